Context: an optimization exercise on an open-source flow, tuned for small area, a short achievable clock period and few clock cycles per item. The choices shown serve that exercise and are no tape-out recipe. RTL that was checked went through simulation tests only; none was proved equivalent to the original. The runs stand in the order in which they began. Some may have run side by side, so a run need not build on the results above it, and the first need not be the original design. The series may have gaps, and a smaller design here may also do less where the tests do not look. For run 1, only the layout was checked, not whether the RTL still works.

File: design.v
package matmul_pkg;
  localparam int DIM    = 4;
  localparam int N_ELEM = DIM * DIM;
  localparam int N_IN   = 2 * N_ELEM;
endpackage
module mm_mul_cs (
  input  logic [31:0] a,
  input  logic [15:0] neg,
  input  logic [15:0] one,
  input  logic [15:0] two,
  output logic [65:0] s,
  output logic [65:0] c
);
  logic [33:0] ax;
  assign ax = {{2{a[31]}}, a};
  logic pp0_0;
  logic pp0_1;
  logic pp0_2;
  logic pp0_3;
  logic pp0_4;
  logic pp0_5;
  logic pp0_6;
  logic pp0_7;
  logic pp0_8;
  logic pp0_9;
  logic pp0_10;
  logic pp0_11;
  logic pp0_12;
  logic pp0_13;
  logic pp0_14;
  logic pp0_15;
  logic pp0_16;
  logic pp0_17;
  logic pp0_18;
  logic pp0_19;
  logic pp0_20;
  logic pp0_21;
  logic pp0_22;
  logic pp0_23;
  logic pp0_24;
  logic pp0_25;
  logic pp0_26;
  logic pp0_27;
  logic pp0_28;
  logic pp0_29;
  logic pp0_30;
  logic pp0_31;
  logic pp0_32;
  logic pp0_33;
  logic pp1_0;
  logic pp1_1;
  logic pp1_2;
  logic pp1_3;
  logic pp1_4;
  logic pp1_5;
  logic pp1_6;
  logic pp1_7;
  logic pp1_8;
  logic pp1_9;
  logic pp1_10;
  logic pp1_11;
  logic pp1_12;
  logic pp1_13;
  logic pp1_14;
  logic pp1_15;
  logic pp1_16;
  logic pp1_17;
  logic pp1_18;
  logic pp1_19;
  logic pp1_20;
  logic pp1_21;
  logic pp1_22;
  logic pp1_23;
  logic pp1_24;
  logic pp1_25;
  logic pp1_26;
  logic pp1_27;
  logic pp1_28;
  logic pp1_29;
  logic pp1_30;
  logic pp1_31;
  logic pp1_32;
  logic pp1_33;
  logic pp2_0;
  logic pp2_1;
  logic pp2_2;
  logic pp2_3;
  logic pp2_4;
  logic pp2_5;
  logic pp2_6;
  logic pp2_7;
  logic pp2_8;
  logic pp2_9;
  logic pp2_10;
  logic pp2_11;
  logic pp2_12;
  logic pp2_13;
  logic pp2_14;
  logic pp2_15;
  logic pp2_16;
  logic pp2_17;
  logic pp2_18;
  logic pp2_19;
  logic pp2_20;
  logic pp2_21;
  logic pp2_22;
  logic pp2_23;
  logic pp2_24;
  logic pp2_25;
  logic pp2_26;
  logic pp2_27;
  logic pp2_28;
  logic pp2_29;
  logic pp2_30;
  logic pp2_31;
  logic pp2_32;
  logic pp2_33;
  logic pp3_0;
  logic pp3_1;
  logic pp3_2;
  logic pp3_3;
  logic pp3_4;
  logic pp3_5;
  logic pp3_6;
  logic pp3_7;
  logic pp3_8;
  logic pp3_9;
  logic pp3_10;
  logic pp3_11;
  logic pp3_12;
  logic pp3_13;
  logic pp3_14;
  logic pp3_15;
  logic pp3_16;
  logic pp3_17;
  logic pp3_18;
  logic pp3_19;
  logic pp3_20;
  logic pp3_21;
  logic pp3_22;
  logic pp3_23;
  logic pp3_24;
  logic pp3_25;
  logic pp3_26;
  logic pp3_27;
  logic pp3_28;
  logic pp3_29;
  logic pp3_30;
  logic pp3_31;
  logic pp3_32;
  logic pp3_33;
  logic pp4_0;
  logic pp4_1;
  logic pp4_2;
  logic pp4_3;
  logic pp4_4;
  logic pp4_5;
  logic pp4_6;
  logic pp4_7;
  logic pp4_8;
  logic pp4_9;
  logic pp4_10;
  logic pp4_11;
  logic pp4_12;
  logic pp4_13;
  logic pp4_14;
  logic pp4_15;
  logic pp4_16;
  logic pp4_17;
  logic pp4_18;
  logic pp4_19;
  logic pp4_20;
  logic pp4_21;
  logic pp4_22;
  logic pp4_23;
  logic pp4_24;
  logic pp4_25;
  logic pp4_26;
  logic pp4_27;
  logic pp4_28;
  logic pp4_29;
  logic pp4_30;
  logic pp4_31;
  logic pp4_32;
  logic pp4_33;
  logic pp5_0;
  logic pp5_1;
  logic pp5_2;
  logic pp5_3;
  logic pp5_4;
  logic pp5_5;
  logic pp5_6;
  logic pp5_7;
  logic pp5_8;
  logic pp5_9;
  logic pp5_10;
  logic pp5_11;
  logic pp5_12;
  logic pp5_13;
  logic pp5_14;
  logic pp5_15;
  logic pp5_16;
  logic pp5_17;
  logic pp5_18;
  logic pp5_19;
  logic pp5_20;
  logic pp5_21;
  logic pp5_22;
  logic pp5_23;
  logic pp5_24;
  logic pp5_25;
  logic pp5_26;
  logic pp5_27;
  logic pp5_28;
  logic pp5_29;
  logic pp5_30;
  logic pp5_31;
  logic pp5_32;
  logic pp5_33;
  logic pp6_0;
  logic pp6_1;
  logic pp6_2;
  logic pp6_3;
  logic pp6_4;
  logic pp6_5;
  logic pp6_6;
  logic pp6_7;
  logic pp6_8;
  logic pp6_9;
  logic pp6_10;
  logic pp6_11;
  logic pp6_12;
  logic pp6_13;
  logic pp6_14;
  logic pp6_15;
  logic pp6_16;
  logic pp6_17;
  logic pp6_18;
  logic pp6_19;
  logic pp6_20;
  logic pp6_21;
  logic pp6_22;
  logic pp6_23;
  logic pp6_24;
  logic pp6_25;
  logic pp6_26;
  logic pp6_27;
  logic pp6_28;
  logic pp6_29;
  logic pp6_30;
  logic pp6_31;
  logic pp6_32;
  logic pp6_33;
  logic pp7_0;
  logic pp7_1;
  logic pp7_2;
  logic pp7_3;
  logic pp7_4;
  logic pp7_5;
  logic pp7_6;
  logic pp7_7;
  logic pp7_8;
  logic pp7_9;
  logic pp7_10;
  logic pp7_11;
  logic pp7_12;
  logic pp7_13;
  logic pp7_14;
  logic pp7_15;
  logic pp7_16;
  logic pp7_17;
  logic pp7_18;
  logic pp7_19;
  logic pp7_20;
  logic pp7_21;
  logic pp7_22;
  logic pp7_23;
  logic pp7_24;
  logic pp7_25;
  logic pp7_26;
  logic pp7_27;
  logic pp7_28;
  logic pp7_29;
  logic pp7_30;
  logic pp7_31;
  logic pp7_32;
  logic pp7_33;
  logic pp8_0;
  logic pp8_1;
  logic pp8_2;
  logic pp8_3;
  logic pp8_4;
  logic pp8_5;
  logic pp8_6;
  logic pp8_7;
  logic pp8_8;
  logic pp8_9;
  logic pp8_10;
  logic pp8_11;
  logic pp8_12;
  logic pp8_13;
  logic pp8_14;
  logic pp8_15;
  logic pp8_16;
  logic pp8_17;
  logic pp8_18;
  logic pp8_19;
  logic pp8_20;
  logic pp8_21;
  logic pp8_22;
  logic pp8_23;
  logic pp8_24;
  logic pp8_25;
  logic pp8_26;
  logic pp8_27;
  logic pp8_28;
  logic pp8_29;
  logic pp8_30;
  logic pp8_31;
  logic pp8_32;
  logic pp8_33;
  logic pp9_0;
  logic pp9_1;
  logic pp9_2;
  logic pp9_3;
  logic pp9_4;
  logic pp9_5;
  logic pp9_6;
  logic pp9_7;
  logic pp9_8;
  logic pp9_9;
  logic pp9_10;
  logic pp9_11;
  logic pp9_12;
  logic pp9_13;
  logic pp9_14;
  logic pp9_15;
  logic pp9_16;
  logic pp9_17;
  logic pp9_18;
  logic pp9_19;
  logic pp9_20;
  logic pp9_21;
  logic pp9_22;
  logic pp9_23;
  logic pp9_24;
  logic pp9_25;
  logic pp9_26;
  logic pp9_27;
  logic pp9_28;
  logic pp9_29;
  logic pp9_30;
  logic pp9_31;
  logic pp9_32;
  logic pp9_33;
  logic pp10_0;
  logic pp10_1;
  logic pp10_2;
  logic pp10_3;
  logic pp10_4;
  logic pp10_5;
  logic pp10_6;
  logic pp10_7;
  logic pp10_8;
  logic pp10_9;
  logic pp10_10;
  logic pp10_11;
  logic pp10_12;
  logic pp10_13;
  logic pp10_14;
  logic pp10_15;
  logic pp10_16;
  logic pp10_17;
  logic pp10_18;
  logic pp10_19;
  logic pp10_20;
  logic pp10_21;
  logic pp10_22;
  logic pp10_23;
  logic pp10_24;
  logic pp10_25;
  logic pp10_26;
  logic pp10_27;
  logic pp10_28;
  logic pp10_29;
  logic pp10_30;
  logic pp10_31;
  logic pp10_32;
  logic pp10_33;
  logic pp11_0;
  logic pp11_1;
  logic pp11_2;
  logic pp11_3;
  logic pp11_4;
  logic pp11_5;
  logic pp11_6;
  logic pp11_7;
  logic pp11_8;
  logic pp11_9;
  logic pp11_10;
  logic pp11_11;
  logic pp11_12;
  logic pp11_13;
  logic pp11_14;
  logic pp11_15;
  logic pp11_16;
  logic pp11_17;
  logic pp11_18;
  logic pp11_19;
  logic pp11_20;
  logic pp11_21;
  logic pp11_22;
  logic pp11_23;
  logic pp11_24;
  logic pp11_25;
  logic pp11_26;
  logic pp11_27;
  logic pp11_28;
  logic pp11_29;
  logic pp11_30;
  logic pp11_31;
  logic pp11_32;
  logic pp11_33;
  logic pp12_0;
  logic pp12_1;
  logic pp12_2;
  logic pp12_3;
  logic pp12_4;
  logic pp12_5;
  logic pp12_6;
  logic pp12_7;
  logic pp12_8;
  logic pp12_9;
  logic pp12_10;
  logic pp12_11;
  logic pp12_12;
  logic pp12_13;
  logic pp12_14;
  logic pp12_15;
  logic pp12_16;
  logic pp12_17;
  logic pp12_18;
  logic pp12_19;
  logic pp12_20;
  logic pp12_21;
  logic pp12_22;
  logic pp12_23;
  logic pp12_24;
  logic pp12_25;
  logic pp12_26;
  logic pp12_27;
  logic pp12_28;
  logic pp12_29;
  logic pp12_30;
  logic pp12_31;
  logic pp12_32;
  logic pp12_33;
  logic pp13_0;
  logic pp13_1;
  logic pp13_2;
  logic pp13_3;
  logic pp13_4;
  logic pp13_5;
  logic pp13_6;
  logic pp13_7;
  logic pp13_8;
  logic pp13_9;
  logic pp13_10;
  logic pp13_11;
  logic pp13_12;
  logic pp13_13;
  logic pp13_14;
  logic pp13_15;
  logic pp13_16;
  logic pp13_17;
  logic pp13_18;
  logic pp13_19;
  logic pp13_20;
  logic pp13_21;
  logic pp13_22;
  logic pp13_23;
  logic pp13_24;
  logic pp13_25;
  logic pp13_26;
  logic pp13_27;
  logic pp13_28;
  logic pp13_29;
  logic pp13_30;
  logic pp13_31;
  logic pp13_32;
  logic pp13_33;
  logic pp14_0;
  logic pp14_1;
  logic pp14_2;
  logic pp14_3;
  logic pp14_4;
  logic pp14_5;
  logic pp14_6;
  logic pp14_7;
  logic pp14_8;
  logic pp14_9;
  logic pp14_10;
  logic pp14_11;
  logic pp14_12;
  logic pp14_13;
  logic pp14_14;
  logic pp14_15;
  logic pp14_16;
  logic pp14_17;
  logic pp14_18;
  logic pp14_19;
  logic pp14_20;
  logic pp14_21;
  logic pp14_22;
  logic pp14_23;
  logic pp14_24;
  logic pp14_25;
  logic pp14_26;
  logic pp14_27;
  logic pp14_28;
  logic pp14_29;
  logic pp14_30;
  logic pp14_31;
  logic pp14_32;
  logic pp14_33;
  logic pp15_0;
  logic pp15_1;
  logic pp15_2;
  logic pp15_3;
  logic pp15_4;
  logic pp15_5;
  logic pp15_6;
  logic pp15_7;
  logic pp15_8;
  logic pp15_9;
  logic pp15_10;
  logic pp15_11;
  logic pp15_12;
  logic pp15_13;
  logic pp15_14;
  logic pp15_15;
  logic pp15_16;
  logic pp15_17;
  logic pp15_18;
  logic pp15_19;
  logic pp15_20;
  logic pp15_21;
  logic pp15_22;
  logic pp15_23;
  logic pp15_24;
  logic pp15_25;
  logic pp15_26;
  logic pp15_27;
  logic pp15_28;
  logic pp15_29;
  logic pp15_30;
  logic pp15_31;
  logic pp15_32;
  logic pp15_33;
  logic s1;
  logic c2;
  logic s3;
  logic c4;
  logic s5;
  logic c6;
  logic s7;
  logic c8;
  logic s9;
  logic c10;
  logic s11;
  logic c12;
  logic s13;
  logic c14;
  logic s15;
  logic c16;
  logic s17;
  logic c18;
  logic s19;
  logic c20;
  logic s21;
  logic c22;
  logic s23;
  logic c24;
  logic s25;
  logic c26;
  logic s27;
  logic c28;
  logic s29;
  logic c30;
  logic s31;
  logic c32;
  logic s33;
  logic c34;
  logic s35;
  logic c36;
  logic s37;
  logic c38;
  logic s39;
  logic c40;
  logic s41;
  logic c42;
  logic s43;
  logic c44;
  logic s45;
  logic c46;
  logic s47;
  logic c48;
  logic s49;
  logic c50;
  logic s51;
  logic c52;
  logic s53;
  logic c54;
  logic s55;
  logic c56;
  logic s57;
  logic c58;
  logic s59;
  logic c60;
  logic s61;
  logic c62;
  logic s63;
  logic c64;
  logic s65;
  logic c66;
  logic s67;
  logic c68;
  logic s69;
  logic c70;
  logic s71;
  logic c72;
  logic s73;
  logic c74;
  logic s75;
  logic c76;
  logic s77;
  logic c78;
  logic s79;
  logic c80;
  logic s81;
  logic c82;
  logic s83;
  logic c84;
  logic s85;
  logic c86;
  logic s87;
  logic c88;
  logic s89;
  logic c90;
  logic s91;
  logic c92;
  logic s93;
  logic c94;
  logic s95;
  logic c96;
  logic s97;
  logic c98;
  logic s99;
  logic c100;
  logic s101;
  logic c102;
  logic s103;
  logic c104;
  logic s105;
  logic c106;
  logic s107;
  logic c108;
  logic s109;
  logic c110;
  logic s111;
  logic c112;
  logic s113;
  logic c114;
  logic s115;
  logic c116;
  logic s117;
  logic c118;
  logic s119;
  logic c120;
  logic s121;
  logic c122;
  logic s123;
  logic c124;
  logic s125;
  logic c126;
  logic s127;
  logic c128;
  logic s129;
  logic c130;
  logic s131;
  logic c132;
  logic s133;
  logic c134;
  logic s135;
  logic c136;
  logic s137;
  logic c138;
  logic s139;
  logic c140;
  logic s141;
  logic c142;
  logic s143;
  logic c144;
  logic s145;
  logic c146;
  logic s147;
  logic c148;
  logic s149;
  logic c150;
  logic s151;
  logic c152;
  logic s153;
  logic c154;
  logic s155;
  logic c156;
  logic s157;
  logic c158;
  logic s159;
  logic c160;
  logic s161;
  logic c162;
  logic s163;
  logic c164;
  logic s165;
  logic c166;
  logic s167;
  logic c168;
  logic s169;
  logic c170;
  logic s171;
  logic c172;
  logic s173;
  logic c174;
  logic s175;
  logic c176;
  logic s177;
  logic c178;
  logic s179;
  logic c180;
  logic s181;
  logic c182;
  logic s183;
  logic c184;
  logic s185;
  logic c186;
  logic s187;
  logic c188;
  logic s189;
  logic c190;
  logic s191;
  logic c192;
  logic s193;
  logic c194;
  logic s195;
  logic c196;
  logic s197;
  logic c198;
  logic s199;
  logic c200;
  logic s201;
  logic c202;
  logic s203;
  logic c204;
  logic s205;
  logic c206;
  logic s207;
  logic c208;
  logic s209;
  logic c210;
  logic s211;
  logic c212;
  logic s213;
  logic c214;
  logic s215;
  logic c216;
  logic s217;
  logic c218;
  logic s219;
  logic c220;
  logic s221;
  logic c222;
  logic s223;
  logic c224;
  logic s225;
  logic c226;
  logic s227;
  logic c228;
  logic s229;
  logic c230;
  logic s231;
  logic c232;
  logic s233;
  logic c234;
  logic s235;
  logic c236;
  logic s237;
  logic c238;
  logic s239;
  logic c240;
  logic s241;
  logic c242;
  logic s243;
  logic c244;
  logic s245;
  logic c246;
  logic s247;
  logic c248;
  logic s249;
  logic c250;
  logic s251;
  logic c252;
  logic s253;
  logic c254;
  logic s255;
  logic c256;
  logic s257;
  logic c258;
  logic s259;
  logic c260;
  logic s261;
  logic c262;
  logic s263;
  logic c264;
  logic s265;
  logic c266;
  logic s267;
  logic c268;
  logic s269;
  logic c270;
  logic s271;
  logic c272;
  logic s273;
  logic c274;
  logic s275;
  logic c276;
  logic s277;
  logic c278;
  logic s279;
  logic c280;
  logic s281;
  logic c282;
  logic s283;
  logic c284;
  logic s285;
  logic c286;
  logic s287;
  logic c288;
  logic s289;
  logic c290;
  logic s291;
  logic c292;
  logic s293;
  logic c294;
  logic s295;
  logic c296;
  logic s297;
  logic c298;
  logic s299;
  logic c300;
  logic s301;
  logic c302;
  logic s303;
  logic c304;
  logic s305;
  logic c306;
  logic s307;
  logic c308;
  logic s309;
  logic c310;
  logic s311;
  logic c312;
  logic s313;
  logic c314;
  logic s315;
  logic c316;
  logic s317;
  logic c318;
  logic s319;
  logic c320;
  logic s321;
  logic c322;
  logic s323;
  logic c324;
  logic s325;
  logic c326;
  logic s327;
  logic c328;
  logic s329;
  logic c330;
  logic s331;
  logic c332;
  logic s333;
  logic c334;
  logic s335;
  logic c336;
  logic s337;
  logic c338;
  logic s339;
  logic c340;
  logic s341;
  logic c342;
  logic s343;
  logic c344;
  logic s345;
  logic c346;
  logic s347;
  logic c348;
  logic s349;
  logic c350;
  logic s351;
  logic c352;
  logic s353;
  logic c354;
  logic s355;
  logic c356;
  logic s357;
  logic c358;
  logic s359;
  logic c360;
  logic s361;
  logic c362;
  logic s363;
  logic c364;
  logic s365;
  logic c366;
  logic s367;
  logic c368;
  logic s369;
  logic c370;
  logic s371;
  logic c372;
  logic s373;
  logic c374;
  logic s375;
  logic c376;
  logic s377;
  logic c378;
  logic s379;
  logic c380;
  logic s381;
  logic c382;
  logic s383;
  logic c384;
  logic s385;
  logic c386;
  logic s387;
  logic c388;
  logic s389;
  logic c390;
  logic s391;
  logic c392;
  logic s393;
  logic c394;
  logic s395;
  logic c396;
  logic s397;
  logic c398;
  logic s399;
  logic c400;
  logic s401;
  logic c402;
  logic s403;
  logic c404;
  logic s405;
  logic c406;
  logic s407;
  logic c408;
  logic s409;
  logic c410;
  logic s411;
  logic c412;
  logic s413;
  logic c414;
  logic s415;
  logic c416;
  logic s417;
  logic c418;
  logic s419;
  logic c420;
  logic s421;
  logic c422;
  logic s423;
  logic c424;
  logic s425;
  logic c426;
  logic s427;
  logic c428;
  logic s429;
  logic c430;
  logic s431;
  logic c432;
  logic s433;
  logic c434;
  logic s435;
  logic c436;
  logic s437;
  logic c438;
  logic s439;
  logic c440;
  logic s441;
  logic c442;
  logic s443;
  logic c444;
  logic s445;
  logic c446;
  logic s447;
  logic c448;
  logic s449;
  logic c450;
  logic s451;
  logic c452;
  logic s453;
  logic c454;
  logic s455;
  logic c456;
  logic s457;
  logic c458;
  logic s459;
  logic c460;
  logic s461;
  logic c462;
  logic s463;
  logic c464;
  logic s465;
  logic c466;
  logic s467;
  logic c468;
  logic s469;
  logic c470;
  logic s471;
  logic c472;
  logic s473;
  logic c474;
  logic s475;
  logic c476;
  logic s477;
  logic c478;
  logic s479;
  logic c480;
  logic s481;
  logic c482;
  logic s483;
  logic c484;
  logic s485;
  logic c486;
  logic s487;
  logic c488;
  logic s489;
  logic c490;
  logic s491;
  logic c492;
  logic s493;
  logic c494;
  logic s495;
  logic c496;
  logic s497;
  logic c498;
  logic s499;
  logic c500;
  logic s501;
  logic c502;
  logic s503;
  logic c504;
  logic s505;
  logic c506;
  logic s507;
  logic c508;
  logic s509;
  logic c510;
  logic s511;
  logic c512;
  logic s513;
  logic c514;
  logic s515;
  logic c516;
  logic s517;
  logic c518;
  logic s519;
  logic c520;
  logic s521;
  logic c522;
  logic s523;
  logic c524;
  logic s525;
  logic c526;
  logic s527;
  logic c528;
  logic s529;
  logic c530;
  logic s531;
  logic c532;
  logic s533;
  logic c534;
  logic s535;
  logic c536;
  logic s537;
  logic c538;
  logic s539;
  logic c540;
  logic s541;
  logic c542;
  logic s543;
  logic c544;
  logic s545;
  logic c546;
  logic s547;
  logic c548;
  logic s549;
  logic c550;
  logic s551;
  logic c552;
  logic s553;
  logic c554;
  logic s555;
  logic c556;
  logic s557;
  logic c558;
  logic s559;
  logic c560;
  logic s561;
  logic c562;
  logic s563;
  logic c564;
  logic s565;
  logic c566;
  logic s567;
  logic c568;
  logic s569;
  logic c570;
  logic s571;
  logic c572;
  logic s573;
  logic c574;
  logic s575;
  logic c576;
  logic s577;
  logic c578;
  logic s579;
  logic c580;
  logic s581;
  logic c582;
  logic s583;
  logic c584;
  logic s585;
  logic c586;
  logic s587;
  logic c588;
  logic s589;
  logic c590;
  logic s591;
  logic c592;
  logic s593;
  logic c594;
  logic s595;
  logic c596;
  logic s597;
  logic c598;
  logic s599;
  logic c600;
  logic s601;
  logic c602;
  logic s603;
  logic c604;
  logic s605;
  logic c606;
  logic s607;
  logic c608;
  logic s609;
  logic c610;
  logic s611;
  logic c612;
  logic s613;
  logic c614;
  logic s615;
  logic c616;
  logic s617;
  logic c618;
  logic s619;
  logic c620;
  logic s621;
  logic c622;
  logic s623;
  logic c624;
  logic s625;
  logic c626;
  logic s627;
  logic c628;
  logic s629;
  logic c630;
  logic s631;
  logic c632;
  logic s633;
  logic c634;
  logic s635;
  logic c636;
  logic s637;
  logic c638;
  logic s639;
  logic c640;
  logic s641;
  logic c642;
  logic s643;
  logic c644;
  logic s645;
  logic c646;
  logic s647;
  logic c648;
  logic s649;
  logic c650;
  logic s651;
  logic c652;
  logic s653;
  logic c654;
  logic s655;
  logic c656;
  logic s657;
  logic c658;
  logic s659;
  logic c660;
  logic s661;
  logic c662;
  logic s663;
  logic c664;
  logic s665;
  logic c666;
  logic s667;
  logic c668;
  logic s669;
  logic c670;
  logic s671;
  logic c672;
  logic s673;
  logic c674;
  logic s675;
  logic c676;
  logic s677;
  logic c678;
  logic s679;
  logic c680;
  logic s681;
  logic c682;
  logic s683;
  logic c684;
  logic s685;
  logic c686;
  logic s687;
  logic c688;
  logic s689;
  logic c690;
  logic s691;
  logic c692;
  logic s693;
  logic c694;
  logic s695;
  logic c696;
  logic s697;
  logic c698;
  logic s699;
  logic c700;
  logic s701;
  logic c702;
  logic s703;
  logic c704;
  logic s705;
  logic c706;
  logic s707;
  logic c708;
  logic s709;
  logic c710;
  logic s711;
  logic c712;
  logic s713;
  logic c714;
  logic s715;
  logic c716;
  logic s717;
  logic c718;
  logic s719;
  logic c720;
  logic s721;
  logic c722;
  logic s723;
  logic c724;
  logic s725;
  logic c726;
  logic s727;
  logic c728;
  logic s729;
  logic c730;
  logic s731;
  logic c732;
  logic s733;
  logic c734;
  logic s735;
  logic c736;
  logic s737;
  logic c738;
  logic s739;
  logic c740;
  logic s741;
  logic c742;
  logic s743;
  logic c744;
  logic s745;
  logic c746;
  logic s747;
  logic c748;
  logic s749;
  logic c750;
  logic s751;
  logic c752;
  logic s753;
  logic c754;
  logic s755;
  logic c756;
  logic s757;
  logic c758;
  logic s759;
  logic c760;
  logic s761;
  logic c762;
  logic s763;
  logic c764;
  logic s765;
  logic c766;
  logic s767;
  logic c768;
  logic s769;
  logic c770;
  logic s771;
  logic c772;
  logic s773;
  logic c774;
  logic s775;
  logic c776;
  logic s777;
  logic c778;
  logic s779;
  logic c780;
  logic s781;
  logic c782;
  logic s783;
  logic c784;
  logic s785;
  logic c786;
  logic s787;
  logic c788;
  logic s789;
  logic c790;
  logic s791;
  logic c792;
  logic s793;
  logic c794;
  logic s795;
  logic c796;
  logic s797;
  logic c798;
  logic s799;
  logic c800;
  logic s801;
  logic c802;
  logic s803;
  logic c804;
  logic s805;
  logic c806;
  logic s807;
  logic c808;
  logic s809;
  logic c810;
  logic s811;
  logic c812;
  logic s813;
  logic c814;
  logic s815;
  logic c816;
  logic s817;
  logic c818;
  logic s819;
  logic c820;
  logic s821;
  logic c822;
  logic s823;
  logic c824;
  logic s825;
  logic c826;
  logic s827;
  logic c828;
  logic s829;
  logic c830;
  logic s831;
  logic c832;
  logic s833;
  logic c834;
  logic s835;
  logic c836;
  logic s837;
  logic c838;
  logic s839;
  logic c840;
  logic s841;
  logic c842;
  logic s843;
  logic c844;
  logic s845;
  logic c846;
  logic s847;
  logic c848;
  logic s849;
  logic c850;
  logic s851;
  logic c852;
  logic s853;
  logic c854;
  logic s855;
  logic c856;
  logic s857;
  logic c858;
  logic s859;
  logic c860;
  logic s861;
  logic c862;
  logic s863;
  logic c864;
  logic s865;
  logic c866;
  logic s867;
  logic c868;
  logic s869;
  logic c870;
  logic s871;
  logic c872;
  logic s873;
  logic c874;
  logic s875;
  logic c876;
  logic s877;
  logic c878;
  logic s879;
  logic c880;
  logic s881;
  logic c882;
  logic s883;
  logic c884;
  logic s885;
  logic c886;
  logic s887;
  logic c888;
  logic s889;
  logic c890;
  logic s891;
  logic c892;
  logic s893;
  logic c894;
  logic s895;
  logic c896;
  logic s897;
  logic c898;
  logic s899;
  logic c900;
  logic s901;
  logic c902;
  logic s903;
  logic c904;
  logic s905;
  logic c906;
  logic s907;
  logic c908;
  logic s909;
  logic c910;
  logic s911;
  logic c912;
  logic s913;
  logic c914;
  logic s915;
  logic c916;
  logic s917;
  logic c918;
  logic s919;
  logic c920;
  logic s921;
  logic c922;
  logic s923;
  logic c924;
  logic s925;
  logic c926;
  logic s927;
  logic c928;
  logic s929;
  logic c930;
  logic s931;
  logic c932;
  logic s933;
  logic c934;
  logic s935;
  logic c936;
  logic s937;
  logic c938;
  logic s939;
  logic c940;
  logic s941;
  logic c942;
  logic s943;
  logic c944;
  logic s945;
  logic c946;
  logic s947;
  logic c948;
  logic s949;
  logic c950;
  logic s951;
  logic c952;
  logic s953;
  logic c954;
  logic s955;
  logic c956;
  logic s957;
  logic c958;
  logic s959;
  logic c960;
  logic s961;
  logic c962;
  logic s963;
  logic c964;
  logic s965;
  logic c966;
  logic s967;
  logic c968;
  logic s969;
  logic c970;
  logic s971;
  logic c972;
  logic s973;
  logic c974;
  logic s975;
  logic c976;
  logic s977;
  logic c978;
  logic s979;
  logic c980;
  logic s981;
  logic c982;
  logic s983;
  logic c984;
  logic s985;
  logic c986;
  logic s987;
  logic c988;
  logic s989;
  logic c990;
  assign pp0_0 = ((one[0] & ax[0]) | (two[0] & 1'b0)) ^ neg[0];
  assign pp0_1 = ((one[0] & ax[1]) | (two[0] & ax[0])) ^ neg[0];
  assign pp0_2 = ((one[0] & ax[2]) | (two[0] & ax[1])) ^ neg[0];
  assign pp0_3 = ((one[0] & ax[3]) | (two[0] & ax[2])) ^ neg[0];
  assign pp0_4 = ((one[0] & ax[4]) | (two[0] & ax[3])) ^ neg[0];
  assign pp0_5 = ((one[0] & ax[5]) | (two[0] & ax[4])) ^ neg[0];
  assign pp0_6 = ((one[0] & ax[6]) | (two[0] & ax[5])) ^ neg[0];
  assign pp0_7 = ((one[0] & ax[7]) | (two[0] & ax[6])) ^ neg[0];
  assign pp0_8 = ((one[0] & ax[8]) | (two[0] & ax[7])) ^ neg[0];
  assign pp0_9 = ((one[0] & ax[9]) | (two[0] & ax[8])) ^ neg[0];
  assign pp0_10 = ((one[0] & ax[10]) | (two[0] & ax[9])) ^ neg[0];
  assign pp0_11 = ((one[0] & ax[11]) | (two[0] & ax[10])) ^ neg[0];
  assign pp0_12 = ((one[0] & ax[12]) | (two[0] & ax[11])) ^ neg[0];
  assign pp0_13 = ((one[0] & ax[13]) | (two[0] & ax[12])) ^ neg[0];
  assign pp0_14 = ((one[0] & ax[14]) | (two[0] & ax[13])) ^ neg[0];
  assign pp0_15 = ((one[0] & ax[15]) | (two[0] & ax[14])) ^ neg[0];
  assign pp0_16 = ((one[0] & ax[16]) | (two[0] & ax[15])) ^ neg[0];
  assign pp0_17 = ((one[0] & ax[17]) | (two[0] & ax[16])) ^ neg[0];
  assign pp0_18 = ((one[0] & ax[18]) | (two[0] & ax[17])) ^ neg[0];
  assign pp0_19 = ((one[0] & ax[19]) | (two[0] & ax[18])) ^ neg[0];
  assign pp0_20 = ((one[0] & ax[20]) | (two[0] & ax[19])) ^ neg[0];
  assign pp0_21 = ((one[0] & ax[21]) | (two[0] & ax[20])) ^ neg[0];
  assign pp0_22 = ((one[0] & ax[22]) | (two[0] & ax[21])) ^ neg[0];
  assign pp0_23 = ((one[0] & ax[23]) | (two[0] & ax[22])) ^ neg[0];
  assign pp0_24 = ((one[0] & ax[24]) | (two[0] & ax[23])) ^ neg[0];
  assign pp0_25 = ((one[0] & ax[25]) | (two[0] & ax[24])) ^ neg[0];
  assign pp0_26 = ((one[0] & ax[26]) | (two[0] & ax[25])) ^ neg[0];
  assign pp0_27 = ((one[0] & ax[27]) | (two[0] & ax[26])) ^ neg[0];
  assign pp0_28 = ((one[0] & ax[28]) | (two[0] & ax[27])) ^ neg[0];
  assign pp0_29 = ((one[0] & ax[29]) | (two[0] & ax[28])) ^ neg[0];
  assign pp0_30 = ((one[0] & ax[30]) | (two[0] & ax[29])) ^ neg[0];
  assign pp0_31 = ((one[0] & ax[31]) | (two[0] & ax[30])) ^ neg[0];
  assign pp0_32 = ((one[0] & ax[32]) | (two[0] & ax[31])) ^ neg[0];
  assign pp0_33 = ~(((one[0] & ax[33]) | (two[0] & ax[32])) ^ neg[0]);
  assign pp1_0 = ((one[1] & ax[0]) | (two[1] & 1'b0)) ^ neg[1];
  assign pp1_1 = ((one[1] & ax[1]) | (two[1] & ax[0])) ^ neg[1];
  assign pp1_2 = ((one[1] & ax[2]) | (two[1] & ax[1])) ^ neg[1];
  assign pp1_3 = ((one[1] & ax[3]) | (two[1] & ax[2])) ^ neg[1];
  assign pp1_4 = ((one[1] & ax[4]) | (two[1] & ax[3])) ^ neg[1];
  assign pp1_5 = ((one[1] & ax[5]) | (two[1] & ax[4])) ^ neg[1];
  assign pp1_6 = ((one[1] & ax[6]) | (two[1] & ax[5])) ^ neg[1];
  assign pp1_7 = ((one[1] & ax[7]) | (two[1] & ax[6])) ^ neg[1];
  assign pp1_8 = ((one[1] & ax[8]) | (two[1] & ax[7])) ^ neg[1];
  assign pp1_9 = ((one[1] & ax[9]) | (two[1] & ax[8])) ^ neg[1];
  assign pp1_10 = ((one[1] & ax[10]) | (two[1] & ax[9])) ^ neg[1];
  assign pp1_11 = ((one[1] & ax[11]) | (two[1] & ax[10])) ^ neg[1];
  assign pp1_12 = ((one[1] & ax[12]) | (two[1] & ax[11])) ^ neg[1];
  assign pp1_13 = ((one[1] & ax[13]) | (two[1] & ax[12])) ^ neg[1];
  assign pp1_14 = ((one[1] & ax[14]) | (two[1] & ax[13])) ^ neg[1];
  assign pp1_15 = ((one[1] & ax[15]) | (two[1] & ax[14])) ^ neg[1];
  assign pp1_16 = ((one[1] & ax[16]) | (two[1] & ax[15])) ^ neg[1];
  assign pp1_17 = ((one[1] & ax[17]) | (two[1] & ax[16])) ^ neg[1];
  assign pp1_18 = ((one[1] & ax[18]) | (two[1] & ax[17])) ^ neg[1];
  assign pp1_19 = ((one[1] & ax[19]) | (two[1] & ax[18])) ^ neg[1];
  assign pp1_20 = ((one[1] & ax[20]) | (two[1] & ax[19])) ^ neg[1];
  assign pp1_21 = ((one[1] & ax[21]) | (two[1] & ax[20])) ^ neg[1];
  assign pp1_22 = ((one[1] & ax[22]) | (two[1] & ax[21])) ^ neg[1];
  assign pp1_23 = ((one[1] & ax[23]) | (two[1] & ax[22])) ^ neg[1];
  assign pp1_24 = ((one[1] & ax[24]) | (two[1] & ax[23])) ^ neg[1];
  assign pp1_25 = ((one[1] & ax[25]) | (two[1] & ax[24])) ^ neg[1];
  assign pp1_26 = ((one[1] & ax[26]) | (two[1] & ax[25])) ^ neg[1];
  assign pp1_27 = ((one[1] & ax[27]) | (two[1] & ax[26])) ^ neg[1];
  assign pp1_28 = ((one[1] & ax[28]) | (two[1] & ax[27])) ^ neg[1];
  assign pp1_29 = ((one[1] & ax[29]) | (two[1] & ax[28])) ^ neg[1];
  assign pp1_30 = ((one[1] & ax[30]) | (two[1] & ax[29])) ^ neg[1];
  assign pp1_31 = ((one[1] & ax[31]) | (two[1] & ax[30])) ^ neg[1];
  assign pp1_32 = ((one[1] & ax[32]) | (two[1] & ax[31])) ^ neg[1];
  assign pp1_33 = ~(((one[1] & ax[33]) | (two[1] & ax[32])) ^ neg[1]);
  assign pp2_0 = ((one[2] & ax[0]) | (two[2] & 1'b0)) ^ neg[2];
  assign pp2_1 = ((one[2] & ax[1]) | (two[2] & ax[0])) ^ neg[2];
  assign pp2_2 = ((one[2] & ax[2]) | (two[2] & ax[1])) ^ neg[2];
  assign pp2_3 = ((one[2] & ax[3]) | (two[2] & ax[2])) ^ neg[2];
  assign pp2_4 = ((one[2] & ax[4]) | (two[2] & ax[3])) ^ neg[2];
  assign pp2_5 = ((one[2] & ax[5]) | (two[2] & ax[4])) ^ neg[2];
  assign pp2_6 = ((one[2] & ax[6]) | (two[2] & ax[5])) ^ neg[2];
  assign pp2_7 = ((one[2] & ax[7]) | (two[2] & ax[6])) ^ neg[2];
  assign pp2_8 = ((one[2] & ax[8]) | (two[2] & ax[7])) ^ neg[2];
  assign pp2_9 = ((one[2] & ax[9]) | (two[2] & ax[8])) ^ neg[2];
  assign pp2_10 = ((one[2] & ax[10]) | (two[2] & ax[9])) ^ neg[2];
  assign pp2_11 = ((one[2] & ax[11]) | (two[2] & ax[10])) ^ neg[2];
  assign pp2_12 = ((one[2] & ax[12]) | (two[2] & ax[11])) ^ neg[2];
  assign pp2_13 = ((one[2] & ax[13]) | (two[2] & ax[12])) ^ neg[2];
  assign pp2_14 = ((one[2] & ax[14]) | (two[2] & ax[13])) ^ neg[2];
  assign pp2_15 = ((one[2] & ax[15]) | (two[2] & ax[14])) ^ neg[2];
  assign pp2_16 = ((one[2] & ax[16]) | (two[2] & ax[15])) ^ neg[2];
  assign pp2_17 = ((one[2] & ax[17]) | (two[2] & ax[16])) ^ neg[2];
  assign pp2_18 = ((one[2] & ax[18]) | (two[2] & ax[17])) ^ neg[2];
  assign pp2_19 = ((one[2] & ax[19]) | (two[2] & ax[18])) ^ neg[2];
  assign pp2_20 = ((one[2] & ax[20]) | (two[2] & ax[19])) ^ neg[2];
  assign pp2_21 = ((one[2] & ax[21]) | (two[2] & ax[20])) ^ neg[2];
  assign pp2_22 = ((one[2] & ax[22]) | (two[2] & ax[21])) ^ neg[2];
  assign pp2_23 = ((one[2] & ax[23]) | (two[2] & ax[22])) ^ neg[2];
  assign pp2_24 = ((one[2] & ax[24]) | (two[2] & ax[23])) ^ neg[2];
  assign pp2_25 = ((one[2] & ax[25]) | (two[2] & ax[24])) ^ neg[2];
  assign pp2_26 = ((one[2] & ax[26]) | (two[2] & ax[25])) ^ neg[2];
  assign pp2_27 = ((one[2] & ax[27]) | (two[2] & ax[26])) ^ neg[2];
  assign pp2_28 = ((one[2] & ax[28]) | (two[2] & ax[27])) ^ neg[2];
  assign pp2_29 = ((one[2] & ax[29]) | (two[2] & ax[28])) ^ neg[2];
  assign pp2_30 = ((one[2] & ax[30]) | (two[2] & ax[29])) ^ neg[2];
  assign pp2_31 = ((one[2] & ax[31]) | (two[2] & ax[30])) ^ neg[2];
  assign pp2_32 = ((one[2] & ax[32]) | (two[2] & ax[31])) ^ neg[2];
  assign pp2_33 = ~(((one[2] & ax[33]) | (two[2] & ax[32])) ^ neg[2]);
  assign pp3_0 = ((one[3] & ax[0]) | (two[3] & 1'b0)) ^ neg[3];
  assign pp3_1 = ((one[3] & ax[1]) | (two[3] & ax[0])) ^ neg[3];
  assign pp3_2 = ((one[3] & ax[2]) | (two[3] & ax[1])) ^ neg[3];
  assign pp3_3 = ((one[3] & ax[3]) | (two[3] & ax[2])) ^ neg[3];
  assign pp3_4 = ((one[3] & ax[4]) | (two[3] & ax[3])) ^ neg[3];
  assign pp3_5 = ((one[3] & ax[5]) | (two[3] & ax[4])) ^ neg[3];
  assign pp3_6 = ((one[3] & ax[6]) | (two[3] & ax[5])) ^ neg[3];
  assign pp3_7 = ((one[3] & ax[7]) | (two[3] & ax[6])) ^ neg[3];
  assign pp3_8 = ((one[3] & ax[8]) | (two[3] & ax[7])) ^ neg[3];
  assign pp3_9 = ((one[3] & ax[9]) | (two[3] & ax[8])) ^ neg[3];
  assign pp3_10 = ((one[3] & ax[10]) | (two[3] & ax[9])) ^ neg[3];
  assign pp3_11 = ((one[3] & ax[11]) | (two[3] & ax[10])) ^ neg[3];
  assign pp3_12 = ((one[3] & ax[12]) | (two[3] & ax[11])) ^ neg[3];
  assign pp3_13 = ((one[3] & ax[13]) | (two[3] & ax[12])) ^ neg[3];
  assign pp3_14 = ((one[3] & ax[14]) | (two[3] & ax[13])) ^ neg[3];
  assign pp3_15 = ((one[3] & ax[15]) | (two[3] & ax[14])) ^ neg[3];
  assign pp3_16 = ((one[3] & ax[16]) | (two[3] & ax[15])) ^ neg[3];
  assign pp3_17 = ((one[3] & ax[17]) | (two[3] & ax[16])) ^ neg[3];
  assign pp3_18 = ((one[3] & ax[18]) | (two[3] & ax[17])) ^ neg[3];
  assign pp3_19 = ((one[3] & ax[19]) | (two[3] & ax[18])) ^ neg[3];
  assign pp3_20 = ((one[3] & ax[20]) | (two[3] & ax[19])) ^ neg[3];
  assign pp3_21 = ((one[3] & ax[21]) | (two[3] & ax[20])) ^ neg[3];
  assign pp3_22 = ((one[3] & ax[22]) | (two[3] & ax[21])) ^ neg[3];
  assign pp3_23 = ((one[3] & ax[23]) | (two[3] & ax[22])) ^ neg[3];
  assign pp3_24 = ((one[3] & ax[24]) | (two[3] & ax[23])) ^ neg[3];
  assign pp3_25 = ((one[3] & ax[25]) | (two[3] & ax[24])) ^ neg[3];
  assign pp3_26 = ((one[3] & ax[26]) | (two[3] & ax[25])) ^ neg[3];
  assign pp3_27 = ((one[3] & ax[27]) | (two[3] & ax[26])) ^ neg[3];
  assign pp3_28 = ((one[3] & ax[28]) | (two[3] & ax[27])) ^ neg[3];
  assign pp3_29 = ((one[3] & ax[29]) | (two[3] & ax[28])) ^ neg[3];
  assign pp3_30 = ((one[3] & ax[30]) | (two[3] & ax[29])) ^ neg[3];
  assign pp3_31 = ((one[3] & ax[31]) | (two[3] & ax[30])) ^ neg[3];
  assign pp3_32 = ((one[3] & ax[32]) | (two[3] & ax[31])) ^ neg[3];
  assign pp3_33 = ~(((one[3] & ax[33]) | (two[3] & ax[32])) ^ neg[3]);
  assign pp4_0 = ((one[4] & ax[0]) | (two[4] & 1'b0)) ^ neg[4];
  assign pp4_1 = ((one[4] & ax[1]) | (two[4] & ax[0])) ^ neg[4];
  assign pp4_2 = ((one[4] & ax[2]) | (two[4] & ax[1])) ^ neg[4];
  assign pp4_3 = ((one[4] & ax[3]) | (two[4] & ax[2])) ^ neg[4];
  assign pp4_4 = ((one[4] & ax[4]) | (two[4] & ax[3])) ^ neg[4];
  assign pp4_5 = ((one[4] & ax[5]) | (two[4] & ax[4])) ^ neg[4];
  assign pp4_6 = ((one[4] & ax[6]) | (two[4] & ax[5])) ^ neg[4];
  assign pp4_7 = ((one[4] & ax[7]) | (two[4] & ax[6])) ^ neg[4];
  assign pp4_8 = ((one[4] & ax[8]) | (two[4] & ax[7])) ^ neg[4];
  assign pp4_9 = ((one[4] & ax[9]) | (two[4] & ax[8])) ^ neg[4];
  assign pp4_10 = ((one[4] & ax[10]) | (two[4] & ax[9])) ^ neg[4];
  assign pp4_11 = ((one[4] & ax[11]) | (two[4] & ax[10])) ^ neg[4];
  assign pp4_12 = ((one[4] & ax[12]) | (two[4] & ax[11])) ^ neg[4];
  assign pp4_13 = ((one[4] & ax[13]) | (two[4] & ax[12])) ^ neg[4];
  assign pp4_14 = ((one[4] & ax[14]) | (two[4] & ax[13])) ^ neg[4];
  assign pp4_15 = ((one[4] & ax[15]) | (two[4] & ax[14])) ^ neg[4];
  assign pp4_16 = ((one[4] & ax[16]) | (two[4] & ax[15])) ^ neg[4];
  assign pp4_17 = ((one[4] & ax[17]) | (two[4] & ax[16])) ^ neg[4];
  assign pp4_18 = ((one[4] & ax[18]) | (two[4] & ax[17])) ^ neg[4];
  assign pp4_19 = ((one[4] & ax[19]) | (two[4] & ax[18])) ^ neg[4];
  assign pp4_20 = ((one[4] & ax[20]) | (two[4] & ax[19])) ^ neg[4];
  assign pp4_21 = ((one[4] & ax[21]) | (two[4] & ax[20])) ^ neg[4];
  assign pp4_22 = ((one[4] & ax[22]) | (two[4] & ax[21])) ^ neg[4];
  assign pp4_23 = ((one[4] & ax[23]) | (two[4] & ax[22])) ^ neg[4];
  assign pp4_24 = ((one[4] & ax[24]) | (two[4] & ax[23])) ^ neg[4];
  assign pp4_25 = ((one[4] & ax[25]) | (two[4] & ax[24])) ^ neg[4];
  assign pp4_26 = ((one[4] & ax[26]) | (two[4] & ax[25])) ^ neg[4];
  assign pp4_27 = ((one[4] & ax[27]) | (two[4] & ax[26])) ^ neg[4];
  assign pp4_28 = ((one[4] & ax[28]) | (two[4] & ax[27])) ^ neg[4];
  assign pp4_29 = ((one[4] & ax[29]) | (two[4] & ax[28])) ^ neg[4];
  assign pp4_30 = ((one[4] & ax[30]) | (two[4] & ax[29])) ^ neg[4];
  assign pp4_31 = ((one[4] & ax[31]) | (two[4] & ax[30])) ^ neg[4];
  assign pp4_32 = ((one[4] & ax[32]) | (two[4] & ax[31])) ^ neg[4];
  assign pp4_33 = ~(((one[4] & ax[33]) | (two[4] & ax[32])) ^ neg[4]);
  assign pp5_0 = ((one[5] & ax[0]) | (two[5] & 1'b0)) ^ neg[5];
  assign pp5_1 = ((one[5] & ax[1]) | (two[5] & ax[0])) ^ neg[5];
  assign pp5_2 = ((one[5] & ax[2]) | (two[5] & ax[1])) ^ neg[5];
  assign pp5_3 = ((one[5] & ax[3]) | (two[5] & ax[2])) ^ neg[5];
  assign pp5_4 = ((one[5] & ax[4]) | (two[5] & ax[3])) ^ neg[5];
  assign pp5_5 = ((one[5] & ax[5]) | (two[5] & ax[4])) ^ neg[5];
  assign pp5_6 = ((one[5] & ax[6]) | (two[5] & ax[5])) ^ neg[5];
  assign pp5_7 = ((one[5] & ax[7]) | (two[5] & ax[6])) ^ neg[5];
  assign pp5_8 = ((one[5] & ax[8]) | (two[5] & ax[7])) ^ neg[5];
  assign pp5_9 = ((one[5] & ax[9]) | (two[5] & ax[8])) ^ neg[5];
  assign pp5_10 = ((one[5] & ax[10]) | (two[5] & ax[9])) ^ neg[5];
  assign pp5_11 = ((one[5] & ax[11]) | (two[5] & ax[10])) ^ neg[5];
  assign pp5_12 = ((one[5] & ax[12]) | (two[5] & ax[11])) ^ neg[5];
  assign pp5_13 = ((one[5] & ax[13]) | (two[5] & ax[12])) ^ neg[5];
  assign pp5_14 = ((one[5] & ax[14]) | (two[5] & ax[13])) ^ neg[5];
  assign pp5_15 = ((one[5] & ax[15]) | (two[5] & ax[14])) ^ neg[5];
  assign pp5_16 = ((one[5] & ax[16]) | (two[5] & ax[15])) ^ neg[5];
  assign pp5_17 = ((one[5] & ax[17]) | (two[5] & ax[16])) ^ neg[5];
  assign pp5_18 = ((one[5] & ax[18]) | (two[5] & ax[17])) ^ neg[5];
  assign pp5_19 = ((one[5] & ax[19]) | (two[5] & ax[18])) ^ neg[5];
  assign pp5_20 = ((one[5] & ax[20]) | (two[5] & ax[19])) ^ neg[5];
  assign pp5_21 = ((one[5] & ax[21]) | (two[5] & ax[20])) ^ neg[5];
  assign pp5_22 = ((one[5] & ax[22]) | (two[5] & ax[21])) ^ neg[5];
  assign pp5_23 = ((one[5] & ax[23]) | (two[5] & ax[22])) ^ neg[5];
  assign pp5_24 = ((one[5] & ax[24]) | (two[5] & ax[23])) ^ neg[5];
  assign pp5_25 = ((one[5] & ax[25]) | (two[5] & ax[24])) ^ neg[5];
  assign pp5_26 = ((one[5] & ax[26]) | (two[5] & ax[25])) ^ neg[5];
  assign pp5_27 = ((one[5] & ax[27]) | (two[5] & ax[26])) ^ neg[5];
  assign pp5_28 = ((one[5] & ax[28]) | (two[5] & ax[27])) ^ neg[5];
  assign pp5_29 = ((one[5] & ax[29]) | (two[5] & ax[28])) ^ neg[5];
  assign pp5_30 = ((one[5] & ax[30]) | (two[5] & ax[29])) ^ neg[5];
  assign pp5_31 = ((one[5] & ax[31]) | (two[5] & ax[30])) ^ neg[5];
  assign pp5_32 = ((one[5] & ax[32]) | (two[5] & ax[31])) ^ neg[5];
  assign pp5_33 = ~(((one[5] & ax[33]) | (two[5] & ax[32])) ^ neg[5]);
  assign pp6_0 = ((one[6] & ax[0]) | (two[6] & 1'b0)) ^ neg[6];
  assign pp6_1 = ((one[6] & ax[1]) | (two[6] & ax[0])) ^ neg[6];
  assign pp6_2 = ((one[6] & ax[2]) | (two[6] & ax[1])) ^ neg[6];
  assign pp6_3 = ((one[6] & ax[3]) | (two[6] & ax[2])) ^ neg[6];
  assign pp6_4 = ((one[6] & ax[4]) | (two[6] & ax[3])) ^ neg[6];
  assign pp6_5 = ((one[6] & ax[5]) | (two[6] & ax[4])) ^ neg[6];
  assign pp6_6 = ((one[6] & ax[6]) | (two[6] & ax[5])) ^ neg[6];
  assign pp6_7 = ((one[6] & ax[7]) | (two[6] & ax[6])) ^ neg[6];
  assign pp6_8 = ((one[6] & ax[8]) | (two[6] & ax[7])) ^ neg[6];
  assign pp6_9 = ((one[6] & ax[9]) | (two[6] & ax[8])) ^ neg[6];
  assign pp6_10 = ((one[6] & ax[10]) | (two[6] & ax[9])) ^ neg[6];
  assign pp6_11 = ((one[6] & ax[11]) | (two[6] & ax[10])) ^ neg[6];
  assign pp6_12 = ((one[6] & ax[12]) | (two[6] & ax[11])) ^ neg[6];
  assign pp6_13 = ((one[6] & ax[13]) | (two[6] & ax[12])) ^ neg[6];
  assign pp6_14 = ((one[6] & ax[14]) | (two[6] & ax[13])) ^ neg[6];
  assign pp6_15 = ((one[6] & ax[15]) | (two[6] & ax[14])) ^ neg[6];
  assign pp6_16 = ((one[6] & ax[16]) | (two[6] & ax[15])) ^ neg[6];
  assign pp6_17 = ((one[6] & ax[17]) | (two[6] & ax[16])) ^ neg[6];
  assign pp6_18 = ((one[6] & ax[18]) | (two[6] & ax[17])) ^ neg[6];
  assign pp6_19 = ((one[6] & ax[19]) | (two[6] & ax[18])) ^ neg[6];
  assign pp6_20 = ((one[6] & ax[20]) | (two[6] & ax[19])) ^ neg[6];
  assign pp6_21 = ((one[6] & ax[21]) | (two[6] & ax[20])) ^ neg[6];
  assign pp6_22 = ((one[6] & ax[22]) | (two[6] & ax[21])) ^ neg[6];
  assign pp6_23 = ((one[6] & ax[23]) | (two[6] & ax[22])) ^ neg[6];
  assign pp6_24 = ((one[6] & ax[24]) | (two[6] & ax[23])) ^ neg[6];
  assign pp6_25 = ((one[6] & ax[25]) | (two[6] & ax[24])) ^ neg[6];
  assign pp6_26 = ((one[6] & ax[26]) | (two[6] & ax[25])) ^ neg[6];
  assign pp6_27 = ((one[6] & ax[27]) | (two[6] & ax[26])) ^ neg[6];
  assign pp6_28 = ((one[6] & ax[28]) | (two[6] & ax[27])) ^ neg[6];
  assign pp6_29 = ((one[6] & ax[29]) | (two[6] & ax[28])) ^ neg[6];
  assign pp6_30 = ((one[6] & ax[30]) | (two[6] & ax[29])) ^ neg[6];
  assign pp6_31 = ((one[6] & ax[31]) | (two[6] & ax[30])) ^ neg[6];
  assign pp6_32 = ((one[6] & ax[32]) | (two[6] & ax[31])) ^ neg[6];
  assign pp6_33 = ~(((one[6] & ax[33]) | (two[6] & ax[32])) ^ neg[6]);
  assign pp7_0 = ((one[7] & ax[0]) | (two[7] & 1'b0)) ^ neg[7];
  assign pp7_1 = ((one[7] & ax[1]) | (two[7] & ax[0])) ^ neg[7];
  assign pp7_2 = ((one[7] & ax[2]) | (two[7] & ax[1])) ^ neg[7];
  assign pp7_3 = ((one[7] & ax[3]) | (two[7] & ax[2])) ^ neg[7];
  assign pp7_4 = ((one[7] & ax[4]) | (two[7] & ax[3])) ^ neg[7];
  assign pp7_5 = ((one[7] & ax[5]) | (two[7] & ax[4])) ^ neg[7];
  assign pp7_6 = ((one[7] & ax[6]) | (two[7] & ax[5])) ^ neg[7];
  assign pp7_7 = ((one[7] & ax[7]) | (two[7] & ax[6])) ^ neg[7];
  assign pp7_8 = ((one[7] & ax[8]) | (two[7] & ax[7])) ^ neg[7];
  assign pp7_9 = ((one[7] & ax[9]) | (two[7] & ax[8])) ^ neg[7];
  assign pp7_10 = ((one[7] & ax[10]) | (two[7] & ax[9])) ^ neg[7];
  assign pp7_11 = ((one[7] & ax[11]) | (two[7] & ax[10])) ^ neg[7];
  assign pp7_12 = ((one[7] & ax[12]) | (two[7] & ax[11])) ^ neg[7];
  assign pp7_13 = ((one[7] & ax[13]) | (two[7] & ax[12])) ^ neg[7];
  assign pp7_14 = ((one[7] & ax[14]) | (two[7] & ax[13])) ^ neg[7];
  assign pp7_15 = ((one[7] & ax[15]) | (two[7] & ax[14])) ^ neg[7];
  assign pp7_16 = ((one[7] & ax[16]) | (two[7] & ax[15])) ^ neg[7];
  assign pp7_17 = ((one[7] & ax[17]) | (two[7] & ax[16])) ^ neg[7];
  assign pp7_18 = ((one[7] & ax[18]) | (two[7] & ax[17])) ^ neg[7];
  assign pp7_19 = ((one[7] & ax[19]) | (two[7] & ax[18])) ^ neg[7];
  assign pp7_20 = ((one[7] & ax[20]) | (two[7] & ax[19])) ^ neg[7];
  assign pp7_21 = ((one[7] & ax[21]) | (two[7] & ax[20])) ^ neg[7];
  assign pp7_22 = ((one[7] & ax[22]) | (two[7] & ax[21])) ^ neg[7];
  assign pp7_23 = ((one[7] & ax[23]) | (two[7] & ax[22])) ^ neg[7];
  assign pp7_24 = ((one[7] & ax[24]) | (two[7] & ax[23])) ^ neg[7];
  assign pp7_25 = ((one[7] & ax[25]) | (two[7] & ax[24])) ^ neg[7];
  assign pp7_26 = ((one[7] & ax[26]) | (two[7] & ax[25])) ^ neg[7];
  assign pp7_27 = ((one[7] & ax[27]) | (two[7] & ax[26])) ^ neg[7];
  assign pp7_28 = ((one[7] & ax[28]) | (two[7] & ax[27])) ^ neg[7];
  assign pp7_29 = ((one[7] & ax[29]) | (two[7] & ax[28])) ^ neg[7];
  assign pp7_30 = ((one[7] & ax[30]) | (two[7] & ax[29])) ^ neg[7];
  assign pp7_31 = ((one[7] & ax[31]) | (two[7] & ax[30])) ^ neg[7];
  assign pp7_32 = ((one[7] & ax[32]) | (two[7] & ax[31])) ^ neg[7];
  assign pp7_33 = ~(((one[7] & ax[33]) | (two[7] & ax[32])) ^ neg[7]);
  assign pp8_0 = ((one[8] & ax[0]) | (two[8] & 1'b0)) ^ neg[8];
  assign pp8_1 = ((one[8] & ax[1]) | (two[8] & ax[0])) ^ neg[8];
  assign pp8_2 = ((one[8] & ax[2]) | (two[8] & ax[1])) ^ neg[8];
  assign pp8_3 = ((one[8] & ax[3]) | (two[8] & ax[2])) ^ neg[8];
  assign pp8_4 = ((one[8] & ax[4]) | (two[8] & ax[3])) ^ neg[8];
  assign pp8_5 = ((one[8] & ax[5]) | (two[8] & ax[4])) ^ neg[8];
  assign pp8_6 = ((one[8] & ax[6]) | (two[8] & ax[5])) ^ neg[8];
  assign pp8_7 = ((one[8] & ax[7]) | (two[8] & ax[6])) ^ neg[8];
  assign pp8_8 = ((one[8] & ax[8]) | (two[8] & ax[7])) ^ neg[8];
  assign pp8_9 = ((one[8] & ax[9]) | (two[8] & ax[8])) ^ neg[8];
  assign pp8_10 = ((one[8] & ax[10]) | (two[8] & ax[9])) ^ neg[8];
  assign pp8_11 = ((one[8] & ax[11]) | (two[8] & ax[10])) ^ neg[8];
  assign pp8_12 = ((one[8] & ax[12]) | (two[8] & ax[11])) ^ neg[8];
  assign pp8_13 = ((one[8] & ax[13]) | (two[8] & ax[12])) ^ neg[8];
  assign pp8_14 = ((one[8] & ax[14]) | (two[8] & ax[13])) ^ neg[8];
  assign pp8_15 = ((one[8] & ax[15]) | (two[8] & ax[14])) ^ neg[8];
  assign pp8_16 = ((one[8] & ax[16]) | (two[8] & ax[15])) ^ neg[8];
  assign pp8_17 = ((one[8] & ax[17]) | (two[8] & ax[16])) ^ neg[8];
  assign pp8_18 = ((one[8] & ax[18]) | (two[8] & ax[17])) ^ neg[8];
  assign pp8_19 = ((one[8] & ax[19]) | (two[8] & ax[18])) ^ neg[8];
  assign pp8_20 = ((one[8] & ax[20]) | (two[8] & ax[19])) ^ neg[8];
  assign pp8_21 = ((one[8] & ax[21]) | (two[8] & ax[20])) ^ neg[8];
  assign pp8_22 = ((one[8] & ax[22]) | (two[8] & ax[21])) ^ neg[8];
  assign pp8_23 = ((one[8] & ax[23]) | (two[8] & ax[22])) ^ neg[8];
  assign pp8_24 = ((one[8] & ax[24]) | (two[8] & ax[23])) ^ neg[8];
  assign pp8_25 = ((one[8] & ax[25]) | (two[8] & ax[24])) ^ neg[8];
  assign pp8_26 = ((one[8] & ax[26]) | (two[8] & ax[25])) ^ neg[8];
  assign pp8_27 = ((one[8] & ax[27]) | (two[8] & ax[26])) ^ neg[8];
  assign pp8_28 = ((one[8] & ax[28]) | (two[8] & ax[27])) ^ neg[8];
  assign pp8_29 = ((one[8] & ax[29]) | (two[8] & ax[28])) ^ neg[8];
  assign pp8_30 = ((one[8] & ax[30]) | (two[8] & ax[29])) ^ neg[8];
  assign pp8_31 = ((one[8] & ax[31]) | (two[8] & ax[30])) ^ neg[8];
  assign pp8_32 = ((one[8] & ax[32]) | (two[8] & ax[31])) ^ neg[8];
  assign pp8_33 = ~(((one[8] & ax[33]) | (two[8] & ax[32])) ^ neg[8]);
  assign pp9_0 = ((one[9] & ax[0]) | (two[9] & 1'b0)) ^ neg[9];
  assign pp9_1 = ((one[9] & ax[1]) | (two[9] & ax[0])) ^ neg[9];
  assign pp9_2 = ((one[9] & ax[2]) | (two[9] & ax[1])) ^ neg[9];
  assign pp9_3 = ((one[9] & ax[3]) | (two[9] & ax[2])) ^ neg[9];
  assign pp9_4 = ((one[9] & ax[4]) | (two[9] & ax[3])) ^ neg[9];
  assign pp9_5 = ((one[9] & ax[5]) | (two[9] & ax[4])) ^ neg[9];
  assign pp9_6 = ((one[9] & ax[6]) | (two[9] & ax[5])) ^ neg[9];
  assign pp9_7 = ((one[9] & ax[7]) | (two[9] & ax[6])) ^ neg[9];
  assign pp9_8 = ((one[9] & ax[8]) | (two[9] & ax[7])) ^ neg[9];
  assign pp9_9 = ((one[9] & ax[9]) | (two[9] & ax[8])) ^ neg[9];
  assign pp9_10 = ((one[9] & ax[10]) | (two[9] & ax[9])) ^ neg[9];
  assign pp9_11 = ((one[9] & ax[11]) | (two[9] & ax[10])) ^ neg[9];
  assign pp9_12 = ((one[9] & ax[12]) | (two[9] & ax[11])) ^ neg[9];
  assign pp9_13 = ((one[9] & ax[13]) | (two[9] & ax[12])) ^ neg[9];
  assign pp9_14 = ((one[9] & ax[14]) | (two[9] & ax[13])) ^ neg[9];
  assign pp9_15 = ((one[9] & ax[15]) | (two[9] & ax[14])) ^ neg[9];
  assign pp9_16 = ((one[9] & ax[16]) | (two[9] & ax[15])) ^ neg[9];
  assign pp9_17 = ((one[9] & ax[17]) | (two[9] & ax[16])) ^ neg[9];
  assign pp9_18 = ((one[9] & ax[18]) | (two[9] & ax[17])) ^ neg[9];
  assign pp9_19 = ((one[9] & ax[19]) | (two[9] & ax[18])) ^ neg[9];
  assign pp9_20 = ((one[9] & ax[20]) | (two[9] & ax[19])) ^ neg[9];
  assign pp9_21 = ((one[9] & ax[21]) | (two[9] & ax[20])) ^ neg[9];
  assign pp9_22 = ((one[9] & ax[22]) | (two[9] & ax[21])) ^ neg[9];
  assign pp9_23 = ((one[9] & ax[23]) | (two[9] & ax[22])) ^ neg[9];
  assign pp9_24 = ((one[9] & ax[24]) | (two[9] & ax[23])) ^ neg[9];
  assign pp9_25 = ((one[9] & ax[25]) | (two[9] & ax[24])) ^ neg[9];
  assign pp9_26 = ((one[9] & ax[26]) | (two[9] & ax[25])) ^ neg[9];
  assign pp9_27 = ((one[9] & ax[27]) | (two[9] & ax[26])) ^ neg[9];
  assign pp9_28 = ((one[9] & ax[28]) | (two[9] & ax[27])) ^ neg[9];
  assign pp9_29 = ((one[9] & ax[29]) | (two[9] & ax[28])) ^ neg[9];
  assign pp9_30 = ((one[9] & ax[30]) | (two[9] & ax[29])) ^ neg[9];
  assign pp9_31 = ((one[9] & ax[31]) | (two[9] & ax[30])) ^ neg[9];
  assign pp9_32 = ((one[9] & ax[32]) | (two[9] & ax[31])) ^ neg[9];
  assign pp9_33 = ~(((one[9] & ax[33]) | (two[9] & ax[32])) ^ neg[9]);
  assign pp10_0 = ((one[10] & ax[0]) | (two[10] & 1'b0)) ^ neg[10];
  assign pp10_1 = ((one[10] & ax[1]) | (two[10] & ax[0])) ^ neg[10];
  assign pp10_2 = ((one[10] & ax[2]) | (two[10] & ax[1])) ^ neg[10];
  assign pp10_3 = ((one[10] & ax[3]) | (two[10] & ax[2])) ^ neg[10];
  assign pp10_4 = ((one[10] & ax[4]) | (two[10] & ax[3])) ^ neg[10];
  assign pp10_5 = ((one[10] & ax[5]) | (two[10] & ax[4])) ^ neg[10];
  assign pp10_6 = ((one[10] & ax[6]) | (two[10] & ax[5])) ^ neg[10];
  assign pp10_7 = ((one[10] & ax[7]) | (two[10] & ax[6])) ^ neg[10];
  assign pp10_8 = ((one[10] & ax[8]) | (two[10] & ax[7])) ^ neg[10];
  assign pp10_9 = ((one[10] & ax[9]) | (two[10] & ax[8])) ^ neg[10];
  assign pp10_10 = ((one[10] & ax[10]) | (two[10] & ax[9])) ^ neg[10];
  assign pp10_11 = ((one[10] & ax[11]) | (two[10] & ax[10])) ^ neg[10];
  assign pp10_12 = ((one[10] & ax[12]) | (two[10] & ax[11])) ^ neg[10];
  assign pp10_13 = ((one[10] & ax[13]) | (two[10] & ax[12])) ^ neg[10];
  assign pp10_14 = ((one[10] & ax[14]) | (two[10] & ax[13])) ^ neg[10];
  assign pp10_15 = ((one[10] & ax[15]) | (two[10] & ax[14])) ^ neg[10];
  assign pp10_16 = ((one[10] & ax[16]) | (two[10] & ax[15])) ^ neg[10];
  assign pp10_17 = ((one[10] & ax[17]) | (two[10] & ax[16])) ^ neg[10];
  assign pp10_18 = ((one[10] & ax[18]) | (two[10] & ax[17])) ^ neg[10];
  assign pp10_19 = ((one[10] & ax[19]) | (two[10] & ax[18])) ^ neg[10];
  assign pp10_20 = ((one[10] & ax[20]) | (two[10] & ax[19])) ^ neg[10];
  assign pp10_21 = ((one[10] & ax[21]) | (two[10] & ax[20])) ^ neg[10];
  assign pp10_22 = ((one[10] & ax[22]) | (two[10] & ax[21])) ^ neg[10];
  assign pp10_23 = ((one[10] & ax[23]) | (two[10] & ax[22])) ^ neg[10];
  assign pp10_24 = ((one[10] & ax[24]) | (two[10] & ax[23])) ^ neg[10];
  assign pp10_25 = ((one[10] & ax[25]) | (two[10] & ax[24])) ^ neg[10];
  assign pp10_26 = ((one[10] & ax[26]) | (two[10] & ax[25])) ^ neg[10];
  assign pp10_27 = ((one[10] & ax[27]) | (two[10] & ax[26])) ^ neg[10];
  assign pp10_28 = ((one[10] & ax[28]) | (two[10] & ax[27])) ^ neg[10];
  assign pp10_29 = ((one[10] & ax[29]) | (two[10] & ax[28])) ^ neg[10];
  assign pp10_30 = ((one[10] & ax[30]) | (two[10] & ax[29])) ^ neg[10];
  assign pp10_31 = ((one[10] & ax[31]) | (two[10] & ax[30])) ^ neg[10];
  assign pp10_32 = ((one[10] & ax[32]) | (two[10] & ax[31])) ^ neg[10];
  assign pp10_33 = ~(((one[10] & ax[33]) | (two[10] & ax[32])) ^ neg[10]);
  assign pp11_0 = ((one[11] & ax[0]) | (two[11] & 1'b0)) ^ neg[11];
  assign pp11_1 = ((one[11] & ax[1]) | (two[11] & ax[0])) ^ neg[11];
  assign pp11_2 = ((one[11] & ax[2]) | (two[11] & ax[1])) ^ neg[11];
  assign pp11_3 = ((one[11] & ax[3]) | (two[11] & ax[2])) ^ neg[11];
  assign pp11_4 = ((one[11] & ax[4]) | (two[11] & ax[3])) ^ neg[11];
  assign pp11_5 = ((one[11] & ax[5]) | (two[11] & ax[4])) ^ neg[11];
  assign pp11_6 = ((one[11] & ax[6]) | (two[11] & ax[5])) ^ neg[11];
  assign pp11_7 = ((one[11] & ax[7]) | (two[11] & ax[6])) ^ neg[11];
  assign pp11_8 = ((one[11] & ax[8]) | (two[11] & ax[7])) ^ neg[11];
  assign pp11_9 = ((one[11] & ax[9]) | (two[11] & ax[8])) ^ neg[11];
  assign pp11_10 = ((one[11] & ax[10]) | (two[11] & ax[9])) ^ neg[11];
  assign pp11_11 = ((one[11] & ax[11]) | (two[11] & ax[10])) ^ neg[11];
  assign pp11_12 = ((one[11] & ax[12]) | (two[11] & ax[11])) ^ neg[11];
  assign pp11_13 = ((one[11] & ax[13]) | (two[11] & ax[12])) ^ neg[11];
  assign pp11_14 = ((one[11] & ax[14]) | (two[11] & ax[13])) ^ neg[11];
  assign pp11_15 = ((one[11] & ax[15]) | (two[11] & ax[14])) ^ neg[11];
  assign pp11_16 = ((one[11] & ax[16]) | (two[11] & ax[15])) ^ neg[11];
  assign pp11_17 = ((one[11] & ax[17]) | (two[11] & ax[16])) ^ neg[11];
  assign pp11_18 = ((one[11] & ax[18]) | (two[11] & ax[17])) ^ neg[11];
  assign pp11_19 = ((one[11] & ax[19]) | (two[11] & ax[18])) ^ neg[11];
  assign pp11_20 = ((one[11] & ax[20]) | (two[11] & ax[19])) ^ neg[11];
  assign pp11_21 = ((one[11] & ax[21]) | (two[11] & ax[20])) ^ neg[11];
  assign pp11_22 = ((one[11] & ax[22]) | (two[11] & ax[21])) ^ neg[11];
  assign pp11_23 = ((one[11] & ax[23]) | (two[11] & ax[22])) ^ neg[11];
  assign pp11_24 = ((one[11] & ax[24]) | (two[11] & ax[23])) ^ neg[11];
  assign pp11_25 = ((one[11] & ax[25]) | (two[11] & ax[24])) ^ neg[11];
  assign pp11_26 = ((one[11] & ax[26]) | (two[11] & ax[25])) ^ neg[11];
  assign pp11_27 = ((one[11] & ax[27]) | (two[11] & ax[26])) ^ neg[11];
  assign pp11_28 = ((one[11] & ax[28]) | (two[11] & ax[27])) ^ neg[11];
  assign pp11_29 = ((one[11] & ax[29]) | (two[11] & ax[28])) ^ neg[11];
  assign pp11_30 = ((one[11] & ax[30]) | (two[11] & ax[29])) ^ neg[11];
  assign pp11_31 = ((one[11] & ax[31]) | (two[11] & ax[30])) ^ neg[11];
  assign pp11_32 = ((one[11] & ax[32]) | (two[11] & ax[31])) ^ neg[11];
  assign pp11_33 = ~(((one[11] & ax[33]) | (two[11] & ax[32])) ^ neg[11]);
  assign pp12_0 = ((one[12] & ax[0]) | (two[12] & 1'b0)) ^ neg[12];
  assign pp12_1 = ((one[12] & ax[1]) | (two[12] & ax[0])) ^ neg[12];
  assign pp12_2 = ((one[12] & ax[2]) | (two[12] & ax[1])) ^ neg[12];
  assign pp12_3 = ((one[12] & ax[3]) | (two[12] & ax[2])) ^ neg[12];
  assign pp12_4 = ((one[12] & ax[4]) | (two[12] & ax[3])) ^ neg[12];
  assign pp12_5 = ((one[12] & ax[5]) | (two[12] & ax[4])) ^ neg[12];
  assign pp12_6 = ((one[12] & ax[6]) | (two[12] & ax[5])) ^ neg[12];
  assign pp12_7 = ((one[12] & ax[7]) | (two[12] & ax[6])) ^ neg[12];
  assign pp12_8 = ((one[12] & ax[8]) | (two[12] & ax[7])) ^ neg[12];
  assign pp12_9 = ((one[12] & ax[9]) | (two[12] & ax[8])) ^ neg[12];
  assign pp12_10 = ((one[12] & ax[10]) | (two[12] & ax[9])) ^ neg[12];
  assign pp12_11 = ((one[12] & ax[11]) | (two[12] & ax[10])) ^ neg[12];
  assign pp12_12 = ((one[12] & ax[12]) | (two[12] & ax[11])) ^ neg[12];
  assign pp12_13 = ((one[12] & ax[13]) | (two[12] & ax[12])) ^ neg[12];
  assign pp12_14 = ((one[12] & ax[14]) | (two[12] & ax[13])) ^ neg[12];
  assign pp12_15 = ((one[12] & ax[15]) | (two[12] & ax[14])) ^ neg[12];
  assign pp12_16 = ((one[12] & ax[16]) | (two[12] & ax[15])) ^ neg[12];
  assign pp12_17 = ((one[12] & ax[17]) | (two[12] & ax[16])) ^ neg[12];
  assign pp12_18 = ((one[12] & ax[18]) | (two[12] & ax[17])) ^ neg[12];
  assign pp12_19 = ((one[12] & ax[19]) | (two[12] & ax[18])) ^ neg[12];
  assign pp12_20 = ((one[12] & ax[20]) | (two[12] & ax[19])) ^ neg[12];
  assign pp12_21 = ((one[12] & ax[21]) | (two[12] & ax[20])) ^ neg[12];
  assign pp12_22 = ((one[12] & ax[22]) | (two[12] & ax[21])) ^ neg[12];
  assign pp12_23 = ((one[12] & ax[23]) | (two[12] & ax[22])) ^ neg[12];
  assign pp12_24 = ((one[12] & ax[24]) | (two[12] & ax[23])) ^ neg[12];
  assign pp12_25 = ((one[12] & ax[25]) | (two[12] & ax[24])) ^ neg[12];
  assign pp12_26 = ((one[12] & ax[26]) | (two[12] & ax[25])) ^ neg[12];
  assign pp12_27 = ((one[12] & ax[27]) | (two[12] & ax[26])) ^ neg[12];
  assign pp12_28 = ((one[12] & ax[28]) | (two[12] & ax[27])) ^ neg[12];
  assign pp12_29 = ((one[12] & ax[29]) | (two[12] & ax[28])) ^ neg[12];
  assign pp12_30 = ((one[12] & ax[30]) | (two[12] & ax[29])) ^ neg[12];
  assign pp12_31 = ((one[12] & ax[31]) | (two[12] & ax[30])) ^ neg[12];
  assign pp12_32 = ((one[12] & ax[32]) | (two[12] & ax[31])) ^ neg[12];
  assign pp12_33 = ~(((one[12] & ax[33]) | (two[12] & ax[32])) ^ neg[12]);
  assign pp13_0 = ((one[13] & ax[0]) | (two[13] & 1'b0)) ^ neg[13];
  assign pp13_1 = ((one[13] & ax[1]) | (two[13] & ax[0])) ^ neg[13];
  assign pp13_2 = ((one[13] & ax[2]) | (two[13] & ax[1])) ^ neg[13];
  assign pp13_3 = ((one[13] & ax[3]) | (two[13] & ax[2])) ^ neg[13];
  assign pp13_4 = ((one[13] & ax[4]) | (two[13] & ax[3])) ^ neg[13];
  assign pp13_5 = ((one[13] & ax[5]) | (two[13] & ax[4])) ^ neg[13];
  assign pp13_6 = ((one[13] & ax[6]) | (two[13] & ax[5])) ^ neg[13];
  assign pp13_7 = ((one[13] & ax[7]) | (two[13] & ax[6])) ^ neg[13];
  assign pp13_8 = ((one[13] & ax[8]) | (two[13] & ax[7])) ^ neg[13];
  assign pp13_9 = ((one[13] & ax[9]) | (two[13] & ax[8])) ^ neg[13];
  assign pp13_10 = ((one[13] & ax[10]) | (two[13] & ax[9])) ^ neg[13];
  assign pp13_11 = ((one[13] & ax[11]) | (two[13] & ax[10])) ^ neg[13];
  assign pp13_12 = ((one[13] & ax[12]) | (two[13] & ax[11])) ^ neg[13];
  assign pp13_13 = ((one[13] & ax[13]) | (two[13] & ax[12])) ^ neg[13];
  assign pp13_14 = ((one[13] & ax[14]) | (two[13] & ax[13])) ^ neg[13];
  assign pp13_15 = ((one[13] & ax[15]) | (two[13] & ax[14])) ^ neg[13];
  assign pp13_16 = ((one[13] & ax[16]) | (two[13] & ax[15])) ^ neg[13];
  assign pp13_17 = ((one[13] & ax[17]) | (two[13] & ax[16])) ^ neg[13];
  assign pp13_18 = ((one[13] & ax[18]) | (two[13] & ax[17])) ^ neg[13];
  assign pp13_19 = ((one[13] & ax[19]) | (two[13] & ax[18])) ^ neg[13];
  assign pp13_20 = ((one[13] & ax[20]) | (two[13] & ax[19])) ^ neg[13];
  assign pp13_21 = ((one[13] & ax[21]) | (two[13] & ax[20])) ^ neg[13];
  assign pp13_22 = ((one[13] & ax[22]) | (two[13] & ax[21])) ^ neg[13];
  assign pp13_23 = ((one[13] & ax[23]) | (two[13] & ax[22])) ^ neg[13];
  assign pp13_24 = ((one[13] & ax[24]) | (two[13] & ax[23])) ^ neg[13];
  assign pp13_25 = ((one[13] & ax[25]) | (two[13] & ax[24])) ^ neg[13];
  assign pp13_26 = ((one[13] & ax[26]) | (two[13] & ax[25])) ^ neg[13];
  assign pp13_27 = ((one[13] & ax[27]) | (two[13] & ax[26])) ^ neg[13];
  assign pp13_28 = ((one[13] & ax[28]) | (two[13] & ax[27])) ^ neg[13];
  assign pp13_29 = ((one[13] & ax[29]) | (two[13] & ax[28])) ^ neg[13];
  assign pp13_30 = ((one[13] & ax[30]) | (two[13] & ax[29])) ^ neg[13];
  assign pp13_31 = ((one[13] & ax[31]) | (two[13] & ax[30])) ^ neg[13];
  assign pp13_32 = ((one[13] & ax[32]) | (two[13] & ax[31])) ^ neg[13];
  assign pp13_33 = ~(((one[13] & ax[33]) | (two[13] & ax[32])) ^ neg[13]);
  assign pp14_0 = ((one[14] & ax[0]) | (two[14] & 1'b0)) ^ neg[14];
  assign pp14_1 = ((one[14] & ax[1]) | (two[14] & ax[0])) ^ neg[14];
  assign pp14_2 = ((one[14] & ax[2]) | (two[14] & ax[1])) ^ neg[14];
  assign pp14_3 = ((one[14] & ax[3]) | (two[14] & ax[2])) ^ neg[14];
  assign pp14_4 = ((one[14] & ax[4]) | (two[14] & ax[3])) ^ neg[14];
  assign pp14_5 = ((one[14] & ax[5]) | (two[14] & ax[4])) ^ neg[14];
  assign pp14_6 = ((one[14] & ax[6]) | (two[14] & ax[5])) ^ neg[14];
  assign pp14_7 = ((one[14] & ax[7]) | (two[14] & ax[6])) ^ neg[14];
  assign pp14_8 = ((one[14] & ax[8]) | (two[14] & ax[7])) ^ neg[14];
  assign pp14_9 = ((one[14] & ax[9]) | (two[14] & ax[8])) ^ neg[14];
  assign pp14_10 = ((one[14] & ax[10]) | (two[14] & ax[9])) ^ neg[14];
  assign pp14_11 = ((one[14] & ax[11]) | (two[14] & ax[10])) ^ neg[14];
  assign pp14_12 = ((one[14] & ax[12]) | (two[14] & ax[11])) ^ neg[14];
  assign pp14_13 = ((one[14] & ax[13]) | (two[14] & ax[12])) ^ neg[14];
  assign pp14_14 = ((one[14] & ax[14]) | (two[14] & ax[13])) ^ neg[14];
  assign pp14_15 = ((one[14] & ax[15]) | (two[14] & ax[14])) ^ neg[14];
  assign pp14_16 = ((one[14] & ax[16]) | (two[14] & ax[15])) ^ neg[14];
  assign pp14_17 = ((one[14] & ax[17]) | (two[14] & ax[16])) ^ neg[14];
  assign pp14_18 = ((one[14] & ax[18]) | (two[14] & ax[17])) ^ neg[14];
  assign pp14_19 = ((one[14] & ax[19]) | (two[14] & ax[18])) ^ neg[14];
  assign pp14_20 = ((one[14] & ax[20]) | (two[14] & ax[19])) ^ neg[14];
  assign pp14_21 = ((one[14] & ax[21]) | (two[14] & ax[20])) ^ neg[14];
  assign pp14_22 = ((one[14] & ax[22]) | (two[14] & ax[21])) ^ neg[14];
  assign pp14_23 = ((one[14] & ax[23]) | (two[14] & ax[22])) ^ neg[14];
  assign pp14_24 = ((one[14] & ax[24]) | (two[14] & ax[23])) ^ neg[14];
  assign pp14_25 = ((one[14] & ax[25]) | (two[14] & ax[24])) ^ neg[14];
  assign pp14_26 = ((one[14] & ax[26]) | (two[14] & ax[25])) ^ neg[14];
  assign pp14_27 = ((one[14] & ax[27]) | (two[14] & ax[26])) ^ neg[14];
  assign pp14_28 = ((one[14] & ax[28]) | (two[14] & ax[27])) ^ neg[14];
  assign pp14_29 = ((one[14] & ax[29]) | (two[14] & ax[28])) ^ neg[14];
  assign pp14_30 = ((one[14] & ax[30]) | (two[14] & ax[29])) ^ neg[14];
  assign pp14_31 = ((one[14] & ax[31]) | (two[14] & ax[30])) ^ neg[14];
  assign pp14_32 = ((one[14] & ax[32]) | (two[14] & ax[31])) ^ neg[14];
  assign pp14_33 = ~(((one[14] & ax[33]) | (two[14] & ax[32])) ^ neg[14]);
  assign pp15_0 = ((one[15] & ax[0]) | (two[15] & 1'b0)) ^ neg[15];
  assign pp15_1 = ((one[15] & ax[1]) | (two[15] & ax[0])) ^ neg[15];
  assign pp15_2 = ((one[15] & ax[2]) | (two[15] & ax[1])) ^ neg[15];
  assign pp15_3 = ((one[15] & ax[3]) | (two[15] & ax[2])) ^ neg[15];
  assign pp15_4 = ((one[15] & ax[4]) | (two[15] & ax[3])) ^ neg[15];
  assign pp15_5 = ((one[15] & ax[5]) | (two[15] & ax[4])) ^ neg[15];
  assign pp15_6 = ((one[15] & ax[6]) | (two[15] & ax[5])) ^ neg[15];
  assign pp15_7 = ((one[15] & ax[7]) | (two[15] & ax[6])) ^ neg[15];
  assign pp15_8 = ((one[15] & ax[8]) | (two[15] & ax[7])) ^ neg[15];
  assign pp15_9 = ((one[15] & ax[9]) | (two[15] & ax[8])) ^ neg[15];
  assign pp15_10 = ((one[15] & ax[10]) | (two[15] & ax[9])) ^ neg[15];
  assign pp15_11 = ((one[15] & ax[11]) | (two[15] & ax[10])) ^ neg[15];
  assign pp15_12 = ((one[15] & ax[12]) | (two[15] & ax[11])) ^ neg[15];
  assign pp15_13 = ((one[15] & ax[13]) | (two[15] & ax[12])) ^ neg[15];
  assign pp15_14 = ((one[15] & ax[14]) | (two[15] & ax[13])) ^ neg[15];
  assign pp15_15 = ((one[15] & ax[15]) | (two[15] & ax[14])) ^ neg[15];
  assign pp15_16 = ((one[15] & ax[16]) | (two[15] & ax[15])) ^ neg[15];
  assign pp15_17 = ((one[15] & ax[17]) | (two[15] & ax[16])) ^ neg[15];
  assign pp15_18 = ((one[15] & ax[18]) | (two[15] & ax[17])) ^ neg[15];
  assign pp15_19 = ((one[15] & ax[19]) | (two[15] & ax[18])) ^ neg[15];
  assign pp15_20 = ((one[15] & ax[20]) | (two[15] & ax[19])) ^ neg[15];
  assign pp15_21 = ((one[15] & ax[21]) | (two[15] & ax[20])) ^ neg[15];
  assign pp15_22 = ((one[15] & ax[22]) | (two[15] & ax[21])) ^ neg[15];
  assign pp15_23 = ((one[15] & ax[23]) | (two[15] & ax[22])) ^ neg[15];
  assign pp15_24 = ((one[15] & ax[24]) | (two[15] & ax[23])) ^ neg[15];
  assign pp15_25 = ((one[15] & ax[25]) | (two[15] & ax[24])) ^ neg[15];
  assign pp15_26 = ((one[15] & ax[26]) | (two[15] & ax[25])) ^ neg[15];
  assign pp15_27 = ((one[15] & ax[27]) | (two[15] & ax[26])) ^ neg[15];
  assign pp15_28 = ((one[15] & ax[28]) | (two[15] & ax[27])) ^ neg[15];
  assign pp15_29 = ((one[15] & ax[29]) | (two[15] & ax[28])) ^ neg[15];
  assign pp15_30 = ((one[15] & ax[30]) | (two[15] & ax[29])) ^ neg[15];
  assign pp15_31 = ((one[15] & ax[31]) | (two[15] & ax[30])) ^ neg[15];
  assign pp15_32 = ((one[15] & ax[32]) | (two[15] & ax[31])) ^ neg[15];
  assign pp15_33 = ~(((one[15] & ax[33]) | (two[15] & ax[32])) ^ neg[15]);
  assign s1 = pp0_24 ^ pp1_22;
  assign c2 = pp0_24 & pp1_22;
  assign s3 = pp0_25 ^ pp1_23;
  assign c4 = pp0_25 & pp1_23;
  assign s5 = pp0_26 ^ pp1_24 ^ pp2_22;
  assign c6 = (pp0_26 & pp1_24) | (pp0_26 & pp2_22) | (pp1_24 & pp2_22);
  assign s7 = pp3_20 ^ pp4_18;
  assign c8 = pp3_20 & pp4_18;
  assign s9 = pp0_27 ^ pp1_25 ^ pp2_23;
  assign c10 = (pp0_27 & pp1_25) | (pp0_27 & pp2_23) | (pp1_25 & pp2_23);
  assign s11 = pp3_21 ^ pp4_19;
  assign c12 = pp3_21 & pp4_19;
  assign s13 = pp0_28 ^ pp1_26 ^ pp2_24;
  assign c14 = (pp0_28 & pp1_26) | (pp0_28 & pp2_24) | (pp1_26 & pp2_24);
  assign s15 = pp3_22 ^ pp4_20 ^ pp5_18;
  assign c16 = (pp3_22 & pp4_20) | (pp3_22 & pp5_18) | (pp4_20 & pp5_18);
  assign s17 = pp6_16 ^ pp7_14;
  assign c18 = pp6_16 & pp7_14;
  assign s19 = pp0_29 ^ pp1_27 ^ pp2_25;
  assign c20 = (pp0_29 & pp1_27) | (pp0_29 & pp2_25) | (pp1_27 & pp2_25);
  assign s21 = pp3_23 ^ pp4_21 ^ pp5_19;
  assign c22 = (pp3_23 & pp4_21) | (pp3_23 & pp5_19) | (pp4_21 & pp5_19);
  assign s23 = pp6_17 ^ pp7_15;
  assign c24 = pp6_17 & pp7_15;
  assign s25 = pp0_30 ^ pp1_28 ^ pp2_26;
  assign c26 = (pp0_30 & pp1_28) | (pp0_30 & pp2_26) | (pp1_28 & pp2_26);
  assign s27 = pp3_24 ^ pp4_22 ^ pp5_20;
  assign c28 = (pp3_24 & pp4_22) | (pp3_24 & pp5_20) | (pp4_22 & pp5_20);
  assign s29 = pp6_18 ^ pp7_16 ^ pp8_14;
  assign c30 = (pp6_18 & pp7_16) | (pp6_18 & pp8_14) | (pp7_16 & pp8_14);
  assign s31 = pp9_12 ^ pp10_10;
  assign c32 = pp9_12 & pp10_10;
  assign s33 = pp0_31 ^ pp1_29 ^ pp2_27;
  assign c34 = (pp0_31 & pp1_29) | (pp0_31 & pp2_27) | (pp1_29 & pp2_27);
  assign s35 = pp3_25 ^ pp4_23 ^ pp5_21;
  assign c36 = (pp3_25 & pp4_23) | (pp3_25 & pp5_21) | (pp4_23 & pp5_21);
  assign s37 = pp6_19 ^ pp7_17 ^ pp8_15;
  assign c38 = (pp6_19 & pp7_17) | (pp6_19 & pp8_15) | (pp7_17 & pp8_15);
  assign s39 = pp9_13 ^ pp10_11;
  assign c40 = pp9_13 & pp10_11;
  assign s41 = pp0_32 ^ pp1_30 ^ pp2_28;
  assign c42 = (pp0_32 & pp1_30) | (pp0_32 & pp2_28) | (pp1_30 & pp2_28);
  assign s43 = pp3_26 ^ pp4_24 ^ pp5_22;
  assign c44 = (pp3_26 & pp4_24) | (pp3_26 & pp5_22) | (pp4_24 & pp5_22);
  assign s45 = pp6_20 ^ pp7_18 ^ pp8_16;
  assign c46 = (pp6_20 & pp7_18) | (pp6_20 & pp8_16) | (pp7_18 & pp8_16);
  assign s47 = pp9_14 ^ pp10_12;
  assign c48 = pp9_14 & pp10_12;
  assign s49 = pp0_33 ^ pp1_31 ^ pp2_29;
  assign c50 = (pp0_33 & pp1_31) | (pp0_33 & pp2_29) | (pp1_31 & pp2_29);
  assign s51 = pp3_27 ^ pp4_25 ^ pp5_23;
  assign c52 = (pp3_27 & pp4_25) | (pp3_27 & pp5_23) | (pp4_25 & pp5_23);
  assign s53 = pp6_21 ^ pp7_19 ^ pp8_17;
  assign c54 = (pp6_21 & pp7_19) | (pp6_21 & pp8_17) | (pp7_19 & pp8_17);
  assign s55 = pp9_15 ^ pp10_13 ^ pp11_11;
  assign c56 = (pp9_15 & pp10_13) | (pp9_15 & pp11_11) | (pp10_13 & pp11_11);
  assign s57 = pp1_32 ^ pp2_30 ^ pp3_28;
  assign c58 = (pp1_32 & pp2_30) | (pp1_32 & pp3_28) | (pp2_30 & pp3_28);
  assign s59 = pp4_26 ^ pp5_24 ^ pp6_22;
  assign c60 = (pp4_26 & pp5_24) | (pp4_26 & pp6_22) | (pp5_24 & pp6_22);
  assign s61 = pp7_20 ^ pp8_18 ^ pp9_16;
  assign c62 = (pp7_20 & pp8_18) | (pp7_20 & pp9_16) | (pp8_18 & pp9_16);
  assign s63 = pp10_14 ^ pp11_12;
  assign c64 = pp10_14 & pp11_12;
  assign s65 = pp1_33 ^ pp2_31 ^ pp3_29;
  assign c66 = (pp1_33 & pp2_31) | (pp1_33 & pp3_29) | (pp2_31 & pp3_29);
  assign s67 = pp4_27 ^ pp5_25 ^ pp6_23;
  assign c68 = (pp4_27 & pp5_25) | (pp4_27 & pp6_23) | (pp5_25 & pp6_23);
  assign s69 = pp7_21 ^ pp8_19 ^ pp9_17;
  assign c70 = (pp7_21 & pp8_19) | (pp7_21 & pp9_17) | (pp8_19 & pp9_17);
  assign s71 = pp2_32 ^ pp3_30 ^ pp4_28;
  assign c72 = (pp2_32 & pp3_30) | (pp2_32 & pp4_28) | (pp3_30 & pp4_28);
  assign s73 = pp5_26 ^ pp6_24 ^ pp7_22;
  assign c74 = (pp5_26 & pp6_24) | (pp5_26 & pp7_22) | (pp6_24 & pp7_22);
  assign s75 = pp8_20 ^ pp9_18;
  assign c76 = pp8_20 & pp9_18;
  assign s77 = pp2_33 ^ pp3_31 ^ pp4_29;
  assign c78 = (pp2_33 & pp3_31) | (pp2_33 & pp4_29) | (pp3_31 & pp4_29);
  assign s79 = pp5_27 ^ pp6_25 ^ pp7_23;
  assign c80 = (pp5_27 & pp6_25) | (pp5_27 & pp7_23) | (pp6_25 & pp7_23);
  assign s81 = pp3_32 ^ pp4_30 ^ pp5_28;
  assign c82 = (pp3_32 & pp4_30) | (pp3_32 & pp5_28) | (pp4_30 & pp5_28);
  assign s83 = pp6_26 ^ pp7_24;
  assign c84 = pp6_26 & pp7_24;
  assign s85 = pp3_33 ^ pp4_31 ^ pp5_29;
  assign c86 = (pp3_33 & pp4_31) | (pp3_33 & pp5_29) | (pp4_31 & pp5_29);
  assign s87 = pp4_32 ^ pp5_30;
  assign c88 = pp4_32 & pp5_30;
  assign s89 = pp0_16 ^ pp1_14;
  assign c90 = pp0_16 & pp1_14;
  assign s91 = pp0_17 ^ pp1_15;
  assign c92 = pp0_17 & pp1_15;
  assign s93 = pp0_18 ^ pp1_16 ^ pp2_14;
  assign c94 = (pp0_18 & pp1_16) | (pp0_18 & pp2_14) | (pp1_16 & pp2_14);
  assign s95 = pp3_12 ^ pp4_10;
  assign c96 = pp3_12 & pp4_10;
  assign s97 = pp0_19 ^ pp1_17 ^ pp2_15;
  assign c98 = (pp0_19 & pp1_17) | (pp0_19 & pp2_15) | (pp1_17 & pp2_15);
  assign s99 = pp3_13 ^ pp4_11;
  assign c100 = pp3_13 & pp4_11;
  assign s101 = pp0_20 ^ pp1_18 ^ pp2_16;
  assign c102 = (pp0_20 & pp1_18) | (pp0_20 & pp2_16) | (pp1_18 & pp2_16);
  assign s103 = pp3_14 ^ pp4_12 ^ pp5_10;
  assign c104 = (pp3_14 & pp4_12) | (pp3_14 & pp5_10) | (pp4_12 & pp5_10);
  assign s105 = pp6_8 ^ pp7_6;
  assign c106 = pp6_8 & pp7_6;
  assign s107 = pp0_21 ^ pp1_19 ^ pp2_17;
  assign c108 = (pp0_21 & pp1_19) | (pp0_21 & pp2_17) | (pp1_19 & pp2_17);
  assign s109 = pp3_15 ^ pp4_13 ^ pp5_11;
  assign c110 = (pp3_15 & pp4_13) | (pp3_15 & pp5_11) | (pp4_13 & pp5_11);
  assign s111 = pp6_9 ^ pp7_7;
  assign c112 = pp6_9 & pp7_7;
  assign s113 = pp0_22 ^ pp1_20 ^ pp2_18;
  assign c114 = (pp0_22 & pp1_20) | (pp0_22 & pp2_18) | (pp1_20 & pp2_18);
  assign s115 = pp3_16 ^ pp4_14 ^ pp5_12;
  assign c116 = (pp3_16 & pp4_14) | (pp3_16 & pp5_12) | (pp4_14 & pp5_12);
  assign s117 = pp6_10 ^ pp7_8 ^ pp8_6;
  assign c118 = (pp6_10 & pp7_8) | (pp6_10 & pp8_6) | (pp7_8 & pp8_6);
  assign s119 = pp9_4 ^ pp10_2;
  assign c120 = pp9_4 & pp10_2;
  assign s121 = pp0_23 ^ pp1_21 ^ pp2_19;
  assign c122 = (pp0_23 & pp1_21) | (pp0_23 & pp2_19) | (pp1_21 & pp2_19);
  assign s123 = pp3_17 ^ pp4_15 ^ pp5_13;
  assign c124 = (pp3_17 & pp4_15) | (pp3_17 & pp5_13) | (pp4_15 & pp5_13);
  assign s125 = pp6_11 ^ pp7_9 ^ pp8_7;
  assign c126 = (pp6_11 & pp7_9) | (pp6_11 & pp8_7) | (pp7_9 & pp8_7);
  assign s127 = pp9_5 ^ pp10_3;
  assign c128 = pp9_5 & pp10_3;
  assign s129 = s1 ^ pp2_20 ^ pp3_18;
  assign c130 = (s1 & pp2_20) | (s1 & pp3_18) | (pp2_20 & pp3_18);
  assign s131 = pp4_16 ^ pp5_14 ^ pp6_12;
  assign c132 = (pp4_16 & pp5_14) | (pp4_16 & pp6_12) | (pp5_14 & pp6_12);
  assign s133 = pp7_10 ^ pp8_8 ^ pp9_6;
  assign c134 = (pp7_10 & pp8_8) | (pp7_10 & pp9_6) | (pp8_8 & pp9_6);
  assign s135 = pp10_4 ^ pp11_2 ^ pp12_0;
  assign c136 = (pp10_4 & pp11_2) | (pp10_4 & pp12_0) | (pp11_2 & pp12_0);
  assign s137 = c2 ^ s3 ^ pp2_21;
  assign c138 = (c2 & s3) | (c2 & pp2_21) | (s3 & pp2_21);
  assign s139 = pp3_19 ^ pp4_17 ^ pp5_15;
  assign c140 = (pp3_19 & pp4_17) | (pp3_19 & pp5_15) | (pp4_17 & pp5_15);
  assign s141 = pp6_13 ^ pp7_11 ^ pp8_9;
  assign c142 = (pp6_13 & pp7_11) | (pp6_13 & pp8_9) | (pp7_11 & pp8_9);
  assign s143 = pp9_7 ^ pp10_5 ^ pp11_3;
  assign c144 = (pp9_7 & pp10_5) | (pp9_7 & pp11_3) | (pp10_5 & pp11_3);
  assign s145 = c4 ^ s5 ^ s7;
  assign c146 = (c4 & s5) | (c4 & s7) | (s5 & s7);
  assign s147 = pp5_16 ^ pp6_14 ^ pp7_12;
  assign c148 = (pp5_16 & pp6_14) | (pp5_16 & pp7_12) | (pp6_14 & pp7_12);
  assign s149 = pp8_10 ^ pp9_8 ^ pp10_6;
  assign c150 = (pp8_10 & pp9_8) | (pp8_10 & pp10_6) | (pp9_8 & pp10_6);
  assign s151 = pp11_4 ^ pp12_2 ^ pp13_0;
  assign c152 = (pp11_4 & pp12_2) | (pp11_4 & pp13_0) | (pp12_2 & pp13_0);
  assign s153 = c6 ^ c8 ^ s9;
  assign c154 = (c6 & c8) | (c6 & s9) | (c8 & s9);
  assign s155 = s11 ^ pp5_17 ^ pp6_15;
  assign c156 = (s11 & pp5_17) | (s11 & pp6_15) | (pp5_17 & pp6_15);
  assign s157 = pp7_13 ^ pp8_11 ^ pp9_9;
  assign c158 = (pp7_13 & pp8_11) | (pp7_13 & pp9_9) | (pp8_11 & pp9_9);
  assign s159 = pp10_7 ^ pp11_5 ^ pp12_3;
  assign c160 = (pp10_7 & pp11_5) | (pp10_7 & pp12_3) | (pp11_5 & pp12_3);
  assign s161 = c10 ^ c12 ^ s13;
  assign c162 = (c10 & c12) | (c10 & s13) | (c12 & s13);
  assign s163 = s15 ^ s17 ^ pp8_12;
  assign c164 = (s15 & s17) | (s15 & pp8_12) | (s17 & pp8_12);
  assign s165 = pp9_10 ^ pp10_8 ^ pp11_6;
  assign c166 = (pp9_10 & pp10_8) | (pp9_10 & pp11_6) | (pp10_8 & pp11_6);
  assign s167 = pp12_4 ^ pp13_2 ^ pp14_0;
  assign c168 = (pp12_4 & pp13_2) | (pp12_4 & pp14_0) | (pp13_2 & pp14_0);
  assign s169 = c14 ^ c16 ^ c18;
  assign c170 = (c14 & c16) | (c14 & c18) | (c16 & c18);
  assign s171 = s19 ^ s21 ^ s23;
  assign c172 = (s19 & s21) | (s19 & s23) | (s21 & s23);
  assign s173 = pp8_13 ^ pp9_11 ^ pp10_9;
  assign c174 = (pp8_13 & pp9_11) | (pp8_13 & pp10_9) | (pp9_11 & pp10_9);
  assign s175 = pp11_7 ^ pp12_5 ^ pp13_3;
  assign c176 = (pp11_7 & pp12_5) | (pp11_7 & pp13_3) | (pp12_5 & pp13_3);
  assign s177 = c20 ^ c22 ^ c24;
  assign c178 = (c20 & c22) | (c20 & c24) | (c22 & c24);
  assign s179 = s25 ^ s27 ^ s29;
  assign c180 = (s25 & s27) | (s25 & s29) | (s27 & s29);
  assign s181 = s31 ^ pp11_8 ^ pp12_6;
  assign c182 = (s31 & pp11_8) | (s31 & pp12_6) | (pp11_8 & pp12_6);
  assign s183 = pp13_4 ^ pp14_2 ^ pp15_0;
  assign c184 = (pp13_4 & pp14_2) | (pp13_4 & pp15_0) | (pp14_2 & pp15_0);
  assign s185 = c26 ^ c28 ^ c30;
  assign c186 = (c26 & c28) | (c26 & c30) | (c28 & c30);
  assign s187 = c32 ^ s33 ^ s35;
  assign c188 = (c32 & s33) | (c32 & s35) | (s33 & s35);
  assign s189 = s37 ^ s39 ^ pp11_9;
  assign c190 = (s37 & s39) | (s37 & pp11_9) | (s39 & pp11_9);
  assign s191 = pp12_7 ^ pp13_5 ^ pp14_3;
  assign c192 = (pp12_7 & pp13_5) | (pp12_7 & pp14_3) | (pp13_5 & pp14_3);
  assign s193 = c34 ^ c36 ^ c38;
  assign c194 = (c34 & c36) | (c34 & c38) | (c36 & c38);
  assign s195 = c40 ^ s41 ^ s43;
  assign c196 = (c40 & s41) | (c40 & s43) | (s41 & s43);
  assign s197 = s45 ^ s47 ^ pp11_10;
  assign c198 = (s45 & s47) | (s45 & pp11_10) | (s47 & pp11_10);
  assign s199 = pp12_8 ^ pp13_6 ^ pp14_4;
  assign c200 = (pp12_8 & pp13_6) | (pp12_8 & pp14_4) | (pp13_6 & pp14_4);
  assign s201 = c42 ^ c44 ^ c46;
  assign c202 = (c42 & c44) | (c42 & c46) | (c44 & c46);
  assign s203 = c48 ^ s49 ^ s51;
  assign c204 = (c48 & s49) | (c48 & s51) | (s49 & s51);
  assign s205 = s53 ^ s55 ^ pp12_9;
  assign c206 = (s53 & s55) | (s53 & pp12_9) | (s55 & pp12_9);
  assign s207 = pp13_7 ^ pp14_5 ^ pp15_3;
  assign c208 = (pp13_7 & pp14_5) | (pp13_7 & pp15_3) | (pp14_5 & pp15_3);
  assign s209 = c50 ^ c52 ^ c54;
  assign c210 = (c50 & c52) | (c50 & c54) | (c52 & c54);
  assign s211 = c56 ^ s57 ^ s59;
  assign c212 = (c56 & s57) | (c56 & s59) | (s57 & s59);
  assign s213 = s61 ^ s63 ^ pp12_10;
  assign c214 = (s61 & s63) | (s61 & pp12_10) | (s63 & pp12_10);
  assign s215 = pp13_8 ^ pp14_6 ^ pp15_4;
  assign c216 = (pp13_8 & pp14_6) | (pp13_8 & pp15_4) | (pp14_6 & pp15_4);
  assign s217 = c58 ^ c60 ^ c62;
  assign c218 = (c58 & c60) | (c58 & c62) | (c60 & c62);
  assign s219 = c64 ^ s65 ^ s67;
  assign c220 = (c64 & s65) | (c64 & s67) | (s65 & s67);
  assign s221 = s69 ^ pp10_15 ^ pp11_13;
  assign c222 = (s69 & pp10_15) | (s69 & pp11_13) | (pp10_15 & pp11_13);
  assign s223 = pp12_11 ^ pp13_9 ^ pp14_7;
  assign c224 = (pp12_11 & pp13_9) | (pp12_11 & pp14_7) | (pp13_9 & pp14_7);
  assign s225 = c66 ^ c68 ^ c70;
  assign c226 = (c66 & c68) | (c66 & c70) | (c68 & c70);
  assign s227 = s71 ^ s73 ^ s75;
  assign c228 = (s71 & s73) | (s71 & s75) | (s73 & s75);
  assign s229 = pp10_16 ^ pp11_14 ^ pp12_12;
  assign c230 = (pp10_16 & pp11_14) | (pp10_16 & pp12_12) | (pp11_14 & pp12_12);
  assign s231 = pp13_10 ^ pp14_8 ^ pp15_6;
  assign c232 = (pp13_10 & pp14_8) | (pp13_10 & pp15_6) | (pp14_8 & pp15_6);
  assign s233 = c72 ^ c74 ^ c76;
  assign c234 = (c72 & c74) | (c72 & c76) | (c74 & c76);
  assign s235 = s77 ^ s79 ^ pp8_21;
  assign c236 = (s77 & s79) | (s77 & pp8_21) | (s79 & pp8_21);
  assign s237 = pp9_19 ^ pp10_17 ^ pp11_15;
  assign c238 = (pp9_19 & pp10_17) | (pp9_19 & pp11_15) | (pp10_17 & pp11_15);
  assign s239 = pp12_13 ^ pp13_11 ^ pp14_9;
  assign c240 = (pp12_13 & pp13_11) | (pp12_13 & pp14_9) | (pp13_11 & pp14_9);
  assign s241 = c78 ^ c80 ^ s81;
  assign c242 = (c78 & c80) | (c78 & s81) | (c80 & s81);
  assign s243 = s83 ^ pp8_22 ^ pp9_20;
  assign c244 = (s83 & pp8_22) | (s83 & pp9_20) | (pp8_22 & pp9_20);
  assign s245 = pp10_18 ^ pp11_16 ^ pp12_14;
  assign c246 = (pp10_18 & pp11_16) | (pp10_18 & pp12_14) | (pp11_16 & pp12_14);
  assign s247 = pp13_12 ^ pp14_10 ^ pp15_8;
  assign c248 = (pp13_12 & pp14_10) | (pp13_12 & pp15_8) | (pp14_10 & pp15_8);
  assign s249 = c82 ^ c84 ^ s85;
  assign c250 = (c82 & c84) | (c82 & s85) | (c84 & s85);
  assign s251 = pp6_27 ^ pp7_25 ^ pp8_23;
  assign c252 = (pp6_27 & pp7_25) | (pp6_27 & pp8_23) | (pp7_25 & pp8_23);
  assign s253 = pp9_21 ^ pp10_19 ^ pp11_17;
  assign c254 = (pp9_21 & pp10_19) | (pp9_21 & pp11_17) | (pp10_19 & pp11_17);
  assign s255 = pp12_15 ^ pp13_13 ^ pp14_11;
  assign c256 = (pp12_15 & pp13_13) | (pp12_15 & pp14_11) | (pp13_13 & pp14_11);
  assign s257 = c86 ^ s87 ^ pp6_28;
  assign c258 = (c86 & s87) | (c86 & pp6_28) | (s87 & pp6_28);
  assign s259 = pp7_26 ^ pp8_24 ^ pp9_22;
  assign c260 = (pp7_26 & pp8_24) | (pp7_26 & pp9_22) | (pp8_24 & pp9_22);
  assign s261 = pp10_20 ^ pp11_18 ^ pp12_16;
  assign c262 = (pp10_20 & pp11_18) | (pp10_20 & pp12_16) | (pp11_18 & pp12_16);
  assign s263 = pp13_14 ^ pp14_12 ^ pp15_10;
  assign c264 = (pp13_14 & pp14_12) | (pp13_14 & pp15_10) | (pp14_12 & pp15_10);
  assign s265 = c88 ^ pp4_33 ^ pp5_31;
  assign c266 = (c88 & pp4_33) | (c88 & pp5_31) | (pp4_33 & pp5_31);
  assign s267 = pp6_29 ^ pp7_27 ^ pp8_25;
  assign c268 = (pp6_29 & pp7_27) | (pp6_29 & pp8_25) | (pp7_27 & pp8_25);
  assign s269 = pp9_23 ^ pp10_21 ^ pp11_19;
  assign c270 = (pp9_23 & pp10_21) | (pp9_23 & pp11_19) | (pp10_21 & pp11_19);
  assign s271 = pp12_17 ^ pp13_15 ^ pp14_13;
  assign c272 = (pp12_17 & pp13_15) | (pp12_17 & pp14_13) | (pp13_15 & pp14_13);
  assign s273 = pp5_32 ^ pp6_30 ^ pp7_28;
  assign c274 = (pp5_32 & pp6_30) | (pp5_32 & pp7_28) | (pp6_30 & pp7_28);
  assign s275 = pp8_26 ^ pp9_24 ^ pp10_22;
  assign c276 = (pp8_26 & pp9_24) | (pp8_26 & pp10_22) | (pp9_24 & pp10_22);
  assign s277 = pp11_20 ^ pp12_18 ^ pp13_16;
  assign c278 = (pp11_20 & pp12_18) | (pp11_20 & pp13_16) | (pp12_18 & pp13_16);
  assign s279 = pp14_14 ^ pp15_12;
  assign c280 = pp14_14 & pp15_12;
  assign s281 = pp5_33 ^ pp6_31 ^ pp7_29;
  assign c282 = (pp5_33 & pp6_31) | (pp5_33 & pp7_29) | (pp6_31 & pp7_29);
  assign s283 = pp8_27 ^ pp9_25 ^ pp10_23;
  assign c284 = (pp8_27 & pp9_25) | (pp8_27 & pp10_23) | (pp9_25 & pp10_23);
  assign s285 = pp11_21 ^ pp12_19 ^ pp13_17;
  assign c286 = (pp11_21 & pp12_19) | (pp11_21 & pp13_17) | (pp12_19 & pp13_17);
  assign s287 = pp6_32 ^ pp7_30 ^ pp8_28;
  assign c288 = (pp6_32 & pp7_30) | (pp6_32 & pp8_28) | (pp7_30 & pp8_28);
  assign s289 = pp9_26 ^ pp10_24 ^ pp11_22;
  assign c290 = (pp9_26 & pp10_24) | (pp9_26 & pp11_22) | (pp10_24 & pp11_22);
  assign s291 = pp12_20 ^ pp13_18;
  assign c292 = pp12_20 & pp13_18;
  assign s293 = pp6_33 ^ pp7_31 ^ pp8_29;
  assign c294 = (pp6_33 & pp7_31) | (pp6_33 & pp8_29) | (pp7_31 & pp8_29);
  assign s295 = pp9_27 ^ pp10_25 ^ pp11_23;
  assign c296 = (pp9_27 & pp10_25) | (pp9_27 & pp11_23) | (pp10_25 & pp11_23);
  assign s297 = pp7_32 ^ pp8_30 ^ pp9_28;
  assign c298 = (pp7_32 & pp8_30) | (pp7_32 & pp9_28) | (pp8_30 & pp9_28);
  assign s299 = pp10_26 ^ pp11_24;
  assign c300 = pp10_26 & pp11_24;
  assign s301 = pp7_33 ^ pp8_31 ^ pp9_29;
  assign c302 = (pp7_33 & pp8_31) | (pp7_33 & pp9_29) | (pp8_31 & pp9_29);
  assign s303 = pp8_32 ^ pp9_30;
  assign c304 = pp8_32 & pp9_30;
  assign s305 = pp0_10 ^ pp1_8;
  assign c306 = pp0_10 & pp1_8;
  assign s307 = pp0_11 ^ pp1_9;
  assign c308 = pp0_11 & pp1_9;
  assign s309 = pp0_12 ^ pp1_10 ^ pp2_8;
  assign c310 = (pp0_12 & pp1_10) | (pp0_12 & pp2_8) | (pp1_10 & pp2_8);
  assign s311 = pp3_6 ^ pp4_4;
  assign c312 = pp3_6 & pp4_4;
  assign s313 = pp0_13 ^ pp1_11 ^ pp2_9;
  assign c314 = (pp0_13 & pp1_11) | (pp0_13 & pp2_9) | (pp1_11 & pp2_9);
  assign s315 = pp3_7 ^ pp4_5;
  assign c316 = pp3_7 & pp4_5;
  assign s317 = pp0_14 ^ pp1_12 ^ pp2_10;
  assign c318 = (pp0_14 & pp1_12) | (pp0_14 & pp2_10) | (pp1_12 & pp2_10);
  assign s319 = pp3_8 ^ pp4_6 ^ pp5_4;
  assign c320 = (pp3_8 & pp4_6) | (pp3_8 & pp5_4) | (pp4_6 & pp5_4);
  assign s321 = pp6_2 ^ pp7_0;
  assign c322 = pp6_2 & pp7_0;
  assign s323 = pp0_15 ^ pp1_13 ^ pp2_11;
  assign c324 = (pp0_15 & pp1_13) | (pp0_15 & pp2_11) | (pp1_13 & pp2_11);
  assign s325 = pp3_9 ^ pp4_7 ^ pp5_5;
  assign c326 = (pp3_9 & pp4_7) | (pp3_9 & pp5_5) | (pp4_7 & pp5_5);
  assign s327 = pp6_3 ^ pp7_1;
  assign c328 = pp6_3 & pp7_1;
  assign s329 = s89 ^ pp2_12 ^ pp3_10;
  assign c330 = (s89 & pp2_12) | (s89 & pp3_10) | (pp2_12 & pp3_10);
  assign s331 = pp4_8 ^ pp5_6 ^ pp6_4;
  assign c332 = (pp4_8 & pp5_6) | (pp4_8 & pp6_4) | (pp5_6 & pp6_4);
  assign s333 = pp7_2 ^ pp8_0 ^ neg[8];
  assign c334 = (pp7_2 & pp8_0) | (pp7_2 & neg[8]) | (pp8_0 & neg[8]);
  assign s335 = c90 ^ s91 ^ pp2_13;
  assign c336 = (c90 & s91) | (c90 & pp2_13) | (s91 & pp2_13);
  assign s337 = pp3_11 ^ pp4_9 ^ pp5_7;
  assign c338 = (pp3_11 & pp4_9) | (pp3_11 & pp5_7) | (pp4_9 & pp5_7);
  assign s339 = pp6_5 ^ pp7_3 ^ pp8_1;
  assign c340 = (pp6_5 & pp7_3) | (pp6_5 & pp8_1) | (pp7_3 & pp8_1);
  assign s341 = c92 ^ s93 ^ s95;
  assign c342 = (c92 & s93) | (c92 & s95) | (s93 & s95);
  assign s343 = pp5_8 ^ pp6_6 ^ pp7_4;
  assign c344 = (pp5_8 & pp6_6) | (pp5_8 & pp7_4) | (pp6_6 & pp7_4);
  assign s345 = pp8_2 ^ pp9_0 ^ neg[9];
  assign c346 = (pp8_2 & pp9_0) | (pp8_2 & neg[9]) | (pp9_0 & neg[9]);
  assign s347 = c94 ^ c96 ^ s97;
  assign c348 = (c94 & c96) | (c94 & s97) | (c96 & s97);
  assign s349 = s99 ^ pp5_9 ^ pp6_7;
  assign c350 = (s99 & pp5_9) | (s99 & pp6_7) | (pp5_9 & pp6_7);
  assign s351 = pp7_5 ^ pp8_3 ^ pp9_1;
  assign c352 = (pp7_5 & pp8_3) | (pp7_5 & pp9_1) | (pp8_3 & pp9_1);
  assign s353 = c98 ^ c100 ^ s101;
  assign c354 = (c98 & c100) | (c98 & s101) | (c100 & s101);
  assign s355 = s103 ^ s105 ^ pp8_4;
  assign c356 = (s103 & s105) | (s103 & pp8_4) | (s105 & pp8_4);
  assign s357 = pp9_2 ^ pp10_0 ^ neg[10];
  assign c358 = (pp9_2 & pp10_0) | (pp9_2 & neg[10]) | (pp10_0 & neg[10]);
  assign s359 = c102 ^ c104 ^ c106;
  assign c360 = (c102 & c104) | (c102 & c106) | (c104 & c106);
  assign s361 = s107 ^ s109 ^ s111;
  assign c362 = (s107 & s109) | (s107 & s111) | (s109 & s111);
  assign s363 = pp8_5 ^ pp9_3 ^ pp10_1;
  assign c364 = (pp8_5 & pp9_3) | (pp8_5 & pp10_1) | (pp9_3 & pp10_1);
  assign s365 = c108 ^ c110 ^ c112;
  assign c366 = (c108 & c110) | (c108 & c112) | (c110 & c112);
  assign s367 = s113 ^ s115 ^ s117;
  assign c368 = (s113 & s115) | (s113 & s117) | (s115 & s117);
  assign s369 = s119 ^ pp11_0 ^ neg[11];
  assign c370 = (s119 & pp11_0) | (s119 & neg[11]) | (pp11_0 & neg[11]);
  assign s371 = c114 ^ c116 ^ c118;
  assign c372 = (c114 & c116) | (c114 & c118) | (c116 & c118);
  assign s373 = c120 ^ s121 ^ s123;
  assign c374 = (c120 & s121) | (c120 & s123) | (s121 & s123);
  assign s375 = s125 ^ s127 ^ pp11_1;
  assign c376 = (s125 & s127) | (s125 & pp11_1) | (s127 & pp11_1);
  assign s377 = c122 ^ c124 ^ c126;
  assign c378 = (c122 & c124) | (c122 & c126) | (c124 & c126);
  assign s379 = c128 ^ s129 ^ s131;
  assign c380 = (c128 & s129) | (c128 & s131) | (s129 & s131);
  assign s381 = s133 ^ s135 ^ neg[12];
  assign c382 = (s133 & s135) | (s133 & neg[12]) | (s135 & neg[12]);
  assign s383 = c130 ^ c132 ^ c134;
  assign c384 = (c130 & c132) | (c130 & c134) | (c132 & c134);
  assign s385 = c136 ^ s137 ^ s139;
  assign c386 = (c136 & s137) | (c136 & s139) | (s137 & s139);
  assign s387 = s141 ^ s143 ^ pp12_1;
  assign c388 = (s141 & s143) | (s141 & pp12_1) | (s143 & pp12_1);
  assign s389 = c138 ^ c140 ^ c142;
  assign c390 = (c138 & c140) | (c138 & c142) | (c140 & c142);
  assign s391 = c144 ^ s145 ^ s147;
  assign c392 = (c144 & s145) | (c144 & s147) | (s145 & s147);
  assign s393 = s149 ^ s151 ^ neg[13];
  assign c394 = (s149 & s151) | (s149 & neg[13]) | (s151 & neg[13]);
  assign s395 = c146 ^ c148 ^ c150;
  assign c396 = (c146 & c148) | (c146 & c150) | (c148 & c150);
  assign s397 = c152 ^ s153 ^ s155;
  assign c398 = (c152 & s153) | (c152 & s155) | (s153 & s155);
  assign s399 = s157 ^ s159 ^ pp13_1;
  assign c400 = (s157 & s159) | (s157 & pp13_1) | (s159 & pp13_1);
  assign s401 = c154 ^ c156 ^ c158;
  assign c402 = (c154 & c156) | (c154 & c158) | (c156 & c158);
  assign s403 = c160 ^ s161 ^ s163;
  assign c404 = (c160 & s161) | (c160 & s163) | (s161 & s163);
  assign s405 = s165 ^ s167 ^ neg[14];
  assign c406 = (s165 & s167) | (s165 & neg[14]) | (s167 & neg[14]);
  assign s407 = c162 ^ c164 ^ c166;
  assign c408 = (c162 & c164) | (c162 & c166) | (c164 & c166);
  assign s409 = c168 ^ s169 ^ s171;
  assign c410 = (c168 & s169) | (c168 & s171) | (s169 & s171);
  assign s411 = s173 ^ s175 ^ pp14_1;
  assign c412 = (s173 & s175) | (s173 & pp14_1) | (s175 & pp14_1);
  assign s413 = c170 ^ c172 ^ c174;
  assign c414 = (c170 & c172) | (c170 & c174) | (c172 & c174);
  assign s415 = c176 ^ s177 ^ s179;
  assign c416 = (c176 & s177) | (c176 & s179) | (s177 & s179);
  assign s417 = s181 ^ s183 ^ neg[15];
  assign c418 = (s181 & s183) | (s181 & neg[15]) | (s183 & neg[15]);
  assign s419 = c178 ^ c180 ^ c182;
  assign c420 = (c178 & c180) | (c178 & c182) | (c180 & c182);
  assign s421 = c184 ^ s185 ^ s187;
  assign c422 = (c184 & s185) | (c184 & s187) | (s185 & s187);
  assign s423 = s189 ^ s191 ^ pp15_1;
  assign c424 = (s189 & s191) | (s189 & pp15_1) | (s191 & pp15_1);
  assign s425 = c186 ^ c188 ^ c190;
  assign c426 = (c186 & c188) | (c186 & c190) | (c188 & c190);
  assign s427 = c192 ^ s193 ^ s195;
  assign c428 = (c192 & s193) | (c192 & s195) | (s193 & s195);
  assign s429 = s197 ^ s199 ^ pp15_2;
  assign c430 = (s197 & s199) | (s197 & pp15_2) | (s199 & pp15_2);
  assign s431 = c194 ^ c196 ^ c198;
  assign c432 = (c194 & c196) | (c194 & c198) | (c196 & c198);
  assign s433 = c200 ^ s201 ^ s203;
  assign c434 = (c200 & s201) | (c200 & s203) | (s201 & s203);
  assign s435 = s205 ^ s207 ^ 1'b1;
  assign c436 = (s205 & s207) | (s205 & 1'b1) | (s207 & 1'b1);
  assign s437 = c202 ^ c204 ^ c206;
  assign c438 = (c202 & c204) | (c202 & c206) | (c204 & c206);
  assign s439 = c208 ^ s209 ^ s211;
  assign c440 = (c208 & s209) | (c208 & s211) | (s209 & s211);
  assign s441 = s213 ^ s215 ^ 1'b1;
  assign c442 = (s213 & s215) | (s213 & 1'b1) | (s215 & 1'b1);
  assign s443 = c210 ^ c212 ^ c214;
  assign c444 = (c210 & c212) | (c210 & c214) | (c212 & c214);
  assign s445 = c216 ^ s217 ^ s219;
  assign c446 = (c216 & s217) | (c216 & s219) | (s217 & s219);
  assign s447 = s221 ^ s223 ^ pp15_5;
  assign c448 = (s221 & s223) | (s221 & pp15_5) | (s223 & pp15_5);
  assign s449 = c218 ^ c220 ^ c222;
  assign c450 = (c218 & c220) | (c218 & c222) | (c220 & c222);
  assign s451 = c224 ^ s225 ^ s227;
  assign c452 = (c224 & s225) | (c224 & s227) | (s225 & s227);
  assign s453 = s229 ^ s231 ^ 1'b1;
  assign c454 = (s229 & s231) | (s229 & 1'b1) | (s231 & 1'b1);
  assign s455 = c226 ^ c228 ^ c230;
  assign c456 = (c226 & c228) | (c226 & c230) | (c228 & c230);
  assign s457 = c232 ^ s233 ^ s235;
  assign c458 = (c232 & s233) | (c232 & s235) | (s233 & s235);
  assign s459 = s237 ^ s239 ^ pp15_7;
  assign c460 = (s237 & s239) | (s237 & pp15_7) | (s239 & pp15_7);
  assign s461 = c234 ^ c236 ^ c238;
  assign c462 = (c234 & c236) | (c234 & c238) | (c236 & c238);
  assign s463 = c240 ^ s241 ^ s243;
  assign c464 = (c240 & s241) | (c240 & s243) | (s241 & s243);
  assign s465 = s245 ^ s247 ^ 1'b1;
  assign c466 = (s245 & s247) | (s245 & 1'b1) | (s247 & 1'b1);
  assign s467 = c242 ^ c244 ^ c246;
  assign c468 = (c242 & c244) | (c242 & c246) | (c244 & c246);
  assign s469 = c248 ^ s249 ^ s251;
  assign c470 = (c248 & s249) | (c248 & s251) | (s249 & s251);
  assign s471 = s253 ^ s255 ^ pp15_9;
  assign c472 = (s253 & s255) | (s253 & pp15_9) | (s255 & pp15_9);
  assign s473 = c250 ^ c252 ^ c254;
  assign c474 = (c250 & c252) | (c250 & c254) | (c252 & c254);
  assign s475 = c256 ^ s257 ^ s259;
  assign c476 = (c256 & s257) | (c256 & s259) | (s257 & s259);
  assign s477 = s261 ^ s263 ^ 1'b1;
  assign c478 = (s261 & s263) | (s261 & 1'b1) | (s263 & 1'b1);
  assign s479 = c258 ^ c260 ^ c262;
  assign c480 = (c258 & c260) | (c258 & c262) | (c260 & c262);
  assign s481 = c264 ^ s265 ^ s267;
  assign c482 = (c264 & s265) | (c264 & s267) | (s265 & s267);
  assign s483 = s269 ^ s271 ^ pp15_11;
  assign c484 = (s269 & s271) | (s269 & pp15_11) | (s271 & pp15_11);
  assign s485 = c266 ^ c268 ^ c270;
  assign c486 = (c266 & c268) | (c266 & c270) | (c268 & c270);
  assign s487 = c272 ^ s273 ^ s275;
  assign c488 = (c272 & s273) | (c272 & s275) | (s273 & s275);
  assign s489 = s277 ^ s279 ^ 1'b1;
  assign c490 = (s277 & s279) | (s277 & 1'b1) | (s279 & 1'b1);
  assign s491 = c274 ^ c276 ^ c278;
  assign c492 = (c274 & c276) | (c274 & c278) | (c276 & c278);
  assign s493 = c280 ^ s281 ^ s283;
  assign c494 = (c280 & s281) | (c280 & s283) | (s281 & s283);
  assign s495 = s285 ^ pp14_15 ^ pp15_13;
  assign c496 = (s285 & pp14_15) | (s285 & pp15_13) | (pp14_15 & pp15_13);
  assign s497 = c282 ^ c284 ^ c286;
  assign c498 = (c282 & c284) | (c282 & c286) | (c284 & c286);
  assign s499 = s287 ^ s289 ^ s291;
  assign c500 = (s287 & s289) | (s287 & s291) | (s289 & s291);
  assign s501 = pp14_16 ^ pp15_14 ^ 1'b1;
  assign c502 = (pp14_16 & pp15_14) | (pp14_16 & 1'b1) | (pp15_14 & 1'b1);
  assign s503 = c288 ^ c290 ^ c292;
  assign c504 = (c288 & c290) | (c288 & c292) | (c290 & c292);
  assign s505 = s293 ^ s295 ^ pp12_21;
  assign c506 = (s293 & s295) | (s293 & pp12_21) | (s295 & pp12_21);
  assign s507 = pp13_19 ^ pp14_17 ^ pp15_15;
  assign c508 = (pp13_19 & pp14_17) | (pp13_19 & pp15_15) | (pp14_17 & pp15_15);
  assign s509 = c294 ^ c296 ^ s297;
  assign c510 = (c294 & c296) | (c294 & s297) | (c296 & s297);
  assign s511 = s299 ^ pp12_22 ^ pp13_20;
  assign c512 = (s299 & pp12_22) | (s299 & pp13_20) | (pp12_22 & pp13_20);
  assign s513 = pp14_18 ^ pp15_16 ^ 1'b1;
  assign c514 = (pp14_18 & pp15_16) | (pp14_18 & 1'b1) | (pp15_16 & 1'b1);
  assign s515 = c298 ^ c300 ^ s301;
  assign c516 = (c298 & c300) | (c298 & s301) | (c300 & s301);
  assign s517 = pp10_27 ^ pp11_25 ^ pp12_23;
  assign c518 = (pp10_27 & pp11_25) | (pp10_27 & pp12_23) | (pp11_25 & pp12_23);
  assign s519 = pp13_21 ^ pp14_19 ^ pp15_17;
  assign c520 = (pp13_21 & pp14_19) | (pp13_21 & pp15_17) | (pp14_19 & pp15_17);
  assign s521 = c302 ^ s303 ^ pp10_28;
  assign c522 = (c302 & s303) | (c302 & pp10_28) | (s303 & pp10_28);
  assign s523 = pp11_26 ^ pp12_24 ^ pp13_22;
  assign c524 = (pp11_26 & pp12_24) | (pp11_26 & pp13_22) | (pp12_24 & pp13_22);
  assign s525 = pp14_20 ^ pp15_18 ^ 1'b1;
  assign c526 = (pp14_20 & pp15_18) | (pp14_20 & 1'b1) | (pp15_18 & 1'b1);
  assign s527 = c304 ^ pp8_33 ^ pp9_31;
  assign c528 = (c304 & pp8_33) | (c304 & pp9_31) | (pp8_33 & pp9_31);
  assign s529 = pp10_29 ^ pp11_27 ^ pp12_25;
  assign c530 = (pp10_29 & pp11_27) | (pp10_29 & pp12_25) | (pp11_27 & pp12_25);
  assign s531 = pp13_23 ^ pp14_21 ^ pp15_19;
  assign c532 = (pp13_23 & pp14_21) | (pp13_23 & pp15_19) | (pp14_21 & pp15_19);
  assign s533 = pp9_32 ^ pp10_30 ^ pp11_28;
  assign c534 = (pp9_32 & pp10_30) | (pp9_32 & pp11_28) | (pp10_30 & pp11_28);
  assign s535 = pp12_26 ^ pp13_24 ^ pp14_22;
  assign c536 = (pp12_26 & pp13_24) | (pp12_26 & pp14_22) | (pp13_24 & pp14_22);
  assign s537 = pp15_20 ^ 1'b1;
  assign c538 = pp15_20 & 1'b1;
  assign s539 = pp9_33 ^ pp10_31 ^ pp11_29;
  assign c540 = (pp9_33 & pp10_31) | (pp9_33 & pp11_29) | (pp10_31 & pp11_29);
  assign s541 = pp12_27 ^ pp13_25 ^ pp14_23;
  assign c542 = (pp12_27 & pp13_25) | (pp12_27 & pp14_23) | (pp13_25 & pp14_23);
  assign s543 = pp10_32 ^ pp11_30 ^ pp12_28;
  assign c544 = (pp10_32 & pp11_30) | (pp10_32 & pp12_28) | (pp11_30 & pp12_28);
  assign s545 = pp13_26 ^ pp14_24;
  assign c546 = pp13_26 & pp14_24;
  assign s547 = pp10_33 ^ pp11_31 ^ pp12_29;
  assign c548 = (pp10_33 & pp11_31) | (pp10_33 & pp12_29) | (pp11_31 & pp12_29);
  assign s549 = pp11_32 ^ pp12_30;
  assign c550 = pp11_32 & pp12_30;
  assign s551 = pp0_6 ^ pp1_4;
  assign c552 = pp0_6 & pp1_4;
  assign s553 = pp0_7 ^ pp1_5;
  assign c554 = pp0_7 & pp1_5;
  assign s555 = pp0_8 ^ pp1_6 ^ pp2_4;
  assign c556 = (pp0_8 & pp1_6) | (pp0_8 & pp2_4) | (pp1_6 & pp2_4);
  assign s557 = pp3_2 ^ pp4_0;
  assign c558 = pp3_2 & pp4_0;
  assign s559 = pp0_9 ^ pp1_7 ^ pp2_5;
  assign c560 = (pp0_9 & pp1_7) | (pp0_9 & pp2_5) | (pp1_7 & pp2_5);
  assign s561 = pp3_3 ^ pp4_1;
  assign c562 = pp3_3 & pp4_1;
  assign s563 = s305 ^ pp2_6 ^ pp3_4;
  assign c564 = (s305 & pp2_6) | (s305 & pp3_4) | (pp2_6 & pp3_4);
  assign s565 = pp4_2 ^ pp5_0 ^ neg[5];
  assign c566 = (pp4_2 & pp5_0) | (pp4_2 & neg[5]) | (pp5_0 & neg[5]);
  assign s567 = c306 ^ s307 ^ pp2_7;
  assign c568 = (c306 & s307) | (c306 & pp2_7) | (s307 & pp2_7);
  assign s569 = pp3_5 ^ pp4_3 ^ pp5_1;
  assign c570 = (pp3_5 & pp4_3) | (pp3_5 & pp5_1) | (pp4_3 & pp5_1);
  assign s571 = c308 ^ s309 ^ s311;
  assign c572 = (c308 & s309) | (c308 & s311) | (s309 & s311);
  assign s573 = pp5_2 ^ pp6_0 ^ neg[6];
  assign c574 = (pp5_2 & pp6_0) | (pp5_2 & neg[6]) | (pp6_0 & neg[6]);
  assign s575 = c310 ^ c312 ^ s313;
  assign c576 = (c310 & c312) | (c310 & s313) | (c312 & s313);
  assign s577 = s315 ^ pp5_3 ^ pp6_1;
  assign c578 = (s315 & pp5_3) | (s315 & pp6_1) | (pp5_3 & pp6_1);
  assign s579 = c314 ^ c316 ^ s317;
  assign c580 = (c314 & c316) | (c314 & s317) | (c316 & s317);
  assign s581 = s319 ^ s321 ^ neg[7];
  assign c582 = (s319 & s321) | (s319 & neg[7]) | (s321 & neg[7]);
  assign s583 = c318 ^ c320 ^ c322;
  assign c584 = (c318 & c320) | (c318 & c322) | (c320 & c322);
  assign s585 = s323 ^ s325 ^ s327;
  assign c586 = (s323 & s325) | (s323 & s327) | (s325 & s327);
  assign s587 = c324 ^ c326 ^ c328;
  assign c588 = (c324 & c326) | (c324 & c328) | (c326 & c328);
  assign s589 = s329 ^ s331 ^ s333;
  assign c590 = (s329 & s331) | (s329 & s333) | (s331 & s333);
  assign s591 = c330 ^ c332 ^ c334;
  assign c592 = (c330 & c332) | (c330 & c334) | (c332 & c334);
  assign s593 = s335 ^ s337 ^ s339;
  assign c594 = (s335 & s337) | (s335 & s339) | (s337 & s339);
  assign s595 = c336 ^ c338 ^ c340;
  assign c596 = (c336 & c338) | (c336 & c340) | (c338 & c340);
  assign s597 = s341 ^ s343 ^ s345;
  assign c598 = (s341 & s343) | (s341 & s345) | (s343 & s345);
  assign s599 = c342 ^ c344 ^ c346;
  assign c600 = (c342 & c344) | (c342 & c346) | (c344 & c346);
  assign s601 = s347 ^ s349 ^ s351;
  assign c602 = (s347 & s349) | (s347 & s351) | (s349 & s351);
  assign s603 = c348 ^ c350 ^ c352;
  assign c604 = (c348 & c350) | (c348 & c352) | (c350 & c352);
  assign s605 = s353 ^ s355 ^ s357;
  assign c606 = (s353 & s355) | (s353 & s357) | (s355 & s357);
  assign s607 = c354 ^ c356 ^ c358;
  assign c608 = (c354 & c356) | (c354 & c358) | (c356 & c358);
  assign s609 = s359 ^ s361 ^ s363;
  assign c610 = (s359 & s361) | (s359 & s363) | (s361 & s363);
  assign s611 = c360 ^ c362 ^ c364;
  assign c612 = (c360 & c362) | (c360 & c364) | (c362 & c364);
  assign s613 = s365 ^ s367 ^ s369;
  assign c614 = (s365 & s367) | (s365 & s369) | (s367 & s369);
  assign s615 = c366 ^ c368 ^ c370;
  assign c616 = (c366 & c368) | (c366 & c370) | (c368 & c370);
  assign s617 = s371 ^ s373 ^ s375;
  assign c618 = (s371 & s373) | (s371 & s375) | (s373 & s375);
  assign s619 = c372 ^ c374 ^ c376;
  assign c620 = (c372 & c374) | (c372 & c376) | (c374 & c376);
  assign s621 = s377 ^ s379 ^ s381;
  assign c622 = (s377 & s379) | (s377 & s381) | (s379 & s381);
  assign s623 = c378 ^ c380 ^ c382;
  assign c624 = (c378 & c380) | (c378 & c382) | (c380 & c382);
  assign s625 = s383 ^ s385 ^ s387;
  assign c626 = (s383 & s385) | (s383 & s387) | (s385 & s387);
  assign s627 = c384 ^ c386 ^ c388;
  assign c628 = (c384 & c386) | (c384 & c388) | (c386 & c388);
  assign s629 = s389 ^ s391 ^ s393;
  assign c630 = (s389 & s391) | (s389 & s393) | (s391 & s393);
  assign s631 = c390 ^ c392 ^ c394;
  assign c632 = (c390 & c392) | (c390 & c394) | (c392 & c394);
  assign s633 = s395 ^ s397 ^ s399;
  assign c634 = (s395 & s397) | (s395 & s399) | (s397 & s399);
  assign s635 = c396 ^ c398 ^ c400;
  assign c636 = (c396 & c398) | (c396 & c400) | (c398 & c400);
  assign s637 = s401 ^ s403 ^ s405;
  assign c638 = (s401 & s403) | (s401 & s405) | (s403 & s405);
  assign s639 = c402 ^ c404 ^ c406;
  assign c640 = (c402 & c404) | (c402 & c406) | (c404 & c406);
  assign s641 = s407 ^ s409 ^ s411;
  assign c642 = (s407 & s409) | (s407 & s411) | (s409 & s411);
  assign s643 = c408 ^ c410 ^ c412;
  assign c644 = (c408 & c410) | (c408 & c412) | (c410 & c412);
  assign s645 = s413 ^ s415 ^ s417;
  assign c646 = (s413 & s415) | (s413 & s417) | (s415 & s417);
  assign s647 = c414 ^ c416 ^ c418;
  assign c648 = (c414 & c416) | (c414 & c418) | (c416 & c418);
  assign s649 = s419 ^ s421 ^ s423;
  assign c650 = (s419 & s421) | (s419 & s423) | (s421 & s423);
  assign s651 = c420 ^ c422 ^ c424;
  assign c652 = (c420 & c422) | (c420 & c424) | (c422 & c424);
  assign s653 = s425 ^ s427 ^ s429;
  assign c654 = (s425 & s427) | (s425 & s429) | (s427 & s429);
  assign s655 = c426 ^ c428 ^ c430;
  assign c656 = (c426 & c428) | (c426 & c430) | (c428 & c430);
  assign s657 = s431 ^ s433 ^ s435;
  assign c658 = (s431 & s433) | (s431 & s435) | (s433 & s435);
  assign s659 = c432 ^ c434 ^ c436;
  assign c660 = (c432 & c434) | (c432 & c436) | (c434 & c436);
  assign s661 = s437 ^ s439 ^ s441;
  assign c662 = (s437 & s439) | (s437 & s441) | (s439 & s441);
  assign s663 = c438 ^ c440 ^ c442;
  assign c664 = (c438 & c440) | (c438 & c442) | (c440 & c442);
  assign s665 = s443 ^ s445 ^ s447;
  assign c666 = (s443 & s445) | (s443 & s447) | (s445 & s447);
  assign s667 = c444 ^ c446 ^ c448;
  assign c668 = (c444 & c446) | (c444 & c448) | (c446 & c448);
  assign s669 = s449 ^ s451 ^ s453;
  assign c670 = (s449 & s451) | (s449 & s453) | (s451 & s453);
  assign s671 = c450 ^ c452 ^ c454;
  assign c672 = (c450 & c452) | (c450 & c454) | (c452 & c454);
  assign s673 = s455 ^ s457 ^ s459;
  assign c674 = (s455 & s457) | (s455 & s459) | (s457 & s459);
  assign s675 = c456 ^ c458 ^ c460;
  assign c676 = (c456 & c458) | (c456 & c460) | (c458 & c460);
  assign s677 = s461 ^ s463 ^ s465;
  assign c678 = (s461 & s463) | (s461 & s465) | (s463 & s465);
  assign s679 = c462 ^ c464 ^ c466;
  assign c680 = (c462 & c464) | (c462 & c466) | (c464 & c466);
  assign s681 = s467 ^ s469 ^ s471;
  assign c682 = (s467 & s469) | (s467 & s471) | (s469 & s471);
  assign s683 = c468 ^ c470 ^ c472;
  assign c684 = (c468 & c470) | (c468 & c472) | (c470 & c472);
  assign s685 = s473 ^ s475 ^ s477;
  assign c686 = (s473 & s475) | (s473 & s477) | (s475 & s477);
  assign s687 = c474 ^ c476 ^ c478;
  assign c688 = (c474 & c476) | (c474 & c478) | (c476 & c478);
  assign s689 = s479 ^ s481 ^ s483;
  assign c690 = (s479 & s481) | (s479 & s483) | (s481 & s483);
  assign s691 = c480 ^ c482 ^ c484;
  assign c692 = (c480 & c482) | (c480 & c484) | (c482 & c484);
  assign s693 = s485 ^ s487 ^ s489;
  assign c694 = (s485 & s487) | (s485 & s489) | (s487 & s489);
  assign s695 = c486 ^ c488 ^ c490;
  assign c696 = (c486 & c488) | (c486 & c490) | (c488 & c490);
  assign s697 = s491 ^ s493 ^ s495;
  assign c698 = (s491 & s493) | (s491 & s495) | (s493 & s495);
  assign s699 = c492 ^ c494 ^ c496;
  assign c700 = (c492 & c494) | (c492 & c496) | (c494 & c496);
  assign s701 = s497 ^ s499 ^ s501;
  assign c702 = (s497 & s499) | (s497 & s501) | (s499 & s501);
  assign s703 = c498 ^ c500 ^ c502;
  assign c704 = (c498 & c500) | (c498 & c502) | (c500 & c502);
  assign s705 = s503 ^ s505 ^ s507;
  assign c706 = (s503 & s505) | (s503 & s507) | (s505 & s507);
  assign s707 = c504 ^ c506 ^ c508;
  assign c708 = (c504 & c506) | (c504 & c508) | (c506 & c508);
  assign s709 = s509 ^ s511 ^ s513;
  assign c710 = (s509 & s511) | (s509 & s513) | (s511 & s513);
  assign s711 = c510 ^ c512 ^ c514;
  assign c712 = (c510 & c512) | (c510 & c514) | (c512 & c514);
  assign s713 = s515 ^ s517 ^ s519;
  assign c714 = (s515 & s517) | (s515 & s519) | (s517 & s519);
  assign s715 = c516 ^ c518 ^ c520;
  assign c716 = (c516 & c518) | (c516 & c520) | (c518 & c520);
  assign s717 = s521 ^ s523 ^ s525;
  assign c718 = (s521 & s523) | (s521 & s525) | (s523 & s525);
  assign s719 = c522 ^ c524 ^ c526;
  assign c720 = (c522 & c524) | (c522 & c526) | (c524 & c526);
  assign s721 = s527 ^ s529 ^ s531;
  assign c722 = (s527 & s529) | (s527 & s531) | (s529 & s531);
  assign s723 = c528 ^ c530 ^ c532;
  assign c724 = (c528 & c530) | (c528 & c532) | (c530 & c532);
  assign s725 = s533 ^ s535 ^ s537;
  assign c726 = (s533 & s535) | (s533 & s537) | (s535 & s537);
  assign s727 = c534 ^ c536 ^ c538;
  assign c728 = (c534 & c536) | (c534 & c538) | (c536 & c538);
  assign s729 = s539 ^ s541 ^ pp15_21;
  assign c730 = (s539 & s541) | (s539 & pp15_21) | (s541 & pp15_21);
  assign s731 = c540 ^ c542 ^ s543;
  assign c732 = (c540 & c542) | (c540 & s543) | (c542 & s543);
  assign s733 = s545 ^ pp15_22 ^ 1'b1;
  assign c734 = (s545 & pp15_22) | (s545 & 1'b1) | (pp15_22 & 1'b1);
  assign s735 = c544 ^ c546 ^ s547;
  assign c736 = (c544 & c546) | (c544 & s547) | (c546 & s547);
  assign s737 = pp13_27 ^ pp14_25 ^ pp15_23;
  assign c738 = (pp13_27 & pp14_25) | (pp13_27 & pp15_23) | (pp14_25 & pp15_23);
  assign s739 = c548 ^ s549 ^ pp13_28;
  assign c740 = (c548 & s549) | (c548 & pp13_28) | (s549 & pp13_28);
  assign s741 = pp14_26 ^ pp15_24 ^ 1'b1;
  assign c742 = (pp14_26 & pp15_24) | (pp14_26 & 1'b1) | (pp15_24 & 1'b1);
  assign s743 = c550 ^ pp11_33 ^ pp12_31;
  assign c744 = (c550 & pp11_33) | (c550 & pp12_31) | (pp11_33 & pp12_31);
  assign s745 = pp13_29 ^ pp14_27 ^ pp15_25;
  assign c746 = (pp13_29 & pp14_27) | (pp13_29 & pp15_25) | (pp14_27 & pp15_25);
  assign s747 = pp12_32 ^ pp13_30 ^ pp14_28;
  assign c748 = (pp12_32 & pp13_30) | (pp12_32 & pp14_28) | (pp13_30 & pp14_28);
  assign s749 = pp15_26 ^ 1'b1;
  assign c750 = pp15_26 & 1'b1;
  assign s751 = pp12_33 ^ pp13_31 ^ pp14_29;
  assign c752 = (pp12_33 & pp13_31) | (pp12_33 & pp14_29) | (pp13_31 & pp14_29);
  assign s753 = pp13_32 ^ pp14_30;
  assign c754 = pp13_32 & pp14_30;
  assign s755 = pp0_4 ^ pp1_2;
  assign c756 = pp0_4 & pp1_2;
  assign s757 = pp0_5 ^ pp1_3;
  assign c758 = pp0_5 & pp1_3;
  assign s759 = s551 ^ pp2_2 ^ pp3_0;
  assign c760 = (s551 & pp2_2) | (s551 & pp3_0) | (pp2_2 & pp3_0);
  assign s761 = c552 ^ s553 ^ pp2_3;
  assign c762 = (c552 & s553) | (c552 & pp2_3) | (s553 & pp2_3);
  assign s763 = c554 ^ s555 ^ s557;
  assign c764 = (c554 & s555) | (c554 & s557) | (s555 & s557);
  assign s765 = c556 ^ c558 ^ s559;
  assign c766 = (c556 & c558) | (c556 & s559) | (c558 & s559);
  assign s767 = c560 ^ c562 ^ s563;
  assign c768 = (c560 & c562) | (c560 & s563) | (c562 & s563);
  assign s769 = c564 ^ c566 ^ s567;
  assign c770 = (c564 & c566) | (c564 & s567) | (c566 & s567);
  assign s771 = c568 ^ c570 ^ s571;
  assign c772 = (c568 & c570) | (c568 & s571) | (c570 & s571);
  assign s773 = c572 ^ c574 ^ s575;
  assign c774 = (c572 & c574) | (c572 & s575) | (c574 & s575);
  assign s775 = c576 ^ c578 ^ s579;
  assign c776 = (c576 & c578) | (c576 & s579) | (c578 & s579);
  assign s777 = c580 ^ c582 ^ s583;
  assign c778 = (c580 & c582) | (c580 & s583) | (c582 & s583);
  assign s779 = c584 ^ c586 ^ s587;
  assign c780 = (c584 & c586) | (c584 & s587) | (c586 & s587);
  assign s781 = c588 ^ c590 ^ s591;
  assign c782 = (c588 & c590) | (c588 & s591) | (c590 & s591);
  assign s783 = c592 ^ c594 ^ s595;
  assign c784 = (c592 & c594) | (c592 & s595) | (c594 & s595);
  assign s785 = c596 ^ c598 ^ s599;
  assign c786 = (c596 & c598) | (c596 & s599) | (c598 & s599);
  assign s787 = c600 ^ c602 ^ s603;
  assign c788 = (c600 & c602) | (c600 & s603) | (c602 & s603);
  assign s789 = c604 ^ c606 ^ s607;
  assign c790 = (c604 & c606) | (c604 & s607) | (c606 & s607);
  assign s791 = c608 ^ c610 ^ s611;
  assign c792 = (c608 & c610) | (c608 & s611) | (c610 & s611);
  assign s793 = c612 ^ c614 ^ s615;
  assign c794 = (c612 & c614) | (c612 & s615) | (c614 & s615);
  assign s795 = c616 ^ c618 ^ s619;
  assign c796 = (c616 & c618) | (c616 & s619) | (c618 & s619);
  assign s797 = c620 ^ c622 ^ s623;
  assign c798 = (c620 & c622) | (c620 & s623) | (c622 & s623);
  assign s799 = c624 ^ c626 ^ s627;
  assign c800 = (c624 & c626) | (c624 & s627) | (c626 & s627);
  assign s801 = c628 ^ c630 ^ s631;
  assign c802 = (c628 & c630) | (c628 & s631) | (c630 & s631);
  assign s803 = c632 ^ c634 ^ s635;
  assign c804 = (c632 & c634) | (c632 & s635) | (c634 & s635);
  assign s805 = c636 ^ c638 ^ s639;
  assign c806 = (c636 & c638) | (c636 & s639) | (c638 & s639);
  assign s807 = c640 ^ c642 ^ s643;
  assign c808 = (c640 & c642) | (c640 & s643) | (c642 & s643);
  assign s809 = c644 ^ c646 ^ s647;
  assign c810 = (c644 & c646) | (c644 & s647) | (c646 & s647);
  assign s811 = c648 ^ c650 ^ s651;
  assign c812 = (c648 & c650) | (c648 & s651) | (c650 & s651);
  assign s813 = c652 ^ c654 ^ s655;
  assign c814 = (c652 & c654) | (c652 & s655) | (c654 & s655);
  assign s815 = c656 ^ c658 ^ s659;
  assign c816 = (c656 & c658) | (c656 & s659) | (c658 & s659);
  assign s817 = c660 ^ c662 ^ s663;
  assign c818 = (c660 & c662) | (c660 & s663) | (c662 & s663);
  assign s819 = c664 ^ c666 ^ s667;
  assign c820 = (c664 & c666) | (c664 & s667) | (c666 & s667);
  assign s821 = c668 ^ c670 ^ s671;
  assign c822 = (c668 & c670) | (c668 & s671) | (c670 & s671);
  assign s823 = c672 ^ c674 ^ s675;
  assign c824 = (c672 & c674) | (c672 & s675) | (c674 & s675);
  assign s825 = c676 ^ c678 ^ s679;
  assign c826 = (c676 & c678) | (c676 & s679) | (c678 & s679);
  assign s827 = c680 ^ c682 ^ s683;
  assign c828 = (c680 & c682) | (c680 & s683) | (c682 & s683);
  assign s829 = c684 ^ c686 ^ s687;
  assign c830 = (c684 & c686) | (c684 & s687) | (c686 & s687);
  assign s831 = c688 ^ c690 ^ s691;
  assign c832 = (c688 & c690) | (c688 & s691) | (c690 & s691);
  assign s833 = c692 ^ c694 ^ s695;
  assign c834 = (c692 & c694) | (c692 & s695) | (c694 & s695);
  assign s835 = c696 ^ c698 ^ s699;
  assign c836 = (c696 & c698) | (c696 & s699) | (c698 & s699);
  assign s837 = c700 ^ c702 ^ s703;
  assign c838 = (c700 & c702) | (c700 & s703) | (c702 & s703);
  assign s839 = c704 ^ c706 ^ s707;
  assign c840 = (c704 & c706) | (c704 & s707) | (c706 & s707);
  assign s841 = c708 ^ c710 ^ s711;
  assign c842 = (c708 & c710) | (c708 & s711) | (c710 & s711);
  assign s843 = c712 ^ c714 ^ s715;
  assign c844 = (c712 & c714) | (c712 & s715) | (c714 & s715);
  assign s845 = c716 ^ c718 ^ s719;
  assign c846 = (c716 & c718) | (c716 & s719) | (c718 & s719);
  assign s847 = c720 ^ c722 ^ s723;
  assign c848 = (c720 & c722) | (c720 & s723) | (c722 & s723);
  assign s849 = c724 ^ c726 ^ s727;
  assign c850 = (c724 & c726) | (c724 & s727) | (c726 & s727);
  assign s851 = c728 ^ c730 ^ s731;
  assign c852 = (c728 & c730) | (c728 & s731) | (c730 & s731);
  assign s853 = c732 ^ c734 ^ s735;
  assign c854 = (c732 & c734) | (c732 & s735) | (c734 & s735);
  assign s855 = c736 ^ c738 ^ s739;
  assign c856 = (c736 & c738) | (c736 & s739) | (c738 & s739);
  assign s857 = c740 ^ c742 ^ s743;
  assign c858 = (c740 & c742) | (c740 & s743) | (c742 & s743);
  assign s859 = c744 ^ c746 ^ s747;
  assign c860 = (c744 & c746) | (c744 & s747) | (c746 & s747);
  assign s861 = c748 ^ c750 ^ s751;
  assign c862 = (c748 & c750) | (c748 & s751) | (c750 & s751);
  assign s863 = c752 ^ s753 ^ pp15_28;
  assign c864 = (c752 & s753) | (c752 & pp15_28) | (s753 & pp15_28);
  assign s865 = c754 ^ pp13_33 ^ pp14_31;
  assign c866 = (c754 & pp13_33) | (c754 & pp14_31) | (pp13_33 & pp14_31);
  assign s867 = pp14_32 ^ pp15_30;
  assign c868 = pp14_32 & pp15_30;
  assign s869 = pp0_2 ^ pp1_0;
  assign c870 = pp0_2 & pp1_0;
  assign s871 = pp0_3 ^ pp1_1;
  assign c872 = pp0_3 & pp1_1;
  assign s873 = s755 ^ pp2_0 ^ neg[2];
  assign c874 = (s755 & pp2_0) | (s755 & neg[2]) | (pp2_0 & neg[2]);
  assign s875 = c756 ^ s757 ^ pp2_1;
  assign c876 = (c756 & s757) | (c756 & pp2_1) | (s757 & pp2_1);
  assign s877 = c758 ^ s759 ^ neg[3];
  assign c878 = (c758 & s759) | (c758 & neg[3]) | (s759 & neg[3]);
  assign s879 = c760 ^ s761 ^ pp3_1;
  assign c880 = (c760 & s761) | (c760 & pp3_1) | (s761 & pp3_1);
  assign s881 = c762 ^ s763 ^ neg[4];
  assign c882 = (c762 & s763) | (c762 & neg[4]) | (s763 & neg[4]);
  assign s883 = c764 ^ s765 ^ s561;
  assign c884 = (c764 & s765) | (c764 & s561) | (s765 & s561);
  assign s885 = c766 ^ s767 ^ s565;
  assign c886 = (c766 & s767) | (c766 & s565) | (s767 & s565);
  assign s887 = c768 ^ s769 ^ s569;
  assign c888 = (c768 & s769) | (c768 & s569) | (s769 & s569);
  assign s889 = c770 ^ s771 ^ s573;
  assign c890 = (c770 & s771) | (c770 & s573) | (s771 & s573);
  assign s891 = c772 ^ s773 ^ s577;
  assign c892 = (c772 & s773) | (c772 & s577) | (s773 & s577);
  assign s893 = c774 ^ s775 ^ s581;
  assign c894 = (c774 & s775) | (c774 & s581) | (s775 & s581);
  assign s895 = c776 ^ s777 ^ s585;
  assign c896 = (c776 & s777) | (c776 & s585) | (s777 & s585);
  assign s897 = c778 ^ s779 ^ s589;
  assign c898 = (c778 & s779) | (c778 & s589) | (s779 & s589);
  assign s899 = c780 ^ s781 ^ s593;
  assign c900 = (c780 & s781) | (c780 & s593) | (s781 & s593);
  assign s901 = c782 ^ s783 ^ s597;
  assign c902 = (c782 & s783) | (c782 & s597) | (s783 & s597);
  assign s903 = c784 ^ s785 ^ s601;
  assign c904 = (c784 & s785) | (c784 & s601) | (s785 & s601);
  assign s905 = c786 ^ s787 ^ s605;
  assign c906 = (c786 & s787) | (c786 & s605) | (s787 & s605);
  assign s907 = c788 ^ s789 ^ s609;
  assign c908 = (c788 & s789) | (c788 & s609) | (s789 & s609);
  assign s909 = c790 ^ s791 ^ s613;
  assign c910 = (c790 & s791) | (c790 & s613) | (s791 & s613);
  assign s911 = c792 ^ s793 ^ s617;
  assign c912 = (c792 & s793) | (c792 & s617) | (s793 & s617);
  assign s913 = c794 ^ s795 ^ s621;
  assign c914 = (c794 & s795) | (c794 & s621) | (s795 & s621);
  assign s915 = c796 ^ s797 ^ s625;
  assign c916 = (c796 & s797) | (c796 & s625) | (s797 & s625);
  assign s917 = c798 ^ s799 ^ s629;
  assign c918 = (c798 & s799) | (c798 & s629) | (s799 & s629);
  assign s919 = c800 ^ s801 ^ s633;
  assign c920 = (c800 & s801) | (c800 & s633) | (s801 & s633);
  assign s921 = c802 ^ s803 ^ s637;
  assign c922 = (c802 & s803) | (c802 & s637) | (s803 & s637);
  assign s923 = c804 ^ s805 ^ s641;
  assign c924 = (c804 & s805) | (c804 & s641) | (s805 & s641);
  assign s925 = c806 ^ s807 ^ s645;
  assign c926 = (c806 & s807) | (c806 & s645) | (s807 & s645);
  assign s927 = c808 ^ s809 ^ s649;
  assign c928 = (c808 & s809) | (c808 & s649) | (s809 & s649);
  assign s929 = c810 ^ s811 ^ s653;
  assign c930 = (c810 & s811) | (c810 & s653) | (s811 & s653);
  assign s931 = c812 ^ s813 ^ s657;
  assign c932 = (c812 & s813) | (c812 & s657) | (s813 & s657);
  assign s933 = c814 ^ s815 ^ s661;
  assign c934 = (c814 & s815) | (c814 & s661) | (s815 & s661);
  assign s935 = c816 ^ s817 ^ s665;
  assign c936 = (c816 & s817) | (c816 & s665) | (s817 & s665);
  assign s937 = c818 ^ s819 ^ s669;
  assign c938 = (c818 & s819) | (c818 & s669) | (s819 & s669);
  assign s939 = c820 ^ s821 ^ s673;
  assign c940 = (c820 & s821) | (c820 & s673) | (s821 & s673);
  assign s941 = c822 ^ s823 ^ s677;
  assign c942 = (c822 & s823) | (c822 & s677) | (s823 & s677);
  assign s943 = c824 ^ s825 ^ s681;
  assign c944 = (c824 & s825) | (c824 & s681) | (s825 & s681);
  assign s945 = c826 ^ s827 ^ s685;
  assign c946 = (c826 & s827) | (c826 & s685) | (s827 & s685);
  assign s947 = c828 ^ s829 ^ s689;
  assign c948 = (c828 & s829) | (c828 & s689) | (s829 & s689);
  assign s949 = c830 ^ s831 ^ s693;
  assign c950 = (c830 & s831) | (c830 & s693) | (s831 & s693);
  assign s951 = c832 ^ s833 ^ s697;
  assign c952 = (c832 & s833) | (c832 & s697) | (s833 & s697);
  assign s953 = c834 ^ s835 ^ s701;
  assign c954 = (c834 & s835) | (c834 & s701) | (s835 & s701);
  assign s955 = c836 ^ s837 ^ s705;
  assign c956 = (c836 & s837) | (c836 & s705) | (s837 & s705);
  assign s957 = c838 ^ s839 ^ s709;
  assign c958 = (c838 & s839) | (c838 & s709) | (s839 & s709);
  assign s959 = c840 ^ s841 ^ s713;
  assign c960 = (c840 & s841) | (c840 & s713) | (s841 & s713);
  assign s961 = c842 ^ s843 ^ s717;
  assign c962 = (c842 & s843) | (c842 & s717) | (s843 & s717);
  assign s963 = c844 ^ s845 ^ s721;
  assign c964 = (c844 & s845) | (c844 & s721) | (s845 & s721);
  assign s965 = c846 ^ s847 ^ s725;
  assign c966 = (c846 & s847) | (c846 & s725) | (s847 & s725);
  assign s967 = c848 ^ s849 ^ s729;
  assign c968 = (c848 & s849) | (c848 & s729) | (s849 & s729);
  assign s969 = c850 ^ s851 ^ s733;
  assign c970 = (c850 & s851) | (c850 & s733) | (s851 & s733);
  assign s971 = c852 ^ s853 ^ s737;
  assign c972 = (c852 & s853) | (c852 & s737) | (s853 & s737);
  assign s973 = c854 ^ s855 ^ s741;
  assign c974 = (c854 & s855) | (c854 & s741) | (s855 & s741);
  assign s975 = c856 ^ s857 ^ s745;
  assign c976 = (c856 & s857) | (c856 & s745) | (s857 & s745);
  assign s977 = c858 ^ s859 ^ s749;
  assign c978 = (c858 & s859) | (c858 & s749) | (s859 & s749);
  assign s979 = c860 ^ s861 ^ pp15_27;
  assign c980 = (c860 & s861) | (c860 & pp15_27) | (s861 & pp15_27);
  assign s981 = c862 ^ s863 ^ 1'b1;
  assign c982 = (c862 & s863) | (c862 & 1'b1) | (s863 & 1'b1);
  assign s983 = c864 ^ s865 ^ pp15_29;
  assign c984 = (c864 & s865) | (c864 & pp15_29) | (s865 & pp15_29);
  assign s985 = c866 ^ s867 ^ 1'b1;
  assign c986 = (c866 & s867) | (c866 & 1'b1) | (s867 & 1'b1);
  assign s987 = c868 ^ pp14_33 ^ pp15_31;
  assign c988 = (c868 & pp14_33) | (c868 & pp15_31) | (pp14_33 & pp15_31);
  assign s989 = pp15_32 ^ 1'b1;
  assign c990 = pp15_32 & 1'b1;
  assign s[0] = pp0_0;
  assign c[0] = neg[0];
  assign s[1] = pp0_1;
  assign c[1] = 1'b0;
  assign s[2] = s869;
  assign c[2] = neg[1];
  assign s[3] = c870;
  assign c[3] = s871;
  assign s[4] = c872;
  assign c[4] = s873;
  assign s[5] = c874;
  assign c[5] = s875;
  assign s[6] = c876;
  assign c[6] = s877;
  assign s[7] = c878;
  assign c[7] = s879;
  assign s[8] = c880;
  assign c[8] = s881;
  assign s[9] = c882;
  assign c[9] = s883;
  assign s[10] = c884;
  assign c[10] = s885;
  assign s[11] = c886;
  assign c[11] = s887;
  assign s[12] = c888;
  assign c[12] = s889;
  assign s[13] = c890;
  assign c[13] = s891;
  assign s[14] = c892;
  assign c[14] = s893;
  assign s[15] = c894;
  assign c[15] = s895;
  assign s[16] = c896;
  assign c[16] = s897;
  assign s[17] = c898;
  assign c[17] = s899;
  assign s[18] = c900;
  assign c[18] = s901;
  assign s[19] = c902;
  assign c[19] = s903;
  assign s[20] = c904;
  assign c[20] = s905;
  assign s[21] = c906;
  assign c[21] = s907;
  assign s[22] = c908;
  assign c[22] = s909;
  assign s[23] = c910;
  assign c[23] = s911;
  assign s[24] = c912;
  assign c[24] = s913;
  assign s[25] = c914;
  assign c[25] = s915;
  assign s[26] = c916;
  assign c[26] = s917;
  assign s[27] = c918;
  assign c[27] = s919;
  assign s[28] = c920;
  assign c[28] = s921;
  assign s[29] = c922;
  assign c[29] = s923;
  assign s[30] = c924;
  assign c[30] = s925;
  assign s[31] = c926;
  assign c[31] = s927;
  assign s[32] = c928;
  assign c[32] = s929;
  assign s[33] = c930;
  assign c[33] = s931;
  assign s[34] = c932;
  assign c[34] = s933;
  assign s[35] = c934;
  assign c[35] = s935;
  assign s[36] = c936;
  assign c[36] = s937;
  assign s[37] = c938;
  assign c[37] = s939;
  assign s[38] = c940;
  assign c[38] = s941;
  assign s[39] = c942;
  assign c[39] = s943;
  assign s[40] = c944;
  assign c[40] = s945;
  assign s[41] = c946;
  assign c[41] = s947;
  assign s[42] = c948;
  assign c[42] = s949;
  assign s[43] = c950;
  assign c[43] = s951;
  assign s[44] = c952;
  assign c[44] = s953;
  assign s[45] = c954;
  assign c[45] = s955;
  assign s[46] = c956;
  assign c[46] = s957;
  assign s[47] = c958;
  assign c[47] = s959;
  assign s[48] = c960;
  assign c[48] = s961;
  assign s[49] = c962;
  assign c[49] = s963;
  assign s[50] = c964;
  assign c[50] = s965;
  assign s[51] = c966;
  assign c[51] = s967;
  assign s[52] = c968;
  assign c[52] = s969;
  assign s[53] = c970;
  assign c[53] = s971;
  assign s[54] = c972;
  assign c[54] = s973;
  assign s[55] = c974;
  assign c[55] = s975;
  assign s[56] = c976;
  assign c[56] = s977;
  assign s[57] = c978;
  assign c[57] = s979;
  assign s[58] = c980;
  assign c[58] = s981;
  assign s[59] = c982;
  assign c[59] = s983;
  assign s[60] = c984;
  assign c[60] = s985;
  assign s[61] = c986;
  assign c[61] = s987;
  assign s[62] = c988;
  assign c[62] = s989;
  assign s[63] = c990;
  assign c[63] = pp15_33;
  assign s[64] = 1'b1;
  assign c[64] = 1'b0;
  assign s[65] = 1'b1;
  assign c[65] = 1'b0;
endmodule
module matmul_4x4_seq #(
  parameter int w         = 32,
  parameter int WIDTH_OUT = 2*w+2
) (
  input  logic                        clk,
  input  logic                        rst_n,
  input  logic                        in_valid,
  output logic                        in_ready,
  input  logic signed [w-1:0]         in_data,
  output logic                        out_valid,
  input  logic                        out_ready,
  output logic signed [WIDTH_OUT-1:0] out_data,
  output logic                        out_last,
  output logic                        busy
);
  logic       in_ready_q, in_hs, out_hs;
  logic [4:0] ecnt_q, ecnt_d;            
  logic       pend_q, pend_d;            
  logic       out_valid_q, out_last_q, busy_q;
  logic [3:0] ocnt_q;                    
  logic        v0_q;
  logic [4:0]  e0_q;
  logic [31:0] d0_q;
  logic [15:0] neg0_q, one0_q, two0_q;   
  logic [15:0] neg_d, one_d, two_d;
  logic [32:0] bx;
  logic        v1_q, clr1_q, last1_q;
  logic [65:0] s1_q [4];
  logic [65:0] c1_q [4];
  logic [65:0] s_w [4];
  logic [65:0] c_w [4];
  logic [31:0] a_q [16];
  logic [65:0] c_q [4][4];
  logic [65:0] acc_in [4];
  logic [65:0] new_c [4];
  logic        a_en, c_en;
  assign in_hs  = in_valid && in_ready_q;
  assign out_hs = out_valid_q && out_ready;
  always_comb begin
    ecnt_d = in_hs ? ecnt_q + 5'd1 : ecnt_q;
    pend_d = (pend_q && !(out_hs && out_last_q)) || (in_hs && ecnt_q == 5'd16);
  end
  always_ff @(posedge clk or negedge rst_n) begin
    if (!rst_n) begin
      in_ready_q  <= 1'b1;
      ecnt_q      <= '0;
      pend_q      <= 1'b0;
      v0_q        <= 1'b0;
      v1_q        <= 1'b0;
      out_valid_q <= 1'b0;
      out_last_q  <= 1'b0;
      ocnt_q      <= '0;
      busy_q      <= 1'b0;
    end else begin
      ecnt_q     <= ecnt_d;
      pend_q     <= pend_d;
      in_ready_q <= (ecnt_d != 5'd16) || !pend_d;
      v0_q       <= in_hs;
      v1_q       <= v0_q && e0_q[4];
      if (in_hs && ecnt_q == 5'd31) busy_q <= 1'b1;
      else if (out_hs && out_last_q) busy_q <= 1'b0;
      if (v1_q && last1_q) begin
        out_valid_q <= 1'b1;
        out_last_q  <= 1'b0;
        ocnt_q      <= '0;
      end else if (out_hs) begin
        ocnt_q     <= ocnt_q + 4'd1;
        out_last_q <= (ocnt_q == 4'd14);
        if (out_last_q) out_valid_q <= 1'b0;
      end
    end
  end
  always_comb begin
    bx = {in_data, 1'b0};
    for (int j = 0; j < 16; j++) begin
      one_d[j] = bx[2*j+1] ^ bx[2*j];
      two_d[j] = (bx[2*j+2] & ~bx[2*j+1] & ~bx[2*j]) | (~bx[2*j+2] & bx[2*j+1] & bx[2*j]);
      neg_d[j] = bx[2*j+2] & ~(bx[2*j+1] & bx[2*j]);
    end
  end
  always_ff @(posedge clk) begin
    e0_q   <= ecnt_q;
    d0_q   <= in_data;
    neg0_q <= neg_d;
    one0_q <= one_d;
    two0_q <= two_d;
  end
  assign a_en = v0_q && (!e0_q[4] || e0_q[1:0] == 2'd3);
  always_ff @(posedge clk) begin
    if (a_en) begin
      for (int p = 0; p < 15; p++) a_q[p] <= a_q[p+1];
      a_q[15] <= d0_q;
    end
  end
  for (genvar i = 0; i < 4; i++) begin : g_mul
    mm_mul_cs u_mul (
      .a   (a_q[4*i]),
      .neg (neg0_q),
      .one (one0_q),
      .two (two0_q),
      .s   (s_w[i]),
      .c   (c_w[i])
    );
  end
  always_ff @(posedge clk) begin
    clr1_q  <= (e0_q[3:2] == 2'd0);
    last1_q <= (e0_q == 5'd31);
    for (int i = 0; i < 4; i++) begin
      s1_q[i] <= s_w[i];
      c1_q[i] <= c_w[i];
    end
  end
  for (genvar i = 0; i < 4; i++) begin : g_acc
    assign acc_in[i] = clr1_q ? '0 : c_q[i][0];
    assign new_c[i]  = (acc_in[i] ^ s1_q[i] ^ c1_q[i]) +
                       {(acc_in[i][64:0] & s1_q[i][64:0]) | (acc_in[i][64:0] & c1_q[i][64:0]) |
                        (s1_q[i][64:0] & c1_q[i][64:0]), 1'b0};
  end
  assign c_en = v1_q || out_hs;
  always_ff @(posedge clk) begin
    if (c_en) begin
      for (int i = 0; i < 4; i++) begin
        for (int r = 0; r < 3; r++) c_q[i][r] <= c_q[i][r+1];
        if (v1_q)       c_q[i][3] <= new_c[i];
        else if (i < 3) c_q[i][3] <= c_q[(i+1)%4][0];
      end
    end
  end
  assign in_ready  = in_ready_q;
  assign out_valid = out_valid_q;
  assign out_data  = c_q[0][0];
  assign out_last  = out_last_q;
  assign busy      = busy_q;
endmodule
File: run.sh
#!/bin/bash
# synth_recipe.tcl (not shown) runs the flow's synth.tcl, then flattens the netlist and writes it again
# the make line also repeats each setting of config.mk as NAME=value (left out here)
make -C /OpenROAD-flow-scripts/flow DESIGN_CONFIG=/design/flow/config.mk WORK_HOME=/design/flow/orfs CLKGATE_MAP_FILE= SYNTH_SCRIPT=/design/flow/synth_recipe.tcl finish
File: config.mk
export PLATFORM = sky130hd
export DESIGN_NAME = matmul_4x4_seq
export DESIGN_NICKNAME = matmul_4x4_seq
export VERILOG_FILES = /design/flow/design.v
export SDC_FILE = /design/flow/constraint.sdc
export NUM_CORES = 4
export LEC_CHECK = 0
export CAP_MARGIN = 20
export CORE_MARGIN = 2
export CORE_UTILIZATION = 40
export SLEW_MARGIN = 20
File: constraint.sdc
create_clock -name core_clock -period 12.0 [get_ports {clk}]
set_input_delay 2.4000 -clock core_clock [delete_from_list [all_inputs] [get_ports {clk}]]
set_output_delay 2.4000 -clock core_clock [all_outputs]
set_load 0.01 [all_outputs]
==> impl_results.md, run 1 <==
- Run status: no timing/DRC/antenna violations
- Port bufs: 105
- CTS H-tree lvls: 4
- Max Fclk: 158 MHz
- Via count of the first global-routing pass: 122,058
- Peak fanout along the critical path: 111
- Area grow syn2layout: 8.27%
- Resized Gates After CTS: 0
- Die ar.: 426,000 um2
- Core Box Area: 420,000 um2
- Antenna violations before repair: 40
- Final hold viol count: 0
- Vias per cell: 5.78
- Register Area: 59,300 um2
- Mapped Area: 168,000 um2
- #FFs+latches synth: 2,167
- Die Wd: 653 um
- Relative slew margins: 15.9%
- Post-CTS Hold Buffers: 0
- Synth Instances: 14,985
- Tmin final: 6.34 ns
- Post-synth EDFFs: 1,568
- Main synth FF type: edfxtp_1
- Post-synth cell types: 83
- First-pass iteration count of the detailed router: 7
- Ratio of cells with drive above 1 in the final layout: 6.03%
- CTS max path bufs: 4
- DRC viols: 0
- DP HPWL: 358,000 um
- Setup TNS: 0 ns
- Clk sinks: 2,167
- Yosys warnings: 15
- Clock Latency Late Sink: 1.07 ns
- Final critical-path share of the clock period: 52.8%
- Fill cell count: 39,117
- Placer congestion estimate: 0.944
- Seq/Total Area, Yosys: 35.1%
- Hold Path Class: register to register
- Root Buffer: clkbuf_16
- Grt ovf: 0
- Total CTS buffers: 236
- First-pass GRT wire length: 822,000 um
- WL/cell: 27.7 um
- Post-synthesis async set-or-reset flop share: 0.738%
- Worst EP arrival: 7.07 ns
- Rows: 238
- Commonest non-fill, non-tap cell in the layout: inv_1
- Die height: 653 um
- Nature of the critical path startpoint: register
- Overall routed net length: 557,000 um
- Top Ports: 106
- Initial Util: 40.1%
- Worst slew pin tran: 1.26 ns
- CTS clk-pin slew, worst paths: 0.06 ns
- CTS tree: built
- Layout net count: 16,863
- Largest net degree at the start of global routing: 176
- Number of setup buffers added after CTS: 0
- Worst setup EP type: register
- Mapped Nets: 17,465
- DRT iter0 DRCs: 12,522
- DR vias: 116,254
- Area taken by multi-input logic gates: 95,300 um2
- Average cell area after synthesis: 11.2 um2
- Setup Viol. Count Final: 0
- Commonest non-fill, non-tap cells in the layout: inv_1, a22oi_1, fa_1, edfxtp_1, xnor2_1
- Routed Antenna Nets: 0
- RSZ-0062 raised after global routing: no
- Layout Skew: 0.161 ns
- Max-Cap Viols: 0
- Critical Path RT: 12.73 ns
- Slew Viols, Final: 0
- Total GRT Usage: 26.0%
- WS Path Type: register to register
==> registers in the layout (all words and copies together) (netlist names), 4 cells and up <==
name / flops
neg0_q: 16
one0_q: 16
c1_q: 242
a_q: 512
c_q: 1056
d0_q: 30
two0_q: 16
ecnt_q: 5
s1_q: 256
e0_q: 5
ocnt_q: 4
==> cells in the mapped netlist, types with 9 or more instances <==
master    count  share of area (%)
inv_1      2475                5.5
a22oi_1    1988                8.9
fa_1       1920                 23
edfxtp_1   1568                 28
xnor2_1    1243                6.5
xor2_1     1183                6.2
clkbuf_1   1003                2.2
dfxtp_1     583                6.9
ha_1        524                3.9
nand2_1     291               0.65
a21oi_1     289               0.86
o21ai_0     232               0.69
nand2b_1    218               0.81
buf_1       196               0.44
nor2_1      164               0.37
mux2_2      161                1.1
a21o_1      157               0.70
nor2b_1     114               0.42
nand4_1      73               0.27
maj3_1       48               0.29
o21bai_1     44               0.20
nand3_1      43               0.13
a31oi_1      39               0.14
nor3_1       35               0.10
and3_1       33               0.12
mux2i_1      24               0.14
a211oi_1     23               0.10
o31ai_1      22              0.098
and2_1       20              0.074
o21a_1       20              0.089
nand3b_1     19              0.085
o211ai_1     19              0.085
dfrtp_1      15               0.22
nor4_1       15              0.056
o21ai_1      12              0.036
a21boi_0     11              0.049
a221oi_1     11              0.057
buf_2        10              0.030
or2_2        10              0.037
a41oi_1       9              0.047
==> metal layers <==
| layer | track usage [%] | wire length [um] | up-vias |
|---|---|---|---|
| met4 | 14.4 | 35800 | 24 |
| met5 | 0 | 160 | - |
| met3 | 6.45 | 57700 | 2171 |
| li1 | - | - | 48401 |
| met2 | 42.0 | 257000 | 6889 |
| met1 | 31.9 | 207000 | 58769 |
==> per-stage QoR <==
| stage | hold slack (ns) | setup slack (ns) | instances | util [%] | instance area, um2 |
|---|---|---|---|---|---|
| 2_1_floorplan | 0.329 | 2.28 | 14985 | - | 168000 |
| 3_3_place_gp | 0.386 | 5.44 | 19664 | 41.5 | 174000 |
| 3_5_place_dp | 0.389 | 5.69 | 19665 | 41.5 | 174000 |
| 4_1_cts | 0.351 | 5.69 | 20109 | 43.4 | 182000 |
| 5_1_grt | 0.360 | 5.33 | 20110 | 43.4 | 182000 |
| 6_report | 0.339 | 5.66 | 20113 | 43.4 | 182000 |
==> worst paths after layout <==
| kind | startpoint | to | slack [ns] | depth (start not counted) |
|---|---|---|---|---|
| max in group asynchronous | rst_n | v1_q$_DFF_PN0_ | 9.54 | 1 |
| min reg2reg | c_q[13][22]$_DFFE_PN_ | c_q[12][22]$_DFFE_PN_ | 0.34 | 0 |
| min | c_q[13][22]$_DFFE_PN_ | c_q[12][22]$_DFFE_PN_ | 0.34 | 0 |
| max | clr1_q$_DFF_P_ | c_q[11][62]$_DFFE_PN_ | 5.66 | 16 |
| max reg2reg | clr1_q$_DFF_P_ | c_q[11][62]$_DFFE_PN_ | 5.66 | 16 |
| min in group asynchronous | rst_n | ocnt_q[3]$_DFFE_PN0P_ | 1.90 | 1 |
==> final cells by class <==
cell class,count,share of cell area (%)
Clock buffer,312,3.54
Inverter,2476,5.10
Timing Repair Buffer,371,1.87
Multi-Input combinational cell,9131,52.3
Sequential cell,2167,32.6
Antenna cell,4,0.00549
Tap cell,5520,3.79
Clock inverter,132,0.807
==> worst max-delay path, stage by stage (launching register included) <==
cell and delay (ns):
dfxtp_4 0.66, buf_12 0.52, buf_4 0.74, nand2b_1 0.22, fa_1 0.41, inv_1 0.07, ha_1 0.27, a21oi_1 0.24
nand2_1 0.14, o211ai_1 0.28, a211oi_1 0.20, a211o_1 0.41, a211oi_1 0.89, nor2_1 0.24, a211oi_1 0.31, xnor2_1 0.09
mux2_2 0.26
==> logic make-up (layout without fill, tap and decap cells) <==
logic type	Yosys count	after routing	share of synthesized area, %
buf+inv	3687	3291	8.24
compound gates	2961	2961	12.5
fa+ha+maj	2492	2492	27.0
xor+xnor	2426	2426	12.6
flops	2167	2167	35.1
simple gates	1067	1067	3.27
mux	185	185	1.22
other cells	0	4	0
Power of run 1 is left out: the tool's default activity adds up to more than one toggle a clock period on the data nets, which glitch-free logic cannot reach.
==> run 2: changes to the inputs <==
--- a/design.v
+++ b/design.v
@@ -3231,9 +3231,15 @@
 );
   logic       in_ready_q, in_hs, out_hs;
   logic [4:0] ecnt_q, ecnt_d;            
-  logic       pend_q, pend_d;            
+  logic       drain_left;                
+  logic       blk0, s0_free;             
   logic       out_valid_q, out_last_q, busy_q;
   logic [3:0] ocnt_q;                    
+  logic        vs_q, vs_d;
+  logic [4:0]  es_q;
+  logic [31:0] ds_q;
+  logic [31:0] d_in;
+  logic [4:0]  e_in;
   logic        v0_q;
   logic [4:0]  e0_q;
   logic [31:0] d0_q;
@@ -3253,14 +3259,19 @@
   assign in_hs  = in_valid && in_ready_q;
   assign out_hs = out_valid_q && out_ready;
   always_comb begin
-    ecnt_d = in_hs ? ecnt_q + 5'd1 : ecnt_q;
-    pend_d = (pend_q && !(out_hs && out_last_q)) || (in_hs && ecnt_q == 5'd16);
+    ecnt_d     = in_hs ? ecnt_q + 5'd1 : ecnt_q;
+    drain_left = out_valid_q && !(out_hs && out_last_q);
+    blk0       = v0_q && e0_q == 5'd16 && drain_left;
+    s0_free    = !blk0;
+    vs_d       = s0_free ? 1'b0 : (vs_q || in_hs);
+    d_in       = vs_q ? ds_q : in_data;
+    e_in       = vs_q ? es_q : ecnt_q;
   end
   always_ff @(posedge clk or negedge rst_n) begin
     if (!rst_n) begin
       in_ready_q  <= 1'b1;
       ecnt_q      <= '0;
-      pend_q      <= 1'b0;
+      vs_q        <= 1'b0;
       v0_q        <= 1'b0;
       v1_q        <= 1'b0;
       out_valid_q <= 1'b0;
@@ -3269,10 +3280,10 @@
       busy_q      <= 1'b0;
     end else begin
       ecnt_q     <= ecnt_d;
-      pend_q     <= pend_d;
-      in_ready_q <= (ecnt_d != 5'd16) || !pend_d;
-      v0_q       <= in_hs;
-      v1_q       <= v0_q && e0_q[4];
+      vs_q       <= vs_d;
+      in_ready_q <= !vs_d;
+      if (s0_free) v0_q <= vs_q || in_hs;
+      v1_q       <= v0_q && s0_free && e0_q[4];
       if (in_hs && ecnt_q == 5'd31) busy_q <= 1'b1;
       else if (out_hs && out_last_q) busy_q <= 1'b0;
       if (v1_q && last1_q) begin
@@ -3287,7 +3298,7 @@
     end
   end
   always_comb begin
-    bx = {in_data, 1'b0};
+    bx = {d_in, 1'b0};
     for (int j = 0; j < 16; j++) begin
       one_d[j] = bx[2*j+1] ^ bx[2*j];
       two_d[j] = (bx[2*j+2] & ~bx[2*j+1] & ~bx[2*j]) | (~bx[2*j+2] & bx[2*j+1] & bx[2*j]);
@@ -3295,13 +3306,19 @@
     end
   end
   always_ff @(posedge clk) begin
-    e0_q   <= ecnt_q;
-    d0_q   <= in_data;
-    neg0_q <= neg_d;
-    one0_q <= one_d;
-    two0_q <= two_d;
+    if (s0_free) begin
+      e0_q   <= e_in;
+      d0_q   <= d_in;
+      neg0_q <= neg_d;
+      one0_q <= one_d;
+      two0_q <= two_d;
+    end
+    if (!s0_free && !vs_q) begin
+      es_q <= ecnt_q;
+      ds_q <= in_data;
+    end
   end
-  assign a_en = v0_q && (!e0_q[4] || e0_q[1:0] == 2'd3);
+  assign a_en = v0_q && s0_free && (!e0_q[4] || e0_q[1:0] == 2'd3);
   always_ff @(posedge clk) begin
     if (a_en) begin
       for (int p = 0; p < 15; p++) a_q[p] <= a_q[p+1];
==> impl_results.md, run 2 <==
- Run status: no timing/DRC/antenna violations
- Top Ports: 106 (unchanged)
- Relative slew margins: 21.6% (+5.7 points)
- Max-Cap Viols: 0 (unchanged)
- Initial Util: 40.1% (about the same)
- WL/cell: 28.3 um (+2.1%)
- Worst setup EP type: register
- Fill cell count: 39,815 (+1.8%)
- Worst path slowest cell: buf_4
- First-pass GRT wire length: 849,000 um (+3.3%)
- Ratio of cells with drive above 1 in the final layout: 6.18% (+0.14 points)
- DRC viols: 0 (unchanged)
- Die height: 658 um (+0.82%)
- Critical Path RT: 12.79 ns (+0.06 ns)
- CTS H-tree lvls: 4 (unchanged)
- Setup TNS: 0 ns (unchanged)
- Grt ovf: 0 (unchanged)
- Core Box Area: 427,000 um2 (+1.7%)
- #FFs+latches synth: 2,204 (+1.7%)
- CTS tree: built
- Root Buffer: clkbuf_16
- Commonest non-fill, non-tap cell in the layout: inv_1
- Post-CTS Hold Buffers: 0 (unchanged)
- Top cell by count, worst path: fa_1
- Area taken by multi-input logic gates: 96,100 um2 (+0.80%)
- Tmin final: 6.52 ns (+0.181 ns)
- Antenna violations before repair: 47 (+18%)
- Largest net degree at the start of global routing: 167 (-5.1%)
- Adder-cell area share of the yosys netlist: 26.6% (-0.45 points)
- Total GRT Usage: 26.5% (+0.50 points)
- Slew Viols, Final: 0 (unchanged)
- Hold Path Class: register to register
- Commonest non-fill, non-tap cells in the layout: inv_1, a22oi_1, fa_1, edfxtp_1, xnor2_1
- CTS clk-pin slew, worst paths: 0.07 ns (about the same)
- Total CTS buffers: 236 (unchanged)
- Die ar.: 433,000 um2 (+1.7%)
- Resized Gates After CTS: 0 (unchanged)
- Most common cell in the netlist: inv_1
- Worst EP arrival: 7.31 ns (+0.24 ns)
- Vias per cell: 5.82 (+0.64%)
- Mapped Area: 171,000 um2 (+1.7%)
- Simple-gate share of the synthesized area: 3.19% (-0.087 points)
- Cell family with most CP delay: adder cells
- Layout Skew: 0.127 ns (-0.0340 ns)
- Layout net count: 17,021 (+0.94%)
- Synth Instances: 15,137 (+1.0%)
- Final critical-path share of the clock period: 54.3% (+1.5 points)
- Max reg flops: 1,056 (unchanged)
- Placer congestion estimate: 0.918 (-2.7%)
- Post-synthesis xor/xnor area fraction: 12.5% (-0.14 points)
- Via count of the first global-routing pass: 125,405 (+2.7%)
- Hold WS: 0.344 ns (+0.00425 ns)
- Final hold viol count: 0 (unchanged)
- First-pass iteration count of the detailed router: 7 (unchanged)
- Clk sinks: 2,204 (+1.7%)
- Register Area: 61,100 um2 (+3.0%)
- Port bufs: 105 (unchanged)
- Largest family of logic cells by synthesized area: adder cells
- Post-synthesis compound-gate area fraction: 12.4% (-0.049 points)
- Max Fclk: 153 MHz (-2.8%)
- Peak fanout along the critical path: 51 (-54%)
- Average cell area after synthesis: 11.3 um2 (+0.65%)
- CTS max path bufs: 4 (unchanged)
- Biggest register: c_q
- Largest regs: c_q (1056), a_q (512), s1_q (256)
- Die Wd: 658 um (+0.82%)
- Nature of the critical path startpoint: register
- Post-synthesis async set-or-reset flop share: 0.726% (-0.012 points)
- Number of setup buffers added after CTS: 0 (unchanged)
- Overall routed net length: 579,000 um (+3.8%)
- Post-synth EDFFs: 1,688 (+7.7%)
- Post-synth top cells: inv_1, a22oi_1, fa_1
- Post-synth cell types: 90 (+8.4%)
- Routed Antenna Nets: 0 (unchanged)
- Main synth FF type: edfxtp_1
- Clock Latency Late Sink: 1.04 ns (-0.03 ns)
- Mapped Nets: 17,616 (+0.86%)
- Worst-path cell chain: buf_4 -> buf_4 -> buf_4 -> a22oi_1 -> xnor2_1 -> fa_1 -> inv_1 -> fa_1 -> inv_1 -> fa_1 -> inv_1 -> fa_1 -> fa_1 -> inv_1 -> fa_1
- Rows: 240 (+0.84%)
- Yosys warnings: 15 (unchanged)
- CP Buf/Inv Count: 7 (+4)
- Leading area contributor after synthesis: edfxtp_1
- DRT iter0 DRCs: 13,283 (+6.1%)
- Area contributors post-synth: edfxtp_1, fa_1, a22oi_1
- Max stage delay on crit path: 0.94 ns (+0.05 ns)
- Yosys top cell area share: 29.6% (+1.6 points)
- Worst slew pin tran: 1.18 ns (-0.0854 ns)
- DR vias: 118,962 (+2.3%)
- WS Path Type: register to register
- Seq/Total Area, Yosys: 35.7% (+0.56 points)
- RSZ-0062 raised after global routing: no
- Setup Viol. Count Final: 0 (unchanged)
- Mux share of post-synthesis cell area: 1.46% (+0.24 points)
- Util after Layout: 43.5% (+0.081 points)
- Area grow syn2layout: 8.51%
- DP HPWL: 371,000 um (+3.5%)
run 2: layer usage:
layer	vias to the layer above	wire length (um)	GRT usage, %
met5	-	285	0.133
li1	49073	-	-
met1	60016	213000	32.2
met3	2383	63200	7.10
met2	7452	263000	42.5
met4	38	38800	15.2
run 2: area by class of cell:
class / count / area share, %
tap: 5687 / 3.83
multi-input combinational: 9214 / 51.7
clock buffer: 292 / 3.41
inverter: 2480 / 5.02
antenna: 13 / 0.0175
timing repair buffer: 406 / 2.04
clock inverter: 154 / 1.02
sequential: 2204 / 32.9
run 2: cells by family after synthesis:
group,count (synthesis)
adder cells (fa/ha/maj),2491
flip-flops,2204
AND/OR/NAND/NOR,1068
buffers and inverters,3719
AO/OA/AOI/OAI,2990
multiplexers,226
XOR/XNOR,2439
run 2: per-stage QoR:
| stage | std cells | setup slack [ns] | instance area [um2] |
|---|---|---|---|
| 3_3_place_gp | 19991 | 5.67 | 177000 |
| 5_1_grt | 20438 | 5.30 | 186000 |
| 2_1_floorplan | 15137 | 2.27 | 171000 |
| 3_5_place_dp | 19991 | 5.53 | 177000 |
| 6_report | 20450 | 5.48 | 186000 |
| 4_1_cts | 20437 | 5.62 | 186000 |
run 2: path summary, 6_finish.rpt:
kind                                          to  slack [ns]  depth (start not counted)                start
max in group asynchronous         v1_q$_DFF_PN0_        9.61                          1                rst_n
hold reg to reg              c_q[8][0]$_DFFE_PN_        0.34                          0  c_q[9][0]$_DFFE_PN_
setup / recovery             c1_q[0][31]$_DFF_P_        5.48                         15  one0_q[2]$_DFFE_PN_
hold / removal               c_q[8][0]$_DFFE_PN_        0.34                          0  c_q[9][0]$_DFFE_PN_
setup reg to reg             c1_q[0][31]$_DFF_P_        5.48                         15  one0_q[2]$_DFFE_PN_
min in group asynchronous  ocnt_q[2]$_DFFE_PN0P_        1.84                          1                rst_n
Testbench counts for the RTL of run 2, summed over its fixed seeds: cycles 2,192, jobs 64.
Power of run 2 is left out for the same reason.
--- run 3: outline of the changes from run 2 ---
design.v: 3367 -> 2740 lines; modules unchanged: 0
  mm_mul_cs: edited, 3211 -> 2539 lines, shown in part
  matmul_4x4_seq: edited, 151 -> 196 lines
==> module mm_mul_cs, changes in run 3, first 97 of 5074 lines <==
@@ -1,13 +1,15 @@
 module mm_mul_cs (
   input  logic [31:0] a,
-  input  logic [15:0] neg,
-  input  logic [15:0] one,
-  input  logic [15:0] two,
+  input  logic [33:0] a3,
+  input  logic [10:0] neg,
+  input  logic [10:0] s1,
+  input  logic [10:0] s2,
+  input  logic [10:0] s3,
+  input  logic [10:0] s4,
+  input  logic [65:0] acc,
   output logic [65:0] s,
   output logic [65:0] c
 );
-  logic [33:0] ax;
-  assign ax = {{2{a[31]}}, a};
   logic pp0_0;
   logic pp0_1;
   logic pp0_2;
@@ -42,6 +44,7 @@
   logic pp0_31;
   logic pp0_32;
   logic pp0_33;
+  logic pp0_34;
   logic pp1_0;
   logic pp1_1;
   logic pp1_2;
@@ -76,6 +79,7 @@
   logic pp1_31;
   logic pp1_32;
   logic pp1_33;
+  logic pp1_34;
   logic pp2_0;
   logic pp2_1;
   logic pp2_2;
@@ -110,6 +114,7 @@
   logic pp2_31;
   logic pp2_32;
   logic pp2_33;
+  logic pp2_34;
   logic pp3_0;
   logic pp3_1;
   logic pp3_2;
@@ -144,6 +149,7 @@
   logic pp3_31;
   logic pp3_32;
   logic pp3_33;
+  logic pp3_34;
   logic pp4_0;
   logic pp4_1;
   logic pp4_2;
@@ -178,6 +184,7 @@
   logic pp4_31;
   logic pp4_32;
   logic pp4_33;
+  logic pp4_34;
   logic pp5_0;
   logic pp5_1;
   logic pp5_2;
@@ -212,6 +219,7 @@
   logic pp5_31;
   logic pp5_32;
   logic pp5_33;
+  logic pp5_34;
   logic pp6_0;
   logic pp6_1;
   logic pp6_2;
@@ -246,6 +254,7 @@
   logic pp6_31;
   logic pp6_32;
   logic pp6_33;
+  logic pp6_34;
   logic pp7_0;
   logic pp7_1;
   logic pp7_2;
@@ -280,6 +289,7 @@
   logic pp7_31;
   logic pp7_32;
   logic pp7_33;
+  logic pp7_34;
   logic pp8_0;
   logic pp8_1;
   logic pp8_2;
@@ -314,6 +324,7 @@
   logic pp8_31;
   logic pp8_32;
   logic pp8_33;
+  logic pp8_34;
   logic pp9_0;
   logic pp9_1;
   logic pp9_2;
@@ -348,6 +359,7 @@
   logic pp9_31;
   logic pp9_32;
   logic pp9_33;
==> module matmul_4x4_seq as of run 3 <==
module matmul_4x4_seq #(
  parameter int w         = 32,
  parameter int WIDTH_OUT = 2*w+2
) (
  input  logic                        clk,
  input  logic                        rst_n,
  input  logic                        in_valid,
  output logic                        in_ready,
  input  logic signed [w-1:0]         in_data,
  output logic                        out_valid,
  input  logic                        out_ready,
  output logic signed [WIDTH_OUT-1:0] out_data,
  output logic                        out_last,
  output logic                        busy
);
  logic       in_ready_q, in_hs, out_hs;
  logic [4:0] ecnt_q;                    
  logic       out_valid_q, out_last_q, busy_q;
  logic [3:0] ocnt_q;                    
  logic       drain_left;                
  logic       go0, s0_free, is_b0, ph_next;
  logic        vs_q, vs_d;
  logic [4:0]  es_q;
  logic [31:0] ds_q;
  logic [31:0] d_in;
  logic [4:0]  e_in;
  logic        v0_q, ph0_q;
  logic [4:0]  e0_q;
  logic [31:0] d0_q;
  logic [10:0] neg0_q, m1_q, m2_q, m3_q, m4_q;   
  logic [10:0] neg_d, m1_d, m2_d, m3_d, m4_d;
  logic [34:0] bx;
  logic [31:0] a_op_q [2];               
  logic [33:0] a3_op_q [2];              
  logic [31:0] a_op_d [2];
  logic [33:0] a3_op_d [2];
  logic        v1_q, ph1_q, last1_q;
  logic [65:0] s1_q [2];
  logic [65:0] c1_q [2];
  logic [65:0] s_w [2];
  logic [65:0] c_w [2];
  logic [31:0] a_q [16];
  logic [65:0] c_q [4][4];
  logic [65:0] acc_q [2];                
  logic [65:0] acc_d [2];
  logic        pend;                     
  logic        kz_next;                  
  logic [65:0] new_c [2];
  logic [65:0] fill [4];
  logic [3:0]  row_en;
  logic        a_en, shift_all;
  assign in_hs  = in_valid && in_ready_q;
  assign out_hs = out_valid_q && out_ready;
  assign drain_left = out_valid_q && !(out_hs && out_last_q);
  assign is_b0      = e0_q[4];
  assign go0        = v0_q && !(is_b0 && e0_q[3:0] == 4'd0 && !ph0_q && out_valid_q);
  assign s0_free    = !v0_q || (go0 && (!is_b0 || ph0_q));
  assign vs_d       = s0_free ? 1'b0 : (vs_q || in_hs);
  assign d_in       = vs_q ? ds_q : in_data;
  assign e_in       = vs_q ? es_q : ecnt_q;
  assign ph_next    = s0_free ? 1'b0 : (go0 || ph0_q);
  assign kz_next    = s0_free ? (e_in[3:2] == 2'd0) : (e0_q[3:2] == 2'd0);
  assign pend       = v1_q && (ph1_q == ph_next);
  always_ff @(posedge clk or negedge rst_n) begin
    if (!rst_n) begin
      in_ready_q  <= 1'b1;
      ecnt_q      <= '0;
      vs_q        <= 1'b0;
      v0_q        <= 1'b0;
      ph0_q       <= 1'b0;
      v1_q        <= 1'b0;
      out_valid_q <= 1'b0;
      out_last_q  <= 1'b0;
      ocnt_q      <= '0;
      busy_q      <= 1'b0;
    end else begin
      if (in_hs) ecnt_q <= ecnt_q + 5'd1;
      vs_q       <= vs_d;
      in_ready_q <= !vs_d;
      if (s0_free) begin
        v0_q  <= vs_q || in_hs;
        ph0_q <= 1'b0;
      end else if (go0) begin
        ph0_q <= 1'b1;
      end
      v1_q <= go0 && is_b0;
      if (in_hs && ecnt_q == 5'd31) busy_q <= 1'b1;
      else if (out_hs && out_last_q) busy_q <= 1'b0;
      if (v1_q && last1_q) begin
        out_valid_q <= 1'b1;
        out_last_q  <= 1'b0;
        ocnt_q      <= '0;
      end else if (out_hs) begin
        ocnt_q     <= ocnt_q + 4'd1;
        out_last_q <= (ocnt_q == 4'd14);
        if (out_last_q) out_valid_q <= 1'b0;
      end
    end
  end
  always_comb begin
    bx = {{2{d_in[31]}}, d_in, 1'b0};
    for (int i = 0; i < 11; i++) begin
      m1_d[i]  = ~(bx[3*i+3] ^ bx[3*i+2]) & (bx[3*i+1] ^ bx[3*i]);
      m2_d[i]  = (bx[3*i+2] & ~bx[3*i+1] & ~bx[3*i]) | (~bx[3*i+2] & bx[3*i+1] & bx[3*i]);
      m3_d[i]  = (bx[3*i+3] ^ bx[3*i+2]) & (bx[3*i+1] ^ bx[3*i]);
      m4_d[i]  = bx[3*i+3] ? (~bx[3*i+2] & ~bx[3*i+1] & ~bx[3*i]) : (bx[3*i+2] & bx[3*i+1] & bx[3*i]);
      neg_d[i] = bx[3*i+3] & ~(bx[3*i+2] & bx[3*i+1] & bx[3*i]);
    end
  end
  always_ff @(posedge clk) begin
    if (s0_free) begin
      e0_q   <= e_in;
      d0_q   <= d_in;
      neg0_q <= neg_d;
      m1_q   <= m1_d;
      m2_q   <= m2_d;
      m3_q   <= m3_d;
      m4_q   <= m4_d;
    end
    if (!s0_free && !vs_q) begin
      es_q <= ecnt_q;
      ds_q <= in_data;
    end
  end
  assign a_en = v0_q && (!is_b0 || (e0_q[1:0] == 2'd3 && ph0_q));
  always_ff @(posedge clk) begin
    if (a_en) begin
      for (int p = 0; p < 15; p++) a_q[p] <= a_q[p+1];
      a_q[15] <= d0_q;
    end
  end
  for (genvar m = 0; m < 2; m++) begin : g_op
    logic [33:0] t_hi, t_sh, t_lo;
    assign t_hi = {{2{a_q[4*m+8][31]}}, a_q[4*m+8]} + {a_q[4*m+8][31], a_q[4*m+8], 1'b0};
    assign t_sh = {{2{a_q[4*m+1][31]}}, a_q[4*m+1]} + {a_q[4*m+1][31], a_q[4*m+1], 1'b0};
    assign t_lo = {{2{a_q[4*m][31]}},   a_q[4*m]}   + {a_q[4*m][31],   a_q[4*m],   1'b0};
    assign a_op_d[m]  = ph_next ? a_q[4*m+8] : (a_en ? a_q[4*m+1] : a_q[4*m]);
    assign a3_op_d[m] = ph_next ? t_hi : (a_en ? t_sh : t_lo);
    assign acc_d[m]   = kz_next ? '0 :
                        ph_next ? (pend ? c_q[m+2][1] : c_q[m+2][0]) : (pend ? c_q[m][1] : c_q[m][0]);
  end
  always_ff @(posedge clk) begin
    for (int m = 0; m < 2; m++) begin
      a_op_q[m]  <= a_op_d[m];
      a3_op_q[m] <= a3_op_d[m];
      acc_q[m]   <= acc_d[m];
    end
  end
  for (genvar m = 0; m < 2; m++) begin : g_mul
    mm_mul_cs u_mul (
      .a   (a_op_q[m]),
      .a3  (a3_op_q[m]),
      .neg (neg0_q),
      .s1  (m1_q),
      .s2  (m2_q),
      .s3  (m3_q),
      .s4  (m4_q),
      .acc (acc_q[m]),
      .s   (s_w[m]),
      .c   (c_w[m])
    );
  end
  always_ff @(posedge clk) begin
    ph1_q   <= ph0_q;
    last1_q <= (e0_q == 5'd31) && ph0_q;
    for (int m = 0; m < 2; m++) begin
      s1_q[m]  <= s_w[m];
      c1_q[m]  <= c_w[m];
    end
  end
  for (genvar m = 0; m < 2; m++) begin : g_acc
    assign new_c[m] = s1_q[m] + c1_q[m];
  end
  assign shift_all = out_hs;
  assign row_en[0] = shift_all || (v1_q && !ph1_q);
  assign row_en[1] = shift_all || (v1_q && !ph1_q);
  assign row_en[2] = shift_all || (v1_q && ph1_q);
  assign row_en[3] = shift_all || (v1_q && ph1_q);
  assign fill[0]   = v1_q ? new_c[0] : c_q[1][0];
  assign fill[1]   = v1_q ? new_c[1] : c_q[2][0];
  assign fill[2]   = v1_q ? new_c[0] : c_q[3][0];
  assign fill[3]   = v1_q ? new_c[1] : '0;
  always_ff @(posedge clk) begin
    for (int i = 0; i < 4; i++) begin
      if (row_en[i]) begin
        for (int r = 0; r < 3; r++) c_q[i][r] <= c_q[i][r+1];
        c_q[i][3] <= fill[i];
      end
    end
  end
  assign in_ready  = in_ready_q;
  assign out_valid = out_valid_q;
  assign out_data  = c_q[0][0];
  assign out_last  = out_last_q;
  assign busy      = busy_q;
endmodule
removed: run.sh
==> flow/run.sh (new file) <==
#!/bin/bash
set -o pipefail
export SETUP_SLACK_MARGIN=8.5
bash standard.sh > standard.log 2>&1
==> standard.sh (new file) <==
#!/bin/bash
# synth_recipe.tcl (not shown) runs the flow's synth.tcl, then flattens the netlist and writes it again
# the make line also repeats each setting of config.mk as NAME=value (left out here)
make -C /OpenROAD-flow-scripts/flow DESIGN_CONFIG=/design/flow/config.mk WORK_HOME=/design/flow/orfs CLKGATE_MAP_FILE= SYNTH_SCRIPT=/design/flow/synth_recipe.tcl "${@:-finish}"
==> impl_results.md, run 3 <==
- Run status: no timing/DRC/antenna violations
- Post-placement setup slack: 6.33 ns (+0.807 ns)
- Overall routed net length: 519,000 um (-10%)
- Max Fclk: 234 MHz (+52%)
- Nature of the critical path startpoint: register
- #FFs+latches synth: 2,238 (+1.5%)
- Total GRT Usage: 30.8% (+4.3 points)
- Routed Antenna Nets: 0 (unchanged)
- Worst slew pin tran: 1.23 ns (+0.0590 ns)
- Relative slew margins: 17.0% (-4.6 points)
- Antenna violations before repair: 35 (-26%)
- Seq/Total Area, Yosys: 47.8% (+12 points)
- Util after Layout: 48.9% (+5.4 points)
- Grt ovf: 0 (unchanged)
- Area contributors post-synth: edfxtp_1, fa_1, dfxtp_1
- Mapped Nets: 12,244 (-30%)
- Port bufs: 105 (unchanged)
- Core Box Area: 318,000 um2 (-25%)
- Tmin final: 4.28 ns (-2.24 ns)
- Cell area after placement: 133,000 um2 (-25%)
- Rows: 207 (-14%)
- Synth Instances: 11,106 (-27%)
- Die ar.: 325,000 um2 (-25%)
- CTS max path bufs: 4 (unchanged)
- Area grow syn2layout: 21.5%
- Via count of the first global-routing pass: 98,383 (-22%)
- Commonest non-fill, non-tap cells in the layout: edfxtp_1, nand2_1, inv_1, xnor2_1, a22o_1
- Mapped Area: 128,000 um2 (-25%)
- Average cell area after synthesis: 11.5 um2 (+2.1%)
- Worst path slowest cell: edfxtp_1
- CTS clk-pin slew, worst paths: 0.07 ns (about the same)
- Biggest register: c_q
- Post-synth top cells: edfxtp_1, inv_1, nand2_1
- Final hold viol count: 0 (unchanged)
- WS Path Type: register to register
- Crit Reg-Reg Startpoint: m2_q[8]$_DFFE_PN_
- Clk sinks: 2,238 (+1.5%)
- DR vias: 100,857 (-15%)
- Placer congestion estimate: 0.996 (+8.5%)
- Final critical-path share of the clock period: 35.7% (-19 points)
- CTS H-tree lvls: 5 (+1)
- Peak fanout along the critical path: 48 (-5.9%)
- DRT iter0 DRCs: 15,023 (+13%)
- Worst EP arrival: 5.06 ns (-2.25 ns)
- Commonest non-fill, non-tap cell in the layout: edfxtp_1
- Vias per cell: 6.43 (+11%)
- Largest regs: c_q (1056), a_q (512)
- Yosys top cell area share: 38.2% (+8.6 points)
- Clock Latency Late Sink: 0.93 ns (-0.11 ns)
- Max stage delay on crit path: 0.63 ns (-0.31 ns)
- Layout net count: 12,404 (-27%)
- RSZ-0062 raised after global routing: yes
- Slew Viols, Final: 0 (unchanged)
- Final Cell Area: 156,000 um2 (-16%)
- Initial Util: 40.3% (+0.15 points)
- Most common cell in the netlist: edfxtp_1
- Root Buffer: clkbuf_16
- Total CTS buffers: 262 (+11%)
- Hold Path Class: register to register
- Setup Viol. Count Final: 0 (unchanged)
- Final WS setup: 7.72 ns (+2.24 ns)
- Die Wd: 570 um (-13%)
- Leading area contributor after synthesis: edfxtp_1
- Layout Skew: 0.0674 ns (-0.0601 ns)
- Main synth FF type: edfxtp_1
- Max-Cap Viols: 0 (unchanged)
- WL/cell: 33.1 um (+17%)
- Critical Path RT: 12.78 ns (about the same)
- Worst setup EP type: register
- Worst-path cell chain: buf_12 -> a221oi_2 -> xor2_1 -> fa_1 -> inv_2 -> fa_2 -> fa_1 -> inv_2 -> fa_1 -> inv_2 -> fa_1
- Top cell by count, worst path: fa_1
- First-pass GRT wire length: 723,000 um (-15%)
- DP HPWL: 311,000 um (-16%)
- Ratio of cells with drive above 1 in the final layout: 22.8% (+17 points)
- Max reg flops: 1,056 (unchanged)
- Die height: 570 um (-13%)
- Largest net degree at the start of global routing: 137 (-18%)
- Yosys warnings: 27 (+12)
- Post-synth cell types: 88 (-2.2%)
- Hold Crit Start: acc_q[0][0]$_SDFF_PP0_
- Crit path from: m2_q[8]$_DFFE_PN_
- Post-synthesis async set-or-reset flop share: 0.760% (+0.034 points)
- CTS tree: built
- Fill cell count: 27,691 (-30%)
- Top Ports: 106 (unchanged)
- First-pass iteration count of the detailed router: 15 (+8)
- Post-CTS Hold Buffers: 0 (unchanged)
- Setup TNS: 0 ns (unchanged)
- DRC viols: 0 (unchanged)
- Post-synth EDFFs: 1,631 (-3.4%)
-- run 3: final cells by class --
cell class              instances  area, um2  area share, %
multi-input cells            6960      65600           42.2
flip-flops and latches       2238      61300           39.4
repair buffers                832      11000           7.09
clock buffers                 341       7190           4.62
well taps                    4180       5230           3.36
inverters                     972       3680           2.37
clock inverters               136       1540          0.989
diodes                         20       50.0         0.0322
-- run 3: final timing paths --
path                                        to  slack, ns  depth (start not counted)
hold / removal              c1_q[0][0]$_DFF_P_       0.34                          0
max in group asynchronous       v1_q$_DFF_PN0_       9.44                          1
setup reg to reg           c1_q[1][34]$_DFF_P_       7.72                         11
setup / recovery           c1_q[1][34]$_DFF_P_       7.72                         11
hold reg to reg             c1_q[0][0]$_DFF_P_       0.34                          0
min in group asynchronous   busy_q$_DFFE_PN0P_       1.98                          1
-- run 3: critical path, delay by kind of cell, from the launching register on --
kind	cells	cell delay, ns
DFF	1	0.63
adders and majority gates	5	2.40
xor gates and xnor gates	1	0.13
buffers and inverters	4	0.42
AOI/OAI and AO/OA	1	0.38
-- run 3: per-stage QoR --
stage               std cells  hold WS (ns)
floorplan               11106         0.310
global placement        14710         0.315
detailed placement      14711         0.325
CTS                     15499         0.339
global route            15667         0.341
finish                  15679         0.335
-- run 3: timing repair --
action	CTS	global route
setup endpoints to repair	1740	710
gates cloned	96	20
gates resized for setup	1642	590
endpoints found under the hold margin	0	0
pin swaps	468	339
setup buffers	215	140
-- run 3: layer usage --
layer / up-vias / share of wire, % / track usage [%] / routed length, um
li1: 41001 / - / - / -
met3: 2484 / 13 / 12.4 / 67200
met4: 45 / 8.8 / 19.6 / 45900
met2: 7382 / 41 / 43.7 / 211000
met5: - / 0.33 / 1.80 / 1710
met1: 49945 / 37 / 38.4 / 193000
-- run 3: kinds of logic (layout without fill, tap and decap cells) --
logic type,after synthesis,count (layout),synth area share [%]
and+or+nand+nor,1689,1694,5.99
xor gates and xnor gates,1064,1064,7.30
buffers and inverters,1914,2281,5.63
other,1,21,0.00293
muxes,167,167,1.41
AOI/OAI and AO/OA,2917,2918,17.3
adders and majority gates,1116,1116,14.6
DFF,2238,2238,47.8
Testbench counts for the RTL of run 3, summed over its fixed seeds: cycles 3,272, jobs 64.
Power of run 3 is left out for the same reason.
==> run 4: changes to the inputs <==
==> run.sh (new file) <==
#!/bin/bash
# synth_recipe.tcl (not shown) runs the flow's synth.tcl, then flattens the netlist and writes it again
# the make line also repeats each setting of config.mk as NAME=value (left out here)
make -C /OpenROAD-flow-scripts/flow DESIGN_CONFIG=/design/flow/config.mk WORK_HOME=/design/flow/orfs CLKGATE_MAP_FILE= SYNTH_SCRIPT=/design/flow/synth_recipe.tcl finish
removed: flow/run.sh
removed: standard.sh
==> impl_results.md, run 4 <==
- Run status: no timing/DRC/antenna violations
- Clock Latency Late Sink: 0.97 ns (+0.04 ns)
- Die ar.: 325,000 um2 (unchanged)
- R2r worst-path depth: 12 (+1)
- Post-synth cell types: 88 (unchanged)
- Register Area: 61,200 um2 (-0.11%)
- Die Wd: 570 um (unchanged)
- Vias per cell: 6.28 (-2.4%)
- DR vias: 95,292 (-5.5%)
- Worst EP arrival: 5.87 ns (+0.81 ns)
- Post-synth EDFFs: 1,631 (unchanged)
- Die height: 570 um (unchanged)
- DRT iter0 DRCs: 13,223 (-12%)
- Synth Instances: 11,106 (unchanged)
- Commonest non-fill, non-tap cell in the layout: edfxtp_1
- First-pass GRT wire length: 673,000 um (-6.9%)
- CTS max path bufs: 4 (unchanged)
- #FFs+latches synth: 2,238 (unchanged)
- Area contributors post-synth: edfxtp_1, fa_1, dfxtp_1
- Post-CTS Hold Buffers: 0 (unchanged)
- Hold Path Class: register to register
- Seq/Total Area, Yosys: 47.8% (unchanged)
- Max-Cap Viols: 0 (unchanged)
- Area taken by multi-input logic gates: 59,800 um2 (-8.9%)
- Final hold viol count: 0 (unchanged)
- Biggest register: c_q
- First-pass iteration count of the detailed router: 13 (-2)
- Post-synth top cells: edfxtp_1, inv_1, nand2_1
- Number of setup buffers added after CTS: 0 (-100%)
- Placer congestion estimate: 0.999 (+0.30%)
- Post-synthesis async set-or-reset flop share: 0.760% (unchanged)
- Commonest non-fill, non-tap cells in the layout: edfxtp_1, inv_1, nand2_1, xnor2_1, fa_1
- Peak fanout along the critical path: 49 (+2.1%)
- Overall routed net length: 467,000 um (-10%)
- WS Path Type: register to register
- Initial Util: 40.3% (unchanged)
- Top Ports: 106 (unchanged)
- Resized Gates After CTS: 0 (-100%)
- Leading area contributor after synthesis: edfxtp_1
- Largest regs: c_q (1056), a_q (512)
- Mapped Nets: 12,244 (unchanged)
- Tmin final: 5.08 ns (+0.800 ns)
- Dpl cells: 14,712 (+0.0068%)
- Setup Viol. Count Final: 0 (unchanged)
- RSZ-0062 raised after global routing: no
- Most common cell in the netlist: edfxtp_1
- Rows: 207 (unchanged)
- Finished Layout Cells: 15,181 (-3.2%)
- Relative slew margins: 13.7% (-3.3 points)
- Yosys top cell area share: 38.2% (unchanged)
- Max Fclk: 197 MHz (-16%)
- DP HPWL: 307,000 um (-1.5%)
- Flop2flop setup slack: 6.92 ns (-0.80 ns)
- Worst setup EP type: register
- WL/cell: 30.7 um (-7.0%)
- CTS clk-pin slew, worst paths: 0.06 ns (about the same)
- Layout net count: 11,915 (-3.9%)
- CTS tree: built
- Clk sinks: 2,238 (unchanged)
- Nature of the critical path startpoint: register
- Max reg flops: 1,056 (unchanged)
- Worst slew pin tran: 1.29 ns (+0.0578 ns)
- DRC viols: 0 (unchanged)
- Final critical-path share of the clock period: 42.3% (+6.7 points)
- Area grow syn2layout: 10.5%
- Via count of the first global-routing pass: 94,528 (-3.9%)
- WHS Path Cells: 0 (unchanged)
- Ratio of cells with drive above 1 in the final layout: 7.72% (-15 points)
- Antenna violations before repair: 21 (-40%)
- Core Box Area: 318,000 um2 (unchanged)
- Largest net degree at the start of global routing: 158 (+15%)
- Total GRT Usage: 28.2% (-2.6 points)
- Critical Path RT: 12.79 ns (about the same)
- Root Buffer: clkbuf_16
- Yosys warnings: 27 (unchanged)
- Layout Skew: 0.0994 ns (+0.0320 ns)
- Slew Viols, Final: 0 (unchanged)
- Mapped Area: 128,000 um2 (unchanged)
- Average cell area after synthesis: 11.5 um2 (unchanged)
- Fill cell count: 29,051 (+4.9%)
- CTS H-tree lvls: 4 (-1)
- Grt ovf: 0 (unchanged)
- Main synth FF type: edfxtp_1
- Routed Antenna Nets: 0 (unchanged)
- Port bufs: 105 (unchanged)
- Total CTS buffers: 243 (-7.3%)
## run 4: cell counts after synthesis
No cell type changed its count.
## run 4: per-layer routing
layer / track usage, % / vias to the layer above / wire length (um)
met5: 0.104 / - / 214
met4: 16.8 / 18 / 34100
met2: 41.9 / 6062 / 200000
met3: 8.45 / 1718 / 51500
li1: - / 39819 / -
met1: 36.2 / 47675 / 181000
## run 4: cell families after synthesis
logic type | share of synthesized area (%)
AOI/OAI and AO/OA | 17.3
xor gates and xnor gates | 7.30
adders and majority gates | 14.6
buffers and inverters | 5.63
DFF | 47.8
muxes | 1.41
other | 0.00293
and+or+nand+nor | 5.99
## run 4: area by class of cell
type                            count  area share [%]
Inverter                          972            2.58
Sequential cell                  2238            43.3
Tap cell                         4180            3.70
Clock buffer                      319            4.71
Timing Repair Buffer              368            2.25
Antenna cell                       10          0.0177
Multi-Input combinational cell   6954            42.2
Clock inverter                    140            1.22
## run 4: final timing paths
path / endpoint / startpoint
min in group asynchronous: v1_q$_DFF_PN0_ / rst_n
max: c1_q[0][36]$_DFF_P_ / m3_q[6]$_DFFE_PN_
min: c1_q[0][0]$_DFF_P_ / acc_q[0][0]$_SDFF_PP0_
max reg2reg: c1_q[0][36]$_DFF_P_ / m3_q[6]$_DFFE_PN_
min reg2reg: c1_q[0][0]$_DFF_P_ / acc_q[0][0]$_SDFF_PP0_
max in group asynchronous: v1_q$_DFF_PN0_ / rst_n
## run 4: through the flow
step | instance area, um2 | TNS, ns | hold slack, ns | setup slack, ns | utilization (%)
after CTS | 142000 | 0 | 0.329 | 7.01 | 44.5
after global placement | 133000 | 0 | 0.317 | 6.22 | 41.8
after detailed placement | 133000 | 0 | 0.315 | 6.10 | 41.8
final | 142000 | 0 | 0.327 | 6.92 | 44.5
after floorplan | 128000 | -2909.33 | 0.310 | -2.76 | -
after global routing | 142000 | 0 | 0.331 | 6.81 | 44.5
## run 4: worst max-delay path: stages (launching register included)
cell	delay (ns)
edfxtp_1	0.95
buf_4	0.75
a22o_1	0.25
a221oi_1	0.06
xor2_1	0.22
fa_1	0.59
inv_1	0.06
fa_1	0.53
inv_1	0.05
fa_1	0.41
fa_1	0.53
inv_1	0.06
fa_1	0.44
Power of run 4 is left out for the same reason.
==> run 5: changes to the inputs <==
--- a/design.v
+++ b/design.v
@@ -2585,10 +2585,7 @@
   logic [65:0] c_w [2];
   logic [31:0] a_q [16];
   logic [65:0] c_q [4][4];
-  logic [65:0] acc_q [2];                
-  logic [65:0] acc_d [2];
-  logic        pend;                     
-  logic        kz_next;                  
+  logic [65:0] acc [2];                  
   logic [65:0] new_c [2];
   logic [65:0] fill [4];
   logic [3:0]  row_en;
@@ -2603,8 +2600,6 @@
   assign d_in       = vs_q ? ds_q : in_data;
   assign e_in       = vs_q ? es_q : ecnt_q;
   assign ph_next    = s0_free ? 1'b0 : (go0 || ph0_q);
-  assign kz_next    = s0_free ? (e_in[3:2] == 2'd0) : (e0_q[3:2] == 2'd0);
-  assign pend       = v1_q && (ph1_q == ph_next);
   always_ff @(posedge clk or negedge rst_n) begin
     if (!rst_n) begin
       in_ready_q  <= 1'b1;
@@ -2680,16 +2675,16 @@
     assign t_lo = {{2{a_q[4*m][31]}},   a_q[4*m]}   + {a_q[4*m][31],   a_q[4*m],   1'b0};
     assign a_op_d[m]  = ph_next ? a_q[4*m+8] : (a_en ? a_q[4*m+1] : a_q[4*m]);
     assign a3_op_d[m] = ph_next ? t_hi : (a_en ? t_sh : t_lo);
-    assign acc_d[m]   = kz_next ? '0 :
-                        ph_next ? (pend ? c_q[m+2][1] : c_q[m+2][0]) : (pend ? c_q[m][1] : c_q[m][0]);
   end
   always_ff @(posedge clk) begin
     for (int m = 0; m < 2; m++) begin
       a_op_q[m]  <= a_op_d[m];
       a3_op_q[m] <= a3_op_d[m];
-      acc_q[m]   <= acc_d[m];
     end
   end
+  for (genvar m = 0; m < 2; m++) begin : g_accin
+    assign acc[m] = (e0_q[3:2] == 2'd0) ? '0 : (ph0_q ? c_q[m+2][0] : c_q[m][0]);
+  end
   for (genvar m = 0; m < 2; m++) begin : g_mul
     mm_mul_cs u_mul (
       .a   (a_op_q[m]),
@@ -2699,7 +2694,7 @@
       .s2  (m2_q),
       .s3  (m3_q),
       .s4  (m4_q),
-      .acc (acc_q[m]),
+      .acc (acc[m]),
       .s   (s_w[m]),
       .c   (c_w[m])
     );
==> flow/run.sh (new file) <==
#!/bin/bash
set -o pipefail
export SETUP_SLACK_MARGIN=7.9
bash standard.sh > standard.log 2>&1
==> standard.sh (new file) <==
#!/bin/bash
# synth_recipe.tcl (not shown) runs the flow's synth.tcl, then flattens the netlist and writes it again
# the make line also repeats each setting of config.mk as NAME=value (left out here)
make -C /OpenROAD-flow-scripts/flow DESIGN_CONFIG=/design/flow/config.mk WORK_HOME=/design/flow/orfs CLKGATE_MAP_FILE= SYNTH_SCRIPT=/design/flow/synth_recipe.tcl "${@:-finish}"
removed: run.sh
==> impl_results.md, run 5 <==
- Antenna violations before repair: 27 (+29%)
- Total CTS buffers: 225 (-7.4%)
- Total GRT Usage: 25.7% (-2.4 points)
- Mapped Area: 123,000 um2 (-4.4%)
- Worst slew pin tran: 1.30 ns (+0.00984 ns)
- Post-synthesis async set-or-reset flop share: 0.807% (+0.048 points)
- Crit Reg-Reg Startpoint: m3_q[0]$_DFFE_PN_
- Top Ports: 106 (unchanged)
- R2r worst-path depth: 13 (+1)
- Port bufs: 105 (unchanged)
- Peak fanout along the critical path: 10 (-80%)
- DR vias: 89,500 (-6.1%)
- Worst setup EP type: register
- Commonest non-fill, non-tap cells in the layout: edfxtp_1, inv_1, xnor2_1, nand2_1, a22o_1
- Leading area contributor after synthesis: edfxtp_1
- Post-CTS Hold Buffers: 0 (unchanged)
- Hold Path Class: register to register
- Metal2 WL: 174,000 um (-13%)
- CTS clk-pin slew, worst paths: 0.06 ns (about the same)
- Clk sinks: 2,106 (-5.9%)
- R2R Path End: c1_q[0][34]$_DFF_P_
- Max stage delay on crit path: 0.59 ns (-0.36 ns)
- Top Metal Used: met5
- WHS Path Cells: 0 (unchanged)
- Die Wd: 557 um (-2.2%)
- Grt ovf: 0 (unchanged)
- Core Box Area: 305,000 um2 (-4.1%)
- Setup Viol. Count Final: 0 (unchanged)
- CP Buf/Inv Count: 4 (unchanged)
- Largest net degree at the start of global routing: 204 (+29%)
- WL/cell: 28.4 um (-7.6%)
- Main synth FF type: edfxtp_1
- Finished Layout Cells: 14,691 (-3.2%)
- First-pass iteration count of the detailed router: 14 (+1)
- Max-Cap Viols: 0 (unchanged)
- DP HPWL: 269,000 um (-12%)
- Flop2flop setup slack: 7.83 ns (+0.92 ns)
- Cell family with most CP delay: adder cells
- Initial Util: 40.1% (-0.12 points)
- Layout Skew: 0.108 ns (+0.00831 ns)
- Mapped Nets: 11,610 (-5.2%)
- Final hold viol count: 0 (unchanged)
- Max reg flops: 1,056 (unchanged)
- Clock Latency Late Sink: 0.97 ns (about the same)
- #FFs+latches synth: 2,106 (-5.9%)
- Yosys warnings: 25 (-7.4%)
- CTS tree: built
- Area grow syn2layout: 15.3%
- Yosys top cell area share: 40.0% (+1.8 points)
- Hold EP: a_q[2][23]$_DFFE_PP_
- Ratio of cells with drive above 1 in the final layout: 13.3% (+5.5 points)
- Most common cell in the netlist: edfxtp_1
- Routed Antenna Nets: 0 (unchanged)
- Rows: 203 (-1.9%)
- Synth Instances: 10,472 (-5.7%)
- Met1 wire length: 169,000 um (-6.8%)
- Critical Path RT: 12.83 ns (+0.04 ns)
- Commonest non-fill, non-tap cell in the layout: edfxtp_1
- Post-synth EDFFs: 1,631 (unchanged)
- Util after Layout: 46.3% (+1.8 points)
- Post-synth top cells: edfxtp_1, inv_1, xnor2_1
- Root Buffer: clkbuf_16
- Seq/Total Area, Yosys: 47.8% (about the same)
- Nature of the critical path startpoint: register
- Biggest register: c_q
- Met3 WL post-DR: 51,400 um (-0.14%)
- Relative slew margins: 12.4% (-1.3 points)
- WS Path Type: register to register
- Tmin final: 4.17 ns (-0.916 ns)
- Die ar.: 311,000 um2 (-4.4%)
- Fill cell count: 27,524 (-5.3%)
- Register Area: 58,600 um2 (-4.3%)
- Max Fclk: 240 MHz (+22%)
- Worst-path cell chain: buf_6 -> buf_12 -> or4_4 -> buf_4 -> nand2_2 -> xnor2_4 -> xnor2_2 -> xor2_2 -> fa_2 -> fa_2 -> fa_1 -> inv_2 -> fa_1
- Via count of the first global-routing pass: 88,079 (-6.8%)
- Slew Viols, Final: 0 (unchanged)
- Placer congestion estimate: 0.963 (-3.6%)
- First-pass GRT wire length: 595,000 um (-12%)
- Run status: no timing/DRC/antenna violations
- Worst path slowest cell: or4_4
- Worst EP arrival: 4.99 ns (-0.88 ns)
- CTS max path bufs: 4 (unchanged)
- CTS H-tree lvls: 4 (unchanged)
- Vias per cell: 6.09 (-2.9%)
- Post-synth cell types: 94 (+6.8%)
- Dpl cells: 14,026 (-4.7%)
- Area taken by multi-input logic gates: 59,700 um2 (-0.12%)
- Final critical-path share of the clock period: 34.7% (-7.6 points)
- Largest regs: c_q (1056), a_q (512)
- Overall routed net length: 417,000 um (-11%)
- DRC viols: 0 (unchanged)
- Area contributors post-synth: edfxtp_1, fa_1, dfxtp_1
- DRT iter0 DRCs: 12,964 (-2.0%)
- Die height: 557 um (-2.2%)
- RSZ-0062 raised after global routing: yes
- Hold Crit Start: a_q[3][23]$_DFFE_PP_
- Setup TNS: 0 ns (unchanged)
- Layout net count: 11,525 (-3.3%)
- Average cell area after synthesis: 11.7 um2 (+1.4%)
## run 5: cell count changes after synthesis, sizes merged, moves of 46 or more
cell and change:
a211oi -125, a311oi -135, a31oi +46, and3 -136, clkbuf -83, dfxtp -132
mux2i +66, nand2 -177, nor2 +89
## run 5: worst max-delay path by stage
stage,startpoint,endpoint,slack (ns),cells past startpoint
2_1_floorplan,v1_q$_DFF_PN0_,c_q[0][0]$_DFFE_PP_,2.14,5
3_3_place_gp,out_ready,c_q[7][12]$_DFFE_PP_,6.25,6
3_5_place_dp,out_ready,c_q[3][11]$_DFFE_PP_,6.18,6
4_1_cts,m4_q[5]$_DFFE_PN_,c1_q[0][38]$_DFF_P_,7.79,12
5_1_grt,m1_q[4]$_DFFE_PN_,c1_q[0][41]$_DFF_P_,7.72,12
6_report,m3_q[0]$_DFFE_PN_,c1_q[0][34]$_DFF_P_,7.83,13
## run 5: cells by family after synthesis
group / after synthesis / share of synthesized area (%)
compound gates: 2730 / 16.7
xor+xnor: 1060 / 7.59
fa+ha+maj: 1118 / 15.3
buf+inv: 1785 / 5.48
flops: 2106 / 47.8
mux: 202 / 1.73
other cells: 1 / 0.00306
simple gates: 1470 / 5.34
## run 5: stage by stage
step | instance area (um2) | hold slack, ns | worst slack [ns]
2_1_floorplan | 123000 | 0.345 | 2.14
3_3_place_gp | 127000 | 0.400 | 6.25
3_5_place_dp | 127000 | 0.405 | 6.18
4_1_cts | 139000 | 0.356 | 7.79
5_1_grt | 141000 | 0.369 | 7.72
6_report | 141000 | 0.360 | 7.83
## run 5: worst register-to-register path, cell delays in order (launching register included)
cell and delay (ns):
edfxtp_1 0.38, buf_6 0.17, buf_12 0.17, or4_4 0.59, buf_4 0.18, nand2_2 0.10
xnor2_4 0.17, xnor2_2 0.17, xor2_2 0.26, fa_2 0.50, fa_2 0.36, fa_1 0.53
inv_2 0.04, fa_1 0.42
## run 5: cell type report
cell class              instances  area share (%)
repair buffers                538            4.70
clock buffers                 282            4.28
clock inverters               137            1.06
inverters                     934            2.49
multi-input cells            6582            42.3
well taps                    4100            3.63
diodes                         12          0.0213
flip-flops and latches       2106            41.5
## run 5: per-layer routing
| layer | track usage, % | up-vias |
|---|---|---|
| li1 | - | 37940 |
| met1 | 34.9 | 44240 |
| met2 | 37.5 | 5747 |
| met3 | 8.40 | 1555 |
| met4 | 11.1 | 18 |
| met5 | 0 | - |
## run 5: what timing repair did
action	4_1_cts	5_1_grt
gates resized for setup	555	368
endpoints found under the setup margin	773	369
pin swaps	82	202
gates cloned	35	16
setup buffers	130	53
Testbench counts for the RTL of run 5, summed over its fixed seeds: cycles 3,272, jobs 64.
Power of run 5 is left out for the same reason.
==> run 6: changes to the inputs <==
--- a/design.v
+++ b/design.v
@@ -2594,7 +2594,7 @@
   assign out_hs = out_valid_q && out_ready;
   assign drain_left = out_valid_q && !(out_hs && out_last_q);
   assign is_b0      = e0_q[4];
-  assign go0        = v0_q && !(is_b0 && e0_q[3:0] == 4'd0 && !ph0_q && out_valid_q);
+  assign go0        = v0_q && !(is_b0 && e0_q[3:0] == 4'd0 && !ph0_q && drain_left);
   assign s0_free    = !v0_q || (go0 && (!is_b0 || ph0_q));
   assign vs_d       = s0_free ? 1'b0 : (vs_q || in_hs);
   assign d_in       = vs_q ? ds_q : in_data;
==> impl_results.md, run 6 <==
- First-pass iteration count of the detailed router: 17 (+3)
- Via count of the first global-routing pass: 88,775 (+0.79%)
- Largest net degree at the start of global routing: 162 (-21%)
- Overall routed net length: 440,000 um (+5.3%)
- R2R Path End: c1_q[1][29]$_DFF_P_
- Total CTS buffers: 227 (+0.89%)
- RSZ-0062 raised after global routing: yes
- Die Wd: 557 um (about the same)
- Crit Reg-Reg Startpoint: m4_q[0]$_SDFFCE_PN0N_
- Top Ports: 106 (unchanged)
- Routed Antenna Nets: 0 (unchanged)
- Max stage delay on crit path: 0.62 ns (+0.03 ns)
- WS Path Type: register to register
- Layout Skew: 0.109 ns (+0.00122 ns)
- CTS tree: built
- CTS max path bufs: 4 (unchanged)
- Average cell area after synthesis: 11.7 um2 (+0.16%)
- Seq/Total Area, Yosys: 47.9% (+0.073 points)
- Final critical-path share of the clock period: 35.5% (+0.74 points)
- Yosys top cell area share: 40.0% (+0.061 points)
- Vias per cell: 6.14 (+0.78%)
- DR vias: 90,547 (+1.2%)
- DP HPWL: 275,000 um (+2.4%)
- Crit path from: m4_q[0]$_SDFFCE_PN0N_
- Fill cell count: 27,055 (-1.7%)
- Max-Cap Viols: 0 (unchanged)
- Worst slew pin tran: 1.17 ns (-0.129 ns)
- Final WS setup: 7.75 ns (-0.0892 ns)
- R2r worst-path depth: 13 (unchanged)
- Final hold viol count: 0 (unchanged)
- Grt ovf: 0 (unchanged)
- Setup Viol. Count Final: 0 (unchanged)
- Worst EP arrival: 5.10 ns (+0.11 ns)
- Post-synthesis async set-or-reset flop share: 0.807% (unchanged)
- CTS clk-pin slew, worst paths: 0.06 ns (about the same)
- Total GRT Usage: 27.3% (+1.5 points)
- Main synth FF type: edfxtp_1
- Clock Latency Late Sink: 0.95 ns (-0.02 ns)
- Critical Path RT: 12.84 ns (about the same)
- Max reg flops: 1,056 (unchanged)
- Ratio of cells with drive above 1 in the final layout: 15.2% (+1.9 points)
- Worst setup EP type: register
- Hold Path Class: register to register
- Post-placement setup slack: 6.13 ns (-0.0485 ns)
- Worst-path cell chain: buf_6 -> buf_12 -> buf_12 -> a22o_1 -> a221oi_4 -> xnor2_2 -> fa_1 -> fa_2 -> inv_2 -> fa_2 -> fa_1 -> inv_2 -> fa_2
- Area grow syn2layout: 16.8%
- Die ar.: 310,000 um2 (-0.15%)
- WL/cell: 29.8 um (+4.9%)
- Slew Viols, Final: 0 (unchanged)
- Area contributors post-synth: edfxtp_1, fa_1, dfxtp_1
- Antenna violations before repair: 26 (-3.7%)
- Biggest register: c_q
- Clk sinks: 2,106 (unchanged)
- Die height: 557 um (about the same)
- Setup TNS: 0 ns (unchanged)
- Relative slew margins: 21.7% (+9.3 points)
- Nature of the critical path startpoint: register
- Flop2flop setup slack: 7.75 ns (-0.09 ns)
- Post-synth cell types: 100 (+6.4%)
- Max Fclk: 235 MHz (-2.1%)
- Post-synth top cells: edfxtp_1, inv_1, xnor2_1
- Tmin final: 4.25 ns (+0.0892 ns)
- Core Box Area: 305,000 um2 (about the same)
- Root Buffer: clkbuf_16
- #FFs+latches synth: 2,106 (unchanged)
- Most common cell in the netlist: edfxtp_1
- Layout net count: 11,583 (+0.50%)
- Rows: 203 (unchanged)
- Placer congestion estimate: 0.957 (-0.65%)
- Mapped Area: 122,000 um2 (-0.15%)
- DRT iter0 DRCs: 13,434 (+3.6%)
- First-pass GRT wire length: 622,000 um (+4.5%)
- Post-synth EDFFs: 1,631 (unchanged)
- Leading area contributor after synthesis: edfxtp_1
- Synth Instances: 10,439 (-0.32%)
- Yosys warnings: 25 (unchanged)
- Hold Crit Start: c_q[10][26]$_DFFE_PP_
- Crit path to: c1_q[1][29]$_DFF_P_
- Mapped Nets: 11,577 (-0.28%)
- Port bufs: 105 (unchanged)
- Commonest non-fill, non-tap cells in the layout: edfxtp_1, inv_1, xnor2_1, nand2_1, a22o_1
- Top cell by count, worst path: fa_2
- Largest regs: c_q (1056), a_q (512)
- DRC viols: 0 (unchanged)
- Peak fanout along the critical path: 7 (-3)
- Worst path slowest cell: fa_2
- Initial Util: 40.1% (about the same)
- CTS H-tree lvls: 4 (unchanged)
- Run status: no timing/DRC/antenna violations
- Commonest non-fill, non-tap cell in the layout: edfxtp_1
- Post-CTS Hold Buffers: 0 (unchanged)
[run 6: area by class of cell]
cell class / count / area (um2) / area share (%)
Tap cell: 4100 / 5130 / 3.59
Multi-Input combinational cell: 6558 / 59800 / 41.8
Clock inverter: 152 / 1790 / 1.25
Antenna cell: 11 / 27.5 / 0.0193
Sequential cell: 2106 / 58700 / 41.1
Timing Repair Buffer: 622 / 8100 / 5.67
Inverter: 930 / 3510 / 2.45
Clock buffer: 269 / 5930 / 4.15
[run 6: timing repair]
item / in CTS / in global routing
endpoints found under the setup margin: 833 / 394
setup buffers: 154 / 75
pin swaps: 124 / 260
resized for setup: 666 / 437
endpoints found under the hold margin: 0 / 0
cloned: 54 / 19
[run 6: logic make-up (layout without fill, tap and decap cells)]
family,Yosys count,after routing,synth area share [%]
fa+ha+maj,1118,1118,15.3
compound gates,2693,2693,16.6
other cells,1,12,0.00307
flops,2106,2106,47.9
mux,205,205,1.77
simple gates,1483,1485,5.43
xor+xnor,1056,1056,7.56
buf+inv,1777,1973,5.46
[run 6: critical path: cells and delay by family, from the launching register on]
kind | cells | cell delay (ns)
compound gates | 2 | 0.47
xor+xnor | 1 | 0.22
flops | 1 | 0.38
fa+ha+maj | 5 | 2.52
buf+inv | 5 | 0.56
[run 6: how the worst min path moves through the flow]
stage	depth (start not counted)	endpoint	slack, ns
after global routing	0	c_q[9][26]$_DFFE_PP_	0.36
after floorplan	0	ph1_q$_DFF_P_	0.35
after CTS	0	c_q[9][26]$_DFFE_PP_	0.34
after global placement	0	c_q[4][50]$_DFFE_PP_	0.40
after detailed placement	0	a_q[12][19]$_DFFE_PP_	0.40
final	0	c_q[9][26]$_DFFE_PP_	0.35
[run 6: through the flow]
stage | instance area [um2] | cells | util (%) | hold slack [ns]
floorplan | 122000 | 10439 | - | 0.345
global placement | 127000 | 14013 | 41.7 | 0.400
detailed placement | 127000 | 14014 | 41.7 | 0.405
CTS | 140000 | 14643 | 46.0 | 0.344
global route | 143000 | 14739 | 46.8 | 0.360
finish | 143000 | 14748 | 46.9 | 0.348
[run 6: layer usage]
layer	GRT usage, %	up-vias	part of all wire [%]
met1	36.7	44725	40
met4	13.4	14	6.4
li1	-	37997	-
met2	38.7	6056	40
met3	9.53	1755	13
met5	0.787	-	0.033
Testbench counts for the RTL of run 6, summed over its fixed seeds: cycles 3,216, jobs 64.
Power of run 6 is left out for the same reason.
==> run 7: changes to the inputs <==
--- a/design.v
+++ b/design.v
@@ -13,7 +13,8 @@
   input  logic [10:0] s4,
   input  logic [65:0] acc,
   output logic [65:0] s,
-  output logic [65:0] c
+  output logic [65:0] c,
+  output logic [65:0] t
 );
   logic pp0_0;
   logic pp0_1;
@@ -1080,138 +1081,6 @@
   logic xc678;
   logic xs679;
   logic xc680;
-  logic xs681;
-  logic xc682;
-  logic xs683;
-  logic xc684;
-  logic xs685;
-  logic xc686;
-  logic xs687;
-  logic xc688;
-  logic xs689;
-  logic xc690;
-  logic xs691;
-  logic xc692;
-  logic xs693;
-  logic xc694;
-  logic xs695;
-  logic xc696;
-  logic xs697;
-  logic xc698;
-  logic xs699;
-  logic xc700;
-  logic xs701;
-  logic xc702;
-  logic xs703;
-  logic xc704;
-  logic xs705;
-  logic xc706;
-  logic xs707;
-  logic xc708;
-  logic xs709;
-  logic xc710;
-  logic xs711;
-  logic xc712;
-  logic xs713;
-  logic xc714;
-  logic xs715;
-  logic xc716;
-  logic xs717;
-  logic xc718;
-  logic xs719;
-  logic xc720;
-  logic xs721;
-  logic xc722;
-  logic xs723;
-  logic xc724;
-  logic xs725;
-  logic xc726;
-  logic xs727;
-  logic xc728;
-  logic xs729;
-  logic xc730;
-  logic xs731;
-  logic xc732;
-  logic xs733;
-  logic xc734;
-  logic xs735;
-  logic xc736;
-  logic xs737;
-  logic xc738;
-  logic xs739;
-  logic xc740;
-  logic xs741;
-  logic xc742;
-  logic xs743;
-  logic xc744;
-  logic xs745;
-  logic xc746;
-  logic xs747;
-  logic xc748;
-  logic xs749;
-  logic xc750;
-  logic xs751;
-  logic xc752;
-  logic xs753;
-  logic xc754;
-  logic xs755;
-  logic xc756;
-  logic xs757;
-  logic xc758;
-  logic xs759;
-  logic xc760;
-  logic xs761;
-  logic xc762;
-  logic xs763;
-  logic xc764;
-  logic xs765;
-  logic xc766;
-  logic xs767;
-  logic xc768;
-  logic xs769;
-  logic xc770;
-  logic xs771;
-  logic xc772;
-  logic xs773;
-  logic xc774;
-  logic xs775;
-  logic xc776;
-  logic xs777;
-  logic xc778;
-  logic xs779;
-  logic xc780;
-  logic xs781;
-  logic xc782;
-  logic xs783;
-  logic xc784;
-  logic xs785;
-  logic xc786;
-  logic xs787;
-  logic xc788;
-  logic xs789;
-  logic xc790;
-  logic xs791;
-  logic xc792;
-  logic xs793;
-  logic xc794;
-  logic xs795;
-  logic xc796;
-  logic xs797;
-  logic xc798;
-  logic xs799;
-  logic xc800;
-  logic xs801;
-  logic xc802;
-  logic xs803;
-  logic xc804;
-  logic xs805;
-  logic xc806;
-  logic xs807;
-  logic xc808;
-  logic xs809;
-  logic xc810;
-  logic xs811;
-  logic xc812;
   assign pp0_0 = ((s1[0] & a[0]) | (s2[0] & 1'b0) | (s3[0] & a3[0]) | (s4[0] & 1'b0)) ^ neg[0];
   assign pp0_1 = ((s1[0] & a[1]) | (s2[0] & a[0]) | (s3[0] & a3[1]) | (s4[0] & 1'b0)) ^ neg[0];
   assign pp0_2 = ((s1[0] & a[2]) | (s2[0] & a[1]) | (s3[0] & a3[2]) | (s4[0] & a[0])) ^ neg[0];
@@ -2277,270 +2146,204 @@
   assign xc678 = pp10_32 & acc[62];
   assign xs679 = pp10_33 ^ acc[63];
   assign xc680 = pp10_33 & acc[63];
-  assign xs681 = pp0_0 ^ neg[0];
-  assign xc682 = pp0_0 & neg[0];
-  assign xs683 = pp0_1 ^ acc[1];
-  assign xc684 = pp0_1 & acc[1];
-  assign xs685 = pp0_2 ^ acc[2];
-  assign xc686 = pp0_2 & acc[2];
-  assign xs687 = xs559 ^ neg[1] ^ acc[3];
-  assign xc688 = (xs559 & neg[1]) | (xs559 & acc[3]) | (neg[1] & acc[3]);
-  assign xs689 = xc560 ^ xs561 ^ acc[4];
-  assign xc690 = (xc560 & xs561) | (xc560 & acc[4]) | (xs561 & acc[4]);
-  assign xs691 = xc562 ^ xs563 ^ acc[5];
-  assign xc692 = (xc562 & xs563) | (xc562 & acc[5]) | (xs563 & acc[5]);
-  assign xs693 = xc564 ^ xs565 ^ acc[6];
-  assign xc694 = (xc564 & xs565) | (xc564 & acc[6]) | (xs565 & acc[6]);
-  assign xs695 = xc566 ^ xs567 ^ acc[7];
-  assign xc696 = (xc566 & xs567) | (xc566 & acc[7]) | (xs567 & acc[7]);
-  assign xs697 = xc568 ^ xs569 ^ acc[8];
-  assign xc698 = (xc568 & xs569) | (xc568 & acc[8]) | (xs569 & acc[8]);
-  assign xs699 = xc570 ^ xs571 ^ acc[9];
-  assign xc700 = (xc570 & xs571) | (xc570 & acc[9]) | (xs571 & acc[9]);
-  assign xs701 = xc572 ^ xs573 ^ xs363;
-  assign xc702 = (xc572 & xs573) | (xc572 & xs363) | (xs573 & xs363);
-  assign xs703 = xc574 ^ xs575 ^ xs367;
-  assign xc704 = (xc574 & xs575) | (xc574 & xs367) | (xs575 & xs367);
-  assign xs705 = xc576 ^ xs577 ^ xs371;
-  assign xc706 = (xc576 & xs577) | (xc576 & xs371) | (xs577 & xs371);
-  assign xs707 = xc578 ^ xs579 ^ xs375;
-  assign xc708 = (xc578 & xs579) | (xc578 & xs375) | (xs579 & xs375);
-  assign xs709 = xc580 ^ xs581 ^ xs379;
-  assign xc710 = (xc580 & xs581) | (xc580 & xs379) | (xs581 & xs379);
-  assign xs711 = xc582 ^ xs583 ^ xs383;
-  assign xc712 = (xc582 & xs583) | (xc582 & xs383) | (xs583 & xs383);
-  assign xs713 = xc584 ^ xs585 ^ xs387;
-  assign xc714 = (xc584 & xs585) | (xc584 & xs387) | (xs585 & xs387);
-  assign xs715 = xc586 ^ xs587 ^ xs391;
-  assign xc716 = (xc586 & xs587) | (xc586 & xs391) | (xs587 & xs391);
-  assign xs717 = xc588 ^ xs589 ^ xs395;
-  assign xc718 = (xc588 & xs589) | (xc588 & xs395) | (xs589 & xs395);
-  assign xs719 = xc590 ^ xs591 ^ xs399;
-  assign xc720 = (xc590 & xs591) | (xc590 & xs399) | (xs591 & xs399);
-  assign xs721 = xc592 ^ xs593 ^ xs403;
-  assign xc722 = (xc592 & xs593) | (xc592 & xs403) | (xs593 & xs403);
-  assign xs723 = xc594 ^ xs595 ^ xs407;
-  assign xc724 = (xc594 & xs595) | (xc594 & xs407) | (xs595 & xs407);
-  assign xs725 = xc596 ^ xs597 ^ xs411;
-  assign xc726 = (xc596 & xs597) | (xc596 & xs411) | (xs597 & xs411);
-  assign xs727 = xc598 ^ xs599 ^ xs415;
-  assign xc728 = (xc598 & xs599) | (xc598 & xs415) | (xs599 & xs415);
-  assign xs729 = xc600 ^ xs601 ^ xs419;
-  assign xc730 = (xc600 & xs601) | (xc600 & xs419) | (xs601 & xs419);
-  assign xs731 = xc602 ^ xs603 ^ xs423;
-  assign xc732 = (xc602 & xs603) | (xc602 & xs423) | (xs603 & xs423);
-  assign xs733 = xc604 ^ xs605 ^ xs427;
-  assign xc734 = (xc604 & xs605) | (xc604 & xs427) | (xs605 & xs427);
-  assign xs735 = xc606 ^ xs607 ^ xs431;
-  assign xc736 = (xc606 & xs607) | (xc606 & xs431) | (xs607 & xs431);
-  assign xs737 = xc608 ^ xs609 ^ xs435;
-  assign xc738 = (xc608 & xs609) | (xc608 & xs435) | (xs609 & xs435);
-  assign xs739 = xc610 ^ xs611 ^ xs439;
-  assign xc740 = (xc610 & xs611) | (xc610 & xs439) | (xs611 & xs439);
-  assign xs741 = xc612 ^ xs613 ^ xs443;
-  assign xc742 = (xc612 & xs613) | (xc612 & xs443) | (xs613 & xs443);
-  assign xs743 = xc614 ^ xs615 ^ xs447;
-  assign xc744 = (xc614 & xs615) | (xc614 & xs447) | (xs615 & xs447);
-  assign xs745 = xc616 ^ xs617 ^ xs451;
-  assign xc746 = (xc616 & xs617) | (xc616 & xs451) | (xs617 & xs451);
-  assign xs747 = xc618 ^ xs619 ^ xs455;
-  assign xc748 = (xc618 & xs619) | (xc618 & xs455) | (xs619 & xs455);
-  assign xs749 = xc620 ^ xs621 ^ xs459;
-  assign xc750 = (xc620 & xs621) | (xc620 & xs459) | (xs621 & xs459);
-  assign xs751 = xc622 ^ xs623 ^ xs463;
-  assign xc752 = (xc622 & xs623) | (xc622 & xs463) | (xs623 & xs463);
-  assign xs753 = xc624 ^ xs625 ^ xs467;
-  assign xc754 = (xc624 & xs625) | (xc624 & xs467) | (xs625 & xs467);
-  assign xs755 = xc626 ^ xs627 ^ xs471;
-  assign xc756 = (xc626 & xs627) | (xc626 & xs471) | (xs627 & xs471);
-  assign xs757 = xc628 ^ xs629 ^ xs475;
-  assign xc758 = (xc628 & xs629) | (xc628 & xs475) | (xs629 & xs475);
-  assign xs759 = xc630 ^ xs631 ^ xs479;
-  assign xc760 = (xc630 & xs631) | (xc630 & xs479) | (xs631 & xs479);
-  assign xs761 = xc632 ^ xs633 ^ xs483;
-  assign xc762 = (xc632 & xs633) | (xc632 & xs483) | (xs633 & xs483);
-  assign xs763 = xc634 ^ xs635 ^ xs487;
-  assign xc764 = (xc634 & xs635) | (xc634 & xs487) | (xs635 & xs487);
-  assign xs765 = xc636 ^ xs637 ^ xs491;
-  assign xc766 = (xc636 & xs637) | (xc636 & xs491) | (xs637 & xs491);
-  assign xs767 = xc638 ^ xs639 ^ xs495;
-  assign xc768 = (xc638 & xs639) | (xc638 & xs495) | (xs639 & xs495);
-  assign xs769 = xc640 ^ xs641 ^ xs499;
-  assign xc770 = (xc640 & xs641) | (xc640 & xs499) | (xs641 & xs499);
-  assign xs771 = xc642 ^ xs643 ^ xs503;
-  assign xc772 = (xc642 & xs643) | (xc642 & xs503) | (xs643 & xs503);
-  assign xs773 = xc644 ^ xs645 ^ xs507;
-  assign xc774 = (xc644 & xs645) | (xc644 & xs507) | (xs645 & xs507);
-  assign xs775 = xc646 ^ xs647 ^ xs511;
-  assign xc776 = (xc646 & xs647) | (xc646 & xs511) | (xs647 & xs511);
-  assign xs777 = xc648 ^ xs649 ^ xs515;
-  assign xc778 = (xc648 & xs649) | (xc648 & xs515) | (xs649 & xs515);
-  assign xs779 = xc650 ^ xs651 ^ xs519;
-  assign xc780 = (xc650 & xs651) | (xc650 & xs519) | (xs651 & xs519);
-  assign xs781 = xc652 ^ xs653 ^ xs523;
-  assign xc782 = (xc652 & xs653) | (xc652 & xs523) | (xs653 & xs523);
-  assign xs783 = xc654 ^ xs655 ^ xs527;
-  assign xc784 = (xc654 & xs655) | (xc654 & xs527) | (xs655 & xs527);
-  assign xs785 = xc656 ^ xs657 ^ xs531;
-  assign xc786 = (xc656 & xs657) | (xc656 & xs531) | (xs657 & xs531);
-  assign xs787 = xc658 ^ xs659 ^ xs535;
-  assign xc788 = (xc658 & xs659) | (xc658 & xs535) | (xs659 & xs535);
-  assign xs789 = xc660 ^ xs661 ^ xs539;
-  assign xc790 = (xc660 & xs661) | (xc660 & xs539) | (xs661 & xs539);
-  assign xs791 = xc662 ^ xs663 ^ xs543;
-  assign xc792 = (xc662 & xs663) | (xc662 & xs543) | (xs663 & xs543);
-  assign xs793 = xc664 ^ xs665 ^ xs547;
-  assign xc794 = (xc664 & xs665) | (xc664 & xs547) | (xs665 & xs547);
-  assign xs795 = xc666 ^ xs667 ^ xs551;
-  assign xc796 = (xc666 & xs667) | (xc666 & xs551) | (xs667 & xs551);
-  assign xs797 = xc668 ^ xs669 ^ acc[58];
-  assign xc798 = (xc668 & xs669) | (xc668 & acc[58]) | (xs669 & acc[58]);
-  assign xs799 = xc670 ^ xs671 ^ 1'b1;
-  assign xc800 = (xc670 & xs671) | (xc670 & 1'b1) | (xs671 & 1'b1);
-  assign xs801 = xc672 ^ xs673 ^ 1'b1;
-  assign xc802 = (xc672 & xs673) | (xc672 & 1'b1) | (xs673 & 1'b1);
-  assign xs803 = xc674 ^ xs675 ^ acc[61];
-  assign xc804 = (xc674 & xs675) | (xc674 & acc[61]) | (xs675 & acc[61]);
-  assign xs805 = xc676 ^ xs677 ^ 1'b1;
-  assign xc806 = (xc676 & xs677) | (xc676 & 1'b1) | (xs677 & 1'b1);
-  assign xs807 = xc678 ^ xs679 ^ 1'b1;
-  assign xc808 = (xc678 & xs679) | (xc678 & 1'b1) | (xs679 & 1'b1);
-  assign xs809 = xc680 ^ pp10_34 ^ acc[64];
-  assign xc810 = (xc680 & pp10_34) | (xc680 & acc[64]) | (pp10_34 & acc[64]);
-  assign xs811 = acc[65] ^ 1'b1;
-  assign xc812 = acc[65] & 1'b1;
-  assign s[0] = xs681;
-  assign c[0] = acc[0];
-  assign s[1] = xc682;
-  assign c[1] = xs683;
-  assign s[2] = xc684;
-  assign c[2] = xs685;
-  assign s[3] = xc686;
-  assign c[3] = xs687;
-  assign s[4] = xc688;
-  assign c[4] = xs689;
-  assign s[5] = xc690;
-  assign c[5] = xs691;
-  assign s[6] = xc692;
-  assign c[6] = xs693;
-  assign s[7] = xc694;
-  assign c[7] = xs695;
-  assign s[8] = xc696;
-  assign c[8] = xs697;
-  assign s[9] = xc698;
-  assign c[9] = xs699;
-  assign s[10] = xc700;
-  assign c[10] = xs701;
-  assign s[11] = xc702;
-  assign c[11] = xs703;
-  assign s[12] = xc704;
-  assign c[12] = xs705;
-  assign s[13] = xc706;
-  assign c[13] = xs707;
-  assign s[14] = xc708;
-  assign c[14] = xs709;
-  assign s[15] = xc710;
-  assign c[15] = xs711;
-  assign s[16] = xc712;
-  assign c[16] = xs713;
-  assign s[17] = xc714;
-  assign c[17] = xs715;
-  assign s[18] = xc716;
-  assign c[18] = xs717;
-  assign s[19] = xc718;
-  assign c[19] = xs719;
-  assign s[20] = xc720;
-  assign c[20] = xs721;
-  assign s[21] = xc722;
-  assign c[21] = xs723;
-  assign s[22] = xc724;
-  assign c[22] = xs725;
-  assign s[23] = xc726;
-  assign c[23] = xs727;
-  assign s[24] = xc728;
-  assign c[24] = xs729;
-  assign s[25] = xc730;
-  assign c[25] = xs731;
-  assign s[26] = xc732;
-  assign c[26] = xs733;
-  assign s[27] = xc734;
-  assign c[27] = xs735;
-  assign s[28] = xc736;
-  assign c[28] = xs737;
-  assign s[29] = xc738;
-  assign c[29] = xs739;
-  assign s[30] = xc740;
-  assign c[30] = xs741;
-  assign s[31] = xc742;
-  assign c[31] = xs743;
-  assign s[32] = xc744;
-  assign c[32] = xs745;
-  assign s[33] = xc746;
-  assign c[33] = xs747;
-  assign s[34] = xc748;
-  assign c[34] = xs749;
-  assign s[35] = xc750;
-  assign c[35] = xs751;
-  assign s[36] = xc752;
-  assign c[36] = xs753;
-  assign s[37] = xc754;
-  assign c[37] = xs755;
-  assign s[38] = xc756;
-  assign c[38] = xs757;
-  assign s[39] = xc758;
-  assign c[39] = xs759;
-  assign s[40] = xc760;
-  assign c[40] = xs761;
-  assign s[41] = xc762;
-  assign c[41] = xs763;
-  assign s[42] = xc764;
-  assign c[42] = xs765;
-  assign s[43] = xc766;
-  assign c[43] = xs767;
-  assign s[44] = xc768;
-  assign c[44] = xs769;
-  assign s[45] = xc770;
-  assign c[45] = xs771;
-  assign s[46] = xc772;
-  assign c[46] = xs773;
-  assign s[47] = xc774;
-  assign c[47] = xs775;
-  assign s[48] = xc776;
-  assign c[48] = xs777;
-  assign s[49] = xc778;
-  assign c[49] = xs779;
-  assign s[50] = xc780;
-  assign c[50] = xs781;
-  assign s[51] = xc782;
-  assign c[51] = xs783;
-  assign s[52] = xc784;
-  assign c[52] = xs785;
-  assign s[53] = xc786;
-  assign c[53] = xs787;
-  assign s[54] = xc788;
-  assign c[54] = xs789;
-  assign s[55] = xc790;
-  assign c[55] = xs791;
-  assign s[56] = xc792;
-  assign c[56] = xs793;
-  assign s[57] = xc794;
-  assign c[57] = xs795;
-  assign s[58] = xc796;
-  assign c[58] = xs797;
-  assign s[59] = xc798;
-  assign c[59] = xs799;
-  assign s[60] = xc800;
-  assign c[60] = xs801;
-  assign s[61] = xc802;
-  assign c[61] = xs803;
-  assign s[62] = xc804;
-  assign c[62] = xs805;
-  assign s[63] = xc806;
-  assign c[63] = xs807;
-  assign s[64] = xc808;
-  assign c[64] = xs809;
-  assign s[65] = xc810;
-  assign c[65] = xs811;
+  assign s[0] = pp0_0;
+  assign c[0] = neg[0];
+  assign t[0] = acc[0];
+  assign s[1] = pp0_1;
+  assign c[1] = acc[1];
+  assign t[1] = 1'b0;
+  assign s[2] = pp0_2;
+  assign c[2] = acc[2];
+  assign t[2] = 1'b0;
+  assign s[3] = xs559;
+  assign c[3] = neg[1];
+  assign t[3] = acc[3];
+  assign s[4] = xc560;
+  assign c[4] = xs561;
+  assign t[4] = acc[4];
+  assign s[5] = xc562;
+  assign c[5] = xs563;
+  assign t[5] = acc[5];
+  assign s[6] = xc564;
+  assign c[6] = xs565;
+  assign t[6] = acc[6];
+  assign s[7] = xc566;
+  assign c[7] = xs567;
+  assign t[7] = acc[7];
+  assign s[8] = xc568;
+  assign c[8] = xs569;
+  assign t[8] = acc[8];
+  assign s[9] = xc570;
+  assign c[9] = xs571;
+  assign t[9] = acc[9];
+  assign s[10] = xc572;
+  assign c[10] = xs573;
+  assign t[10] = xs363;
+  assign s[11] = xc574;
+  assign c[11] = xs575;
+  assign t[11] = xs367;
+  assign s[12] = xc576;
+  assign c[12] = xs577;
+  assign t[12] = xs371;
+  assign s[13] = xc578;
+  assign c[13] = xs579;
+  assign t[13] = xs375;
+  assign s[14] = xc580;
+  assign c[14] = xs581;
+  assign t[14] = xs379;
+  assign s[15] = xc582;
+  assign c[15] = xs583;
+  assign t[15] = xs383;
+  assign s[16] = xc584;
+  assign c[16] = xs585;
+  assign t[16] = xs387;
+  assign s[17] = xc586;
+  assign c[17] = xs587;
+  assign t[17] = xs391;
+  assign s[18] = xc588;
+  assign c[18] = xs589;
+  assign t[18] = xs395;
+  assign s[19] = xc590;
+  assign c[19] = xs591;
+  assign t[19] = xs399;
+  assign s[20] = xc592;
+  assign c[20] = xs593;
+  assign t[20] = xs403;
+  assign s[21] = xc594;
+  assign c[21] = xs595;
+  assign t[21] = xs407;
+  assign s[22] = xc596;
+  assign c[22] = xs597;
+  assign t[22] = xs411;
+  assign s[23] = xc598;
+  assign c[23] = xs599;
+  assign t[23] = xs415;
+  assign s[24] = xc600;
+  assign c[24] = xs601;
+  assign t[24] = xs419;
+  assign s[25] = xc602;
+  assign c[25] = xs603;
+  assign t[25] = xs423;
+  assign s[26] = xc604;
+  assign c[26] = xs605;
+  assign t[26] = xs427;
+  assign s[27] = xc606;
+  assign c[27] = xs607;
+  assign t[27] = xs431;
+  assign s[28] = xc608;
+  assign c[28] = xs609;
+  assign t[28] = xs435;
+  assign s[29] = xc610;
+  assign c[29] = xs611;
+  assign t[29] = xs439;
+  assign s[30] = xc612;
+  assign c[30] = xs613;
+  assign t[30] = xs443;
+  assign s[31] = xc614;
+  assign c[31] = xs615;
+  assign t[31] = xs447;
+  assign s[32] = xc616;
+  assign c[32] = xs617;
+  assign t[32] = xs451;
+  assign s[33] = xc618;
+  assign c[33] = xs619;
+  assign t[33] = xs455;
+  assign s[34] = xc620;
+  assign c[34] = xs621;
+  assign t[34] = xs459;
+  assign s[35] = xc622;
+  assign c[35] = xs623;
+  assign t[35] = xs463;
+  assign s[36] = xc624;
+  assign c[36] = xs625;
+  assign t[36] = xs467;
+  assign s[37] = xc626;
+  assign c[37] = xs627;
+  assign t[37] = xs471;
+  assign s[38] = xc628;
+  assign c[38] = xs629;
+  assign t[38] = xs475;
+  assign s[39] = xc630;
+  assign c[39] = xs631;
+  assign t[39] = xs479;
+  assign s[40] = xc632;
+  assign c[40] = xs633;
+  assign t[40] = xs483;
+  assign s[41] = xc634;
+  assign c[41] = xs635;
+  assign t[41] = xs487;
+  assign s[42] = xc636;
+  assign c[42] = xs637;
+  assign t[42] = xs491;
+  assign s[43] = xc638;
+  assign c[43] = xs639;
+  assign t[43] = xs495;
+  assign s[44] = xc640;
+  assign c[44] = xs641;
+  assign t[44] = xs499;
+  assign s[45] = xc642;
+  assign c[45] = xs643;
+  assign t[45] = xs503;
+  assign s[46] = xc644;
+  assign c[46] = xs645;
+  assign t[46] = xs507;
+  assign s[47] = xc646;
+  assign c[47] = xs647;
+  assign t[47] = xs511;
+  assign s[48] = xc648;
+  assign c[48] = xs649;
+  assign t[48] = xs515;
+  assign s[49] = xc650;
+  assign c[49] = xs651;
+  assign t[49] = xs519;
+  assign s[50] = xc652;
+  assign c[50] = xs653;
+  assign t[50] = xs523;
+  assign s[51] = xc654;
+  assign c[51] = xs655;
+  assign t[51] = xs527;
+  assign s[52] = xc656;
+  assign c[52] = xs657;
+  assign t[52] = xs531;
+  assign s[53] = xc658;
+  assign c[53] = xs659;
+  assign t[53] = xs535;
+  assign s[54] = xc660;
+  assign c[54] = xs661;
+  assign t[54] = xs539;
+  assign s[55] = xc662;
+  assign c[55] = xs663;
+  assign t[55] = xs543;
+  assign s[56] = xc664;
+  assign c[56] = xs665;
+  assign t[56] = xs547;
+  assign s[57] = xc666;
+  assign c[57] = xs667;
+  assign t[57] = xs551;
+  assign s[58] = xc668;
+  assign c[58] = xs669;
+  assign t[58] = acc[58];
+  assign s[59] = xc670;
+  assign c[59] = xs671;
+  assign t[59] = 1'b1;
+  assign s[60] = xc672;
+  assign c[60] = xs673;
+  assign t[60] = 1'b1;
+  assign s[61] = xc674;
+  assign c[61] = xs675;
+  assign t[61] = acc[61];
+  assign s[62] = xc676;
+  assign c[62] = xs677;
+  assign t[62] = 1'b1;
+  assign s[63] = xc678;
+  assign c[63] = xs679;
+  assign t[63] = 1'b1;
+  assign s[64] = xc680;
+  assign c[64] = pp10_34;
+  assign t[64] = acc[64];
+  assign s[65] = acc[65];
+  assign c[65] = 1'b1;
+  assign t[65] = 1'b0;
 endmodule
 module matmul_4x4_seq #(
   parameter int w         = 32,
@@ -2581,8 +2384,10 @@
   logic        v1_q, ph1_q, last1_q;
   logic [65:0] s1_q [2];
   logic [65:0] c1_q [2];
+  logic [65:0] t1_q [2];
   logic [65:0] s_w [2];
   logic [65:0] c_w [2];
+  logic [65:0] t_w [2];
   logic [31:0] a_q [16];
   logic [65:0] c_q [4][4];
   logic [65:0] acc [2];                  
@@ -2696,7 +2501,8 @@
       .s4  (m4_q),
       .acc (acc[m]),
       .s   (s_w[m]),
-      .c   (c_w[m])
+      .c   (c_w[m]),
+      .t   (t_w[m])
     );
   end
   always_ff @(posedge clk) begin
@@ -2705,10 +2511,13 @@
     for (int m = 0; m < 2; m++) begin
       s1_q[m]  <= s_w[m];
       c1_q[m]  <= c_w[m];
+      t1_q[m]  <= t_w[m];
     end
   end
   for (genvar m = 0; m < 2; m++) begin : g_acc
-    assign new_c[m] = s1_q[m] + c1_q[m];
+    assign new_c[m] = (s1_q[m] ^ c1_q[m] ^ t1_q[m]) +
+                      {(s1_q[m][64:0] & c1_q[m][64:0]) | (s1_q[m][64:0] & t1_q[m][64:0]) |
+                       (c1_q[m][64:0] & t1_q[m][64:0]), 1'b0};
   end
   assign shift_all = out_hs;
   assign row_en[0] = shift_all || (v1_q && !ph1_q);
--- a/config.mk
+++ b/config.mk
@@ -8,4 +8,6 @@
 export CAP_MARGIN = 20
 export CORE_MARGIN = 2
 export CORE_UTILIZATION = 40
+export CTS_CLUSTER_DIAMETER = 100
+export CTS_CLUSTER_SIZE = 22
 export SLEW_MARGIN = 20
==> impl_results.md, run 7 <==
- Commonest non-fill, non-tap cells in the layout: edfxtp_1, inv_1, xnor2_1, fa_1, nand2_1
- Top cell by count, worst path: a21oi_1
- Post-synthesis xor/xnor area fraction: 7.46% (-0.096 points)
- Routed Antenna Nets: 0 (unchanged)
- Max-Cap Viols: 0 (unchanged)
- Grt ovf: 0 (unchanged)
- Max stage delay on crit path: 0.55 ns (-0.07 ns)
- Rows: 204 (+0.49%)
- Largest family of logic cells by synthesized area: compound AO/OA/AOI/OAI gates
- Setup Viol. Count Final: 0 (unchanged)
- Hold Path Class: register to register
- Yosys warnings: 28 (+12%)
- Area contributors post-synth: edfxtp_1, fa_1, dfxtp_1
- Placer congestion estimate: 1.03 (+7.4%)
- Run status: no timing/DRC/antenna violations
- Biggest register: c_q
- Area grow syn2layout: 9.21%
- Ratio of cells with drive above 1 in the final layout: 8.58% (-6.6 points)
- Post-synthesis compound-gate area fraction: 16.0% (-0.54 points)
- Final critical-path share of the clock period: 35.2% (-0.29 points)
- Largest regs: c_q (1056), a_q (512), s1_q (132)
- First-pass GRT wire length: 645,000 um (+3.7%)
- Worst-path cell chain: fa_1 -> ha_2 -> a21oi_1 -> o21ai_0 -> a221o_1 -> a21oi_1 -> a2111oi_4 -> buf_4 -> nor2_2 -> o21ai_2 -> xnor2_2 -> mux2_2
- Cell family with most CP delay: compound AO/OA/AOI/OAI gates
- Flop2flop setup slack: 7.78 ns (+0.04 ns)
- Vias per cell: 6.25 (+1.8%)
- Top Ports: 106 (unchanged)
- Post-synth EDFFs: 1,631 (unchanged)
- Slew Viols, Final: 0 (unchanged)
- Die height: 562 um (+0.92%)
- Setup TNS: 0 ns (unchanged)
- #FFs+latches synth: 2,220 (+5.4%)
- Leading area contributor after synthesis: edfxtp_1
- Die Wd: 562 um (+0.92%)
- Largest net degree at the start of global routing: 102 (-37%)
- Main synth FF type: edfxtp_1
- Via count of the first global-routing pass: 89,224 (+0.51%)
- Crit Reg-Reg Startpoint: s1_q[1][32]$_DFF_P_
- CTS clk-pin slew, worst paths: 0.10 ns (+0.04 ns)
- Post-synthesis async set-or-reset flop share: 0.766% (-0.041 points)
- Clock Latency Late Sink: 0.91 ns (-0.04 ns)
- Seq/Total Area, Yosys: 48.8% (+0.95 points)
- WS Path Type: register to register
- Clk sinks: 2,220 (+5.4%)
- Worst EP arrival: 4.83 ns (-0.27 ns)
- CTS H-tree lvls: 4 (unchanged)
- CP Buf/Inv Count: 1 (-4)
- Max Fclk: 237 MHz (+0.84%)
- CTS tree: built
- DRC viols: 0 (unchanged)
- WL/cell: 31.3 um (+5.1%)
- Port bufs: 105 (unchanged)
- Adder-cell area share of the yosys netlist: 15.1% (-0.26 points)
- Worst slew pin tran: 1.35 ns (+0.171 ns)
- Total GRT Usage: 27.9% (+0.62 points)
- RSZ-0062 raised after global routing: yes
- Overall routed net length: 451,000 um (+2.7%)
- Tmin final: 4.22 ns (-0.0352 ns)
- Average cell area after synthesis: 11.9 um2 (+1.7%)
- Max reg flops: 1,056 (unchanged)
- Mux share of post-synthesis cell area: 2.20% (+0.43 points)
- Final hold viol count: 0 (unchanged)
- Total CTS buffers: 136 (-40%)
- Nature of the critical path startpoint: register
- Simple-gate share of the synthesized area: 5.26% (-0.17 points)
- Synth Instances: 10,452 (+0.12%)
- Yosys top cell area share: 39.3% (-0.73 points)
- Critical Path RT: 12.61 ns (-0.23 ns)
- Layout net count: 11,299 (-2.5%)
- Mapped Area: 125,000 um2 (+1.9%)
- Commonest non-fill, non-tap cell in the layout: edfxtp_1
- Relative slew margins: 9.55% (-12 points)
- Crit path to: c_q[7][59]$_DFFE_PP_
- Post-synth cell types: 87 (-13%)
- R2r worst-path depth: 12 (-1)
- Antenna violations before repair: 31 (+19%)
- Worst path slowest cell: fa_1
- Post-CTS Hold Buffers: 0 (unchanged)
- Mapped Nets: 11,588 (+0.095%)
- Die ar.: 316,000 um2 (+1.9%)
- First-pass iteration count of the detailed router: 13 (-4)
- Worst setup EP type: register
- Initial Util: 40.3% (+0.18 points)
- Peak fanout along the critical path: 7 (unchanged)
- Instance count on the critical path: 12 (-1)
- Layout Skew: 0.0865 ns (-0.0224 ns)
- Core Box Area: 309,000 um2 (+1.4%)
- CTS max path bufs: 4 (unchanged)
- Crit path from: s1_q[1][32]$_DFF_P_
- DR vias: 90,093 (-0.50%)
- R2R Path End: c_q[7][59]$_DFFE_PP_
- Root Buffer: clkbuf_16
- Most common cell in the netlist: edfxtp_1
- DRT iter0 DRCs: 13,366 (-0.51%)
- Post-synth top cells: edfxtp_1, inv_1, xnor2_1
- DP HPWL: 303,000 um (+9.9%)
[run 7: cell count changes after synthesis, sizes merged, moves of 17 or more]
cell,previous run,this run
dfxtp,458,572
nor2,415,363
nand3,62,86
xor2,350,368
clkbuf,653,683
mux2,87,136
a31oi,101,43
a21o,207,233
a211oi,67,50
buf,194,168
o21ai,366,321
inv,930,852
[run 7: cell type report]
class	count	area (um2)
diodes	22	55.1
clock buffers	195	3660
clock inverters	46	638
fillers	28499	173000
inverters	854	3220
multi-input cells	6528	58500
flip-flops and latches	2220	60900
well taps	4120	5150
repair buffers	423	4010
[run 7: cells by family (layout without fill, tap and decap cells)]
logic type / Yosys count / count (layout)
AOI/OAI and AO/OA: 2631 / 2631
DFF: 2220 / 2220
buffers and inverters: 1705 / 1518
and+or+nand+nor: 1458 / 1459
adders and majority gates: 1118 / 1118
xor gates and xnor gates: 1062 / 1062
muxes: 257 / 257
other: 1 / 23
[run 7: routing by layer]
metal	share of wire, %	up-vias	global-route usage (%)
li1	-	37342	-
met1	40	44961	36.3
met2	42	5983	40.5
met3	12	1779	10.3
met4	6.3	28	14.1
met5	0.11	-	0.693
[run 7: what timing repair did]
item / CTS / global route
gates resized for setup: 257 / 142
setup endpoints to repair: 996 / 592
endpoints found under the hold margin: 0 / 0
setup buffers: 51 / 10
pin swaps: 20 / 29
cloned: 5 / 0
[run 7: worst min-delay path by stage]
stage / startpoint / end / slack, ns / depth (start not counted)
after floorplan: neg0_q[1]$_DFFE_PN_ / c1_q[1][3]$_DFF_P_ / 0.35 / 0
after global placement: c_q[6][63]$_DFFE_PP_ / c_q[5][63]$_DFFE_PP_ / 0.40 / 0
after detailed placement: a_q[11][19]$_DFFE_PP_ / a_q[10][19]$_DFFE_PP_ / 0.40 / 0
after CTS: d0_q[27]$_DFFE_PN_ / a_q[15][27]$_DFFE_PP_ / 0.38 / 0
after global routing: a_q[15][8]$_DFFE_PP_ / a_q[14][8]$_DFFE_PP_ / 0.40 / 0
final: a_q[15][8]$_DFFE_PP_ / a_q[14][8]$_DFFE_PP_ / 0.39 / 0
[run 7: stage by stage]
stage | setup slack, ns | hold WS, ns | cell area, um2 | utilization [%] | instances
detailed placement | 6.11 | 0.405 | 130000 | 41.9 | 14075
global route | 7.82 | 0.396 | 136000 | 44.0 | 14389
finish | 7.78 | 0.387 | 136000 | 44.0 | 14408
CTS | 7.86 | 0.376 | 135000 | 43.7 | 14372
floorplan | 2.21 | 0.346 | 125000 | - | 10452
global placement | 6.21 | 0.400 | 130000 | 41.9 | 14075
Testbench counts for the RTL of run 7, summed over its fixed seeds: cycles 3,216, jobs 64.
Power of run 7 is left out for the same reason.
==> run 8: changes to the inputs <==
--- a/config.mk
+++ b/config.mk
@@ -7,7 +7,7 @@
 export LEC_CHECK = 0
 export CAP_MARGIN = 20
 export CORE_MARGIN = 2
-export CORE_UTILIZATION = 40
+export CORE_UTILIZATION = 55
 export CTS_CLUSTER_DIAMETER = 100
 export CTS_CLUSTER_SIZE = 22
 export SLEW_MARGIN = 20
==> impl_results.md, run 8 <==
- Via count of the first global-routing pass: 88,454 (-0.86%)
- Critical Path RT: 12.49 ns (-0.12 ns)
- Ratio of cells with drive above 1 in the final layout: 8.56% (-0.025 points)
- Clock Latency Late Sink: 0.86 ns (-0.05 ns)
- Area grow syn2layout: 7.95%
- Area contributors post-synth: edfxtp_1, fa_1, dfxtp_1
- Placer congestion estimate: 1.06 (+3.4%)
- First-pass iteration count of the detailed router: 14 (+1)
- Worst setup EP type: register
- Yosys top cell area share: 39.3% (unchanged)
- Post-synthesis async set-or-reset flop share: 0.766% (unchanged)
- Rows: 174 (-15%)
- Slew Viols, Final: 0 (unchanged)
- Max Fclk: 238 MHz (+0.28%)
- Largest net degree at the start of global routing: 170 (+67%)
- Most common cell in the netlist: edfxtp_1
- Tmin final: 4.21 ns (-0.0117 ns)
- Commonest non-fill, non-tap cells in the layout: edfxtp_1, inv_1, xnor2_1, fa_1, nand2_1
- Worst path slowest cell: clkdlybuf4s50_1
- Cell family with most CP delay: buffers and inverters
- DR vias: 89,267 (-0.92%)
- Seq/Total Area, Yosys: 48.8% (unchanged)
- CTS max path bufs: 3 (-1)
- Top Ports: 106 (unchanged)
- Routed Antenna Nets: 0 (unchanged)
- Layout net count: 11,278 (-0.19%)
- DP HPWL: 303,000 um (about the same)
- Worst EP arrival: 4.69 ns (-0.14 ns)
- Total CTS buffers: 119 (-13%)
- Max-Cap Viols: 0 (unchanged)
- Hold Path Class: register to register
- Root Buffer: clkbuf_16
- Largest regs: c_q (1056), a_q (512), s1_q (132)
- Mapped Area: 125,000 um2 (unchanged)
- Layout Skew: 0.0567 ns (-0.0298 ns)
- CTS clk-pin slew, worst paths: 0.11 ns (about the same)
- Post-synth top cells: edfxtp_1, inv_1, xnor2_1
- Synth Instances: 10,452 (unchanged)
- Clk sinks: 2,220 (unchanged)
- Area taken by multi-input logic gates: 58,700 um2 (+0.48%)
- DRC viols: 0 (unchanged)
- Overall routed net length: 446,000 um (-1.2%)
- Vias per cell: 6.73 (+7.7%)
- Peak fanout along the critical path: 76 (+69)
- Yosys warnings: 28 (unchanged)
- Total GRT Usage: 38.1% (+10 points)
- Worst-path cell chain: clkdlybuf4s50_1 -> nand2_8 -> o21ai_4 -> buf_16 -> buf_16 -> buf_16
- Average cell area after synthesis: 11.9 um2 (unchanged)
- Nature of the critical path startpoint: input pin
- Antenna violations before repair: 31 (unchanged)
- Initial Util: 55.4% (+15 points)
- Main synth FF type: edfxtp_1
- CTS H-tree lvls: 3 (-1)
- Leading area contributor after synthesis: edfxtp_1
- Die ar.: 230,000 um2 (-27%)
- Port bufs: 105 (unchanged)
- Die Wd: 480 um (-15%)
- Commonest non-fill, non-tap cell in the layout: edfxtp_1
- WL/cell: 33.6 um (+7.4%)
- Die height: 480 um (-15%)
- Max reg flops: 1,056 (unchanged)
- Core Box Area: 225,000 um2 (-27%)
- Top cell by count, worst path: buf_16
- Relative slew margins: 10.5% (+0.99 points)
- Mapped Nets: 11,588 (unchanged)
- Post-synth cell types: 87 (unchanged)
- Post-synth EDFFs: 1,631 (unchanged)
- CP Buf/Inv Count: 4 (+3)
- First-pass GRT wire length: 632,000 um (-2.0%)
- Register Area: 60,900 um2 (about the same)
- Worst slew pin tran: 1.34 ns (-0.00513 ns)
- DRT iter0 DRCs: 12,990 (-2.8%)
- Fill cell count: 18,222 (-36%)
- RSZ-0062 raised after global routing: yes
- Setup Viol. Count Final: 0 (unchanged)
- Run status: no timing/DRC/antenna violations
- Final critical-path share of the clock period: 35.1% (-0.097 points)
- Grt ovf: 0 (unchanged)
- Biggest register: c_q
- #FFs+latches synth: 2,220 (unchanged)
- CTS tree: built
- Setup TNS: 0 ns (unchanged)
- Final hold viol count: 0 (unchanged)
- Max stage delay on crit path: 0.60 ns (+0.05 ns)
- WS Path Type: input pin to register
[run 8: cell counts after synthesis]
No cell type changed its count.
[run 8: worst paths after layout]
path                                         end                   from  slack [ns]  cells past startpoint
min in group asynchronous      ph0_q$_DFFE_PN0P_                  rst_n        1.52                      1
setup reg to reg            c_q[7][56]$_DFFE_PP_    s1_q[1][21]$_DFF_P_        7.87                     12
max in group asynchronous         v1_q$_DFF_PN0_                  rst_n       10.07                      1
setup / recovery            c_q[6][24]$_DFFE_PP_              out_ready        7.79                      6
hold reg to reg            a_q[14][20]$_DFFE_PP_  a_q[15][20]$_DFFE_PP_        0.40                      0
hold / removal             a_q[14][20]$_DFFE_PP_  a_q[15][20]$_DFFE_PP_        0.40                      0
[run 8: logic make-up (layout without fill, tap and decap cells)]
kind of cell,Yosys count,after routing,synth area share [%]
adder cells (fa/ha/maj),1118,1118,15.1
multiplexers,257,257,2.20
other,1,15,0.00301
buffers and inverters,1705,1499,5.14
flip-flops,2220,2220,48.8
XOR/XNOR,1062,1062,7.46
AND/OR/NAND/NOR,1458,1460,5.26
AO/OA/AOI/OAI,2631,2632,16.0
[run 8: stage by stage]
step                      hold slack, ns  utilization [%]  std cells  area [um2]  setup slack, ns
after floorplan                    0.346                -      10452      125000             2.21
after global placement             0.400             57.0      12932      128000             5.90
after detailed placement           0.405             57.0      12933      128000             5.83
after CTS                          0.402             59.3      13217      133000             7.86
after global routing               0.404             59.7      13245      134000             7.80
final                              0.405             59.8      13255      135000             7.79
[run 8: what timing repair did]
action | in CTS | in global routing
setup endpoints to repair | 900 | 690
pin swaps | 27 | 49
setup buffers | 50 | 21
cloned | 6 | 2
hold buffers | 0 | 0
resized for setup | 265 | 183
[run 8: cell type report]
cell class / instances / share of cell area [%]
Antenna cell: 14 / 0.0260
Clock buffer: 197 / 2.45
Clock inverter: 31 / 0.343
Inverter: 854 / 2.39
Multi-Input combinational cell: 6530 / 43.7
Sequential cell: 2220 / 45.3
Tap cell: 2992 / 2.78
Timing Repair Buffer: 417 / 3.05
[run 8: routing by layer]
metal | wire length, um | GRT usage (%) | vias up
met3 | 53300 | 13.0 | 1969
met2 | 187000 | 55.5 | 5912
met5 | 267 | 0.331 | -
met1 | 167000 | 48.3 | 44115
met4 | 37800 | 25.5 | 24
li1 | - | - | 37247
Power of run 8 is left out for the same reason.
==> run 9: changes to the inputs <==
==> flow/run.sh (replaced) <==
#!/bin/bash
set -o pipefail
export SETUP_SLACK_MARGIN=8.2
bash standard.sh > standard.log 2>&1
==> impl_results.md, run 9 <==
- Vias per cell: 6.88 (+2.1%)
- Worst EP arrival: 4.77 ns (+0.08 ns)
- Setup Viol. Count Final: 0 (unchanged)
- Crit Reg-Reg Startpoint: t1_q[1][24]$_DFF_P_
- Hold Path Class: register to register
- First-pass GRT wire length: 646,000 um (+2.2%)
- Seq/Total Area, Yosys: 48.8% (unchanged)
- Layout net count: 11,492 (+1.9%)
- Run status: no timing/DRC/antenna violations
- Yosys top cell area share: 39.3% (unchanged)
- WL/cell: 34.8 um (+3.4%)
- Tmin final: 4.16 ns (-0.0506 ns)
- Most common cell in the netlist: edfxtp_1
- Post-synth top cells: edfxtp_1, inv_1, xnor2_1
- Placer congestion estimate: 1.12 (+5.4%)
- DRT iter0 DRCs: 14,461 (+11%)
- Mapped Nets: 11,588 (unchanged)
- Clk sinks: 2,220 (unchanged)
- Root Buffer: clkbuf_16
- Slew Viols, Final: 0 (unchanged)
- Total CTS buffers: 118 (-0.84%)
- Rows: 174 (unchanged)
- Max reg flops: 1,056 (unchanged)
- WS Path Type: register to register
- Ratio of cells with drive above 1 in the final layout: 14.6% (+6.0 points)
- RSZ-0062 raised after global routing: yes
- Peak fanout along the critical path: 3 (-96%)
- Routed Antenna Nets: 0 (unchanged)
- CTS max path bufs: 3 (unchanged)
- Overall routed net length: 469,000 um (+5.1%)
- Final critical-path share of the clock period: 34.6% (-0.42 points)
- Layout Skew: 0.0847 ns (+0.0279 ns)
- Port bufs: 105 (unchanged)
- Total GRT Usage: 39.1% (+0.98 points)
- CTS H-tree lvls: 3 (unchanged)
- Largest regs: c_q (1056), a_q (512), s1_q (132)
- Initial Util: 55.4% (unchanged)
- Biggest register: c_q
- CTS tree: built
- Worst slew pin tran: 1.21 ns (-0.127 ns)
- CP Buf/Inv Count: 5 (+1)
- Die ar.: 230,000 um2 (unchanged)
- Yosys warnings: 28 (unchanged)
- Post-CTS Hold Buffers: 0 (unchanged)
- Area grow syn2layout: 12.3%
- Largest net degree at the start of global routing: 124 (-27%)
- Clock Latency Late Sink: 0.89 ns (+0.03 ns)
- Critical Path RT: 12.62 ns (+0.13 ns)
- Worst setup EP type: register
- Average cell area after synthesis: 11.9 um2 (unchanged)
- Final hold viol count: 0 (unchanged)
- First-pass iteration count of the detailed router: 15 (+1)
- Via count of the first global-routing pass: 89,733 (+1.4%)
- R2R Path End: c_q[7][57]$_DFFE_PP_
- Post-synthesis async set-or-reset flop share: 0.766% (unchanged)
- DRC viols: 0 (unchanged)
- Commonest non-fill, non-tap cell in the layout: edfxtp_1
- Worst-path cell chain: fa_2 -> ha_4 -> buf_6 -> buf_12 -> buf_6 -> nand2_4 -> nor2_4 -> nand2_2 -> a211oi_4 -> buf_6 -> o2111a_2 -> o21ai_2 -> buf_6 -> a211oi_4 -> nor3_2 -> xnor2_2 -> mux2_4
- Antenna violations before repair: 29 (-6.5%)
- Crit path to: c_q[7][57]$_DFFE_PP_
- Grt ovf: 0 (unchanged)
- Leading area contributor after synthesis: edfxtp_1
- Post-synth cell types: 87 (unchanged)
- Main synth FF type: edfxtp_1
- Die height: 480 um (unchanged)
- Worst path slowest cell: fa_2
- Core Box Area: 225,000 um2 (unchanged)
- Mapped Area: 125,000 um2 (unchanged)
- Area contributors post-synth: edfxtp_1, fa_1, dfxtp_1
- Die Wd: 480 um (unchanged)
- Cell family with most CP delay: compound AO/OA/AOI/OAI gates
- Commonest non-fill, non-tap cells in the layout: edfxtp_1, inv_1, xnor2_1, nand2_1, a22o_1
- CTS clk-pin slew, worst paths: 0.09 ns (-0.02 ns)
- Crit path from: t1_q[1][24]$_DFF_P_
- Max stage delay on crit path: 0.52 ns (-0.08 ns)
- Relative slew margins: 19.0% (+8.5 points)
- Instance count on the critical path: 17 (+11)
- R2r worst-path depth: 17 (+5)
- Max-Cap Viols: 0 (unchanged)
- Synth Instances: 10,452 (unchanged)
- Post-synth EDFFs: 1,631 (unchanged)
- Setup TNS: 0 ns (unchanged)
- #FFs+latches synth: 2,220 (unchanged)
- DP HPWL: 304,000 um (+0.41%)
- Flop2flop setup slack: 7.84 ns (-0.03 ns)
- Util after Layout: 62.2% (+2.4 points)
- Max Fclk: 241 MHz (+1.2%)
- Top Ports: 106 (unchanged)
- DR vias: 92,672 (+3.8%)
- Top cell by count, worst path: buf_6
- Nature of the critical path startpoint: register
==> run 9: changes by cell type in the layout (fill, tap and decap cells not counted), sizes merged, moves of 4 or more <==
cell           before  now
clkbuf            199  231
clkinv             16   12
clkdlybuf4s15       6    0
bufbuf              2   14
dlygate4sd2        64    0
buf               309  558
diode              14   22
==> run 9: how the worst min path moves through the flow <==
stage	cells past startpoint	to	start	slack, ns
6_report	0	a_q[10][16]$_DFFE_PP_	a_q[11][16]$_DFFE_PP_	0.40
5_1_grt	0	a_q[10][16]$_DFFE_PP_	a_q[11][16]$_DFFE_PP_	0.38
4_1_cts	0	a_q[1][10]$_DFFE_PP_	a_q[2][10]$_DFFE_PP_	0.38
3_5_place_dp	0	a_q[12][31]$_DFFE_PP_	a_q[13][31]$_DFFE_PP_	0.40
3_3_place_gp	0	c_q[13][29]$_DFFE_PP_	c_q[14][29]$_DFFE_PP_	0.40
2_1_floorplan	0	c1_q[1][3]$_DFF_P_	neg0_q[1]$_DFFE_PN_	0.35
==> run 9: final cells by class <==
| class | instances | area [um2] |
|---|---|---|
| timing repair buffer | 634 | 7090 |
| clock inverter | 23 | 399 |
| inverter | 854 | 3230 |
| fill | 17678 | 85200 |
| sequential | 2220 | 61000 |
| tap | 2992 | 3740 |
| multi-input combinational | 6528 | 61100 |
| clock buffer | 203 | 3310 |
| antenna | 22 | 55.1 |
==> run 9: timing repair <==
action | 4_1_cts | 5_1_grt
gates cloned | 18 | 28
endpoints found under the setup margin | 1406 | 770
gates resized for setup | 881 | 468
setup buffers | 144 | 108
pin swaps | 144 | 168
==> run 9: cell families after synthesis <==
| group | synth area share, % |
|---|---|
| DFF | 48.8 |
| AOI/OAI and AO/OA | 16.0 |
| and+or+nand+nor | 5.26 |
| muxes | 2.20 |
| adders and majority gates | 15.1 |
| xor gates and xnor gates | 7.46 |
| other | 0.00301 |
| buffers and inverters | 5.14 |
==> run 9: metrics by stage <==
| step | hold slack (ns) | area (um2) | worst slack [ns] | std cells |
|---|---|---|---|---|
| 2_1_floorplan | 0.346 | 125000 | 2.21 | 10452 |
| 3_3_place_gp | 0.400 | 128000 | 6.11 | 12928 |
| 3_5_place_dp | 0.405 | 128000 | 6.13 | 12929 |
| 4_1_cts | 0.382 | 136000 | 7.96 | 13317 |
| 5_1_grt | 0.376 | 140000 | 7.85 | 13455 |
| 6_report | 0.395 | 140000 | 7.84 | 13476 |
==> run 9: worst reg2reg max path: cells and delay by family (launching register included) <==
kind | cells | cell delay, ns
AO/OA/AOI/OAI | 4 | 0.95
multiplexers | 1 | 0.30
XOR/XNOR | 1 | 0.23
adder cells (fa/ha/maj) | 2 | 0.81
flip-flops | 1 | 0.34
AND/OR/NAND/NOR | 4 | 0.63
buffers and inverters | 5 | 0.65
==> run 9: layer usage <==
metal	track usage (%)	up-vias	wire [um]
met4	26.1	31	40900
li1	-	37737	-
met1	49.8	45829	172000
met2	56.4	6761	194000
met3	13.5	2314	61000
met5	1.16	-	792
Power of run 9 is left out for the same reason.
==> run 10: too many edits to list; what changed since run 9 <==
design.v: 2544 -> 3462 lines; modules unchanged: 0
  mm_mul_cs: edited, 2342 -> 3277 lines, shown in part
  matmul_4x4_seq: edited, 197 -> 180 lines
==> module mm_mul_cs as of run 10, first 110 of 3277 lines <==
module mm_mul_cs (
  input  logic [31:0] a,
  input  logic [15:0] neg,
  input  logic [15:0] one,
  input  logic [15:0] two,
  input  logic [65:0] acc,
  output logic [65:0] s,
  output logic [65:0] c,
  output logic [65:0] t
);
  logic pp0_0;
  logic pp0_1;
  logic pp0_2;
  logic pp0_3;
  logic pp0_4;
  logic pp0_5;
  logic pp0_6;
  logic pp0_7;
  logic pp0_8;
  logic pp0_9;
  logic pp0_10;
  logic pp0_11;
  logic pp0_12;
  logic pp0_13;
  logic pp0_14;
  logic pp0_15;
  logic pp0_16;
  logic pp0_17;
  logic pp0_18;
  logic pp0_19;
  logic pp0_20;
  logic pp0_21;
  logic pp0_22;
  logic pp0_23;
  logic pp0_24;
  logic pp0_25;
  logic pp0_26;
  logic pp0_27;
  logic pp0_28;
  logic pp0_29;
  logic pp0_30;
  logic pp0_31;
  logic pp0_32;
  logic pp0_33;
  logic pp1_0;
  logic pp1_1;
  logic pp1_2;
  logic pp1_3;
  logic pp1_4;
  logic pp1_5;
  logic pp1_6;
  logic pp1_7;
  logic pp1_8;
  logic pp1_9;
  logic pp1_10;
  logic pp1_11;
  logic pp1_12;
  logic pp1_13;
  logic pp1_14;
  logic pp1_15;
  logic pp1_16;
  logic pp1_17;
  logic pp1_18;
  logic pp1_19;
  logic pp1_20;
  logic pp1_21;
  logic pp1_22;
  logic pp1_23;
  logic pp1_24;
  logic pp1_25;
  logic pp1_26;
  logic pp1_27;
  logic pp1_28;
  logic pp1_29;
  logic pp1_30;
  logic pp1_31;
  logic pp1_32;
  logic pp1_33;
  logic pp2_0;
  logic pp2_1;
  logic pp2_2;
  logic pp2_3;
  logic pp2_4;
  logic pp2_5;
  logic pp2_6;
  logic pp2_7;
  logic pp2_8;
  logic pp2_9;
  logic pp2_10;
  logic pp2_11;
  logic pp2_12;
  logic pp2_13;
  logic pp2_14;
  logic pp2_15;
  logic pp2_16;
  logic pp2_17;
  logic pp2_18;
  logic pp2_19;
  logic pp2_20;
  logic pp2_21;
  logic pp2_22;
  logic pp2_23;
  logic pp2_24;
  logic pp2_25;
  logic pp2_26;
  logic pp2_27;
  logic pp2_28;
  logic pp2_29;
  logic pp2_30;
  logic pp2_31;
==> module matmul_4x4_seq, changes in run 10 <==
@@ -27,13 +27,11 @@
   logic        v0_q, ph0_q;
   logic [4:0]  e0_q;
   logic [31:0] d0_q;
-  logic [10:0] neg0_q, m1_q, m2_q, m3_q, m4_q;   
-  logic [10:0] neg_d, m1_d, m2_d, m3_d, m4_d;
-  logic [34:0] bx;
+  logic [15:0] neg0_q, one0_q, two0_q;   
+  logic [15:0] neg_d, one_d, two_d;
+  logic [32:0] bx;
   logic [31:0] a_op_q [2];               
-  logic [33:0] a3_op_q [2];              
   logic [31:0] a_op_d [2];
-  logic [33:0] a3_op_d [2];
   logic        v1_q, ph1_q, last1_q;
   logic [65:0] s1_q [2];
   logic [65:0] c1_q [2];
@@ -95,13 +93,11 @@
     end
   end
   always_comb begin
-    bx = {{2{d_in[31]}}, d_in, 1'b0};
-    for (int i = 0; i < 11; i++) begin
-      m1_d[i]  = ~(bx[3*i+3] ^ bx[3*i+2]) & (bx[3*i+1] ^ bx[3*i]);
-      m2_d[i]  = (bx[3*i+2] & ~bx[3*i+1] & ~bx[3*i]) | (~bx[3*i+2] & bx[3*i+1] & bx[3*i]);
-      m3_d[i]  = (bx[3*i+3] ^ bx[3*i+2]) & (bx[3*i+1] ^ bx[3*i]);
-      m4_d[i]  = bx[3*i+3] ? (~bx[3*i+2] & ~bx[3*i+1] & ~bx[3*i]) : (bx[3*i+2] & bx[3*i+1] & bx[3*i]);
-      neg_d[i] = bx[3*i+3] & ~(bx[3*i+2] & bx[3*i+1] & bx[3*i]);
+    bx = {d_in, 1'b0};
+    for (int j = 0; j < 16; j++) begin
+      one_d[j] = bx[2*j+1] ^ bx[2*j];
+      two_d[j] = (bx[2*j+2] & ~bx[2*j+1] & ~bx[2*j]) | (~bx[2*j+2] & bx[2*j+1] & bx[2*j]);
+      neg_d[j] = bx[2*j+2] & ~(bx[2*j+1] & bx[2*j]);
     end
   end
   always_ff @(posedge clk) begin
@@ -109,10 +105,8 @@
       e0_q   <= e_in;
       d0_q   <= d_in;
       neg0_q <= neg_d;
-      m1_q   <= m1_d;
-      m2_q   <= m2_d;
-      m3_q   <= m3_d;
-      m4_q   <= m4_d;
+      one0_q <= one_d;
+      two0_q <= two_d;
     end
     if (!s0_free && !vs_q) begin
       es_q <= ecnt_q;
@@ -127,18 +121,10 @@
     end
   end
   for (genvar m = 0; m < 2; m++) begin : g_op
-    logic [33:0] t_hi, t_sh, t_lo;
-    assign t_hi = {{2{a_q[4*m+8][31]}}, a_q[4*m+8]} + {a_q[4*m+8][31], a_q[4*m+8], 1'b0};
-    assign t_sh = {{2{a_q[4*m+1][31]}}, a_q[4*m+1]} + {a_q[4*m+1][31], a_q[4*m+1], 1'b0};
-    assign t_lo = {{2{a_q[4*m][31]}},   a_q[4*m]}   + {a_q[4*m][31],   a_q[4*m],   1'b0};
-    assign a_op_d[m]  = ph_next ? a_q[4*m+8] : (a_en ? a_q[4*m+1] : a_q[4*m]);
-    assign a3_op_d[m] = ph_next ? t_hi : (a_en ? t_sh : t_lo);
+    assign a_op_d[m] = ph_next ? a_q[4*m+8] : (a_en ? a_q[4*m+1] : a_q[4*m]);
   end
   always_ff @(posedge clk) begin
-    for (int m = 0; m < 2; m++) begin
-      a_op_q[m]  <= a_op_d[m];
-      a3_op_q[m] <= a3_op_d[m];
-    end
+    for (int m = 0; m < 2; m++) a_op_q[m] <= a_op_d[m];
   end
   for (genvar m = 0; m < 2; m++) begin : g_accin
     assign acc[m] = (e0_q[3:2] == 2'd0) ? '0 : (ph0_q ? c_q[m+2][0] : c_q[m][0]);
@@ -146,12 +132,9 @@
   for (genvar m = 0; m < 2; m++) begin : g_mul
     mm_mul_cs u_mul (
       .a   (a_op_q[m]),
-      .a3  (a3_op_q[m]),
       .neg (neg0_q),
-      .s1  (m1_q),
-      .s2  (m2_q),
-      .s3  (m3_q),
-      .s4  (m4_q),
+      .one (one0_q),
+      .two (two0_q),
       .acc (acc[m]),
       .s   (s_w[m]),
       .c   (c_w[m]),
==> flow/run.sh (replaced) <==
#!/bin/bash
set -o pipefail
export SETUP_SLACK_MARGIN=7.9
bash standard.sh > standard.log 2>&1
==> impl_results.md, run 10 <==
- Setup Viol. Count Final: 0 (unchanged)
- Root Buffer: clkbuf_16
- Yosys top cell area share: 41.1% (+1.8 points)
- Seq/Total Area, Yosys: 50.0% (+1.2 points)
- Overall routed net length: 387,000 um (-17%)
- CTS tree: built
- Commonest non-fill, non-tap cells in the layout: edfxtp_1, inv_1, a22oi_1, fa_1, xnor2_1
- Via count of the first global-routing pass: 77,657 (-13%)
- Slew Viols, Final: 0 (unchanged)
- Mapped Nets: 10,502 (-9.4%)
- Hold Path Class: register to register
- Top Ports: 106 (unchanged)
- Peak fanout along the critical path: 5 (+2)
- Layout net count: 10,386 (-9.6%)
- CTS max path bufs: 3 (unchanged)
- WS Path Type: register to register
- RSZ-0062 raised after global routing: yes
- Finished Layout Cells: 12,073 (-10%)
- First-pass GRT wire length: 538,000 um (-17%)
- Dpl cells: 11,706 (-9.5%)
- DRT iter0 DRCs: 10,825 (-25%)
- Worst slew pin tran: 1.06 ns (-0.158 ns)
- Worst setup EP type: register
- Worst EP arrival: 4.72 ns (-0.05 ns)
- Post-synth cell types: 90 (+3.4%)
- DR vias: 76,805 (-17%)
- Leading area contributor after synthesis: edfxtp_1
- Die Wd: 469 um (-2.4%)
- Nature of the critical path startpoint: register
- Main synth FF type: edfxtp_1
- Ratio of cells with drive above 1 in the final layout: 9.92% (-4.7 points)
- CTS clk-pin slew, worst paths: 0.09 ns (about the same)
- Commonest non-fill, non-tap cell in the layout: edfxtp_1
- Post-synth top cells: edfxtp_1, inv_1, a22oi_1
- Max-Cap Viols: 0 (unchanged)
- Yosys warnings: 24 (-14%)
- WL/cell: 32.1 um (-7.8%)
- Antenna violations before repair: 19 (-34%)
- Tmin final: 4.18 ns (+0.0208 ns)
- Largest net degree at the start of global routing: 162 (+31%)
- #FFs+latches synth: 2,151 (-3.1%)
- Rows: 170 (-2.3%)
- Final critical-path share of the clock period: 34.8% (+0.17 points)
- Average cell area after synthesis: 12.8 um2 (+7.7%)
- Post-CTS Hold Buffers: 0 (unchanged)
- Clk sinks: 2,151 (-3.1%)
- Mapped Area: 119,000 um2 (-4.7%)
- Area taken by multi-input logic gates: 53,700 um2 (-12%)
- Register Area: 59,500 um2 (-2.5%)
- Die ar.: 220,000 um2 (-4.7%)
- Largest regs: c_q (1056), a_q (512), s1_q (132)
- Grt ovf: 0 (unchanged)
- Run status: no timing/DRC/antenna violations
- Placer congestion estimate: 0.948 (-15%)
- Port bufs: 105 (unchanged)
- Initial Util: 55.3% (about the same)
- Max Fclk: 239 MHz (-0.50%)
- Area grow syn2layout: 10.1%
- Synth Instances: 9,247 (-12%)
- Layout Skew: 0.0328 ns (-0.0518 ns)
- Final hold viol count: 0 (unchanged)
- Total CTS buffers: 119 (+0.85%)
- Routed Antenna Nets: 0 (unchanged)
- Total GRT Usage: 34.1% (-5.0 points)
- Area contributors post-synth: edfxtp_1, fa_1, dfxtp_1
- Die height: 469 um (-2.4%)
- Vias per cell: 6.36 (-7.5%)
- Max reg flops: 1,056 (unchanged)
- Clock Latency Late Sink: 0.85 ns (-0.04 ns)
- Relative slew margins: 29.5% (+10 points)
- Biggest register: c_q
- DP HPWL: 236,000 um (-22%)
- Core Box Area: 215,000 um2 (-4.7%)
- Post-synth EDFFs: 1,624 (-0.43%)
- Setup TNS: 0 ns (unchanged)
- Post-synthesis async set-or-reset flop share: 0.790% (+0.025 points)
- Fill cell count: 16,781 (-5.1%)
- DRC viols: 0 (unchanged)
- Critical Path RT: 12.54 ns (-0.08 ns)
- First-pass iteration count of the detailed router: 10 (-5)
- CTS H-tree lvls: 3 (unchanged)
- Most common cell in the netlist: edfxtp_1
==> run 10: changes by cell type in the layout (fill, tap and decap cells not counted), moves of 132 or more <==
| cell | before | now |
|---|---|---|
| a21oi_1 | 322 | 162 |
| a21o_1 | 232 | 100 |
| inv_1 | 827 | 1076 |
| a221oi_1 | 507 | 7 |
| buf_4 | 330 | 128 |
| a22o_1 | 592 | 1 |
| a22oi_1 | 30 | 971 |
| xor2_1 | 346 | 493 |
| ha_1 | 395 | 257 |
| fa_1 | 581 | 947 |
| nand2_1 | 601 | 353 |
==> run 10: path summary, 6_finish.rpt <==
check,startpoint,endpoint,slack [ns],cells past startpoint
hold reg to reg,c_q[3][9]$_DFFE_PP_,c_q[2][9]$_DFFE_PP_,0.41,0
min in group asynchronous,rst_n,ecnt_q[1]$_DFFE_PN0P_,2.01,1
setup / recovery,s1_q[0][20]$_DFF_P_,c_q[11][51]$_DFFE_PP_,7.82,12
hold / removal,c_q[3][9]$_DFFE_PP_,c_q[2][9]$_DFFE_PP_,0.41,0
setup reg to reg,s1_q[0][20]$_DFF_P_,c_q[11][51]$_DFFE_PP_,7.82,12
max in group asynchronous,rst_n,v1_q$_DFF_PN0_,9.41,1
==> run 10: logic make-up after synthesis <==
kind of cell / count (synthesis) / synth area share [%]
DFF: 2151 / 50.0
xor gates and xnor gates: 1198 / 8.84
adders and majority gates: 1247 / 19.1
muxes: 344 / 3.15
and+or+nand+nor: 844 / 3.21
AOI/OAI and AO/OA: 1718 / 10.2
buffers and inverters: 1745 / 5.54
==> run 10: worst max-delay path, cell delays in order, from the launching register on <==
cell and delay [ns]:
dfxtp_1 0.33, fa_1 0.56, ha_1 0.52, nand2_1 0.25, o21ai_0 0.54, buf_4 0.20
a21oi_1 0.05, o21ai_0 0.28, a21oi_1 0.14, o21ai_1 0.36, a211oi_1 0.21, xnor2_2 0.30
o21ai_0 0.13
==> run 10: stage by stage <==
step	hold WS, ns	area (um2)	setup WS, ns	util [%]
detailed placement	0.405	122000	6.07	57.1
finish	0.406	131000	7.82	60.9
global route	0.421	131000	7.84	60.9
floorplan	0.391	119000	2.25	-
global placement	0.400	122000	6.19	57.1
CTS	0.411	129000	7.88	60.0
==> run 10: area by class of cell <==
cell class / count / area share, %
multi-input combinational: 5352 / 41.1
clock inverter: 34 / 0.414
sequential: 2151 / 45.5
tap: 2838 / 2.72
antenna: 3 / 0.00574
clock buffer: 188 / 2.48
inverter: 1078 / 3.10
timing repair buffer: 429 / 4.67
==> run 10: repair_timing <==
item,in CTS,in global routing
gates resized for setup,369,186
endpoints found under the setup margin,983,426
endpoints found under the hold margin,0,0
pin swaps,9,28
gates cloned,24,33
setup buffers,43,42
==> run 10: layer usage <==
| layer | routed length, um | vias to the layer above | GRT usage (%) |
|---|---|---|---|
| met5 | 472 | - | 0.498 |
| met2 | 162000 | 4854 | 49.9 |
| li1 | - | 31459 | - |
| met3 | 49700 | 1534 | 10.8 |
| met4 | 27300 | 30 | 18.7 |
| met1 | 147000 | 38928 | 45.1 |
Testbench counts for the RTL of run 10, summed over its fixed seeds: cycles 3,216, jobs 64.
Power of run 10 is left out for the same reason.
==> run 11: changes to the inputs <==
--- a/design.v
+++ b/design.v
@@ -3308,7 +3308,6 @@
   logic [4:0]  e_in;
   logic        v0_q, ph0_q;
   logic [4:0]  e0_q;
-  logic [31:0] d0_q;
   logic [15:0] neg0_q, one0_q, two0_q;   
   logic [15:0] neg_d, one_d, two_d;
   logic [32:0] bx;
@@ -3327,7 +3326,7 @@
   logic [65:0] new_c [2];
   logic [65:0] fill [4];
   logic [3:0]  row_en;
-  logic        a_en, shift_all;
+  logic        a_en, a_ld, a_sh, shift_all;
   assign in_hs  = in_valid && in_ready_q;
   assign out_hs = out_valid_q && out_ready;
   assign drain_left = out_valid_q && !(out_hs && out_last_q);
@@ -3385,7 +3384,6 @@
   always_ff @(posedge clk) begin
     if (s0_free) begin
       e0_q   <= e_in;
-      d0_q   <= d_in;
       neg0_q <= neg_d;
       one0_q <= one_d;
       two0_q <= two_d;
@@ -3395,11 +3393,13 @@
       ds_q <= in_data;
     end
   end
-  assign a_en = v0_q && (!is_b0 || (e0_q[1:0] == 2'd3 && ph0_q));
+  assign a_ld = s0_free && (vs_q || in_hs) && !e_in[4];
+  assign a_en = v0_q && is_b0 && e0_q[1:0] == 2'd3 && e0_q[3:2] != 2'd3 && ph0_q;
+  assign a_sh = a_ld || a_en;
   always_ff @(posedge clk) begin
-    if (a_en) begin
+    if (a_sh) begin
       for (int p = 0; p < 15; p++) a_q[p] <= a_q[p+1];
-      a_q[15] <= d0_q;
+      a_q[15] <= d_in;
     end
   end
   for (genvar m = 0; m < 2; m++) begin : g_op
==> impl_results.md, run 11 <==
- Clk sinks: 2,121 (-1.4%)
- Peak fanout along the critical path: 32 (+27)
- Layout Skew: 0.0471 ns (+0.0143 ns)
- First-pass GRT wire length: 520,000 um (-3.5%)
- Total CTS buffers: 114 (-4.2%)
- Final Cell Area: 130,000 um2 (-0.37%)
- Largest net degree at the start of global routing: 134 (-17%)
- Grt ovf: 0 (unchanged)
- Post-synthesis async set-or-reset flop share: 0.802% (+0.011 points)
- Cell family with most CP delay: adder cells
- Die Wd: 468 um (-0.21%)
- Top Ports: 106 (unchanged)
- Tmin final: 4.12 ns (-0.0557 ns)
- Layout net count: 10,442 (+0.54%)
- Total GRT Usage: 32.7% (-1.4 points)
- Yosys warnings: 24 (unchanged)
- Top cell by count, worst path: fa_1
- Yosys top cell area share: 42.1% (+1.0 points)
- Area contributors post-synth: edfxtp_1, fa_1, dfxtp_1
- CTS clk-pin slew, worst paths: 0.11 ns (+0.02 ns)
- R2r worst-path depth: 9 (-3)
- Synth Instances: 9,307 (+0.65%)
- WS Path Type: register to register
- Most common cell in the netlist: edfxtp_1
- Area grow syn2layout: 10.1% (about the same)
- Nature of the critical path startpoint: register
- RSZ-0062 raised after global routing: yes
- Util after Layout: 60.8% (-0.10 points)
- R2R Path End: c1_q[0][27]$_DFF_P_
- Die height: 468 um (-0.21%)
- Placer congestion estimate: 0.937 (-1.1%)
- Routed Antenna Nets: 0 (unchanged)
- Worst path slowest cell: buf_4
- Run status: no timing/DRC/antenna violations
- Worst EP arrival: 4.82 ns (+0.10 ns)
- Post-synth cell types: 91 (+1.1%)
- Worst-path cell chain: buf_4 -> a22oi_1 -> xor2_1 -> fa_1 -> fa_1 -> fa_1 -> fa_1 -> inv_1 -> fa_1
- Dpl cells: 11,742 (+0.31%)
- Clock Latency Late Sink: 0.86 ns (about the same)
- Final critical-path share of the clock period: 34.3% (-0.46 points)
- Hold Crit Start: c_q[11][42]$_DFFE_PP_
- Setup Viol. Count Final: 0 (unchanged)
- Mapped Area: 118,000 um2 (-0.42%)
- Crit Reg-Reg Startpoint: a_op_q[0][18]$_DFF_P_
- Main synth FF type: edfxtp_1
- Biggest register: c_q
- Antenna violations before repair: 19 (unchanged)
- DP HPWL: 222,000 um (-6.1%)
- Final hold viol count: 0 (unchanged)
- Post-synth top cells: edfxtp_1, inv_1, a22oi_1
- Die ar.: 219,000 um2 (-0.41%)
- Seq/Total Area, Yosys: 50.0% (about the same)
- Hold EP: c_q[10][42]$_DFFE_PP_
- Ratio of cells with drive above 1 in the final layout: 8.72% (-1.2 points)
- Max Fclk: 243 MHz (+1.4%)
- First-pass iteration count of the detailed router: 7 (-3)
- Initial Util: 55.2% (-0.12 points)
- Commonest non-fill, non-tap cell in the layout: edfxtp_1
- Vias per cell: 6.28 (-1.3%)
- WHS Path Cells: 0 (unchanged)
- DR vias: 76,187 (-0.80%)
- Leading area contributor after synthesis: edfxtp_1
- Finished Layout Cells: 12,132 (+0.49%)
- Hold Path Class: register to register
- Slew Viols, Final: 0 (unchanged)
- Worst slew pin tran: 1.12 ns (+0.0627 ns)
- Commonest non-fill, non-tap cells in the layout: edfxtp_1, inv_1, a22oi_1, fa_1, xnor2_1
- CTS H-tree lvls: 3 (unchanged)
- Fill cell count: 16,660 (-0.72%)
- CP Buf/Inv Count: 2 (+1)
- Worst setup EP type: register
- WL/cell: 30.6 um (-4.5%)
- Relative slew margins: 24.7% (-4.8 points)
- Mapped Nets: 10,562 (+0.57%)
- Post-synth EDFFs: 1,658 (+2.1%)
- Flop2flop setup slack: 7.88 ns (+0.06 ns)
- Cell area after placement: 122,000 um2 (-0.45%)
- Root Buffer: clkbuf_16
- Via count of the first global-routing pass: 76,125 (-2.0%)
- Rows: 170 (unchanged)
- Port bufs: 105 (unchanged)
- Max stage delay on crit path: 0.57 ns (about the same)
- Core Box Area: 214,000 um2 (-0.20%)
- DRC viols: 0 (unchanged)
- Max-Cap Viols: 0 (unchanged)
- #FFs+latches synth: 2,121 (-1.4%)
- DRT iter0 DRCs: 10,058 (-7.1%)
- Average cell area after synthesis: 12.7 um2 (-1.1%)
- Critical Path RT: 12.70 ns (+0.16 ns)
- Overall routed net length: 372,000 um (-4.1%)
- Largest regs: c_q (1056), a_q (512), s1_q (132)
- CTS tree: built
- CTS max path bufs: 3 (unchanged)
- Max reg flops: 1,056 (unchanged)
## run 11: final cells by class
type	instances	area, um2	area share [%]
Antenna cell	6	15.0	0.0115
Clock buffer	191	3220	2.47
Clock inverter	26	398	0.306
Inverter	1085	4080	3.13
Multi-Input combinational cell	5415	53600	41.2
Sequential cell	2121	59200	45.5
Tap cell	2838	3550	2.73
Timing Repair Buffer	450	6160	4.73
## run 11: logic make-up after synthesis
family,after synthesis,synth area share (%)
flip-flops,2121,50.0
XOR/XNOR,1204,8.92
buffers and inverters,1774,5.64
AND/OR/NAND/NOR,886,3.35
adder cells (fa/ha/maj),1247,19.2
multiplexers,283,2.52
AO/OA/AOI/OAI,1792,10.4
## run 11: stage by stage
stage                     setup slack [ns]   TNS, ns  hold WS (ns)
after global routing                  7.82         0         0.379
final                                 7.88         0         0.386
after CTS                             7.90         0         0.381
after floorplan                      -3.85  -1972.84         0.379
after detailed placement              5.77         0         0.405
after global placement                5.80         0         0.400
## run 11: routing by layer
| layer | vias to the layer above | share of wire (%) | global-route usage [%] |
|---|---|---|---|
| met5 | - | 0.096 | 0.132 |
| met1 | 38449 | 41 | 47.1 |
| li1 | 31704 | - | - |
| met4 | 12 | 5.3 | 13.1 |
| met3 | 1121 | 13 | 10.5 |
| met2 | 4901 | 41 | 45.8 |
## run 11: worst max path at each step
stage | end | from | cells past startpoint | slack (ns)
after CTS | c_q[7][37]$_DFFE_PP_ | s1_q[1][0]$_DFF_P_ | 16 | 7.90
after detailed placement | a_q[5][3]$_DFFE_PP_ | in_valid | 7 | 5.77
after floorplan | a_q[0][0]$_DFFE_PP_ | in_valid | 4 | -3.85
after global routing | c_q[7][26]$_DFFE_PP_ | s1_q[1][7]$_DFF_P_ | 11 | 7.82
after global placement | a_q[3][3]$_DFFE_PP_ | in_valid | 7 | 5.80
final | c1_q[0][27]$_DFF_P_ | a_op_q[0][18]$_DFF_P_ | 9 | 7.88
## run 11: what timing repair did
item	4_1_cts	5_1_grt
hold buffers	0	0
setup buffers	50	61
setup endpoints to repair	1319	611
endpoints found under the hold margin	0	0
resized for setup	393	189
cloned	19	36
pin swaps	19	44
Testbench counts for the RTL of run 11, summed over its fixed seeds: cycles 3,216, jobs 64.
Power of run 11 is left out for the same reason.
==> run 12: changes to the inputs <==
==> flow/run.sh (replaced) <==
#!/bin/bash
set -o pipefail
export SETUP_SLACK_MARGIN=7.6
bash standard.sh > standard.log 2>&1
==> impl_results.md, run 12 <==
- Largest net degree at the start of global routing: 134 (unchanged)
- Post-synthesis async set-or-reset flop share: 0.802% (unchanged)
- Overall routed net length: 352,000 um (-5.3%)
- Synth Instances: 9,307 (unchanged)
- Max reg flops: 1,056 (unchanged)
- CTS max path bufs: 3 (unchanged)
- Top Ports: 106 (unchanged)
- Most common cell in the netlist: edfxtp_1
- Worst-path cell chain: inv_1 -> fa_1 -> inv_1 -> ha_2 -> fa_2 -> a211oi_4 -> o31a_1 -> a211o_4 -> a2111oi_4 -> nor2_2 -> a21oi_4 -> buf_12 -> a21boi_2 -> or4_1 -> o2111ai_1
- Crit Reg-Reg Startpoint: s1_q[1][0]$_DFF_P_
- Clock Latency Late Sink: 0.85 ns (about the same)
- #FFs+latches synth: 2,121 (unchanged)
- Simple-gate share of the synthesized area: 3.35% (unchanged)
- Critical Path RT: 12.57 ns (-0.13 ns)
- First-pass GRT wire length: 512,000 um (-1.4%)
- Setup TNS: 0 ns (unchanged)
- Setup Viol. Count Final: 0 (unchanged)
- Layout net count: 10,310 (-1.3%)
- Worst slew pin tran: 1.09 ns (-0.0272 ns)
- Core Box Area: 214,000 um2 (unchanged)
- Top cell by count, worst path: inv_1
- Worst path slowest cell: a2111oi_4
- DRT iter0 DRCs: 9,293 (-7.6%)
- Clk sinks: 2,121 (unchanged)
- Mapped Area: 118,000 um2 (unchanged)
- Nature of the critical path startpoint: register
- Worst setup EP type: register
- Max Fclk: 229 MHz (-5.6%)
- Final critical-path share of the clock period: 36.4% (+2.0 points)
- DR vias: 74,553 (-2.1%)
- Fill cell count: 16,955 (+1.8%)
- Post-synthesis compound-gate area fraction: 10.4% (unchanged)
- Mux share of post-synthesis cell area: 2.52% (unchanged)
- Hold Crit Start: c_q[11][42]$_DFFE_PP_
- Commonest non-fill, non-tap cells in the layout: edfxtp_1, inv_1, a22oi_1, fa_1, xnor2_1
- Post-synth cell types: 91 (unchanged)
- Initial Util: 55.2% (unchanged)
- Seq/Total Area, Yosys: 50.0% (unchanged)
- Largest family of logic cells by synthesized area: adder cells
- Tmin final: 4.36 ns (+0.242 ns)
- Root Buffer: clkbuf_16
- Yosys top cell area share: 42.1% (unchanged)
- Port bufs: 105 (unchanged)
- Placer congestion estimate: 0.937 (unchanged)
- CTS H-tree lvls: 3 (unchanged)
- Die ar.: 219,000 um2 (unchanged)
- Commonest non-fill, non-tap cell in the layout: edfxtp_1
- Relative slew margins: 26.5% (+1.8 points)
- Rows: 170 (unchanged)
- Die height: 468 um (unchanged)
- Ratio of cells with drive above 1 in the final layout: 6.48% (-2.2 points)
- CTS clk-pin slew, worst paths: 0.10 ns (about the same)
- Grt ovf: 0 (unchanged)
- Main synth FF type: edfxtp_1
- Total CTS buffers: 114 (unchanged)
- Total GRT Usage: 32.1% (-0.57 points)
- Slew Viols, Final: 0 (unchanged)
- Max-Cap Viols: 0 (unchanged)
- DP HPWL: 222,000 um (unchanged)
- CTS tree: built
- Worst EP arrival: 4.93 ns (+0.11 ns)
- Area contributors post-synth: edfxtp_1, fa_1, dfxtp_1
- Die Wd: 468 um (unchanged)
- Vias per cell: 6.22 (-1.0%)
- Layout Skew: 0.0433 ns (-0.00378 ns)
- Biggest register: c_q
- WHS Path Cells: 0 (unchanged)
- Crit path from: s1_q[1][0]$_DFF_P_
- Post-synthesis xor/xnor area fraction: 8.92% (unchanged)
- Area grow syn2layout: 7.33%
- Peak fanout along the critical path: 6 (-81%)
- DRC viols: 0 (unchanged)
- Run status: no timing/DRC/antenna violations
- Final hold viol count: 0 (unchanged)
- Leading area contributor after synthesis: edfxtp_1
- Hold Path Class: register to register
- First-pass iteration count of the detailed router: 6 (-1)
- Antenna violations before repair: 10 (-9)
- Adder-cell area share of the yosys netlist: 19.2% (unchanged)
- Post-synth EDFFs: 1,658 (unchanged)
- WS Path Type: register to register
- Yosys warnings: 24 (unchanged)
- Average cell area after synthesis: 12.7 um2 (unchanged)
- Routed Antenna Nets: 0 (unchanged)
- R2r worst-path depth: 15 (+6)
- Post-CTS Hold Buffers: 0 (unchanged)
- Largest regs: c_q (1056), a_q (512), s1_q (132)
- Via count of the first global-routing pass: 75,634 (-0.64%)
- Mapped Nets: 10,562 (unchanged)
- RSZ-0062 raised after global routing: yes
- Post-synth top cells: edfxtp_1, inv_1, a22oi_1
- WL/cell: 29.3 um (-4.2%)
- Max stage delay on crit path: 0.47 ns (-0.10 ns)
-- run 12: cell counts after synthesis --
Identical to the previous run, type by type.
-- run 12: timing repair --
action                                  in CTS  in global routing
pin swaps                                    5                 11
gates resized for setup                    124                 98
endpoints found under the setup margin     804                394
gates cloned                                 3                  1
setup buffers                               11                 18
hold endpoints to repair                     0                  0
-- run 12: layer usage --
metal / part of all wire [%] / vias up / routed length, um / global-route usage, %
li1: - / 31397 / - / -
met1: 42 / 37770 / 148000 / 46.6
met2: 41 / 4362 / 146000 / 45.3
met3: 12 / 1014 / 42100 / 9.73
met4: 4.5 / 10 / 15900 / 12.4
met5: 0.030 / - / 104 / 0.132
-- run 12: final timing paths --
check | endpoint | slack (ns)
setup / recovery | c_q[7][61]$_DFFE_PP_ | 7.64
hold / removal | c_q[10][42]$_DFFE_PP_ | 0.39
setup reg to reg | c_q[7][61]$_DFFE_PP_ | 7.64
hold reg to reg | c_q[10][42]$_DFFE_PP_ | 0.39
max in group asynchronous | v1_q$_DFF_PN0_ | 9.40
min in group asynchronous | v0_q$_DFFE_PN0N_ | 2.03
-- run 12: area by class of cell --
cell class                 instances  area (um2)  area share (%)
sequential                      2121       59200            46.6
clock buffer                     191        3220            2.53
multi-input combinational       5413       52900            41.7
tap                             2838        3550            2.80
inverter                        1085        4080            3.21
timing repair buffer             320        3560            2.80
antenna                            1        2.50         0.00197
clock inverter                    26         398           0.313
-- run 12: metrics by stage --
stage / worst slack, ns / util, % / cell area [um2] / hold slack [ns] / cells
4_1_cts: 7.55 / 58.9 / 126000 / 0.381 / 11973
3_3_place_gp: 5.80 / 56.9 / 122000 / 0.400 / 11742
5_1_grt: 7.55 / 59.3 / 127000 / 0.377 / 11995
6_report: 7.64 / 59.3 / 127000 / 0.387 / 11995
3_5_place_dp: 5.77 / 56.9 / 122000 / 0.405 / 11742
2_1_floorplan: -3.85 / - / 118000 / 0.379 / 9307
-- run 12: cells by family (layout without fill, tap and decap cells) --
| family | Yosys count | in the layout |
|---|---|---|
| xor gates and xnor gates | 1204 | 1204 |
| AOI/OAI and AO/OA | 1792 | 1792 |
| DFF | 2121 | 2121 |
| muxes | 283 | 283 |
| buffers and inverters | 1774 | 1622 |
| and+or+nand+nor | 886 | 887 |
| other | 0 | 1 |
| adders and majority gates | 1247 | 1247 |
-- run 12: critical path: cells and delay by family (launching register included) --
family,cells,cell delay [ns]
flip-flops,1,0.34
adder cells (fa/ha/maj),3,0.90
AND/OR/NAND/NOR,2,0.60
AO/OA/AOI/OAI,7,1.95
buffers and inverters,3,0.29
Power of run 12 is left out for the same reason.

-- re-timing with driven ports --
The flow's constraints put no driver on any port. The routed layouts listed below were extracted and timed again, unchanged, in two steps.
Step 1 sets driving cells, clkbuf_16 on the clock port and buf_2 on the other inputs (assumed; they add their load-dependent delay and slew).
Step 2 adds t to the input delays and takes it off the output delays; t is the mean of the earliest and latest rising clock arrival at the registers after step 1. Input paths then give back, and output paths get back, about the clock's delay inside the block.
Slacks: ideal ports / drivers / drivers and shift; pairs: ideal ports / drivers.
| run | shift t [ns] | setup WS [ns] | hold slack, ns | worst register clock-pin slew, ns |
|---|---|---|---|---|
| run 1 | 1.086 | 5.660 / 5.660 / 5.660 | 0.339 / 0.339 / 0.339 | 0.07 / 0.07 |
| run 2 | 1.085 | 5.479 / 5.479 / 5.479 | 0.344 / 0.344 / 0.344 | 0.08 / 0.08 |
| run 3 | 1.009 | 7.719 / 7.719 / 7.505 | 0.335 / 0.335 / 0.335 | 0.07 / 0.07 |
| run 4 | 1.022 | 6.919 / 6.919 / 6.030 | 0.327 / 0.327 / 0.327 | 0.07 / 0.07 |
| run 5 | 1.024 | 7.835 / 7.830 / 7.056 | 0.360 / 0.360 / 0.360 | 0.08 / 0.08 |
| run 6 | 1.008 | 7.746 / 7.746 / 7.021 | 0.348 / 0.348 / 0.348 | 0.07 / 0.07 |
| run 7 | 0.976 | 7.781 / 7.781 / 7.267 | 0.387 / 0.387 / 0.387 | 0.10 / 0.10 |
| run 8 | 0.931 | 7.793 / 7.844 / 6.934 | 0.405 / 0.405 / 0.405 | 0.11 / 0.11 |
| run 9 | 0.938 | 7.843 / 7.843 / 7.416 | 0.395 / 0.395 / 0.395 | 0.10 / 0.10 |
| run 10 | 0.920 | 7.822 / 7.822 / 7.146 | 0.406 / 0.406 / 0.406 | 0.10 / 0.10 |
| run 11 | 0.931 | 7.878 / 7.878 / 7.059 | 0.386 / 0.386 / 0.386 | 0.11 / 0.11 |
| run 12 | 0.923 | 7.636 / 7.603 / 6.840 | 0.387 / 0.387 / 0.387 | 0.10 / 0.10 |
After both steps setup and hold are still met in every run listed. The setup slack of run 4, which loses most, moves by 0.000 ns with the drivers and by -0.889 ns with both steps.
